Context: an optimization exercise on an open-source flow, tuned for small area, a short achievable clock period and few clock cycles per item. The choices shown serve that exercise and are no tape-out recipe. RTL that was checked went through simulation tests only; none was proved equivalent to the original. Order is by start time. A run may have started before the one above it ended, and the first run may already hold edits. Some runs may be left out. An edit can pass the tests and still lose a function that they never use. Function not checked in runs 2 to 7, 9 to 21, 23, 25, 28, 30, 33, 35, 36, 40 to 43 and 48 to 51: the RTL went through the layout flow alone.

<file path="flow/config.mk">
export PLATFORM = sky130hd
export DESIGN_NAME = int_to_balanced_ternary_core
export DESIGN_NICKNAME = int_to_balanced_ternary_core
export VERILOG_FILES = /design/flow/design.v
export SDC_FILE = /design/flow/constraint.sdc
export NUM_CORES = 4
export LEC_CHECK = 0
export CAP_MARGIN = 20
export CORE_MARGIN = 2
export CORE_UTILIZATION = 40
export SLEW_MARGIN = 20
</file>
<file path="flow/design.v">
package itbt_pkg;
   localparam int VALUE_WIDTH = 32;
   localparam int MAX_TRITS   = 21;
   localparam int CNT_W = $clog2(MAX_TRITS + 1);
   localparam int IDX_W = $clog2(MAX_TRITS);
   localparam int RECIP_SHIFT = VALUE_WIDTH + 1;
   localparam logic [VALUE_WIDTH+1:0] RECIP_WIDE =
      (({2'b01, {(VALUE_WIDTH){1'b0}}} << 1) + (VALUE_WIDTH + 2)'(2)) / (VALUE_WIDTH + 2)'(3);
   localparam logic [VALUE_WIDTH:0] RECIP = RECIP_WIDE[VALUE_WIDTH:0];
   localparam logic [1:0] TRIT_ZERO = 2'b00;
   localparam logic [1:0] TRIT_POS  = 2'b01;
   localparam logic [1:0] TRIT_NEG  = 2'b11;
   typedef enum logic [1:0] {
      STEP_WAIT  = 2'd0,
      STEP_DIV   = 2'd1,
      STEP_DIGIT = 2'd2,
      STEP_EMIT  = 2'd3
   } step_type;
   typedef enum logic [1:0] {
      COND_ALWAYS   = 2'd0,
      COND_START    = 2'd1,
      COND_MORE     = 2'd2,
      COND_NOT_LAST = 2'd3
   } cond_type;
   typedef struct packed {
      logic     load;
      logic     div;
      logic     digit;
      logic     emit;
      cond_type cond;
      step_type jmp_true;
      step_type jmp_false;
   } ctrl_word_type;
   function automatic ctrl_word_type micro_rom(input step_type addr);
      case (addr)
         STEP_WAIT:  micro_rom = {1'b1, 1'b0, 1'b0, 1'b0, COND_START,    STEP_DIV,   STEP_WAIT};
         STEP_DIV:   micro_rom = {1'b0, 1'b1, 1'b0, 1'b0, COND_ALWAYS,   STEP_DIGIT, STEP_DIGIT};
         STEP_DIGIT: micro_rom = {1'b0, 1'b0, 1'b1, 1'b0, COND_MORE,     STEP_DIV,   STEP_EMIT};
         STEP_EMIT:  micro_rom = {1'b0, 1'b0, 1'b0, 1'b1, COND_NOT_LAST, STEP_EMIT,  STEP_WAIT};
         default:    micro_rom = {1'b0, 1'b0, 1'b0, 1'b0, COND_ALWAYS,   STEP_WAIT,  STEP_WAIT};
      endcase
   endfunction
endpackage
import itbt_pkg::*;
module int_to_balanced_ternary_core (
   input  logic                                   clock,
   input  logic                                   reset,
   input  logic                                   start,
   output logic                                   busy,
   input  logic signed [itbt_pkg::VALUE_WIDTH-1:0] req_value,
   output logic                                   rsp_strobe,
   output logic signed [1:0]                      rsp_trit,
   output logic                                   rsp_last_trit
);
   itbt_pkg::step_type                upc_ff, upc_in;
   logic [VALUE_WIDTH-1:0]    mag_ff, mag_in;
   logic [VALUE_WIDTH-1:0]    quot_ff, quot_in;
   logic                      neg_ff, neg_in;
   logic [CNT_W-1:0]          count_ff, count_in;
   logic [1:0]                store_ff [MAX_TRITS];
   logic                      strobe_ff, strobe_in;
   logic [1:0]                trit_ff, trit_in;
   logic                      last_ff, last_in;
   itbt_pkg::ctrl_word_type           ctrl;
   logic                      cond_true;
   logic [2*VALUE_WIDTH:0]    product;
   logic [VALUE_WIDTH-1:0]    triple;
   logic [VALUE_WIDTH-1:0]    diff;
   logic [1:0]                rem;
   logic                      carry;
   logic [1:0]                digit;
   logic [1:0]                digit_signed;
   logic [VALUE_WIDTH-1:0]    mag_next;
   logic [CNT_W-1:0]          count_inc;
   logic [CNT_W-1:0]          count_dec;
   logic [IDX_W-1:0]          wr_idx;
   logic [IDX_W-1:0]          rd_idx;
   assign ctrl = itbt_pkg::micro_rom(upc_ff);
   assign busy = (upc_ff != STEP_WAIT);
   assign product      = {{VALUE_WIDTH{1'b0}}, mag_ff} * {{VALUE_WIDTH{1'b0}}, RECIP};
   assign triple       = {quot_ff[VALUE_WIDTH-2:0], 1'b0} + quot_ff;
   assign diff         = mag_ff - triple;
   assign rem          = diff[1:0];
   assign carry        = (rem == 2'd2);
   assign mag_next     = quot_ff + {{(VALUE_WIDTH-1){1'b0}}, carry};
   assign digit        = carry ? TRIT_NEG : ((rem == 2'd1) ? TRIT_POS : TRIT_ZERO);
   assign digit_signed = neg_ff ? (~digit + 2'd1) : digit;
   assign count_inc = count_ff + CNT_W'(1);
   assign count_dec = count_ff - CNT_W'(1);
   assign wr_idx    = count_ff[IDX_W-1:0];
   assign rd_idx    = count_dec[IDX_W-1:0];
   always_comb begin
      case (ctrl.cond)
         COND_ALWAYS:   cond_true = 1'b1;
         COND_START:    cond_true = start;
         COND_MORE:     cond_true = (mag_next != '0) && (count_inc < CNT_W'(MAX_TRITS));
         COND_NOT_LAST: cond_true = (count_ff != CNT_W'(1));
         default:       cond_true = 1'b0;
      endcase
   end
   always_comb begin
      upc_in = cond_true ? ctrl.jmp_true : ctrl.jmp_false;
   end
   always_comb begin
      mag_in    = mag_ff;
      quot_in   = quot_ff;
      neg_in    = neg_ff;
      count_in  = count_ff;
      strobe_in = 1'b0;
      trit_in   = trit_ff;
      last_in   = last_ff;
      if (ctrl.load && start) begin
         neg_in   = req_value[VALUE_WIDTH-1];
         mag_in   = req_value[VALUE_WIDTH-1] ? (~req_value + VALUE_WIDTH'(1)) : req_value;
         count_in = '0;
      end
      if (ctrl.div) begin
         quot_in = product[RECIP_SHIFT +: VALUE_WIDTH];
      end
      if (ctrl.digit) begin
         mag_in   = mag_next;
         count_in = count_inc;
      end
      if (ctrl.emit) begin
         strobe_in = 1'b1;
         trit_in   = store_ff[rd_idx];
         last_in   = (count_ff == CNT_W'(1));
         count_in  = count_dec;
      end
   end
   always_ff @(posedge clock) begin
      if (reset) begin
         upc_ff    <= STEP_WAIT;
         strobe_ff <= 1'b0;
         count_ff  <= '0;
         neg_ff    <= 1'b0;
      end else begin
         upc_ff    <= upc_in;
         strobe_ff <= strobe_in;
         count_ff  <= count_in;
         neg_ff    <= neg_in;
      end
   end
   always_ff @(posedge clock) begin
      mag_ff  <= mag_in;
      quot_ff <= quot_in;
      trit_ff <= trit_in;
      last_ff <= last_in;
      if (ctrl.digit) begin
         store_ff[wr_idx] <= digit_signed;
      end
   end
   assign rsp_strobe    = strobe_ff;
   assign rsp_trit      = trit_ff;
   assign rsp_last_trit = last_ff;
endmodule
</file>
<file path="flow/constraint.sdc">
create_clock -name core_clock -period 8.5 [get_ports {clock}]
set_input_delay 1.7000 -clock core_clock [delete_from_list [all_inputs] [get_ports {clock}]]
set_output_delay 1.7000 -clock core_clock [all_outputs]
set_load 0.01 [all_outputs]
</file>
<file path="flow/run.sh">
#!/bin/bash
# synth_recipe.tcl (not shown) runs the flow's synth.tcl, then flattens the netlist and writes it again
# the make line also repeats each setting of config.mk as NAME=value (left out here)
make -C /OpenROAD-flow-scripts/flow DESIGN_CONFIG=/design/flow/config.mk WORK_HOME=/design/flow/orfs CLKGATE_MAP_FILE= SYNTH_SCRIPT=/design/flow/synth_recipe.tcl finish
</file>
==> flow_metrics.env, run 1 <==
export IMPL_vias=15486
export IMPL_synthMuxAreaShare=0.0156
export IMPL_place_congestion=1.04
export IMPL_startpoint_type="register"
export IMPL_final_area_um2=24200
export IMPL_cts_root_buffer="clkbuf_16"
export IMPL_dieArea_um2=57000
export IMPL_cap_violations=0
export IMPL_synth_enable_flop_cells=108
export IMPL_worstSetupPathType="register to register"
export IMPL_worst_slew_pin_slew_ns=1.05
export IMPL_dp_hpwl_mm=58.1
export IMPL_ys_seq_area_frac=0.155
export IMPL_antenna_left=0
export IMPL_drive_gt1_frac=0.0501
export IMPL_cts_made_buffers=17
export IMPL_synthSimpleGateAreaFrac=0.0786
export IMPL_synth_compound_area_share=0.0646
export IMPL_rows=86
export IMPL_crit_path_end_kind="register"
export IMPL_yosysTopAreaCell="fa_1"
export IMPL_antennaDiodeCount=0
export IMPL_clock_skew_ns=0.0193
export IMPL_fin_crit_sh=0.965
export IMPL_first_pass_iters=5
export IMPL_required_ns=8.69
export IMPL_grt_use_total=0.245
export IMPL_ys_ff_latch=117
export IMPL_nNetsFinal=2990
export IMPL_antenna_found_initial=0
export IMPL_yosysUniqueCellTypes=66
export IMPL_cts_sinks=117
export IMPL_status="timing/DRC/antenna clean"
export IMPL_synth_top_cell_area_share=0.319
export IMPL_clk_pin_slew_ns=0.07
export IMPL_pin_count=40
export IMPL_setup_tns_ns=0
export IMPL_avgSynthCellArea_um2=10.3
export IMPL_multi_input_area_um2=16500
export IMPL_port_buffer_count=39
export IMPL_drc=0
export IMPL_synth_comb_area_leader="adder cells"
export IMPL_synthArstFlopShare=0
export IMPL_grt_max_degree=46
export IMPL_maxSlewViolCount=0
export IMPL_max_stage_delay_ns=0.60
export IMPL_cp_max_fo=9
export IMPL_syn_inst=2149
export IMPL_routed_wl_mm=65.9
export IMPL_clk_path_buf_depth=2
export IMPL_synth_xor_area_frac=0.0533
export IMPL_slowest_stage="edfxtp_1"
export IMPL_post_drt_wl_per_cell_um=22.4
export IMPL_placed_area_um2=23500
export IMPL_syn_to_final_growth_pct=9.75
export IMPL_path_delay_family="adder cells"
export IMPL_critPathMostFrequentCell="fa_1"
export IMPL_grt_overflow_total=0
export IMPL_grt_pass1_wl_mm=102
export IMPL_ctsHtreeMaxLevel=4
export IMPL_cts_tree="built"
export IMPL_die_h_um=239
export IMPL_drtIter0Drc=1217
export IMPL_synth_area_leaders="fa_1 (32%), ha_1 (22%), edfxtp_1 (15%)"
export IMPL_start_util=0.402
export IMPL_grt_pass1_vias=16671
export IMPL_setup_violations=0
export IMPL_die_w_um=239
export IMPL_netlist_area_um2=22000
export IMPL_yosys_area_share_adder=0.536
export IMPL_rsz0062_at_grt="false"
export IMPL_clkLatencyLatePin_ns=0.46
export IMPL_max_freq_ghz=0.122
export IMPL_hold_viol_final=0
export IMPL_hold_path_class="register to register"
export IMPL_viasPerCell=5.27
export IMPL_post_route_min_period_ns=8.20
export IMPL_mostFrequentLayoutCells="inv_1 (542), ha_1 (382), fa_1 (351), edfxtp_1 (108), nand2_1 (87)"
export IMPL_area_sequential_um2=3420
export IMPL_syn_nets=2917
export IMPL_cp_arrival_ns=8.40
export IMPL_yosysWarningCount=1
export IMPL_final_common_cell="inv_1"
export IMPL_relSlewSlack=0.296
export IMPL_synth_main_ff_cell="edfxtp_1"
export IMPL_nFillCells=5252
export IMPL_rrSetupSlack_ns=0.30
export IMPL_path_buf_inv=4
export IMPL_core_area_um2=54800
-- through the flow --
| stage | cells | hold WS [ns] | util | worst slack [ns] |
|---|---|---|---|---|
| finish | 2939 | 0.486 | 0.442 | 0.299 |
| detailed placement | 2898 | 0.470 | 0.428 | 0.196 |
| global placement | 2898 | 0.466 | 0.428 | 0.183 |
| global route | 2939 | 0.512 | 0.442 | 0.0546 |
| floorplan | 2149 | 0.441 | - | 1.15 |
| CTS | 2930 | 0.483 | 0.439 | 0.119 |
-- final timing paths --
| kind | to | startpoint | cells after the start |
|---|---|---|---|
| max | quot_ff[30] | mag_ff[8] | 26 |
| min | neg_ff | neg_ff | 2 |
| max reg2reg | quot_ff[30] | mag_ff[8] | 26 |
| min reg2reg | neg_ff | neg_ff | 2 |
-- logic make-up (layout without fill, tap and decap cells) --
family                     count (synthesis)  count (layout)
adders and majority gates                733             733
xor gates and xnor gates                 134             134
buffers and inverters                    569             655
and+or+nand+nor                          343             343
AOI/OAI and AO/OA                        234             234
DFF                                      117             117
muxes                                     19              19
-- synthesized netlist by cell type, types with 5 or more instances --
library cell and count:
a211oi_1 8, a21oi_1 84, and3_1 17, nor4_1 6, inv_1 542, edfxtp_1 108, dfxtp_1 9, o31ai_1 11
clkbuf_1 21, o21a_1 7, nand3_1 34, fa_1 351, o21bai_1 7, or3_1 9, and4_1 11, o21ai_0 60
a21o_1 16, or2_2 6, nor2b_1 8, xor2_1 54, xnor2_1 80, nand2_1 87, mux4_2 12, mux2i_1 5
buf_1 6, ha_1 382, nor2_1 83, nor3_1 12, a31oi_1 9, nand2b_1 25, and2_1 16, nand4_1 13
-- routing by layer --
metal,wire (µm),global-route usage
met1,28600,0.329
met3,4060,0.0411
met2,30200,0.392
met5,0,0
met4,3070,0.105
-- state kept, by name, indices dropped and copies added (netlist names) --
register	flops
upc_ff	2
last_ff	1
count_ff	5
store_ff	42
quot_ff	31
strobe_ff	1
mag_ff	32
trit_ff	2
neg_ff	1
-- what timing repair did --
| action | in CTS | in global routing |
|---|---|---|
| setup buffers | 0 | 9 |
| resized for setup | 0 | 9 |
| endpoints found under the hold margin | 0 | 0 |
| endpoints found under the setup margin | 0 | 8 |
| hold buffers | 0 | 0 |
-- worst reg2reg max path, delay by kind of cell (launching register included) --
| family | cells | cell delay [ns] |
|---|---|---|
| xor+xnor | 2 | 0.49 |
| compound gates | 9 | 1.99 |
| simple gates | 2 | 0.20 |
| fa+ha+maj | 9 | 4.36 |
| flops | 1 | 0.60 |
| buf+inv | 4 | 0.31 |
-- layout make-up --
type                            count  share of cell area
Sequential cell                   117               0.142
Timing Repair Buffer               81              0.0292
Multi-Input combinational cell   1463               0.684
Inverter                          542              0.0841
Clock buffer                       17              0.0176
Clock inverter                     15             0.00729
Tap cell                          704              0.0364
Testbench counts, summed over its fixed seeds: cycles 136,376, conversions 2,400.
Power of run 1 is not shown: default switching activity piles up to over one toggle a cycle in this logic, so the estimate is an artifact.
==> run 2, diff against run 1 <==
==> flow/design.v (replaced) <==
package itbt_pkg;
   localparam int VALUE_WIDTH = 32;
   localparam int MAX_TRITS   = 21;
   localparam int QW = 34;
   localparam logic [QW-1:0] POW21 = 34'd10460353203;
   localparam logic signed [VALUE_WIDTH-1:0] HI = 32'sd1743392201;
   localparam logic signed [QW-1:0] B_POS_Z =  34'sd581130734;
   localparam logic signed [QW-1:0] B_NEG_Z = -34'sd581130734;
   localparam logic signed [QW-1:0] B_POS_P =  34'sd4067915135;
   localparam logic signed [QW-1:0] B_NEG_P =  34'sd2905653667;
   localparam logic signed [QW-1:0] B_POS_N = -34'sd2905653667;
   localparam logic signed [QW-1:0] B_NEG_N = -34'sd4067915135;
endpackage
import itbt_pkg::*;
module int_to_balanced_ternary_core (
   input  logic                                    clock,
   input  logic                                    reset,
   input  logic                                    start,
   output logic                                    busy,
   input  logic signed [itbt_pkg::VALUE_WIDTH-1:0] req_value,
   output logic                                    rsp_strobe,
   output logic signed [1:0]                       rsp_trit,
   output logic                                    rsp_last_trit
);
   logic signed [QW-1:0] q_ff;
   logic                 pos_ff;
   logic                 neg_ff;
   logic [4:0]           j_ff;
   logic                 active_ff;
   logic                 started_ff;
   logic [QW-1:0]        q_next;
   logic                 pos_next;
   logic                 neg_next;
   logic                 last_step;
   logic                 load;
   function automatic logic ge_const(input logic [QW-1:0] a, input logic [QW-1:0] c);
      logic r;
      r = 1'b1;
      for (int i = 0; i < QW - 1; i++)
         r = c[i] ? (a[i] & r) : (a[i] | r);
      ge_const = c[QW-1] ? (~a[QW-1] | r) : (~a[QW-1] & r);
   endfunction
   assign q_next = q_ff + {q_ff[QW-2:0], 1'b0} + (pos_ff ? -POW21 : (neg_ff ? POW21 : '0));
   assign pos_next = pos_ff ? ge_const(q_ff, B_POS_P) : (neg_ff ? ge_const(q_ff, B_POS_N) : ge_const(q_ff, B_POS_Z));
   assign neg_next = pos_ff ? ~ge_const(q_ff, B_NEG_P + 1'b1) : (neg_ff ? ~ge_const(q_ff, B_NEG_N + 1'b1) : ~ge_const(q_ff, B_NEG_Z + 1'b1));
   assign last_step = (j_ff == 5'd0);
   assign busy      = active_ff & ~last_step;
   assign load      = start & ~busy;
   always_ff @(posedge clock) begin
      if (reset)
         active_ff <= 1'b0;
      else if (load)
         active_ff <= 1'b1;
      else if (last_step)
         active_ff <= 1'b0;
   end
   always_ff @(posedge clock) begin
      if (load) begin
         q_ff       <= QW'(req_value);
         pos_ff     <= (req_value >= HI);
         neg_ff     <= (req_value <= -HI);
         j_ff       <= 5'd20;
         started_ff <= 1'b0;
      end else begin
         q_ff       <= q_next;
         pos_ff     <= pos_next;
         neg_ff     <= neg_next;
         j_ff       <= j_ff - 5'd1;
         started_ff <= started_ff | pos_ff | neg_ff;
      end
   end
   assign rsp_strobe    = active_ff & (started_ff | pos_ff | neg_ff | last_step);
   assign rsp_trit      = {neg_ff, pos_ff | neg_ff};
   assign rsp_last_trit = last_step;
endmodule
==> run 2 against run 1 <==
Largest cell class unchanged. Highest routed layer unchanged. Clock-buffer cell count shrank 12. Worst hold slack got worse by 0.037 ns. Critical path type unchanged. Die area down 78%.
==> flow_metrics.env, run 2 <==
export IMPL_first_pass_iters=5
export IMPL_drtIter0Drc=233
export IMPL_rsz0062_at_grt="false"
export IMPL_port_buffer_count=39
export IMPL_worst_slew_pin_slew_ns=0.766
export IMPL_fin_crit_sh=0.467
export IMPL_ys_seq_area_frac=0.187
export IMPL_crit_path_end_kind="register"
export IMPL_antenna_left=0
export IMPL_grt_use_total=0.219
export IMPL_post_drt_wl_per_cell_um=17.9
export IMPL_ys_ff_latch=43
export IMPL_required_ns=8.68
export IMPL_yosysTopAreaCell="dfxtp_1"
export IMPL_drive_gt1_frac=0.0422
export IMPL_post_cts_buffers=0
export IMPL_path_depth=11
export IMPL_drc=0
export IMPL_reg_top3="q_ff: 34 flops, j_ff: 5 flops"
export IMPL_max_stage_delay_ns=0.70
export IMPL_place_congestion=0.923
export IMPL_cts_made_buffers=5
export IMPL_max_freq_ghz=0.252
export IMPL_status="timing/DRC/antenna clean"
export IMPL_clk_pin_slew_ns=0.07
export IMPL_largest_register="q_ff"
export IMPL_final_common_cell="nand2_1"
export IMPL_synth_top_cell_area_share=0.187
export IMPL_whs_path_depth=1
export IMPL_synthArstFlopShare=0
export IMPL_hold_viol_final=0
export IMPL_start_util=0.406
export IMPL_hold_path_class="register to register"
export IMPL_highest_layer="met4"
export IMPL_syn_inst=556
export IMPL_cts_tree="built"
export IMPL_antennaDiodeCount=0
export IMPL_nNetsFinal=699
export IMPL_postCtsHoldBufs=0
export IMPL_clock_skew_ns=0.00290
export IMPL_synth_main_ff_cell="dfxtp_1"
export IMPL_die_w_um=111
export IMPL_path_buf_inv=1
export IMPL_viasPerCell=5.92
export IMPL_cts_root_buffer="clkbuf_16"
export IMPL_grt_max_degree=41
export IMPL_mostFrequentLayoutCells="nand2_1 (54), nor2_1 (51), a21oi_1 (49), dfxtp_1 (43)"
export IMPL_routed_wl_mm=13.1
export IMPL_netlist_area_um2=4600
export IMPL_synth_most_common_cell="nand2_1"
export IMPL_relSlewSlack=0.489
export IMPL_pin_count=40
export IMPL_path_delay_family="compound AO/OA/AOI/OAI gates"
export IMPL_largest_register_ff_count=34
export IMPL_cp_arrival_ns=4.15
export IMPL_antenna_found_initial=0
export IMPL_clk_path_buf_depth=2
export IMPL_synth_common_cells="nand2_1 (54), nor2_1 (51), a21oi_1 (49), dfxtp_1 (43), ha_1 (39)"
export IMPL_worstSetupPathType="register to register"
export IMPL_met1_length_mm=6.14
export IMPL_post_route_min_period_ns=3.97
export IMPL_dp_hpwl_mm=10.2
export IMPL_maxSlewViolCount=0
export IMPL_die_h_um=111
export IMPL_nFillCells=1129
export IMPL_cts_resized=0
export IMPL_wl_met3_um=806
export IMPL_setup_tns_ns=0
export IMPL_cts_sinks=43
export IMPL_grt_pass1_vias=4272
export IMPL_slowest_stage="a2111oi_0"
export IMPL_syn_to_final_growth_pct=16.0
export IMPL_grt_overflow_total=0
export IMPL_vias=4359
export IMPL_core_area_um2=11300
export IMPL_dieArea_um2=12400
export IMPL_avgSynthCellArea_um2=8.27
export IMPL_grt_pass1_wl_mm=21.8
export IMPL_dr_wl_met2_mm=5.95
export IMPL_cp_max_fo=19
export IMPL_syn_nets=663
export IMPL_r2r_cells=11
export IMPL_synth_enable_flop_cells=0
export IMPL_ctsHtreeMaxLevel=2
export IMPL_rows=39
export IMPL_setup_violations=0
export IMPL_cap_violations=0
export IMPL_clkLatencyLatePin_ns=0.30
export IMPL_path_cells="nor2b_2 > buf_4 > fa_1 > ha_1 > a2111oi_0 > a2111o_1 > o2111ai_2 > a311oi_1 > o21bai_1 > xnor2_1 > o21ai_0"
export IMPL_startpoint_type="register"
export IMPL_yosysUniqueCellTypes=64
export IMPL_yosysWarningCount=1
export IMPL_synth_area_leaders="dfxtp_1 (19%), fa_1 (14%), ha_1 (11%)"
## run 2: final timing paths
kind / startpoint / to / slack [ns]
max: neg_ff / q_ff[31] / 4.53
min: j_ff[0] / j_ff[0] / 0.45
max reg2reg: neg_ff / q_ff[31] / 4.53
min reg2reg: j_ff[0] / j_ff[0] / 0.45
## run 2: cell families (layout without fill, tap and decap cells)
group | Yosys count | in the layout | share of synthesized area
xor+xnor | 26 | 26 | 0.0495
simple gates | 195 | 195 | 0.211
compound gates | 182 | 182 | 0.270
buf+inv | 38 | 75 | 0.0321
flops | 43 | 43 | 0.187
fa+ha+maj | 72 | 72 | 0.250
## run 2: worst reg2reg max path, cell delays in order (launching register included)
cell       delay [ns]
dfxtp_1          0.48
nor2b_2          0.24
buf_4            0.36
fa_1             0.50
ha_1             0.28
a2111oi_0        0.70
a2111o_1         0.40
o2111ai_2        0.21
a311oi_1         0.35
o21bai_1         0.14
xnor2_1          0.13
o21ai_0          0.08
## run 2: final cells by class
type / instances / area (µm²) / share of cell area
Multi-Input combinational cell: 475 / 3590 / 0.673
Sequential cell: 43 / 861 / 0.161
Timing Repair Buffer: 43 / 420 / 0.0788
Tap cell: 143 / 179 / 0.0335
Clock buffer: 5 / 125 / 0.0235
Inverter: 24 / 90.1 / 0.0169
Clock inverter: 3 / 67.6 / 0.0127
## run 2: stage by stage
stage                     instances  worst slack [ns]  utilization  instance area, µm²  hold slack, ns
after global placement          728              4.64        0.454                5140           0.435
after CTS                       736              4.54        0.471                5330           0.453
final                           736              4.53        0.471                5330           0.448
after floorplan                 556              4.08            -                4600           0.413
after detailed placement        728              4.61        0.454                5140           0.437
after global routing            736              4.24        0.471                5330           0.479
## run 2: layer usage
layer,vias to the layer above,track usage
li1,2129,-
met1,2063,0.305
met2,143,0.347
met3,24,0.0394
met4,0,0.0691
met5,-,0
Power of run 2 is left out for the same reason.
==> run 3, diff against run 2 <==
--- a/flow/design.v
+++ b/flow/design.v
@@ -41,5 +41,32 @@
       ge_const = c[QW-1] ? (~a[QW-1] | r) : (~a[QW-1] & r);
    endfunction
-   assign q_next = q_ff + {q_ff[QW-2:0], 1'b0} + (pos_ff ? -POW21 : (neg_ff ? POW21 : '0));
+   always_comb begin
+      logic [QW-1:0] x;
+      logic [QW-1:0] s;
+      logic [QW-1:0] c;
+      logic [QW-1:0] b;
+      logic [QW-1:0] g;
+      logic [QW-1:0] p;
+      logic [QW-1:0] gg;
+      logic [QW-1:0] pp;
+      x = pos_ff ? -POW21 : (neg_ff ? POW21 : '0);
+      for (int i = 0; i < QW; i++) begin
+         s[i] = q_ff[i] ^ (i > 0 ? q_ff[i-1] : 1'b0) ^ x[i];
+         c[i] = (i > 0) ? ((q_ff[i] & q_ff[i-1]) | (q_ff[i] & x[i]) | (q_ff[i-1] & x[i])) : (q_ff[i] & x[i]);
+      end
+      b  = {c[QW-2:0], 1'b0};
+      g  = s & b;
+      p  = s ^ b;
+      gg = g;
+      pp = p;
+      for (int l = 0; (1 << l) < QW; l++)
+         for (int i = 0; i < QW; i++)
+            if (((i >> l) & 1) == 1) begin
+               gg[i] = gg[i] | (pp[i] & gg[((i >> l) << l) - 1]);
+               pp[i] = pp[i] & pp[((i >> l) << l) - 1];
+            end
+      for (int i = 0; i < QW; i++)
+         q_next[i] = p[i] ^ (i > 0 ? gg[i-1] : 1'b0);
+   end
    assign pos_next = pos_ff ? ge_const(q_ff, B_POS_P) : (neg_ff ? ge_const(q_ff, B_POS_N) : ge_const(q_ff, B_POS_Z));
    assign neg_next = pos_ff ? ~ge_const(q_ff, B_NEG_P + 1'b1) : (neg_ff ? ~ge_const(q_ff, B_NEG_N + 1'b1) : ~ge_const(q_ff, B_NEG_Z + 1'b1));
==> run 3 against run 2 <==
Non-clock buffer count unchanged. Maximum frequency fell by 9.9%. Core utilization up 0.66 points. Worst setup slack lost 0.43 ns. Clock skew increased by 0.0016 ns. Worst hold slack improved by 0.00088 ns. First-iteration DRC count shrank 26%. Register-to-register slack lost 0.43 ns. Synthesized cell count shrank 8.6%. Critical path type unchanged. Critical endpoint is now q_ff[33]. Highest routed layer unchanged.
==> flow_metrics.env, run 3 <==
export IMPL_status="timing/DRC/antenna clean"
export IMPL_antenna_found_initial=0
export IMPL_avgSynthCellArea_um2=8.50
export IMPL_grt_overflow_total=0
export IMPL_nNetsFinal=657
export IMPL_nFillCells=1047
export IMPL_syn_nets=618
export IMPL_cts_tree="built"
export IMPL_first_pass_iters=4
export IMPL_mostFrequentLayoutCells="nand2_1 (54), nor2_1 (48), a21oi_1 (44), dfxtp_1 (43), clkdlybuf4s50_1 (39)"
export IMPL_die_w_um=108
export IMPL_hold_viol_final=0
export IMPL_netlist_area_um2=4320
export IMPL_drc=0
export IMPL_grt_max_degree=45
export IMPL_synth_area_leaders="dfxtp_1 (20%), fa_1 (17%), ha_1 (11%)"
export IMPL_setup_tns_ns=0
export IMPL_cap_violations=0
export IMPL_dieArea_um2=11600
export IMPL_cp_arrival_ns=4.59
export IMPL_grt_pass1_vias=3848
export IMPL_path_cells="nand2b_1 > inv_1 > buf_4 > fa_1 > ha_1 > nand4_1 > or3_1 > a21o_1 > a31oi_4 > a41oi_4 > o311ai_4 > nand3_1 > nand2_1 > fa_1 > xnor2_1 > xnor2_1 > o21ai_0"
export IMPL_cp_max_fo=11
export IMPL_max_freq_ghz=0.227
export IMPL_max_stage_delay_ns=0.44
export IMPL_viasPerCell=5.67
export IMPL_die_h_um=108
export IMPL_grt_use_total=0.205
export IMPL_synth_common_cells="nand2_1 (54), nor2_1 (48), a21oi_1 (44), dfxtp_1 (43), ha_1 (38)"
export IMPL_synth_enable_flop_cells=0
export IMPL_slowest_stage="fa_1"
export IMPL_drive_gt1_frac=0.0401
export IMPL_cts_sinks=43
export IMPL_pin_count=40
export IMPL_largest_register_ff_count=34
export IMPL_cts_root_buffer="clkbuf_8"
export IMPL_clock_skew_ns=0.00451
export IMPL_rows=37
export IMPL_post_drt_wl_per_cell_um=16.5
export IMPL_required_ns=8.68
export IMPL_port_buffer_count=39
export IMPL_vias=3879
export IMPL_clkLatencyLatePin_ns=0.31
export IMPL_clk_path_buf_depth=2
export IMPL_largest_register="q_ff"
export IMPL_place_congestion=0.866
export IMPL_synth_main_ff_cell="dfxtp_1"
export IMPL_yosysTopAreaCell="dfxtp_1"
export IMPL_maxSlewViolCount=0
export IMPL_crit_path_end_kind="register"
export IMPL_start_util=0.415
export IMPL_ctsHtreeMaxLevel=2
export IMPL_cts_made_buffers=5
export IMPL_post_route_min_period_ns=4.41
export IMPL_routed_wl_mm=11.3
export IMPL_ys_ff_latch=43
export IMPL_clk_pin_slew_ns=0.09
export IMPL_yosysUniqueCellTypes=60
export IMPL_synthArstFlopShare=0
export IMPL_cts_resized=0
export IMPL_hold_path_class="register to register"
export IMPL_postCtsHoldBufs=0
export IMPL_drtIter0Drc=173
export IMPL_startpoint_type="register"
export IMPL_syn_inst=508
export IMPL_final_common_cell="nand2_1"
export IMPL_grt_pass1_wl_mm=18.9
export IMPL_worst_slew_pin_slew_ns=0.639
export IMPL_fin_crit_sh=0.519
export IMPL_synth_most_common_cell="nand2_1"
export IMPL_antenna_left=0
export IMPL_rsz0062_at_grt="false"
export IMPL_core_area_um2=10400
export IMPL_dp_hpwl_mm=8.76
export IMPL_synth_top_cell_area_share=0.199
export IMPL_reg_top3="q_ff: 34 flops, j_ff: 5 flops"
export IMPL_relSlewSlack=0.568
export IMPL_antennaDiodeCount=0
export IMPL_post_cts_buffers=0
export IMPL_worstSetupPathType="register to register"
export IMPL_setup_violations=0
export IMPL_syn_to_final_growth_pct=15.2
export IMPL_yosysWarningCount=1
export IMPL_ys_seq_area_frac=0.199
-- run 3: changes by cell type after synthesis, moves of 4 or more --
cell / delta
a21o_1: -11
a311o_1: -5
fa_1: +4
xnor2_1: +6
inv_1: +4
xor2_1: -6
nor4_1: -8
o21a_1: -5
a21oi_1: -5
-- run 3: worst paths after layout --
check          start       end  slack [ns]  cells past startpoint
min reg2reg  j_ff[0]   j_ff[0]        0.45                      1
min          j_ff[0]   j_ff[0]        0.45                      1
max           neg_ff  q_ff[33]        4.09                     17
max reg2reg   neg_ff  q_ff[33]        4.09                     17
-- run 3: logic make-up after synthesis --
logic type	synth area share
AND/OR/NAND/NOR	0.204
XOR/XNOR	0.0527
AO/OA/AOI/OAI	0.227
flip-flops	0.199
adder cells (fa/ha/maj)	0.282
buffers and inverters	0.0348
-- run 3: stage by stage --
step	utilization	hold slack (ns)	cell area (µm²)	std cells	worst slack (ns)
floorplan	-	0.413	4320	508	3.97
global placement	0.467	0.428	4860	676	4.18
detailed placement	0.467	0.438	4860	676	4.09
CTS	0.478	0.458	4980	684	4.06
global route	0.478	0.476	4980	684	3.76
finish	0.478	0.449	4980	684	4.09
-- run 3: per-layer routing --
layer	global-route usage	part of all wire
met1	0.288	0.49
met4	0.0495	0.014
met5	0	0
met3	0.0278	0.037
met2	0.333	0.46
-- run 3: layout make-up --
type                       count  area [µm²]  share of cell area
clock inverter                 3        43.8             0.00880
clock buffer                   5        68.8              0.0138
timing repair buffer          43         420              0.0845
multi-input combinational    426        3310               0.665
sequential                    43         861               0.173
inverter                      28         105              0.0211
tap                          136         170              0.0342
-- run 3: worst max-delay path: cells and delay by family, from the launching register on --
kind	cells	cell delay, ns
simple gates	5	0.83
buf+inv	2	0.67
xor+xnor	2	0.26
flops	1	0.42
fa+ha+maj	3	1.02
compound gates	5	1.05
Power of run 3 is left out for the same reason.
==> run 4, diff against run 3 <==
--- a/flow/design.v
+++ b/flow/design.v
@@ -41,32 +41,5 @@
       ge_const = c[QW-1] ? (~a[QW-1] | r) : (~a[QW-1] & r);
    endfunction
-   always_comb begin
-      logic [QW-1:0] x;
-      logic [QW-1:0] s;
-      logic [QW-1:0] c;
-      logic [QW-1:0] b;
-      logic [QW-1:0] g;
-      logic [QW-1:0] p;
-      logic [QW-1:0] gg;
-      logic [QW-1:0] pp;
-      x = pos_ff ? -POW21 : (neg_ff ? POW21 : '0);
-      for (int i = 0; i < QW; i++) begin
-         s[i] = q_ff[i] ^ (i > 0 ? q_ff[i-1] : 1'b0) ^ x[i];
-         c[i] = (i > 0) ? ((q_ff[i] & q_ff[i-1]) | (q_ff[i] & x[i]) | (q_ff[i-1] & x[i])) : (q_ff[i] & x[i]);
-      end
-      b  = {c[QW-2:0], 1'b0};
-      g  = s & b;
-      p  = s ^ b;
-      gg = g;
-      pp = p;
-      for (int l = 0; (1 << l) < QW; l++)
-         for (int i = 0; i < QW; i++)
-            if (((i >> l) & 1) == 1) begin
-               gg[i] = gg[i] | (pp[i] & gg[((i >> l) << l) - 1]);
-               pp[i] = pp[i] & pp[((i >> l) << l) - 1];
-            end
-      for (int i = 0; i < QW; i++)
-         q_next[i] = p[i] ^ (i > 0 ? gg[i-1] : 1'b0);
-   end
+   assign q_next = q_ff + {q_ff[QW-2:0], 1'b0} + (pos_ff ? -POW21 : (neg_ff ? POW21 : '0));
    assign pos_next = pos_ff ? ge_const(q_ff, B_POS_P) : (neg_ff ? ge_const(q_ff, B_POS_N) : ge_const(q_ff, B_POS_Z));
    assign neg_next = pos_ff ? ~ge_const(q_ff, B_NEG_P + 1'b1) : (neg_ff ? ~ge_const(q_ff, B_NEG_N + 1'b1) : ~ge_const(q_ff, B_NEG_Z + 1'b1));
--- a/flow/config.mk
+++ b/flow/config.mk
@@ -9,3 +9,4 @@
 export CORE_MARGIN = 2
 export CORE_UTILIZATION = 40
+export SETUP_SLACK_MARGIN = 5
 export SLEW_MARGIN = 20
==> run 4 against run 3 <==
Global-route usage rose by 1.2 points. Final cell count rose by 11%. Worst hold slack got worse by 0.0015 ns. Clock-buffer cell count did not move. Core utilization rose by 2.0 points.
==> flow_metrics.env, run 4 <==
export IMPL_rsz0062_at_grt="true"
export IMPL_postCtsHoldBufs=0
export IMPL_ctsHtreeMaxLevel=2
export IMPL_clock_skew_ns=0.00618
export IMPL_start_util=0.406
export IMPL_largest_register="q_ff"
export IMPL_synth_area_leaders="dfxtp_1 (19%), fa_1 (14%), ha_1 (11%)"
export IMPL_yosysTopAreaCell="dfxtp_1"
export IMPL_yosysUniqueCellTypes=64
export IMPL_synth_most_common_cell="nand2_1"
export IMPL_final_common_cell="nand2_1"
export IMPL_avgSynthCellArea_um2=8.27
export IMPL_max_freq_ghz=0.287
export IMPL_drive_gt1_frac=0.117
export IMPL_startpoint_type="input pin"
export IMPL_ys_ff_latch=43
export IMPL_drc=0
export IMPL_yosysWarningCount=1
export IMPL_vias=4389
export IMPL_clk_pin_slew_ns=0.07
export IMPL_cts_made_buffers=5
export IMPL_cp_arrival_ns=3.73
export IMPL_cap_violations=0
export IMPL_antenna_found_initial=0
export IMPL_clkLatencyLatePin_ns=0.31
export IMPL_grt_pass1_wl_mm=22.0
export IMPL_antenna_left=0
export IMPL_viasPerCell=5.81
export IMPL_grt_pass1_vias=4359
export IMPL_cts_root_buffer="clkbuf_16"
export IMPL_dp_hpwl_mm=9.58
export IMPL_rows=39
export IMPL_antennaDiodeCount=0
export IMPL_fin_crit_sh=0.410
export IMPL_crit_path_end_kind="register"
export IMPL_setup_tns_ns=0
export IMPL_status="timing/DRC/antenna clean"
export IMPL_grt_use_total=0.217
export IMPL_drtIter0Drc=229
export IMPL_dieArea_um2=12400
export IMPL_place_congestion=0.902
export IMPL_synth_main_ff_cell="dfxtp_1"
export IMPL_relSlewSlack=0.540
export IMPL_post_route_min_period_ns=3.48
export IMPL_synthArstFlopShare=0
export IMPL_cts_sinks=43
export IMPL_post_drt_wl_per_cell_um=17.4
export IMPL_cp_max_fo=3
export IMPL_worst_slew_pin_slew_ns=0.681
export IMPL_worstSetupPathType="input pin to register"
export IMPL_die_w_um=111
export IMPL_nFillCells=1126
export IMPL_grt_max_degree=48
export IMPL_reg_top3="q_ff: 34 flops, j_ff: 5 flops"
export IMPL_mostFrequentLayoutCells="nand2_1 (54), nor2_1 (51), a21oi_1 (48), dfxtp_1 (40), ha_1 (36)"
export IMPL_port_buffer_count=39
export IMPL_syn_inst=556
export IMPL_hold_viol_final=0
export IMPL_routed_wl_mm=13.1
export IMPL_nNetsFinal=719
export IMPL_clk_path_buf_depth=2
export IMPL_setup_violations=0
export IMPL_netlist_area_um2=4600
export IMPL_synth_common_cells="nand2_1 (54), nor2_1 (51), a21oi_1 (49), dfxtp_1 (43), ha_1 (39)"
export IMPL_largest_register_ff_count=34
export IMPL_syn_to_final_growth_pct=22.5
export IMPL_core_area_um2=11300
export IMPL_first_pass_iters=8
export IMPL_maxSlewViolCount=0
export IMPL_synth_top_cell_area_share=0.187
export IMPL_syn_nets=663
export IMPL_grt_overflow_total=0
export IMPL_ys_seq_area_frac=0.187
export IMPL_required_ns=8.75
export IMPL_hold_path_class="register to register"
export IMPL_cts_tree="built"
export IMPL_synth_enable_flop_cells=0
export IMPL_die_h_um=111
export IMPL_pin_count=40
-- run 4: area by class of cell --
cell class	instances	area, µm²	area share
Multi-Input combinational cell	476	3760	0.669
Sequential cell	43	870	0.154
Timing Repair Buffer	62	579	0.103
Tap cell	143	179	0.0318
Clock buffer	5	125	0.0222
Inverter	24	90.1	0.0160
Clock inverter	3	22.5	0.00400
-- run 4: stage by stage --
| step | util | area (µm²) | cells | setup WS, ns | hold WS, ns |
|---|---|---|---|---|---|
| 3_3_place_gp | 0.454 | 5130 | 726 | 4.48 | 0.425 |
| 5_1_grt | 0.497 | 5630 | 756 | 4.93 | 0.501 |
| 4_1_cts | 0.483 | 5470 | 748 | 5.01 | 0.449 |
| 2_1_floorplan | - | 4610 | 556 | 5.10 | 0.413 |
| 3_5_place_dp | 0.454 | 5130 | 726 | 4.37 | 0.433 |
| 6_report | 0.497 | 5630 | 756 | 5.02 | 0.448 |
-- run 4: per-layer routing --
metal  global-route usage  share of wire  routed length [µm]  up-vias
met3               0.0410          0.055                 719       13
li1                     -              -                   -     2169
met5                    0              0                   0        -
met1                0.307           0.47                6210     2092
met2                0.348           0.46                6070      115
met4               0.0412          0.011                 146        0
-- run 4: critical path, stage by stage --
cell	delay [ns]
clkdlybuf4s50_1	0.44
or4_4	0.54
nor4_4	0.28
o21ai_1	0.11
o21ai_2	0.10
o2bb2ai_2	0.16
a211oi_2	0.10
nor4_2	0.16
a211o_1	0.13
-- run 4: cells by family (layout without fill, tap and decap cells) --
| logic type | count (synthesis) | after routing | synth area share |
|---|---|---|---|
| simple gates | 195 | 196 | 0.211 |
| compound gates | 182 | 182 | 0.270 |
| fa+ha+maj | 72 | 72 | 0.250 |
| flops | 43 | 43 | 0.187 |
| buf+inv | 38 | 94 | 0.0321 |
| xor+xnor | 26 | 26 | 0.0495 |
-- run 4: worst paths after layout --
| check | slack (ns) | start | endpoint | cells past startpoint |
|---|---|---|---|---|
| worst max register to register | 5.08 | neg_ff | q_ff[25] | 14 |
| worst min register to register | 0.45 | j_ff[0] | j_ff[0] | 1 |
| worst max-delay path | 5.02 | req_value[2] | pos_ff | 9 |
| worst min-delay path | 0.45 | j_ff[0] | j_ff[0] | 1 |
-- run 4: what timing repair did --
action | in CTS | in global routing
cloned | 1 | 0
endpoints found under the setup margin | 28 | 14
resized for setup | 26 | 24
setup buffers | 13 | 8
pin swaps | 9 | 13
Power of run 4 is left out for the same reason.
==> run 5, diff against run 4 <==
--- a/flow/design.v
+++ b/flow/design.v
@@ -41,5 +41,32 @@
       ge_const = c[QW-1] ? (~a[QW-1] | r) : (~a[QW-1] & r);
    endfunction
-   assign q_next = q_ff + {q_ff[QW-2:0], 1'b0} + (pos_ff ? -POW21 : (neg_ff ? POW21 : '0));
+   always_comb begin
+      logic [QW-1:0] x;
+      logic [QW-1:0] s;
+      logic [QW-1:0] c;
+      logic [QW-1:0] b;
+      logic [QW-1:0] g;
+      logic [QW-1:0] p;
+      logic [QW-1:0] gg;
+      logic [QW-1:0] pp;
+      x = pos_ff ? -POW21 : (neg_ff ? POW21 : '0);
+      for (int i = 0; i < QW; i++) begin
+         s[i] = q_ff[i] ^ (i > 0 ? q_ff[i-1] : 1'b0) ^ x[i];
+         c[i] = (i > 0) ? ((q_ff[i] & q_ff[i-1]) | (q_ff[i] & x[i]) | (q_ff[i-1] & x[i])) : (q_ff[i] & x[i]);
+      end
+      b  = {c[QW-2:0], 1'b0};
+      g  = s & b;
+      p  = s ^ b;
+      gg = g;
+      pp = p;
+      for (int l = 0; (1 << l) < QW; l++)
+         for (int i = 0; i < QW; i++)
+            if (((i >> l) & 1) == 1) begin
+               gg[i] = gg[i] | (pp[i] & gg[((i >> l) << l) - 1]);
+               pp[i] = pp[i] & pp[((i >> l) << l) - 1];
+            end
+      for (int i = 0; i < QW; i++)
+         q_next[i] = p[i] ^ (i > 0 ? gg[i-1] : 1'b0);
+   end
    assign pos_next = pos_ff ? ge_const(q_ff, B_POS_P) : (neg_ff ? ge_const(q_ff, B_POS_N) : ge_const(q_ff, B_POS_Z));
    assign neg_next = pos_ff ? ~ge_const(q_ff, B_NEG_P + 1'b1) : (neg_ff ? ~ge_const(q_ff, B_NEG_N + 1'b1) : ~ge_const(q_ff, B_NEG_Z + 1'b1));
==> run 5 against run 4 <==
Still clean. Core utilization up 1.6 points. Die area is 5.9% lower. Worst hold slack got worse by 0.025 ns. Final cell count decreased by 7.4%. Routed wire length down 8.5%. Worst setup slack got worse by 0.17 ns. Clock skew rose by 0.0036 ns. Area after synthesis down 6.1%. Maximum frequency fell by 4.7%. Largest cell class unchanged. Highest routed layer unchanged.
==> flow_metrics.env, run 5 <==
export IMPL_cp_arrival_ns=3.85
export IMPL_cts_tree="built"
export IMPL_grt_pass1_vias=3998
export IMPL_reg_top3="q_ff: 34 flops, j_ff: 5 flops"
export IMPL_startpoint_type="register"
export IMPL_synthArstFlopShare=0
export IMPL_dr_wl_met2_mm=5.72
export IMPL_ys_ff_latch=43
export IMPL_largest_register_ff_count=34
export IMPL_cp_max_fo=5
export IMPL_clk_path_buf_depth=2
export IMPL_routed_wl_mm=12.0
export IMPL_synth_main_ff_cell="dfxtp_1"
export IMPL_start_util=0.415
export IMPL_crit_path_end_kind="register"
export IMPL_path_cells="nand2b_4 > clkinvlp_4 > buf_6 > fa_1 > ha_4 > nand4_4 > or3_1 > a21o_1 > a31oi_4 > a41oi_4 > o311ai_4 > nand3_1 > nand2_1 > fa_2 > xnor2_2 > xnor2_1 > o21ai_1"
export IMPL_yosysUniqueCellTypes=60
export IMPL_port_buffer_count=39
export IMPL_required_ns=8.69
export IMPL_cts_sinks=43
export IMPL_clkLatencyLatePin_ns=0.31
export IMPL_post_route_min_period_ns=3.65
export IMPL_final_common_cell="nand2_1"
export IMPL_viasPerCell=5.70
export IMPL_post_drt_wl_per_cell_um=17.2
export IMPL_drtIter0Drc=188
export IMPL_grt_overflow_total=0
export IMPL_ys_seq_area_frac=0.199
export IMPL_synth_common_cells="nand2_1 (54), nor2_1 (48), a21oi_1 (44), dfxtp_1 (43), ha_1 (38)"
export IMPL_status="timing/DRC/antenna clean"
export IMPL_antennaDiodeCount=0
export IMPL_dp_hpwl_mm=8.93
export IMPL_netlist_area_um2=4320
export IMPL_rows=37
export IMPL_setup_violations=0
export IMPL_cts_root_buffer="clkbuf_8"
export IMPL_pin_count=40
export IMPL_place_congestion=0.856
export IMPL_cts_made_buffers=5
export IMPL_hold_path_class="register to register"
export IMPL_grt_max_degree=45
export IMPL_die_h_um=108
export IMPL_max_stage_delay_ns=0.49
export IMPL_largest_register="q_ff"
export IMPL_wl_met3_um=498
export IMPL_postCtsHoldBufs=0
export IMPL_grt_pass1_wl_mm=19.8
export IMPL_fin_crit_sh=0.430
export IMPL_antenna_left=0
export IMPL_synth_most_common_cell="nand2_1"
export IMPL_avgSynthCellArea_um2=8.50
export IMPL_syn_inst=508
export IMPL_synth_top_cell_area_share=0.199
export IMPL_rsz0062_at_grt="true"
export IMPL_dieArea_um2=11600
export IMPL_core_area_um2=10400
export IMPL_yosysTopAreaCell="dfxtp_1"
export IMPL_grt_use_total=0.217
export IMPL_met1_length_mm=5.69
export IMPL_drive_gt1_frac=0.140
export IMPL_nFillCells=991
export IMPL_relSlewSlack=0.685
export IMPL_antenna_found_initial=0
export IMPL_hold_viol_final=0
export IMPL_synth_area_leaders="dfxtp_1 (20%), fa_1 (17%), ha_1 (11%)"
export IMPL_setup_tns_ns=0
export IMPL_clk_pin_slew_ns=0.10
export IMPL_die_w_um=108
export IMPL_ctsHtreeMaxLevel=2
export IMPL_mostFrequentLayoutCells="nand2_1 (54), nor2_1 (48), a21oi_1 (39), clkdlybuf4s50_1 (37), dfxtp_1 (36)"
export IMPL_slowest_stage="fa_1"
export IMPL_maxSlewViolCount=0
export IMPL_cap_violations=0
export IMPL_worst_slew_pin_slew_ns=0.473
export IMPL_nNetsFinal=673
export IMPL_vias=3989
export IMPL_syn_to_final_growth_pct=23.8
export IMPL_highest_layer="met4"
export IMPL_clock_skew_ns=0.00978
export IMPL_yosysWarningCount=1
export IMPL_drc=0
export IMPL_synth_enable_flop_cells=0
export IMPL_first_pass_iters=4
export IMPL_syn_nets=618
export IMPL_max_freq_ghz=0.274
export IMPL_worstSetupPathType="register to register"
run 5: cell count changes in the layout (fill, tap and decap cells not counted), moves of 6 or more:
| cell | before | now |
|---|---|---|
| nor4_1 | 8 | 2 |
| ha_4 | 0 | 6 |
| xor2_1 | 12 | 6 |
| a21o_1 | 19 | 8 |
| ha_1 | 36 | 29 |
| clkdlybuf4s50_1 | 30 | 37 |
| a21oi_1 | 48 | 39 |
run 5: metal layers:
metal,global-route usage,up-vias
met1,0.299,1953
met3,0.0321,10
met5,0,-
li1,-,1948
met4,0.0339,0
met2,0.367,78
run 5: worst paths after layout:
| check | start | cells past startpoint | slack, ns | to |
|---|---|---|---|---|
| hold reg to reg | j_ff[0] | 1 | 0.42 | j_ff[0] |
| setup / recovery | pos_ff | 17 | 4.85 | q_ff[33] |
| setup reg to reg | pos_ff | 17 | 4.85 | q_ff[33] |
| hold / removal | j_ff[0] | 1 | 0.42 | j_ff[0] |
run 5: repair_timing:
item	in CTS	in global routing
pin swaps	19	15
setup buffers	15	3
endpoints found under the setup margin	28	12
gates resized for setup	26	21
run 5: critical path, delay by kind of cell (launching register included):
family / cells / cell delay (ns)
flip-flops: 1 / 0.36
AO/OA/AOI/OAI: 5 / 0.91
adder cells (fa/ha/maj): 3 / 1.03
buffers and inverters: 2 / 0.23
AND/OR/NAND/NOR: 5 / 0.76
XOR/XNOR: 2 / 0.25
run 5: area by class of cell:
| class | instances | area [µm²] | share of cell area |
|---|---|---|---|
| Sequential cell | 43 | 875 | 0.164 |
| Clock inverter | 3 | 43.8 | 0.00819 |
| Multi-Input combinational cell | 426 | 3530 | 0.661 |
| Tap cell | 136 | 170 | 0.0318 |
| Timing Repair Buffer | 59 | 549 | 0.103 |
| Inverter | 28 | 109 | 0.0204 |
| Clock buffer | 5 | 68.8 | 0.0129 |
run 5: through the flow:
step	hold slack [ns]	std cells	area (µm²)	utilization	setup WS (ns)
floorplan	0.413	508	4370	-	4.45
global placement	0.427	674	4900	0.471	3.89
detailed placement	0.438	674	4900	0.471	3.81
CTS	0.424	697	5240	0.503	4.74
global route	0.452	700	5350	0.513	4.71
finish	0.422	700	5350	0.513	4.85
run 5: cell families after synthesis:
group                    count (synthesis)  synth area share
flip-flops                              43             0.199
buffers and inverters                   39            0.0348
AO/OA/AOI/OAI                          143             0.227
adder cells (fa/ha/maj)                 75             0.282
XOR/XNOR                                26            0.0527
AND/OR/NAND/NOR                        182             0.204
Power of run 5 is left out for the same reason.
==> run 6, diff against run 5 <==
==> flow/flow/run.sh (new file) <==
#!/bin/bash
# Standard layout, with two changes: adders are left to ABC instead of being mapped to
# full/half adder cells, and the port buffers are the smallest buffer.
set -euo pipefail
bash standard.sh ADDER_MAP_FILE= "BUFFER_PORTS_ARGS=-buffer_cell sky130_fd_sc_hd__buf_1" finish > standard_flow.log 2>&1
==> flow/standard.sh (new file) <==
#!/bin/bash
# synth_recipe.tcl (not shown) runs the flow's synth.tcl, then flattens the netlist and writes it again
# the make line also repeats each setting of config.mk as NAME=value (left out here)
make -C /OpenROAD-flow-scripts/flow DESIGN_CONFIG=/design/flow/config.mk WORK_HOME=/design/flow/orfs CLKGATE_MAP_FILE= SYNTH_SCRIPT=/design/flow/synth_recipe.tcl "${@:-finish}"
--- a/flow/config.mk
+++ b/flow/config.mk
@@ -6,4 +6,5 @@
 export NUM_CORES = 4
 export LEC_CHECK = 0
+export ABC_AREA = 1
 export CAP_MARGIN = 20
 export CORE_MARGIN = 2
removed: flow/run.sh
==> run 6 against run 5 <==
Die area is 20% higher. Via count grew 49%. Core utilization shrank 7.1 points. First-iteration DRC count increased by 110%. Maximum frequency is 8.7% higher. Cell area rose by 4.8%. Sequential share of layout area down 1.0 points. Area after synthesis rose by 21%. Still clean on timing, DRC and antenna. Flip-flop and latch count did not move. Worst hold slack improved by 0.019 ns. Highest routed layer unchanged.
==> flow_metrics.env, run 6 <==
export IMPL_status="timing/DRC/antenna clean"
export IMPL_maxSlewViolCount=0
export IMPL_mostFrequentLayoutCells="nand2_1 (400), inv_1 (141), nand3_1 (115), nor2_1 (77), dfxtp_1 (43)"
export IMPL_post_drt_wl_per_cell_um=12.3
export IMPL_path_delay_family="flip-flops"
export IMPL_netlist_area_um2=5200
export IMPL_clk_pin_slew_ns=0.07
export IMPL_path_buf_inv=2
export IMPL_reg_top3="q_ff: 34 flops, j_ff: 5 flops"
export IMPL_ys_ff_latch=43
export IMPL_cp_arrival_ns=1.66
export IMPL_largest_register_ff_count=34
export IMPL_crit_path_end_kind="output pin"
export IMPL_avgSynthCellArea_um2=5.24
export IMPL_max_freq_ghz=0.298
export IMPL_rows=41
export IMPL_drc=0
export IMPL_cts_root_buffer="clkbuf_16"
export IMPL_die_h_um=118
export IMPL_place_congestion=0.927
export IMPL_cap_violations=0
export IMPL_syn_to_final_growth_pct=7.72
export IMPL_final_common_cell="nand2_1"
export IMPL_relSlewSlack=0.531
export IMPL_synth_enable_flop_cells=0
export IMPL_path_cells="buf_6 > nor2_1 > a31oi_1 > buf_1"
export IMPL_clkLatencyLatePin_ns=0.29
export IMPL_yosysUniqueCellTypes=44
export IMPL_drtIter0Drc=395
export IMPL_syn_inst=993
export IMPL_viasPerCell=4.97
export IMPL_grt_max_degree=42
export IMPL_nNetsFinal=1058
export IMPL_synth_top_cell_area_share=0.289
export IMPL_hold_viol_final=0
export IMPL_core_area_um2=12700
export IMPL_dieArea_um2=13900
export IMPL_grt_pass1_wl_mm=24.5
export IMPL_cts_made_buffers=5
export IMPL_worstSetupPathType="register to output pin"
export IMPL_synth_common_cells="nand2_1 (401), inv_1 (141), nand3_1 (115), nor2_1 (78), dfxtp_1 (43)"
export IMPL_die_w_um=118
export IMPL_yosysTopAreaCell="nand2_1"
export IMPL_worst_slew_pin_slew_ns=0.685
export IMPL_setup_tns_ns=0
export IMPL_start_util=0.411
export IMPL_slowest_stage="dfxtp_1"
export IMPL_grt_overflow_total=0
export IMPL_hold_path_class="register to register"
export IMPL_required_ns=6.80
export IMPL_max_stage_delay_ns=0.58
export IMPL_first_pass_iters=7
export IMPL_antenna_found_initial=0
export IMPL_yosysWarningCount=1
export IMPL_synth_most_common_cell="nand2_1"
export IMPL_routed_wl_mm=14.8
export IMPL_startpoint_type="register"
export IMPL_stdcell_count=1196
export IMPL_drive_gt1_frac=0.0576
export IMPL_cts_resized=0
export IMPL_grt_pass1_vias=5252
export IMPL_largest_register="q_ff"
export IMPL_clk_path_buf_depth=2
export IMPL_rsz0062_at_grt="false"
export IMPL_dp_hpwl_mm=11.6
export IMPL_nFillCells=1396
export IMPL_antenna_left=0
export IMPL_synth_main_ff_cell="dfxtp_1"
export IMPL_cts_sinks=43
export IMPL_post_route_min_period_ns=3.36
export IMPL_vias=5942
export IMPL_syn_nets=1028
export IMPL_grt_use_total=0.211
export IMPL_clock_skew_ns=0.00931
export IMPL_ys_seq_area_frac=0.165
export IMPL_fin_crit_sh=0.395
export IMPL_synth_area_leaders="nand2_1 (29%), dfxtp_1 (17%), nand3_1 (11%)"
export IMPL_port_buffer_count=39
export IMPL_cts_tree="built"
export IMPL_hold_ws_ns=0.441
export IMPL_ctsHtreeMaxLevel=2
export IMPL_cp_max_fo=18
export IMPL_place_inst=1187
export IMPL_synthArstFlopShare=0
export IMPL_post_cts_buffers=0
export IMPL_antennaDiodeCount=0
export IMPL_setup_violations=0
export IMPL_postCtsHoldBufs=0
export IMPL_pin_count=40
-- run 6: layer usage --
metal,routed length (µm),vias up,track usage
met3,755,23,0.0252
met4,286,0,0.0550
met1,7030,2554,0.288
met5,0,-,0
li1,-,3217,-
met2,6690,148,0.352
-- run 6: worst paths after layout --
path,startpoint,endpoint,slack [ns],cells past startpoint
min reg2reg,j_ff[0],j_ff[0],0.44,1
max,pos_ff,rsp_strobe,5.14,4
max reg2reg,pos_ff,q_ff[21],5.41,20
min,j_ff[0],j_ff[0],0.44,1
-- run 6: through the flow --
| stage | cell area [µm²] | util | setup WS [ns] |
|---|---|---|---|
| CTS | 5580 | 0.440 | 5.10 |
| global placement | 5420 | 0.428 | 4.94 |
| floorplan | 5200 | - | 5.57 |
| detailed placement | 5420 | 0.428 | 4.90 |
| finish | 5610 | 0.442 | 5.14 |
| global route | 5610 | 0.442 | 5.01 |
-- run 6: layout make-up --
type,count,area (µm²),share of cell area
multi-input cells,785,3650,0.650
flip-flops and latches,43,861,0.154
inverters,146,551,0.0982
well taps,172,215,0.0384
repair buffers,42,173,0.0308
clock buffers,7,153,0.0272
clock inverters,1,7.51,0.00134
-- run 6: cells by family after synthesis --
logic type,Yosys count,synth area share
buffers and inverters,166,0.139
xor gates and xnor gates,14,0.0250
DFF,43,0.165
and+or+nand+nor,666,0.556
AOI/OAI and AO/OA,104,0.114
Power of run 6 is left out for the same reason.
==> run 7, diff against run 6 <==
==> flow/design.v (replaced) <==
package itbt_pkg;
   localparam int VALUE_WIDTH = 32;
   localparam int MAX_TRITS   = 21;
   localparam int QW = 34;
   localparam logic [QW-1:0] POW21 = 34'd10460353203;
   localparam logic signed [VALUE_WIDTH-1:0] HI = 32'sd1743392201;
   localparam logic signed [QW-1:0] B_POS_Z =  34'sd581130734;
   localparam logic signed [QW-1:0] B_NEG_Z = -34'sd581130734;
   localparam logic signed [QW-1:0] B_POS_P =  34'sd4067915135;
   localparam logic signed [QW-1:0] B_NEG_P =  34'sd2905653667;
   localparam logic signed [QW-1:0] B_POS_N = -34'sd2905653667;
   localparam logic signed [QW-1:0] B_NEG_N = -34'sd4067915135;
endpackage
import itbt_pkg::*;
module int_to_balanced_ternary_core (
   input  logic                                    clock,
   input  logic                                    reset,
   input  logic                                    start,
   output logic                                    busy,
   input  logic signed [itbt_pkg::VALUE_WIDTH-1:0] req_value,
   output logic                                    rsp_strobe,
   output logic signed [1:0]                       rsp_trit,
   output logic                                    rsp_last_trit
);
   logic signed [QW-1:0] q_ff;
   logic                 pos_ff;       
   logic                 neg_ff;       
   logic                 nz_ff;        
   logic [4:0]           j_ff;         
   logic                 busy_ff;      
   logic                 last_ff;      
   logic                 strobe_ff;    
   logic                 started_ff;   
   logic [QW-1:0]        q_next;
   logic [QW-1:0]        t_pos;
   logic [QW-1:0]        t_neg;
   logic                 pos_next;
   logic                 neg_next;
   logic                 in_pos;
   logic                 in_neg;
   logic                 load;
   function automatic logic ge_var(input logic [QW-1:0] a, input logic [QW-1:0] b);
      logic [63:0] gt;
      logic [63:0] eq;
      for (int i = 0; i < 64; i++) begin
         gt[i] = 1'b0;
         eq[i] = 1'b1;
      end
      for (int i = 0; i < QW - 1; i++) begin
         gt[i] = a[i] & ~b[i];
         eq[i] = a[i] | ~b[i];
      end
      gt[QW-1] = ~a[QW-1] & b[QW-1];
      eq[QW-1] = ~a[QW-1] | b[QW-1];
      for (int l = 0; l < 6; l++)
         for (int i = 0; i < 32; i++)
            if (i < (32 >> l)) begin
               gt[i] = gt[2*i+1] | (eq[2*i+1] & gt[2*i]);
               eq[i] = eq[2*i+1] & eq[2*i];
            end
      ge_var = gt[0] | eq[0];
   endfunction
   always_comb begin
      logic [QW-1:0] x;
      logic [QW-1:0] s;
      logic [QW-1:0] c;
      logic [QW-1:0] b;
      logic [QW-1:0] p;
      logic [QW-1:0] gg;
      logic [QW-1:0] pp;
      logic [QW-1:0] kp;
      logic [QW-1:0] kn;
      kp = -POW21;
      kn = POW21;
      for (int i = 0; i < QW; i++)
         x[i] = (kp[i] & kn[i]) ? nz_ff : (kp[i] ? pos_ff : (kn[i] ? neg_ff : 1'b0));
      for (int i = 0; i < QW; i++) begin
         s[i] = q_ff[i] ^ (i > 0 ? q_ff[i-1] : 1'b0) ^ x[i];
         c[i] = (i > 0) ? ((q_ff[i] & q_ff[i-1]) | (q_ff[i] & x[i]) | (q_ff[i-1] & x[i])) : (q_ff[i] & x[i]);
      end
      b  = {c[QW-2:0], 1'b0};
      p  = s ^ b;
      gg = s & b;
      pp = p;
      for (int l = 0; (1 << l) < QW; l++)
         for (int i = 0; i < QW; i++)
            if (((i >> l) & 1) == 1) begin
               gg[i] = gg[i] | (pp[i] & gg[((i >> l) << l) - 1]);
               pp[i] = pp[i] & pp[((i >> l) << l) - 1];
            end
      for (int i = 0; i < QW; i++)
         q_next[i] = p[i] ^ (i > 0 ? gg[i-1] : 1'b0);
   end
   always_comb begin
      logic [QW-1:0] pp_;
      logic [QW-1:0] pn_;
      logic [QW-1:0] pz_;
      logic [QW-1:0] np_;
      logic [QW-1:0] nn_;
      logic [QW-1:0] nz_;
      pp_ = B_POS_P;
      pn_ = B_POS_N;
      pz_ = B_POS_Z;
      np_ = B_NEG_P;
      nn_ = B_NEG_N;
      nz_ = B_NEG_Z;
      for (int i = 0; i < QW; i++) begin
         t_pos[i] = (pp_[i] & pos_ff) | (pn_[i] & neg_ff) | (pz_[i] & ~nz_ff);
         t_neg[i] = (np_[i] & pos_ff) | (nn_[i] & neg_ff) | (nz_[i] & ~nz_ff);
      end
   end
   assign pos_next = ge_var(q_ff, t_pos);
   assign neg_next = ge_var(t_neg, q_ff);
   assign in_pos = ge_var(QW'(req_value), QW'(HI));
   assign in_neg = ge_var(-QW'(HI), QW'(req_value));
   assign load = start & ~busy_ff;
   always_ff @(posedge clock) begin
      if (reset) begin
         busy_ff   <= 1'b0;
         last_ff   <= 1'b0;
         strobe_ff <= 1'b0;
      end else if (load) begin
         busy_ff   <= 1'b1;
         last_ff   <= 1'b0;
         strobe_ff <= in_pos | in_neg;
      end else if (busy_ff) begin
         busy_ff   <= (j_ff != 5'd1);
         last_ff   <= (j_ff == 5'd1);
         strobe_ff <= started_ff | nz_ff | pos_next | neg_next | (j_ff == 5'd1);
      end else begin
         busy_ff   <= 1'b0;
         last_ff   <= 1'b0;
         strobe_ff <= 1'b0;
      end
   end
   always_ff @(posedge clock) begin
      if (load) begin
         q_ff       <= QW'(req_value);
         pos_ff     <= in_pos;
         neg_ff     <= in_neg;
         nz_ff      <= in_pos | in_neg;
         j_ff       <= 5'd20;
         started_ff <= 1'b0;
      end else begin
         q_ff       <= q_next;
         pos_ff     <= pos_next;
         neg_ff     <= neg_next;
         nz_ff      <= pos_next | neg_next;
         j_ff       <= j_ff - 5'd1;
         started_ff <= started_ff | nz_ff;
      end
   end
   assign busy          = busy_ff;
   assign rsp_strobe    = strobe_ff;
   assign rsp_trit      = {neg_ff, nz_ff};
   assign rsp_last_trit = last_ff;
endmodule
==> run 7 against run 6 <==
Core utilization fell by 0.61 points. Register-to-register slack improved by 0.10 ns. Routed wire length rose by 6.2%. Largest cell class unchanged. Highest routed layer unchanged.
==> flow_metrics.env, run 7 <==
export IMPL_relSlewSlack=0.309
export IMPL_reg_top3="q_ff: 34 flops, j_ff: 5 flops"
export IMPL_synth_common_cells="nand2_1 (429), nand3_1 (122), inv_1 (115), nor2_1 (69)"
export IMPL_start_util=0.412
export IMPL_startpoint="start"
export IMPL_core_area_um2=13300
export IMPL_drive_gt1_frac=0.0655
export IMPL_fin_crit_sh=0.363
export IMPL_crit_path_end_kind="register"
export IMPL_dieArea_um2=14700
export IMPL_drc=0
export IMPL_synth_area_leaders="nand2_1 (29%), dfxtp_1 (17%), nand3_1 (11%)"
export IMPL_path_delay_family="buffers and inverters"
export IMPL_yosysTopAreaCell="nand2_1"
export IMPL_drtIter0Drc=453
export IMPL_syn_to_final_growth_pct=5.94
export IMPL_vias=6312
export IMPL_nNetsFinal=1102
export IMPL_grt_pass1_vias=5533
export IMPL_syn_inst=1045
export IMPL_setup_violations=0
export IMPL_hp_start="j_ff[0]"
export IMPL_pin_count=40
export IMPL_post_route_min_period_ns=3.09
export IMPL_port_buffer_count=39
export IMPL_grt_max_degree=49
export IMPL_grt_overflow_total=0
export IMPL_hold_ws_ns=0.460
export IMPL_clk_path_buf_depth=2
export IMPL_cts_sinks=46
export IMPL_nFillCells=1544
export IMPL_yosysWarningCount=1
export IMPL_final_common_cell="nand2_1"
export IMPL_clock_skew_ns=0.00729
export IMPL_yosysUniqueCellTypes=44
export IMPL_maxSlewViolCount=0
export IMPL_avgSynthCellArea_um2=5.26
export IMPL_critPathMostFrequentCell="nand2_1"
export IMPL_worst_slew_pin_slew_ns=1.04
export IMPL_first_pass_iters=6
export IMPL_grt_met3_usage=0.0249
export IMPL_synth_most_common_cell="nand2_1"
export IMPL_largest_register="q_ff"
export IMPL_synthArstFlopShare=0
export IMPL_setup_tns_ns=0
export IMPL_ys_ff_latch=46
export IMPL_grt_util_met2=0.356
export IMPL_viasPerCell=5.07
export IMPL_clk_pin_slew_ns=0.07
export IMPL_startpoint_type="input pin"
export IMPL_synth_main_ff_cell="dfxtp_1"
export IMPL_rsz0062_at_grt="false"
export IMPL_place_congestion=0.859
export IMPL_hold_viol_final=0
export IMPL_r2r_start="neg_ff"
export IMPL_required_ns=8.69
export IMPL_cap_violations=0
export IMPL_cp_arrival_ns=3.28
export IMPL_dp_hpwl_mm=12.0
export IMPL_max_freq_ghz=0.324
export IMPL_max_stage_delay_ns=0.62
export IMPL_rows=42
export IMPL_antennaDiodeCount=0
export IMPL_cts_tree="built"
export IMPL_synth_enable_flop_cells=0
export IMPL_die_h_um=121
export IMPL_post_drt_wl_per_cell_um=12.6
export IMPL_ctsHtreeMaxLevel=2
export IMPL_worstSetupPathType="input pin to register"
export IMPL_mostFrequentLayoutCells="nand2_1 (429), nand3_1 (122), inv_1 (114), nor2_1 (69)"
export IMPL_antenna_left=0
export IMPL_status="timing/DRC/antenna clean"
export IMPL_path_cells="buf_1 > nand2_1 > buf_4 > inv_1 > nand2_1 > nand2_1"
export IMPL_slowest_stage="inv_1"
export IMPL_grt_pass1_wl_mm=26.3
export IMPL_cts_root_buffer="clkbuf_16"
export IMPL_netlist_area_um2=5500
export IMPL_hold_path_class="register to register"
export IMPL_grt_use_total=0.222
export IMPL_routed_wl_mm=15.7
export IMPL_syn_nets=1080
export IMPL_antenna_found_initial=0
export IMPL_die_w_um=121
export IMPL_path_buf_inv=3
export IMPL_clkLatencyLatePin_ns=0.31
export IMPL_cp_max_fo=48
export IMPL_busiest_layer="met2"
export IMPL_cts_made_buffers=5
export IMPL_synth_top_cell_area_share=0.293
export IMPL_largest_register_ff_count=34
export IMPL_ys_seq_area_frac=0.168
export IMPL_use_met1=0.316
==> run 7: cell type report <==
type / instances / area, µm² / share of cell area
tap: 176 / 220 / 0.0378
clock buffer: 5 / 125 / 0.0215
clock inverter: 3 / 25.0 / 0.00430
inverter: 132 / 499 / 0.0857
sequential: 46 / 921 / 0.158
timing repair buffer: 42 / 169 / 0.0290
multi-input combinational: 840 / 3860 / 0.664
==> run 7: per-stage QoR <==
step	setup WS (ns)	cells	instance area (µm²)	util
2_1_floorplan	5.99	1045	5500	-
3_3_place_gp	5.10	1236	5670	0.425
3_5_place_dp	5.07	1236	5670	0.425
4_1_cts	5.39	1244	5820	0.436
5_1_grt	5.21	1244	5820	0.436
6_report	5.41	1244	5820	0.436
==> run 7: final timing paths <==
path                   end  slack [ns]  depth (start not counted)
hold / removal     j_ff[0]        0.46                          1
setup reg to reg  q_ff[17]        5.51                         15
setup / recovery  q_ff[33]        5.41                          6
hold reg to reg    j_ff[0]        0.46                          1
==> run 7: routing by layer <==
metal / up-vias / wire (µm)
li1: 3401 / -
met2: 135 / 6800
met4: 0 / 276
met5: - / 0
met3: 20 / 577
met1: 2756 / 8010
==> run 7: cells by family (layout without fill, tap and decap cells) <==
| logic type | count (synthesis) | after routing | share of synthesized area |
|---|---|---|---|
| AND/OR/NAND/NOR | 682 | 682 | 0.532 |
| buffers and inverters | 159 | 182 | 0.130 |
| AO/OA/AOI/OAI | 143 | 143 | 0.147 |
| flip-flops | 46 | 46 | 0.168 |
| XOR/XNOR | 15 | 15 | 0.0239 |
==> run 7: what timing repair did <==
action / in CTS / in global routing
endpoints found under the setup margin: 0 / 9
setup buffers: 0 / 0
hold buffers: 0 / 0
resized for setup: 0 / 1
Power of run 7 is left out for the same reason.
==> run 8, diff against run 7 <==
--- a/flow/design.v
+++ b/flow/design.v
@@ -24,5 +24,4 @@
 );
    logic signed [QW-1:0] q_ff;
-   logic                 pos_ff;       
    logic                 neg_ff;       
    logic                 nz_ff;        
@@ -32,4 +31,5 @@
    logic                 strobe_ff;    
    logic                 started_ff;   
+   logic                 pos;
    logic [QW-1:0]        q_next;
    logic [QW-1:0]        t_pos;
@@ -41,24 +41,11 @@
    logic                 load;
    function automatic logic ge_var(input logic [QW-1:0] a, input logic [QW-1:0] b);
-      logic [63:0] gt;
-      logic [63:0] eq;
-      for (int i = 0; i < 64; i++) begin
-         gt[i] = 1'b0;
-         eq[i] = 1'b1;
-      end
-      for (int i = 0; i < QW - 1; i++) begin
-         gt[i] = a[i] & ~b[i];
-         eq[i] = a[i] | ~b[i];
-      end
-      gt[QW-1] = ~a[QW-1] & b[QW-1];
-      eq[QW-1] = ~a[QW-1] | b[QW-1];
-      for (int l = 0; l < 6; l++)
-         for (int i = 0; i < 32; i++)
-            if (i < (32 >> l)) begin
-               gt[i] = gt[2*i+1] | (eq[2*i+1] & gt[2*i]);
-               eq[i] = eq[2*i+1] & eq[2*i];
-            end
-      ge_var = gt[0] | eq[0];
+      logic r;
+      r = 1'b1;
+      for (int i = 0; i < QW - 1; i++)
+         r = (a[i] & ~b[i]) | ((a[i] | ~b[i]) & r);
+      ge_var = (~a[QW-1] & b[QW-1]) | ((~a[QW-1] | b[QW-1]) & r);
    endfunction
+   assign pos = nz_ff & ~neg_ff;
    always_comb begin
       logic [QW-1:0] x;
@@ -69,10 +56,5 @@
       logic [QW-1:0] gg;
       logic [QW-1:0] pp;
-      logic [QW-1:0] kp;
-      logic [QW-1:0] kn;
-      kp = -POW21;
-      kn = POW21;
-      for (int i = 0; i < QW; i++)
-         x[i] = (kp[i] & kn[i]) ? nz_ff : (kp[i] ? pos_ff : (kn[i] ? neg_ff : 1'b0));
+      x = pos ? -POW21 : (neg_ff ? POW21 : '0);
       for (int i = 0; i < QW; i++) begin
          s[i] = q_ff[i] ^ (i > 0 ? q_ff[i-1] : 1'b0) ^ x[i];
@@ -92,26 +74,10 @@
          q_next[i] = p[i] ^ (i > 0 ? gg[i-1] : 1'b0);
    end
-   always_comb begin
-      logic [QW-1:0] pp_;
-      logic [QW-1:0] pn_;
-      logic [QW-1:0] pz_;
-      logic [QW-1:0] np_;
-      logic [QW-1:0] nn_;
-      logic [QW-1:0] nz_;
-      pp_ = B_POS_P;
-      pn_ = B_POS_N;
-      pz_ = B_POS_Z;
-      np_ = B_NEG_P;
-      nn_ = B_NEG_N;
-      nz_ = B_NEG_Z;
-      for (int i = 0; i < QW; i++) begin
-         t_pos[i] = (pp_[i] & pos_ff) | (pn_[i] & neg_ff) | (pz_[i] & ~nz_ff);
-         t_neg[i] = (np_[i] & pos_ff) | (nn_[i] & neg_ff) | (nz_[i] & ~nz_ff);
-      end
-   end
+   assign t_pos    = pos ? B_POS_P : (neg_ff ? B_POS_N : B_POS_Z);
+   assign t_neg    = pos ? B_NEG_P : (neg_ff ? B_NEG_N : B_NEG_Z);
    assign pos_next = ge_var(q_ff, t_pos);
    assign neg_next = ge_var(t_neg, q_ff);
-   assign in_pos = ge_var(QW'(req_value), QW'(HI));
-   assign in_neg = ge_var(-QW'(HI), QW'(req_value));
+   assign in_pos = (req_value >= HI);
+   assign in_neg = (req_value <= -HI);
    assign load = start & ~busy_ff;
    always_ff @(posedge clock) begin
@@ -137,5 +103,4 @@
       if (load) begin
          q_ff       <= QW'(req_value);
-         pos_ff     <= in_pos;
          neg_ff     <= in_neg;
          nz_ff      <= in_pos | in_neg;
@@ -144,5 +109,4 @@
       end else begin
          q_ff       <= q_next;
-         pos_ff     <= pos_next;
          neg_ff     <= neg_next;
          nz_ff      <= pos_next | neg_next;
==> run 8 against run 7 <==
Worst setup slack lost 0.23 ns. Synthesized cell count shrank 19%. Cell area shrank 9.8%. Routed wire length shrank 22%. First-iteration DRC count shrank 52%. Clock-buffer cell count is the same. Sequential share of layout area grew 1.4 points. Final cell count shrank 19%. Critical path depth grew 3. Register-to-register slack lost 0.18 ns. Global-route usage shrank 2.3 points. Critical endpoint is now strobe_ff.
==> flow_metrics.env, run 8 <==
export IMPL_synth_xor_area_frac=0.108
export IMPL_reg_top3="q_ff: 34 flops, j_ff: 5 flops"
export IMPL_relSlewSlack=0.576
export IMPL_place_congestion=0.838
export IMPL_syn_to_final_growth_pct=8.56
export IMPL_netlist_area_um2=4840
export IMPL_mostFrequentLayoutCells="nand2_1 (245), inv_1 (108), nor2_1 (106), a21oi_1 (54), dfxtp_1 (44)"
export IMPL_clk_path_buf_depth=2
export IMPL_antenna_found_initial=0
export IMPL_rows=40
export IMPL_synthArstFlopShare=0
export IMPL_rsz0062_at_grt="false"
export IMPL_synth_top_cell_area_share=0.190
export IMPL_core_area_um2=11900
export IMPL_cts_sinks=45
export IMPL_synth_comb_area_leader="simple AND/OR/NAND/NOR gates"
export IMPL_die_h_um=114
export IMPL_yosys_area_share_adder=0
export IMPL_fin_crit_sh=0.390
export IMPL_crit_path_end_kind="register"
export IMPL_path_delay_family="compound AO/OA/AOI/OAI gates"
export IMPL_final_common_cell="nand2_1"
export IMPL_drc=0
export IMPL_dieArea_um2=13000
export IMPL_antenna_left=0
export IMPL_r2r_start="neg_ff"
export IMPL_worst_slew_pin_slew_ns=0.632
export IMPL_slowest_stage="o41ai_1"
export IMPL_cts_root_buffer="clkbuf_16"
export IMPL_grt_pass1_wl_mm=20.7
export IMPL_path_buf_inv=1
export IMPL_yosysTopAreaCell="nand2_1"
export IMPL_synth_area_leaders="nand2_1 (19%), dfxtp_1 (19%), inv_1 (8.4%)"
export IMPL_yosysUniqueCellTypes=56
export IMPL_yosysWarningCount=1
export IMPL_routed_wl_mm=12.2
export IMPL_grt_max_degree=57
export IMPL_synth_compound_area_share=0.205
export IMPL_die_w_um=114
export IMPL_largest_register="q_ff"
export IMPL_first_pass_iters=5
export IMPL_ys_seq_area_frac=0.186
export IMPL_drtIter0Drc=217
export IMPL_post_cts_buffers=0
export IMPL_clkLatencyLatePin_ns=0.31
export IMPL_max_freq_ghz=0.301
export IMPL_grt_use_total=0.199
export IMPL_synth_common_cells="nand2_1 (245), inv_1 (108), nor2_1 (107), a21oi_1 (54), dfxtp_1 (45)"
export IMPL_port_buffer_count=39
export IMPL_antennaDiodeCount=0
export IMPL_cap_violations=0
export IMPL_path_cells="buf_1 > o41ai_1 > nand2_1 > nand2_1 > o2111ai_1 > nand3_1 > nand2_1 > o21a_1 > a21oi_1"
export IMPL_drive_gt1_frac=0.0832
export IMPL_ys_ff_latch=45
export IMPL_synthSimpleGateAreaFrac=0.371
export IMPL_startpoint_type="input pin"
export IMPL_synth_main_ff_cell="dfxtp_1"
export IMPL_multi_input_area_um2=3330
export IMPL_synth_most_common_cell="nand2_1"
export IMPL_cp_max_fo=3
export IMPL_syn_inst=842
export IMPL_dp_hpwl_mm=9.49
export IMPL_start_util=0.406
export IMPL_maxSlewViolCount=0
export IMPL_nNetsFinal=899
export IMPL_syn_nets=877
export IMPL_largest_register_ff_count=34
export IMPL_grt_overflow_total=0
export IMPL_synth_enable_flop_cells=0
export IMPL_nFillCells=1297
export IMPL_ctsHtreeMaxLevel=2
export IMPL_viasPerCell=4.81
export IMPL_post_drt_wl_per_cell_um=12.0
export IMPL_area_sequential_um2=902
export IMPL_max_stage_delay_ns=0.61
export IMPL_hold_path_class="register to register"
export IMPL_hold_viol_final=0
export IMPL_status="timing/DRC/antenna clean"
export IMPL_required_ns=8.75
export IMPL_hp_start="j_ff[1]"
export IMPL_setup_tns_ns=0
export IMPL_critPathMostFrequentCell="nand2_1"
export IMPL_synthMuxAreaShare=0
export IMPL_clock_skew_ns=0.0100
export IMPL_cts_tree="built"
export IMPL_cp_arrival_ns=3.56
export IMPL_worstSetupPathType="input pin to register"
export IMPL_setup_violations=0
export IMPL_avgSynthCellArea_um2=5.74
export IMPL_grt_pass1_vias=4336
export IMPL_cts_made_buffers=5
export IMPL_startpoint="req_value[8]"
export IMPL_post_route_min_period_ns=3.32
export IMPL_clk_pin_slew_ns=0.07
export IMPL_vias=4871
export IMPL_pin_count=40
## run 8: changes by cell type after synthesis, moves of 11 or more
cell,change
nand2_1,-184
nand2_2,-13
o21ai_0,-13
nand3_1,-104
xnor2_1,+11
o21ai_1,+21
xor2_1,+30
nor2_1,+38
## run 8: routing by layer
metal,vias to the layer above,wire length (µm),global-route usage
met2,75,5170,0.301
li1,2698,-,-
met3,14,403,0.0329
met5,-,0,0
met1,2084,6370,0.288
met4,0,238,0.0659
## run 8: cells by family (layout without fill, tap and decap cells)
family                    count (synthesis)  count (layout)
xor gates and xnor gates                 58              58
buffers and inverters                   153             176
and+or+nand+nor                         422             422
DFF                                      45              45
AOI/OAI and AO/OA                       164             164
## run 8: repair_timing
action                                  4_1_cts  5_1_grt
hold buffers                                  0        0
endpoints found under the setup margin       28       23
hold endpoints to repair                      0        0
gates cloned                                  0        0
pin swaps                                     0        0
resized for setup                             4        8
## run 8: layout make-up
cell class / instances / area share
Inverter: 127 / 0.0937
Sequential cell: 45 / 0.172
Timing Repair Buffer: 41 / 0.0322
Multi-Input combinational cell: 644 / 0.634
Tap cell: 147 / 0.0350
Clock inverter: 3 / 0.00906
Clock buffer: 5 / 0.0238
## run 8: through the flow
step                      area, µm²  setup slack [ns]   util  hold slack (ns)  cells
final                          5250              5.18  0.441            0.470   1012
after global routing           5250              5.01  0.441            0.496   1012
after global placement         5030              4.49  0.423            0.452   1004
after floorplan                4840              5.64      -            0.429    842
after CTS                      5230              5.05  0.439            0.474   1012
after detailed placement       5030              4.42  0.423            0.457   1004
## run 8: worst paths after layout
kind / endpoint / slack [ns] / depth (start not counted)
min reg2reg: j_ff[1] / 0.47 / 2
max: strobe_ff / 5.18 / 9
max reg2reg: q_ff[29] / 5.33 / 23
min: j_ff[1] / 0.47 / 2
## run 8: worst min-delay path: stages (launching register included)
cell     delay (ns)
dfxtp_1        0.32
nand2_1        0.05
a21oi_1        0.05
Testbench counts for the RTL of run 8, summed over its fixed seeds: cycles 50,408, conversions 2,400.
Power of run 8 is left out for the same reason.
==> run 9, diff against run 8 <==
--- a/flow/design.v
+++ b/flow/design.v
@@ -24,4 +24,5 @@
 );
    logic signed [QW-1:0] q_ff;
+   logic                 pos_ff;       
    logic                 neg_ff;       
    logic                 nz_ff;        
@@ -31,5 +32,4 @@
    logic                 strobe_ff;    
    logic                 started_ff;   
-   logic                 pos;
    logic [QW-1:0]        q_next;
    logic [QW-1:0]        t_pos;
@@ -41,11 +41,31 @@
    logic                 load;
    function automatic logic ge_var(input logic [QW-1:0] a, input logic [QW-1:0] b);
+      logic [63:0] gt;
+      logic [63:0] eq;
+      for (int i = 0; i < 64; i++) begin
+         gt[i] = 1'b0;
+         eq[i] = 1'b1;
+      end
+      for (int i = 0; i < QW - 1; i++) begin
+         gt[i] = a[i] & ~b[i];
+         eq[i] = a[i] | ~b[i];
+      end
+      gt[QW-1] = ~a[QW-1] & b[QW-1];
+      eq[QW-1] = ~a[QW-1] | b[QW-1];
+      for (int l = 0; l < 6; l++)
+         for (int i = 0; i < 32; i++)
+            if (i < (32 >> l)) begin
+               gt[i] = gt[2*i+1] | (eq[2*i+1] & gt[2*i]);
+               eq[i] = eq[2*i+1] & eq[2*i];
+            end
+      ge_var = gt[0] | eq[0];
+   endfunction
+   function automatic logic ge_chain(input logic [QW-1:0] a, input logic [QW-1:0] b);
       logic r;
       r = 1'b1;
       for (int i = 0; i < QW - 1; i++)
          r = (a[i] & ~b[i]) | ((a[i] | ~b[i]) & r);
-      ge_var = (~a[QW-1] & b[QW-1]) | ((~a[QW-1] | b[QW-1]) & r);
+      ge_chain = (~a[QW-1] & b[QW-1]) | ((~a[QW-1] | b[QW-1]) & r);
    endfunction
-   assign pos = nz_ff & ~neg_ff;
    always_comb begin
       logic [QW-1:0] x;
@@ -56,5 +76,10 @@
       logic [QW-1:0] gg;
       logic [QW-1:0] pp;
-      x = pos ? -POW21 : (neg_ff ? POW21 : '0);
+      logic [QW-1:0] kp;
+      logic [QW-1:0] kn;
+      kp = -POW21;
+      kn = POW21;
+      for (int i = 0; i < QW; i++)
+         x[i] = (kp[i] & kn[i]) ? nz_ff : (kp[i] ? pos_ff : (kn[i] ? neg_ff : 1'b0));
       for (int i = 0; i < QW; i++) begin
          s[i] = q_ff[i] ^ (i > 0 ? q_ff[i-1] : 1'b0) ^ x[i];
@@ -74,10 +99,26 @@
          q_next[i] = p[i] ^ (i > 0 ? gg[i-1] : 1'b0);
    end
-   assign t_pos    = pos ? B_POS_P : (neg_ff ? B_POS_N : B_POS_Z);
-   assign t_neg    = pos ? B_NEG_P : (neg_ff ? B_NEG_N : B_NEG_Z);
-   assign pos_next = ge_var(q_ff, t_pos);
-   assign neg_next = ge_var(t_neg, q_ff);
-   assign in_pos = (req_value >= HI);
-   assign in_neg = (req_value <= -HI);
+   always_comb begin
+      logic [QW-1:0] pp_;
+      logic [QW-1:0] pn_;
+      logic [QW-1:0] pz_;
+      logic [QW-1:0] np_;
+      logic [QW-1:0] nn_;
+      logic [QW-1:0] nz_;
+      pp_ = B_POS_P;
+      pn_ = B_POS_N;
+      pz_ = B_POS_Z;
+      np_ = B_NEG_P;
+      nn_ = B_NEG_N;
+      nz_ = B_NEG_Z;
+      for (int i = 0; i < QW; i++) begin
+         t_pos[i] = (pp_[i] & pos_ff) | (pn_[i] & neg_ff) | (pz_[i] & ~nz_ff);
+         t_neg[i] = (np_[i] & pos_ff) | (nn_[i] & neg_ff) | (nz_[i] & ~nz_ff);
+      end
+   end
+   assign pos_next = ge_chain(q_ff, t_pos);
+   assign neg_next = ge_chain(t_neg, q_ff);
+   assign in_pos = ge_var(QW'(req_value), QW'(HI));
+   assign in_neg = ge_var(-QW'(HI), QW'(req_value));
    assign load = start & ~busy_ff;
    always_ff @(posedge clock) begin
@@ -103,4 +144,5 @@
       if (load) begin
          q_ff       <= QW'(req_value);
+         pos_ff     <= in_pos;
          neg_ff     <= in_neg;
          nz_ff      <= in_pos | in_neg;
@@ -109,4 +151,5 @@
       end else begin
          q_ff       <= q_next;
+         pos_ff     <= pos_next;
          neg_ff     <= neg_next;
          nz_ff      <= pos_next | neg_next;
==> run 9 against run 8 <==
Non-clock buffer count is 1 higher. Routed wire length is 3.4% higher. Via count rose by 8.8%. First-iteration DRC count increased by 24%. Clock skew fell by 0.0050 ns. Sequential share of layout area up 0.17 points. Critical path depth increased by 16. Area after synthesis rose by 2.7%. Final cell count is 10% higher. Still clean on timing, DRC and antenna. Register-to-register slack better by 0.02 ns.
==> flow_metrics.env, run 9 <==
export IMPL_hp_start="j_ff[0]"
export IMPL_setup_violations=0
export IMPL_reg_top3="q_ff: 34 flops, j_ff: 5 flops"
export IMPL_first_pass_iters=5
export IMPL_required_ns=8.69
export IMPL_grt_pass1_wl_mm=21.3
export IMPL_yosysWarningCount=1
export IMPL_largest_register_ff_count=34
export IMPL_ctsHtreeMaxLevel=2
export IMPL_synth_top_cell_area_share=0.225
export IMPL_clk_pin_slew_ns=0.07
export IMPL_grt_overflow_total=0
export IMPL_avgSynthCellArea_um2=5.38
export IMPL_cts_made_buffers=5
export IMPL_hold_ws_ns=0.460
export IMPL_setup_tns_ns=0
export IMPL_final_common_cell="nand2_1"
export IMPL_path_buf_inv=1
export IMPL_worstSetupPathType="register to register"
export IMPL_yosysTopAreaCell="nand2_1"
export IMPL_drc=0
export IMPL_path_delay_family="simple AND/OR/NAND/NOR gates"
export IMPL_place_congestion=0.895
export IMPL_startpoint_type="register"
export IMPL_post_cts_buffers=0
export IMPL_die_w_um=115
export IMPL_synthArstFlopShare=0
export IMPL_grt_max_degree=51
export IMPL_syn_to_final_growth_pct=7.61
export IMPL_syn_inst=922
export IMPL_dieArea_um2=13300
export IMPL_startpoint="neg_ff"
export IMPL_cp_max_fo=50
export IMPL_post_route_min_period_ns=3.15
export IMPL_largest_register="q_ff"
export IMPL_critPathMostFrequentCell="nand2_1"
export IMPL_synth_area_leaders="nand2_1 (22%), dfxtp_1 (19%), inv_1 (11%)"
export IMPL_cap_violations=0
export IMPL_pin_count=40
export IMPL_drive_gt1_frac=0.0635
export IMPL_antennaDiodeCount=0
export IMPL_slowest_stage="dfxtp_2"
export IMPL_routed_wl_mm=12.6
export IMPL_mostFrequentLayoutCells="nand2_1 (295), inv_1 (142), nor2_1 (124), a21oi_1 (61), o21ai_0 (57)"
export IMPL_multi_input_area_um2=3330
export IMPL_ys_ff_latch=46
export IMPL_synth_common_cells="nand2_1 (297), inv_1 (142), nor2_1 (125), a21oi_1 (62), o21ai_0 (57)"
export IMPL_nNetsFinal=979
export IMPL_r2r_start="neg_ff"
export IMPL_hold_path_class="register to register"
export IMPL_post_drt_wl_per_cell_um=11.3
export IMPL_cts_tree="built"
export IMPL_status="timing/DRC/antenna clean"
export IMPL_start_util=0.412
export IMPL_maxSlewViolCount=0
export IMPL_ys_seq_area_frac=0.185
export IMPL_rsz0062_at_grt="true"
export IMPL_netlist_area_um2=4960
export IMPL_synth_enable_flop_cells=0
export IMPL_antenna_left=0
export IMPL_yosysUniqueCellTypes=43
export IMPL_port_buffer_count=39
export IMPL_clock_skew_ns=0.00497
export IMPL_syn_nets=957
export IMPL_core_area_um2=12100
export IMPL_area_sequential_um2=927
export IMPL_relSlewSlack=0.674
export IMPL_dp_hpwl_mm=9.72
export IMPL_viasPerCell=4.76
export IMPL_synth_most_common_cell="nand2_1"
export IMPL_drtIter0Drc=269
export IMPL_crit_path_end_kind="register"
export IMPL_synth_main_ff_cell="dfxtp_1"
export IMPL_cts_sinks=46
export IMPL_grt_pass1_vias=4681
export IMPL_die_h_um=115
export IMPL_clk_path_buf_depth=2
export IMPL_cts_root_buffer="clkbuf_16"
export IMPL_clkLatencyLatePin_ns=0.30
export IMPL_vias=5300
export IMPL_max_stage_delay_ns=0.41
export IMPL_grt_use_total=0.195
export IMPL_worst_slew_pin_slew_ns=0.488
export IMPL_antenna_found_initial=0
export IMPL_hold_viol_final=0
export IMPL_fin_crit_sh=0.371
export IMPL_max_freq_ghz=0.317
export IMPL_nFillCells=1387
export IMPL_rows=40
export IMPL_cp_arrival_ns=3.35
run 9: cell count changes after synthesis, sizes merged, moves of 7 or more:
cell   delta
a22oi     +7
inv      +22
nand2    +54
nand3    +32
nor2     +19
or2       -7
xor2     -23
run 9: path summary, 6_finish.rpt:
kind	end	slack [ns]	cells past startpoint
max	q_ff[33]	5.35	25
min	j_ff[0]	0.46	1
min reg2reg	j_ff[0]	0.46	1
max reg2reg	q_ff[33]	5.35	25
run 9: cells by family (layout without fill, tap and decap cells):
family,after synthesis,in the layout,synth area share
flops,46,46,0.185
compound gates,164,164,0.191
buf+inv,173,196,0.148
xor+xnor,29,29,0.0512
simple gates,510,510,0.425
run 9: what timing repair did:
item | in CTS | in global routing
hold buffers | 0 | 0
resized for setup | 1 | 10
setup endpoints to repair | 2 | 21
run 9: metrics by stage:
step	worst slack, ns	std cells	util	area (µm²)
after floorplan	5.68	922	-	4960
after global placement	5.01	1105	0.428	5160
after detailed placement	4.97	1105	0.428	5160
after CTS	5.10	1113	0.441	5320
after global routing	4.98	1113	0.443	5340
final	5.35	1113	0.443	5340
run 9: area by class of cell:
cell class              count  share of cell area
clock buffers               5              0.0234
well taps                 168              0.0393
repair buffers             42              0.0323
clock inverters             3             0.00468
multi-input cells         703               0.623
flip-flops and latches     46               0.174
inverters                 146               0.104
run 9: metal layers:
layer	wire, µm	up-vias	share of wire	track usage
met2	5500	71	0.44	0.333
met1	6440	2280	0.51	0.259
met4	222	0	0.018	0.0546
met3	426	14	0.034	0.0267
met5	0	-	0	0
li1	-	2935	-	-
run 9: worst reg2reg max path: stages (launching register included):
cell and delay (ns):
dfxtp_2 0.41, inv_6 0.33, nand2_1 0.12, nand2_2 0.09
o21ai_1 0.06, o21ai_1 0.12, nand3_2 0.11, nor2_2 0.15
nor2_2 0.05, nor2_2 0.13, o21ai_2 0.08, nand2_1 0.07
nand2_2 0.07, nand3_2 0.08, nand3_2 0.07, o211ai_2 0.11
nand4_2 0.14, nand2_2 0.10, o21a_4 0.22, nand3_1 0.13
nand2_1 0.11, nand2_2 0.06, nand2_1 0.06, nand2_1 0.04
nand3_1 0.06, nand2_1 0.06
Power of run 9 is left out for the same reason.
==> run 10, diff against run 9 <==
==> flow/flow/run.sh (replaced) <==
#!/bin/bash
# Standard layout, with two changes: adders are left to ABC instead of being mapped to
# full/half adder cells, and the port buffers are the smallest buffer.
set -euo pipefail
bash standard.sh ADDER_MAP_FILE= "BUFFER_PORTS_ARGS=-buffer_cell sky130_fd_sc_hd__buf_1" SETUP_SLACK_MARGIN=5.5 finish > standard_flow.log 2>&1
==> run 10 against run 9 <==
Still clean. Register-to-register slack gained 0.29 ns. Clock skew down 0.00084 ns. Die area stayed put. Synthesized cell count stayed put. Cell area rose by 10%. Maximum frequency grew 8.3%. Critical path type is now input pin to register. Largest cell class unchanged.
==> flow_metrics.env, run 10 <==
export IMPL_grt_pass1_vias=4728
export IMPL_synth_enable_flop_cells=0
export IMPL_drc=0
export IMPL_grt_max_degree=48
export IMPL_synth_most_common_cell="nand2_1"
export IMPL_max_freq_ghz=0.343
export IMPL_pin_count=40
export IMPL_drive_gt1_frac=0.142
export IMPL_syn_inst=922
export IMPL_final_common_cell="nand2_1"
export IMPL_drtIter0Drc=375
export IMPL_area_sequential_um2=945
export IMPL_netlist_area_um2=4960
export IMPL_antennaDiodeCount=0
export IMPL_grt_pass1_wl_mm=21.5
export IMPL_hold_path_class="register to register"
export IMPL_core_area_um2=12100
export IMPL_relSlewSlack=0.674
export IMPL_dieArea_um2=13300
export IMPL_status="timing/DRC/antenna clean"
export IMPL_required_ns=8.67
export IMPL_grt_use_total=0.198
export IMPL_rsz0062_at_grt="true"
export IMPL_mostFrequentLayoutCells="nand2_1 (289), inv_1 (139), nor2_1 (113), o21ai_0 (56), a21oi_1 (52)"
export IMPL_synth_common_cells="nand2_1 (297), inv_1 (142), nor2_1 (125), a21oi_1 (62), o21ai_0 (57)"
export IMPL_cap_violations=0
export IMPL_die_w_um=115
export IMPL_largest_register="q_ff"
export IMPL_grt_overflow_total=0
export IMPL_worst_slew_pin_slew_ns=0.489
export IMPL_cts_made_buffers=5
export IMPL_synth_main_ff_cell="dfxtp_1"
export IMPL_port_buffer_count=39
export IMPL_maxSlewViolCount=0
export IMPL_start_util=0.412
export IMPL_clk_path_buf_depth=2
export IMPL_avgSynthCellArea_um2=5.38
export IMPL_clkLatencyLatePin_ns=0.30
export IMPL_ys_seq_area_frac=0.185
export IMPL_cp_arrival_ns=3.08
export IMPL_cts_sinks=46
export IMPL_synthArstFlopShare=0
export IMPL_setup_tns_ns=0
export IMPL_yosysWarningCount=1
export IMPL_place_congestion=0.895
export IMPL_hold_viol_final=0
export IMPL_reg_top3="q_ff: 34 flops, j_ff: 5 flops"
export IMPL_syn_to_final_growth_pct=18.8
export IMPL_clk_pin_slew_ns=0.07
export IMPL_first_pass_iters=4
export IMPL_rows=40
export IMPL_cp_max_fo=2
export IMPL_synth_top_cell_area_share=0.225
export IMPL_vias=5570
export IMPL_syn_nets=957
export IMPL_crit_path_end_kind="register"
export IMPL_die_h_um=115
export IMPL_post_drt_wl_per_cell_um=12.0
export IMPL_synth_area_leaders="nand2_1 (22%), dfxtp_1 (19%), inv_1 (11%)"
export IMPL_yosysUniqueCellTypes=43
export IMPL_startpoint_type="input pin"
export IMPL_post_route_util=0.489
export IMPL_largest_register_ff_count=34
export IMPL_antenna_left=0
export IMPL_ys_ff_latch=46
export IMPL_antenna_found_initial=0
export IMPL_dp_hpwl_mm=9.72
export IMPL_cts_tree="built"
export IMPL_rrSetupSlack_ns=5.64
export IMPL_viasPerCell=4.87
export IMPL_yosysTopAreaCell="nand2_1"
export IMPL_nNetsFinal=1009
export IMPL_worstSetupPathType="input pin to register"
export IMPL_ctsHtreeMaxLevel=2
export IMPL_fin_crit_sh=0.343
export IMPL_multi_input_area_um2=3560
export IMPL_setup_violations=0
export IMPL_post_route_min_period_ns=2.91
export IMPL_clock_skew_ns=0.00412
export IMPL_routed_wl_mm=13.7
export IMPL_cts_root_buffer="clkbuf_16"
export IMPL_nFillCells=1340
[run 10: changes by cell type in the layout (fill, tap and decap cells not counted), moves of 4 or more]
cell | before | now
dfxtp_4 | 1 | 5
nor2_1 | 124 | 113
nor2_2 | 7 | 15
nand2_1 | 295 | 289
buf_4 | 2 | 26
a21oi_2 | 7 | 15
nand3_1 | 47 | 43
nand2_2 | 9 | 13
dfxtp_1 | 43 | 37
a21oi_1 | 61 | 52
[run 10: worst max-delay path, cell delays in order]
cell	delay [ns]
buf_1	0.09
nor2_2	0.16
nand3_2	0.12
o2111ai_1	0.19
inv_1	0.07
nor4_2	0.31
nor4_2	0.06
nor2_1	0.16
nor2_1	0.06
nand2_1	0.07
o21ai_0	0.08
[run 10: final cells by class]
cell class / count / share of cell area
Clock buffer: 5 / 0.0212
Timing Repair Buffer: 68 / 0.0689
Inverter: 146 / 0.100
Clock inverter: 3 / 0.00424
Sequential cell: 46 / 0.160
Multi-Input combinational cell: 703 / 0.603
Tap cell: 168 / 0.0356
Timing Repair inverter: 4 / 0.00636
[run 10: kinds of logic (layout without fill, tap and decap cells)]
logic type	Yosys count	in the layout	synth area share
simple gates	510	510	0.425
compound gates	164	164	0.191
flops	46	46	0.185
xor+xnor	29	29	0.0512
buf+inv	173	226	0.148
[run 10: routing by layer]
layer / GRT usage / wire length [µm] / vias up
met3: 0.0246 / 457 / 10
met4: 0.0546 / 154 / 0
met5: 0 / 0 / -
met2: 0.341 / 6380 / 97
li1: - / - / 2995
met1: 0.261 / 6730 / 2468
[run 10: final timing paths]
check	start	endpoint	cells past startpoint
max	req_value[5]	pos_ff	11
min	j_ff[0]	j_ff[0]	1
max reg2reg	pos_ff	q_ff[17]	19
min reg2reg	j_ff[0]	j_ff[0]	1
[run 10: repair_timing]
| action | CTS | global route |
|---|---|---|
| endpoints found under the hold margin | 0 | 0 |
| gates cloned | 1 | 4 |
| resized for setup | 18 | 69 |
| pin swaps | 0 | 14 |
| setup buffers | 0 | 25 |
| endpoints found under the setup margin | 23 | 22 |
| hold buffers | 0 | 0 |
[run 10: per-stage QoR]
stage / cell area [µm²] / setup slack (ns) / hold WS (ns) / instances
after floorplan: 4960 / 5.68 / 0.426 / 922
after global placement: 5160 / 5.01 / 0.438 / 1105
after detailed placement: 5160 / 4.97 / 0.450 / 1105
after CTS: 5370 / 5.50 / 0.467 / 1114
after global routing: 5900 / 5.40 / 0.483 / 1143
final: 5900 / 5.59 / 0.460 / 1143
Power of run 10 is left out for the same reason.
==> run 11, diff against run 10 <==
==> flow/flow/run.sh (replaced) <==
#!/bin/bash
# Standard layout, with two changes: adders are left to ABC instead of being mapped to
# full/half adder cells, and the port buffers are the smallest buffer.
set -euo pipefail
bash standard.sh ADDER_MAP_FILE= "BUFFER_PORTS_ARGS=-buffer_cell sky130_fd_sc_hd__buf_1" SETUP_SLACK_MARGIN=6 finish > standard_flow.log 2>&1
==> run 11 against run 10 <==
Final cell count grew 4.3%. Core utilization rose by 8.1 points. Worst hold slack got worse by 0.0022 ns. Global-route usage increased by 2.6 points. Clock skew is 0.0015 ns higher. Routed wire length up 18%. Maximum frequency rose by 0.32%. Via count rose by 7.4%. Register-to-register slack got worse by 0.04 ns. Die area unchanged. Cell area up 17%. Critical endpoint is now neg_ff. Largest cell class unchanged.
==> flow_metrics.env, run 11 <==
export IMPL_yosysUniqueCellTypes=43
export IMPL_dp_hpwl_mm=9.63
export IMPL_antenna_left=0
export IMPL_dieArea_um2=13300
export IMPL_ys_seq_area_frac=0.185
export IMPL_vias=5982
export IMPL_largest_register_ff_count=34
export IMPL_wl_met3_um=830
export IMPL_netlist_area_um2=4960
export IMPL_mostFrequentLayoutCells="nand2_1 (257), inv_1 (133), nor2_1 (100), buf_4 (58), o21ai_0 (47)"
export IMPL_clk_path_buf_depth=2
export IMPL_core_area_um2=12100
export IMPL_port_buffer_count=39
export IMPL_cap_violations=0
export IMPL_start_util=0.412
export IMPL_grt_pass1_vias=5171
export IMPL_clkLatencyLatePin_ns=0.30
export IMPL_fin_crit_sh=0.342
export IMPL_largest_register="q_ff"
export IMPL_avgSynthCellArea_um2=5.38
export IMPL_status="timing/DRC/antenna clean"
export IMPL_syn_to_final_growth_pct=38.6
export IMPL_antenna_found_initial=0
export IMPL_synth_enable_flop_cells=0
export IMPL_drc=0
export IMPL_pre_cts_slack_ns=4.84
export IMPL_highest_layer="met4"
export IMPL_cts_made_buffers=5
export IMPL_die_h_um=115
export IMPL_syn_inst=922
export IMPL_setup_violations=0
export IMPL_drive_gt1_frac=0.272
export IMPL_drtIter0Drc=418
export IMPL_worst_slew_pin_slew_ns=0.377
export IMPL_slowest_stage="o31ai_2"
export IMPL_cts_sinks=46
export IMPL_rows=40
export IMPL_relSlewSlack=0.746
export IMPL_cp_arrival_ns=3.08
export IMPL_synth_common_cells="nand2_1 (297), inv_1 (142), nor2_1 (125), a21oi_1 (62), o21ai_0 (57)"
export IMPL_yosysTopAreaCell="nand2_1"
export IMPL_grt_pass1_wl_mm=24.0
export IMPL_max_freq_ghz=0.344
export IMPL_dr_wl_met2_mm=7.81
export IMPL_grt_overflow_total=0
export IMPL_routed_wl_mm=16.2
export IMPL_area_sequential_um2=952
export IMPL_pin_count=40
export IMPL_post_route_min_period_ns=2.90
export IMPL_ctsHtreeMaxLevel=2
export IMPL_rsz0062_at_grt="true"
export IMPL_yosysWarningCount=1
export IMPL_met1_length_mm=7.28
export IMPL_hold_end="j_ff[0]"
export IMPL_path_cells="clkbuf_2 > nor2_4 > buf_4 > a21oi_2 > o2111ai_2 > inv_2 > nor4_4 > nor4_2 > nor2_1 > o31ai_2 > o21ai_1"
export IMPL_ys_ff_latch=46
export IMPL_worstSetupPathType="input pin to register"
export IMPL_reg_top3="q_ff: 34 flops, j_ff: 5 flops"
export IMPL_synth_area_leaders="nand2_1 (22%), dfxtp_1 (19%), inv_1 (11%)"
export IMPL_setup_tns_ns=0
export IMPL_startpoint_type="input pin"
export IMPL_final_common_cell="nand2_1"
export IMPL_hold_path_class="register to register"
export IMPL_die_w_um=115
export IMPL_path_delay_family="compound AO/OA/AOI/OAI gates"
export IMPL_cts_tree="built"
export IMPL_grt_use_total=0.224
export IMPL_synthArstFlopShare=0
export IMPL_place_congestion=0.850
export IMPL_synth_top_cell_area_share=0.225
export IMPL_rrSetupSlack_ns=5.60
export IMPL_whs_path_depth=1
export IMPL_multi_input_area_um2=4030
export IMPL_r2r_end="q_ff[17]"
export IMPL_grt_max_degree=29
export IMPL_required_ns=8.68
export IMPL_syn_nets=957
export IMPL_first_pass_iters=5
export IMPL_clk_pin_slew_ns=0.07
export IMPL_antennaDiodeCount=0
export IMPL_cts_root_buffer="clkbuf_16"
export IMPL_hold_viol_final=0
export IMPL_path_buf_inv=3
export IMPL_post_drt_wl_per_cell_um=13.6
export IMPL_cp_max_fo=2
export IMPL_synth_main_ff_cell="dfxtp_1"
export IMPL_r2r_cells=21
export IMPL_postCtsHoldBufs=0
export IMPL_clock_skew_ns=0.00562
export IMPL_hp_start="j_ff[0]"
export IMPL_viasPerCell=5.02
export IMPL_crit_path_end_kind="register"
export IMPL_r2r_start="pos_ff"
export IMPL_setup_ws_ns=5.60
export IMPL_nFillCells=1168
export IMPL_max_stage_delay_ns=0.25
export IMPL_maxSlewViolCount=0
export IMPL_nNetsFinal=1058
export IMPL_synth_most_common_cell="nand2_1"
==> run 11: worst max-delay path by stage <==
stage	from	end	slack [ns]	cells after the start
CTS	q_ff[1]	q_ff[17]	5.66	21
finish	req_value[5]	neg_ff	5.60	11
global placement	pos_ff	strobe_ff	4.91	34
global route	pos_ff	strobe_ff	5.35	35
detailed placement	pos_ff	pos_ff	4.84	29
floorplan	req_value[15]	pos_ff	5.74	8
==> run 11: logic make-up after synthesis <==
| family | Yosys count | share of synthesized area |
|---|---|---|
| xor+xnor | 29 | 0.0512 |
| flops | 46 | 0.185 |
| buf+inv | 173 | 0.148 |
| compound gates | 164 | 0.191 |
| simple gates | 510 | 0.425 |
==> run 11: routing by layer <==
layer	vias up	track usage
li1	3086	-
met1	2697	0.303
met2	174	0.380
met3	25	0.0293
met4	0	0.0530
met5	-	0
==> run 11: what timing repair did <==
action | 4_1_cts | 5_1_grt
endpoints found under the hold margin | 0 | 0
pin swaps | 21 | 74
resized for setup | 59 | 184
cloned | 4 | 2
endpoints found under the setup margin | 45 | 38
setup buffers | 35 | 39
==> run 11: worst reg2reg max path, cell delays in order (launching register included) <==
cell and delay (ns):
dfxtp_4 0.37, buf_12 0.16, buf_12 0.12, xor2_4 0.17
xnor2_2 0.14, nor2_2 0.07, nor2_2 0.12, nor2_2 0.06
o21ai_2 0.14, nand2_1 0.08, nand2_2 0.08, nand3_2 0.09
nand3_2 0.07, o211ai_2 0.10, nand4_2 0.10, nand2_2 0.07
o21a_4 0.27, buf_6 0.14, buf_6 0.11, a21oi_2 0.12
xnor2_1 0.13, o21ai_1 0.07
==> run 11: area by class of cell <==
type,instances,area share
Sequential cell,46,0.138
Multi-Input combinational cell,703,0.585
Timing Repair Buffer,117,0.132
Inverter,146,0.0868
Timing Repair inverter,4,0.00564
Clock inverter,3,0.00309
Clock buffer,5,0.0182
Tap cell,168,0.0306
==> run 11: metrics by stage <==
step	utilization	hold slack [ns]	cell area, µm²	instances
after floorplan	-	0.426	4980	922
after global placement	0.429	0.436	5170	1104
after detailed placement	0.429	0.445	5170	1104
after CTS	0.484	0.463	5840	1151
after global routing	0.570	0.490	6880	1192
final	0.570	0.458	6880	1192
Power of run 11 is left out for the same reason.
==> run 12, diff against run 11 <==
==> flow/flow/run.sh (replaced) <==
#!/bin/bash
# Standard layout, with three changes: adders are left to ABC instead of being mapped to
# full/half adder cells, ABC's area script maps with plain "map" (flow/abc_area.script),
# and the port buffers are the smallest buffer.
set -euo pipefail
rm -rf scripts
cp -r "$FLOW_HOME/scripts" scripts
cp flow/abc_area.script scripts/abc_area.script
bash standard.sh ADDER_MAP_FILE= SCRIPTS_DIR="$PWD/scripts" \
   "BUFFER_PORTS_ARGS=-buffer_cell sky130_fd_sc_hd__buf_1" finish > standard_flow.log 2>&1
==> flow/flow/abc_area.script (new file) <==
strash
dch
map
topo
stime -c
buffer -c
upsize -c
dnsize -c
==> run 12 against run 11 <==
Still clean. Core utilization decreased by 13 points. Die area down 7.7%. Non-clock buffer count shrank 73. Worst setup slack got worse by 0.33 ns. Clock-buffer cell count grew 2. Synthesized cell count down 18%. Register-to-register slack got worse by 0.33 ns. First-iteration DRC count fell by 34%. Critical path depth rose by 7. Via count shrank 17%. Critical endpoint is now q_ff[33].
==> flow_metrics.env, run 12 <==
export IMPL_viasPerCell=5.37
export IMPL_crit_path_end_kind="register"
export IMPL_largest_register_ff_count=34
export IMPL_grt_pass1_vias=4692
export IMPL_worstSetupPathType="register to register"
export IMPL_syn_inst=756
export IMPL_fin_crit_sh=0.380
export IMPL_relSlewSlack=0.561
export IMPL_place_congestion=0.834
export IMPL_dp_hpwl_mm=9.63
export IMPL_core_area_um2=11300
export IMPL_synthMuxAreaShare=0
export IMPL_rows=39
export IMPL_rsz0062_at_grt="true"
export IMPL_mostFrequentLayoutCells="nand2_1 (144), nor2_1 (130), inv_1 (80), a21oi_1 (62), o21ai_0 (60)"
export IMPL_maxSlewViolCount=0
export IMPL_first_pass_iters=5
export IMPL_start_util=0.405
export IMPL_grt_pass1_wl_mm=21.1
export IMPL_largest_register="q_ff"
export IMPL_syn_to_final_growth_pct=9.42
export IMPL_pin_count=40
export IMPL_die_h_um=111
export IMPL_clock_skew_ns=0.00618
export IMPL_antennaDiodeCount=0
export IMPL_worst_slew_pin_slew_ns=0.657
export IMPL_synth_top_cell_area_share=0.202
export IMPL_netlist_area_um2=4570
export IMPL_status="timing/DRC/antenna clean"
export IMPL_antenna_left=0
export IMPL_dieArea_um2=12300
export IMPL_reg_top3="q_ff: 34 flops, j_ff: 5 flops"
export IMPL_synth_most_common_cell="nand2_1"
export IMPL_synthSimpleGateAreaFrac=0.303
export IMPL_setup_tns_ns=0
export IMPL_routed_wl_mm=12.4
export IMPL_required_ns=8.72
export IMPL_synth_xor_area_frac=0.107
export IMPL_postCtsHoldBufs=0
export IMPL_drtIter0Drc=276
export IMPL_grt_use_total=0.206
export IMPL_ys_ff_latch=46
export IMPL_yosysTopAreaCell="dfxtp_1"
export IMPL_yosysWarningCount=1
export IMPL_synth_area_leaders="dfxtp_1 (20%), nand2_1 (12%), nor2_1 (11%)"
export IMPL_cts_tree="built"
export IMPL_grt_overflow_total=0
export IMPL_grt_max_degree=37
export IMPL_clk_pin_slew_ns=0.06
export IMPL_synth_compound_area_share=0.281
export IMPL_syn_nets=791
export IMPL_ys_seq_area_frac=0.202
export IMPL_post_drt_wl_per_cell_um=13.4
export IMPL_synth_enable_flop_cells=0
export IMPL_post_route_min_period_ns=3.23
export IMPL_synth_comb_area_leader="simple AND/OR/NAND/NOR gates"
export IMPL_final_common_cell="nand2_1"
export IMPL_cts_sinks=46
export IMPL_ctsHtreeMaxLevel=2
export IMPL_cp_arrival_ns=3.45
export IMPL_drc=0
export IMPL_max_freq_ghz=0.310
export IMPL_setup_violations=0
export IMPL_hold_viol_final=0
export IMPL_clkLatencyLatePin_ns=0.30
export IMPL_hold_path_class="register to register"
export IMPL_cts_root_buffer="clkbuf_16"
export IMPL_yosysUniqueCellTypes=60
export IMPL_avgSynthCellArea_um2=6.04
export IMPL_vias=4976
export IMPL_startpoint_type="register"
export IMPL_synth_main_ff_cell="dfxtp_1"
export IMPL_die_w_um=111
export IMPL_antenna_found_initial=0
export IMPL_synthArstFlopShare=0
export IMPL_nNetsFinal=818
export IMPL_clk_path_buf_depth=2
export IMPL_yosys_area_share_adder=0.00219
export IMPL_drive_gt1_frac=0.0714
export IMPL_cap_violations=0
export IMPL_cts_made_buffers=5
export IMPL_cp_max_fo=28
export IMPL_synth_common_cells="nand2_1 (144), nor2_1 (132), inv_1 (80), a21oi_1 (64), o21ai_0 (60)"
export IMPL_port_buffer_count=39
run 12: logic make-up (layout without fill, tap and decap cells):
| family | count (synthesis) | in the layout |
|---|---|---|
| buffers and inverters | 115 | 143 |
| adder cells (fa/ha/maj) | 1 | 1 |
| XOR/XNOR | 55 | 55 |
| flip-flops | 46 | 46 |
| AO/OA/AOI/OAI | 208 | 208 |
| AND/OR/NAND/NOR | 331 | 331 |
run 12: routing by layer:
layer	wire length [µm]	track usage
met1	5830	0.270
met3	656	0.0366
met2	5570	0.334
met4	378	0.0875
met5	0	0
run 12: critical path, stage by stage (launching register included):
cell and delay (ns):
dfxtp_2 0.37, buf_8 0.18, inv_8 0.18, nand2_2 0.10
nand2_1 0.12, xor2_2 0.22, xor2_1 0.25, nor2_1 0.10
a221oi_2 0.23, and2_4 0.22, nor3_4 0.05, nor2_4 0.19
o221ai_4 0.20, a21oi_4 0.20, nor2_4 0.05, o22ai_2 0.12
or2_1 0.14, nand3b_1 0.08, a31oi_1 0.15
run 12: layout make-up:
type                            count  area (µm²)
Clock buffer                        7         143
Clock inverter                      1        5.00
Fill cell                        1200        6270
Inverter                           91         354
Multi-Input combinational cell    595        3200
Sequential cell                    46         930
Tap cell                          143         179
Timing Repair Buffer               44         191
run 12: path summary, 6_finish.rpt:
path,startpoint,end,slack [ns],depth (start not counted)
setup / recovery,pos_ff,q_ff[33],5.27,18
hold reg to reg,j_ff[0],j_ff[0],0.47,1
setup reg to reg,pos_ff,q_ff[33],5.27,18
hold / removal,j_ff[0],j_ff[0],0.47,1
run 12: timing repair:
action,4_1_cts,5_1_grt
pin swaps,0,1
setup buffers,0,2
resized for setup,2,13
setup endpoints to repair,3,17
endpoints found under the hold margin,0,0
run 12: through the flow:
stage               hold WS (ns)  utilization  cell area (µm²)  std cells  worst slack, ns
finish                     0.470        0.443             5000        927             5.27
global route               0.486        0.443             5000        927             4.98
CTS                        0.466        0.438             4940        925             5.04
detailed placement         0.451        0.425             4790        917             4.96
global placement           0.435        0.425             4790        917             5.01
floorplan                  0.426            -             4570        756             5.78
Power of run 12 is left out for the same reason.
==> run 13, diff against run 12 <==
==> flow/flow/abc_area.script (replaced) <==
strash
dch -f
map
topo
stime -c
buffer -c
upsize -c
dnsize -c
==> run 13 against run 12 <==
Worst setup slack improved by 0.090 ns. Area after synthesis increased by 1.1%. Largest cell class unchanged. Register-to-register slack better by 0.09 ns. Sequential share of layout area hardly changed. Via count about the same. Global-route usage shrank 0.45 points. Cell area is essentially flat. Synthesized cell count up 4.9%.
==> flow_metrics.env, run 13 <==
export IMPL_status="timing/DRC/antenna clean"
export IMPL_vias=4978
export IMPL_syn_to_final_growth_pct=8.26
export IMPL_clkLatencyLatePin_ns=0.31
export IMPL_setup_tns_ns=0
export IMPL_whs_path_depth=1
export IMPL_multi_input_area_um2=3200
export IMPL_startpoint_type="register"
export IMPL_hold_viol_final=0
export IMPL_ctsHtreeMaxLevel=2
export IMPL_hp_start="j_ff[0]"
export IMPL_clk_path_buf_depth=2
export IMPL_cts_root_buffer="clkbuf_16"
export IMPL_max_freq_ghz=0.319
export IMPL_critPathMostFrequentCell="a21oi_1"
export IMPL_post_route_min_period_ns=3.14
export IMPL_synth_top_cell_area_share=0.199
export IMPL_worst_slew_pin_slew_ns=0.674
export IMPL_pin_count=40
export IMPL_nNetsFinal=849
export IMPL_dieArea_um2=12400
export IMPL_yosysWarningCount=1
export IMPL_port_buffer_count=39
export IMPL_syn_inst=793
export IMPL_relSlewSlack=0.549
export IMPL_netlist_area_um2=4620
export IMPL_yosysTopAreaCell="dfxtp_1"
export IMPL_synth_most_common_cell="nor2_1"
export IMPL_first_pass_iters=5
export IMPL_antennaDiodeCount=0
export IMPL_grt_pass1_vias=4502
export IMPL_path_buf_inv=1
export IMPL_drc=0
export IMPL_rrSetupSlack_ns=5.36
export IMPL_antenna_found_initial=0
export IMPL_postCtsHoldBufs=0
export IMPL_synth_area_leaders="dfxtp_1 (20%), nor2_1 (13%), nand2_1 (11%)"
export IMPL_largest_register="q_ff"
export IMPL_crit_path_end_kind="register"
export IMPL_required_ns=8.74
export IMPL_synth_main_ff_cell="dfxtp_1"
export IMPL_grt_pass1_wl_mm=20.8
export IMPL_maxSlewViolCount=0
export IMPL_yosysUniqueCellTypes=54
export IMPL_cts_sinks=46
export IMPL_post_cts_buffers=0
export IMPL_die_h_um=111
export IMPL_grt_use_total=0.202
export IMPL_setup_violations=0
export IMPL_clock_skew_ns=0.00604
export IMPL_viasPerCell=5.20
export IMPL_path_delay_family="compound AO/OA/AOI/OAI gates"
export IMPL_core_area_um2=11300
export IMPL_syn_nets=828
export IMPL_fin_crit_sh=0.369
export IMPL_r2r_start="nz_ff"
export IMPL_cp_arrival_ns=3.38
export IMPL_avgSynthCellArea_um2=5.82
export IMPL_cts_tree="built"
export IMPL_r2r_end="strobe_ff"
export IMPL_cp_max_fo=19
export IMPL_reg_top3="q_ff: 34 flops, j_ff: 5 flops"
export IMPL_final_common_cell="nor2_1"
export IMPL_drive_gt1_frac=0.0785
export IMPL_hold_end="j_ff[0]"
export IMPL_rows=39
export IMPL_largest_register_ff_count=34
export IMPL_area_sequential_um2=928
export IMPL_slowest_stage="nor2_1"
export IMPL_cap_violations=0
export IMPL_post_drt_wl_per_cell_um=12.7
export IMPL_grt_overflow_total=0
export IMPL_max_stage_delay_ns=0.54
export IMPL_rsz0062_at_grt="false"
export IMPL_ys_ff_latch=46
export IMPL_clk_pin_slew_ns=0.07
export IMPL_nFillCells=1221
export IMPL_grt_max_degree=49
export IMPL_place_congestion=0.877
export IMPL_path_cells="inv_2 > nor2_1 > o22ai_1 > a21oi_1 > o21bai_1 > a21oi_1 > o21bai_1 > a21oi_1 > o21bai_1 > a22oi_1 > o22ai_1 > a21oi_1 > o22ai_1 > a21oi_1 > o21bai_1 > a21oi_1"
export IMPL_startpoint="nz_ff"
export IMPL_drtIter0Drc=294
export IMPL_ys_seq_area_frac=0.199
export IMPL_start_util=0.408
export IMPL_hold_path_class="register to register"
export IMPL_die_w_um=111
export IMPL_synthArstFlopShare=0
export IMPL_antenna_left=0
export IMPL_synth_enable_flop_cells=0
export IMPL_cts_made_buffers=5
export IMPL_synth_common_cells="nor2_1 (162), nand2_1 (131), inv_1 (81), a21oi_1 (77), dfxtp_1 (46)"
export IMPL_worstSetupPathType="register to register"
export IMPL_r2r_cells=16
export IMPL_mostFrequentLayoutCells="nor2_1 (160), nand2_1 (131), inv_1 (80), a21oi_1 (77)"
export IMPL_dp_hpwl_mm=9.02
export IMPL_routed_wl_mm=12.2
[run 13: cell types whose count changed after synthesis, sizes merged, moves of 7 or more]
cell | before | now
nor2 | 138 | 168
inv | 91 | 99
nand2 | 146 | 136
xnor2 | 19 | 11
a21oi | 67 | 80
xor2 | 36 | 28
a31oi | 5 | 13
o22ai | 20 | 27
[run 13: final cells by class]
class                   count  area share
well taps                 143      0.0358
flip-flops and latches     46       0.186
clock buffers               5      0.0250
inverters                  99      0.0763
multi-input cells         621       0.640
repair buffers             41      0.0323
clock inverters             3     0.00526
[run 13: kinds of logic (layout without fill, tap and decap cells)]
family,Yosys count,after routing,share of synthesized area
simple gates,357,357,0.328
compound gates,224,224,0.285
buf+inv,126,148,0.111
flops,46,46,0.199
xor+xnor,39,39,0.0740
fa+ha+maj,1,1,0.00217
[run 13: worst max path at each step]
stage	to	slack, ns	cells past startpoint
3_5_place_dp	q_ff[31]	4.75	22
6_report	strobe_ff	5.36	16
4_1_cts	q_ff[31]	5.08	18
2_1_floorplan	neg_ff	5.80	8
3_3_place_gp	q_ff[32]	4.80	7
5_1_grt	q_ff[31]	5.05	19
[run 13: worst reg2reg max path, stage by stage, from the launching register on]
cell,delay (ns)
dfxtp_4,0.49
inv_2,0.16
nor2_1,0.55
o22ai_1,0.21
a21oi_1,0.18
o21bai_1,0.08
a21oi_1,0.12
o21bai_1,0.07
a21oi_1,0.14
o21bai_1,0.07
a22oi_1,0.13
o22ai_1,0.10
a21oi_1,0.16
o22ai_1,0.09
a21oi_1,0.28
o21bai_1,0.13
a21oi_1,0.12
[run 13: stage by stage]
stage	hold WS, ns	instance area, µm²	cells	setup slack, ns	utilization
after floorplan	0.426	4620	793	5.80	-
after global placement	0.440	4820	950	4.80	0.426
after detailed placement	0.443	4820	950	4.75	0.426
after CTS	0.461	4980	958	5.08	0.440
after global routing	0.493	5000	958	5.05	0.442
final	0.456	5000	958	5.36	0.442
[run 13: timing repair]
item,in CTS,in global routing
hold endpoints to repair,0,0
endpoints found under the setup margin,17,22
gates resized for setup,2,10
[run 13: metal layers]
| metal | track usage | vias up | share of wire |
|---|---|---|---|
| met5 | 0 | - | 0 |
| met4 | 0.0601 | 0 | 0.016 |
| met3 | 0.0343 | 11 | 0.047 |
| met2 | 0.337 | 97 | 0.45 |
| met1 | 0.268 | 2213 | 0.49 |
| li1 | - | 2657 | - |
Power of run 13 is left out for the same reason.
==> run 14, diff against run 13 <==
==> flow/design.v (replaced) <==
package itbt_pkg;
   localparam int VALUE_WIDTH = 32;
   localparam int MAX_TRITS   = 21;
   localparam int QW = 35;
   localparam logic [QW-1:0] POW22 = 35'd31381059609;
   localparam logic signed [QW-1:0] B_POS_Z =  35'sd1743392201;
   localparam logic signed [QW-1:0] B_NEG_Z = -35'sd1743392201;
   localparam logic signed [QW-1:0] B_POS_P =  35'sd12203745404;
   localparam logic signed [QW-1:0] B_NEG_P =  35'sd8716961002;
   localparam logic signed [QW-1:0] B_POS_N = -35'sd8716961002;
   localparam logic signed [QW-1:0] B_NEG_N = -35'sd12203745404;
endpackage
import itbt_pkg::*;
module int_to_balanced_ternary_core (
   input  logic                                    clock,
   input  logic                                    reset,
   input  logic                                    start,
   output logic                                    busy,
   input  logic signed [itbt_pkg::VALUE_WIDTH-1:0] req_value,
   output logic                                    rsp_strobe,
   output logic signed [1:0]                       rsp_trit,
   output logic                                    rsp_last_trit
);
   logic signed [QW-1:0] q_ff;
   logic                 pos_ff;       
   logic                 neg_ff;       
   logic                 nz_ff;        
   logic [4:0]           j_ff;         
   logic                 busy_ff;      
   logic                 fin_ff;       
   logic                 last_ff;      
   logic                 strobe_ff;    
   logic                 started_ff;   
   logic                 first;
   logic                 d_pos;
   logic                 d_neg;
   logic                 d_nz;
   logic [QW-1:0]        q_next;
   logic [QW-1:0]        t_pos;
   logic [QW-1:0]        t_neg;
   logic                 pos_next;
   logic                 neg_next;
   logic                 load;
   function automatic logic ge_chain(input logic [QW-1:0] a, input logic [QW-1:0] b);
      logic r;
      r = 1'b1;
      for (int i = 0; i < QW - 1; i++)
         r = (a[i] & ~b[i]) | ((a[i] | ~b[i]) & r);
      ge_chain = (~a[QW-1] & b[QW-1]) | ((~a[QW-1] | b[QW-1]) & r);
   endfunction
   assign first = (j_ff == 5'd21);
   assign d_pos = pos_ff & ~first;
   assign d_neg = neg_ff & ~first;
   assign d_nz  = nz_ff & ~first;
   always_comb begin
      logic [QW-1:0] x;
      logic [QW-1:0] s;
      logic [QW-1:0] c;
      logic [QW-1:0] b;
      logic [QW-1:0] p;
      logic [QW-1:0] gg;
      logic [QW-1:0] pp;
      logic [QW-1:0] kp;
      logic [QW-1:0] kn;
      kp = -POW22;
      kn = POW22;
      for (int i = 0; i < QW; i++)
         x[i] = (kp[i] & kn[i]) ? d_nz : (kp[i] ? d_pos : (kn[i] ? d_neg : 1'b0));
      for (int i = 0; i < QW; i++) begin
         s[i] = q_ff[i] ^ (i > 0 ? q_ff[i-1] : 1'b0) ^ x[i];
         c[i] = (i > 0) ? ((q_ff[i] & q_ff[i-1]) | (q_ff[i] & x[i]) | (q_ff[i-1] & x[i])) : (q_ff[i] & x[i]);
      end
      b  = {c[QW-2:0], 1'b0};
      p  = s ^ b;
      gg = s & b;
      pp = p;
      for (int l = 0; (1 << l) < QW; l++)
         for (int i = 0; i < QW; i++)
            if (((i >> l) & 1) == 1) begin
               gg[i] = gg[i] | (pp[i] & gg[((i >> l) << l) - 1]);
               pp[i] = pp[i] & pp[((i >> l) << l) - 1];
            end
      for (int i = 0; i < QW; i++)
         q_next[i] = p[i] ^ (i > 0 ? gg[i-1] : 1'b0);
   end
   always_comb begin
      logic [QW-1:0] pp_;
      logic [QW-1:0] pn_;
      logic [QW-1:0] pz_;
      logic [QW-1:0] np_;
      logic [QW-1:0] nn_;
      logic [QW-1:0] nz_;
      pp_ = B_POS_P;
      pn_ = B_POS_N;
      pz_ = B_POS_Z;
      np_ = B_NEG_P;
      nn_ = B_NEG_N;
      nz_ = B_NEG_Z;
      for (int i = 0; i < QW; i++) begin
         t_pos[i] = (pp_[i] & d_pos) | (pn_[i] & d_neg) | (pz_[i] & ~d_nz);
         t_neg[i] = (np_[i] & d_pos) | (nn_[i] & d_neg) | (nz_[i] & ~d_nz);
      end
   end
   assign pos_next = ge_chain(q_ff, t_pos);
   assign neg_next = ge_chain(t_neg, q_ff);
   assign load = start & ~busy_ff;
   always_ff @(posedge clock) begin
      if (reset) begin
         busy_ff   <= 1'b0;
         fin_ff    <= 1'b0;
         last_ff   <= 1'b0;
         strobe_ff <= 1'b0;
      end else begin
         busy_ff   <= load | (busy_ff & (j_ff != 5'd2));
         fin_ff    <= busy_ff & (j_ff == 5'd2);
         last_ff   <= fin_ff;
         if (fin_ff)
            strobe_ff <= 1'b1;
         else if (busy_ff)
            strobe_ff <= (started_ff & ~first) | d_nz | pos_next | neg_next;
         else
            strobe_ff <= 1'b0;
      end
   end
   always_ff @(posedge clock) begin
      if (load) begin
         q_ff <= QW'(req_value);
         j_ff <= 5'd21;
      end else begin
         q_ff <= q_next;
         j_ff <= j_ff - 5'd1;
      end
      pos_ff     <= pos_next;
      neg_ff     <= neg_next;
      nz_ff      <= pos_next | neg_next;
      started_ff <= (started_ff & ~first) | d_nz;
   end
   assign busy          = busy_ff;
   assign rsp_strobe    = strobe_ff;
   assign rsp_trit      = {neg_ff, nz_ff};
   assign rsp_last_trit = last_ff;
endmodule
==> flow/flow/abc_area.script (replaced) <==
strash
dch
map
topo
stime -c
buffer -c
upsize -c
dnsize -c
==> run 14 against run 13 <==
Worst setup slack lost 0.27 ns. Still clean on timing, DRC and antenna. Cell area grew 12%. Maximum frequency decreased by 8.0%. Critical endpoint is now nz_ff. Area after synthesis up 6.4%. Routed wire length up 2.4%. Die area rose by 6.2%. Via count increased by 4.1%. Synthesized cell count up 6.8%.
==> flow_metrics.env, run 14 <==
export IMPL_status="timing/DRC/antenna clean"
export IMPL_post_route_min_period_ns=3.41
export IMPL_rrSetupSlack_ns=5.09
export IMPL_viasPerCell=4.97
export IMPL_die_h_um=115
export IMPL_core_area_um2=12000
export IMPL_clock_skew_ns=0.00433
export IMPL_syn_nets=882
export IMPL_yosysTopAreaCell="dfxtp_1"
export IMPL_r2r_start="j_ff[0]"
export IMPL_yosysUniqueCellTypes=55
export IMPL_syn_inst=847
export IMPL_mostFrequentLayoutCells="nor2_1 (187), nand2_1 (143), inv_1 (130), a21oi_1 (53), dfxtp_1 (42)"
export IMPL_worstSetupPathType="register to register"
export IMPL_rows=40
export IMPL_netlist_area_um2=4910
export IMPL_crit_end="nz_ff"
export IMPL_synth_most_common_cell="nor2_1"
export IMPL_cts_tree="built"
export IMPL_routed_wl_mm=12.5
export IMPL_ctsHtreeMaxLevel=2
export IMPL_setup_violations=0
export IMPL_first_pass_iters=5
export IMPL_dieArea_um2=13200
export IMPL_reg_top3="q_ff: 35 flops, j_ff: 5 flops"
export IMPL_startpoint_type="register"
export IMPL_synth_area_leaders="dfxtp_1 (20%), nor2_1 (14%), nand2_1 (11%)"
export IMPL_slowest_stage="dfxtp_4"
export IMPL_setup_tns_ns=0
export IMPL_whs_path_depth=2
export IMPL_rsz0062_at_grt="true"
export IMPL_ys_ff_latch=48
export IMPL_max_freq_ghz=0.293
export IMPL_hold_path_class="register to register"
export IMPL_postCtsHoldBufs=0
export IMPL_synth_enable_flop_cells=0
export IMPL_cts_made_buffers=5
export IMPL_antennaDiodeCount=0
export IMPL_die_w_um=115
export IMPL_path_depth=26
export IMPL_cp_max_fo=6
export IMPL_ys_seq_area_frac=0.196
export IMPL_critPathMostFrequentCell="nand3_1"
export IMPL_required_ns=8.70
export IMPL_fin_crit_sh=0.401
export IMPL_largest_register_ff_count=35
export IMPL_grt_use_total=0.195
export IMPL_avgSynthCellArea_um2=5.80
export IMPL_clkLatencyLatePin_ns=0.30
export IMPL_synth_main_ff_cell="dfxtp_1"
export IMPL_synth_common_cells="nor2_1 (189), nand2_1 (144), inv_1 (131), a21oi_1 (55), dfxtp_1 (48)"
export IMPL_grt_pass1_vias=4683
export IMPL_grt_overflow_total=0
export IMPL_worst_slew_pin_slew_ns=0.397
export IMPL_clk_path_buf_depth=2
export IMPL_path_delay_family="compound AO/OA/AOI/OAI gates"
export IMPL_crit_path_end_kind="register"
export IMPL_relSlewSlack=0.734
export IMPL_start_util=0.409
export IMPL_largest_register="q_ff"
export IMPL_place_congestion=0.875
export IMPL_grt_pass1_wl_mm=21.2
export IMPL_post_drt_wl_per_cell_um=12.0
export IMPL_cp_arrival_ns=3.61
export IMPL_max_stage_delay_ns=0.36
export IMPL_drc=0
export IMPL_synth_top_cell_area_share=0.196
export IMPL_cts_sinks=48
export IMPL_hold_ws_ns=0.444
export IMPL_synthArstFlopShare=0
export IMPL_r2r_end="nz_ff"
export IMPL_grt_max_degree=36
export IMPL_cap_violations=0
export IMPL_dp_hpwl_mm=9.12
export IMPL_vias=5180
export IMPL_drtIter0Drc=294
export IMPL_path_buf_inv=2
export IMPL_port_buffer_count=39
export IMPL_final_common_cell="nor2_1"
export IMPL_clk_pin_slew_ns=0.07
export IMPL_maxSlewViolCount=0
export IMPL_hold_viol_final=0
export IMPL_syn_to_final_growth_pct=13.9
export IMPL_antenna_left=0
export IMPL_pin_count=40
export IMPL_startpoint="j_ff[0]"
export IMPL_r2r_cells=26
export IMPL_antenna_found_initial=0
export IMPL_nNetsFinal=930
export IMPL_drive_gt1_frac=0.0915
export IMPL_cts_root_buffer="clkbuf_16"
export IMPL_yosysWarningCount=1
## run 14: changes by cell type after synthesis, sizes merged, moves of 12 or more
cell   change
xnor2     +12
a21oi     -17
nand3     +20
inv       +41
o21ai     -24
nor2      +26
## run 14: layer usage
layer | share of wire | up-vias | routed length, µm | track usage
met1 | 0.52 | 2257 | 6450 | 0.271
li1 | - | 2804 | - | -
met4 | 0.016 | 0 | 195 | 0.0618
met3 | 0.038 | 12 | 475 | 0.0274
met2 | 0.43 | 107 | 5370 | 0.312
met5 | 0 | - | 0 | 0
## run 14: worst min path at each step
| stage | start | endpoint |
|---|---|---|
| floorplan | j_ff[0] | j_ff[0] |
| CTS | j_ff[0] | j_ff[0] |
| global route | j_ff[0] | j_ff[0] |
| detailed placement | j_ff[0] | j_ff[0] |
| global placement | j_ff[0] | j_ff[0] |
| finish | fin_ff | last_ff |
## run 14: metrics by stage
step,setup WS [ns],util,instances,area [µm²]
6_report,5.09,0.466,1043,5600
5_1_grt,4.81,0.466,1043,5600
4_1_cts,5.00,0.454,1034,5450
3_5_place_dp,4.16,0.429,1016,5160
3_3_place_gp,4.29,0.429,1016,5160
2_1_floorplan,5.57,-,847,4910
## run 14: cells by family after synthesis
group | share of synthesized area
AND/OR/NAND/NOR | 0.344
AO/OA/AOI/OAI | 0.227
buffers and inverters | 0.131
XOR/XNOR | 0.0995
flip-flops | 0.196
adder cells (fa/ha/maj) | 0.00280
## run 14: worst reg2reg max path: stages, from the launching register on
cell and delay [ns]:
dfxtp_4 0.36, nor3b_4 0.16, buf_4 0.14, a21oi_4 0.20, buf_6 0.16, o2111ai_1 0.11
a31oi_1 0.22, o22ai_1 0.10, nand3_1 0.08, nand3_1 0.06, nand3_1 0.06, nand3_1 0.06
nand3_1 0.07, nand3_1 0.07, nand3_1 0.07, nand3_1 0.09, a21oi_2 0.12, o22ai_1 0.08
a21oi_1 0.13, o22ai_1 0.08, a21oi_1 0.13, o22ai_1 0.10, a21oi_1 0.17, o22ai_1 0.10
a21oi_2 0.15, nor2_1 0.06, or2_1 0.19
## run 14: final cells by class
cell class              instances  area [µm²]
repair buffers                 60         338
clock inverters                 3        47.5
inverters                     142         541
fillers                      1358        6410
clock buffers                   5         125
well taps                     147         184
multi-input cells             638        3390
flip-flops and latches         48         973
## run 14: what timing repair did
action | CTS | global route
resized for setup | 11 | 19
pin swaps | 2 | 8
setup buffers | 10 | 7
gates cloned | 0 | 2
setup endpoints to repair | 28 | 25
Power of run 14 is left out for the same reason.
==> run 15, diff against run 14 <==
==> flow/flow/abc_area.script (replaced) <==
strash
dch -f
map
topo
stime -c
buffer -c
upsize -c
dnsize -c
==> run 15 against run 14 <==
First-iteration DRC count down 14%. Area after synthesis fell by 3.0%. Cell area grew 5.4%. Via count down 0.56%. Non-clock buffer count increased by 23.
==> flow_metrics.env, run 15 <==
export IMPL_cp_arrival_ns=3.75
export IMPL_synth_most_common_cell="nor2_1"
export IMPL_reg_top3="q_ff: 35 flops, j_ff: 5 flops"
export IMPL_syn_inst=839
export IMPL_clk_path_buf_depth=2
export IMPL_netlist_area_um2=4770
export IMPL_pin_count=40
export IMPL_max_freq_ghz=0.284
export IMPL_first_pass_iters=16
export IMPL_drc=0
export IMPL_antenna_left=0
export IMPL_grt_overflow_total=0
export IMPL_cts_tree="built"
export IMPL_fin_crit_sh=0.415
export IMPL_antenna_found_initial=0
export IMPL_routed_wl_mm=13.0
export IMPL_synthArstFlopShare=0
export IMPL_start_util=0.414
export IMPL_die_h_um=113
export IMPL_grt_max_degree=60
export IMPL_antennaDiodeCount=0
export IMPL_rows=39
export IMPL_yosysUniqueCellTypes=47
export IMPL_maxSlewViolCount=0
export IMPL_dieArea_um2=12800
export IMPL_yosysWarningCount=1
export IMPL_hold_viol_final=0
export IMPL_largest_register="q_ff"
export IMPL_viasPerCell=4.88
export IMPL_drive_gt1_frac=0.133
export IMPL_clk_pin_slew_ns=0.07
export IMPL_drtIter0Drc=253
export IMPL_cts_root_buffer="clkbuf_16"
export IMPL_mostFrequentLayoutCells="nor2_1 (183), nand2_1 (152), inv_1 (131), dfxtp_1 (44), o21ai_0 (42)"
export IMPL_grt_pass1_vias=4731
export IMPL_post_route_min_period_ns=3.52
export IMPL_final_area_um2=5900
export IMPL_ys_seq_area_frac=0.202
export IMPL_rsz0062_at_grt="true"
export IMPL_cap_violations=0
export IMPL_worstSetupPathType="register to register"
export IMPL_post_drt_wl_per_cell_um=12.3
export IMPL_setup_tns_ns=0
export IMPL_synth_enable_flop_cells=0
export IMPL_port_buffer_count=39
export IMPL_synth_common_cells="nor2_1 (186), nand2_1 (161), inv_1 (134), o21ai_0 (55), dfxtp_1 (48)"
export IMPL_cts_sinks=48
export IMPL_status="timing/DRC/antenna clean"
export IMPL_place_congestion=0.863
export IMPL_final_common_cell="nor2_1"
export IMPL_synth_top_cell_area_share=0.202
export IMPL_cts_made_buffers=5
export IMPL_startpoint_type="register"
export IMPL_setup_violations=0
export IMPL_avgSynthCellArea_um2=5.68
export IMPL_syn_to_final_growth_pct=23.8
export IMPL_core_area_um2=11500
export IMPL_grt_pass1_wl_mm=21.5
export IMPL_ctsHtreeMaxLevel=2
export IMPL_vias=5151
export IMPL_worst_slew_pin_slew_ns=0.882
export IMPL_yosysTopAreaCell="dfxtp_1"
export IMPL_crit_path_end_kind="register"
export IMPL_synth_area_leaders="dfxtp_1 (20%), nor2_1 (15%), nand2_1 (13%)"
export IMPL_hold_path_class="register to register"
export IMPL_largest_register_ff_count=35
export IMPL_clock_skew_ns=0.00712
export IMPL_relSlewSlack=0.411
export IMPL_clkLatencyLatePin_ns=0.30
export IMPL_synth_main_ff_cell="dfxtp_1"
export IMPL_syn_nets=874
export IMPL_die_w_um=113
export IMPL_dp_hpwl_mm=8.59
export IMPL_cp_max_fo=5
export IMPL_ys_ff_latch=48
export IMPL_placed_area_um2=5000
export IMPL_nNetsFinal=947
export IMPL_required_ns=8.72
export IMPL_grt_use_total=0.202
[run 15: changes by cell type after synthesis, sizes merged, moves of 5 or more]
cell,change
o21ai,+19
nand2,+18
a21oi,-17
a31oi,-9
o22ai,-6
xor2,+5
[run 15: routing by layer]
layer  share of wire  track usage
met1            0.48        0.268
met2            0.47        0.341
met3           0.035       0.0268
met4           0.017       0.0585
met5               0            0
[run 15: cell families after synthesis]
logic type | count (synthesis) | synth area share
AOI/OAI and AO/OA | 163 | 0.203
buffers and inverters | 157 | 0.128
DFF | 48 | 0.202
and+or+nand+nor | 413 | 0.362
xor gates and xnor gates | 58 | 0.107
[run 15: path summary, 6_finish.rpt]
check	from	endpoint	slack (ns)	cells after the start
setup / recovery	j_ff[3]	q_ff[29]	4.98	22
hold / removal	fin_ff	last_ff	0.43	2
setup reg to reg	j_ff[3]	q_ff[29]	4.98	22
hold reg to reg	fin_ff	last_ff	0.43	2
[run 15: area by class of cell]
type                       instances  area [µm²]
clock buffer                       5         125
clock inverter                     3        47.5
fill                            1239        5620
inverter                         137         538
multi-input combinational        636        3470
sequential                        48         968
tap                              143         179
timing repair buffer              83         564
timing repair inverter             1        5.00
[run 15: worst max-delay path, stage by stage (launching register included)]
cell and delay [ns]:
dfxtp_2 0.34, nor3b_4 0.23, nand2_4 0.12, nand2_8 0.11, buf_12 0.12, a21boi_4 0.06, o22ai_2 0.14, nand2_2 0.08
o21a_1 0.19, o21a_1 0.19, nor2_2 0.10, a21oi_2 0.05, o21ai_2 0.16, and3_4 0.22, nor2_4 0.04, nor2_4 0.10
nor2_4 0.06, nor4_4 0.24, nor2_4 0.11, o31ai_4 0.26, nor2_1 0.08, or3_1 0.30, a31oi_1 0.12
[run 15: stage by stage]
stage	hold WS (ns)	util	setup WS [ns]	cells
floorplan	0.405	-	5.27	839
CTS	0.434	0.488	4.87	1043
global placement	0.424	0.434	4.02	1001
detailed placement	0.423	0.434	3.96	1001
finish	0.433	0.512	4.98	1056
global route	0.455	0.512	4.69	1056
[run 15: what timing repair did]
action	4_1_cts	5_1_grt
setup buffers	31	13
pin swaps	19	17
resized for setup	38	51
endpoints found under the setup margin	31	24
hold buffers	0	0
gates cloned	3	0
Power of run 15 is left out for the same reason.
==> run 16, diff against run 15 <==
==> flow/design.v: back to that of run 9 <==
==> flow/flow/run.sh (replaced) <==
#!/bin/bash
# Standard layout, with four changes: adders are left to ABC instead of being mapped to
# full/half adder cells, ABC's area script maps with plain "map" (flow/abc_area.script),
# the port buffers are the smallest buffer, and the clock tree uses small clock buffers
# without dummy loads.
set -euo pipefail
rm -rf scripts
cp -r "$FLOW_HOME/scripts" scripts
cp flow/abc_area.script scripts/abc_area.script
bash standard.sh ADDER_MAP_FILE= SCRIPTS_DIR="$PWD/scripts" \
   "BUFFER_PORTS_ARGS=-buffer_cell sky130_fd_sc_hd__buf_1" \
   "CTS_ARGS=-sink_clustering_enable -repair_clock_nets -dont_use_dummy_load -buf_list {sky130_fd_sc_hd__clkbuf_2 sky130_fd_sc_hd__clkbuf_4 sky130_fd_sc_hd__clkbuf_8} -root_buf sky130_fd_sc_hd__clkbuf_8" \
   finish > standard_flow.log 2>&1
==> flow/flow/abc_area.script (replaced) <==
strash
dch
map
topo
stime -c
buffer -c
upsize -c
dnsize -c
==> run 16 against run 15 <==
Area after synthesis is 4.2% lower. Clock-buffer cell count stayed put. Clock skew hardly changed. Via count is 4.7% lower. Routed wire length is 5.3% lower. Critical path depth is 4 lower. Maximum frequency is 8.6% higher. Worst hold slack better by 0.035 ns. Global-route usage is 0.47 points higher. Critical path type unchanged.
==> flow_metrics.env, run 16 <==
export IMPL_cts_sinks=46
export IMPL_drive_gt1_frac=0.0679
export IMPL_hold_path_class="register to register"
export IMPL_postCtsHoldBufs=0
export IMPL_max_stage_delay_ns=0.41
export IMPL_rsz0062_at_grt="true"
export IMPL_worst_slew_pin_slew_ns=0.675
export IMPL_dr_wl_met2_mm=5.60
export IMPL_synth_main_ff_cell="dfxtp_1"
export IMPL_r2r_start="pos_ff"
export IMPL_highest_layer="met4"
export IMPL_final_common_cell="nand2_1"
export IMPL_vias=4908
export IMPL_antennaDiodeCount=0
export IMPL_hp_start="started_ff"
export IMPL_nNetsFinal=818
export IMPL_hold_ws_ns=0.467
export IMPL_worstSetupPathType="register to register"
export IMPL_wl_met3_um=551
export IMPL_cp_max_fo=28
export IMPL_dieArea_um2=12300
export IMPL_clock_skew_ns=0.00745
export IMPL_grt_pass1_wl_mm=21.2
export IMPL_yosysTopAreaCell="dfxtp_1"
export IMPL_path_cells="buf_6 > inv_8 > nand2_2 > nand2_1 > xor2_2 > xor2_1 > nor2_1 > a221oi_2 > and2_4 > nor3_4 > nor2_4 > o221ai_4 > a21oi_4 > nor2_4 > o22ai_2 > or2_1 > nand3b_1 > a31oi_1"
export IMPL_path_buf_inv=2
export IMPL_rows=39
export IMPL_netlist_area_um2=4570
export IMPL_yosysWarningCount=1
export IMPL_first_pass_iters=4
export IMPL_syn_to_final_growth_pct=7.53
export IMPL_met1_length_mm=5.89
export IMPL_crit_path_end_kind="register"
export IMPL_dp_hpwl_mm=9.63
export IMPL_grt_overflow_total=0
export IMPL_mostFrequentLayoutCells="nand2_1 (144), nor2_1 (130), inv_1 (80), a21oi_1 (63), o21ai_0 (60)"
export IMPL_routed_wl_mm=12.3
export IMPL_largest_register_ff_count=34
export IMPL_die_h_um=111
export IMPL_setup_violations=0
export IMPL_die_w_um=111
export IMPL_drtIter0Drc=277
export IMPL_max_freq_ghz=0.308
export IMPL_clk_path_buf_depth=2
export IMPL_ys_seq_area_frac=0.202
export IMPL_antenna_left=0
export IMPL_largest_register="q_ff"
export IMPL_rrSetupSlack_ns=5.26
export IMPL_antenna_found_initial=0
export IMPL_pin_count=40
export IMPL_cts_tree="built"
export IMPL_setup_tns_ns=0
export IMPL_required_ns=8.75
export IMPL_synth_top_cell_area_share=0.202
export IMPL_synth_common_cells="nand2_1 (144), nor2_1 (132), inv_1 (80), a21oi_1 (64), o21ai_0 (60)"
export IMPL_post_route_min_period_ns=3.24
export IMPL_path_delay_family="simple AND/OR/NAND/NOR gates"
export IMPL_reg_top3="q_ff: 34 flops, j_ff: 5 flops"
export IMPL_grt_pass1_vias=4670
export IMPL_clkLatencyLatePin_ns=0.32
export IMPL_post_drt_wl_per_cell_um=13.4
export IMPL_place_congestion=0.834
export IMPL_synth_enable_flop_cells=0
export IMPL_critPathMostFrequentCell="nor2_4"
export IMPL_relSlewSlack=0.549
export IMPL_yosysUniqueCellTypes=60
export IMPL_startpoint="pos_ff"
export IMPL_synthArstFlopShare=0
export IMPL_cp_arrival_ns=3.49
export IMPL_syn_nets=791
export IMPL_core_area_um2=11300
export IMPL_fin_crit_sh=0.382
export IMPL_clk_pin_slew_ns=0.09
export IMPL_ctsHtreeMaxLevel=2
export IMPL_hold_viol_final=0
export IMPL_synth_area_leaders="dfxtp_1 (20%), nand2_1 (12%), nor2_1 (11%)"
export IMPL_maxSlewViolCount=0
export IMPL_cts_root_buffer="clkbuf_8"
export IMPL_slowest_stage="dfxtp_2"
export IMPL_cts_made_buffers=5
export IMPL_grt_max_degree=37
export IMPL_start_util=0.405
export IMPL_startpoint_type="register"
export IMPL_viasPerCell=5.31
export IMPL_port_buffer_count=39
export IMPL_cap_violations=0
export IMPL_avgSynthCellArea_um2=6.04
export IMPL_syn_inst=756
export IMPL_grt_use_total=0.206
export IMPL_drc=0
export IMPL_status="timing/DRC/antenna clean"
export IMPL_ys_ff_latch=46
export IMPL_synth_most_common_cell="nand2_1"
## run 16: final timing paths
check,end,cells after the start
setup reg to reg,q_ff[33],18
hold reg to reg,started_ff,2
hold / removal,started_ff,2
setup / recovery,q_ff[33],18
## run 16: routing by layer
metal	GRT usage	vias to the layer above
met3	0.0377	23
met5	0	-
met4	0.0808	0
li1	-	2543
met1	0.271	2227
met2	0.335	115
## run 16: what timing repair did
item | in CTS | in global routing
resized for setup | 2 | 11
endpoints found under the setup margin | 3 | 18
setup buffers | 0 | 2
pin swaps | 0 | 1
## run 16: worst min-delay path, cell delays in order (launching register included)
cell and delay [ns]:
dfxtp_1 0.31, inv_1 0.06, a21oi_1 0.06
## run 16: stage by stage
step	util	setup WS, ns	instance area (µm²)	cells
global route	0.436	4.96	4910	924
finish	0.436	5.26	4910	924
global placement	0.425	5.01	4790	917
detailed placement	0.425	4.96	4790	917
CTS	0.431	5.03	4860	922
floorplan	-	5.78	4570	756
## run 16: kinds of logic after synthesis
kind of cell	count (synthesis)	share of synthesized area
AO/OA/AOI/OAI	208	0.281
XOR/XNOR	55	0.107
adder cells (fa/ha/maj)	1	0.00219
buffers and inverters	115	0.105
flip-flops	46	0.202
AND/OR/NAND/NOR	331	0.303
## run 16: layout make-up
cell class,instances,area (µm²)
clock buffers,5,68.8
fillers,1212,6360
inverters,91,354
multi-input cells,595,3190
flip-flops and latches,46,930
well taps,143,179
repair buffers,44,188
Power of run 16 is left out for the same reason.
==> run 17, diff against run 16 <==
==> flow/design.v (replaced) <==
package itbt_pkg;
   localparam int VALUE_WIDTH = 32;
   localparam int MAX_TRITS   = 21;
   localparam int QW = 35;
   localparam logic [QW-1:0] POW22 = 35'd31381059609;
   localparam logic signed [QW-1:0] B_POS_Z =  35'sd1743392201;
   localparam logic signed [QW-1:0] B_NEG_Z = -35'sd1743392201;
   localparam logic signed [QW-1:0] B_POS_P =  35'sd12203745404;
   localparam logic signed [QW-1:0] B_NEG_P =  35'sd8716961002;
   localparam logic signed [QW-1:0] B_POS_N = -35'sd8716961002;
   localparam logic signed [QW-1:0] B_NEG_N = -35'sd12203745404;
endpackage
import itbt_pkg::*;
module int_to_balanced_ternary_core (
   input  logic                                    clock,
   input  logic                                    reset,
   input  logic                                    start,
   output logic                                    busy,
   input  logic signed [itbt_pkg::VALUE_WIDTH-1:0] req_value,
   output logic                                    rsp_strobe,
   output logic signed [1:0]                       rsp_trit,
   output logic                                    rsp_last_trit
);
   logic signed [QW-1:0] q_ff;
   logic                 pos_ff;       
   logic                 neg_ff;       
   logic                 nz_ff;        
   logic                 show_neg_ff;  
   logic                 show_nz_ff;   
   logic [4:0]           j_ff;         
   logic                 busy_ff;      
   logic                 fin_ff;       
   logic                 last_ff;      
   logic                 strobe_ff;    
   logic                 started_ff;   
   logic                 d_pos;
   logic                 d_neg;
   logic                 d_nz;
   logic [QW-1:0]        q_next;
   logic [QW-1:0]        t_pos;
   logic [QW-1:0]        t_neg;
   logic                 pos_next;
   logic                 neg_next;
   logic                 load;
   function automatic logic ge_chain(input logic [QW-1:0] a, input logic [QW-1:0] b);
      logic r;
      r = 1'b1;
      for (int i = 0; i < QW - 1; i++)
         r = (a[i] & ~b[i]) | ((a[i] | ~b[i]) & r);
      ge_chain = (~a[QW-1] & b[QW-1]) | ((~a[QW-1] | b[QW-1]) & r);
   endfunction
   assign d_pos = pos_ff;
   assign d_neg = neg_ff;
   assign d_nz  = nz_ff;
   always_comb begin
      logic [QW-1:0] x;
      logic [QW-1:0] s;
      logic [QW-1:0] c;
      logic [QW-1:0] b;
      logic [QW-1:0] p;
      logic [QW-1:0] gg;
      logic [QW-1:0] pp;
      logic [QW-1:0] kp;
      logic [QW-1:0] kn;
      kp = -POW22;
      kn = POW22;
      for (int i = 0; i < QW; i++)
         x[i] = (kp[i] & kn[i]) ? d_nz : (kp[i] ? d_pos : (kn[i] ? d_neg : 1'b0));
      for (int i = 0; i < QW; i++) begin
         s[i] = q_ff[i] ^ (i > 0 ? q_ff[i-1] : 1'b0) ^ x[i];
         c[i] = (i > 0) ? ((q_ff[i] & q_ff[i-1]) | (q_ff[i] & x[i]) | (q_ff[i-1] & x[i])) : (q_ff[i] & x[i]);
      end
      b  = {c[QW-2:0], 1'b0};
      p  = s ^ b;
      gg = s & b;
      pp = p;
      for (int l = 0; (1 << l) < QW; l++)
         for (int i = 0; i < QW; i++)
            if (((i >> l) & 1) == 1) begin
               gg[i] = gg[i] | (pp[i] & gg[((i >> l) << l) - 1]);
               pp[i] = pp[i] & pp[((i >> l) << l) - 1];
            end
      for (int i = 0; i < QW; i++)
         q_next[i] = p[i] ^ (i > 0 ? gg[i-1] : 1'b0);
   end
   always_comb begin
      logic [QW-1:0] pp_;
      logic [QW-1:0] pn_;
      logic [QW-1:0] pz_;
      logic [QW-1:0] np_;
      logic [QW-1:0] nn_;
      logic [QW-1:0] nz_;
      pp_ = B_POS_P;
      pn_ = B_POS_N;
      pz_ = B_POS_Z;
      np_ = B_NEG_P;
      nn_ = B_NEG_N;
      nz_ = B_NEG_Z;
      for (int i = 0; i < QW; i++) begin
         t_pos[i] = (pp_[i] & d_pos) | (pn_[i] & d_neg) | (pz_[i] & ~d_nz);
         t_neg[i] = (np_[i] & d_pos) | (nn_[i] & d_neg) | (nz_[i] & ~d_nz);
      end
   end
   assign pos_next = ge_chain(q_ff, t_pos);
   assign neg_next = ge_chain(t_neg, q_ff);
   assign load = start & ~busy_ff;
   always_ff @(posedge clock) begin
      if (reset) begin
         busy_ff   <= 1'b0;
         fin_ff    <= 1'b0;
         last_ff   <= 1'b0;
         strobe_ff <= 1'b0;
      end else begin
         busy_ff   <= load | (busy_ff & (j_ff != 5'd2));
         fin_ff    <= busy_ff & (j_ff == 5'd2);
         last_ff   <= fin_ff;
         if (fin_ff)
            strobe_ff <= 1'b1;
         else if (busy_ff)
            strobe_ff <= started_ff | nz_ff | pos_next | neg_next;
         else
            strobe_ff <= 1'b0;
      end
   end
   always_ff @(posedge clock) begin
      if (load) begin
         q_ff       <= QW'(req_value);
         j_ff       <= 5'd21;
         pos_ff     <= 1'b0;
         neg_ff     <= 1'b0;
         nz_ff      <= 1'b0;
         started_ff <= 1'b0;
      end else begin
         q_ff       <= q_next;
         j_ff       <= j_ff - 5'd1;
         pos_ff     <= pos_next;
         neg_ff     <= neg_next;
         nz_ff      <= pos_next | neg_next;
         started_ff <= started_ff | nz_ff;
      end
      show_neg_ff <= neg_next;
      show_nz_ff  <= pos_next | neg_next;
   end
   assign busy          = busy_ff;
   assign rsp_strobe    = strobe_ff;
   assign rsp_trit      = {show_neg_ff, show_nz_ff};
   assign rsp_last_trit = last_ff;
endmodule
==> flow/flow/run.sh (replaced) <==
#!/bin/bash
# Standard layout, with three changes: adders are left to ABC instead of being mapped to
# full/half adder cells, ABC's area script maps with plain "map" (flow/abc_area.script),
# and the port buffers are the smallest buffer.
set -euo pipefail
rm -rf scripts
cp -r "$FLOW_HOME/scripts" scripts
cp flow/abc_area.script scripts/abc_area.script
bash standard.sh ADDER_MAP_FILE= SCRIPTS_DIR="$PWD/scripts" \
   "BUFFER_PORTS_ARGS=-buffer_cell sky130_fd_sc_hd__buf_1" finish > standard_flow.log 2>&1
==> run 17 against run 16 <==
Via count grew 2.6%. Cell area grew 5.5%. Core utilization grew 1.2 points. Still clean. Global-route usage down 0.99 points. Final cell count grew 4.8%. First-iteration DRC count decreased by 14%. Flip-flop and latch count increased by 4.
==> flow_metrics.env, run 17 <==
export IMPL_status="timing/DRC/antenna clean"
export IMPL_reg_top3="q_ff: 35 flops, j_ff: 5 flops"
export IMPL_synth_common_cells="nand2_1 (156), nor2_1 (140), inv_1 (95), a21oi_1 (71), o21ai_0 (56)"
export IMPL_cts_tree="built"
export IMPL_viasPerCell=5.20
export IMPL_nNetsFinal=859
export IMPL_synth_area_leaders="dfxtp_1 (21%), nand2_1 (12%), nor2_1 (11%)"
export IMPL_antenna_found_initial=0
export IMPL_max_stage_delay_ns=0.40
export IMPL_critPathMostFrequentCell="a21oi_1"
export IMPL_largest_register_ff_count=35
export IMPL_synthMuxAreaShare=0
export IMPL_synth_compound_area_share=0.267
export IMPL_port_buffer_count=39
export IMPL_grt_overflow_total=0
export IMPL_slowest_stage="dfxtp_1"
export IMPL_drtIter0Drc=238
export IMPL_first_pass_iters=5
export IMPL_syn_nets=833
export IMPL_drive_gt1_frac=0.0800
export IMPL_start_util=0.414
export IMPL_yosysTopAreaCell="dfxtp_1"
export IMPL_synth_main_ff_cell="dfxtp_1"
export IMPL_clkLatencyLatePin_ns=0.31
export IMPL_grt_pass1_vias=4616
export IMPL_fin_crit_sh=0.385
export IMPL_worstSetupPathType="register to register"
export IMPL_dp_hpwl_mm=9.06
export IMPL_synth_comb_area_leader="simple AND/OR/NAND/NOR gates"
export IMPL_grt_pass1_wl_mm=20.8
export IMPL_synth_top_cell_area_share=0.209
export IMPL_routed_wl_mm=12.0
export IMPL_clk_path_buf_depth=2
export IMPL_synth_xor_area_frac=0.0909
export IMPL_antennaDiodeCount=0
export IMPL_worst_slew_pin_slew_ns=0.729
export IMPL_mostFrequentLayoutCells="nand2_1 (155), nor2_1 (139), inv_1 (94), a21oi_1 (71), o21ai_0 (55)"
export IMPL_cp_max_fo=32
export IMPL_pin_count=40
export IMPL_maxSlewViolCount=0
export IMPL_synthArstFlopShare=0
export IMPL_setup_tns_ns=0
export IMPL_yosys_area_share_adder=0.00209
export IMPL_max_freq_ghz=0.306
export IMPL_startpoint_type="register"
export IMPL_drc=0
export IMPL_yosysUniqueCellTypes=57
export IMPL_syn_inst=798
export IMPL_dieArea_um2=12900
export IMPL_place_congestion=0.836
export IMPL_final_common_cell="nand2_1"
export IMPL_yosysWarningCount=1
export IMPL_hold_viol_final=0
export IMPL_post_route_min_period_ns=3.27
export IMPL_ctsHtreeMaxLevel=2
export IMPL_clock_skew_ns=0.00723
export IMPL_die_w_um=113
export IMPL_ys_seq_area_frac=0.209
export IMPL_die_h_um=113
export IMPL_cts_sinks=50
export IMPL_vias=5038
export IMPL_rows=39
export IMPL_grt_use_total=0.196
export IMPL_crit_path_end_kind="register"
export IMPL_ys_ff_latch=50
export IMPL_syn_to_final_growth_pct=8.12
export IMPL_rsz0062_at_grt="true"
export IMPL_synth_most_common_cell="nand2_1"
export IMPL_hold_path_class="register to register"
export IMPL_cp_arrival_ns=3.46
export IMPL_synth_enable_flop_cells=0
export IMPL_cts_made_buffers=5
export IMPL_largest_register="q_ff"
export IMPL_antenna_left=0
export IMPL_relSlewSlack=0.514
export IMPL_netlist_area_um2=4790
export IMPL_setup_violations=0
export IMPL_synthSimpleGateAreaFrac=0.317
export IMPL_avgSynthCellArea_um2=6.01
export IMPL_cap_violations=0
export IMPL_required_ns=8.69
export IMPL_core_area_um2=11600
export IMPL_path_cells="clkinv_4 > nand2_2 > o221ai_1 > o2bb2ai_1 > a21oi_1 > o22ai_1 > a21oi_1 > o21ai_0 > a21oi_1 > o21ai_0 > a21oi_1 > o22ai_1 > a21oi_1 > o22ai_1 > a31oi_1 > o221a_2 > nand3_1 > o2bb2ai_1"
export IMPL_cts_root_buffer="clkbuf_16"
export IMPL_grt_max_degree=56
export IMPL_clk_pin_slew_ns=0.07
export IMPL_hold_ws_ns=0.424
export IMPL_post_drt_wl_per_cell_um=12.4
-- run 17: repair_timing --
item                                    4_1_cts  5_1_grt
endpoints found under the setup margin        0       13
resized for setup                             0       12
hold buffers                                  0        0
endpoints found under the hold margin         0        0
setup buffers                                 0        2
-- run 17: worst paths after layout --
path / start / end / slack [ns] / cells after the start
hold / removal: j_ff[0] / j_ff[0] / 0.42 / 1
setup reg to reg: pos_ff / strobe_ff / 5.23 / 18
hold reg to reg: j_ff[0] / j_ff[0] / 0.42 / 1
setup / recovery: pos_ff / strobe_ff / 5.23 / 18
-- run 17: cell type report --
class,count,area (µm²)
sequential,50,1000
clock buffer,6,139
fill,1234,6380
multi-input combinational,622,3260
tap,143,179
clock inverter,2,16.3
timing repair buffer,44,195
inverter,101,390
-- run 17: critical path, delay by kind of cell (launching register included) --
| kind | cells | cell delay, ns |
|---|---|---|
| and+or+nand+nor | 2 | 0.49 |
| DFF | 1 | 0.40 |
| AOI/OAI and AO/OA | 15 | 2.01 |
| buffers and inverters | 1 | 0.26 |
-- run 17: cell families (layout without fill, tap and decap cells) --
family          count (synthesis)  after routing
simple gates                  359            359
compound gates                214            214
buf+inv                       126            153
flops                          50             50
xor+xnor                       48             48
fa+ha+maj                       1              1
-- run 17: through the flow --
stage | util | instance area, µm² | worst slack (ns) | instances
final | 0.448 | 5180 | 5.23 | 968
after global routing | 0.448 | 5180 | 4.98 | 968
after CTS | 0.444 | 5140 | 5.03 | 966
after detailed placement | 0.431 | 4980 | 5.07 | 958
after global placement | 0.431 | 4980 | 5.10 | 958
after floorplan | - | 4790 | 5.82 | 798
-- run 17: layer usage --
layer | share of wire | global-route usage | vias up
met2 | 0.47 | 0.333 | 103
met5 | 0 | 0 | -
met1 | 0.48 | 0.257 | 2266
met3 | 0.044 | 0.0340 | 11
li1 | - | - | 2658
met4 | 0.012 | 0.0545 | 0
Power of run 17 is left out for the same reason.
==> run 18, diff against run 17 <==
==> flow/design.v: back to that of run 9 <==
==> flow/flow/run.sh (replaced) <==
#!/bin/bash
# Standard layout, with four changes: adders are left to ABC instead of being mapped to
# full/half adder cells, ABC's area script maps with plain "map" (flow/abc_area.script),
# the port buffers are the smallest buffer, and the clock tree uses small clock buffers
# without dummy loads.
set -euo pipefail
rm -rf scripts
cp -r "$FLOW_HOME/scripts" scripts
cp flow/abc_area.script scripts/abc_area.script
bash standard.sh ADDER_MAP_FILE= SCRIPTS_DIR="$PWD/scripts" \
   "BUFFER_PORTS_ARGS=-buffer_cell sky130_fd_sc_hd__buf_1" \
   "CTS_ARGS=-sink_clustering_enable -repair_clock_nets -dont_use_dummy_load -buf_list {sky130_fd_sc_hd__clkbuf_2 sky130_fd_sc_hd__clkbuf_4 sky130_fd_sc_hd__clkbuf_8} -root_buf sky130_fd_sc_hd__clkbuf_8" \
   finish > standard_flow.log 2>&1
--- a/flow/config.mk
+++ b/flow/config.mk
@@ -10,4 +10,4 @@
 export CORE_MARGIN = 2
 export CORE_UTILIZATION = 40
-export SETUP_SLACK_MARGIN = 5
+export SETUP_SLACK_MARGIN = 4.5
 export SLEW_MARGIN = 20
==> run 18 against run 17 <==
Synthesized cell count down 5.3%. Global-route usage up 0.99 points. Non-clock buffer count down 2. Area after synthesis is 4.7% lower. Flip-flop and latch count down 4. Register-to-register slack worse by 0.30 ns. Critical path type unchanged. Critical endpoint is now q_ff[33]. Largest cell class unchanged. Highest routed layer unchanged.
==> flow_metrics.env, run 18 <==
export IMPL_status="timing/DRC/antenna clean"
export IMPL_worst_slew_pin_slew_ns=0.756
export IMPL_post_drt_wl_per_cell_um=13.4
export IMPL_syn_nets=791
export IMPL_setup_ws_ns=4.93
export IMPL_die_h_um=111
export IMPL_mostFrequentLayoutCells="nand2_1 (144), nor2_1 (130), inv_1 (80), a21oi_1 (64), o21ai_0 (60)"
export IMPL_pin_count=40
export IMPL_reg_top3="q_ff: 34 flops, j_ff: 5 flops"
export IMPL_hold_path_class="register to register"
export IMPL_grt_pass1_wl_mm=21.2
export IMPL_rows=39
export IMPL_final_common_cell="nand2_1"
export IMPL_clk_pin_slew_ns=0.09
export IMPL_ys_ff_latch=46
export IMPL_startpoint_type="register"
export IMPL_vias=4911
export IMPL_die_w_um=111
export IMPL_setup_tns_ns=0
export IMPL_grt_use_total=0.206
export IMPL_synthArstFlopShare=0
export IMPL_first_pass_iters=5
export IMPL_crit_path_end_kind="register"
export IMPL_postCtsHoldBufs=0
export IMPL_synth_most_common_cell="nand2_1"
export IMPL_relSlewSlack=0.496
export IMPL_cts_made_buffers=5
export IMPL_synth_enable_flop_cells=0
export IMPL_synthSimpleGateAreaFrac=0.303
export IMPL_ys_seq_area_frac=0.202
export IMPL_ctsHtreeMaxLevel=2
export IMPL_maxSlewViolCount=0
export IMPL_rsz0062_at_grt="false"
export IMPL_synth_xor_area_frac=0.107
export IMPL_hold_ws_ns=0.468
export IMPL_worstSetupPathType="register to register"
export IMPL_yosysWarningCount=1
export IMPL_drc=0
export IMPL_clock_skew_ns=0.00590
export IMPL_drive_gt1_frac=0.0591
export IMPL_synth_common_cells="nand2_1 (144), nor2_1 (132), inv_1 (80), a21oi_1 (64), o21ai_0 (60)"
export IMPL_core_area_um2=11300
export IMPL_grt_max_degree=37
export IMPL_largest_register="q_ff"
export IMPL_drtIter0Drc=260
export IMPL_synth_area_leaders="dfxtp_1 (20%), nand2_1 (12%), nor2_1 (11%)"
export IMPL_antennaDiodeCount=0
export IMPL_clkLatencyLatePin_ns=0.32
export IMPL_antenna_found_initial=0
export IMPL_yosysTopAreaCell="dfxtp_1"
export IMPL_largest_register_ff_count=34
export IMPL_viasPerCell=5.33
export IMPL_synth_main_ff_cell="dfxtp_1"
export IMPL_pre_cts_slack_ns=4.96
export IMPL_hold_viol_final=0
export IMPL_port_buffer_count=39
export IMPL_synthMuxAreaShare=0
export IMPL_dp_hpwl_mm=9.63
export IMPL_clk_path_buf_depth=2
export IMPL_antenna_left=0
export IMPL_start_util=0.405
export IMPL_nNetsFinal=816
export IMPL_yosysUniqueCellTypes=60
export IMPL_post_route_min_period_ns=3.57
export IMPL_grt_pass1_vias=4670
export IMPL_netlist_area_um2=4570
export IMPL_fin_crit_sh=0.420
export IMPL_avgSynthCellArea_um2=6.04
export IMPL_synth_compound_area_share=0.281
export IMPL_required_ns=8.70
export IMPL_setup_violations=0
export IMPL_cts_root_buffer="clkbuf_8"
export IMPL_syn_to_final_growth_pct=6.47
export IMPL_grt_overflow_total=0
export IMPL_cts_sinks=46
export IMPL_routed_wl_mm=12.4
export IMPL_cts_tree="built"
export IMPL_synth_top_cell_area_share=0.202
export IMPL_max_freq_ghz=0.280
export IMPL_yosys_area_share_adder=0.00219
export IMPL_cp_max_fo=20
export IMPL_cp_arrival_ns=3.77
export IMPL_place_congestion=0.834
export IMPL_synth_comb_area_leader="simple AND/OR/NAND/NOR gates"
export IMPL_cap_violations=0
export IMPL_syn_inst=756
export IMPL_dieArea_um2=12300
==> run 18: cells by family after synthesis <==
kind of cell / Yosys count
buffers and inverters: 115
DFF: 46
and+or+nand+nor: 331
adders and majority gates: 1
xor gates and xnor gates: 55
AOI/OAI and AO/OA: 208
==> run 18: worst max-delay path, stage by stage, from the launching register on <==
cell	delay (ns)
dfxtp_1	0.82
inv_2	0.25
nor2_1	0.19
inv_1	0.08
nor2_2	0.16
inv_2	0.05
o21bai_2	0.14
nand2_1	0.09
nand2_2	0.11
nand4_1	0.09
and2_4	0.19
nor3_4	0.19
nor2_4	0.08
o221ai_4	0.29
a21oi_4	0.11
nor2_4	0.11
o22ai_2	0.08
or2_1	0.24
nand3b_1	0.09
a31oi_1	0.08
==> run 18: path summary, 6_finish.rpt <==
kind	startpoint	end	slack, ns	cells after the start
max	nz_ff	q_ff[33]	4.93	19
min	started_ff	started_ff	0.47	2
max reg2reg	nz_ff	q_ff[33]	4.93	19
min reg2reg	started_ff	started_ff	0.47	2
==> run 18: area by class of cell <==
type	instances	area, µm²
inverter	91	347
clock buffer	5	68.8
tap	143	179
multi-input combinational	595	3180
fill	1220	6410
sequential	46	921
timing repair buffer	42	169
==> run 18: routing by layer <==
metal  share of wire  global-route usage
met5               0                   0
met4           0.025              0.0808
met3           0.046              0.0377
met2            0.45               0.335
met1            0.48               0.271
==> run 18: timing repair <==
item	CTS	global route
setup endpoints to repair	0	1
gates resized for setup	0	1
setup buffers	0	0
==> run 18: through the flow <==
step | cell area [µm²] | util | std cells
finish | 4860 | 0.431 | 922
global route | 4860 | 0.431 | 922
CTS | 4860 | 0.431 | 922
detailed placement | 4790 | 0.425 | 917
global placement | 4790 | 0.425 | 917
floorplan | 4570 | - | 756
Power of run 18 is left out for the same reason.
==> run 19, diff against run 18 <==
--- a/flow/design.v
+++ b/flow/design.v
@@ -118,5 +118,5 @@
    end
    assign pos_next = ge_chain(q_ff, t_pos);
-   assign neg_next = ge_chain(t_neg, q_ff);
+   assign neg_next = ~ge_chain(q_ff, t_neg + 1'b1);
    assign in_pos = ge_var(QW'(req_value), QW'(HI));
    assign in_neg = ge_var(-QW'(HI), QW'(req_value));
--- a/flow/config.mk
+++ b/flow/config.mk
@@ -10,4 +10,4 @@
 export CORE_MARGIN = 2
 export CORE_UTILIZATION = 40
-export SETUP_SLACK_MARGIN = 4.5
+export SETUP_SLACK_MARGIN = 5
 export SLEW_MARGIN = 20
==> run 19 against run 18 <==
First-iteration DRC count fell by 1.2%. Sequential share of layout area grew 0.31 points. Highest routed layer unchanged. Area after synthesis decreased by 1.2%. Synthesized cell count is 1.9% higher. Critical path type unchanged.
==> flow_metrics.env, run 19 <==
export IMPL_cts_root_buffer="clkbuf_8"
export IMPL_antennaDiodeCount=0
export IMPL_clk_path_buf_depth=2
export IMPL_setup_tns_ns=0
export IMPL_first_pass_iters=5
export IMPL_rsz0062_at_grt="true"
export IMPL_viasPerCell=5.18
export IMPL_grt_pass1_wl_mm=20.2
export IMPL_placed_area_um2=4730
export IMPL_netlist_area_um2=4510
export IMPL_cp_arrival_ns=3.46
export IMPL_synth_area_leaders="dfxtp_1 (20%), nand2_1 (12%), nor2_1 (11%)"
export IMPL_post_drt_wl_per_cell_um=12.7
export IMPL_ys_ff_latch=46
export IMPL_yosysTopAreaCell="dfxtp_1"
export IMPL_grt_met3_usage=0.0323
export IMPL_syn_nets=805
export IMPL_place_inst=927
export IMPL_cts_sinks=46
export IMPL_clkLatencyLatePin_ns=0.33
export IMPL_final_area_um2=4820
export IMPL_rows=38
export IMPL_status="timing/DRC/antenna clean"
export IMPL_syn_to_final_growth_pct=6.93
export IMPL_fin_crit_sh=0.383
export IMPL_die_h_um=110
export IMPL_yosysWarningCount=1
export IMPL_grt_max_degree=69
export IMPL_stdcell_count=932
export IMPL_cp_max_fo=26
export IMPL_synth_most_common_cell="nand2_1"
export IMPL_port_buffer_count=39
export IMPL_antenna_left=0
export IMPL_startpoint_type="register"
export IMPL_post_cts_buffers=0
export IMPL_drtIter0Drc=257
export IMPL_synth_top_cell_area_share=0.204
export IMPL_max_freq_ghz=0.307
export IMPL_reg_top3="q_ff: 34 flops, j_ff: 5 flops"
export IMPL_grt_util_met2=0.359
export IMPL_core_area_um2=10900
export IMPL_routed_wl_mm=11.8
export IMPL_area_sequential_um2=928
export IMPL_hold_path_class="register to register"
export IMPL_relSlewSlack=0.593
export IMPL_die_w_um=110
export IMPL_worst_slew_pin_slew_ns=0.609
export IMPL_busiest_layer="met2"
export IMPL_setup_violations=0
export IMPL_dieArea_um2=12100
export IMPL_dp_hpwl_mm=9.00
export IMPL_start_util=0.412
export IMPL_nFillCells=1209
export IMPL_largest_register_ff_count=34
export IMPL_drc=0
export IMPL_drive_gt1_frac=0.0543
export IMPL_crit_path_end_kind="register"
export IMPL_vias=4831
export IMPL_maxSlewViolCount=0
export IMPL_cts_tree="built"
export IMPL_synth_main_ff_cell="dfxtp_1"
export IMPL_multi_input_area_um2=3130
export IMPL_ys_seq_area_frac=0.204
export IMPL_final_common_cell="nand2_1"
export IMPL_worstSetupPathType="register to register"
export IMPL_avgSynthCellArea_um2=5.86
export IMPL_synth_common_cells="nand2_1 (149), nor2_1 (133), inv_1 (82), a21oi_1 (74), o21ai_0 (60)"
export IMPL_cap_violations=0
export IMPL_hold_viol_final=0
export IMPL_grt_use_total=0.206
export IMPL_largest_register="q_ff"
export IMPL_required_ns=8.71
export IMPL_nNetsFinal=829
export IMPL_place_congestion=0.878
export IMPL_synthArstFlopShare=0
export IMPL_cts_made_buffers=5
export IMPL_antenna_found_initial=0
export IMPL_synth_enable_flop_cells=0
export IMPL_pin_count=40
export IMPL_mostFrequentLayoutCells="nand2_1 (149), nor2_1 (131), inv_1 (82), a21oi_1 (74), o21ai_0 (60)"
export IMPL_syn_inst=770
export IMPL_yosysUniqueCellTypes=50
export IMPL_ctsHtreeMaxLevel=2
export IMPL_grt_pass1_vias=4470
export IMPL_clock_skew_ns=0.0220
export IMPL_post_route_min_period_ns=3.26
export IMPL_use_met1=0.267
export IMPL_clk_pin_slew_ns=0.10
export IMPL_grt_overflow_total=0
[run 19: cell count changes in the layout (fill, tap and decap cells not counted), moves of 4 or more]
cell     previous run  this run
nand2_1           144       149
a21oi_1            64        74
or2_2               2         7
xnor2_1            19        15
o21ai_1             7        18
a22oi_1            11         7
[run 19: cell type report]
class,instances,area share
clock buffer,5,0.0143
inverter,92,0.0732
multi-input combinational,608,0.650
sequential,46,0.192
tap,140,0.0363
timing repair buffer,41,0.0342
[run 19: per-layer routing]
metal  share of wire  wire (µm)  up-vias
met1            0.48       5680     2149
met2            0.46       5460      101
li1                -          -     2568
met3           0.049        580       13
met4          0.0096        114        0
met5               0          0        -
[run 19: logic make-up after synthesis]
logic type | count (synthesis) | synth area share
and+or+nand+nor | 340 | 0.314
DFF | 46 | 0.204
AOI/OAI and AO/OA | 217 | 0.280
buffers and inverters | 116 | 0.103
xor gates and xnor gates | 51 | 0.0990
[run 19: through the flow]
step,setup slack [ns],hold WS (ns),util
6_report,5.24,0.470,0.441
5_1_grt,4.97,0.504,0.441
4_1_cts,5.05,0.478,0.440
3_5_place_dp,4.58,0.462,0.433
3_3_place_gp,4.67,0.441,0.433
2_1_floorplan,5.64,0.426,-
[run 19: path summary, 6_finish.rpt]
kind	startpoint	endpoint	slack (ns)	depth (start not counted)
setup reg to reg	pos_ff	q_ff[28]	5.24	14
hold reg to reg	started_ff	started_ff	0.47	2
setup / recovery	pos_ff	q_ff[28]	5.24	14
hold / removal	started_ff	started_ff	0.47	2
[run 19: critical path, cell delays in order (launching register included)]
cell      delay, ns
dfxtp_4        0.45
inv_4          0.26
a21oi_1        0.17
a21oi_1        0.14
nor2_1         0.06
or2_1          0.24
nand2_1        0.13
nor2_1         0.06
a221oi_1       0.39
o221ai_1       0.19
nor2_2         0.32
o21ai_4        0.14
a311oi_1       0.32
xnor2_1        0.16
o21ai_1        0.07
[run 19: what timing repair did]
item,CTS,global route
setup endpoints to repair,23,16
pin swaps,0,0
gates resized for setup,3,8
hold buffers,0,0
Power of run 19 is left out for the same reason.
==> run 20, diff against run 19 <==
--- a/flow/design.v
+++ b/flow/design.v
@@ -118,5 +118,5 @@
    end
    assign pos_next = ge_chain(q_ff, t_pos);
-   assign neg_next = ~ge_chain(q_ff, t_neg + 1'b1);
+   assign neg_next = ge_chain(t_neg, q_ff);
    assign in_pos = ge_var(QW'(req_value), QW'(HI));
    assign in_neg = ge_var(-QW'(HI), QW'(req_value));
--- a/flow/config.mk
+++ b/flow/config.mk
@@ -9,5 +9,6 @@
 export CAP_MARGIN = 20
 export CORE_MARGIN = 2
-export CORE_UTILIZATION = 40
+export CORE_UTILIZATION = 65
+export PLACE_DENSITY = 0.8
 export SETUP_SLACK_MARGIN = 5
 export SLEW_MARGIN = 20
==> run 20 against run 19 <==
Clock skew increased by 0.0036 ns. Core utilization increased by 27 points. Area after synthesis increased by 1.2%. Die area decreased by 36%. Sequential share of layout area increased by 0.076 points. Worst setup slack got worse by 0.027 ns. First-iteration DRC count increased by 32%. Flip-flop and latch count unchanged. Maximum frequency decreased by 0.82%. Worst hold slack got worse by 0.0027 ns. Global-route usage increased by 9.4 points. Final cell count decreased by 6.2%.
==> flow_metrics.env, run 20 <==
export IMPL_dp_hpwl_mm=8.54
export IMPL_ys_seq_area_frac=0.202
export IMPL_yosysUniqueCellTypes=60
export IMPL_rsz0062_at_grt="true"
export IMPL_drive_gt1_frac=0.0617
export IMPL_vias=4940
export IMPL_die_w_um=87.8
export IMPL_avgSynthCellArea_um2=6.04
export IMPL_synth_area_leaders="dfxtp_1 (20%), nand2_1 (12%), nor2_1 (11%)"
export IMPL_synth_main_ff_cell="dfxtp_1"
export IMPL_slowest_stage="dfxtp_4"
export IMPL_viasPerCell=5.65
export IMPL_setup_tns_ns=0
export IMPL_antennaDiodeCount=0
export IMPL_yosysTopAreaCell="dfxtp_1"
export IMPL_relSlewSlack=0.555
export IMPL_critPathMostFrequentCell="nor2_1"
export IMPL_required_ns=8.70
export IMPL_post_route_util=0.708
export IMPL_cts_made_buffers=5
export IMPL_ctsHtreeMaxLevel=2
export IMPL_nNetsFinal=815
export IMPL_max_stage_delay_ns=0.45
export IMPL_cap_violations=0
export IMPL_maxSlewViolCount=0
export IMPL_cp_max_fo=28
export IMPL_syn_inst=756
export IMPL_grt_use_total=0.300
export IMPL_place_congestion=0.933
export IMPL_path_delay_family="compound AO/OA/AOI/OAI gates"
export IMPL_largest_register="q_ff"
export IMPL_synth_top_cell_area_share=0.202
export IMPL_setup_violations=0
export IMPL_syn_nets=791
export IMPL_dieArea_um2=7710
export IMPL_syn_to_final_growth_pct=5.34
export IMPL_start_util=0.672
export IMPL_port_buffer_count=39
export IMPL_core_area_um2=6790
export IMPL_synth_enable_flop_cells=0
export IMPL_die_h_um=87.8
export IMPL_first_pass_iters=5
export IMPL_drc=0
export IMPL_path_cells="inv_6 > a21oi_1 > a21oi_1 > nor2_1 > or2_1 > nand2_1 > nor2_1 > a211oi_1 > o221ai_2 > nor2_4 > o221ai_4 > a21oi_4 > nor2_4 > o22ai_2 > nor2_1 > o21ai_0 > a31oi_1"
export IMPL_path_buf_inv=1
export IMPL_antenna_left=0
export IMPL_grt_pass1_vias=4616
export IMPL_clock_skew_ns=0.0256
export IMPL_post_drt_wl_per_cell_um=12.8
export IMPL_reg_top3="q_ff: 34 flops, j_ff: 5 flops"
export IMPL_hold_path_class="register to register"
export IMPL_worstSetupPathType="register to register"
export IMPL_hold_viol_final=0
export IMPL_clk_path_buf_depth=2
export IMPL_worst_slew_pin_slew_ns=0.665
export IMPL_cp_arrival_ns=3.49
export IMPL_synth_most_common_cell="nand2_1"
export IMPL_cts_tree="built"
export IMPL_cts_root_buffer="clkbuf_8"
export IMPL_yosysWarningCount=1
export IMPL_grt_overflow_total=0
export IMPL_startpoint_type="register"
export IMPL_synthArstFlopShare=0
export IMPL_ys_ff_latch=46
export IMPL_routed_wl_mm=11.2
export IMPL_crit_path_end_kind="register"
export IMPL_grt_max_degree=37
export IMPL_synth_common_cells="nand2_1 (144), nor2_1 (132), inv_1 (80), a21oi_1 (64), o21ai_0 (60)"
export IMPL_largest_register_ff_count=34
export IMPL_final_common_cell="nand2_1"
export IMPL_grt_pass1_wl_mm=19.1
export IMPL_fin_crit_sh=0.386
export IMPL_max_freq_ghz=0.305
export IMPL_clk_pin_slew_ns=0.10
export IMPL_netlist_area_um2=4570
export IMPL_clkLatencyLatePin_ns=0.32
export IMPL_drtIter0Drc=338
export IMPL_mostFrequentLayoutCells="nand2_1 (144), nor2_1 (130), inv_1 (80), a21oi_1 (64), o21ai_0 (60)"
export IMPL_post_route_min_period_ns=3.28
export IMPL_pin_count=40
export IMPL_status="timing/DRC/antenna clean"
export IMPL_antenna_found_initial=0
export IMPL_rows=30
export IMPL_cts_sinks=46
[run 20: worst reg2reg max path, delay by kind of cell, from the launching register on]
kind            cells  cell delay, ns
flops               1            0.45
simple gates        7            0.81
buf+inv             1            0.24
compound gates      9            1.68
[run 20: area by class of cell]
type / count / area, µm²
clock buffers: 5 / 68.8
fillers: 636 / 1980
inverters: 91 / 349
multi-input cells: 595 / 3180
flip-flops and latches: 46 / 930
well taps: 96 / 120
repair buffers: 41 / 165
[run 20: worst paths after layout]
path                            slack [ns]  startpoint  depth (start not counted)    endpoint
worst max-delay path                  5.22      pos_ff                         17    q_ff[33]
worst min-delay path                  0.47  started_ff                          2  started_ff
worst max register to register        5.22      pos_ff                         17    q_ff[33]
worst min register to register        0.47  started_ff                          2  started_ff
[run 20: timing repair]
| action | in CTS | in global routing |
|---|---|---|
| pin swaps | 0 | 0 |
| resized for setup | 3 | 4 |
| hold buffers | 0 | 0 |
| hold endpoints to repair | 0 | 0 |
| endpoints found under the setup margin | 22 | 14 |
| setup buffers | 0 | 1 |
[run 20: kinds of logic (layout without fill, tap and decap cells)]
group           after synthesis  count (layout)  synth area share
buf+inv                     115             137             0.105
flops                        46              46             0.202
fa+ha+maj                     1               1           0.00219
compound gates              208             208             0.281
simple gates                331             331             0.303
xor+xnor                     55              55             0.107
[run 20: metrics by stage]
step / cells / area [µm²] / hold slack [ns] / setup slack (ns)
floorplan: 756 / 4570 / 0.426 / 5.78
global placement: 868 / 4720 / 0.435 / 4.71
detailed placement: 868 / 4720 / 0.443 / 4.49
CTS: 873 / 4790 / 0.464 / 5.01
global route: 874 / 4810 / 0.499 / 4.97
finish: 874 / 4810 / 0.467 / 5.22
[run 20: layer usage]
metal	track usage	wire, µm	up-vias
li1	-	-	2539
met1	0.372	5050	2225
met2	0.522	5280	152
met3	0.0396	544	24
met4	0.126	285	0
met5	0	0	-
Power of run 20 is left out for the same reason.
==> run 21, diff against run 20 <==
--- a/flow/design.v
+++ b/flow/design.v
@@ -119,6 +119,6 @@
    assign pos_next = ge_chain(q_ff, t_pos);
    assign neg_next = ge_chain(t_neg, q_ff);
-   assign in_pos = ge_var(QW'(req_value), QW'(HI));
-   assign in_neg = ge_var(-QW'(HI), QW'(req_value));
+   assign in_pos = ge_var({{(QW-VALUE_WIDTH){req_value[VALUE_WIDTH-1]}}, req_value}, {{(QW-VALUE_WIDTH){HI[VALUE_WIDTH-1]}}, HI});
+   assign in_neg = ge_var(-{{(QW-VALUE_WIDTH){HI[VALUE_WIDTH-1]}}, HI}, {{(QW-VALUE_WIDTH){req_value[VALUE_WIDTH-1]}}, req_value});
    assign load = start & ~busy_ff;
    always_ff @(posedge clock) begin
@@ -143,5 +143,5 @@
    always_ff @(posedge clock) begin
       if (load) begin
-         q_ff       <= QW'(req_value);
+         q_ff       <= {{(QW-VALUE_WIDTH){req_value[VALUE_WIDTH-1]}}, req_value};
          pos_ff     <= in_pos;
          neg_ff     <= in_neg;
--- a/flow/config.mk
+++ b/flow/config.mk
@@ -9,6 +9,5 @@
 export CAP_MARGIN = 20
 export CORE_MARGIN = 2
-export CORE_UTILIZATION = 65
-export PLACE_DENSITY = 0.8
+export CORE_UTILIZATION = 40
 export SETUP_SLACK_MARGIN = 5
 export SLEW_MARGIN = 20
==> run 21 against run 20 <==
Highest routed layer unchanged. Sequential share of layout area fell by 1.1 points. Largest cell class unchanged. Critical path depth grew 3. Clock skew is 0.0017 ns higher. Die area up 63%. Core utilization is 26 points lower. Area after synthesis increased by 2.6%. Clock-buffer cell count did not move. Cell area is 6.1% higher. Still clean. Worst hold slack improved by 0.0021 ns. Register-to-register slack about the same.
==> flow_metrics.env, run 21 <==
export IMPL_largest_register="q_ff"
export IMPL_ys_seq_area_frac=0.197
export IMPL_wl_met3_um=505
export IMPL_die_w_um=112
export IMPL_syn_to_final_growth_pct=8.97
export IMPL_highest_layer="met4"
export IMPL_worstSetupPathType="register to register"
export IMPL_r2r_cells=20
export IMPL_ctsHtreeMaxLevel=2
export IMPL_synth_enable_flop_cells=0
export IMPL_post_route_min_period_ns=3.29
export IMPL_stdcell_count=945
export IMPL_mostFrequentLayoutCells="nand2_1 (140), nor2_1 (133), inv_1 (86), o21ai_0 (66), a21oi_1 (56)"
export IMPL_grt_pass1_wl_mm=20.6
export IMPL_setup_violations=0
export IMPL_clk_path_buf_depth=2
export IMPL_antenna_left=0
export IMPL_cts_sinks=46
export IMPL_synth_top_cell_area_share=0.197
export IMPL_path_buf_inv=3
export IMPL_hp_start="j_ff[0]"
export IMPL_dieArea_um2=12600
export IMPL_startpoint_type="register"
export IMPL_pin_count=40
export IMPL_netlist_area_um2=4680
export IMPL_cp_arrival_ns=3.52
export IMPL_syn_nets=809
export IMPL_startpoint="neg_ff"
export IMPL_hold_viol_final=0
export IMPL_cap_violations=0
export IMPL_relSlewSlack=0.664
export IMPL_first_pass_iters=5
export IMPL_grt_overflow_total=0
export IMPL_avgSynthCellArea_um2=6.05
export IMPL_antenna_found_initial=0
export IMPL_max_stage_delay_ns=0.36
export IMPL_yosysUniqueCellTypes=56
export IMPL_worst_slew_pin_slew_ns=0.503
export IMPL_setup_tns_ns=0
export IMPL_crit_path_end_kind="register"
export IMPL_grt_use_total=0.198
export IMPL_syn_inst=774
export IMPL_status="timing/DRC/antenna clean"
export IMPL_clk_pin_slew_ns=0.11
export IMPL_dp_hpwl_mm=9.30
export IMPL_clkLatencyLatePin_ns=0.34
export IMPL_critPathMostFrequentCell="nand2_1"
export IMPL_whs_path_depth=1
export IMPL_place_inst=934
export IMPL_cts_tree="built"
export IMPL_synthArstFlopShare=0
export IMPL_start_util=0.410
export IMPL_clock_skew_ns=0.0273
export IMPL_routed_wl_mm=12.3
export IMPL_cts_root_buffer="clkbuf_8"
export IMPL_post_drt_wl_per_cell_um=13.0
export IMPL_cp_max_fo=31
export IMPL_yosysTopAreaCell="dfxtp_1"
export IMPL_place_congestion=0.877
export IMPL_required_ns=8.73
export IMPL_rows=39
export IMPL_synth_main_ff_cell="dfxtp_1"
export IMPL_hold_path_class="register to register"
export IMPL_fin_crit_sh=0.387
export IMPL_path_delay_family="compound AO/OA/AOI/OAI gates"
export IMPL_nNetsFinal=839
export IMPL_core_area_um2=11400
export IMPL_vias=4947
export IMPL_slowest_stage="dfxtp_4"
export IMPL_largest_register_ff_count=34
export IMPL_drive_gt1_frac=0.0960
export IMPL_synth_most_common_cell="nand2_1"
export IMPL_final_common_cell="nand2_1"
export IMPL_max_freq_ghz=0.304
export IMPL_synth_area_leaders="dfxtp_1 (20%), nand2_1 (11%), nor2_1 (11%)"
export IMPL_viasPerCell=5.23
export IMPL_cts_made_buffers=5
export IMPL_maxSlewViolCount=0
export IMPL_synth_common_cells="nand2_1 (140), nor2_1 (135), inv_1 (86), o21ai_0 (66), a21oi_1 (56)"
export IMPL_drc=0
export IMPL_drtIter0Drc=263
export IMPL_r2r_start="neg_ff"
export IMPL_antennaDiodeCount=0
export IMPL_met1_length_mm=6.14
export IMPL_grt_max_degree=68
export IMPL_reg_top3="q_ff: 34 flops, j_ff: 5 flops"
export IMPL_dr_wl_met2_mm=5.54
export IMPL_path_cells="buf_6 > inv_6 > nand2_1 > nand2_1 > o21ai_0 > o21ai_1 > nand2_1 > o21a_1 > nor4_4 > a311oi_4 > nor3_4 > nor2_2 > o21ai_4 > a31oi_2 > o21bai_2 > inv_2 > o21ai_2 > nand2_2 > a21oi_2 > o22ai_2"
export IMPL_yosysWarningCount=1
export IMPL_ys_ff_latch=46
export IMPL_rsz0062_at_grt="true"
export IMPL_grt_pass1_vias=4577
export IMPL_port_buffer_count=39
export IMPL_path_depth=20
export IMPL_die_h_um=112
## run 21: repair_timing
| item | in CTS | in global routing |
|---|---|---|
| hold buffers | 0 | 0 |
| endpoints found under the setup margin | 24 | 14 |
| endpoints found under the hold margin | 0 | 0 |
| pin swaps | 0 | 1 |
| resized for setup | 14 | 12 |
| setup buffers | 0 | 6 |
## run 21: cells by family after synthesis
group / count (synthesis) / synth area share
AND/OR/NAND/NOR: 340 / 0.309
XOR/XNOR: 51 / 0.0970
flip-flops: 46 / 0.197
AO/OA/AOI/OAI: 215 / 0.286
buffers and inverters: 122 / 0.111
## run 21: path summary, 6_finish.rpt
| kind | end | slack (ns) |
|---|---|---|
| worst min-delay path | j_ff[0] | 0.47 |
| worst max register to register | q_ff[33] | 5.21 |
| worst min register to register | j_ff[0] | 0.47 |
| worst max-delay path | q_ff[33] | 5.21 |
## run 21: cell type report
cell class                 count  area, µm²
fill                        1240       6310
multi-input combinational    606       3330
sequential                    46        930
inverter                      97        372
timing repair buffer          48        225
tap                          143        179
clock buffer                   5       68.8
## run 21: per-layer routing
metal,up-vias,global-route usage
met2,78,0.334
met3,9,0.0389
met5,-,0
met1,2247,0.260
met4,0,0.0528
li1,2613,-
## run 21: through the flow
step / hold WS, ns / worst slack (ns) / instance area [µm²] / util
floorplan: 0.426 / 5.53 / 4680 / -
global placement: 0.435 / 4.07 / 4880 / 0.428
detailed placement: 0.449 / 4.12 / 4880 / 0.428
CTS: 0.476 / 5.02 / 5000 / 0.438
global route: 0.493 / 4.93 / 5100 / 0.447
finish: 0.470 / 5.21 / 5100 / 0.447
## run 21: worst reg2reg max path, stage by stage (launching register included)
cell and delay, ns:
dfxtp_4 0.36, buf_6 0.16, inv_6 0.21, nand2_1 0.10, nand2_1 0.10, o21ai_0 0.08
o21ai_1 0.13, nand2_1 0.11, o21a_1 0.24, nor4_4 0.22, a311oi_4 0.10, nor3_4 0.19
nor2_2 0.09, o21ai_4 0.25, a31oi_2 0.17, o21bai_2 0.15, inv_2 0.06, o21ai_2 0.14
nand2_2 0.08, a21oi_2 0.14, o22ai_2 0.08
Power of run 21 is left out for the same reason.
==> run 22, diff against run 21 <==
--- a/flow/design.v
+++ b/flow/design.v
@@ -29,5 +29,4 @@
    logic [4:0]           j_ff;         
    logic                 busy_ff;      
-   logic                 last_ff;      
    logic                 strobe_ff;    
    logic                 started_ff;   
@@ -125,17 +124,13 @@
       if (reset) begin
          busy_ff   <= 1'b0;
-         last_ff   <= 1'b0;
          strobe_ff <= 1'b0;
       end else if (load) begin
          busy_ff   <= 1'b1;
-         last_ff   <= 1'b0;
          strobe_ff <= in_pos | in_neg;
       end else if (busy_ff) begin
          busy_ff   <= (j_ff != 5'd1);
-         last_ff   <= (j_ff == 5'd1);
          strobe_ff <= started_ff | nz_ff | pos_next | neg_next | (j_ff == 5'd1);
       end else begin
          busy_ff   <= 1'b0;
-         last_ff   <= 1'b0;
          strobe_ff <= 1'b0;
       end
@@ -161,4 +156,4 @@
    assign rsp_strobe    = strobe_ff;
    assign rsp_trit      = {neg_ff, nz_ff};
-   assign rsp_last_trit = last_ff;
+   assign rsp_last_trit = (j_ff == 5'd0);
 endmodule
==> run 22 against run 21 <==
Via count decreased by 1.2%. Sequential share of layout area increased by 0.065 points. Core utilization increased by 0.49 points. Clock-buffer cell count unchanged. Critical endpoint is now strobe_ff. Area after synthesis decreased by 2.9%. Flip-flop and latch count decreased by 1. Cell area decreased by 2.8%. Clock skew increased by 0.0091 ns. Synthesized cell count decreased by 1.7%. Worst hold slack improved by 0.0077 ns. Global-route usage increased by 0.19 points. Register-to-register slack improved by 0.03 ns.
==> flow_metrics.env, run 22 <==
export IMPL_place_congestion=0.858
export IMPL_synthArstFlopShare=0
export IMPL_postCtsHoldBufs=0
export IMPL_hold_viol_final=0
export IMPL_setup_violations=0
export IMPL_antenna_left=0
export IMPL_synth_common_cells="nand2_1 (153), nor2_1 (127), inv_1 (80), a21oi_1 (66), o21ai_0 (60)"
export IMPL_worst_slew_pin_slew_ns=0.593
export IMPL_grt_use_total=0.200
export IMPL_relSlewSlack=0.604
export IMPL_clkLatencyLatePin_ns=0.33
export IMPL_synth_top_cell_area_share=0.198
export IMPL_synth_main_ff_cell="dfxtp_1"
export IMPL_post_route_min_period_ns=3.27
export IMPL_reg_top3="q_ff: 34 flops, j_ff: 5 flops"
export IMPL_vias=4889
export IMPL_drtIter0Drc=312
export IMPL_slowest_stage="a2111oi_4"
export IMPL_rows=38
export IMPL_hold_end="started_ff"
export IMPL_max_freq_ghz=0.306
export IMPL_nNetsFinal=822
export IMPL_cts_sinks=45
export IMPL_cap_violations=0
export IMPL_die_w_um=111
export IMPL_start_util=0.414
export IMPL_drc=0
export IMPL_synth_enable_flop_cells=0
export IMPL_port_buffer_count=39
export IMPL_ys_seq_area_frac=0.198
export IMPL_post_drt_wl_per_cell_um=13.3
export IMPL_final_common_cell="nand2_1"
export IMPL_drive_gt1_frac=0.0803
export IMPL_dieArea_um2=12200
export IMPL_dp_hpwl_mm=9.26
export IMPL_hp_start="started_ff"
export IMPL_antennaDiodeCount=0
export IMPL_max_stage_delay_ns=0.41
export IMPL_hold_path_class="register to register"
export IMPL_r2r_cells=19
export IMPL_maxSlewViolCount=0
export IMPL_antenna_found_initial=0
export IMPL_setup_tns_ns=0
export IMPL_synth_most_common_cell="nand2_1"
export IMPL_whs_path_depth=2
export IMPL_cp_arrival_ns=3.53
export IMPL_largest_register_ff_count=34
export IMPL_netlist_area_um2=4550
export IMPL_rrSetupSlack_ns=5.23
export IMPL_r2r_end="q_ff[33]"
export IMPL_cts_root_buffer="clkbuf_8"
export IMPL_core_area_um2=11000
export IMPL_fin_crit_sh=0.384
export IMPL_ys_ff_latch=45
export IMPL_clk_path_buf_depth=2
export IMPL_yosysUniqueCellTypes=55
export IMPL_clk_pin_slew_ns=0.11
export IMPL_grt_pass1_wl_mm=20.9
export IMPL_syn_nets=796
export IMPL_required_ns=8.77
export IMPL_yosysTopAreaCell="dfxtp_1"
export IMPL_grt_pass1_vias=4638
export IMPL_yosysWarningCount=1
export IMPL_pin_count=40
export IMPL_rsz0062_at_grt="true"
export IMPL_avgSynthCellArea_um2=5.98
export IMPL_path_cells="buf_1 > o31ai_1 > nand2_1 > a41oi_2 > o211ai_1 > nand3_1 > a2111oi_4 > o31ai_2 > and2_1 > a21oi_1"
export IMPL_status="timing/DRC/antenna clean"
export IMPL_syn_inst=761
export IMPL_cts_made_buffers=5
export IMPL_largest_register="q_ff"
export IMPL_grt_overflow_total=0
export IMPL_syn_to_final_growth_pct=9.10
export IMPL_startpoint_type="input pin"
export IMPL_r2r_start="pos_ff"
export IMPL_viasPerCell=5.29
export IMPL_first_pass_iters=5
export IMPL_post_cts_buffers=0
export IMPL_cts_tree="built"
export IMPL_grt_max_degree=68
export IMPL_cp_max_fo=3
export IMPL_ctsHtreeMaxLevel=2
export IMPL_mostFrequentLayoutCells="nand2_1 (152), nor2_1 (124), inv_1 (80), a21oi_1 (66), o21ai_0 (59)"
export IMPL_crit_path_end_kind="register"
export IMPL_synth_area_leaders="dfxtp_1 (20%), nand2_1 (13%), nor2_1 (10%)"
export IMPL_routed_wl_mm=12.3
export IMPL_clock_skew_ns=0.0364
export IMPL_die_h_um=111
export IMPL_worstSetupPathType="input pin to register"
run 22: cell types whose count changed after synthesis, sizes merged, moves of 3 or more:
cell	previous run	this run
or2	7	13
nor3	10	6
xor2	36	39
a21oi	61	70
clkinv	0	3
nand3	14	17
xnor2	15	18
inv	97	86
and2	9	5
nand2	146	156
nor2	143	131
o21ai	79	66
and3	0	3
run 22: timing repair:
action                                  in CTS  in global routing
pin swaps                                    0                  1
cloned                                       0                  1
resized for setup                            8                 20
endpoints found under the setup margin       5                 16
run 22: kinds of logic (layout without fill, tap and decap cells):
kind of cell,after synthesis,count (layout),share of synthesized area
AO/OA/AOI/OAI,208,208,0.274
buffers and inverters,113,137,0.105
AND/OR/NAND/NOR,338,338,0.308
XOR/XNOR,57,57,0.115
flip-flops,45,45,0.198
run 22: worst max path at each step:
stage / startpoint / endpoint / cells after the start / slack, ns
5_1_grt: pos_ff / q_ff[33] / 19 / 4.97
2_1_floorplan: req_value[2] / strobe_ff / 9 / 5.56
3_5_place_dp: req_value[3] / strobe_ff / 10 / 4.31
4_1_cts: pos_ff / pos_ff / 15 / 5.02
3_3_place_gp: req_value[3] / strobe_ff / 10 / 4.28
6_report: req_value[3] / strobe_ff / 10 / 5.23
run 22: stage by stage:
step	worst slack (ns)	cell area (µm²)	cells	utilization	hold slack (ns)
global placement	4.28	4760	919	0.433	0.438
CTS	5.02	4860	924	0.442	0.482
floorplan	5.56	4550	761	-	0.426
global route	4.97	4960	925	0.452	0.492
finish	5.23	4960	925	0.452	0.477
detailed placement	4.31	4760	919	0.433	0.454
run 22: area by class of cell:
cell class,instances,area [µm²]
inverter,89,354
timing repair buffer,43,210
sequential,45,907
clock buffer,5,68.8
tap,140,175
fill,1178,6020
multi-input combinational,603,3250
run 22: worst max-delay path, delay by kind of cell:
| family | cells | cell delay, ns |
|---|---|---|
| AO/OA/AOI/OAI | 6 | 1.23 |
| AND/OR/NAND/NOR | 3 | 0.48 |
| buffers and inverters | 1 | 0.12 |
run 22: routing by layer:
metal  track usage  vias up  wire (µm)
met5             0        -          0
met4        0.0517        0        106
met3        0.0280       12        480
met2         0.343      105       5770
met1         0.263     2207       5910
li1              -     2565          -
Testbench counts for the RTL of run 22, summed over its fixed seeds: cycles 50,408, conversions 2,400.
Power of run 22 is left out for the same reason.
==> run 23, diff against run 22 <==
--- a/flow/design.v
+++ b/flow/design.v
@@ -91,7 +91,13 @@
       for (int l = 0; (1 << l) < QW; l++)
          for (int i = 0; i < QW; i++)
-            if (((i >> l) & 1) == 1) begin
-               gg[i] = gg[i] | (pp[i] & gg[((i >> l) << l) - 1]);
-               pp[i] = pp[i] & pp[((i >> l) << l) - 1];
+            if ((i + 1) % (2 << l) == 0) begin
+               gg[i] = gg[i] | (pp[i] & gg[i - (1 << l)]);
+               pp[i] = pp[i] & pp[i - (1 << l)];
+            end
+      for (int l = 5; l >= 0; l--)
+         for (int i = 0; i < QW; i++)
+            if ((i + 1) % (2 << l) == (1 << l) && i >= (2 << l)) begin
+               gg[i] = gg[i] | (pp[i] & gg[i - (1 << l)]);
+               pp[i] = pp[i] & pp[i - (1 << l)];
             end
       for (int i = 0; i < QW; i++)
==> run 23 against run 22 <==
Final cell count up 2.9%. Cell area is 0.50% higher. Routed wire length fell by 1.3%. Die area rose by 0.95%. Area after synthesis rose by 0.99%. Worst hold slack worse by 0.017 ns. Largest cell class unchanged.
==> flow_metrics.env, run 23 <==
export IMPL_routed_wl_mm=12.1
export IMPL_cp_arrival_ns=3.60
export IMPL_yosysWarningCount=1
export IMPL_dr_wl_met2_mm=5.71
export IMPL_cp_max_fo=3
export IMPL_yosysTopAreaCell="dfxtp_1"
export IMPL_setup_violations=0
export IMPL_required_ns=8.77
export IMPL_post_route_util=0.441
export IMPL_drc=0
export IMPL_cts_made_buffers=5
export IMPL_final_common_cell="nor2_1"
export IMPL_synthArstFlopShare=0
export IMPL_netlist_area_um2=4590
export IMPL_ys_seq_area_frac=0.196
export IMPL_crit_path_end_kind="register"
export IMPL_dieArea_um2=12400
export IMPL_slowest_stage="a2111oi_4"
export IMPL_ctsHtreeMaxLevel=2
export IMPL_core_area_um2=11300
export IMPL_antenna_left=0
export IMPL_die_h_um=111
export IMPL_fin_crit_sh=0.392
export IMPL_clock_skew_ns=0.0191
export IMPL_avgSynthCellArea_um2=5.84
export IMPL_path_cells="buf_1 > o31ai_1 > nand2_1 > a41oi_2 > o211ai_1 > nand3_2 > a2111oi_4 > o31ai_4 > and2_1 > a21oi_1"
export IMPL_post_route_min_period_ns=3.33
export IMPL_antennaDiodeCount=0
export IMPL_largest_register_ff_count=34
export IMPL_cts_sinks=45
export IMPL_start_util=0.406
export IMPL_synth_enable_flop_cells=0
export IMPL_place_congestion=0.884
export IMPL_hold_ws_ns=0.460
export IMPL_highest_layer="met4"
export IMPL_stdcell_count=952
export IMPL_port_buffer_count=39
export IMPL_setup_tns_ns=0
export IMPL_clk_pin_slew_ns=0.10
export IMPL_dp_hpwl_mm=9.22
export IMPL_die_w_um=111
export IMPL_max_freq_ghz=0.300
export IMPL_vias=4972
export IMPL_grt_pass1_wl_mm=20.8
export IMPL_rsz0062_at_grt="false"
export IMPL_synth_top_cell_area_share=0.196
export IMPL_multi_input_area_um2=3250
export IMPL_hold_viol_final=0
export IMPL_area_sequential_um2=906
export IMPL_cts_root_buffer="clkbuf_8"
export IMPL_met1_length_mm=5.81
export IMPL_path_delay_family="compound AO/OA/AOI/OAI gates"
export IMPL_first_pass_iters=5
export IMPL_clkLatencyLatePin_ns=0.33
export IMPL_mostFrequentLayoutCells="nor2_1 (161), nand2_1 (134), inv_1 (96), a21oi_1 (70), o21ai_0 (52)"
export IMPL_drtIter0Drc=294
export IMPL_worstSetupPathType="input pin to register"
export IMPL_hold_path_class="register to register"
export IMPL_syn_nets=822
export IMPL_nFillCells=1229
export IMPL_grt_use_total=0.201
export IMPL_largest_register="q_ff"
export IMPL_status="timing/DRC/antenna clean"
export IMPL_ys_ff_latch=45
export IMPL_grt_max_degree=54
export IMPL_relSlewSlack=0.495
export IMPL_cap_violations=0
export IMPL_drive_gt1_frac=0.0692
export IMPL_synth_most_common_cell="nor2_1"
export IMPL_yosysUniqueCellTypes=53
export IMPL_maxSlewViolCount=0
export IMPL_worst_slew_pin_slew_ns=0.757
export IMPL_syn_inst=787
export IMPL_viasPerCell=5.22
export IMPL_startpoint_type="input pin"
export IMPL_synth_area_leaders="dfxtp_1 (20%), nor2_1 (13%), nand2_1 (11%)"
export IMPL_pin_count=40
export IMPL_path_buf_inv=1
export IMPL_grt_pass1_vias=4621
export IMPL_synth_common_cells="nor2_1 (163), nand2_1 (134), inv_1 (96), a21oi_1 (71), o21ai_0 (53)"
export IMPL_post_drt_wl_per_cell_um=12.7
export IMPL_rows=39
export IMPL_reg_top3="q_ff: 34 flops, j_ff: 5 flops"
export IMPL_max_stage_delay_ns=0.51
export IMPL_wl_met3_um=468
export IMPL_synth_main_ff_cell="dfxtp_1"
export IMPL_nNetsFinal=846
export IMPL_postCtsHoldBufs=0
export IMPL_antenna_found_initial=0
export IMPL_grt_overflow_total=0
export IMPL_clk_path_buf_depth=2
export IMPL_syn_to_final_growth_pct=8.58
export IMPL_place_inst=946
export IMPL_cts_tree="built"
==> run 23: cell type report <==
type                            instances  share of cell area
Multi-Input combinational cell        613               0.651
Clock buffer                            5              0.0138
Sequential cell                        45               0.182
Timing Repair Buffer                   43              0.0379
Tap cell                              143              0.0359
Inverter                              103              0.0795
==> run 23: kinds of logic after synthesis <==
logic type,after synthesis,share of synthesized area
buffers and inverters,129,0.113
and+or+nand+nor,354,0.321
adders and majority gates,1,0.00218
DFF,45,0.196
xor gates and xnor gates,38,0.0724
AOI/OAI and AO/OA,220,0.295
==> run 23: worst paths after layout <==
kind	start	end	slack, ns	cells after the start
hold reg to reg	started_ff	started_ff	0.46	2
setup / recovery	req_value[1]	strobe_ff	5.17	10
setup reg to reg	pos_ff	q_ff[31]	5.27	20
hold / removal	started_ff	started_ff	0.46	2
==> run 23: worst reg2reg max path: stages (launching register included) <==
cell     delay [ns]
dfxtp_1        0.40
buf_6          0.26
o21ai_1        0.14
o21ai_2        0.18
nor2_1         0.08
nor2_2         0.13
nand2_1        0.09
o21ai_2        0.11
nand2_2        0.08
nand2_2        0.10
a21oi_2        0.08
o21a_4         0.21
a21oi_4        0.21
a31oi_4        0.17
o21a_4         0.26
nor2_4         0.12
nor2_1         0.08
o21ai_2        0.15
nand2_1        0.10
a21oi_1        0.15
o21ai_1        0.08
==> run 23: what timing repair did <==
item | CTS | global route
pin swaps | 0 | 4
setup buffers | 0 | 1
setup endpoints to repair | 10 | 22
gates resized for setup | 3 | 23
==> run 23: through the flow <==
step | area (µm²) | setup slack (ns)
global placement | 4820 | 4.22
finish | 4990 | 5.17
global route | 4990 | 4.99
CTS | 4900 | 4.91
detailed placement | 4820 | 4.23
floorplan | 4590 | 5.54
==> run 23: per-layer routing <==
| metal | track usage | vias up |
|---|---|---|
| met3 | 0.0388 | 8 |
| met5 | 0 | - |
| met2 | 0.345 | 87 |
| met4 | 0.0560 | 0 |
| li1 | - | 2639 |
| met1 | 0.257 | 2238 |
Power of run 23 is left out for the same reason.
==> run 24, diff against run 23 <==
--- a/flow/design.v
+++ b/flow/design.v
@@ -91,13 +91,7 @@
       for (int l = 0; (1 << l) < QW; l++)
          for (int i = 0; i < QW; i++)
-            if ((i + 1) % (2 << l) == 0) begin
-               gg[i] = gg[i] | (pp[i] & gg[i - (1 << l)]);
-               pp[i] = pp[i] & pp[i - (1 << l)];
-            end
-      for (int l = 5; l >= 0; l--)
-         for (int i = 0; i < QW; i++)
-            if ((i + 1) % (2 << l) == (1 << l) && i >= (2 << l)) begin
-               gg[i] = gg[i] | (pp[i] & gg[i - (1 << l)]);
-               pp[i] = pp[i] & pp[i - (1 << l)];
+            if (((i >> l) & 1) == 1) begin
+               gg[i] = gg[i] | (pp[i] & gg[((i >> l) << l) - 1]);
+               pp[i] = pp[i] & pp[((i >> l) << l) - 1];
             end
       for (int i = 0; i < QW; i++)
==> flow/flow/abc_area.script (replaced) <==
strash
dch -f
map
topo
stime -c
buffer -c
upsize -c
dnsize -c
==> run 24 against run 23 <==
First-iteration DRC count increased by 6.8%. Worst hold slack improved by 0.0098 ns. Synthesized cell count increased by 8.9%. Clock-buffer cell count unchanged.
==> flow_metrics.env, run 24 <==
export IMPL_r2r_end="q_ff[29]"
export IMPL_relSlewSlack=0.424
export IMPL_routed_wl_mm=13.5
export IMPL_cts_sinks=45
export IMPL_antennaDiodeCount=0
export IMPL_grt_use_total=0.215
export IMPL_post_route_min_period_ns=3.31
export IMPL_cts_root_buffer="clkbuf_8"
export IMPL_nNetsFinal=916
export IMPL_startpoint_type="input pin"
export IMPL_clock_skew_ns=0.0261
export IMPL_hp_start="j_ff[0]"
export IMPL_cts_resized=3
export IMPL_final_common_cell="nor2_1"
export IMPL_yosysTopAreaCell="dfxtp_1"
export IMPL_clkLatencyLatePin_ns=0.33
export IMPL_path_cells="buf_1 > nor4_1 > a31oi_1 > a2111oi_0 > o31ai_1 > a41oi_1 > a21oi_1"
export IMPL_fin_crit_sh=0.389
export IMPL_largest_register_ff_count=34
export IMPL_hold_path_class="register to register"
export IMPL_syn_to_final_growth_pct=6.35
export IMPL_dp_hpwl_mm=10.4
export IMPL_cts_tree="built"
export IMPL_synth_area_leaders="dfxtp_1 (19%), nor2_1 (15%), nand2_1 (9.8%)"
export IMPL_first_pass_iters=5
export IMPL_antenna_left=0
export IMPL_cap_violations=0
export IMPL_r2r_start="neg_ff"
export IMPL_avgSynthCellArea_um2=5.68
export IMPL_grt_pass1_wl_mm=22.6
export IMPL_grt_overflow_total=0
export IMPL_port_buffer_count=39
export IMPL_max_freq_ghz=0.302
export IMPL_clk_path_buf_depth=2
export IMPL_setup_violations=0
export IMPL_drtIter0Drc=314
export IMPL_synth_most_common_cell="nor2_1"
export IMPL_antenna_found_initial=0
export IMPL_viasPerCell=5.24
export IMPL_start_util=0.407
export IMPL_post_cts_buffers=0
export IMPL_ys_ff_latch=45
export IMPL_grt_pass1_vias=4815
export IMPL_r2r_cells=19
export IMPL_stdcell_count=1026
export IMPL_setup_tns_ns=0
export IMPL_ys_seq_area_frac=0.185
export IMPL_cp_arrival_ns=3.54
export IMPL_worst_slew_pin_slew_ns=0.842
export IMPL_cp_max_fo=3
export IMPL_drc=0
export IMPL_slowest_stage="a2111oi_0"
export IMPL_worstSetupPathType="input pin to register"
export IMPL_whs_path_depth=1
export IMPL_netlist_area_um2=4860
export IMPL_rows=40
export IMPL_pin_count=40
export IMPL_vias=5378
export IMPL_grt_max_degree=40
export IMPL_rsz0062_at_grt="false"
export IMPL_ctsHtreeMaxLevel=2
export IMPL_clk_pin_slew_ns=0.11
export IMPL_postCtsHoldBufs=0
export IMPL_post_drt_wl_per_cell_um=13.2
export IMPL_place_congestion=0.876
export IMPL_max_stage_delay_ns=0.69
export IMPL_drive_gt1_frac=0.0546
export IMPL_crit_path_end_kind="register"
export IMPL_status="timing/DRC/antenna clean"
export IMPL_yosysWarningCount=1
export IMPL_yosysUniqueCellTypes=51
export IMPL_mostFrequentLayoutCells="nor2_1 (188), nand2_1 (127), inv_1 (122), a21oi_1 (91), o21ai_0 (48)"
export IMPL_place_inst=1021
export IMPL_dieArea_um2=13100
export IMPL_hold_viol_final=0
export IMPL_die_h_um=114
export IMPL_required_ns=8.73
export IMPL_syn_nets=892
export IMPL_synth_common_cells="nor2_1 (190), nand2_1 (127), inv_1 (122), a21oi_1 (91), o21ai_0 (48)"
export IMPL_maxSlewViolCount=0
export IMPL_rrSetupSlack_ns=5.30
export IMPL_largest_register="q_ff"
export IMPL_hold_end="j_ff[0]"
export IMPL_cts_made_buffers=5
export IMPL_synth_main_ff_cell="dfxtp_1"
export IMPL_reg_top3="q_ff: 34 flops, j_ff: 5 flops"
export IMPL_syn_inst=857
export IMPL_synthArstFlopShare=0
export IMPL_synth_top_cell_area_share=0.185
export IMPL_die_w_um=114
export IMPL_core_area_um2=12000
export IMPL_synth_enable_flop_cells=0
## run 24: cell types whose count changed in the layout (fill, tap and decap cells not counted), sizes merged, moves of 4 or more
cell    delta
nand4      +5
xnor2      -5
a21oi     +20
a31oi     +11
nand3      +6
o21ai      -5
or2        +4
o211ai     +5
nor2      +29
o21a       -6
inv       +24
nand2      -5
## run 24: how the worst max path moves through the flow
stage                        from         to  cells past startpoint
floorplan            req_value[2]  strobe_ff                      8
global placement           neg_ff      nz_ff                     19
detailed placement         neg_ff      nz_ff                     19
CTS                        neg_ff      nz_ff                     19
global route               neg_ff   q_ff[19]                     19
finish              req_value[15]  strobe_ff                      7
## run 24: through the flow
stage	util	area, µm²	hold WS (ns)	setup slack [ns]
finish	0.433	5170	0.470	5.19
global placement	0.424	5070	0.447	4.88
CTS	0.431	5150	0.470	5.14
detailed placement	0.424	5070	0.450	4.88
global route	0.433	5170	0.494	5.01
floorplan	-	4860	0.426	5.66
## run 24: worst max-delay path: cells and delay by family
family                 cells  cell delay (ns)
AO/OA/AOI/OAI              5             1.30
buffers and inverters      1             0.10
AND/OR/NAND/NOR            1             0.46
## run 24: cells by family (layout without fill, tap and decap cells)
logic type / count (synthesis) / count (layout) / synth area share
AO/OA/AOI/OAI: 237 / 237 / 0.292
XOR/XNOR: 34 / 34 / 0.0628
buffers and inverters: 152 / 174 / 0.128
flip-flops: 45 / 45 / 0.185
AND/OR/NAND/NOR: 389 / 389 / 0.332
## run 24: cell type report
cell class,count,area (µm²)
sequential,45,905
inverter,126,480
timing repair buffer,43,180
tap,147,184
fill,1340,6790
clock buffer,5,68.8
multi-input combinational,660,3360
## run 24: layer usage
layer	vias up	routed length (µm)	track usage	share of wire
met5	-	0	0	0
met2	114	5920	0.354	0.44
li1	2874	-	-	-
met4	0	214	0.0569	0.016
met1	2376	6870	0.296	0.51
met3	14	522	0.0265	0.039
Testbench counts for the RTL of run 24, summed over its fixed seeds: cycles 50,408, conversions 2,400.
Power of run 24 is left out for the same reason.
==> run 25, diff against run 24 <==
==> flow/design.v: back to that of run 17 <==
==> flow/flow/abc_area.script (replaced) <==
strash
dch
map
topo
stime -c
buffer -c
upsize -c
dnsize -c
==> run 25 against run 24 <==
Maximum frequency rose by 3.1%. Cell area fell by 1.6%. Synthesized cell count fell by 6.9%. Die area fell by 1.4%. Routed wire length fell by 11%. Still clean. Worst hold slack got worse by 0.039 ns. Core utilization rose by 0.77 points.
==> flow_metrics.env, run 25 <==
export IMPL_syn_inst=798
export IMPL_place_congestion=0.836
export IMPL_syn_to_final_growth_pct=6.24
export IMPL_rows=39
export IMPL_netlist_area_um2=4790
export IMPL_critPathMostFrequentCell="a21oi_1"
export IMPL_post_route_min_period_ns=3.21
export IMPL_startpoint_type="register"
export IMPL_ys_seq_area_frac=0.209
export IMPL_vias=5044
export IMPL_setup_ws_ns=5.29
export IMPL_cts_made_buffers=5
export IMPL_grt_pass1_vias=4629
export IMPL_post_drt_wl_per_cell_um=12.5
export IMPL_max_stage_delay_ns=0.36
export IMPL_cts_sinks=50
export IMPL_postCtsHoldBufs=0
export IMPL_die_w_um=113
export IMPL_worst_slew_pin_slew_ns=0.725
export IMPL_slowest_stage="dfxtp_1"
export IMPL_drc=0
export IMPL_rsz0062_at_grt="true"
export IMPL_pin_count=40
export IMPL_cap_violations=0
export IMPL_synth_most_common_cell="nand2_1"
export IMPL_crit_path_end_kind="register"
export IMPL_grt_pass1_wl_mm=20.8
export IMPL_mostFrequentLayoutCells="nand2_1 (155), nor2_1 (139), inv_1 (94), a21oi_1 (71), o21ai_0 (55)"
export IMPL_antenna_found_initial=0
export IMPL_grt_overflow_total=0
export IMPL_synth_common_cells="nand2_1 (156), nor2_1 (140), inv_1 (95), a21oi_1 (71), o21ai_0 (56)"
export IMPL_multi_input_area_um2=3260
export IMPL_pre_cts_slack_ns=5.07
export IMPL_drtIter0Drc=268
export IMPL_max_freq_ghz=0.311
export IMPL_viasPerCell=5.23
export IMPL_port_buffer_count=39
export IMPL_setup_tns_ns=0
export IMPL_relSlewSlack=0.516
export IMPL_placed_area_um2=4980
export IMPL_grt_max_degree=56
export IMPL_ctsHtreeMaxLevel=2
export IMPL_dieArea_um2=12900
export IMPL_nFillCells=1245
export IMPL_die_h_um=113
export IMPL_synth_top_cell_area_share=0.209
export IMPL_cp_arrival_ns=3.44
export IMPL_clk_path_buf_depth=2
export IMPL_hold_path_class="register to register"
export IMPL_start_util=0.414
export IMPL_routed_wl_mm=12.1
export IMPL_cp_max_fo=32
export IMPL_fin_crit_sh=0.378
export IMPL_synth_area_leaders="dfxtp_1 (21%), nand2_1 (12%), nor2_1 (11%)"
export IMPL_drive_gt1_frac=0.0766
export IMPL_maxSlewViolCount=0
export IMPL_nNetsFinal=859
export IMPL_clock_skew_ns=0.0110
export IMPL_status="timing/DRC/antenna clean"
export IMPL_yosysUniqueCellTypes=57
export IMPL_cts_tree="built"
export IMPL_clk_pin_slew_ns=0.09
export IMPL_antennaDiodeCount=0
export IMPL_ys_ff_latch=50
export IMPL_clkLatencyLatePin_ns=0.33
export IMPL_yosysTopAreaCell="dfxtp_1"
export IMPL_required_ns=8.73
export IMPL_antenna_left=0
export IMPL_dp_hpwl_mm=9.06
export IMPL_synth_enable_flop_cells=0
export IMPL_hold_viol_final=0
export IMPL_area_sequential_um2=1000
export IMPL_final_common_cell="nand2_1"
export IMPL_largest_register="q_ff"
export IMPL_core_area_um2=11600
export IMPL_final_area_um2=5090
export IMPL_syn_nets=833
export IMPL_synthArstFlopShare=0
export IMPL_largest_register_ff_count=35
export IMPL_first_pass_iters=5
export IMPL_setup_violations=0
export IMPL_worstSetupPathType="register to register"
export IMPL_synth_main_ff_cell="dfxtp_1"
export IMPL_path_cells="inv_6 > nand2_1 > inv_1 > o22ai_1 > o211ai_1 > a21oi_1 > o21bai_1 > a21oi_1 > o22ai_1 > a21oi_1 > o21bai_1 > a21oi_1 > o21bai_1 > a21oi_1 > o21bai_1 > a21oi_1 > o22ai_2 > nand3_1 > o2bb2ai_1"
export IMPL_yosysWarningCount=1
export IMPL_grt_use_total=0.196
export IMPL_avgSynthCellArea_um2=6.01
export IMPL_cts_root_buffer="clkbuf_8"
export IMPL_reg_top3="q_ff: 35 flops, j_ff: 5 flops"
## run 25: worst paths after layout
check / slack [ns] / startpoint / to / depth (start not counted)
setup / recovery: 5.29 / pos_ff / strobe_ff / 19
hold / removal: 0.43 / j_ff[0] / j_ff[0] / 1
setup reg to reg: 5.29 / pos_ff / strobe_ff / 19
hold reg to reg: 0.43 / j_ff[0] / j_ff[0] / 1
## run 25: cell families after synthesis
kind of cell,synth area share
AO/OA/AOI/OAI,0.267
XOR/XNOR,0.0909
adder cells (fa/ha/maj),0.00209
AND/OR/NAND/NOR,0.317
flip-flops,0.209
buffers and inverters,0.114
## run 25: critical path: cells and delay by family (launching register included)
kind / cells / cell delay (ns)
buffers and inverters: 2 / 0.46
and+or+nand+nor: 2 / 0.40
DFF: 1 / 0.36
AOI/OAI and AO/OA: 15 / 1.86
## run 25: routing by layer
metal,global-route usage,part of all wire,vias up
li1,-,-,2658
met1,0.256,0.48,2280
met2,0.333,0.47,96
met3,0.0345,0.040,10
met4,0.0537,0.012,0
met5,0,0,-
## run 25: final cells by class
| class | instances | share of cell area |
|---|---|---|
| sequential | 50 | 0.197 |
| multi-input combinational | 622 | 0.640 |
| clock buffer | 5 | 0.0135 |
| inverter | 101 | 0.0767 |
| timing repair buffer | 44 | 0.0376 |
| tap | 143 | 0.0351 |
## run 25: metrics by stage
stage                     cells  utilization  hold WS [ns]
after CTS                   963        0.437         0.435
final                       965        0.440         0.431
after global routing        965        0.440         0.457
after floorplan             798            -         0.393
after global placement      958        0.431         0.409
after detailed placement    958        0.431         0.414
## run 25: repair_timing
item                       4_1_cts  5_1_grt
resized for setup                0       10
setup buffers                    0        2
setup endpoints to repair        0       13
Power of run 25 is left out for the same reason.
==> run 26, diff against run 25 <==
==> flow/design.v (replaced) <==
package itbt_pkg;
   localparam int VALUE_WIDTH = 32;
   localparam int MAX_TRITS   = 21;
   localparam int QW = 34;
   localparam logic [QW-1:0] POW21 = 34'd10460353203;
   localparam logic signed [VALUE_WIDTH-1:0] HI = 32'sd1743392201;
   localparam logic signed [QW-1:0] B_POS_Z =  34'sd581130734;
   localparam logic signed [QW-1:0] B_NEG_Z = -34'sd581130734;
   localparam logic signed [QW-1:0] B_POS_P =  34'sd4067915135;
   localparam logic signed [QW-1:0] B_NEG_P =  34'sd2905653667;
   localparam logic signed [QW-1:0] B_POS_N = -34'sd2905653667;
   localparam logic signed [QW-1:0] B_NEG_N = -34'sd4067915135;
endpackage
import itbt_pkg::*;
module int_to_balanced_ternary_core (
   input  logic                                    clock,
   input  logic                                    reset,
   input  logic                                    start,
   output logic                                    busy,
   input  logic signed [itbt_pkg::VALUE_WIDTH-1:0] req_value,
   output logic                                    rsp_strobe,
   output logic signed [1:0]                       rsp_trit,
   output logic                                    rsp_last_trit
);
   logic signed [QW-1:0] q_ff;
   logic                 pos_ff;       
   logic                 neg_ff;       
   logic                 nz_ff;        
   logic [4:0]           j_ff;         
   logic                 busy_ff;      
   logic                 strobe_ff;    
   logic                 started_ff;   
   logic [QW-1:0]        q_next;
   logic [QW-1:0]        t_pos;
   logic [QW-1:0]        t_neg;
   logic                 pos_next;
   logic                 neg_next;
   logic                 in_pos;
   logic                 in_neg;
   logic                 load;
   function automatic logic ge_var(input logic [QW-1:0] a, input logic [QW-1:0] b);
      logic [63:0] gt;
      logic [63:0] eq;
      for (int i = 0; i < 64; i++) begin
         gt[i] = 1'b0;
         eq[i] = 1'b1;
      end
      for (int i = 0; i < QW - 1; i++) begin
         gt[i] = a[i] & ~b[i];
         eq[i] = a[i] | ~b[i];
      end
      gt[QW-1] = ~a[QW-1] & b[QW-1];
      eq[QW-1] = ~a[QW-1] | b[QW-1];
      for (int l = 0; l < 6; l++)
         for (int i = 0; i < 32; i++)
            if (i < (32 >> l)) begin
               gt[i] = gt[2*i+1] | (eq[2*i+1] & gt[2*i]);
               eq[i] = eq[2*i+1] & eq[2*i];
            end
      ge_var = gt[0] | eq[0];
   endfunction
   function automatic logic ge_chain(input logic [QW-1:0] a, input logic [QW-1:0] b);
      logic r;
      r = 1'b1;
      for (int i = 0; i < QW - 1; i++)
         r = (a[i] & ~b[i]) | ((a[i] | ~b[i]) & r);
      ge_chain = (~a[QW-1] & b[QW-1]) | ((~a[QW-1] | b[QW-1]) & r);
   endfunction
   always_comb begin
      logic [QW-1:0] x;
      logic [QW-1:0] s;
      logic [QW-1:0] c;
      logic [QW-1:0] b;
      logic [QW-1:0] p;
      logic [QW-1:0] gg;
      logic [QW-1:0] pp;
      logic [QW-1:0] kp;
      logic [QW-1:0] kn;
      kp = -POW21;
      kn = POW21;
      for (int i = 0; i < QW; i++)
         x[i] = (kp[i] & kn[i]) ? nz_ff : (kp[i] ? pos_ff : (kn[i] ? neg_ff : 1'b0));
      for (int i = 0; i < QW; i++) begin
         s[i] = q_ff[i] ^ (i > 0 ? q_ff[i-1] : 1'b0) ^ x[i];
         c[i] = (i > 0) ? ((q_ff[i] & q_ff[i-1]) | (q_ff[i] & x[i]) | (q_ff[i-1] & x[i])) : (q_ff[i] & x[i]);
      end
      b  = {c[QW-2:0], 1'b0};
      p  = s ^ b;
      gg = s & b;
      pp = p;
      for (int l = 0; (1 << l) < QW; l++)
         for (int i = 0; i < QW; i++)
            if (((i >> l) & 1) == 1) begin
               gg[i] = gg[i] | (pp[i] & gg[((i >> l) << l) - 1]);
               pp[i] = pp[i] & pp[((i >> l) << l) - 1];
            end
      for (int i = 0; i < QW; i++)
         q_next[i] = p[i] ^ (i > 0 ? gg[i-1] : 1'b0);
   end
   always_comb begin
      logic [QW-1:0] pp_;
      logic [QW-1:0] pn_;
      logic [QW-1:0] pz_;
      logic [QW-1:0] np_;
      logic [QW-1:0] nn_;
      logic [QW-1:0] nz_;
      pp_ = B_POS_P;
      pn_ = B_POS_N;
      pz_ = B_POS_Z;
      np_ = B_NEG_P + 1'b1;
      nn_ = B_NEG_N + 1'b1;
      nz_ = B_NEG_Z + 1'b1;
      for (int i = 0; i < QW; i++) begin
         t_pos[i] = (pp_[i] & pos_ff) | (pn_[i] & neg_ff) | (pz_[i] & ~nz_ff);
         t_neg[i] = (np_[i] & pos_ff) | (nn_[i] & neg_ff) | (nz_[i] & ~nz_ff);
      end
   end
   assign pos_next = ge_chain(q_ff, t_pos);
   assign neg_next = ~ge_chain(q_ff, t_neg);
   assign in_pos = ge_var({{(QW-VALUE_WIDTH){req_value[VALUE_WIDTH-1]}}, req_value}, {{(QW-VALUE_WIDTH){HI[VALUE_WIDTH-1]}}, HI});
   assign in_neg = ge_var(-{{(QW-VALUE_WIDTH){HI[VALUE_WIDTH-1]}}, HI}, {{(QW-VALUE_WIDTH){req_value[VALUE_WIDTH-1]}}, req_value});
   assign load = start & ~busy_ff;
   always_ff @(posedge clock) begin
      if (reset) begin
         busy_ff   <= 1'b0;
         strobe_ff <= 1'b0;
      end else if (load) begin
         busy_ff   <= 1'b1;
         strobe_ff <= in_pos | in_neg;
      end else if (busy_ff) begin
         busy_ff   <= (j_ff != 5'd1);
         strobe_ff <= started_ff | nz_ff | pos_next | neg_next | (j_ff == 5'd1);
      end else begin
         busy_ff   <= 1'b0;
         strobe_ff <= 1'b0;
      end
   end
   always_ff @(posedge clock) begin
      if (load) begin
         q_ff       <= {{(QW-VALUE_WIDTH){req_value[VALUE_WIDTH-1]}}, req_value};
         pos_ff     <= in_pos;
         neg_ff     <= in_neg;
         nz_ff      <= in_pos | in_neg;
         j_ff       <= 5'd20;
         started_ff <= 1'b0;
      end else begin
         q_ff       <= q_next;
         pos_ff     <= pos_next;
         neg_ff     <= neg_next;
         nz_ff      <= pos_next | neg_next;
         j_ff       <= j_ff - 5'd1;
         started_ff <= started_ff | nz_ff;
      end
   end
   assign busy          = busy_ff;
   assign rsp_strobe    = strobe_ff;
   assign rsp_trit      = {neg_ff, nz_ff};
   assign rsp_last_trit = (j_ff == 5'd0);
endmodule
==> run 26 against run 25 <==
Synthesized cell count down 0.25%. Core utilization down 0.15 points. Global-route usage up 1.1 points. Via count down 1.4%. Critical path type unchanged. Highest routed layer unchanged. Largest cell class unchanged.
==> flow_metrics.env, run 26 <==
export IMPL_status="timing/DRC/antenna clean"
export IMPL_clkLatencyLatePin_ns=0.34
export IMPL_cts_tree="built"
export IMPL_cap_violations=0
export IMPL_nNetsFinal=861
export IMPL_synth_most_common_cell="nand2_1"
export IMPL_vias=4972
export IMPL_fin_crit_sh=0.377
export IMPL_worst_slew_pin_slew_ns=0.595
export IMPL_rsz0062_at_grt="false"
export IMPL_hp_start="j_ff[3]"
export IMPL_synthArstFlopShare=0
export IMPL_syn_nets=831
export IMPL_ys_seq_area_frac=0.192
export IMPL_synth_xor_area_frac=0.113
export IMPL_postCtsHoldBufs=0
export IMPL_synth_enable_flop_cells=0
export IMPL_grt_max_degree=64
export IMPL_largest_register_ff_count=34
export IMPL_drc=0
export IMPL_hold_path_class="register to register"
export IMPL_relSlewSlack=0.603
export IMPL_antenna_left=0
export IMPL_port_buffer_count=39
export IMPL_dieArea_um2=12600
export IMPL_startpoint_type="register"
export IMPL_synth_area_leaders="dfxtp_1 (19%), nand2_1 (13%), nor2_1 (12%)"
export IMPL_grt_use_total=0.206
export IMPL_reg_top3="q_ff: 34 flops, j_ff: 5 flops"
export IMPL_start_util=0.410
export IMPL_ys_ff_latch=45
export IMPL_drtIter0Drc=234
export IMPL_required_ns=8.73
export IMPL_cts_root_buffer="clkbuf_8"
export IMPL_hold_viol_final=0
export IMPL_clk_pin_slew_ns=0.10
export IMPL_synth_compound_area_share=0.241
export IMPL_r2r_start="pos_ff"
export IMPL_synthSimpleGateAreaFrac=0.336
export IMPL_max_freq_ghz=0.312
export IMPL_synth_main_ff_cell="dfxtp_1"
export IMPL_setup_tns_ns=0
export IMPL_r2r_cells=22
export IMPL_whs_path_depth=2
export IMPL_post_drt_wl_per_cell_um=13.2
export IMPL_post_route_min_period_ns=3.20
export IMPL_syn_to_final_growth_pct=7.00
export IMPL_ctsHtreeMaxLevel=2
export IMPL_yosysTopAreaCell="dfxtp_1"
export IMPL_setup_violations=0
export IMPL_die_w_um=112
export IMPL_largest_register="q_ff"
export IMPL_cp_max_fo=18
export IMPL_die_h_um=112
export IMPL_routed_wl_mm=12.8
export IMPL_yosysWarningCount=1
export IMPL_synthMuxAreaShare=0
export IMPL_syn_inst=796
export IMPL_cp_arrival_ns=3.44
export IMPL_core_area_um2=11400
export IMPL_synth_top_cell_area_share=0.192
export IMPL_clk_path_buf_depth=2
export IMPL_hold_end="j_ff[3]"
export IMPL_r2r_end="q_ff[33]"
export IMPL_grt_overflow_total=0
export IMPL_avgSynthCellArea_um2=5.88
export IMPL_drive_gt1_frac=0.0692
export IMPL_nFillCells=1277
export IMPL_maxSlewViolCount=0
export IMPL_first_pass_iters=5
export IMPL_pin_count=40
export IMPL_rrSetupSlack_ns=5.30
export IMPL_yosys_area_share_adder=0.00454
export IMPL_netlist_area_um2=4680
export IMPL_clock_skew_ns=0.0310
export IMPL_mostFrequentLayoutCells="nand2_1 (168), nor2_1 (147), inv_1 (100), o21ai_0 (64), a21oi_1 (55)"
export IMPL_place_congestion=0.905
export IMPL_cts_made_buffers=5
export IMPL_grt_pass1_vias=4531
export IMPL_crit_path_end_kind="register"
export IMPL_dp_hpwl_mm=9.91
export IMPL_worstSetupPathType="register to register"
export IMPL_synth_common_cells="nand2_1 (168), nor2_1 (148), inv_1 (100), o21ai_0 (65), a21oi_1 (55)"
export IMPL_rows=39
export IMPL_antennaDiodeCount=0
export IMPL_final_common_cell="nand2_1"
export IMPL_viasPerCell=5.14
export IMPL_antenna_found_initial=0
export IMPL_yosysUniqueCellTypes=51
export IMPL_synth_comb_area_leader="simple AND/OR/NAND/NOR gates"
export IMPL_grt_pass1_wl_mm=21.3
export IMPL_cts_sinks=45
run 26: layout make-up:
cell class                      instances  area (µm²)  area share
Multi-Input combinational cell        625        3260       0.652
Inverter                              105         402      0.0802
Timing Repair Buffer                   44         184      0.0367
Clock buffer                            5        68.8      0.0137
Tap cell                              143         179      0.0357
Sequential cell                        45         912       0.182
run 26: through the flow:
stage                      util  hold WS, ns  worst slack, ns  instance area, µm²  std cells
final                     0.439        0.468             5.30                5010        967
after global routing      0.439        0.492             5.02                5010        967
after CTS                 0.437        0.476             5.08                4990        965
after detailed placement  0.430        0.452             4.66                4910        960
after global placement    0.430        0.443             4.80                4910        960
after floorplan               -        0.426             5.82                4680        796
run 26: how the worst max path moves through the flow:
stage | slack [ns] | endpoint | from
floorplan | 5.82 | strobe_ff | req_value[8]
global placement | 4.80 | q_ff[33] | pos_ff
detailed placement | 4.66 | q_ff[33] | pos_ff
CTS | 5.08 | q_ff[33] | pos_ff
global route | 5.02 | q_ff[33] | neg_ff
finish | 5.30 | q_ff[33] | pos_ff
run 26: logic make-up (layout without fill, tap and decap cells):
group,count (synthesis),after routing
adder cells (fa/ha/maj),2,2
XOR/XNOR,58,58
buffers and inverters,126,154
AO/OA/AOI/OAI,191,191
AND/OR/NAND/NOR,374,374
flip-flops,45,45
run 26: per-layer routing:
| layer | track usage | part of all wire | wire length (µm) |
|---|---|---|---|
| met5 | 0 | 0 | 0 |
| met4 | 0.0537 | 0.015 | 186 |
| met3 | 0.0346 | 0.040 | 513 |
| met2 | 0.333 | 0.44 | 5680 |
| met1 | 0.287 | 0.50 | 6400 |
run 26: critical path, stage by stage, from the launching register on:
cell and delay, ns:
dfxtp_4 0.37, buf_4 0.20, inv_4 0.20, nand2_1 0.13, nand2_2 0.10, xor2_2 0.17
nor2_1 0.09, nor2_4 0.12, inv_2 0.05, nor2_4 0.07, nand4_1 0.11, o2111ai_2 0.14
nand3_2 0.11, nand2_2 0.15, nand2_2 0.08, a21oi_4 0.25, nand2_2 0.08, nand2_2 0.08
nand3_2 0.08, a31oi_2 0.18, nand2_2 0.10, a21oi_1 0.14, o21ai_1 0.08
run 26: what timing repair did:
| action | in CTS | in global routing |
|---|---|---|
| setup endpoints to repair | 20 | 7 |
| setup buffers | 0 | 2 |
| hold endpoints to repair | 0 | 0 |
| gates resized for setup | 4 | 5 |
| pin swaps | 0 | 0 |
Testbench counts for the RTL of run 26, summed over its fixed seeds: cycles 50,408, conversions 2,400.
Power of run 26 is left out for the same reason.
==> run 27, diff against run 26 <==
--- a/flow/design.v
+++ b/flow/design.v
@@ -108,7 +108,7 @@
       pn_ = B_POS_N;
       pz_ = B_POS_Z;
-      np_ = B_NEG_P + 1'b1;
-      nn_ = B_NEG_N + 1'b1;
-      nz_ = B_NEG_Z + 1'b1;
+      np_ = B_NEG_P;
+      nn_ = B_NEG_N;
+      nz_ = B_NEG_Z;
       for (int i = 0; i < QW; i++) begin
          t_pos[i] = (pp_[i] & pos_ff) | (pn_[i] & neg_ff) | (pz_[i] & ~nz_ff);
@@ -117,5 +117,5 @@
    end
    assign pos_next = ge_chain(q_ff, t_pos);
-   assign neg_next = ~ge_chain(q_ff, t_neg);
+   assign neg_next = ge_chain(t_neg, q_ff);
    assign in_pos = ge_var({{(QW-VALUE_WIDTH){req_value[VALUE_WIDTH-1]}}, req_value}, {{(QW-VALUE_WIDTH){HI[VALUE_WIDTH-1]}}, HI});
    assign in_neg = ge_var(-{{(QW-VALUE_WIDTH){HI[VALUE_WIDTH-1]}}, HI}, {{(QW-VALUE_WIDTH){req_value[VALUE_WIDTH-1]}}, req_value});
==> flow/flow/abc_area.script (replaced) <==
&get -n
&st
&dch
&nf
&put
topo
stime -c
buffer -c
upsize -c
dnsize -c
==> run 27 against run 26 <==
Worst hold slack improved by 0.0085 ns. Core utilization increased by 3.9 points. Critical path depth decreased by 3. Critical endpoint unchanged. Highest routed layer unchanged.
==> flow_metrics.env, run 27 <==
export IMPL_die_h_um=111
export IMPL_dp_hpwl_mm=8.07
export IMPL_ys_ff_latch=45
export IMPL_max_stage_delay_ns=0.44
export IMPL_fin_crit_sh=0.474
export IMPL_syn_to_final_growth_pct=17.7
export IMPL_avgSynthCellArea_um2=7.11
export IMPL_relSlewSlack=0.600
export IMPL_cap_violations=0
export IMPL_largest_register="q_ff"
export IMPL_final_common_cell="nor2_1"
export IMPL_clkLatencyLatePin_ns=0.33
export IMPL_maxSlewViolCount=0
export IMPL_reg_top3="q_ff: 34 flops, j_ff: 5 flops"
export IMPL_nNetsFinal=719
export IMPL_syn_inst=644
export IMPL_worstSetupPathType="register to register"
export IMPL_synth_area_leaders="dfxtp_1 (20%), xnor2_1 (11%), a21oi_1 (6.2%)"
export IMPL_path_cells="buf_12 > maj3_2 > o21ai_4 > xor2_4 > a22oi_2 > o211ai_2 > a21o_4 > a41o_4 > a221oi_4 > o21bai_4 > a41oi_4 > or4_4 > or3_4 > a21oi_4 > a21oi_2 > o21ai_2 > maj3_2 > xnor2_1 > a21oi_1"
export IMPL_yosysTopAreaCell="dfxtp_1"
export IMPL_drive_gt1_frac=0.167
export IMPL_synth_enable_flop_cells=0
export IMPL_rsz0062_at_grt="true"
export IMPL_grt_pass1_wl_mm=20.5
export IMPL_synth_main_ff_cell="dfxtp_1"
export IMPL_cts_tree="built"
export IMPL_start_util=0.406
export IMPL_syn_nets=679
export IMPL_post_route_min_period_ns=4.03
export IMPL_routed_wl_mm=12.1
export IMPL_hold_viol_final=0
export IMPL_critPathMostFrequentCell="maj3_2"
export IMPL_synthArstFlopShare=0
export IMPL_place_congestion=0.850
export IMPL_setup_ws_ns=4.47
export IMPL_max_freq_ghz=0.248
export IMPL_clk_path_buf_depth=2
export IMPL_mostFrequentLayoutCells="nor2_1 (73), a21oi_1 (56), nand2_1 (53), xnor2_1 (52), buf_4 (42)"
export IMPL_cp_arrival_ns=4.22
export IMPL_yosysUniqueCellTypes=69
export IMPL_synth_most_common_cell="nor2_1"
export IMPL_pin_count=40
export IMPL_port_buffer_count=39
export IMPL_setup_tns_ns=0
export IMPL_hp_start="started_ff"
export IMPL_pre_cts_slack_ns=3.88
export IMPL_required_ns=8.70
export IMPL_busiest_layer="met2"
export IMPL_synth_top_cell_area_share=0.197
export IMPL_dieArea_um2=12300
export IMPL_cts_made_buffers=5
export IMPL_rows=39
export IMPL_cts_root_buffer="clkbuf_8"
export IMPL_cp_max_fo=10
export IMPL_vias=4591
export IMPL_antennaDiodeCount=0
export IMPL_antenna_left=0
export IMPL_viasPerCell=5.56
export IMPL_antenna_found_initial=0
export IMPL_core_area_um2=11300
export IMPL_grt_util_met2=0.331
export IMPL_slowest_stage="or4_4"
export IMPL_crit_path_end_kind="register"
export IMPL_post_drt_wl_per_cell_um=14.7
export IMPL_startpoint_type="register"
export IMPL_status="timing/DRC/antenna clean"
export IMPL_grt_max_degree=57
export IMPL_hold_path_class="register to register"
export IMPL_grt_overflow_total=0
export IMPL_cts_sinks=45
export IMPL_drtIter0Drc=162
export IMPL_netlist_area_um2=4580
export IMPL_r2r_start="neg_ff"
export IMPL_startpoint="neg_ff"
export IMPL_clock_skew_ns=0.0183
export IMPL_setup_violations=0
export IMPL_drc=0
export IMPL_yosysWarningCount=1
export IMPL_ctsHtreeMaxLevel=2
export IMPL_largest_register_ff_count=34
export IMPL_clk_pin_slew_ns=0.09
export IMPL_ys_seq_area_frac=0.197
export IMPL_die_w_um=111
export IMPL_grt_use_total=0.199
export IMPL_worst_slew_pin_slew_ns=0.601
export IMPL_first_pass_iters=4
export IMPL_postCtsHoldBufs=0
export IMPL_grt_pass1_vias=4333
export IMPL_grt_met3_usage=0.0273
export IMPL_synth_common_cells="nor2_1 (76), a21oi_1 (57), xnor2_1 (56), nand2_1 (54), dfxtp_1 (45)"
export IMPL_use_met1=0.265
-- run 27: cell type report --
class	instances	area, µm²
timing repair buffer	88	622
multi-input combinational	531	3560
tap	143	179
inverter	13	52.6
clock buffer	5	68.8
sequential	45	911
fill	1136	5880
-- run 27: worst max-delay path, delay by kind of cell (launching register included) --
family,cells,cell delay [ns]
fa+ha+maj,2,0.55
xor+xnor,2,0.32
flops,1,0.38
compound gates,12,1.68
simple gates,2,0.80
buf+inv,1,0.15
-- run 27: final timing paths --
check	end	slack, ns	depth (start not counted)
max	q_ff[33]	4.47	19
min	started_ff	0.48	2
max reg2reg	q_ff[33]	4.47	19
min reg2reg	started_ff	0.48	2
-- run 27: through the flow --
step                hold slack, ns  utilization  instance area (µm²)  cells
floorplan                    0.422            -                 4660    644
global placement             0.449        0.420                 4730    774
detailed placement           0.452        0.420                 4730    774
CTS                          0.475        0.464                 5230    813
global route                 0.522        0.478                 5390    825
finish                       0.476        0.478                 5390    825
-- run 27: cells by family (layout without fill, tap and decap cells) --
logic type | Yosys count | in the layout | synth area share
AOI/OAI and AO/OA | 186 | 186 | 0.272
adders and majority gates | 25 | 25 | 0.0563
xor gates and xnor gates | 81 | 81 | 0.161
buffers and inverters | 68 | 106 | 0.0658
and+or+nand+nor | 239 | 239 | 0.248
DFF | 45 | 45 | 0.197
-- run 27: timing repair --
item,CTS,global route
gates resized for setup,25,16
pin swaps,25,28
cloned,3,0
setup buffers,31,12
endpoints found under the setup margin,21,17
-- run 27: layer usage --
| metal | vias to the layer above | part of all wire |
|---|---|---|
| met5 | - | 0 |
| met4 | 0 | 0.022 |
| met3 | 18 | 0.030 |
| met2 | 82 | 0.47 |
| met1 | 2157 | 0.47 |
| li1 | 2334 | - |
Testbench counts for the RTL of run 27, summed over its fixed seeds: cycles 50,408, conversions 2,400.
Power of run 27 is left out for the same reason.
==> run 28, diff against run 27 <==
--- a/flow/design.v
+++ b/flow/design.v
@@ -39,25 +39,4 @@
    logic                 in_neg;
    logic                 load;
-   function automatic logic ge_var(input logic [QW-1:0] a, input logic [QW-1:0] b);
-      logic [63:0] gt;
-      logic [63:0] eq;
-      for (int i = 0; i < 64; i++) begin
-         gt[i] = 1'b0;
-         eq[i] = 1'b1;
-      end
-      for (int i = 0; i < QW - 1; i++) begin
-         gt[i] = a[i] & ~b[i];
-         eq[i] = a[i] | ~b[i];
-      end
-      gt[QW-1] = ~a[QW-1] & b[QW-1];
-      eq[QW-1] = ~a[QW-1] | b[QW-1];
-      for (int l = 0; l < 6; l++)
-         for (int i = 0; i < 32; i++)
-            if (i < (32 >> l)) begin
-               gt[i] = gt[2*i+1] | (eq[2*i+1] & gt[2*i]);
-               eq[i] = eq[2*i+1] & eq[2*i];
-            end
-      ge_var = gt[0] | eq[0];
-   endfunction
    function automatic logic ge_chain(input logic [QW-1:0] a, input logic [QW-1:0] b);
       logic r;
@@ -108,7 +87,7 @@
       pn_ = B_POS_N;
       pz_ = B_POS_Z;
-      np_ = B_NEG_P;
-      nn_ = B_NEG_N;
-      nz_ = B_NEG_Z;
+      np_ = B_NEG_P + 1'b1;
+      nn_ = B_NEG_N + 1'b1;
+      nz_ = B_NEG_Z + 1'b1;
       for (int i = 0; i < QW; i++) begin
          t_pos[i] = (pp_[i] & pos_ff) | (pn_[i] & neg_ff) | (pz_[i] & ~nz_ff);
@@ -117,7 +96,7 @@
    end
    assign pos_next = ge_chain(q_ff, t_pos);
-   assign neg_next = ge_chain(t_neg, q_ff);
-   assign in_pos = ge_var({{(QW-VALUE_WIDTH){req_value[VALUE_WIDTH-1]}}, req_value}, {{(QW-VALUE_WIDTH){HI[VALUE_WIDTH-1]}}, HI});
-   assign in_neg = ge_var(-{{(QW-VALUE_WIDTH){HI[VALUE_WIDTH-1]}}, HI}, {{(QW-VALUE_WIDTH){req_value[VALUE_WIDTH-1]}}, req_value});
+   assign neg_next = ~ge_chain(q_ff, t_neg);
+   assign in_pos = ge_chain({{(QW-VALUE_WIDTH){req_value[VALUE_WIDTH-1]}}, req_value}, {{(QW-VALUE_WIDTH){HI[VALUE_WIDTH-1]}}, HI});
+   assign in_neg = ge_chain(-{{(QW-VALUE_WIDTH){HI[VALUE_WIDTH-1]}}, HI}, {{(QW-VALUE_WIDTH){req_value[VALUE_WIDTH-1]}}, req_value});
    assign load = start & ~busy_ff;
    always_ff @(posedge clock) begin
==> flow/flow/abc_area.script (replaced) <==
strash
dch
map
topo
stime -c
buffer -c
upsize -c
dnsize -c
==> run 28 against run 27 <==
Still clean. Critical path depth down 6. Sequential share of layout area up 0.97 points. Routed wire length up 1.9%. Critical endpoint is now strobe_ff.
==> flow_metrics.env, run 28 <==
export IMPL_vias=4984
export IMPL_pin_count=40
export IMPL_die_w_um=112
export IMPL_yosysWarningCount=1
export IMPL_yosys_area_share_adder=0
export IMPL_hold_ws_ns=0.475
export IMPL_post_route_util=0.442
export IMPL_worstSetupPathType="input pin to register"
export IMPL_synth_xor_area_frac=0.102
export IMPL_viasPerCell=5.15
export IMPL_clkLatencyLatePin_ns=0.33
export IMPL_hold_end="j_ff[0]"
export IMPL_drtIter0Drc=360
export IMPL_whs_path_depth=1
export IMPL_post_route_min_period_ns=3.32
export IMPL_syn_nets=835
export IMPL_mostFrequentLayoutCells="nor2_1 (165), nand2_1 (139), inv_1 (105), a21oi_1 (68), o21ai_0 (55)"
export IMPL_postCtsHoldBufs=0
export IMPL_avgSynthCellArea_um2=5.85
export IMPL_setup_tns_ns=0
export IMPL_grt_use_total=0.200
export IMPL_synthMuxAreaShare=0
export IMPL_cts_tree="built"
export IMPL_r2r_end="q_ff[31]"
export IMPL_cts_sinks=45
export IMPL_nNetsFinal=862
export IMPL_synth_enable_flop_cells=0
export IMPL_largest_register_ff_count=34
export IMPL_rrSetupSlack_ns=5.25
export IMPL_grt_pass1_vias=4631
export IMPL_synth_main_ff_cell="dfxtp_1"
export IMPL_yosysTopAreaCell="dfxtp_1"
export IMPL_setup_violations=0
export IMPL_worst_slew_pin_slew_ns=0.634
export IMPL_synthArstFlopShare=0
export IMPL_post_drt_wl_per_cell_um=12.8
export IMPL_syn_to_final_growth_pct=7.95
export IMPL_core_area_um2=11400
export IMPL_rows=39
export IMPL_place_congestion=0.871
export IMPL_reg_top3="q_ff: 34 flops, j_ff: 5 flops"
export IMPL_path_cells="clkbuf_2 > o31ai_1 > nand2_1 > nand4_1 > a21oi_2 > nor4_1 > a21oi_1 > o21ai_1 > nand2_1 > nand4_1 > a2111oi_4 > a21oi_2 > a21oi_1"
export IMPL_startpoint_type="input pin"
export IMPL_synth_common_cells="nor2_1 (167), nand2_1 (139), inv_1 (106), a21oi_1 (70), o21ai_0 (57)"
export IMPL_area_sequential_um2=902
export IMPL_antenna_left=0
export IMPL_cp_max_fo=3
export IMPL_clk_pin_slew_ns=0.10
export IMPL_synth_area_leaders="dfxtp_1 (19%), nor2_1 (13%), nand2_1 (11%)"
export IMPL_r2r_start="pos_ff"
export IMPL_grt_pass1_wl_mm=20.9
export IMPL_crit_path_end_kind="register"
export IMPL_dp_hpwl_mm=9.21
export IMPL_start_util=0.410
export IMPL_antenna_found_initial=0
export IMPL_nFillCells=1253
export IMPL_routed_wl_mm=12.4
export IMPL_cap_violations=0
export IMPL_dieArea_um2=12600
export IMPL_synth_compound_area_share=0.269
export IMPL_drc=0
export IMPL_synth_top_cell_area_share=0.193
export IMPL_cp_arrival_ns=3.58
export IMPL_hold_path_class="register to register"
export IMPL_max_stage_delay_ns=0.43
export IMPL_ys_seq_area_frac=0.193
export IMPL_ctsHtreeMaxLevel=2
export IMPL_slowest_stage="a2111oi_4"
export IMPL_netlist_area_um2=4680
export IMPL_port_buffer_count=39
export IMPL_multi_input_area_um2=3250
export IMPL_status="timing/DRC/antenna clean"
export IMPL_ys_ff_latch=45
export IMPL_synth_comb_area_leader="simple AND/OR/NAND/NOR gates"
export IMPL_relSlewSlack=0.577
export IMPL_synth_most_common_cell="nor2_1"
export IMPL_syn_inst=800
export IMPL_hp_start="j_ff[0]"
export IMPL_fin_crit_sh=0.390
export IMPL_hold_viol_final=0
export IMPL_clk_path_buf_depth=2
export IMPL_grt_overflow_total=0
export IMPL_yosysUniqueCellTypes=52
export IMPL_cts_made_buffers=5
export IMPL_grt_max_degree=67
export IMPL_drive_gt1_frac=0.0667
export IMPL_required_ns=8.77
export IMPL_clock_skew_ns=0.0298
export IMPL_die_h_um=112
export IMPL_synthSimpleGateAreaFrac=0.315
export IMPL_antennaDiodeCount=0
export IMPL_rsz0062_at_grt="false"
export IMPL_r2r_cells=20
export IMPL_largest_register="q_ff"
export IMPL_maxSlewViolCount=0
export IMPL_final_common_cell="nor2_1"
export IMPL_max_freq_ghz=0.301
export IMPL_first_pass_iters=5
export IMPL_cts_root_buffer="clkbuf_8"
==> run 28: per-layer routing <==
metal  track usage  up-vias  routed length, µm
li1              -     2660                  -
met1         0.259     2233               6150
met2         0.341       80               5580
met3        0.0324       11                443
met4        0.0602        0                182
met5             0        -                  0
==> run 28: logic make-up (layout without fill, tap and decap cells) <==
group | after synthesis | count (layout)
xor gates and xnor gates | 52 | 52
DFF | 45 | 45
AOI/OAI and AO/OA | 206 | 206
buffers and inverters | 137 | 162
and+or+nand+nor | 360 | 360
==> run 28: cell type report <==
cell class | count | share of cell area
inverter | 111 | 0.0848
timing repair inverter | 1 | 0.00149
sequential | 45 | 0.179
tap | 143 | 0.0354
multi-input combinational | 618 | 0.644
timing repair buffer | 45 | 0.0419
clock buffer | 5 | 0.0136
==> run 28: repair_timing <==
action	4_1_cts	5_1_grt
endpoints found under the setup margin	13	23
setup buffers	0	3
resized for setup	3	19
pin swaps	0	4
gates cloned	1	0
==> run 28: worst max-delay path, delay by kind of cell <==
| kind | cells | cell delay (ns) |
|---|---|---|
| AND/OR/NAND/NOR | 5 | 0.51 |
| AO/OA/AOI/OAI | 7 | 1.25 |
| buffers and inverters | 1 | 0.11 |
==> run 28: how the worst max path moves through the flow <==
stage,start,end,slack (ns),depth (start not counted)
global placement,req_value[3],strobe_ff,4.65,13
floorplan,req_value[2],strobe_ff,5.42,12
detailed placement,req_value[3],strobe_ff,4.59,13
global route,pos_ff,q_ff[22],4.99,17
CTS,pos_ff,q_ff[31],4.97,19
finish,req_value[3],strobe_ff,5.18,13
==> run 28: metrics by stage <==
| stage | std cells | worst slack, ns | cell area, µm² |
|---|---|---|---|
| 5_1_grt | 968 | 4.99 | 5050 |
| 2_1_floorplan | 800 | 5.42 | 4680 |
| 3_3_place_gp | 959 | 4.65 | 4880 |
| 6_report | 968 | 5.18 | 5050 |
| 3_5_place_dp | 959 | 4.59 | 4880 |
| 4_1_cts | 965 | 4.97 | 4960 |
Power of run 28 is left out for the same reason.
==> run 29, diff against run 28 <==
--- a/flow/design.v
+++ b/flow/design.v
@@ -39,4 +39,25 @@
    logic                 in_neg;
    logic                 load;
+   function automatic logic ge_var(input logic [QW-1:0] a, input logic [QW-1:0] b);
+      logic [63:0] gt;
+      logic [63:0] eq;
+      for (int i = 0; i < 64; i++) begin
+         gt[i] = 1'b0;
+         eq[i] = 1'b1;
+      end
+      for (int i = 0; i < QW - 1; i++) begin
+         gt[i] = a[i] & ~b[i];
+         eq[i] = a[i] | ~b[i];
+      end
+      gt[QW-1] = ~a[QW-1] & b[QW-1];
+      eq[QW-1] = ~a[QW-1] | b[QW-1];
+      for (int l = 0; l < 6; l++)
+         for (int i = 0; i < 32; i++)
+            if (i < (32 >> l)) begin
+               gt[i] = gt[2*i+1] | (eq[2*i+1] & gt[2*i]);
+               eq[i] = eq[2*i+1] & eq[2*i];
+            end
+      ge_var = gt[0] | eq[0];
+   endfunction
    function automatic logic ge_chain(input logic [QW-1:0] a, input logic [QW-1:0] b);
       logic r;
@@ -97,6 +118,6 @@
    assign pos_next = ge_chain(q_ff, t_pos);
    assign neg_next = ~ge_chain(q_ff, t_neg);
-   assign in_pos = ge_chain({{(QW-VALUE_WIDTH){req_value[VALUE_WIDTH-1]}}, req_value}, {{(QW-VALUE_WIDTH){HI[VALUE_WIDTH-1]}}, HI});
-   assign in_neg = ge_chain(-{{(QW-VALUE_WIDTH){HI[VALUE_WIDTH-1]}}, HI}, {{(QW-VALUE_WIDTH){req_value[VALUE_WIDTH-1]}}, req_value});
+   assign in_pos = ge_var({{(QW-VALUE_WIDTH){req_value[VALUE_WIDTH-1]}}, req_value}, {{(QW-VALUE_WIDTH){HI[VALUE_WIDTH-1]}}, HI});
+   assign in_neg = ge_var(-{{(QW-VALUE_WIDTH){HI[VALUE_WIDTH-1]}}, HI}, {{(QW-VALUE_WIDTH){req_value[VALUE_WIDTH-1]}}, req_value});
    assign load = start & ~busy_ff;
    always_ff @(posedge clock) begin
--- a/flow/flow/run.sh
+++ b/flow/flow/run.sh
@@ -11,3 +11,3 @@
    "BUFFER_PORTS_ARGS=-buffer_cell sky130_fd_sc_hd__buf_1" \
    "CTS_ARGS=-sink_clustering_enable -repair_clock_nets -dont_use_dummy_load -buf_list {sky130_fd_sc_hd__clkbuf_2 sky130_fd_sc_hd__clkbuf_4 sky130_fd_sc_hd__clkbuf_8} -root_buf sky130_fd_sc_hd__clkbuf_8" \
-   finish > standard_flow.log 2>&1
+   SETUP_SLACK_MARGIN=5.5 finish > standard_flow.log 2>&1
==> run 29 against run 28 <==
Critical path depth down 5. Maximum frequency up 9.7%. Register-to-register slack better by 0.24 ns. Synthesized cell count down 0.50%. Largest cell class unchanged. Highest routed layer unchanged.
==> flow_metrics.env, run 29 <==
export IMPL_antenna_left=0
export IMPL_post_route_min_period_ns=3.02
export IMPL_rsz0062_at_grt="true"
export IMPL_largest_register="q_ff"
export IMPL_grt_max_degree=64
export IMPL_r2r_start="neg_ff"
export IMPL_clock_skew_ns=0.0303
export IMPL_clkLatencyLatePin_ns=0.34
export IMPL_rrSetupSlack_ns=5.49
export IMPL_die_h_um=112
export IMPL_port_buffer_count=39
export IMPL_cp_arrival_ns=3.26
export IMPL_max_stage_delay_ns=0.38
export IMPL_first_pass_iters=5
export IMPL_hold_viol_final=0
export IMPL_pre_cts_slack_ns=4.66
export IMPL_cts_made_buffers=5
export IMPL_grt_overflow_total=0
export IMPL_place_congestion=0.905
export IMPL_postCtsHoldBufs=0
export IMPL_yosysUniqueCellTypes=51
export IMPL_whs_path_depth=2
export IMPL_synth_enable_flop_cells=0
export IMPL_cts_tree="built"
export IMPL_viasPerCell=5.14
export IMPL_rows=39
export IMPL_antennaDiodeCount=0
export IMPL_netlist_area_um2=4680
export IMPL_startpoint_type="input pin"
export IMPL_hold_end="j_ff[3]"
export IMPL_grt_use_total=0.208
export IMPL_mostFrequentLayoutCells="nand2_1 (162), nor2_1 (140), inv_1 (97), o21ai_0 (60), a21oi_1 (50)"
export IMPL_setup_tns_ns=0
export IMPL_ys_seq_area_frac=0.192
export IMPL_drc=0
export IMPL_dp_hpwl_mm=9.91
export IMPL_die_w_um=112
export IMPL_grt_pass1_wl_mm=21.4
export IMPL_pin_count=40
export IMPL_routed_wl_mm=13.3
export IMPL_stdcell_count=993
export IMPL_worstSetupPathType="input pin to register"
export IMPL_cap_violations=0
export IMPL_hold_path_class="register to register"
export IMPL_max_freq_ghz=0.331
export IMPL_hp_start="j_ff[3]"
export IMPL_status="timing/DRC/antenna clean"
export IMPL_critPathMostFrequentCell="a21oi_1"
export IMPL_r2r_end="strobe_ff"
export IMPL_r2r_cells=20
export IMPL_syn_nets=831
export IMPL_path_cells="buf_1 > inv_1 > nor3_1 > o31ai_2 > a21oi_1 > o211ai_1 > a22oi_1 > a21oi_1"
export IMPL_drive_gt1_frac=0.146
export IMPL_crit_path_end_kind="register"
export IMPL_path_delay_family="compound AO/OA/AOI/OAI gates"
export IMPL_start_util=0.410
export IMPL_place_inst=960
export IMPL_worst_slew_pin_slew_ns=0.594
export IMPL_cts_root_buffer="clkbuf_8"
export IMPL_cp_max_fo=2
export IMPL_final_common_cell="nand2_1"
export IMPL_required_ns=8.73
export IMPL_vias=5104
export IMPL_syn_inst=796
export IMPL_ctsHtreeMaxLevel=2
export IMPL_synth_common_cells="nand2_1 (168), nor2_1 (148), inv_1 (100), o21ai_0 (65), a21oi_1 (55)"
export IMPL_clk_path_buf_depth=2
export IMPL_dieArea_um2=12600
export IMPL_post_drt_wl_per_cell_um=13.4
export IMPL_antenna_found_initial=0
export IMPL_placed_area_um2=4910
export IMPL_nFillCells=1229
export IMPL_fin_crit_sh=0.356
export IMPL_syn_to_final_growth_pct=17.1
export IMPL_synth_main_ff_cell="dfxtp_1"
export IMPL_nNetsFinal=887
export IMPL_synth_top_cell_area_share=0.192
export IMPL_synth_area_leaders="dfxtp_1 (19%), nand2_1 (13%), nor2_1 (12%)"
export IMPL_maxSlewViolCount=0
export IMPL_slowest_stage="nor3_1"
export IMPL_clk_pin_slew_ns=0.10
export IMPL_setup_violations=0
export IMPL_synth_most_common_cell="nand2_1"
export IMPL_largest_register_ff_count=34
export IMPL_final_area_um2=5480
export IMPL_relSlewSlack=0.603
export IMPL_path_buf_inv=2
export IMPL_drtIter0Drc=269
export IMPL_yosysTopAreaCell="dfxtp_1"
export IMPL_core_area_um2=11400
export IMPL_cts_sinks=45
export IMPL_avgSynthCellArea_um2=5.88
export IMPL_setup_ws_ns=5.48
export IMPL_ys_ff_latch=45
export IMPL_yosysWarningCount=1
export IMPL_grt_pass1_vias=4583
export IMPL_synthArstFlopShare=0
export IMPL_reg_top3="q_ff: 34 flops, j_ff: 5 flops"
-- run 29: cell types whose count changed in the layout (fill, tap and decap cells not counted), sizes merged, moves of 3 or more --
cell | previous run | this run
buf | 43 | 69
o21ai | 65 | 69
nand2 | 145 | 177
a21oi | 75 | 58
xor2 | 37 | 41
inv | 109 | 104
nor2 | 172 | 155
o31ai | 6 | 3
-- run 29: stage by stage --
stage	hold slack, ns	util
finish	0.466	0.480
global placement	0.443	0.430
detailed placement	0.452	0.430
CTS	0.476	0.445
global route	0.503	0.480
floorplan	0.426	-
-- run 29: what timing repair did --
action,4_1_cts,5_1_grt
resized for setup,16,66
pin swaps,1,34
setup buffers,6,21
cloned,0,1
endpoints found under the setup margin,32,28
-- run 29: final cells by class --
type	instances	area, µm²	share of cell area
Tap cell	143	179	0.0326
Clock buffer	5	68.8	0.0126
Sequential cell	45	928	0.169
Multi-Input combinational cell	625	3430	0.625
Inverter	105	420	0.0767
Timing Repair Buffer	70	459	0.0838
-- run 29: worst min-delay path, delay by kind of cell (launching register included) --
kind | cells | cell delay (ns)
AOI/OAI and AO/OA | 1 | 0.05
DFF | 1 | 0.33
and+or+nand+nor | 1 | 0.05
-- run 29: how the worst max path moves through the flow --
stage                  startpoint            end  slack (ns)  depth (start not counted)
floorplan            req_value[8]      strobe_ff        5.82                          7
global placement           pos_ff       q_ff[33]        4.80                         23
finish              req_value[16]      strobe_ff        5.48                          8
CTS                       j_ff[1]  rsp_last_trit        5.50                          6
global route               neg_ff      strobe_ff        5.25                         20
detailed placement         pos_ff       q_ff[33]        4.66                         23
-- run 29: layer usage --
metal / track usage / wire, µm / up-vias
met5: 0 / 0 / -
met2: 0.336 / 6090 / 102
met3: 0.0346 / 683 / 11
li1: - / - / 2685
met4: 0.0577 / 165 / 0
met1: 0.288 / 6400 / 2306
-- run 29: kinds of logic after synthesis --
family | Yosys count | share of synthesized area
AOI/OAI and AO/OA | 191 | 0.241
and+or+nand+nor | 374 | 0.336
adders and majority gates | 2 | 0.00454
xor gates and xnor gates | 58 | 0.113
buffers and inverters | 126 | 0.112
DFF | 45 | 0.192
Testbench counts for the RTL of run 29, summed over its fixed seeds: cycles 50,408, conversions 2,400.
Power of run 29 is left out for the same reason.
==> run 30, diff against run 29 <==
--- a/flow/design.v
+++ b/flow/design.v
@@ -91,7 +91,13 @@
       for (int l = 0; (1 << l) < QW; l++)
          for (int i = 0; i < QW; i++)
-            if (((i >> l) & 1) == 1) begin
-               gg[i] = gg[i] | (pp[i] & gg[((i >> l) << l) - 1]);
-               pp[i] = pp[i] & pp[((i >> l) << l) - 1];
+            if ((i + 1) % (2 << l) == 0) begin
+               gg[i] = gg[i] | (pp[i] & gg[i - (1 << l)]);
+               pp[i] = pp[i] & pp[i - (1 << l)];
+            end
+      for (int l = 5; l >= 0; l--)
+         for (int i = 0; i < QW; i++)
+            if ((i + 1) % (2 << l) == (1 << l) && i >= (2 << l)) begin
+               gg[i] = gg[i] | (pp[i] & gg[i - (1 << l)]);
+               pp[i] = pp[i] & pp[i - (1 << l)];
             end
       for (int i = 0; i < QW; i++)
--- a/flow/flow/run.sh
+++ b/flow/flow/run.sh
@@ -11,3 +11,3 @@
    "BUFFER_PORTS_ARGS=-buffer_cell sky130_fd_sc_hd__buf_1" \
    "CTS_ARGS=-sink_clustering_enable -repair_clock_nets -dont_use_dummy_load -buf_list {sky130_fd_sc_hd__clkbuf_2 sky130_fd_sc_hd__clkbuf_4 sky130_fd_sc_hd__clkbuf_8} -root_buf sky130_fd_sc_hd__clkbuf_8" \
-   SETUP_SLACK_MARGIN=5.5 finish > standard_flow.log 2>&1
+   SETUP_SLACK_MARGIN=5.25 finish > standard_flow.log 2>&1
==> run 30 against run 29 <==
Still clean on timing, DRC and antenna. Synthesized cell count is 0.88% lower. Critical path depth grew 3. Die area is 0.67% lower. Flip-flop and latch count is the same. Worst hold slack hardly changed. Highest routed layer unchanged.
==> flow_metrics.env, run 30 <==
export IMPL_antenna_found_initial=0
export IMPL_synth_main_ff_cell="dfxtp_1"
export IMPL_final_common_cell="nand2_1"
export IMPL_cap_violations=0
export IMPL_rows=39
export IMPL_synth_most_common_cell="nor2_1"
export IMPL_synth_area_leaders="dfxtp_1 (19%), nor2_1 (12%), nand2_1 (12%)"
export IMPL_die_w_um=112
export IMPL_crit_end="strobe_ff"
export IMPL_rrSetupSlack_ns=5.48
export IMPL_synthMuxAreaShare=0
export IMPL_synth_common_cells="nor2_1 (153), nand2_1 (151), inv_1 (92), a21oi_1 (66), dfxtp_1 (45)"
export IMPL_mostFrequentLayoutCells="nand2_1 (149), nor2_1 (147), inv_1 (92), a21oi_1 (63), dfxtp_1 (41)"
export IMPL_core_area_um2=11400
export IMPL_max_freq_ghz=0.311
export IMPL_cts_made_buffers=5
export IMPL_largest_register="q_ff"
export IMPL_worstSetupPathType="input pin to register"
export IMPL_routed_wl_mm=13.2
export IMPL_grt_pass1_vias=4591
export IMPL_r2r_start="pos_ff"
export IMPL_r2r_end="q_ff[29]"
export IMPL_nNetsFinal=860
export IMPL_port_buffer_count=39
export IMPL_grt_use_total=0.205
export IMPL_postCtsHoldBufs=0
export IMPL_post_drt_wl_per_cell_um=13.7
export IMPL_relSlewSlack=0.478
export IMPL_clock_skew_ns=0.0292
export IMPL_clk_path_buf_depth=2
export IMPL_drive_gt1_frac=0.108
export IMPL_startpoint_type="input pin"
export IMPL_grt_overflow_total=0
export IMPL_clkLatencyLatePin_ns=0.33
export IMPL_grt_max_degree=35
export IMPL_ys_ff_latch=45
export IMPL_pin_count=40
export IMPL_largest_register_ff_count=34
export IMPL_antennaDiodeCount=0
export IMPL_whs_path_depth=2
export IMPL_syn_nets=824
export IMPL_yosysWarningCount=1
export IMPL_drtIter0Drc=323
export IMPL_cts_sinks=45
export IMPL_cp_arrival_ns=3.49
export IMPL_startpoint="req_value[2]"
export IMPL_fin_crit_sh=0.378
export IMPL_required_ns=8.78
export IMPL_ctsHtreeMaxLevel=2
export IMPL_worst_slew_pin_slew_ns=0.782
export IMPL_setup_violations=0
export IMPL_reg_top3="q_ff: 34 flops, j_ff: 5 flops"
export IMPL_hold_viol_final=0
export IMPL_grt_pass1_wl_mm=21.3
export IMPL_setup_tns_ns=0
export IMPL_synthArstFlopShare=0
export IMPL_dieArea_um2=12500
export IMPL_rsz0062_at_grt="true"
export IMPL_cts_tree="built"
export IMPL_post_route_min_period_ns=3.21
export IMPL_status="timing/DRC/antenna clean"
export IMPL_synth_comb_area_leader="simple AND/OR/NAND/NOR gates"
export IMPL_synth_xor_area_frac=0.0971
export IMPL_synthSimpleGateAreaFrac=0.343
export IMPL_synth_compound_area_share=0.249
export IMPL_synth_enable_flop_cells=0
export IMPL_r2r_cells=18
export IMPL_cts_root_buffer="clkbuf_8"
export IMPL_dp_hpwl_mm=9.12
export IMPL_ys_seq_area_frac=0.194
export IMPL_viasPerCell=5.23
export IMPL_hold_path_class="register to register"
export IMPL_yosys_area_share_adder=0.00242
export IMPL_crit_path_end_kind="register"
export IMPL_die_h_um=112
export IMPL_antenna_left=0
export IMPL_clk_pin_slew_ns=0.11
export IMPL_drc=0
export IMPL_start_util=0.409
export IMPL_cp_max_fo=3
export IMPL_yosysUniqueCellTypes=59
export IMPL_maxSlewViolCount=0
export IMPL_vias=5050
export IMPL_syn_inst=789
export IMPL_netlist_area_um2=4650
export IMPL_first_pass_iters=5
export IMPL_syn_to_final_growth_pct=12.7
export IMPL_yosysTopAreaCell="dfxtp_1"
export IMPL_place_congestion=0.837
export IMPL_synth_top_cell_area_share=0.194
export IMPL_avgSynthCellArea_um2=5.89
-- run 30: changes by cell type after synthesis, sizes merged, moves of 4 or more --
cell   previous run  this run
a22oi            14         9
nand2           177       157
nor3              8        13
a31oi             8        12
o21a              0         5
a21oi            58        67
o21ai            69        49
xor2             41        35
or2               6        11
nand3            14        19
nor2            155       159
-- run 30: timing repair --
item,in CTS,in global routing
endpoints found under the hold margin,0,0
gates cloned,2,2
pin swaps,1,9
setup endpoints to repair,24,19
setup buffers,0,6
gates resized for setup,12,40
-- run 30: worst min-delay path by stage --
stage,from,endpoint,slack (ns)
after floorplan,j_ff[0],j_ff[0],0.43
after global placement,j_ff[0],j_ff[0],0.43
after detailed placement,j_ff[0],j_ff[0],0.46
after CTS,j_ff[3],j_ff[3],0.47
after global routing,j_ff[0],j_ff[0],0.51
final,j_ff[3],j_ff[3],0.47
-- run 30: logic make-up after synthesis --
kind of cell,after synthesis
AND/OR/NAND/NOR,376
AO/OA/AOI/OAI,190
XOR/XNOR,49
buffers and inverters,128
flip-flops,45
adder cells (fa/ha/maj),1
-- run 30: cell type report --
type	count	area [µm²]
inverter	106	430
sequential	45	911
clock buffer	5	68.8
timing repair buffer	49	298
tap	143	179
multi-input combinational	618	3350
fill	1219	6130
-- run 30: per-stage QoR --
stage               worst slack (ns)  area [µm²]   util  cells  hold WS (ns)
floorplan                       5.57        4650      -    789         0.426
global placement                3.83        4860  0.428    951         0.433
detailed placement              3.70        4860  0.428    951         0.455
CTS                             5.25        4990  0.439    958         0.473
global route                    5.20        5240  0.461    966         0.506
finish                          5.29        5240  0.461    966         0.467
-- run 30: worst max-delay path: stages --
cell and delay, ns:
buf_1 0.11, o31ai_2 0.11, nand2_1 0.10, a41o_1 0.18, nand3_2 0.10, a31oi_4 0.20, a211oi_2 0.08, o41ai_2 0.43
nand4_1 0.20, o21a_1 0.16, a21oi_2 0.13
-- run 30: per-layer routing --
layer | wire [µm] | track usage | up-vias | share of wire
li1 | - | - | 2655 | -
met1 | 6250 | 0.275 | 2272 | 0.47
met2 | 6200 | 0.353 | 110 | 0.47
met3 | 557 | 0.0278 | 13 | 0.042
met4 | 187 | 0.0444 | 0 | 0.014
met5 | 0 | 0 | - | 0
Power of run 30 is left out for the same reason.
==> run 31, diff against run 30 <==
--- a/flow/design.v
+++ b/flow/design.v
@@ -91,13 +91,7 @@
       for (int l = 0; (1 << l) < QW; l++)
          for (int i = 0; i < QW; i++)
-            if ((i + 1) % (2 << l) == 0) begin
-               gg[i] = gg[i] | (pp[i] & gg[i - (1 << l)]);
-               pp[i] = pp[i] & pp[i - (1 << l)];
-            end
-      for (int l = 5; l >= 0; l--)
-         for (int i = 0; i < QW; i++)
-            if ((i + 1) % (2 << l) == (1 << l) && i >= (2 << l)) begin
-               gg[i] = gg[i] | (pp[i] & gg[i - (1 << l)]);
-               pp[i] = pp[i] & pp[i - (1 << l)];
+            if (((i >> l) & 1) == 1) begin
+               gg[i] = gg[i] | (pp[i] & gg[((i >> l) << l) - 1]);
+               pp[i] = pp[i] & pp[((i >> l) << l) - 1];
             end
       for (int i = 0; i < QW; i++)
==> run 31 against run 30 <==
Still clean. Clock-buffer cell count did not move. Flip-flop and latch count did not move. Sequential share of layout area rose by 0.41 points. First-iteration DRC count fell by 18%. Global-route usage rose by 0.18 points. Critical path type is now register to register. Critical endpoint is now q_ff[33].
==> flow_metrics.env, run 31 <==
export IMPL_path_cells="buf_4 > buf_4 > o21ai_0 > or2_2 > nand2_1 > nor2_4 > nand4_1 > o2111ai_4 > nand3_2 > nand2_4 > nand2_2 > a21oi_4 > nand2_2 > nand2_2 > nand3_2 > a31oi_4 > nand2_2 > a21oi_1 > o21ai_1"
export IMPL_cts_root_buffer="clkbuf_8"
export IMPL_crit_end="q_ff[33]"
export IMPL_r2r_end="q_ff[33]"
export IMPL_worstSetupPathType="register to register"
export IMPL_drive_gt1_frac=0.0877
export IMPL_rsz0062_at_grt="true"
export IMPL_netlist_area_um2=4680
export IMPL_pin_count=40
export IMPL_relSlewSlack=0.589
export IMPL_path_delay_family="simple AND/OR/NAND/NOR gates"
export IMPL_antennaDiodeCount=0
export IMPL_max_stage_delay_ns=0.37
export IMPL_slowest_stage="dfxtp_4"
export IMPL_worst_slew_pin_slew_ns=0.617
export IMPL_cts_tree="built"
export IMPL_grt_pass1_vias=4552
export IMPL_maxSlewViolCount=0
export IMPL_post_route_min_period_ns=3.05
export IMPL_syn_to_final_growth_pct=10.1
export IMPL_largest_register_ff_count=34
export IMPL_ys_seq_area_frac=0.192
export IMPL_core_area_um2=11400
export IMPL_synth_enable_flop_cells=0
export IMPL_fin_crit_sh=0.359
export IMPL_cap_violations=0
export IMPL_yosysUniqueCellTypes=51
export IMPL_vias=5009
export IMPL_startpoint="pos_ff"
export IMPL_synth_most_common_cell="nand2_1"
export IMPL_synth_top_cell_area_share=0.192
export IMPL_synthArstFlopShare=0
export IMPL_antenna_left=0
export IMPL_cp_max_fo=8
export IMPL_yosysWarningCount=1
export IMPL_grt_pass1_wl_mm=21.3
export IMPL_ys_ff_latch=45
export IMPL_setup_tns_ns=0
export IMPL_synth_main_ff_cell="dfxtp_1"
export IMPL_crit_path_end_kind="register"
export IMPL_status="timing/DRC/antenna clean"
export IMPL_port_buffer_count=39
export IMPL_viasPerCell=5.14
export IMPL_dieArea_um2=12600
export IMPL_first_pass_iters=6
export IMPL_reg_top3="q_ff: 34 flops, j_ff: 5 flops"
export IMPL_die_w_um=112
export IMPL_post_drt_wl_per_cell_um=13.3
export IMPL_cts_made_buffers=5
export IMPL_largest_register="q_ff"
export IMPL_rrSetupSlack_ns=5.45
export IMPL_critPathMostFrequentCell="nand2_2"
export IMPL_drtIter0Drc=266
export IMPL_synth_area_leaders="dfxtp_1 (19%), nand2_1 (13%), nor2_1 (12%)"
export IMPL_clkLatencyLatePin_ns=0.34
export IMPL_path_buf_inv=2
export IMPL_final_common_cell="nand2_1"
export IMPL_r2r_start="pos_ff"
export IMPL_nNetsFinal=869
export IMPL_avgSynthCellArea_um2=5.88
export IMPL_cp_arrival_ns=3.28
export IMPL_clk_pin_slew_ns=0.10
export IMPL_max_freq_ghz=0.328
export IMPL_rows=39
export IMPL_antenna_found_initial=0
export IMPL_required_ns=8.74
export IMPL_postCtsHoldBufs=0
export IMPL_grt_overflow_total=0
export IMPL_place_congestion=0.905
export IMPL_die_h_um=112
export IMPL_ctsHtreeMaxLevel=2
export IMPL_syn_nets=831
export IMPL_grt_use_total=0.207
export IMPL_path_depth=19
export IMPL_hold_viol_final=0
export IMPL_mostFrequentLayoutCells="nand2_1 (167), nor2_1 (146), inv_1 (100), o21ai_0 (64), a21oi_1 (55)"
export IMPL_dp_hpwl_mm=9.91
export IMPL_hold_path_class="register to register"
export IMPL_startpoint_type="register"
export IMPL_synth_common_cells="nand2_1 (168), nor2_1 (148), inv_1 (100), o21ai_0 (65), a21oi_1 (55)"
export IMPL_nFillCells=1256
export IMPL_setup_violations=0
export IMPL_cts_sinks=45
export IMPL_syn_inst=796
export IMPL_r2r_cells=19
export IMPL_grt_max_degree=64
export IMPL_clock_skew_ns=0.0303
export IMPL_routed_wl_mm=13.0
export IMPL_drc=0
export IMPL_clk_path_buf_depth=2
export IMPL_start_util=0.410
export IMPL_yosysTopAreaCell="dfxtp_1"
run 31: changes by cell type in the layout (fill, tap and decap cells not counted), sizes merged, moves of 6 or more:
cell,delta
o21ai,+20
nand2,+20
nor2,-6
xor2,+6
a21oi,-9
run 31: worst min path at each step:
| stage | depth (start not counted) | end | from |
|---|---|---|---|
| 5_1_grt | 1 | j_ff[0] | j_ff[0] |
| 3_3_place_gp | 1 | j_ff[0] | j_ff[0] |
| 2_1_floorplan | 1 | j_ff[0] | j_ff[0] |
| 4_1_cts | 2 | j_ff[3] | j_ff[3] |
| 6_report | 2 | j_ff[3] | j_ff[3] |
| 3_5_place_dp | 1 | j_ff[0] | j_ff[0] |
run 31: logic make-up (layout without fill, tap and decap cells):
logic type | count (synthesis) | in the layout | share of synthesized area
AO/OA/AOI/OAI | 191 | 191 | 0.241
XOR/XNOR | 58 | 58 | 0.113
adder cells (fa/ha/maj) | 2 | 2 | 0.00454
buffers and inverters | 126 | 162 | 0.112
flip-flops | 45 | 45 | 0.192
AND/OR/NAND/NOR | 374 | 374 | 0.336
run 31: area by class of cell:
class / count / area, µm² / share of cell area
clock buffers: 5 / 68.8 / 0.0134
inverters: 105 / 412 / 0.0799
multi-input cells: 625 / 3330 / 0.645
flip-flops and latches: 45 / 917 / 0.178
well taps: 143 / 179 / 0.0347
repair buffers: 52 / 251 / 0.0488
run 31: metrics by stage:
step | instances | setup WS (ns) | area [µm²] | util | hold WS (ns)
final | 975 | 5.45 | 5150 | 0.451 | 0.468
after global routing | 975 | 5.21 | 5150 | 0.451 | 0.492
after CTS | 968 | 5.26 | 5020 | 0.440 | 0.476
after detailed placement | 960 | 4.66 | 4910 | 0.430 | 0.452
after global placement | 960 | 4.80 | 4910 | 0.430 | 0.443
after floorplan | 796 | 5.82 | 4680 | - | 0.426
run 31: layer usage:
| layer | up-vias | part of all wire | track usage |
|---|---|---|---|
| li1 | 2656 | - | - |
| met1 | 2260 | 0.50 | 0.287 |
| met2 | 80 | 0.45 | 0.335 |
| met3 | 13 | 0.034 | 0.0346 |
| met4 | 0 | 0.014 | 0.0537 |
| met5 | - | 0 | 0 |
run 31: worst min-delay path, delay by kind of cell (launching register included):
family          cells  cell delay, ns
compound gates      1            0.05
flops               1            0.32
simple gates        1            0.06
run 31: timing repair:
action                                  CTS  global route
gates resized for setup                   8            20
setup buffers                             3             7
pin swaps                                 0             4
endpoints found under the setup margin   27            12
Testbench counts for the RTL of run 31, summed over its fixed seeds: cycles 50,408, conversions 2,400.
Power of run 31 is left out for the same reason.
==> run 32, diff against run 31 <==
--- a/flow/config.mk
+++ b/flow/config.mk
@@ -9,5 +9,5 @@
 export CAP_MARGIN = 20
 export CORE_MARGIN = 2
-export CORE_UTILIZATION = 40
+export CORE_UTILIZATION = 60
 export SETUP_SLACK_MARGIN = 5
 export SLEW_MARGIN = 20
==> run 32 against run 31 <==
Flip-flop and latch count stayed put. Sequential share of layout area decreased by 0.63 points. Critical path type unchanged. Die area down 32%. Still clean. Cell area grew 3.8%. Non-clock buffer count rose by 10. Clock skew decreased by 0.0068 ns. Core utilization up 25 points. Routed wire length increased by 4.1%. Worst hold slack unchanged.
==> flow_metrics.env, run 32 <==
export IMPL_hold_path_class="register to register"
export IMPL_path_delay_family="simple AND/OR/NAND/NOR gates"
export IMPL_viasPerCell=5.55
export IMPL_synth_most_common_cell="nand2_1"
export IMPL_clk_pin_slew_ns=0.10
export IMPL_cp_arrival_ns=3.29
export IMPL_setup_violations=0
export IMPL_post_route_min_period_ns=3.08
export IMPL_pin_count=40
export IMPL_hold_viol_final=0
export IMPL_maxSlewViolCount=0
export IMPL_yosys_area_share_adder=0.00454
export IMPL_synth_common_cells="nand2_1 (168), nor2_1 (148), inv_1 (100), o21ai_0 (65), a21oi_1 (55)"
export IMPL_netlist_area_um2=4680
export IMPL_dieArea_um2=8530
export IMPL_ys_ff_latch=45
export IMPL_avgSynthCellArea_um2=5.88
export IMPL_worstSetupPathType="register to register"
export IMPL_cp_max_fo=27
export IMPL_die_h_um=92.3
export IMPL_path_buf_inv=2
export IMPL_synth_xor_area_frac=0.113
export IMPL_ys_seq_area_frac=0.192
export IMPL_grt_max_degree=64
export IMPL_grt_pass1_wl_mm=20.9
export IMPL_synth_enable_flop_cells=0
export IMPL_fin_crit_sh=0.362
export IMPL_grt_overflow_total=0
export IMPL_clkLatencyLatePin_ns=0.32
export IMPL_final_common_cell="nand2_1"
export IMPL_antenna_found_initial=0
export IMPL_synth_area_leaders="dfxtp_1 (19%), nand2_1 (13%), nor2_1 (12%)"
export IMPL_dp_hpwl_mm=9.43
export IMPL_syn_inst=796
export IMPL_rows=32
export IMPL_grt_use_total=0.299
export IMPL_worst_slew_pin_slew_ns=0.623
export IMPL_grt_pass1_vias=4596
export IMPL_reg_top3="q_ff: 34 flops, j_ff: 5 flops"
export IMPL_syn_nets=831
export IMPL_clk_path_buf_depth=2
export IMPL_vias=5239
export IMPL_drtIter0Drc=476
export IMPL_post_drt_wl_per_cell_um=14.3
export IMPL_startpoint_type="register"
export IMPL_mostFrequentLayoutCells="nand2_1 (165), nor2_1 (145), inv_1 (99), o21ai_0 (62), a21oi_1 (50)"
export IMPL_synth_comb_area_leader="simple AND/OR/NAND/NOR gates"
export IMPL_cts_made_buffers=5
export IMPL_ctsHtreeMaxLevel=2
export IMPL_synthArstFlopShare=0
export IMPL_relSlewSlack=0.584
export IMPL_port_buffer_count=39
export IMPL_clock_skew_ns=0.0235
export IMPL_yosysUniqueCellTypes=51
export IMPL_setup_tns_ns=0
export IMPL_cts_tree="built"
export IMPL_rsz0062_at_grt="true"
export IMPL_yosysWarningCount=1
export IMPL_core_area_um2=7650
export IMPL_place_congestion=0.900
export IMPL_cts_sinks=45
export IMPL_nNetsFinal=879
export IMPL_synth_compound_area_share=0.241
export IMPL_synthSimpleGateAreaFrac=0.336
export IMPL_start_util=0.612
export IMPL_die_w_um=92.3
export IMPL_path_cells="buf_12 > clkinv_16 > nor2_1 > nor2_1 > nor2_2 > maj3_2 > nand2_1 > nand2_2 > nand4_1 > o2111ai_4 > nand3_2 > nand2_4 > nand2_2 > a21oi_4 > nand2_2 > nand2_2 > nand3_2 > a31oi_4 > nand2_2 > a21oi_2 > o21ai_1"
export IMPL_drc=0
export IMPL_max_stage_delay_ns=0.40
export IMPL_cts_root_buffer="clkbuf_8"
export IMPL_cap_violations=0
export IMPL_largest_register="q_ff"
export IMPL_slowest_stage="dfxtp_4"
export IMPL_first_pass_iters=7
export IMPL_syn_to_final_growth_pct=14.2
export IMPL_synth_top_cell_area_share=0.192
export IMPL_max_freq_ghz=0.325
export IMPL_nFillCells=699
export IMPL_synthMuxAreaShare=0
export IMPL_required_ns=8.72
export IMPL_synth_main_ff_cell="dfxtp_1"
export IMPL_yosysTopAreaCell="dfxtp_1"
export IMPL_largest_register_ff_count=34
export IMPL_critPathMostFrequentCell="nand2_2"
export IMPL_antenna_left=0
export IMPL_routed_wl_mm=13.5
export IMPL_antennaDiodeCount=0
export IMPL_crit_path_end_kind="register"
export IMPL_drive_gt1_frac=0.115
export IMPL_status="timing/DRC/antenna clean"
## run 32: metal layers
layer	wire length, µm	GRT usage
met5	0	0
met2	6240	0.493
met1	6010	0.408
met4	350	0.0958
met3	878	0.0366
## run 32: area by class of cell
| type | instances | area, µm² | area share |
|---|---|---|---|
| tap | 102 | 128 | 0.0239 |
| timing repair buffer | 62 | 409 | 0.0765 |
| multi-input combinational | 625 | 3390 | 0.633 |
| clock buffer | 5 | 68.8 | 0.0129 |
| sequential | 45 | 918 | 0.172 |
| inverter | 105 | 439 | 0.0821 |
## run 32: cell families after synthesis
family                   Yosys count
buffers and inverters            126
AO/OA/AOI/OAI                    191
XOR/XNOR                          58
flip-flops                        45
AND/OR/NAND/NOR                  374
adder cells (fa/ha/maj)            2
## run 32: final timing paths
path | cells past startpoint | slack (ns) | startpoint | to
setup reg to reg | 21 | 5.42 | neg_ff | q_ff[33]
hold reg to reg | 2 | 0.47 | j_ff[3] | j_ff[3]
hold / removal | 2 | 0.47 | j_ff[3] | j_ff[3]
setup / recovery | 21 | 5.42 | neg_ff | q_ff[33]
## run 32: tightest hold or removal path, delay by kind of cell (launching register included)
| kind | cells | cell delay [ns] |
|---|---|---|
| flops | 1 | 0.32 |
| compound gates | 1 | 0.05 |
| simple gates | 1 | 0.06 |
## run 32: metrics by stage
step,util,instance area [µm²],setup slack [ns],std cells,hold WS [ns]
after floorplan,-,4680,5.82,796,0.426
after global placement,0.636,4860,5.10,919,0.440
after detailed placement,0.636,4860,5.11,919,0.452
after CTS,0.647,4950,5.26,924,0.469
after global routing,0.699,5350,5.21,944,0.495
final,0.699,5350,5.42,944,0.468
## run 32: repair_timing
action,CTS,global route
setup buffers,0,17
hold buffers,0,0
setup endpoints to repair,6,19
pin swaps,0,10
gates resized for setup,6,49
gates cloned,0,3
Power of run 32 is left out for the same reason.
==> run 33, diff against run 32 <==
--- a/flow/design.v
+++ b/flow/design.v
@@ -27,4 +27,6 @@
    logic                 neg_ff;       
    logic                 nz_ff;        
+   logic                 pos_x_ff;     
+   logic                 neg_x_ff;     
    logic [4:0]           j_ff;         
    logic                 busy_ff;      
@@ -80,5 +82,5 @@
       kn = POW21;
       for (int i = 0; i < QW; i++)
-         x[i] = (kp[i] & kn[i]) ? nz_ff : (kp[i] ? pos_ff : (kn[i] ? neg_ff : 1'b0));
+         x[i] = (kp[i] & kn[i]) ? nz_ff : (kp[i] ? pos_x_ff : (kn[i] ? neg_x_ff : 1'b0));
       for (int i = 0; i < QW; i++) begin
          s[i] = q_ff[i] ^ (i > 0 ? q_ff[i-1] : 1'b0) ^ x[i];
@@ -141,4 +143,6 @@
          pos_ff     <= in_pos;
          neg_ff     <= in_neg;
+         pos_x_ff   <= in_pos & ~in_neg;
+         neg_x_ff   <= in_neg & ~in_pos;
          nz_ff      <= in_pos | in_neg;
          j_ff       <= 5'd20;
@@ -148,4 +152,6 @@
          pos_ff     <= pos_next;
          neg_ff     <= neg_next;
+         pos_x_ff   <= pos_next & ~neg_next;
+         neg_x_ff   <= neg_next & ~pos_next;
          nz_ff      <= pos_next | neg_next;
          j_ff       <= j_ff - 5'd1;
--- a/flow/config.mk
+++ b/flow/config.mk
@@ -9,5 +9,5 @@
 export CAP_MARGIN = 20
 export CORE_MARGIN = 2
-export CORE_UTILIZATION = 60
+export CORE_UTILIZATION = 40
 export SETUP_SLACK_MARGIN = 5
 export SLEW_MARGIN = 20
==> run 33 against run 32 <==
Flip-flop and latch count is 2 higher. Clock skew decreased by 0.0061 ns. Largest cell class unchanged. Area after synthesis about the same. Worst hold slack improved by 0.0023 ns. Final cell count rose by 5.7%. Sequential share of layout area grew 1.4 points. Register-to-register slack better by 0.11 ns. Worst setup slack lost 0.045 ns. Routed wire length down 5.2%. Cell area down 3.1%. Non-clock buffer count is 5 lower.
==> flow_metrics.env, run 33 <==
export IMPL_avgSynthCellArea_um2=5.73
export IMPL_synthArstFlopShare=0
export IMPL_grt_max_degree=33
export IMPL_hold_viol_final=0
export IMPL_grt_pass1_wl_mm=21.7
export IMPL_pin_count=40
export IMPL_core_area_um2=11400
export IMPL_antenna_found_initial=0
export IMPL_synth_common_cells="nor2_1 (161), nand2_1 (159), inv_1 (106), a21oi_1 (72), o21ai_0 (59)"
export IMPL_path_delay_family="compound AO/OA/AOI/OAI gates"
export IMPL_port_buffer_count=39
export IMPL_antennaDiodeCount=0
export IMPL_cp_arrival_ns=3.34
export IMPL_worst_slew_pin_slew_ns=0.491
export IMPL_viasPerCell=5.10
export IMPL_max_freq_ghz=0.320
export IMPL_synth_top_cell_area_share=0.201
export IMPL_drc=0
export IMPL_fin_crit_sh=0.367
export IMPL_ys_ff_latch=47
export IMPL_rows=39
export IMPL_dieArea_um2=12600
export IMPL_postCtsHoldBufs=0
export IMPL_dp_hpwl_mm=9.78
export IMPL_nNetsFinal=892
export IMPL_relSlewSlack=0.670
export IMPL_path_cells="buf_1 > o31ai_1 > nand2_1 > a41o_1 > nand3_1 > a31oi_1 > a211oi_2 > o41ai_2 > a22oi_2 > nand3_1"
export IMPL_reg_top3="q_ff: 34 flops, j_ff: 5 flops"
export IMPL_synth_enable_flop_cells=0
export IMPL_cp_max_fo=3
export IMPL_syn_inst=816
export IMPL_nFillCells=1316
export IMPL_critPathMostFrequentCell="nand3_1"
export IMPL_required_ns=8.72
export IMPL_cts_sinks=47
export IMPL_grt_overflow_total=0
export IMPL_setup_ws_ns=5.38
export IMPL_cts_tree="built"
export IMPL_startpoint="req_value[2]"
export IMPL_largest_register="q_ff"
export IMPL_grt_use_total=0.209
export IMPL_die_w_um=112
export IMPL_synth_main_ff_cell="dfxtp_1"
export IMPL_first_pass_iters=5
export IMPL_largest_register_ff_count=34
export IMPL_maxSlewViolCount=0
export IMPL_antenna_left=0
export IMPL_synth_area_leaders="dfxtp_1 (20%), nor2_1 (13%), nand2_1 (13%)"
export IMPL_cts_root_buffer="clkbuf_8"
export IMPL_mostFrequentLayoutCells="nor2_1 (160), nand2_1 (157), inv_1 (103), a21oi_1 (69), o21ai_0 (59)"
export IMPL_synth_most_common_cell="nor2_1"
export IMPL_status="timing/DRC/antenna clean"
export IMPL_setup_tns_ns=0
export IMPL_r2r_start="q_ff[1]"
export IMPL_multi_input_area_um2=3230
export IMPL_pre_cts_slack_ns=4.25
export IMPL_post_route_util=0.454
export IMPL_slowest_stage="o31ai_1"
export IMPL_area_sequential_um2=961
export IMPL_start_util=0.410
export IMPL_setup_violations=0
export IMPL_max_stage_delay_ns=0.29
export IMPL_yosysTopAreaCell="dfxtp_1"
export IMPL_syn_nets=851
export IMPL_crit_path_end_kind="register"
export IMPL_startpoint_type="input pin"
export IMPL_hold_path_class="register to register"
export IMPL_drtIter0Drc=256
export IMPL_hp_start="j_ff[0]"
export IMPL_clkLatencyLatePin_ns=0.33
export IMPL_cts_made_buffers=5
export IMPL_routed_wl_mm=12.8
export IMPL_stdcell_count=998
export IMPL_final_common_cell="nor2_1"
export IMPL_cap_violations=0
export IMPL_grt_pass1_vias=4586
export IMPL_clock_skew_ns=0.0174
export IMPL_netlist_area_um2=4680
export IMPL_drive_gt1_frac=0.0760
export IMPL_die_h_um=112
export IMPL_ctsHtreeMaxLevel=2
export IMPL_clk_path_buf_depth=2
export IMPL_syn_to_final_growth_pct=10.7
export IMPL_yosysWarningCount=1
export IMPL_post_route_min_period_ns=3.12
export IMPL_place_inst=976
export IMPL_clk_pin_slew_ns=0.10
export IMPL_worstSetupPathType="input pin to register"
export IMPL_place_congestion=0.838
export IMPL_yosysUniqueCellTypes=50
export IMPL_rsz0062_at_grt="true"
export IMPL_post_drt_wl_per_cell_um=12.8
export IMPL_vias=5089
export IMPL_ys_seq_area_frac=0.201
export IMPL_path_buf_inv=1
==> run 33: cell count changes in the layout (fill, tap and decap cells not counted), sizes merged, moves of 4 or more <==
cell | before | now
a21oi | 58 | 75
nand3 | 14 | 18
or2 | 6 | 10
and2 | 5 | 0
o22ai | 19 | 25
nand2 | 177 | 160
nor2 | 155 | 163
inv | 102 | 109
xor2 | 41 | 29
==> run 33: logic make-up (layout without fill, tap and decap cells) <==
kind of cell    count (synthesis)  in the layout  synth area share
simple gates                  370            370             0.319
flops                          47             47             0.201
xor+xnor                       43             43            0.0805
compound gates                220            220             0.278
buf+inv                       136            175             0.121
==> run 33: routing by layer <==
layer  GRT usage  up-vias  wire, µm
met4      0.0480        0       135
li1            -     2751         -
met3      0.0346        8       485
met1       0.289     2246      6420
met2       0.345       84      5750
met5           0        -         0
==> run 33: cell type report <==
class / count / area share
Multi-Input combinational cell: 633 / 0.624
Inverter: 112 / 0.0864
Tap cell: 143 / 0.0345
Clock buffer: 5 / 0.0133
Timing Repair Buffer: 57 / 0.0558
Sequential cell: 47 / 0.185
Timing Repair inverter: 1 / 0.000966
==> run 33: metrics by stage <==
| step | hold WS [ns] | area, µm² |
|---|---|---|
| 6_report | 0.470 | 5180 |
| 5_1_grt | 0.495 | 5180 |
| 4_1_cts | 0.471 | 4990 |
| 3_5_place_dp | 0.447 | 4870 |
| 3_3_place_gp | 0.451 | 4870 |
| 2_1_floorplan | 0.426 | 4680 |
==> run 33: final timing paths <==
kind,endpoint,slack (ns),cells past startpoint
worst max-delay path,nz_ff,5.38,10
worst min-delay path,j_ff[0],0.47,1
worst max register to register,q_ff[31],5.53,20
worst min register to register,j_ff[0],0.47,1
==> run 33: repair_timing <==
action | CTS | global route
setup buffers | 0 | 16
resized for setup | 13 | 22
gates cloned | 1 | 0
pin swaps | 0 | 3
setup endpoints to repair | 30 | 24
Power of run 33 is left out for the same reason.
==> run 34, diff against run 33 <==
--- a/flow/design.v
+++ b/flow/design.v
@@ -27,6 +27,4 @@
    logic                 neg_ff;       
    logic                 nz_ff;        
-   logic                 pos_x_ff;     
-   logic                 neg_x_ff;     
    logic [4:0]           j_ff;         
    logic                 busy_ff;      
@@ -82,5 +80,5 @@
       kn = POW21;
       for (int i = 0; i < QW; i++)
-         x[i] = (kp[i] & kn[i]) ? nz_ff : (kp[i] ? pos_x_ff : (kn[i] ? neg_x_ff : 1'b0));
+         x[i] = (kp[i] & kn[i]) ? nz_ff : (kp[i] ? pos_ff : (kn[i] ? neg_ff : 1'b0));
       for (int i = 0; i < QW; i++) begin
          s[i] = q_ff[i] ^ (i > 0 ? q_ff[i-1] : 1'b0) ^ x[i];
@@ -143,6 +141,4 @@
          pos_ff     <= in_pos;
          neg_ff     <= in_neg;
-         pos_x_ff   <= in_pos & ~in_neg;
-         neg_x_ff   <= in_neg & ~in_pos;
          nz_ff      <= in_pos | in_neg;
          j_ff       <= 5'd20;
@@ -152,6 +148,4 @@
          pos_ff     <= pos_next;
          neg_ff     <= neg_next;
-         pos_x_ff   <= pos_next & ~neg_next;
-         neg_x_ff   <= neg_next & ~pos_next;
          nz_ff      <= pos_next | neg_next;
          j_ff       <= j_ff - 5'd1;
--- a/flow/flow/run.sh
+++ b/flow/flow/run.sh
@@ -11,3 +11,3 @@
    "BUFFER_PORTS_ARGS=-buffer_cell sky130_fd_sc_hd__buf_1" \
    "CTS_ARGS=-sink_clustering_enable -repair_clock_nets -dont_use_dummy_load -buf_list {sky130_fd_sc_hd__clkbuf_2 sky130_fd_sc_hd__clkbuf_4 sky130_fd_sc_hd__clkbuf_8} -root_buf sky130_fd_sc_hd__clkbuf_8" \
-   SETUP_SLACK_MARGIN=5.25 finish > standard_flow.log 2>&1
+   SETUP_SLACK_MARGIN=5.4 finish > standard_flow.log 2>&1
==> run 34 against run 33 <==
Worst setup slack gained 0.043 ns. Cell area increased by 1.2%. Routed wire length increased by 2.5%. Synthesized cell count down 2.5%. Worst hold slack worse by 0.0023 ns. Flip-flop and latch count shrank 2. Clock skew rose by 0.013 ns. Non-clock buffer count rose by 1. Global-route usage is 0.16 points lower. Core utilization rose by 0.54 points. Critical endpoint is now strobe_ff.
==> flow_metrics.env, run 34 <==
export IMPL_nFillCells=1252
export IMPL_avgSynthCellArea_um2=5.88
export IMPL_place_congestion=0.905
export IMPL_synth_main_ff_cell="dfxtp_1"
export IMPL_synth_top_cell_area_share=0.192
export IMPL_startpoint="req_value[16]"
export IMPL_clk_share=0.0131
export IMPL_clkbuf_count=5
export IMPL_dp_hpwl_mm=9.91
export IMPL_ys_ff_latch=45
export IMPL_largest_register_ff_count=34
export IMPL_first_pass_iters=4
export IMPL_vias=5041
export IMPL_netlist_area_um2=4680
export IMPL_setup_violations=0
export IMPL_status="timing/DRC/antenna clean"
export IMPL_yosysTopAreaCell="dfxtp_1"
export IMPL_reg_top3="q_ff: 34 flops, j_ff: 5 flops"
export IMPL_bufAreaShareNonClock=0.0582
export IMPL_die_w_um=112
export IMPL_synth_area_leaders="dfxtp_1 (19%), nand2_1 (13%), nor2_1 (12%)"
export IMPL_rsz0062_at_grt="true"
export IMPL_ys_seq_area_frac=0.192
export IMPL_path_buf_inv=2
export IMPL_final_common_cell="nand2_1"
export IMPL_signal_buffers=58
export IMPL_setup_ws_ns=5.42
export IMPL_synth_common_cells="nand2_1 (168), nor2_1 (148), inv_1 (100), o21ai_0 (65), a21oi_1 (55)"
export IMPL_port_buffer_count=39
export IMPL_grt_overflow_total=0
export IMPL_cts_sinks=45
export IMPL_synthArstFlopShare=0
export IMPL_worst_slew_pin_slew_ns=0.582
export IMPL_slowest_stage="nor3_1"
export IMPL_pin_count=40
export IMPL_clk_pin_slew_ns=0.10
export IMPL_die_h_um=112
export IMPL_core_area_um2=11400
export IMPL_viasPerCell=5.14
export IMPL_path_depth=8
export IMPL_grt_pass1_wl_mm=21.4
export IMPL_syn_to_final_growth_pct=12.0
export IMPL_required_ns=8.73
export IMPL_crit_path_end_kind="register"
export IMPL_rows=39
export IMPL_drtIter0Drc=274
export IMPL_antennaDiodeCount=0
export IMPL_inv_count=105
export IMPL_drive_gt1_frac=0.105
export IMPL_max_stage_delay_ns=0.40
export IMPL_yosysUniqueCellTypes=51
export IMPL_cp_arrival_ns=3.31
export IMPL_worstSetupPathType="input pin to register"
export IMPL_cts_root_buffer="clkbuf_8"
export IMPL_start_util=0.410
export IMPL_pre_cts_slack_ns=4.66
export IMPL_routed_wl_mm=13.1
export IMPL_syn_inst=796
export IMPL_max_freq_ghz=0.325
export IMPL_antenna_found_initial=0
export IMPL_post_route_min_period_ns=3.08
export IMPL_synth_enable_flop_cells=0
export IMPL_largest_register="q_ff"
export IMPL_dieArea_um2=12600
export IMPL_cap_violations=0
export IMPL_fin_crit_sh=0.362
export IMPL_ctsHtreeMaxLevel=2
export IMPL_yosysWarningCount=1
export IMPL_path_delay_family="compound AO/OA/AOI/OAI gates"
export IMPL_nNetsFinal=875
export IMPL_r2r_cells=23
export IMPL_r2r_start="pos_ff"
export IMPL_clkLatencyLatePin_ns=0.34
export IMPL_path_cells="buf_1 > inv_1 > nor3_1 > o31ai_1 > a21oi_1 > o211ai_1 > a22oi_1 > a21oi_1"
export IMPL_multi_input_area_um2=3360
export IMPL_syn_nets=831
export IMPL_clk_path_buf_depth=2
export IMPL_cts_tree="built"
export IMPL_cts_made_buffers=5
export IMPL_grt_pass1_vias=4588
export IMPL_rrSetupSlack_ns=5.54
export IMPL_largest_class="multi-input gates"
export IMPL_mostFrequentLayoutCells="nand2_1 (167), nor2_1 (147), inv_1 (98), o21ai_0 (61), a21oi_1 (53)"
export IMPL_maxSlewViolCount=0
export IMPL_cp_max_fo=2
export IMPL_r2r_end="q_ff[33]"
export IMPL_drc=0
export IMPL_critPathMostFrequentCell="a21oi_1"
export IMPL_nMultiInputCombCells=625
export IMPL_clock_skew_ns=0.0303
export IMPL_hold_path_class="register to register"
export IMPL_seq_share=0.175
export IMPL_relSlewSlack=0.612
export IMPL_setup_tns_ns=0
export IMPL_n_tap_cell=143
export IMPL_synth_most_common_cell="nand2_1"
export IMPL_crit_end="strobe_ff"
export IMPL_area_sequential_um2=920
export IMPL_post_drt_wl_per_cell_um=13.4
export IMPL_antenna_left=0
export IMPL_multi_input_area_share=0.640
export IMPL_postCtsHoldBufs=0
export IMPL_startpoint_type="input pin"
export IMPL_grt_max_degree=64
export IMPL_hold_viol_final=0
export IMPL_seq_cells=45
export IMPL_grt_use_total=0.208
-- run 34: cell count changes in the layout (fill, tap and decap cells not counted), moves of 7 or more --
cell	previous run	this run
nand2_1	157	167
a21oi_1	69	53
nand3_1	18	11
xor2_1	29	36
nand2_2	2	9
nor2_1	160	147
-- run 34: worst reg2reg max path, stage by stage, from the launching register on --
cell	delay (ns)
dfxtp_4	0.37
buf_4	0.16
buf_4	0.17
nand2_2	0.08
nand2_2	0.06
xor2_2	0.15
nand2_2	0.11
inv_2	0.05
nor2_4	0.09
inv_2	0.05
nor2_4	0.07
nand4_1	0.13
o2111ai_4	0.13
nand3_2	0.12
nand2_4	0.13
nand2_2	0.08
a21oi_4	0.18
nand2_2	0.07
nand2_2	0.09
nand3_4	0.09
a31oi_4	0.16
nand2_2	0.09
a21oi_1	0.13
o21ai_1	0.08
-- run 34: repair_timing --
item	in CTS	in global routing
resized for setup	14	28
pin swaps	1	7
endpoints found under the setup margin	30	23
setup buffers	6	10
cloned	0	0
-- run 34: cells by family (layout without fill, tap and decap cells) --
| group | after synthesis | count (layout) | share of synthesized area |
|---|---|---|---|
| DFF | 45 | 45 | 0.192 |
| AOI/OAI and AO/OA | 191 | 191 | 0.241 |
| xor gates and xnor gates | 58 | 58 | 0.113 |
| buffers and inverters | 126 | 168 | 0.112 |
| and+or+nand+nor | 374 | 374 | 0.336 |
| adders and majority gates | 2 | 2 | 0.00454 |
-- run 34: per-stage QoR --
step           hold WS [ns]   util  cell area, µm²  std cells
2_1_floorplan         0.426      -            4680        796
3_3_place_gp          0.443  0.430            4910        960
3_5_place_dp          0.452  0.430            4910        960
4_1_cts               0.476  0.443            5060        971
5_1_grt               0.492  0.459            5240        981
6_report              0.468  0.459            5240        981
-- run 34: worst min-delay path by stage --
stage / start / endpoint / slack, ns / cells past startpoint
after floorplan: j_ff[0] / j_ff[0] / 0.43 / 1
after global placement: j_ff[0] / j_ff[0] / 0.44 / 1
after detailed placement: j_ff[0] / j_ff[0] / 0.45 / 1
after CTS: j_ff[3] / j_ff[3] / 0.48 / 2
after global routing: j_ff[0] / j_ff[0] / 0.49 / 1
final: j_ff[3] / j_ff[3] / 0.47 / 2
-- run 34: routing by layer --
layer | share of wire | GRT usage | vias up
met5 | 0 | 0 | -
met4 | 0.016 | 0.0577 | 0
met3 | 0.054 | 0.0346 | 15
met2 | 0.45 | 0.336 | 108
met1 | 0.48 | 0.287 | 2251
li1 | - | - | 2667
Testbench counts for the RTL of run 34, summed over its fixed seeds: cycles 50,408, conversions 2,400.
Power of run 34 is left out for the same reason.
==> run 35, diff against run 34 <==
--- a/flow/design.v
+++ b/flow/design.v
@@ -23,5 +23,6 @@
    output logic                                    rsp_last_trit
 );
-   logic signed [QW-1:0] q_ff;
+   logic [QW-2:0]        q_ff;         
+   logic [QW-1:0]        q;            
    logic                 pos_ff;       
    logic                 neg_ff;       
@@ -67,4 +68,5 @@
       ge_chain = (~a[QW-1] & b[QW-1]) | ((~a[QW-1] | b[QW-1]) & r);
    endfunction
+   assign q = {neg_ff | (~pos_ff & q_ff[QW-2]), q_ff};
    always_comb begin
       logic [QW-1:0] x;
@@ -82,6 +84,6 @@
          x[i] = (kp[i] & kn[i]) ? nz_ff : (kp[i] ? pos_ff : (kn[i] ? neg_ff : 1'b0));
       for (int i = 0; i < QW; i++) begin
-         s[i] = q_ff[i] ^ (i > 0 ? q_ff[i-1] : 1'b0) ^ x[i];
-         c[i] = (i > 0) ? ((q_ff[i] & q_ff[i-1]) | (q_ff[i] & x[i]) | (q_ff[i-1] & x[i])) : (q_ff[i] & x[i]);
+         s[i] = q[i] ^ (i > 0 ? q[i-1] : 1'b0) ^ x[i];
+         c[i] = (i > 0) ? ((q[i] & q[i-1]) | (q[i] & x[i]) | (q[i-1] & x[i])) : (q[i] & x[i]);
       end
       b  = {c[QW-2:0], 1'b0};
@@ -116,6 +118,6 @@
       end
    end
-   assign pos_next = ge_chain(q_ff, t_pos);
-   assign neg_next = ~ge_chain(q_ff, t_neg);
+   assign pos_next = ge_chain(q, t_pos);
+   assign neg_next = ~ge_chain(q, t_neg);
    assign in_pos = ge_var({{(QW-VALUE_WIDTH){req_value[VALUE_WIDTH-1]}}, req_value}, {{(QW-VALUE_WIDTH){HI[VALUE_WIDTH-1]}}, HI});
    assign in_neg = ge_var(-{{(QW-VALUE_WIDTH){HI[VALUE_WIDTH-1]}}, HI}, {{(QW-VALUE_WIDTH){req_value[VALUE_WIDTH-1]}}, req_value});
@@ -138,5 +140,5 @@
    always_ff @(posedge clock) begin
       if (load) begin
-         q_ff       <= {{(QW-VALUE_WIDTH){req_value[VALUE_WIDTH-1]}}, req_value};
+         q_ff       <= {req_value[VALUE_WIDTH-1], req_value};
          pos_ff     <= in_pos;
          neg_ff     <= in_neg;
@@ -145,5 +147,5 @@
          started_ff <= 1'b0;
       end else begin
-         q_ff       <= q_next;
+         q_ff       <= q_next[QW-2:0];
          pos_ff     <= pos_next;
          neg_ff     <= neg_next;
--- a/flow/flow/run.sh
+++ b/flow/flow/run.sh
@@ -11,3 +11,3 @@
    "BUFFER_PORTS_ARGS=-buffer_cell sky130_fd_sc_hd__buf_1" \
    "CTS_ARGS=-sink_clustering_enable -repair_clock_nets -dont_use_dummy_load -buf_list {sky130_fd_sc_hd__clkbuf_2 sky130_fd_sc_hd__clkbuf_4 sky130_fd_sc_hd__clkbuf_8} -root_buf sky130_fd_sc_hd__clkbuf_8" \
-   SETUP_SLACK_MARGIN=5.4 finish > standard_flow.log 2>&1
+   finish > standard_flow.log 2>&1
==> run 35 against run 34 <==
Still clean. Final cell count is 3.5% lower. Global-route usage fell by 0.50 points. Die area is 2.4% lower. Non-clock buffer count fell by 11. Flip-flop and latch count shrank 1. Critical endpoint unchanged.
==> flow_metrics.env, run 35 <==
export IMPL_status="timing/DRC/antenna clean"
export IMPL_required_ns=8.75
export IMPL_syn_nets=808
export IMPL_grt_use_total=0.203
export IMPL_grt_pass1_wl_mm=20.9
export IMPL_synth_area_leaders="dfxtp_1 (19%), nor2_1 (14%), nand2_1 (11%)"
export IMPL_drtIter0Drc=258
export IMPL_synthMuxAreaShare=0
export IMPL_r2r_cells=17
export IMPL_antenna_left=0
export IMPL_startpoint_type="input pin"
export IMPL_synthSimpleGateAreaFrac=0.336
export IMPL_die_w_um=111
export IMPL_cts_root_buffer="clkbuf_8"
export IMPL_whs_path_depth=2
export IMPL_port_buffer_count=39
export IMPL_rsz0062_at_grt="false"
export IMPL_setup_violations=0
export IMPL_grt_max_degree=35
export IMPL_maxSlewViolCount=0
export IMPL_crit_path_end_kind="register"
export IMPL_dieArea_um2=12300
export IMPL_first_pass_iters=5
export IMPL_final_common_cell="nor2_1"
export IMPL_synth_top_cell_area_share=0.193
export IMPL_viasPerCell=5.25
export IMPL_path_cells="buf_1 > o31ai_1 > nand2_1 > a41o_1 > nand3_1 > a31oi_1 > a211oi_2 > o41ai_2 > nand4_1 > and2_1 > a21oi_1"
export IMPL_clk_path_buf_depth=2
export IMPL_relSlewSlack=0.462
export IMPL_grt_pass1_vias=4602
export IMPL_start_util=0.405
export IMPL_largest_register_ff_count=33
export IMPL_drive_gt1_frac=0.0833
export IMPL_clkLatencyLatePin_ns=0.32
export IMPL_netlist_area_um2=4570
export IMPL_grt_overflow_total=0
export IMPL_ctsHtreeMaxLevel=2
export IMPL_yosysUniqueCellTypes=58
export IMPL_syn_to_final_growth_pct=9.01
export IMPL_nFillCells=1226
export IMPL_synth_enable_flop_cells=0
export IMPL_die_h_um=111
export IMPL_pin_count=40
export IMPL_cp_max_fo=3
export IMPL_max_stage_delay_ns=0.36
export IMPL_core_area_um2=11300
export IMPL_place_congestion=0.828
export IMPL_avgSynthCellArea_um2=5.91
export IMPL_cts_tree="built"
export IMPL_yosys_area_share_adder=0
export IMPL_post_route_min_period_ns=3.36
export IMPL_mostFrequentLayoutCells="nor2_1 (168), nand2_1 (136), inv_1 (93), a21oi_1 (66), o21ai_0 (53)"
export IMPL_hold_path_class="register to register"
export IMPL_synth_xor_area_frac=0.0956
export IMPL_worst_slew_pin_slew_ns=0.806
export IMPL_synth_most_common_cell="nor2_1"
export IMPL_cts_made_buffers=5
export IMPL_yosysTopAreaCell="dfxtp_1"
export IMPL_yosysWarningCount=1
export IMPL_nNetsFinal=841
export IMPL_clk_pin_slew_ns=0.08
export IMPL_post_drt_wl_per_cell_um=13.0
export IMPL_largest_register="q_ff"
export IMPL_slowest_stage="o41ai_2"
export IMPL_cp_arrival_ns=3.61
export IMPL_synth_compound_area_share=0.264
export IMPL_fin_crit_sh=0.395
export IMPL_ys_seq_area_frac=0.193
export IMPL_setup_tns_ns=0
export IMPL_dp_hpwl_mm=9.46
export IMPL_synth_common_cells="nor2_1 (169), nand2_1 (136), inv_1 (95), a21oi_1 (68), o21ai_0 (53)"
export IMPL_worstSetupPathType="input pin to register"
export IMPL_rows=39
export IMPL_hold_viol_final=0
export IMPL_routed_wl_mm=12.3
export IMPL_reg_top3="q_ff: 33 flops, j_ff: 5 flops"
export IMPL_cap_violations=0
export IMPL_max_freq_ghz=0.298
export IMPL_ys_ff_latch=44
export IMPL_synth_comb_area_leader="simple AND/OR/NAND/NOR gates"
export IMPL_synth_main_ff_cell="dfxtp_1"
export IMPL_syn_inst=773
export IMPL_drc=0
export IMPL_antenna_found_initial=0
export IMPL_synthArstFlopShare=0
export IMPL_antennaDiodeCount=0
export IMPL_cts_sinks=44
export IMPL_clock_skew_ns=0.00344
export IMPL_vias=4970
-- run 35: what timing repair did --
item                                    in CTS  in global routing
endpoints found under the setup margin      13                 27
hold endpoints to repair                     0                  0
gates resized for setup                     10                 11
pin swaps                                    0                  1
gates cloned                                 1                  1
setup buffers                                0                  5
hold buffers                                 0                  0
-- run 35: area by class of cell --
| cell class | instances | area, µm² | share of cell area |
|---|---|---|---|
| repair inverters | 2 | 10.0 | 0.00201 |
| well taps | 143 | 179 | 0.0359 |
| multi-input cells | 606 | 3210 | 0.645 |
| flip-flops and latches | 44 | 890 | 0.179 |
| inverters | 100 | 395 | 0.0794 |
| repair buffers | 47 | 223 | 0.0447 |
| clock buffers | 5 | 68.8 | 0.0138 |
-- run 35: critical path: cells and delay by family --
kind	cells	cell delay [ns]
simple gates	4	0.61
buf+inv	1	0.17
compound gates	6	1.13
-- run 35: path summary, 6_finish.rpt --
path           endpoint    startpoint  slack (ns)
max           strobe_ff  req_value[3]        5.14
max reg2reg   strobe_ff        neg_ff        5.27
min reg2reg  started_ff    started_ff        0.46
min          started_ff    started_ff        0.46
-- run 35: logic make-up (layout without fill, tap and decap cells) --
| logic type | after synthesis | after routing |
|---|---|---|
| AOI/OAI and AO/OA | 197 | 197 |
| DFF | 44 | 44 |
| and+or+nand+nor | 363 | 363 |
| xor gates and xnor gates | 46 | 46 |
| buffers and inverters | 123 | 154 |
-- run 35: through the flow --
stage / area (µm²) / util / std cells / hold slack, ns / setup slack, ns
CTS: 4900 / 0.434 / 941 / 0.466 / 4.99
global placement: 4790 / 0.425 / 935 / 0.437 / 4.34
global route: 4980 / 0.442 / 947 / 0.499 / 4.99
finish: 4980 / 0.442 / 947 / 0.463 / 5.14
detailed placement: 4790 / 0.425 / 935 / 0.453 / 4.28
floorplan: 4570 / - / 773 / 0.426 / 5.48
-- run 35: per-layer routing --
metal	vias to the layer above	track usage	routed length [µm]
met5	-	0	0
met4	0	0.0425	206
met3	15	0.0377	540
met2	107	0.349	5680
met1	2247	0.265	5850
li1	2601	-	-
Power of run 35 is left out for the same reason.
==> run 36, diff against run 35 <==
--- a/flow/flow/run.sh
+++ b/flow/flow/run.sh
@@ -11,3 +11,3 @@
    "BUFFER_PORTS_ARGS=-buffer_cell sky130_fd_sc_hd__buf_1" \
    "CTS_ARGS=-sink_clustering_enable -repair_clock_nets -dont_use_dummy_load -buf_list {sky130_fd_sc_hd__clkbuf_2 sky130_fd_sc_hd__clkbuf_4 sky130_fd_sc_hd__clkbuf_8} -root_buf sky130_fd_sc_hd__clkbuf_8" \
-   finish > standard_flow.log 2>&1
+   SETUP_SLACK_MARGIN=5.25 finish > standard_flow.log 2>&1
==> run 36 against run 35 <==
Worst setup slack gained 0.19 ns. Via count grew 0.36%. Area after synthesis stayed put. Critical path depth stayed put. Sequential share of layout area is 0.70 points lower. Core utilization increased by 2.3 points. Register-to-register slack better by 0.20 ns. Still clean. Clock-buffer cell count unchanged. Non-clock buffer count grew 5.
==> flow_metrics.env, run 36 <==
export IMPL_hold_path_class="register to register"
export IMPL_nFillCells=1194
export IMPL_crit_path_end_kind="register"
export IMPL_ys_seq_area_frac=0.193
export IMPL_maxSlewViolCount=0
export IMPL_first_pass_iters=5
export IMPL_antennaDiodeCount=0
export IMPL_drtIter0Drc=265
export IMPL_grt_overflow_total=0
export IMPL_setup_violations=0
export IMPL_yosysWarningCount=1
export IMPL_final_area_um2=5230
export IMPL_syn_inst=773
export IMPL_fin_crit_sh=0.373
export IMPL_pin_count=40
export IMPL_max_freq_ghz=0.316
export IMPL_place_congestion=0.828
export IMPL_grt_max_degree=35
export IMPL_vias=4988
export IMPL_largest_register="q_ff"
export IMPL_clock_skew_ns=0.00472
export IMPL_clk_path_buf_depth=2
export IMPL_synth_top_cell_area_share=0.193
export IMPL_syn_to_final_growth_pct=14.6
export IMPL_synth_area_leaders="dfxtp_1 (19%), nor2_1 (14%), nand2_1 (11%)"
export IMPL_start_util=0.405
export IMPL_ctsHtreeMaxLevel=2
export IMPL_dieArea_um2=12300
export IMPL_hold_viol_final=0
export IMPL_yosysTopAreaCell="dfxtp_1"
export IMPL_synth_main_ff_cell="dfxtp_1"
export IMPL_yosysUniqueCellTypes=58
export IMPL_startpoint_type="input pin"
export IMPL_viasPerCell=5.24
export IMPL_antenna_found_initial=0
export IMPL_required_ns=8.71
export IMPL_status="timing/DRC/antenna clean"
export IMPL_hold_ws_ns=0.462
export IMPL_final_common_cell="nor2_1"
export IMPL_netlist_area_um2=4570
export IMPL_synth_most_common_cell="nor2_1"
export IMPL_worstSetupPathType="input pin to register"
export IMPL_dp_hpwl_mm=9.46
export IMPL_clkLatencyLatePin_ns=0.32
export IMPL_cts_made_buffers=5
export IMPL_grt_use_total=0.207
export IMPL_core_area_um2=11300
export IMPL_drive_gt1_frac=0.126
export IMPL_cp_max_fo=3
export IMPL_placed_area_um2=4790
export IMPL_grt_pass1_wl_mm=21.3
export IMPL_rows=39
export IMPL_worst_slew_pin_slew_ns=0.528
export IMPL_avgSynthCellArea_um2=5.91
export IMPL_die_h_um=111
export IMPL_die_w_um=111
export IMPL_port_buffer_count=39
export IMPL_synth_common_cells="nor2_1 (169), nand2_1 (136), inv_1 (95), a21oi_1 (68), o21ai_0 (53)"
export IMPL_nNetsFinal=846
export IMPL_cap_violations=0
export IMPL_cp_arrival_ns=3.38
export IMPL_rrSetupSlack_ns=5.47
export IMPL_cts_tree="built"
export IMPL_ys_ff_latch=44
export IMPL_rsz0062_at_grt="false"
export IMPL_grt_pass1_vias=4694
export IMPL_drc=0
export IMPL_clk_pin_slew_ns=0.08
export IMPL_mostFrequentLayoutCells="nor2_1 (162), nand2_1 (135), inv_1 (93), a21oi_1 (60), o21ai_0 (53)"
export IMPL_largest_register_ff_count=33
export IMPL_post_drt_wl_per_cell_um=13.5
export IMPL_synthArstFlopShare=0
export IMPL_reg_top3="q_ff: 33 flops, j_ff: 5 flops"
export IMPL_cts_sinks=44
export IMPL_syn_nets=808
export IMPL_synth_enable_flop_cells=0
export IMPL_relSlewSlack=0.646
export IMPL_cts_root_buffer="clkbuf_8"
export IMPL_routed_wl_mm=12.8
export IMPL_setup_tns_ns=0
export IMPL_antenna_left=0
export IMPL_post_route_min_period_ns=3.17
run 36: worst max-delay path, stage by stage:
cell	delay, ns
buf_1	0.10
o31ai_2	0.30
nand2_1	0.11
a41o_1	0.22
nand3_2	0.10
a31oi_4	0.10
a211oi_4	0.31
o41ai_4	0.12
nand4_1	0.12
and2_1	0.14
a21oi_1	0.06
run 36: cell type report:
type	count	area, µm²	share of cell area
Clock buffer	5	68.8	0.0131
Inverter	100	412	0.0787
Multi-Input combinational cell	606	3370	0.644
Sequential cell	44	898	0.172
Tap cell	143	179	0.0342
Timing Repair Buffer	52	298	0.0569
Timing Repair inverter	2	10.0	0.00191
run 36: final timing paths:
| check | start | end | cells after the start |
|---|---|---|---|
| worst max-delay path | req_value[2] | strobe_ff | 11 |
| worst min-delay path | started_ff | started_ff | 2 |
| worst max register to register | pos_ff | q_ff[32] | 21 |
| worst min register to register | started_ff | started_ff | 2 |
run 36: stage by stage:
stage                     cells  setup WS, ns   util
after floorplan             773          5.48      -
after global placement      935          4.34  0.425
after detailed placement    935          4.28  0.425
after CTS                   944          5.18  0.444
after global routing        952          5.23  0.464
final                       952          5.33  0.464
run 36: timing repair:
action / 4_1_cts / 5_1_grt
setup buffers: 2 / 7
pin swaps: 10 / 16
hold buffers: 0 / 0
gates cloned: 2 / 1
gates resized for setup: 29 / 39
setup endpoints to repair: 35 / 13
run 36: cell families (layout without fill, tap and decap cells):
family | Yosys count | in the layout | share of synthesized area
DFF | 44 | 44 | 0.193
and+or+nand+nor | 363 | 363 | 0.336
buffers and inverters | 123 | 159 | 0.111
AOI/OAI and AO/OA | 197 | 197 | 0.264
xor gates and xnor gates | 46 | 46 | 0.0956
run 36: per-layer routing:
| layer | up-vias | share of wire | track usage |
|---|---|---|---|
| li1 | 2605 | - | - |
| met1 | 2290 | 0.47 | 0.269 |
| met2 | 80 | 0.48 | 0.359 |
| met3 | 13 | 0.038 | 0.0366 |
| met4 | 0 | 0.012 | 0.0458 |
| met5 | - | 0 | 0 |
Power of run 36 is left out for the same reason.
==> run 37, diff against run 36 <==
--- a/flow/design.v
+++ b/flow/design.v
@@ -23,6 +23,5 @@
    output logic                                    rsp_last_trit
 );
-   logic [QW-2:0]        q_ff;         
-   logic [QW-1:0]        q;            
+   logic signed [QW-1:0] q_ff;
    logic                 pos_ff;       
    logic                 neg_ff;       
@@ -68,5 +67,4 @@
       ge_chain = (~a[QW-1] & b[QW-1]) | ((~a[QW-1] | b[QW-1]) & r);
    endfunction
-   assign q = {neg_ff | (~pos_ff & q_ff[QW-2]), q_ff};
    always_comb begin
       logic [QW-1:0] x;
@@ -84,6 +82,6 @@
          x[i] = (kp[i] & kn[i]) ? nz_ff : (kp[i] ? pos_ff : (kn[i] ? neg_ff : 1'b0));
       for (int i = 0; i < QW; i++) begin
-         s[i] = q[i] ^ (i > 0 ? q[i-1] : 1'b0) ^ x[i];
-         c[i] = (i > 0) ? ((q[i] & q[i-1]) | (q[i] & x[i]) | (q[i-1] & x[i])) : (q[i] & x[i]);
+         s[i] = q_ff[i] ^ (i > 0 ? q_ff[i-1] : 1'b0) ^ x[i];
+         c[i] = (i > 0) ? ((q_ff[i] & q_ff[i-1]) | (q_ff[i] & x[i]) | (q_ff[i-1] & x[i])) : (q_ff[i] & x[i]);
       end
       b  = {c[QW-2:0], 1'b0};
@@ -118,6 +116,6 @@
       end
    end
-   assign pos_next = ge_chain(q, t_pos);
-   assign neg_next = ~ge_chain(q, t_neg);
+   assign pos_next = ge_chain(q_ff, t_pos);
+   assign neg_next = ~ge_chain(q_ff, t_neg);
    assign in_pos = ge_var({{(QW-VALUE_WIDTH){req_value[VALUE_WIDTH-1]}}, req_value}, {{(QW-VALUE_WIDTH){HI[VALUE_WIDTH-1]}}, HI});
    assign in_neg = ge_var(-{{(QW-VALUE_WIDTH){HI[VALUE_WIDTH-1]}}, HI}, {{(QW-VALUE_WIDTH){req_value[VALUE_WIDTH-1]}}, req_value});
@@ -140,5 +138,5 @@
    always_ff @(posedge clock) begin
       if (load) begin
-         q_ff       <= {req_value[VALUE_WIDTH-1], req_value};
+         q_ff       <= {{(QW-VALUE_WIDTH){req_value[VALUE_WIDTH-1]}}, req_value};
          pos_ff     <= in_pos;
          neg_ff     <= in_neg;
@@ -147,5 +145,5 @@
          started_ff <= 1'b0;
       end else begin
-         q_ff       <= q_next[QW-2:0];
+         q_ff       <= q_next;
          pos_ff     <= pos_next;
          neg_ff     <= neg_next;
--- a/flow/flow/run.sh
+++ b/flow/flow/run.sh
@@ -11,3 +11,3 @@
    "BUFFER_PORTS_ARGS=-buffer_cell sky130_fd_sc_hd__buf_1" \
    "CTS_ARGS=-sink_clustering_enable -repair_clock_nets -dont_use_dummy_load -buf_list {sky130_fd_sc_hd__clkbuf_2 sky130_fd_sc_hd__clkbuf_4 sky130_fd_sc_hd__clkbuf_8} -root_buf sky130_fd_sc_hd__clkbuf_8" \
-   SETUP_SLACK_MARGIN=5.25 finish > standard_flow.log 2>&1
+   SETUP_SLACK_MARGIN=5.32 finish > standard_flow.log 2>&1
==> run 37 against run 36 <==
Critical endpoint is now q_ff[33]. Register-to-register slack is essentially flat. Via count increased by 3.0%. Maximum frequency rose by 4.1%. Clock-buffer cell count did not move. Sequential share of layout area decreased by 0.054 points. Core utilization rose by 0.90 points. Routed wire length up 4.1%. Global-route usage about the same. Worst setup slack improved by 0.12 ns. Highest routed layer unchanged.
==> flow_metrics.env, run 37 <==
export IMPL_mostFrequentLayoutCells="nand2_1 (165), nor2_1 (145), inv_1 (98), o21ai_0 (61), a21oi_1 (51)"
export IMPL_hold_ws_ns=0.468
export IMPL_status="timing/DRC/antenna clean"
export IMPL_rows=39
export IMPL_r2r_end="q_ff[33]"
export IMPL_reg_top3="q_ff: 34 flops, j_ff: 5 flops"
export IMPL_drtIter0Drc=274
export IMPL_setup_violations=0
export IMPL_cts_made_buffers=5
export IMPL_ys_seq_area_frac=0.192
export IMPL_synth_most_common_cell="nand2_1"
export IMPL_grt_overflow_total=0
export IMPL_grt_max_degree=64
export IMPL_cp_max_fo=27
export IMPL_largest_register="q_ff"
export IMPL_routed_wl_mm=13.4
export IMPL_maxSlewViolCount=0
export IMPL_synth_area_leaders="dfxtp_1 (19%), nand2_1 (13%), nor2_1 (12%)"
export IMPL_yosysWarningCount=1
export IMPL_avgSynthCellArea_um2=5.88
export IMPL_dieArea_um2=12600
export IMPL_max_freq_ghz=0.329
export IMPL_netlist_area_um2=4680
export IMPL_post_drt_wl_per_cell_um=13.5
export IMPL_rsz0062_at_grt="true"
export IMPL_placed_area_um2=4910
export IMPL_r2r_start="neg_ff"
export IMPL_start_util=0.410
export IMPL_grt_pass1_vias=4549
export IMPL_final_area_um2=5400
export IMPL_post_route_min_period_ns=3.04
export IMPL_synth_main_ff_cell="dfxtp_1"
export IMPL_fin_crit_sh=0.358
export IMPL_antenna_left=0
export IMPL_place_congestion=0.905
export IMPL_path_cells="clkinv_8 > nor2_1 > inv_1 > nand2_1 > xor2_1 > nor2_1 > nor2_1 > nand2_2 > o21ai_4 > nor2_1 > a21oi_4 > nand2_2 > nand2_2 > nand3_4 > a31oi_4 > nand2_2 > nand3_2 > nand2_1 > o21ai_1"
export IMPL_port_buffer_count=39
export IMPL_clkLatencyLatePin_ns=0.34
export IMPL_antennaDiodeCount=0
export IMPL_die_h_um=112
export IMPL_clk_pin_slew_ns=0.10
export IMPL_vias=5138
export IMPL_grt_use_total=0.207
export IMPL_syn_to_final_growth_pct=15.4
export IMPL_clk_path_buf_depth=2
export IMPL_worst_slew_pin_slew_ns=0.595
export IMPL_core_area_um2=11400
export IMPL_yosysUniqueCellTypes=51
export IMPL_die_w_um=112
export IMPL_syn_inst=796
export IMPL_met1_length_mm=6.50
export IMPL_dr_wl_met2_mm=6.05
export IMPL_hold_path_class="register to register"
export IMPL_cap_violations=0
export IMPL_synth_common_cells="nand2_1 (168), nor2_1 (148), inv_1 (100), o21ai_0 (65), a21oi_1 (55)"
export IMPL_hp_start="j_ff[3]"
export IMPL_syn_nets=831
export IMPL_drc=0
export IMPL_slowest_stage="dfxtp_4"
export IMPL_wl_met3_um=634
export IMPL_ctsHtreeMaxLevel=2
export IMPL_r2r_cells=19
export IMPL_cp_arrival_ns=3.32
export IMPL_cts_tree="built"
export IMPL_first_pass_iters=5
export IMPL_worstSetupPathType="register to register"
export IMPL_drive_gt1_frac=0.129
export IMPL_dp_hpwl_mm=9.91
export IMPL_cts_sinks=45
export IMPL_rrSetupSlack_ns=5.46
export IMPL_largest_register_ff_count=34
export IMPL_whs_path_depth=2
export IMPL_hold_viol_final=0
export IMPL_cts_root_buffer="clkbuf_8"
export IMPL_ys_ff_latch=45
export IMPL_setup_tns_ns=0
export IMPL_relSlewSlack=0.603
export IMPL_pre_cts_slack_ns=4.66
export IMPL_final_common_cell="nand2_1"
export IMPL_synth_enable_flop_cells=0
export IMPL_clock_skew_ns=0.0292
export IMPL_nNetsFinal=885
export IMPL_max_stage_delay_ns=0.44
export IMPL_crit_path_end_kind="register"
export IMPL_yosysTopAreaCell="dfxtp_1"
export IMPL_hold_end="j_ff[3]"
export IMPL_postCtsHoldBufs=0
export IMPL_viasPerCell=5.18
export IMPL_setup_ws_ns=5.46
export IMPL_synth_top_cell_area_share=0.192
export IMPL_grt_pass1_wl_mm=21.3
export IMPL_highest_layer="met4"
export IMPL_antenna_found_initial=0
export IMPL_startpoint_type="register"
export IMPL_pin_count=40
export IMPL_required_ns=8.78
export IMPL_synthArstFlopShare=0
## run 37: cell types whose count changed after synthesis, sizes merged, moves of 3 or more
cell | previous run | this run
xnor2 | 10 | 17
nand2 | 143 | 177
xor2 | 36 | 41
nand4 | 7 | 3
a21oi | 68 | 58
nand3 | 9 | 14
nor4 | 0 | 4
o21ai | 59 | 69
buf | 15 | 12
inv | 100 | 105
or2 | 12 | 6
nor2 | 175 | 155
a22oi | 8 | 14
o22ai | 26 | 19
## run 37: cell type report
cell class	instances	area, µm²
clock buffers	5	68.8
fillers	1245	6010
inverters	105	420
multi-input cells	625	3420
flip-flops and latches	45	925
well taps	143	179
repair buffers	68	395
## run 37: cells by family (layout without fill, tap and decap cells)
kind of cell               Yosys count  in the layout  synth area share
and+or+nand+nor                    374            374             0.336
buffers and inverters              126            178             0.112
adders and majority gates            2              2           0.00454
AOI/OAI and AO/OA                  191            191             0.241
xor gates and xnor gates            58             58             0.113
DFF                                 45             45             0.192
## run 37: layer usage
metal,track usage,vias up
li1,-,2684
met1,0.287,2316
met2,0.335,127
met3,0.0346,11
met4,0.0537,0
met5,0,-
## run 37: worst max-delay path by stage
stage | start | end | slack [ns]
floorplan | req_value[8] | strobe_ff | 5.82
global placement | pos_ff | q_ff[33] | 4.80
detailed placement | pos_ff | q_ff[33] | 4.66
CTS | neg_ff | q_ff[33] | 5.33
global route | neg_ff | q_ff[33] | 5.22
finish | neg_ff | q_ff[33] | 5.46
## run 37: what timing repair did
item | in CTS | in global routing
hold endpoints to repair | 0 | 0
setup endpoints to repair | 29 | 18
gates resized for setup | 9 | 56
setup buffers | 3 | 23
cloned | 0 | 0
pin swaps | 0 | 13
## run 37: worst max-delay path: cells and delay by family (launching register included)
kind            cells  cell delay, ns
simple gates       12            1.31
buf+inv             2            0.23
xor+xnor            1            0.21
compound gates      4            0.77
flops               1            0.44
## run 37: per-stage QoR
| step | cells | util |
|---|---|---|
| after floorplan | 796 | - |
| after global placement | 960 | 0.430 |
| after detailed placement | 960 | 0.430 |
| after CTS | 968 | 0.440 |
| after global routing | 991 | 0.473 |
| final | 991 | 0.473 |
Testbench counts for the RTL of run 37, summed over its fixed seeds: cycles 50,408, conversions 2,400.
Power of run 37 is left out for the same reason.
==> run 38, diff against run 37 <==
--- a/flow/flow/run.sh
+++ b/flow/flow/run.sh
@@ -11,3 +11,3 @@
    "BUFFER_PORTS_ARGS=-buffer_cell sky130_fd_sc_hd__buf_1" \
    "CTS_ARGS=-sink_clustering_enable -repair_clock_nets -dont_use_dummy_load -buf_list {sky130_fd_sc_hd__clkbuf_2 sky130_fd_sc_hd__clkbuf_4 sky130_fd_sc_hd__clkbuf_8} -root_buf sky130_fd_sc_hd__clkbuf_8" \
-   SETUP_SLACK_MARGIN=5.32 finish > standard_flow.log 2>&1
+   SETUP_SLACK_MARGIN=5.25 finish > standard_flow.log 2>&1
==> flow/flow/abc_area.script (replaced) <==
strash
dch
map -D 2500
topo
stime -c
buffer -c
upsize -c
dnsize -c
==> run 38 against run 37 <==
Flip-flop and latch count stayed put. Critical path depth decreased by 1. First-iteration DRC count decreased by 0.36%. Sequential share of layout area up 0.31 points. Cell area decreased by 2.3%. Die area decreased by 2.9%. Largest cell class unchanged. Maximum frequency decreased by 8.4%.
==> flow_metrics.env, run 38 <==
export IMPL_grt_max_degree=37
export IMPL_die_h_um=111
export IMPL_final_common_cell="nor2_1"
export IMPL_place_congestion=0.863
export IMPL_synth_area_leaders="dfxtp_1 (20%), nor2_1 (14%), nand2_1 (12%)"
export IMPL_cts_sinks=45
export IMPL_core_area_um2=10900
export IMPL_fin_crit_sh=0.391
export IMPL_largest_register="q_ff"
export IMPL_clk_path_buf_depth=2
export IMPL_r2r_start="pos_ff"
export IMPL_synth_top_cell_area_share=0.198
export IMPL_crit_path_end_kind="register"
export IMPL_place_inst=951
export IMPL_antenna_found_initial=0
export IMPL_avgSynthCellArea_um2=5.73
export IMPL_cts_made_buffers=5
export IMPL_setup_tns_ns=0
export IMPL_grt_use_total=0.209
export IMPL_netlist_area_um2=4540
export IMPL_ys_seq_area_frac=0.198
export IMPL_drive_gt1_frac=0.125
export IMPL_startpoint="pos_ff"
export IMPL_routed_wl_mm=13.2
export IMPL_r2r_cells=18
export IMPL_ctsHtreeMaxLevel=2
export IMPL_worstSetupPathType="register to register"
export IMPL_synth_common_cells="nor2_1 (171), nand2_1 (145), inv_1 (87), o21ai_0 (65), a21oi_1 (64)"
export IMPL_cap_violations=0
export IMPL_stdcell_count=974
export IMPL_max_freq_ghz=0.301
export IMPL_rows=38
export IMPL_port_buffer_count=39
export IMPL_hp_start="j_ff[3]"
export IMPL_postCtsHoldBufs=0
export IMPL_required_ns=8.75
export IMPL_pin_count=40
export IMPL_syn_inst=792
export IMPL_drc=0
export IMPL_ys_ff_latch=45
export IMPL_cp_max_fo=6
export IMPL_first_pass_iters=5
export IMPL_die_w_um=111
export IMPL_synth_most_common_cell="nor2_1"
export IMPL_dp_hpwl_mm=9.61
export IMPL_worst_slew_pin_slew_ns=0.747
export IMPL_largest_register_ff_count=34
export IMPL_clkLatencyLatePin_ns=0.33
export IMPL_yosysWarningCount=1
export IMPL_yosysUniqueCellTypes=51
export IMPL_clk_pin_slew_ns=0.09
export IMPL_nNetsFinal=871
export IMPL_syn_to_final_growth_pct=16.3
export IMPL_post_route_util=0.483
export IMPL_cts_root_buffer="clkbuf_8"
export IMPL_grt_pass1_wl_mm=21.2
export IMPL_viasPerCell=5.29
export IMPL_post_route_min_period_ns=3.32
export IMPL_drtIter0Drc=273
export IMPL_status="timing/DRC/antenna clean"
export IMPL_rsz0062_at_grt="true"
export IMPL_startpoint_type="register"
export IMPL_grt_overflow_total=0
export IMPL_yosysTopAreaCell="dfxtp_1"
export IMPL_rrSetupSlack_ns=5.18
export IMPL_antenna_left=0
export IMPL_crit_end="q_ff[33]"
export IMPL_grt_pass1_vias=4623
export IMPL_vias=5154
export IMPL_synth_enable_flop_cells=0
export IMPL_relSlewSlack=0.497
export IMPL_hold_viol_final=0
export IMPL_start_util=0.415
export IMPL_syn_nets=827
export IMPL_hold_path_class="register to register"
export IMPL_mostFrequentLayoutCells="nor2_1 (160), nand2_1 (139), inv_1 (87), o21ai_0 (62), a21oi_1 (57)"
export IMPL_maxSlewViolCount=0
export IMPL_reg_top3="q_ff: 34 flops, j_ff: 5 flops"
export IMPL_synth_main_ff_cell="dfxtp_1"
export IMPL_dieArea_um2=12200
export IMPL_synthArstFlopShare=0
export IMPL_cp_arrival_ns=3.58
export IMPL_antennaDiodeCount=0
export IMPL_r2r_end="q_ff[33]"
export IMPL_cts_tree="built"
export IMPL_post_drt_wl_per_cell_um=13.5
export IMPL_clock_skew_ns=0.0214
export IMPL_setup_violations=0
run 38: worst min-delay path by stage:
stage,endpoint,slack (ns),cells past startpoint
6_report,j_ff[3],0.46,2
3_5_place_dp,j_ff[3],0.45,2
3_3_place_gp,j_ff[0],0.44,1
5_1_grt,j_ff[3],0.50,2
4_1_cts,j_ff[3],0.47,2
2_1_floorplan,j_ff[0],0.43,1
run 38: area by class of cell:
cell class | instances | area [µm²]
tap | 140 | 175
multi-input combinational | 622 | 3300
fill | 1180 | 5660
timing repair buffer | 61 | 389
inverter | 101 | 423
sequential | 45 | 920
clock buffer | 5 | 68.8
run 38: cells by family after synthesis:
| logic type | share of synthesized area |
|---|---|
| flops | 0.198 |
| simple gates | 0.335 |
| buf+inv | 0.110 |
| compound gates | 0.264 |
| xor+xnor | 0.0926 |
run 38: timing repair:
item                                    CTS  global route
pin swaps                                 3            17
cloned                                    1             1
setup buffers                             6            10
endpoints found under the hold margin     0             0
endpoints found under the setup margin   22            17
resized for setup                        20            60
run 38: worst max-delay path, cell delays in order (launching register included):
cell     delay [ns]
dfxtp_4        0.36
buf_12         0.14
buf_12         0.14
nor3_1         0.19
o22ai_1        0.12
and2_1         0.16
or2_4          0.24
or2_1          0.27
o21ai_2        0.21
a21oi_2        0.09
and2_4         0.18
o21ai_4        0.18
a31oi_4        0.13
nor2_4         0.14
inv_2          0.06
a31oi_4        0.17
nand2_2        0.10
and3_4         0.17
o31ai_4        0.20
run 38: per-stage QoR:
stage | area, µm² | setup WS (ns) | hold WS (ns)
detailed placement | 4770 | 4.60 | 0.452
CTS | 4980 | 5.23 | 0.467
global route | 5280 | 5.02 | 0.496
finish | 5280 | 5.18 | 0.463
global placement | 4770 | 4.69 | 0.440
floorplan | 4540 | 5.64 | 0.426
run 38: metal layers:
| metal | track usage | vias to the layer above | share of wire |
|---|---|---|---|
| met5 | 0 | - | 0 |
| met4 | 0.0800 | 0 | 0.026 |
| met3 | 0.0263 | 22 | 0.029 |
| met2 | 0.359 | 96 | 0.48 |
| met1 | 0.265 | 2365 | 0.47 |
| li1 | - | 2671 | - |
Power of run 38 is left out for the same reason.
==> run 39, diff against run 38 <==
--- a/flow/flow/run.sh
+++ b/flow/flow/run.sh
@@ -11,3 +11,3 @@
    "BUFFER_PORTS_ARGS=-buffer_cell sky130_fd_sc_hd__buf_1" \
    "CTS_ARGS=-sink_clustering_enable -repair_clock_nets -dont_use_dummy_load -buf_list {sky130_fd_sc_hd__clkbuf_2 sky130_fd_sc_hd__clkbuf_4 sky130_fd_sc_hd__clkbuf_8} -root_buf sky130_fd_sc_hd__clkbuf_8" \
-   SETUP_SLACK_MARGIN=5.25 finish > standard_flow.log 2>&1
+   SETUP_SLACK_MARGIN=5.15 finish > standard_flow.log 2>&1
==> flow/flow/abc_area.script (replaced) <==
strash
dch
map
topo
stime -c
buffer -c
upsize -c
dnsize -c
==> run 39 against run 38 <==
Still clean on timing, DRC and antenna. Core utilization fell by 3.6 points. Cell area is 3.4% lower. Critical path depth grew 2. Worst hold slack better by 0.0050 ns. Final cell count did not move. Largest cell class unchanged.
==> flow_metrics.env, run 39 <==
export IMPL_postCtsHoldBufs=0
export IMPL_stdcell_count=974
export IMPL_netlist_area_um2=4680
export IMPL_nFillCells=1267
export IMPL_synth_common_cells="nand2_1 (168), nor2_1 (148), inv_1 (100), o21ai_0 (65), a21oi_1 (55)"
export IMPL_clk_pin_slew_ns=0.10
export IMPL_startpoint="pos_ff"
export IMPL_maxSlewViolCount=0
export IMPL_hold_viol_final=0
export IMPL_slowest_stage="dfxtp_4"
export IMPL_pin_count=40
export IMPL_required_ns=8.74
export IMPL_crit_path_end_kind="register"
export IMPL_yosysWarningCount=1
export IMPL_hp_start="j_ff[3]"
export IMPL_synth_enable_flop_cells=0
export IMPL_area_sequential_um2=912
export IMPL_max_freq_ghz=0.325
export IMPL_cts_sinks=45
export IMPL_max_stage_delay_ns=0.38
export IMPL_worst_slew_pin_slew_ns=0.599
export IMPL_place_congestion=0.905
export IMPL_setup_violations=0
export IMPL_drc=0
export IMPL_rows=39
export IMPL_grt_pass1_vias=4531
export IMPL_hold_path_class="register to register"
export IMPL_startpoint_type="register"
export IMPL_synth_main_ff_cell="dfxtp_1"
export IMPL_port_buffer_count=39
export IMPL_drive_gt1_frac=0.0782
export IMPL_path_buf_inv=1
export IMPL_cts_made_buffers=5
export IMPL_first_pass_iters=4
export IMPL_cp_max_fo=9
export IMPL_cts_tree="built"
export IMPL_worstSetupPathType="register to register"
export IMPL_dp_hpwl_mm=9.91
export IMPL_synth_area_leaders="dfxtp_1 (19%), nand2_1 (13%), nor2_1 (12%)"
export IMPL_start_util=0.410
export IMPL_largest_register="q_ff"
export IMPL_nNetsFinal=868
export IMPL_drtIter0Drc=251
export IMPL_cp_arrival_ns=3.31
export IMPL_ys_ff_latch=45
export IMPL_synth_top_cell_area_share=0.192
export IMPL_vias=4987
export IMPL_viasPerCell=5.12
export IMPL_fin_crit_sh=0.362
export IMPL_r2r_start="pos_ff"
export IMPL_syn_inst=796
export IMPL_setup_tns_ns=0
export IMPL_dieArea_um2=12600
export IMPL_antenna_found_initial=0
export IMPL_routed_wl_mm=12.9
export IMPL_largest_register_ff_count=34
export IMPL_core_area_um2=11400
export IMPL_multi_input_area_um2=3290
export IMPL_place_inst=960
export IMPL_rrSetupSlack_ns=5.42
export IMPL_status="timing/DRC/antenna clean"
export IMPL_die_h_um=112
export IMPL_path_cells="buf_4 > xnor2_4 > xor2_1 > or2_2 > and2_1 > nand2_1 > nand2_1 > nand4_1 > o2111ai_2 > nand3_2 > nand2_4 > nand2_2 > a21oi_4 > nand2_2 > nand2_2 > nand3_2 > a31oi_2 > nand2_2 > a21oi_1 > o21ai_1"
export IMPL_clkLatencyLatePin_ns=0.34
export IMPL_avgSynthCellArea_um2=5.88
export IMPL_grt_use_total=0.206
export IMPL_mostFrequentLayoutCells="nand2_1 (168), nor2_1 (147), inv_1 (100), o21ai_0 (64), a21oi_1 (55)"
export IMPL_cts_root_buffer="clkbuf_8"
export IMPL_antennaDiodeCount=0
export IMPL_clock_skew_ns=0.0301
export IMPL_grt_max_degree=64
export IMPL_die_w_um=112
export IMPL_grt_pass1_wl_mm=21.3
export IMPL_relSlewSlack=0.601
export IMPL_ctsHtreeMaxLevel=2
export IMPL_syn_to_final_growth_pct=8.93
export IMPL_critPathMostFrequentCell="nand2_2"
export IMPL_reg_top3="q_ff: 34 flops, j_ff: 5 flops"
export IMPL_yosysTopAreaCell="dfxtp_1"
export IMPL_synthArstFlopShare=0
export IMPL_post_route_util=0.447
export IMPL_yosysUniqueCellTypes=51
export IMPL_ys_seq_area_frac=0.192
export IMPL_final_common_cell="nand2_1"
export IMPL_path_delay_family="simple AND/OR/NAND/NOR gates"
export IMPL_syn_nets=831
export IMPL_synth_most_common_cell="nand2_1"
export IMPL_grt_overflow_total=0
export IMPL_rsz0062_at_grt="false"
export IMPL_post_route_min_period_ns=3.08
export IMPL_cap_violations=0
export IMPL_clk_path_buf_depth=2
export IMPL_post_drt_wl_per_cell_um=13.2
export IMPL_antenna_left=0
run 39: changes by cell type after synthesis, sizes merged, moves of 6 or more:
cell,before,now
nand2,146,177
nor2,175,155
o21ai,78,69
a21oi,66,58
xnor2,9,17
inv,99,105
o22ai,13,19
run 39: stage by stage:
stage               cell area, µm²  setup WS [ns]  hold slack [ns]
floorplan                     4680           5.82            0.426
global placement              4910           4.80            0.443
detailed placement            4910           4.66            0.452
CTS                           4990           5.15            0.476
global route                  5100           5.14            0.492
finish                        5100           5.42            0.468
run 39: logic make-up (layout without fill, tap and decap cells):
| group | after synthesis | count (layout) | synth area share |
|---|---|---|---|
| AOI/OAI and AO/OA | 191 | 191 | 0.241 |
| and+or+nand+nor | 374 | 374 | 0.336 |
| adders and majority gates | 2 | 2 | 0.00454 |
| DFF | 45 | 45 | 0.192 |
| xor gates and xnor gates | 58 | 58 | 0.113 |
| buffers and inverters | 126 | 161 | 0.112 |
run 39: metal layers:
layer,routed length [µm],vias up,track usage
met5,0,-,0
met4,176,0,0.0537
met3,482,12,0.0346
met2,5820,79,0.333
met1,6410,2248,0.287
li1,-,2648,-
run 39: worst paths after layout:
| kind | end | depth (start not counted) |
|---|---|---|
| setup reg to reg | q_ff[33] | 20 |
| hold reg to reg | j_ff[3] | 2 |
| hold / removal | j_ff[3] | 2 |
| setup / recovery | q_ff[33] | 20 |
run 39: what timing repair did:
| action | 4_1_cts | 5_1_grt |
|---|---|---|
| setup buffers | 0 | 9 |
| pin swaps | 0 | 1 |
| endpoints found under the setup margin | 25 | 11 |
| hold endpoints to repair | 0 | 0 |
| gates resized for setup | 6 | 11 |
run 39: cell type report:
class	instances	area share
flip-flops and latches	45	0.179
inverters	105	0.0807
clock buffers	5	0.0135
multi-input cells	625	0.645
well taps	143	0.0351
repair buffers	51	0.0471
run 39: tightest hold or removal path: stages, from the launching register on:
cell     delay, ns
dfxtp_1       0.32
nand2_1       0.06
a21oi_1       0.05
Power of run 39 is left out for the same reason.
==> run 40, diff against run 39 <==
--- a/flow/design.v
+++ b/flow/design.v
@@ -90,8 +90,8 @@
       pp = p;
       for (int l = 0; (1 << l) < QW; l++)
-         for (int i = 0; i < QW; i++)
-            if (((i >> l) & 1) == 1) begin
-               gg[i] = gg[i] | (pp[i] & gg[((i >> l) << l) - 1]);
-               pp[i] = pp[i] & pp[((i >> l) << l) - 1];
+         for (int i = QW - 1; i >= 0; i--)
+            if (i >= (1 << l)) begin
+               gg[i] = gg[i] | (pp[i] & gg[i - (1 << l)]);
+               pp[i] = pp[i] & pp[i - (1 << l)];
             end
       for (int i = 0; i < QW; i++)
==> run 40 against run 39 <==
Still clean on timing, DRC and antenna. Sequential share of layout area fell by 2.6 points. Critical path depth did not move. Via count rose by 24%. Register-to-register slack got worse by 0.06 ns. Critical path type unchanged.
==> flow_metrics.env, run 40 <==
export IMPL_status="timing/DRC/antenna clean"
export IMPL_dieArea_um2=14800
export IMPL_antenna_left=0
export IMPL_mostFrequentLayoutCells="nor2_1 (180), nand2_1 (163), inv_1 (126), a21oi_1 (81), o21ai_0 (69)"
export IMPL_startpoint_type="register"
export IMPL_grt_use_total=0.253
export IMPL_yosysTopAreaCell="dfxtp_1"
export IMPL_clk_path_buf_depth=2
export IMPL_multi_input_area_um2=3930
export IMPL_nNetsFinal=1020
export IMPL_synth_most_common_cell="nor2_1"
export IMPL_cts_sinks=45
export IMPL_grt_pass1_wl_mm=29.4
export IMPL_maxSlewViolCount=0
export IMPL_path_delay_family="compound AO/OA/AOI/OAI gates"
export IMPL_synth_top_cell_area_share=0.163
export IMPL_post_route_min_period_ns=3.14
export IMPL_netlist_area_um2=5530
export IMPL_largest_register="q_ff"
export IMPL_final_common_cell="nor2_1"
export IMPL_startpoint="neg_ff"
export IMPL_rows=42
export IMPL_crit_path_end_kind="register"
export IMPL_area_sequential_um2=906
export IMPL_max_stage_delay_ns=0.36
export IMPL_largest_register_ff_count=34
export IMPL_syn_nets=991
export IMPL_pin_count=40
export IMPL_core_area_um2=13300
export IMPL_synth_enable_flop_cells=0
export IMPL_first_pass_iters=6
export IMPL_rrSetupSlack_ns=5.36
export IMPL_ys_seq_area_frac=0.163
export IMPL_vias=6204
export IMPL_grt_overflow_total=0
export IMPL_die_w_um=122
export IMPL_syn_inst=956
export IMPL_setup_violations=0
export IMPL_path_cells="buf_4 > nor2_4 > inv_2 > o21ai_0 > o21bai_1 > a21oi_1 > o22ai_1 > a21oi_1 > o22ai_1 > a21oi_1 > o22ai_1 > a21oi_1 > o22ai_1 > a21oi_1 > o22ai_1 > a21oi_1 > o21bai_1 > nand3_1 > o21bai_1 > a21oi_1"
export IMPL_yosysUniqueCellTypes=63
export IMPL_clk_pin_slew_ns=0.10
export IMPL_relSlewSlack=0.683
export IMPL_cts_root_buffer="clkbuf_8"
export IMPL_clkLatencyLatePin_ns=0.33
export IMPL_drive_gt1_frac=0.112
export IMPL_place_congestion=0.990
export IMPL_grt_pass1_vias=5755
export IMPL_max_freq_ghz=0.318
export IMPL_post_drt_wl_per_cell_um=15.5
export IMPL_yosysWarningCount=1
export IMPL_dp_hpwl_mm=14.2
export IMPL_hold_viol_final=0
export IMPL_required_ns=8.77
export IMPL_path_buf_inv=2
export IMPL_clock_skew_ns=0.0287
export IMPL_r2r_end="strobe_ff"
export IMPL_cts_tree="built"
export IMPL_antennaDiodeCount=0
export IMPL_antenna_found_initial=0
export IMPL_routed_wl_mm=18.0
export IMPL_setup_tns_ns=0
export IMPL_cp_max_fo=16
export IMPL_rsz0062_at_grt="false"
export IMPL_nFillCells=1494
export IMPL_grt_max_degree=50
export IMPL_worst_slew_pin_slew_ns=0.475
export IMPL_synth_common_cells="nor2_1 (182), nand2_1 (164), inv_1 (126), a21oi_1 (82), o21ai_0 (69)"
export IMPL_cts_made_buffers=5
export IMPL_cap_violations=0
export IMPL_hold_path_class="register to register"
export IMPL_start_util=0.414
export IMPL_fin_crit_sh=0.369
export IMPL_place_inst=1151
export IMPL_slowest_stage="dfxtp_1"
export IMPL_stdcell_count=1159
export IMPL_syn_to_final_growth_pct=7.29
export IMPL_crit_end="strobe_ff"
export IMPL_synthArstFlopShare=0
export IMPL_synth_area_leaders="dfxtp_1 (16%), nor2_1 (12%), nand2_1 (11%)"
export IMPL_viasPerCell=5.35
export IMPL_synth_main_ff_cell="dfxtp_1"
export IMPL_r2r_cells=20
export IMPL_ys_ff_latch=45
export IMPL_port_buffer_count=39
export IMPL_drtIter0Drc=550
export IMPL_worstSetupPathType="register to register"
export IMPL_critPathMostFrequentCell="a21oi_1"
export IMPL_r2r_start="neg_ff"
export IMPL_cp_arrival_ns=3.41
export IMPL_drc=0
export IMPL_path_depth=20
export IMPL_avgSynthCellArea_um2=5.78
export IMPL_ctsHtreeMaxLevel=2
export IMPL_die_h_um=122
export IMPL_reg_top3="q_ff: 34 flops, j_ff: 5 flops"
==> run 40: cell count changes after synthesis, sizes merged, moves of 9 or more <==
cell | before | now
a21oi | 58 | 93
nand3 | 14 | 23
o21ai | 69 | 95
nor2 | 155 | 197
xnor2 | 17 | 7
inv | 105 | 149
xor2 | 41 | 30
==> run 40: how the worst min path moves through the flow <==
stage                  from      end  depth (start not counted)
floorplan           j_ff[0]  j_ff[0]                          1
global route        j_ff[0]  j_ff[0]                          1
detailed placement  j_ff[0]  j_ff[0]                          1
finish              j_ff[3]  j_ff[3]                          2
CTS                 j_ff[3]  j_ff[3]                          2
global placement    j_ff[0]  j_ff[0]                          1
==> run 40: stage by stage <==
step / worst slack [ns] / area [µm²] / hold WS [ns] / utilization
after detailed placement: 4.91 / 5780 / 0.448 / 0.433
after global placement: 5.05 / 5780 / 0.440 / 0.433
after floorplan: 5.69 / 5530 / 0.426 / -
after global routing: 5.15 / 5930 / 0.496 / 0.444
final: 5.36 / 5930 / 0.466 / 0.444
after CTS: 5.24 / 5860 / 0.467 / 0.439
==> run 40: metal layers <==
metal | wire length [µm] | share of wire | vias up | global-route usage
li1 | - | - | 3186 | -
met1 | 8550 | 0.48 | 2778 | 0.359
met2 | 8020 | 0.45 | 224 | 0.411
met3 | 1180 | 0.066 | 16 | 0.0272
met4 | 245 | 0.014 | 0 | 0.0625
met5 | 0 | 0 | - | 0
==> run 40: area by class of cell <==
| cell class | instances | area share |
|---|---|---|
| Multi-Input combinational cell | 735 | 0.663 |
| Sequential cell | 45 | 0.153 |
| Inverter | 151 | 0.0981 |
| Timing Repair Buffer | 47 | 0.0376 |
| Tap cell | 176 | 0.0371 |
| Clock buffer | 5 | 0.0116 |
==> run 40: cells by family after synthesis <==
kind of cell,Yosys count,share of synthesized area
simple gates,430,0.334
compound gates,268,0.305
buf+inv,176,0.131
flops,45,0.163
xor+xnor,37,0.0668
==> run 40: repair_timing <==
item                       in CTS  in global routing
hold buffers                    0                  0
setup buffers                   0                  3
setup endpoints to repair      17                 19
gates resized for setup         4                 16
pin swaps                       0                  1
==> run 40: tightest hold or removal path: stages, from the launching register on <==
cell     delay (ns)
dfxtp_1        0.32
nand2_1        0.06
a21oi_1        0.05
Power of run 40 is left out for the same reason.
==> run 41, diff against run 40 <==
--- a/flow/design.v
+++ b/flow/design.v
@@ -89,10 +89,20 @@
       gg = s & b;
       pp = p;
-      for (int l = 0; (1 << l) < QW; l++)
+      for (int i = QW - 1; i >= 1; i--)
+         if ((i & 1) == 1) begin
+            gg[i] = gg[i] | (pp[i] & gg[i - 1]);
+            pp[i] = pp[i] & pp[i - 1];
+         end
+      for (int l = 1; (1 << l) < QW; l++)
          for (int i = QW - 1; i >= 0; i--)
-            if (i >= (1 << l)) begin
+            if ((i & 1) == 1 && i >= (1 << l) + 1) begin
                gg[i] = gg[i] | (pp[i] & gg[i - (1 << l)]);
                pp[i] = pp[i] & pp[i - (1 << l)];
             end
+      for (int i = QW - 1; i >= 2; i--)
+         if ((i & 1) == 0) begin
+            gg[i] = gg[i] | (pp[i] & gg[i - 1]);
+            pp[i] = pp[i] & pp[i - 1];
+         end
       for (int i = 0; i < QW; i++)
          q_next[i] = p[i] ^ (i > 0 ? gg[i-1] : 1'b0);
==> run 41 against run 40 <==
Via count shrank 17%. Worst hold slack better by 0.0064 ns. Global-route usage shrank 3.8 points. Final cell count fell by 15%. Sequential share of layout area increased by 1.8 points. Still clean on timing, DRC and antenna. Routed wire length down 24%. Worst setup slack got worse by 0.11 ns. Critical path depth is the same. Cell area shrank 10%. Non-clock buffer count increased by 11. Core utilization rose by 1.8 points.
==> flow_metrics.env, run 41 <==
export IMPL_synth_main_ff_cell="dfxtp_1"
export IMPL_die_h_um=113
export IMPL_cts_made_buffers=5
export IMPL_startpoint_type="register"
export IMPL_place_congestion=0.898
export IMPL_hold_path_class="register to register"
export IMPL_clk_path_buf_depth=2
export IMPL_synth_area_leaders="dfxtp_1 (19%), nor2_1 (13%), nand2_1 (11%)"
export IMPL_rrSetupSlack_ns=5.25
export IMPL_r2r_cells=20
export IMPL_post_drt_wl_per_cell_um=13.8
export IMPL_drtIter0Drc=320
export IMPL_cts_tree="built"
export IMPL_maxSlewViolCount=0
export IMPL_yosysUniqueCellTypes=55
export IMPL_grt_max_degree=63
export IMPL_clock_skew_ns=0.0341
export IMPL_crit_end="q_ff[33]"
export IMPL_cp_max_fo=16
export IMPL_antennaDiodeCount=0
export IMPL_placed_area_um2=4980
export IMPL_startpoint="neg_ff"
export IMPL_fin_crit_sh=0.382
export IMPL_grt_pass1_vias=4891
export IMPL_netlist_area_um2=4750
export IMPL_post_route_min_period_ns=3.25
export IMPL_nNetsFinal=879
export IMPL_place_inst=965
export IMPL_final_common_cell="nor2_1"
export IMPL_max_freq_ghz=0.308
export IMPL_nFillCells=1220
export IMPL_area_sequential_um2=910
export IMPL_syn_inst=803
export IMPL_cap_violations=0
export IMPL_rsz0062_at_grt="true"
export IMPL_drive_gt1_frac=0.0962
export IMPL_routed_wl_mm=13.6
export IMPL_antenna_found_initial=0
export IMPL_ctsHtreeMaxLevel=2
export IMPL_syn_to_final_growth_pct=12.2
export IMPL_cp_arrival_ns=3.52
export IMPL_grt_overflow_total=0
export IMPL_grt_pass1_wl_mm=22.5
export IMPL_grt_use_total=0.215
export IMPL_dieArea_um2=12800
export IMPL_viasPerCell=5.24
export IMPL_hold_ws_ns=0.472
export IMPL_r2r_start="neg_ff"
export IMPL_vias=5158
export IMPL_antenna_left=0
export IMPL_drc=0
export IMPL_worst_slew_pin_slew_ns=0.616
export IMPL_pin_count=40
export IMPL_required_ns=8.78
export IMPL_synth_most_common_cell="nor2_1"
export IMPL_port_buffer_count=39
export IMPL_cts_sinks=45
export IMPL_crit_path_end_kind="register"
export IMPL_final_area_um2=5330
export IMPL_relSlewSlack=0.589
export IMPL_synth_enable_flop_cells=0
export IMPL_dp_hpwl_mm=10.3
export IMPL_stdcell_count=985
export IMPL_status="timing/DRC/antenna clean"
export IMPL_postCtsHoldBufs=0
export IMPL_worstSetupPathType="register to register"
export IMPL_die_w_um=113
export IMPL_ys_seq_area_frac=0.190
export IMPL_synth_top_cell_area_share=0.190
export IMPL_first_pass_iters=18
export IMPL_clk_pin_slew_ns=0.10
export IMPL_setup_tns_ns=0
export IMPL_start_util=0.412
export IMPL_reg_top3="q_ff: 34 flops, j_ff: 5 flops"
export IMPL_r2r_end="q_ff[33]"
export IMPL_largest_register_ff_count=34
export IMPL_hold_viol_final=0
export IMPL_multi_input_area_um2=3400
export IMPL_core_area_um2=11500
export IMPL_clkLatencyLatePin_ns=0.34
export IMPL_synth_common_cells="nor2_1 (163), nand2_1 (139), inv_1 (104), a21oi_1 (75), o21ai_0 (57)"
export IMPL_synthArstFlopShare=0
export IMPL_ys_ff_latch=45
export IMPL_yosysWarningCount=1
export IMPL_syn_nets=838
export IMPL_rows=39
export IMPL_cts_root_buffer="clkbuf_8"
export IMPL_largest_register="q_ff"
export IMPL_setup_violations=0
export IMPL_avgSynthCellArea_um2=5.91
export IMPL_yosysTopAreaCell="dfxtp_1"
export IMPL_mostFrequentLayoutCells="nor2_1 (161), nand2_1 (139), inv_1 (103), a21oi_1 (73), o21ai_0 (55)"
## run 41: cell types whose count changed after synthesis, sizes merged, moves of 3 or more
cell    delta
inv       -43
nand2     -32
nor2      -29
o21ai     -25
xor2      +15
nand3     -12
a21oi     -11
a31oi      -9
xnor2      +5
buf        -4
nand4      -4
clkbuf     +3
or3        -3
## run 41: per-layer routing
layer / track usage / wire (µm)
met4: 0.0894 / 393
met5: 0 / 0
met2: 0.361 / 6160
met1: 0.282 / 6330
met3: 0.0262 / 765
## run 41: stage by stage
stage                     setup slack (ns)   util
after CTS                             5.14  0.442
after global routing                  5.11  0.463
after floorplan                       5.81      -
final                                 5.25  0.463
after global placement                4.97  0.432
after detailed placement              4.90  0.432
## run 41: cell type report
type / instances / share of cell area
flip-flops and latches: 45 / 0.171
repair buffers: 58 / 0.0669
clock buffers: 5 / 0.0129
inverters: 107 / 0.0768
well taps: 143 / 0.0336
multi-input cells: 627 / 0.639
## run 41: kinds of logic (layout without fill, tap and decap cells)
logic type	count (synthesis)	after routing	synth area share
XOR/XNOR	57	57	0.108
buffers and inverters	131	170	0.112
flip-flops	45	45	0.190
AND/OR/NAND/NOR	355	355	0.310
AO/OA/AOI/OAI	215	215	0.279
## run 41: how the worst min path moves through the flow
stage               slack [ns]        from  cells after the start          to
finish                    0.47     j_ff[0]                      1     j_ff[0]
global route              0.52  started_ff                      2  started_ff
CTS                       0.48     j_ff[0]                      1     j_ff[0]
detailed placement        0.45     j_ff[0]                      1     j_ff[0]
global placement          0.44     j_ff[0]                      1     j_ff[0]
floorplan                 0.43     j_ff[0]                      1     j_ff[0]
## run 41: repair_timing
action / in CTS / in global routing
setup endpoints to repair: 14 / 17
resized for setup: 6 / 27
hold endpoints to repair: 0 / 0
cloned: 0 / 2
pin swaps: 0 / 13
setup buffers: 3 / 10
## run 41: worst max-delay path, stage by stage (launching register included)
cell and delay [ns]:
dfxtp_4 0.37, buf_12 0.16, clkinvlp_4 0.12, buf_8 0.15, nor2_1 0.12, nor2_1 0.07
nor3_2 0.24, nand2_1 0.12, o21ai_2 0.12, a21oi_4 0.10, o21ai_4 0.21, a21oi_4 0.11
o21ai_4 0.27, a21oi_4 0.12, o211ai_4 0.25, a21oi_4 0.10, o21ai_2 0.18, nand2_2 0.09
nand3_2 0.06, nand2_1 0.04, o21ai_1 0.16
Power of run 41 is left out for the same reason.
==> run 42, diff against run 41 <==
==> flow/design.v: back to that of run 35 <==
==> run 42 against run 41 <==
Still clean. Routed wire length decreased by 8.3%. First-iteration DRC count down 20%. Clock skew shrank 0.030 ns. Flip-flop and latch count decreased by 1. Global-route usage shrank 1.0 points. Maximum frequency decreased by 1.0%. Critical path depth decreased by 11. Worst hold slack worse by 0.0088 ns. Sequential share of layout area increased by 0.32 points. Area after synthesis decreased by 3.8%. Largest cell class unchanged.
==> flow_metrics.env, run 42 <==
export IMPL_status="timing/DRC/antenna clean"
export IMPL_ys_ff_latch=44
export IMPL_worst_slew_pin_slew_ns=0.524
export IMPL_clk_pin_slew_ns=0.08
export IMPL_yosysUniqueCellTypes=58
export IMPL_synth_area_leaders="dfxtp_1 (19%), nor2_1 (14%), nand2_1 (11%)"
export IMPL_syn_inst=773
export IMPL_ctsHtreeMaxLevel=2
export IMPL_cts_tree="built"
export IMPL_fin_crit_sh=0.386
export IMPL_cap_violations=0
export IMPL_dp_hpwl_mm=9.46
export IMPL_synthArstFlopShare=0
export IMPL_antenna_left=0
export IMPL_clock_skew_ns=0.00383
export IMPL_startpoint_type="input pin"
export IMPL_required_ns=8.75
export IMPL_nFillCells=1204
export IMPL_die_h_um=111
export IMPL_largest_register="q_ff"
export IMPL_yosysWarningCount=1
export IMPL_clk_path_buf_depth=2
export IMPL_synth_common_cells="nor2_1 (169), nand2_1 (136), inv_1 (95), a21oi_1 (68), o21ai_0 (53)"
export IMPL_post_route_min_period_ns=3.28
export IMPL_viasPerCell=5.26
export IMPL_crit_path_end_kind="register"
export IMPL_grt_pass1_wl_mm=21.1
export IMPL_synth_most_common_cell="nor2_1"
export IMPL_hold_viol_final=0
export IMPL_avgSynthCellArea_um2=5.91
export IMPL_cts_made_buffers=5
export IMPL_synth_top_cell_area_share=0.193
export IMPL_dieArea_um2=12300
export IMPL_reg_top3="q_ff: 33 flops, j_ff: 5 flops"
export IMPL_synth_main_ff_cell="dfxtp_1"
export IMPL_die_w_um=111
export IMPL_drtIter0Drc=256
export IMPL_cts_sinks=44
export IMPL_maxSlewViolCount=0
export IMPL_hold_path_class="register to register"
export IMPL_setup_violations=0
export IMPL_routed_wl_mm=12.5
export IMPL_cp_max_fo=3
export IMPL_syn_to_final_growth_pct=12.5
export IMPL_rows=39
export IMPL_antenna_found_initial=0
export IMPL_grt_use_total=0.205
export IMPL_max_freq_ghz=0.305
export IMPL_cp_arrival_ns=3.53
export IMPL_core_area_um2=11300
export IMPL_relSlewSlack=0.649
export IMPL_largest_register_ff_count=33
export IMPL_first_pass_iters=4
export IMPL_vias=5014
export IMPL_netlist_area_um2=4570
export IMPL_drive_gt1_frac=0.109
export IMPL_grt_max_degree=35
export IMPL_clkLatencyLatePin_ns=0.32
export IMPL_postCtsHoldBufs=0
export IMPL_antennaDiodeCount=0
export IMPL_final_common_cell="nor2_1"
export IMPL_port_buffer_count=39
export IMPL_nNetsFinal=847
export IMPL_rsz0062_at_grt="true"
export IMPL_grt_pass1_vias=4686
export IMPL_worstSetupPathType="input pin to register"
export IMPL_grt_overflow_total=0
export IMPL_synth_enable_flop_cells=0
export IMPL_place_congestion=0.828
export IMPL_ys_seq_area_frac=0.193
export IMPL_syn_nets=808
export IMPL_start_util=0.405
export IMPL_mostFrequentLayoutCells="nor2_1 (167), nand2_1 (135), inv_1 (93), a21oi_1 (62), o21ai_0 (53)"
export IMPL_post_drt_wl_per_cell_um=13.1
export IMPL_drc=0
export IMPL_yosysTopAreaCell="dfxtp_1"
export IMPL_cts_root_buffer="clkbuf_8"
export IMPL_pin_count=40
export IMPL_setup_tns_ns=0
[run 42: path summary, 6_finish.rpt]
kind | startpoint | endpoint | slack, ns | depth (start not counted)
max | req_value[8] | strobe_ff | 5.22 | 9
min | started_ff | started_ff | 0.46 | 2
min reg2reg | started_ff | started_ff | 0.46 | 2
max reg2reg | pos_ff | q_ff[32] | 5.38 | 19
[run 42: critical path: stages]
cell,delay (ns)
buf_1,0.10
nor3_1,0.19
a21boi_0,0.18
o31ai_2,0.32
a21oi_2,0.15
o311ai_4,0.35
nand4_1,0.19
and2_1,0.20
a21oi_1,0.13
[run 42: stage by stage]
step                      utilization  setup slack, ns  hold slack (ns)  std cells  area, µm²
final                           0.456             5.22            0.463        953       5140
after global routing            0.456             5.10            0.499        953       5140
after CTS                       0.442             5.15            0.466        942       4980
after detailed placement        0.425             4.28            0.453        935       4790
after global placement          0.425             4.34            0.437        935       4790
after floorplan                     -             5.48            0.426        773       4570
[run 42: logic make-up (layout without fill, tap and decap cells)]
group | after synthesis | in the layout | synth area share
buffers and inverters | 123 | 160 | 0.111
XOR/XNOR | 46 | 46 | 0.0956
flip-flops | 44 | 44 | 0.193
AO/OA/AOI/OAI | 197 | 197 | 0.264
AND/OR/NAND/NOR | 363 | 363 | 0.336
[run 42: metal layers]
metal / wire (µm) / GRT usage / vias to the layer above
met4: 186 / 0.0492 / 0
met3: 519 / 0.0372 / 15
met5: 0 / 0 / -
met1: 5850 / 0.266 / 2296
li1: - / - / 2607
met2: 5940 / 0.354 / 96
[run 42: timing repair]
action                     4_1_cts  5_1_grt
setup endpoints to repair       27       36
gates cloned                     2        0
pin swaps                        6        5
setup buffers                    0       11
gates resized for setup         26       18
[run 42: area by class of cell]
cell class | count | area [µm²] | area share
Multi-Input combinational cell | 606 | 3310 | 0.644
Sequential cell | 44 | 893 | 0.174
Inverter | 100 | 398 | 0.0775
Timing Repair Buffer | 53 | 278 | 0.0541
Tap cell | 143 | 179 | 0.0348
Clock buffer | 5 | 68.8 | 0.0134
Timing Repair inverter | 2 | 10.0 | 0.00195
Power of run 42 is left out for the same reason.
==> run 43, diff against run 42 <==
--- a/flow/design.v
+++ b/flow/design.v
@@ -23,6 +23,5 @@
    output logic                                    rsp_last_trit
 );
-   logic [QW-2:0]        q_ff;         
-   logic [QW-1:0]        q;            
+   logic signed [QW-1:0] q_ff;
    logic                 pos_ff;       
    logic                 neg_ff;       
@@ -68,36 +67,11 @@
       ge_chain = (~a[QW-1] & b[QW-1]) | ((~a[QW-1] | b[QW-1]) & r);
    endfunction
-   assign q = {neg_ff | (~pos_ff & q_ff[QW-2]), q_ff};
-   always_comb begin
-      logic [QW-1:0] x;
-      logic [QW-1:0] s;
-      logic [QW-1:0] c;
-      logic [QW-1:0] b;
-      logic [QW-1:0] p;
-      logic [QW-1:0] gg;
-      logic [QW-1:0] pp;
-      logic [QW-1:0] kp;
-      logic [QW-1:0] kn;
-      kp = -POW21;
-      kn = POW21;
-      for (int i = 0; i < QW; i++)
-         x[i] = (kp[i] & kn[i]) ? nz_ff : (kp[i] ? pos_ff : (kn[i] ? neg_ff : 1'b0));
-      for (int i = 0; i < QW; i++) begin
-         s[i] = q[i] ^ (i > 0 ? q[i-1] : 1'b0) ^ x[i];
-         c[i] = (i > 0) ? ((q[i] & q[i-1]) | (q[i] & x[i]) | (q[i-1] & x[i])) : (q[i] & x[i]);
-      end
-      b  = {c[QW-2:0], 1'b0};
-      p  = s ^ b;
-      gg = s & b;
-      pp = p;
-      for (int l = 0; (1 << l) < QW; l++)
-         for (int i = 0; i < QW; i++)
-            if (((i >> l) & 1) == 1) begin
-               gg[i] = gg[i] | (pp[i] & gg[((i >> l) << l) - 1]);
-               pp[i] = pp[i] & pp[((i >> l) << l) - 1];
-            end
-      for (int i = 0; i < QW; i++)
-         q_next[i] = p[i] ^ (i > 0 ? gg[i-1] : 1'b0);
-   end
+   itbt_next_q u_next_q (
+      .q      (q_ff),
+      .pos    (pos_ff),
+      .neg    (neg_ff),
+      .nz     (nz_ff),
+      .q_next (q_next)
+   );
    always_comb begin
       logic [QW-1:0] pp_;
@@ -118,6 +92,6 @@
       end
    end
-   assign pos_next = ge_chain(q, t_pos);
-   assign neg_next = ~ge_chain(q, t_neg);
+   assign pos_next = ge_chain(q_ff, t_pos);
+   assign neg_next = ~ge_chain(q_ff, t_neg);
    assign in_pos = ge_var({{(QW-VALUE_WIDTH){req_value[VALUE_WIDTH-1]}}, req_value}, {{(QW-VALUE_WIDTH){HI[VALUE_WIDTH-1]}}, HI});
    assign in_neg = ge_var(-{{(QW-VALUE_WIDTH){HI[VALUE_WIDTH-1]}}, HI}, {{(QW-VALUE_WIDTH){req_value[VALUE_WIDTH-1]}}, req_value});
@@ -140,5 +114,5 @@
    always_ff @(posedge clock) begin
       if (load) begin
-         q_ff       <= {req_value[VALUE_WIDTH-1], req_value};
+         q_ff       <= {{(QW-VALUE_WIDTH){req_value[VALUE_WIDTH-1]}}, req_value};
          pos_ff     <= in_pos;
          neg_ff     <= in_neg;
@@ -147,5 +121,5 @@
          started_ff <= 1'b0;
       end else begin
-         q_ff       <= q_next[QW-2:0];
+         q_ff       <= q_next;
          pos_ff     <= pos_next;
          neg_ff     <= neg_next;
@@ -160,2 +134,41 @@
    assign rsp_last_trit = (j_ff == 5'd0);
 endmodule
+module itbt_next_q (
+   input  logic [itbt_pkg::QW-1:0] q,
+   input  logic                    pos,
+   input  logic                    neg,
+   input  logic                    nz,
+   output logic [itbt_pkg::QW-1:0] q_next
+);
+   always_comb begin
+      logic [QW-1:0] x;
+      logic [QW-1:0] s;
+      logic [QW-1:0] c;
+      logic [QW-1:0] b;
+      logic [QW-1:0] p;
+      logic [QW-1:0] gg;
+      logic [QW-1:0] pp;
+      logic [QW-1:0] kp;
+      logic [QW-1:0] kn;
+      kp = -POW21;
+      kn = POW21;
+      for (int i = 0; i < QW; i++)
+         x[i] = (kp[i] & kn[i]) ? nz : (kp[i] ? pos : (kn[i] ? neg : 1'b0));
+      for (int i = 0; i < QW; i++) begin
+         s[i] = q[i] ^ (i > 0 ? q[i-1] : 1'b0) ^ x[i];
+         c[i] = (i > 0) ? ((q[i] & q[i-1]) | (q[i] & x[i]) | (q[i-1] & x[i])) : (q[i] & x[i]);
+      end
+      b  = {c[QW-2:0], 1'b0};
+      p  = s ^ b;
+      gg = s & b;
+      pp = p;
+      for (int l = 0; (1 << l) < QW; l++)
+         for (int i = 0; i < QW; i++)
+            if (((i >> l) & 1) == 1) begin
+               gg[i] = gg[i] | (pp[i] & gg[((i >> l) << l) - 1]);
+               pp[i] = pp[i] & pp[((i >> l) << l) - 1];
+            end
+      for (int i = 0; i < QW; i++)
+         q_next[i] = p[i] ^ (i > 0 ? gg[i-1] : 1'b0);
+   end
+endmodule
--- a/flow/config.mk
+++ b/flow/config.mk
@@ -12,2 +12,3 @@
 export SETUP_SLACK_MARGIN = 5
 export SLEW_MARGIN = 20
+export SYNTH_HIERARCHICAL = 1
==> run 43 against run 42 <==
Critical path depth is 1 higher. Still clean on timing, DRC and antenna. Area after synthesis is 25% higher. Via count is 29% higher. Largest cell class unchanged. Flip-flop and latch count is 1 higher. Non-clock buffer count is 3 lower.
==> flow_metrics.env, run 43 <==
export IMPL_status="timing/DRC/antenna clean"
export IMPL_clk_pin_slew_ns=0.10
export IMPL_area_sequential_um2=907
export IMPL_synth_most_common_cell="nand2_1"
export IMPL_netlist_area_um2=5700
export IMPL_clock_skew_ns=0.0199
export IMPL_drive_gt1_frac=0.0755
export IMPL_first_pass_iters=6
export IMPL_rows=43
export IMPL_drc=0
export IMPL_grt_use_total=0.220
export IMPL_hold_viol_final=0
export IMPL_pin_count=40
export IMPL_nNetsFinal=1017
export IMPL_yosysUniqueCellTypes=61
export IMPL_dr_wl_met2_mm=7.41
export IMPL_cap_violations=0
export IMPL_post_drt_wl_per_cell_um=14.2
export IMPL_grt_max_degree=62
export IMPL_syn_inst=965
export IMPL_cts_sinks=45
export IMPL_ctsHtreeMaxLevel=2
export IMPL_ys_seq_area_frac=0.158
export IMPL_start_util=0.411
export IMPL_cp_arrival_ns=3.54
export IMPL_hold_path_class="register to register"
export IMPL_synth_top_cell_area_share=0.192
export IMPL_largest_register="q_ff"
export IMPL_synth_comb_area_leader="simple AND/OR/NAND/NOR gates"
export IMPL_worst_slew_pin_slew_ns=0.588
export IMPL_avgSynthCellArea_um2=5.91
export IMPL_startpoint_type="input pin"
export IMPL_syn_to_final_growth_pct=5.66
export IMPL_relSlewSlack=0.607
export IMPL_nFillCells=1538
export IMPL_final_common_cell="nand2_1"
export IMPL_setup_tns_ns=0
export IMPL_synthSimpleGateAreaFrac=0.419
export IMPL_max_stage_delay_ns=0.47
export IMPL_maxSlewViolCount=0
export IMPL_rsz0062_at_grt="true"
export IMPL_mostFrequentLayoutCells="nand2_1 (290), nor2_1 (72), inv_1 (67), a21oi_1 (58), o21ai_0 (57)"
export IMPL_wl_met3_um=849
export IMPL_met1_length_mm=7.78
export IMPL_grt_pass1_vias=5578
export IMPL_drtIter0Drc=466
export IMPL_setup_violations=0
export IMPL_post_route_min_period_ns=3.26
export IMPL_postCtsHoldBufs=0
export IMPL_slowest_stage="a2111oi_2"
export IMPL_synth_enable_flop_cells=0
export IMPL_vias=6474
export IMPL_cts_made_buffers=5
export IMPL_synth_compound_area_share=0.296
export IMPL_worstSetupPathType="input pin to register"
export IMPL_synth_area_leaders="nand2_1 (19%), dfxtp_1 (16%), a21oi_1 (5.1%)"
export IMPL_ys_ff_latch=45
export IMPL_cts_tree="built"
export IMPL_core_area_um2=13900
export IMPL_path_cells="buf_1 > o31ai_1 > nand2_1 > a41oi_1 > o2111ai_1 > nand3_1 > a2111oi_2 > o31ai_2 > nor2b_1 > a21oi_1"
export IMPL_port_buffer_count=39
export IMPL_reg_top3="q_ff: 34 flops, j_ff: 5 flops"
export IMPL_max_freq_ghz=0.307
export IMPL_grt_overflow_total=0
export IMPL_largest_register_ff_count=34
export IMPL_syn_nets=1000
export IMPL_dp_hpwl_mm=12.1
export IMPL_antenna_found_initial=0
export IMPL_die_h_um=123
export IMPL_synthArstFlopShare=0
export IMPL_synth_main_ff_cell="dfxtp_1"
export IMPL_required_ns=8.78
export IMPL_viasPerCell=5.58
export IMPL_yosysWarningCount=8
export IMPL_synthMuxAreaShare=0
export IMPL_clk_path_buf_depth=2
export IMPL_cts_root_buffer="clkbuf_8"
export IMPL_multi_input_area_um2=4270
export IMPL_place_congestion=0.938
export IMPL_die_w_um=123
export IMPL_yosysTopAreaCell="nand2_1"
export IMPL_antenna_left=0
export IMPL_fin_crit_sh=0.383
export IMPL_crit_path_end_kind="register"
export IMPL_routed_wl_mm=16.4
export IMPL_highest_layer="met4"
export IMPL_synth_common_cells="nand2_1 (292), nor2_1 (72), inv_1 (68), a21oi_1 (58), o21ai_0 (57)"
export IMPL_clkLatencyLatePin_ns=0.34
export IMPL_grt_pass1_wl_mm=27.1
export IMPL_hold_ws_ns=0.465
export IMPL_dieArea_um2=15200
export IMPL_antennaDiodeCount=0
export IMPL_synth_xor_area_frac=0.0292
export IMPL_yosys_area_share_adder=0
export IMPL_cp_max_fo=3
## run 43: changes by cell type in the layout (fill, tap and decap cells not counted), moves of 8 or more
cell / delta
o21bai_1: +8
xor2_1: -24
inv_1: -26
o21ai_1: +18
nand2_1: +155
nand4_1: +28
nor2_1: -95
nor3_1: +8
a21boi_0: +8
nand3_1: +48
## run 43: cell type report
cell class                 instances  share of cell area
multi-input combinational        806               0.709
tap                              180              0.0374
inverter                          74              0.0465
timing repair buffer              50              0.0449
sequential                        45               0.151
clock buffer                       5              0.0114
## run 43: kinds of logic after synthesis
family | after synthesis
compound gates | 264
xor+xnor | 19
buf+inv | 114
flops | 45
simple gates | 523
## run 43: worst paths after layout
kind	startpoint	endpoint	slack [ns]	depth (start not counted)
setup / recovery	req_value[3]	strobe_ff	5.24	10
hold / removal	j_ff[0]	j_ff[0]	0.47	1
setup reg to reg	pos_ff	strobe_ff	5.44	21
hold reg to reg	j_ff[0]	j_ff[0]	0.47	1
## run 43: modules after synthesis (local to each module, per instance)
module | times used | flops+latches
int_to_balanced_ternary_core | 1 | 45
itbt_next_q | 1 | 0
## run 43: worst max-delay path: cells and delay by family
kind | cells | cell delay [ns]
AO/OA/AOI/OAI | 6 | 1.30
buffers and inverters | 1 | 0.12
AND/OR/NAND/NOR | 3 | 0.41
## run 43: metal layers
layer / GRT usage / up-vias
met5: 0 / -
met2: 0.351 / 166
li1: - / 3390
met4: 0.0668 / 0
met1: 0.308 / 2892
met3: 0.0281 / 26
## run 43: repair_timing
item	CTS	global route
setup endpoints to repair	20	19
pin swaps	1	1
resized for setup	6	10
gates cloned	0	0
setup buffers	3	3
## run 43: stage by stage
| stage | cells | setup WS (ns) | area, µm² | util |
|---|---|---|---|---|
| after floorplan | 965 | 5.51 | 5700 | - |
| after global placement | 1149 | 4.74 | 5840 | 0.421 |
| after detailed placement | 1149 | 4.60 | 5840 | 0.421 |
| after CTS | 1157 | 5.18 | 5970 | 0.430 |
| after global routing | 1160 | 5.12 | 6030 | 0.434 |
| final | 1160 | 5.24 | 6030 | 0.434 |
Power of run 43 is left out for the same reason.
==> run 44, diff against run 43 <==
==> flow/design.v: back to that of run 26 <==
--- a/flow/config.mk
+++ b/flow/config.mk
@@ -10,5 +10,5 @@
 export CORE_MARGIN = 2
 export CORE_UTILIZATION = 40
+export PLACE_DENSITY = 0.7
 export SETUP_SLACK_MARGIN = 5
 export SLEW_MARGIN = 20
-export SYNTH_HIERARCHICAL = 1
==> run 44 against run 43 <==
First-iteration DRC count down 43%. Non-clock buffer count down 1. Critical endpoint unchanged. Register-to-register slack worse by 0.04 ns. Still clean.
==> flow_metrics.env, run 44 <==
export IMPL_setup_tns_ns=0
export IMPL_avgSynthCellArea_um2=5.88
export IMPL_cap_violations=0
export IMPL_netlist_area_um2=4680
export IMPL_post_drt_wl_per_cell_um=12.8
export IMPL_dieArea_um2=12600
export IMPL_post_route_min_period_ns=3.17
export IMPL_yosys_area_share_adder=0.00454
export IMPL_synth_compound_area_share=0.241
export IMPL_multi_input_area_um2=3310
export IMPL_startpoint="req_value[8]"
export IMPL_pin_count=40
export IMPL_synth_most_common_cell="nand2_1"
export IMPL_core_area_um2=11400
export IMPL_maxSlewViolCount=0
export IMPL_worstSetupPathType="input pin to register"
export IMPL_crit_path_end_kind="register"
export IMPL_pre_cts_slack_ns=5.01
export IMPL_place_congestion=0.865
export IMPL_cts_tree="built"
export IMPL_drive_gt1_frac=0.0808
export IMPL_start_util=0.410
export IMPL_antenna_found_initial=0
export IMPL_ys_seq_area_frac=0.192
export IMPL_port_buffer_count=39
export IMPL_grt_met3_usage=0.0221
export IMPL_hold_path_class="register to register"
export IMPL_die_w_um=112
export IMPL_yosysUniqueCellTypes=51
export IMPL_area_sequential_um2=910
export IMPL_relSlewSlack=0.556
export IMPL_drc=0
export IMPL_ctsHtreeMaxLevel=2
export IMPL_rows=39
export IMPL_cts_made_buffers=5
export IMPL_synth_xor_area_frac=0.113
export IMPL_synth_common_cells="nand2_1 (168), nor2_1 (148), inv_1 (100), o21ai_0 (65), a21oi_1 (55)"
export IMPL_status="timing/DRC/antenna clean"
export IMPL_grt_use_total=0.194
export IMPL_syn_nets=831
export IMPL_ys_ff_latch=45
export IMPL_reg_top3="q_ff: 34 flops, j_ff: 5 flops"
export IMPL_grt_pass1_wl_mm=20.5
export IMPL_cp_arrival_ns=3.43
export IMPL_grt_max_degree=64
export IMPL_hold_viol_final=0
export IMPL_grt_util_met2=0.305
export IMPL_synth_enable_flop_cells=0
export IMPL_use_met1=0.279
export IMPL_synth_area_leaders="dfxtp_1 (19%), nand2_1 (13%), nor2_1 (12%)"
export IMPL_largest_register_ff_count=34
export IMPL_clock_skew_ns=0.0310
export IMPL_synth_comb_area_leader="simple AND/OR/NAND/NOR gates"
export IMPL_max_freq_ghz=0.316
export IMPL_synthSimpleGateAreaFrac=0.336
export IMPL_clkLatencyLatePin_ns=0.32
export IMPL_grt_overflow_total=0
export IMPL_synthArstFlopShare=0
export IMPL_r2r_start="neg_ff"
export IMPL_cts_root_buffer="clkbuf_8"
export IMPL_yosysWarningCount=1
export IMPL_dp_hpwl_mm=9.16
export IMPL_syn_to_final_growth_pct=10.3
export IMPL_routed_wl_mm=12.5
export IMPL_cp_max_fo=3
export IMPL_clk_path_buf_depth=2
export IMPL_synthMuxAreaShare=0
export IMPL_busiest_layer="met2"
export IMPL_required_ns=8.76
export IMPL_startpoint_type="input pin"
export IMPL_setup_violations=0
export IMPL_drtIter0Drc=264
export IMPL_die_h_um=112
export IMPL_worst_slew_pin_slew_ns=0.666
export IMPL_first_pass_iters=5
export IMPL_postCtsHoldBufs=0
export IMPL_antenna_left=0
export IMPL_fin_crit_sh=0.373
export IMPL_synth_top_cell_area_share=0.192
export IMPL_largest_register="q_ff"
export IMPL_viasPerCell=5.14
export IMPL_grt_pass1_vias=4364
export IMPL_rsz0062_at_grt="false"
export IMPL_cts_sinks=45
export IMPL_mostFrequentLayoutCells="nand2_1 (168), nor2_1 (147), inv_1 (100), o21ai_0 (63), a21oi_1 (52)"
export IMPL_setup_ws_ns=5.33
export IMPL_hp_start="j_ff[0]"
export IMPL_nFillCells=1221
export IMPL_clk_pin_slew_ns=0.10
export IMPL_yosysTopAreaCell="dfxtp_1"
export IMPL_synth_main_ff_cell="dfxtp_1"
export IMPL_vias=4993
export IMPL_final_common_cell="nand2_1"
export IMPL_syn_inst=796
export IMPL_antennaDiodeCount=0
export IMPL_nNetsFinal=866
[run 44: cell count changes after synthesis, sizes merged, moves of 16 or more]
| cell | change |
|---|---|
| nand4 | -34 |
| nand3 | -47 |
| inv | +31 |
| xor2 | +31 |
| nand2 | -115 |
| buf | -19 |
| nor2 | +79 |
| a21boi | -16 |
| o21ai | -16 |
| nor3 | -19 |
[run 44: kinds of logic (layout without fill, tap and decap cells)]
kind of cell,after synthesis,in the layout
AND/OR/NAND/NOR,374,374
AO/OA/AOI/OAI,191,191
buffers and inverters,126,159
XOR/XNOR,58,58
flip-flops,45,45
adder cells (fa/ha/maj),2,2
[run 44: critical path, stage by stage]
cell and delay [ns]:
buf_1 0.11, nor3_1 0.19, a21boi_0 0.19, o31ai_1 0.41, a21oi_1 0.21, o211ai_1 0.32, a22oi_1 0.13, a21oi_1 0.17
[run 44: timing repair]
action / 4_1_cts / 5_1_grt
setup buffers: 0 / 5
endpoints found under the setup margin: 3 / 10
cloned: 0 / 2
pin swaps: 0 / 1
gates resized for setup: 3 / 25
[run 44: metal layers]
layer | up-vias | routed length [µm]
met1 | 2175 | 5970
met4 | 0 | 299
met2 | 143 | 5460
met3 | 18 | 731
met5 | - | 0
li1 | 2657 | -
[run 44: cell type report]
type	count	area share
Timing Repair Buffer	49	0.0545
Multi-Input combinational cell	625	0.642
Sequential cell	45	0.176
Inverter	105	0.0797
Clock buffer	5	0.0133
Tap cell	143	0.0346
[run 44: metrics by stage]
stage	cell area [µm²]	utilization	instances	hold WS (ns)
final	5160	0.452	972	0.467
after detailed placement	4910	0.430	960	0.451
after global placement	4910	0.430	960	0.444
after floorplan	4680	-	796	0.426
after global routing	5160	0.452	972	0.494
after CTS	4990	0.437	965	0.474
[run 44: final timing paths]
| kind | end | slack [ns] | depth (start not counted) |
|---|---|---|---|
| max | strobe_ff | 5.33 | 8 |
| min | j_ff[0] | 0.47 | 1 |
| max reg2reg | q_ff[33] | 5.40 | 22 |
| min reg2reg | j_ff[0] | 0.47 | 1 |
Testbench counts for the RTL of run 44, summed over its fixed seeds: cycles 50,408, conversions 2,400.
Power of run 44 is left out for the same reason.
==> run 45, diff against run 44 <==
--- a/flow/config.mk
+++ b/flow/config.mk
@@ -10,5 +10,5 @@
 export CORE_MARGIN = 2
 export CORE_UTILIZATION = 40
-export PLACE_DENSITY = 0.7
+export GPL_ROUTABILITY_DRIVEN = 0
 export SETUP_SLACK_MARGIN = 5
 export SLEW_MARGIN = 20
==> run 45 against run 44 <==
Maximum frequency is 3.0% higher. Routed wire length is 3.4% higher. Critical path depth is 12 higher. Via count is 0.12% lower. Synthesized cell count stayed put. Sequential share of layout area is 0.27 points higher. Register-to-register slack better by 0.02 ns. Flip-flop and latch count stayed put. Clock-buffer cell count stayed put. Worst setup slack better by 0.091 ns. Final cell count is 0.21% higher.
==> flow_metrics.env, run 45 <==
export IMPL_yosysUniqueCellTypes=51
export IMPL_startpoint_type="register"
export IMPL_required_ns=8.74
export IMPL_rows=39
export IMPL_status="timing/DRC/antenna clean"
export IMPL_viasPerCell=5.12
export IMPL_largest_register_ff_count=34
export IMPL_post_drt_wl_per_cell_um=13.2
export IMPL_clk_path_buf_depth=2
export IMPL_clk_pin_slew_ns=0.10
export IMPL_synth_top_cell_area_share=0.192
export IMPL_cp_arrival_ns=3.31
export IMPL_die_w_um=112
export IMPL_drc=0
export IMPL_synth_common_cells="nand2_1 (168), nor2_1 (148), inv_1 (100), o21ai_0 (65), a21oi_1 (55)"
export IMPL_cts_made_buffers=5
export IMPL_synth_area_leaders="dfxtp_1 (19%), nand2_1 (13%), nor2_1 (12%)"
export IMPL_relSlewSlack=0.601
export IMPL_grt_pass1_wl_mm=21.3
export IMPL_max_freq_ghz=0.325
export IMPL_vias=4987
export IMPL_reg_top3="q_ff: 34 flops, j_ff: 5 flops"
export IMPL_grt_max_degree=64
export IMPL_die_h_um=112
export IMPL_cap_violations=0
export IMPL_crit_path_end_kind="register"
export IMPL_hold_viol_final=0
export IMPL_yosysWarningCount=1
export IMPL_antennaDiodeCount=0
export IMPL_ys_seq_area_frac=0.192
export IMPL_nNetsFinal=868
export IMPL_netlist_area_um2=4680
export IMPL_yosysTopAreaCell="dfxtp_1"
export IMPL_synth_enable_flop_cells=0
export IMPL_synth_most_common_cell="nand2_1"
export IMPL_worst_slew_pin_slew_ns=0.599
export IMPL_dp_hpwl_mm=9.91
export IMPL_hold_path_class="register to register"
export IMPL_antenna_found_initial=0
export IMPL_routed_wl_mm=12.9
export IMPL_drtIter0Drc=251
export IMPL_setup_ws_ns=5.42
export IMPL_mostFrequentLayoutCells="nand2_1 (168), nor2_1 (147), inv_1 (100), o21ai_0 (64), a21oi_1 (55)"
export IMPL_final_common_cell="nand2_1"
export IMPL_avgSynthCellArea_um2=5.88
export IMPL_synthArstFlopShare=0
export IMPL_cts_sinks=45
export IMPL_syn_nets=831
export IMPL_antenna_left=0
export IMPL_fin_crit_sh=0.362
export IMPL_pre_cts_slack_ns=4.66
export IMPL_clock_skew_ns=0.0301
export IMPL_setup_violations=0
export IMPL_synth_main_ff_cell="dfxtp_1"
export IMPL_grt_pass1_vias=4531
export IMPL_core_area_um2=11400
export IMPL_syn_to_final_growth_pct=8.93
export IMPL_dieArea_um2=12600
export IMPL_port_buffer_count=39
export IMPL_first_pass_iters=4
export IMPL_ys_ff_latch=45
export IMPL_cp_max_fo=9
export IMPL_clkLatencyLatePin_ns=0.34
export IMPL_ctsHtreeMaxLevel=2
export IMPL_worstSetupPathType="register to register"
export IMPL_start_util=0.410
export IMPL_pin_count=40
export IMPL_maxSlewViolCount=0
export IMPL_rsz0062_at_grt="false"
export IMPL_largest_register="q_ff"
export IMPL_syn_inst=796
export IMPL_post_route_min_period_ns=3.08
export IMPL_cts_tree="built"
export IMPL_grt_use_total=0.206
export IMPL_grt_overflow_total=0
export IMPL_setup_tns_ns=0
export IMPL_cts_root_buffer="clkbuf_8"
export IMPL_drive_gt1_frac=0.0782
run 45: cell counts after synthesis:
Identical to the previous run, type by type.
run 45: routing by layer:
layer  GRT usage  share of wire  vias up
met5           0              0        -
met4      0.0537          0.014        0
met3      0.0346          0.037       12
met2       0.333           0.45       79
met1       0.287           0.50     2248
li1            -              -     2648
run 45: timing repair:
item,in CTS,in global routing
pin swaps,0,1
endpoints found under the setup margin,25,11
setup buffers,0,9
hold buffers,0,0
gates resized for setup,6,11
run 45: stage by stage:
step	std cells	hold WS [ns]	util	cell area [µm²]
detailed placement	960	0.452	0.430	4910
floorplan	796	0.426	-	4680
finish	974	0.468	0.447	5100
CTS	965	0.476	0.437	4990
global placement	960	0.443	0.430	4910
global route	974	0.492	0.447	5100
run 45: final cells by class:
type | instances | area (µm²)
timing repair buffer | 51 | 240
multi-input combinational | 625 | 3290
inverter | 105 | 412
tap | 143 | 179
sequential | 45 | 912
clock buffer | 5 | 68.8
fill | 1267 | 6320
run 45: cells by family (layout without fill, tap and decap cells):
group | Yosys count | in the layout | share of synthesized area
simple gates | 374 | 374 | 0.336
compound gates | 191 | 191 | 0.241
buf+inv | 126 | 161 | 0.112
xor+xnor | 58 | 58 | 0.113
flops | 45 | 45 | 0.192
fa+ha+maj | 2 | 2 | 0.00454
run 45: worst paths after layout:
kind | cells after the start | startpoint | slack [ns] | to
setup / recovery | 20 | pos_ff | 5.42 | q_ff[33]
hold / removal | 2 | j_ff[3] | 0.47 | j_ff[3]
setup reg to reg | 20 | pos_ff | 5.42 | q_ff[33]
hold reg to reg | 2 | j_ff[3] | 0.47 | j_ff[3]
run 45: critical path: stages, from the launching register on:
cell and delay (ns):
dfxtp_4 0.38, buf_4 0.18, xnor2_4 0.21, xor2_1 0.18, or2_2 0.14, and2_1 0.14
nand2_1 0.06, nand2_1 0.12, nand4_1 0.12, o2111ai_2 0.14, nand3_2 0.13, nand2_4 0.12
nand2_2 0.07, a21oi_4 0.24, nand2_2 0.07, nand2_2 0.07, nand3_2 0.08, a31oi_2 0.18
nand2_2 0.10, a21oi_1 0.14, o21ai_1 0.08
Power of run 45 is left out for the same reason.
==> run 46, diff against run 45 <==
--- a/flow/config.mk
+++ b/flow/config.mk
@@ -7,8 +7,7 @@
 export LEC_CHECK = 0
 export ABC_AREA = 1
-export CAP_MARGIN = 20
+export CAP_MARGIN = 0
 export CORE_MARGIN = 2
 export CORE_UTILIZATION = 40
-export GPL_ROUTABILITY_DRIVEN = 0
 export SETUP_SLACK_MARGIN = 5
-export SLEW_MARGIN = 20
+export SLEW_MARGIN = 0
==> run 46 against run 45 <==
Still clean on timing, DRC and antenna. Sequential share of layout area unchanged. Worst hold slack unchanged. Clock skew unchanged. Synthesized cell count unchanged. Flip-flop and latch count unchanged. Via count unchanged. Die area unchanged. Core utilization unchanged. Register-to-register slack about the same. Global-route usage unchanged. Clock-buffer cell count unchanged. Cell area unchanged. Critical endpoint unchanged.
==> flow_metrics.env, run 46 <==
export IMPL_cts_root_buffer="clkbuf_8"
export IMPL_clkLatencyLatePin_ns=0.34
export IMPL_netlist_area_um2=4680
export IMPL_synth_main_ff_cell="dfxtp_1"
export IMPL_routed_wl_mm=12.9
export IMPL_synthArstFlopShare=0
export IMPL_drc=0
export IMPL_synth_top_cell_area_share=0.192
export IMPL_ctsHtreeMaxLevel=2
export IMPL_status="timing/DRC/antenna clean"
export IMPL_dieArea_um2=12600
export IMPL_rows=39
export IMPL_yosysUniqueCellTypes=51
export IMPL_setup_violations=0
export IMPL_cts_sinks=45
export IMPL_hold_viol_final=0
export IMPL_viasPerCell=5.12
export IMPL_cp_arrival_ns=3.31
export IMPL_worst_slew_pin_slew_ns=0.599
export IMPL_largest_register_ff_count=34
export IMPL_drtIter0Drc=251
export IMPL_grt_overflow_total=0
export IMPL_ys_seq_area_frac=0.192
export IMPL_slowest_stage="dfxtp_4"
export IMPL_post_route_util=0.447
export IMPL_cts_made_buffers=5
export IMPL_synth_most_common_cell="nand2_1"
export IMPL_final_common_cell="nand2_1"
export IMPL_core_area_um2=11400
export IMPL_max_stage_delay_ns=0.38
export IMPL_clk_path_buf_depth=2
export IMPL_synth_common_cells="nand2_1 (168), nor2_1 (148), inv_1 (100), o21ai_0 (65), a21oi_1 (55)"
export IMPL_fin_crit_sh=0.362
export IMPL_post_drt_wl_per_cell_um=13.2
export IMPL_ys_ff_latch=45
export IMPL_die_w_um=112
export IMPL_first_pass_iters=4
export IMPL_nNetsFinal=868
export IMPL_mostFrequentLayoutCells="nand2_1 (168), nor2_1 (147), inv_1 (100), o21ai_0 (64), a21oi_1 (55)"
export IMPL_dp_hpwl_mm=9.91
export IMPL_cts_tree="built"
export IMPL_relSlewSlack=0.601
export IMPL_grt_use_total=0.206
export IMPL_place_congestion=0.905
export IMPL_maxSlewViolCount=0
export IMPL_yosysWarningCount=1
export IMPL_required_ns=8.74
export IMPL_syn_to_final_growth_pct=8.93
export IMPL_antennaDiodeCount=0
export IMPL_avgSynthCellArea_um2=5.88
export IMPL_cp_max_fo=9
export IMPL_postCtsHoldBufs=0
export IMPL_startpoint_type="register"
export IMPL_critPathMostFrequentCell="nand2_2"
export IMPL_reg_top3="q_ff: 34 flops, j_ff: 5 flops"
export IMPL_grt_pass1_wl_mm=21.3
export IMPL_max_freq_ghz=0.325
export IMPL_crit_path_end_kind="register"
export IMPL_yosysTopAreaCell="dfxtp_1"
export IMPL_start_util=0.410
export IMPL_synth_enable_flop_cells=0
export IMPL_syn_inst=796
export IMPL_cap_violations=0
export IMPL_worstSetupPathType="register to register"
export IMPL_synth_area_leaders="dfxtp_1 (19%), nand2_1 (13%), nor2_1 (12%)"
export IMPL_post_route_min_period_ns=3.08
export IMPL_largest_register="q_ff"
export IMPL_clk_pin_slew_ns=0.10
export IMPL_grt_pass1_vias=4531
export IMPL_clock_skew_ns=0.0301
export IMPL_path_cells="buf_4 > xnor2_4 > xor2_1 > or2_2 > and2_1 > nand2_1 > nand2_1 > nand4_1 > o2111ai_2 > nand3_2 > nand2_4 > nand2_2 > a21oi_4 > nand2_2 > nand2_2 > nand3_2 > a31oi_2 > nand2_2 > a21oi_1 > o21ai_1"
export IMPL_drive_gt1_frac=0.0782
export IMPL_pin_count=40
export IMPL_setup_tns_ns=0
export IMPL_port_buffer_count=39
export IMPL_hold_path_class="register to register"
export IMPL_antenna_found_initial=0
export IMPL_syn_nets=831
export IMPL_grt_max_degree=64
export IMPL_die_h_um=112
export IMPL_rsz0062_at_grt="false"
export IMPL_antenna_left=0
export IMPL_vias=4987
[run 46: cell counts after synthesis]
Identical to the previous run, type by type.
[run 46: layout make-up]
type / instances / area (µm²)
Clock buffer: 5 / 68.8
Fill cell: 1267 / 6320
Inverter: 105 / 412
Multi-Input combinational cell: 625 / 3290
Sequential cell: 45 / 912
Tap cell: 143 / 179
Timing Repair Buffer: 51 / 240
[run 46: metal layers]
layer / GRT usage / share of wire / vias to the layer above
met5: 0 / 0 / -
met4: 0.0537 / 0.014 / 0
met3: 0.0346 / 0.037 / 12
met2: 0.333 / 0.45 / 79
met1: 0.287 / 0.50 / 2248
li1: - / - / 2648
[run 46: critical path, delay by kind of cell (launching register included)]
kind / cells / cell delay (ns)
compound gates: 5 / 0.78
xor+xnor: 2 / 0.39
buf+inv: 1 / 0.18
flops: 1 / 0.38
simple gates: 12 / 1.22
[run 46: cell families (layout without fill, tap and decap cells)]
group | count (synthesis) | in the layout | share of synthesized area
and+or+nand+nor | 374 | 374 | 0.336
adders and majority gates | 2 | 2 | 0.00454
xor gates and xnor gates | 58 | 58 | 0.113
AOI/OAI and AO/OA | 191 | 191 | 0.241
DFF | 45 | 45 | 0.192
buffers and inverters | 126 | 161 | 0.112
[run 46: through the flow]
step	setup WS (ns)	std cells	hold slack (ns)	instance area, µm²
final	5.42	974	0.468	5100
after floorplan	5.82	796	0.426	4680
after global routing	5.14	974	0.492	5100
after CTS	5.15	965	0.476	4990
after global placement	4.80	960	0.443	4910
after detailed placement	4.66	960	0.452	4910
[run 46: timing repair]
item	in CTS	in global routing
endpoints found under the setup margin	25	11
resized for setup	6	11
setup buffers	0	9
pin swaps	0	1
cloned	0	0
[run 46: path summary, 6_finish.rpt]
kind | endpoint | startpoint | slack, ns | cells past startpoint
worst max-delay path | q_ff[33] | pos_ff | 5.42 | 20
worst min-delay path | j_ff[3] | j_ff[3] | 0.47 | 2
worst max register to register | q_ff[33] | pos_ff | 5.42 | 20
worst min register to register | j_ff[3] | j_ff[3] | 0.47 | 2
Power of run 46 is left out for the same reason.
==> run 47, diff against run 46 <==
--- a/flow/config.mk
+++ b/flow/config.mk
@@ -7,7 +7,8 @@
 export LEC_CHECK = 0
 export ABC_AREA = 1
-export CAP_MARGIN = 0
+export CAP_MARGIN = 20
 export CORE_MARGIN = 2
 export CORE_UTILIZATION = 40
 export SETUP_SLACK_MARGIN = 5
-export SLEW_MARGIN = 0
+export SLEW_MARGIN = 20
+export TNS_END_PERCENT = 5
==> run 47 against run 46 <==
Still clean. Largest cell class unchanged. Core utilization is the same. Worst hold slack is the same. Worst setup slack is the same. Non-clock buffer count is the same. Global-route usage is the same. First-iteration DRC count is the same.
==> flow_metrics.env, run 47 <==
export IMPL_hold_ws_ns=0.468
export IMPL_place_inst=960
export IMPL_nNetsFinal=868
export IMPL_reg_top3="q_ff: 34 flops, j_ff: 5 flops"
export IMPL_clkLatencyLatePin_ns=0.34
export IMPL_setup_tns_ns=0
export IMPL_hold_path_class="register to register"
export IMPL_synthMuxAreaShare=0
export IMPL_cap_violations=0
export IMPL_routed_wl_mm=12.9
export IMPL_yosysTopAreaCell="dfxtp_1"
export IMPL_ys_seq_area_frac=0.192
export IMPL_viasPerCell=5.12
export IMPL_avgSynthCellArea_um2=5.88
export IMPL_grt_overflow_total=0
export IMPL_hp_start="j_ff[3]"
export IMPL_clock_skew_ns=0.0301
export IMPL_ctsHtreeMaxLevel=2
export IMPL_post_route_min_period_ns=3.08
export IMPL_hold_viol_final=0
export IMPL_startpoint_type="register"
export IMPL_final_common_cell="nand2_1"
export IMPL_required_ns=8.74
export IMPL_antenna_left=0
export IMPL_mostFrequentLayoutCells="nand2_1 (168), nor2_1 (147), inv_1 (100), o21ai_0 (64), a21oi_1 (55)"
export IMPL_max_freq_ghz=0.325
export IMPL_worst_slew_pin_slew_ns=0.599
export IMPL_syn_inst=796
export IMPL_die_h_um=112
export IMPL_synth_area_leaders="dfxtp_1 (19%), nand2_1 (13%), nor2_1 (12%)"
export IMPL_drtIter0Drc=251
export IMPL_syn_to_final_growth_pct=8.93
export IMPL_syn_nets=831
export IMPL_largest_register_ff_count=34
export IMPL_die_w_um=112
export IMPL_fin_crit_sh=0.362
export IMPL_yosysWarningCount=1
export IMPL_pin_count=40
export IMPL_clk_pin_slew_ns=0.10
export IMPL_synth_xor_area_frac=0.113
export IMPL_antennaDiodeCount=0
export IMPL_ys_ff_latch=45
export IMPL_yosys_area_share_adder=0.00454
export IMPL_vias=4987
export IMPL_dieArea_um2=12600
export IMPL_whs_path_depth=2
export IMPL_synthArstFlopShare=0
export IMPL_clk_path_buf_depth=2
export IMPL_stdcell_count=974
export IMPL_grt_max_degree=64
export IMPL_synth_comb_area_leader="simple AND/OR/NAND/NOR gates"
export IMPL_maxSlewViolCount=0
export IMPL_post_drt_wl_per_cell_um=13.2
export IMPL_cts_made_buffers=5
export IMPL_synth_most_common_cell="nand2_1"
export IMPL_grt_pass1_vias=4531
export IMPL_dp_hpwl_mm=9.91
export IMPL_place_congestion=0.905
export IMPL_cp_max_fo=9
export IMPL_crit_path_end_kind="register"
export IMPL_port_buffer_count=39
export IMPL_cts_root_buffer="clkbuf_8"
export IMPL_yosysUniqueCellTypes=51
export IMPL_drive_gt1_frac=0.0782
export IMPL_rows=39
export IMPL_setup_violations=0
export IMPL_synth_top_cell_area_share=0.192
export IMPL_first_pass_iters=4
export IMPL_synth_common_cells="nand2_1 (168), nor2_1 (148), inv_1 (100), o21ai_0 (65), a21oi_1 (55)"
export IMPL_core_area_um2=11400
export IMPL_cts_tree="built"
export IMPL_worstSetupPathType="register to register"
export IMPL_r2r_start="pos_ff"
export IMPL_netlist_area_um2=4680
export IMPL_cts_sinks=45
export IMPL_start_util=0.410
export IMPL_synth_enable_flop_cells=0
export IMPL_synth_compound_area_share=0.241
export IMPL_drc=0
export IMPL_grt_use_total=0.206
export IMPL_status="timing/DRC/antenna clean"
export IMPL_rsz0062_at_grt="false"
export IMPL_grt_pass1_wl_mm=21.3
export IMPL_antenna_found_initial=0
export IMPL_largest_register="q_ff"
export IMPL_synthSimpleGateAreaFrac=0.336
export IMPL_relSlewSlack=0.601
export IMPL_r2r_cells=20
export IMPL_cp_arrival_ns=3.31
export IMPL_synth_main_ff_cell="dfxtp_1"
export IMPL_startpoint="pos_ff"
==> run 47: cell counts after synthesis <==
Identical to the previous run, type by type.
==> run 47: repair_timing <==
item | in CTS | in global routing
endpoints found under the hold margin | 0 | 0
hold buffers | 0 | 0
pin swaps | 0 | 1
setup buffers | 0 | 9
gates resized for setup | 6 | 11
endpoints found under the setup margin | 25 | 11
==> run 47: logic make-up after synthesis <==
group,after synthesis
simple gates,374
compound gates,191
buf+inv,126
xor+xnor,58
flops,45
fa+ha+maj,2
==> run 47: routing by layer <==
metal	routed length, µm	vias to the layer above	global-route usage
met5	0	-	0
met4	176	0	0.0537
met3	482	12	0.0346
met2	5820	79	0.333
met1	6410	2248	0.287
li1	-	2648	-
==> run 47: area by class of cell <==
class,instances,area [µm²]
Fill cell,1267,6320
Multi-Input combinational cell,625,3290
Sequential cell,45,912
Inverter,105,412
Timing Repair Buffer,51,240
Tap cell,143,179
Clock buffer,5,68.8
==> run 47: path summary, 6_finish.rpt <==
path / endpoint / slack [ns]
max: q_ff[33] / 5.42
min: j_ff[3] / 0.47
max reg2reg: q_ff[33] / 5.42
min reg2reg: j_ff[3] / 0.47
==> run 47: critical path, cell delays in order (launching register included) <==
cell and delay (ns):
dfxtp_4 0.38, buf_4 0.18, xnor2_4 0.21, xor2_1 0.18, or2_2 0.14, and2_1 0.14, nand2_1 0.06, nand2_1 0.12
nand4_1 0.12, o2111ai_2 0.14, nand3_2 0.13, nand2_4 0.12, nand2_2 0.07, a21oi_4 0.24, nand2_2 0.07, nand2_2 0.07
nand3_2 0.08, a31oi_2 0.18, nand2_2 0.10, a21oi_1 0.14, o21ai_1 0.08
==> run 47: metrics by stage <==
step / utilization / area, µm² / setup WS [ns]
2_1_floorplan: - / 4680 / 5.82
3_3_place_gp: 0.430 / 4910 / 4.80
3_5_place_dp: 0.430 / 4910 / 4.66
4_1_cts: 0.437 / 4990 / 5.15
5_1_grt: 0.447 / 5100 / 5.14
6_report: 0.447 / 5100 / 5.42
Power of run 47 is left out for the same reason.
==> run 48, diff against run 47 <==
--- a/flow/design.v
+++ b/flow/design.v
@@ -29,4 +29,8 @@
    logic [4:0]           j_ff;         
    logic                 busy_ff;      
+   logic                 tail_ff;      
+   logic                 tail_neg_ff;  
+   logic                 tail_nz_ff;   
+   logic                 tail_last_ff; 
    logic                 strobe_ff;    
    logic                 started_ff;   
@@ -39,4 +43,6 @@
    logic                 in_neg;
    logic                 load;
+   logic [4:0]           j_next;
+   logic                 tail_next;
    function automatic logic ge_var(input logic [QW-1:0] a, input logic [QW-1:0] b);
       logic [63:0] gt;
@@ -121,17 +127,42 @@
    assign in_neg = ge_var(-{{(QW-VALUE_WIDTH){HI[VALUE_WIDTH-1]}}, HI}, {{(QW-VALUE_WIDTH){req_value[VALUE_WIDTH-1]}}, req_value});
    assign load = start & ~busy_ff;
+   always_comb begin
+      if (load)
+         j_next = 5'd20;
+      else if (j_ff == 5'd0)
+         j_next = 5'd0;
+      else
+         j_next = j_ff - 5'd1;
+   end
+   assign tail_next = tail_ff ? strobe_ff : (load & (j_ff == 5'd1));
    always_ff @(posedge clock) begin
       if (reset) begin
+         j_ff      <= 5'd0;
          busy_ff   <= 1'b0;
          strobe_ff <= 1'b0;
-      end else if (load) begin
-         busy_ff   <= 1'b1;
-         strobe_ff <= in_pos | in_neg;
-      end else if (busy_ff) begin
-         busy_ff   <= (j_ff != 5'd1);
-         strobe_ff <= started_ff | nz_ff | pos_next | neg_next | (j_ff == 5'd1);
+         tail_ff   <= 1'b0;
       end else begin
-         busy_ff   <= 1'b0;
-         strobe_ff <= 1'b0;
+         j_ff      <= j_next;
+         busy_ff   <= (j_next != 5'd0) & ((j_next != 5'd1) | tail_next);
+         tail_ff   <= tail_next;
+         if (load)
+            strobe_ff <= in_pos | in_neg;
+         else if (j_ff == 5'd1)
+            strobe_ff <= 1'b1;
+         else if (j_ff == 5'd0)
+            strobe_ff <= 1'b0;
+         else
+            strobe_ff <= started_ff | nz_ff | pos_next | neg_next;
+      end
+   end
+   always_ff @(posedge clock) begin
+      if (tail_ff) begin
+         tail_neg_ff  <= neg_ff;
+         tail_nz_ff   <= nz_ff;
+         tail_last_ff <= (j_ff == 5'd0);
+      end else begin
+         tail_neg_ff  <= neg_next;
+         tail_nz_ff   <= pos_next | neg_next;
+         tail_last_ff <= 1'b1;
       end
    end
@@ -142,5 +173,4 @@
          neg_ff     <= in_neg;
          nz_ff      <= in_pos | in_neg;
-         j_ff       <= 5'd20;
          started_ff <= 1'b0;
       end else begin
@@ -149,11 +179,10 @@
          neg_ff     <= neg_next;
          nz_ff      <= pos_next | neg_next;
-         j_ff       <= j_ff - 5'd1;
          started_ff <= started_ff | nz_ff;
       end
    end
    assign busy          = busy_ff;
-   assign rsp_strobe    = strobe_ff;
-   assign rsp_trit      = {neg_ff, nz_ff};
-   assign rsp_last_trit = (j_ff == 5'd0);
+   assign rsp_strobe    = tail_ff | strobe_ff;
+   assign rsp_trit      = tail_ff ? {tail_neg_ff, tail_nz_ff} : {neg_ff, nz_ff};
+   assign rsp_last_trit = tail_ff ? tail_last_ff : (j_ff == 5'd0);
 endmodule
--- a/flow/flow/run.sh
+++ b/flow/flow/run.sh
@@ -11,3 +11,3 @@
    "BUFFER_PORTS_ARGS=-buffer_cell sky130_fd_sc_hd__buf_1" \
    "CTS_ARGS=-sink_clustering_enable -repair_clock_nets -dont_use_dummy_load -buf_list {sky130_fd_sc_hd__clkbuf_2 sky130_fd_sc_hd__clkbuf_4 sky130_fd_sc_hd__clkbuf_8} -root_buf sky130_fd_sc_hd__clkbuf_8" \
-   SETUP_SLACK_MARGIN=5.15 finish > standard_flow.log 2>&1
+   SETUP_SLACK_MARGIN=5.25 finish > standard_flow.log 2>&1
--- a/flow/config.mk
+++ b/flow/config.mk
@@ -12,3 +12,2 @@
 export SETUP_SLACK_MARGIN = 5
 export SLEW_MARGIN = 20
-export TNS_END_PERCENT = 5
==> run 48 against run 47 <==
Worst setup slack lost 0.10 ns. Worst hold slack better by 0.020 ns. Synthesized cell count grew 2.5%. Final cell count increased by 2.6%. Routed wire length fell by 0.38%.
==> flow_metrics.env, run 48 <==
export IMPL_port_buffer_count=39
export IMPL_dieArea_um2=12700
export IMPL_worst_slew_pin_slew_ns=0.432
export IMPL_maxSlewViolCount=0
export IMPL_nNetsFinal=893
export IMPL_synth_top_cell_area_share=0.207
export IMPL_first_pass_iters=16
export IMPL_yosysUniqueCellTypes=50
export IMPL_path_delay_family="compound AO/OA/AOI/OAI gates"
export IMPL_path_buf_inv=1
export IMPL_grt_pass1_wl_mm=21.4
export IMPL_vias=5045
export IMPL_grt_pass1_vias=4725
export IMPL_cp_max_fo=2
export IMPL_drtIter0Drc=366
export IMPL_cts_made_buffers=5
export IMPL_placed_area_um2=4970
export IMPL_max_freq_ghz=0.314
export IMPL_post_route_min_period_ns=3.18
export IMPL_cts_sinks=49
export IMPL_syn_to_final_growth_pct=14.5
export IMPL_status="timing/DRC/antenna clean"
export IMPL_antennaDiodeCount=0
export IMPL_viasPerCell=5.05
export IMPL_fin_crit_sh=0.374
export IMPL_reg_top3="q_ff: 34 flops, j_ff: 5 flops"
export IMPL_synthArstFlopShare=0
export IMPL_clk_path_buf_depth=2
export IMPL_antenna_left=0
export IMPL_cp_arrival_ns=3.40
export IMPL_final_area_um2=5430
export IMPL_largest_register="q_ff"
export IMPL_syn_inst=816
export IMPL_worstSetupPathType="input pin to register"
export IMPL_required_ns=8.72
export IMPL_syn_nets=851
export IMPL_yosysWarningCount=1
export IMPL_clkLatencyLatePin_ns=0.33
export IMPL_cap_violations=0
export IMPL_largest_register_ff_count=34
export IMPL_setup_violations=0
export IMPL_synth_most_common_cell="nand2_1"
export IMPL_drive_gt1_frac=0.126
export IMPL_synth_main_ff_cell="dfxtp_1"
export IMPL_final_common_cell="nand2_1"
export IMPL_rsz0062_at_grt="true"
export IMPL_cts_root_buffer="clkbuf_8"
export IMPL_nFillCells=1283
export IMPL_netlist_area_um2=4740
export IMPL_synth_area_leaders="dfxtp_1 (21%), nand2_1 (13%), nor2_1 (13%)"
export IMPL_clock_skew_ns=0.0237
export IMPL_grt_overflow_total=0
export IMPL_dp_hpwl_mm=9.13
export IMPL_hold_viol_final=0
export IMPL_post_drt_wl_per_cell_um=12.9
export IMPL_hold_path_class="register to register"
export IMPL_synth_enable_flop_cells=0
export IMPL_place_congestion=0.797
export IMPL_ctsHtreeMaxLevel=2
export IMPL_pin_count=40
export IMPL_slowest_stage="a211oi_2"
export IMPL_start_util=0.412
export IMPL_antenna_found_initial=0
export IMPL_die_w_um=113
export IMPL_core_area_um2=11500
export IMPL_ys_ff_latch=49
export IMPL_grt_max_degree=62
export IMPL_synth_common_cells="nand2_1 (163), nor2_1 (159), inv_1 (83), a21oi_1 (65), o21ai_0 (58)"
export IMPL_die_h_um=113
export IMPL_yosysTopAreaCell="dfxtp_1"
export IMPL_startpoint_type="input pin"
export IMPL_relSlewSlack=0.712
export IMPL_cts_tree="built"
export IMPL_ys_seq_area_frac=0.207
export IMPL_path_cells="buf_8 > o31ai_4 > nand2_2 > nand4_1 > a21oi_2 > nor4_2 > nor2_1 > a211oi_2 > nor4_2 > o31ai_2 > nand2_1 > a21oi_2 > a21oi_1"
export IMPL_rows=39
export IMPL_grt_use_total=0.202
export IMPL_mostFrequentLayoutCells="nand2_1 (161), nor2_1 (154), inv_1 (79), a21oi_1 (59), o21ai_0 (55)"
export IMPL_clk_pin_slew_ns=0.10
export IMPL_avgSynthCellArea_um2=5.81
export IMPL_setup_tns_ns=0
export IMPL_drc=0
export IMPL_max_stage_delay_ns=0.26
export IMPL_crit_path_end_kind="register"
export IMPL_routed_wl_mm=12.8
## run 48: cell type report
cell class | instances | area (µm²) | share of cell area
Inverter | 101 | 400 | 0.0737
Sequential cell | 49 | 1000 | 0.184
Timing Repair Buffer | 58 | 373 | 0.0687
Multi-Input combinational cell | 643 | 3410 | 0.628
Tap cell | 143 | 179 | 0.0330
Clock buffer | 5 | 68.8 | 0.0127
## run 48: cell families after synthesis
family / Yosys count / share of synthesized area
simple gates: 389 / 0.340
flops: 49 / 0.207
xor+xnor: 54 / 0.0998
fa+ha+maj: 1 / 0.00238
buf+inv: 124 / 0.107
compound gates: 199 / 0.244
## run 48: per-layer routing
layer,global-route usage,part of all wire,up-vias
li1,-,-,2734
met1,0.283,0.50,2200
met2,0.328,0.45,97
met3,0.0311,0.046,14
met4,0.0520,0.013,0
met5,0,0,-
## run 48: final timing paths
kind         slack [ns]         start  cells past startpoint          to
min                0.49    started_ff                      2  started_ff
min reg2reg        0.49    started_ff                      2  started_ff
max reg2reg        5.48        pos_ff                     20    q_ff[33]
max                5.32  req_value[0]                     13   strobe_ff
## run 48: worst register-to-register path: cells and delay by family (launching register included)
kind / cells / cell delay, ns
xor+xnor: 2 / 0.44
flops: 1 / 0.42
compound gates: 6 / 0.82
buf+inv: 1 / 0.17
simple gates: 11 / 1.07
## run 48: what timing repair did
item / 4_1_cts / 5_1_grt
gates resized for setup: 27 / 46
setup buffers: 5 / 9
hold buffers: 0 / 0
endpoints found under the setup margin: 26 / 29
pin swaps: 10 / 15
cloned: 0 / 2
## run 48: stage by stage
step	hold slack, ns	utilization	setup slack, ns	std cells
2_1_floorplan	0.436	-	5.29	816
3_3_place_gp	0.443	0.431	4.55	978
3_5_place_dp	0.461	0.431	4.54	978
4_1_cts	0.489	0.449	5.13	988
5_1_grt	0.536	0.471	5.20	999
6_report	0.488	0.471	5.32	999
Power of run 48 is left out for the same reason.
==> run 49, diff against run 48 <==
--- a/flow/flow/run.sh
+++ b/flow/flow/run.sh
@@ -11,3 +11,3 @@
    "BUFFER_PORTS_ARGS=-buffer_cell sky130_fd_sc_hd__buf_1" \
    "CTS_ARGS=-sink_clustering_enable -repair_clock_nets -dont_use_dummy_load -buf_list {sky130_fd_sc_hd__clkbuf_2 sky130_fd_sc_hd__clkbuf_4 sky130_fd_sc_hd__clkbuf_8} -root_buf sky130_fd_sc_hd__clkbuf_8" \
-   SETUP_SLACK_MARGIN=5.25 finish > standard_flow.log 2>&1
+   SETUP_SLACK_MARGIN=5.15 finish > standard_flow.log 2>&1
==> run 49 against run 48 <==
Worst setup slack lost 0.10 ns. Clock-buffer cell count is the same. Flip-flop and latch count is the same. Final cell count shrank 0.60%. Routed wire length shrank 1.0%. Non-clock buffer count shrank 6. Clock skew grew 0.0021 ns. Sequential share of layout area grew 0.23 points. Die area is the same. Cell area shrank 2.1%. Maximum frequency shrank 3.1%. Highest routed layer unchanged.
==> flow_metrics.env, run 49 <==
export IMPL_hold_viol_final=0
export IMPL_netlist_area_um2=4740
export IMPL_synthArstFlopShare=0
export IMPL_yosysWarningCount=1
export IMPL_rows=39
export IMPL_required_ns=8.73
export IMPL_cts_root_buffer="clkbuf_8"
export IMPL_startpoint_type="input pin"
export IMPL_grt_pass1_vias=4704
export IMPL_drc=0
export IMPL_rsz0062_at_grt="true"
export IMPL_cp_arrival_ns=3.51
export IMPL_final_common_cell="nand2_1"
export IMPL_whs_path_depth=2
export IMPL_postCtsHoldBufs=0
export IMPL_place_congestion=0.797
export IMPL_setup_tns_ns=0
export IMPL_cap_violations=0
export IMPL_synth_main_ff_cell="dfxtp_1"
export IMPL_crit_path_end_kind="register"
export IMPL_worst_slew_pin_slew_ns=0.594
export IMPL_cp_max_fo=2
export IMPL_reg_top3="q_ff: 34 flops, j_ff: 5 flops"
export IMPL_cts_tree="built"
export IMPL_clock_skew_ns=0.0258
export IMPL_largest_register="q_ff"
export IMPL_synth_enable_flop_cells=0
export IMPL_ys_ff_latch=49
export IMPL_grt_max_degree=62
export IMPL_setup_violations=0
export IMPL_largest_register_ff_count=34
export IMPL_ctsHtreeMaxLevel=2
export IMPL_yosysUniqueCellTypes=50
export IMPL_antenna_left=0
export IMPL_post_drt_wl_per_cell_um=12.8
export IMPL_antenna_found_initial=0
export IMPL_die_w_um=113
export IMPL_clk_pin_slew_ns=0.11
export IMPL_drive_gt1_frac=0.104
export IMPL_synth_area_leaders="dfxtp_1 (21%), nand2_1 (13%), nor2_1 (13%)"
export IMPL_nFillCells=1293
export IMPL_clk_path_buf_depth=2
export IMPL_hold_path_class="register to register"
export IMPL_max_freq_ghz=0.305
export IMPL_clkLatencyLatePin_ns=0.34
export IMPL_grt_use_total=0.203
export IMPL_grt_overflow_total=0
export IMPL_syn_to_final_growth_pct=12.1
export IMPL_pin_count=40
export IMPL_cts_made_buffers=5
export IMPL_start_util=0.412
export IMPL_r2r_cells=19
export IMPL_status="timing/DRC/antenna clean"
export IMPL_first_pass_iters=16
export IMPL_relSlewSlack=0.604
export IMPL_routed_wl_mm=12.7
export IMPL_antennaDiodeCount=0
export IMPL_maxSlewViolCount=0
export IMPL_vias=5031
export IMPL_core_area_um2=11500
export IMPL_worstSetupPathType="input pin to register"
export IMPL_drtIter0Drc=337
export IMPL_die_h_um=113
export IMPL_ys_seq_area_frac=0.207
export IMPL_avgSynthCellArea_um2=5.81
export IMPL_nNetsFinal=887
export IMPL_port_buffer_count=39
export IMPL_mostFrequentLayoutCells="nand2_1 (161), nor2_1 (154), inv_1 (80), a21oi_1 (62), o21ai_0 (55)"
export IMPL_syn_inst=816
export IMPL_yosysTopAreaCell="dfxtp_1"
export IMPL_syn_nets=851
export IMPL_synth_most_common_cell="nand2_1"
export IMPL_synth_common_cells="nand2_1 (163), nor2_1 (159), inv_1 (83), a21oi_1 (65), o21ai_0 (58)"
export IMPL_post_route_min_period_ns=3.28
export IMPL_dieArea_um2=12700
export IMPL_synth_top_cell_area_share=0.207
export IMPL_cts_sinks=49
export IMPL_dp_hpwl_mm=9.13
export IMPL_fin_crit_sh=0.386
export IMPL_viasPerCell=5.07
export IMPL_grt_pass1_wl_mm=21.4
## run 49: cell counts after synthesis
Identical to the previous run, type by type.
## run 49: worst paths after layout
| check | startpoint | slack, ns | to |
|---|---|---|---|
| setup reg to reg | neg_ff | 5.38 | q_ff[33] |
| setup / recovery | req_value[1] | 5.22 | strobe_ff |
| hold / removal | started_ff | 0.49 | started_ff |
| hold reg to reg | started_ff | 0.49 | started_ff |
## run 49: through the flow
step,setup slack [ns],util,cells,area [µm²],hold slack (ns)
after CTS,5.11,0.442,984,5090,0.489
final,5.22,0.461,993,5310,0.489
after global placement,4.55,0.431,978,4970,0.443
after floorplan,5.29,-,816,4740,0.436
after global routing,5.03,0.461,993,5310,0.536
after detailed placement,4.54,0.431,978,4970,0.461
## run 49: area by class of cell
type | count | area (µm²) | area share
Inverter | 101 | 398 | 0.0749
Sequential cell | 49 | 992 | 0.187
Multi-Input combinational cell | 643 | 3350 | 0.631
Clock buffer | 5 | 68.8 | 0.0130
Timing Repair Buffer | 52 | 324 | 0.0610
Tap cell | 143 | 179 | 0.0337
## run 49: logic make-up (layout without fill, tap and decap cells)
family,Yosys count,in the layout,share of synthesized area
buffers and inverters,124,158,0.107
XOR/XNOR,54,54,0.0998
flip-flops,49,49,0.207
AO/OA/AOI/OAI,199,199,0.244
adder cells (fa/ha/maj),1,1,0.00238
AND/OR/NAND/NOR,389,389,0.340
## run 49: repair_timing
| action | CTS | global route |
|---|---|---|
| resized for setup | 16 | 39 |
| setup endpoints to repair | 19 | 28 |
| setup buffers | 1 | 7 |
| pin swaps | 6 | 15 |
| gates cloned | 0 | 2 |
## run 49: worst max-delay path, cell delays in order
cell,delay (ns)
buf_8,0.10
o31ai_4,0.27
nand2_2,0.09
nand4_1,0.12
a21oi_2,0.08
nor4_2,0.15
nor2_1,0.09
a211oi_2,0.30
nor4_2,0.11
o31ai_2,0.24
nand2_1,0.10
a21oi_2,0.10
a21oi_1,0.06
## run 49: layer usage
metal | share of wire | track usage | up-vias
li1 | - | - | 2721
met5 | 0 | 0 | -
met2 | 0.44 | 0.325 | 96
met1 | 0.50 | 0.284 | 2200
met4 | 0.014 | 0.0545 | 0
met3 | 0.044 | 0.0327 | 14
Power of run 49 is left out for the same reason.
==> run 50, diff against run 49 <==
--- a/flow/design.v
+++ b/flow/design.v
@@ -35,4 +35,5 @@
    logic                 strobe_ff;    
    logic                 started_ff;   
+   logic                 first_ff;     
    logic [QW-1:0]        q_next;
    logic [QW-1:0]        t_pos;
@@ -45,4 +46,5 @@
    logic [4:0]           j_next;
    logic                 tail_next;
+   logic                 shown;
    function automatic logic ge_var(input logic [QW-1:0] a, input logic [QW-1:0] b);
       logic [63:0] gt;
@@ -127,4 +129,5 @@
    assign in_neg = ge_var(-{{(QW-VALUE_WIDTH){HI[VALUE_WIDTH-1]}}, HI}, {{(QW-VALUE_WIDTH){req_value[VALUE_WIDTH-1]}}, req_value});
    assign load = start & ~busy_ff;
+   assign shown = strobe_ff | (first_ff & nz_ff);
    always_comb begin
       if (load)
@@ -135,5 +138,5 @@
          j_next = j_ff - 5'd1;
    end
-   assign tail_next = tail_ff ? strobe_ff : (load & (j_ff == 5'd1));
+   assign tail_next = tail_ff ? shown : (load & (j_ff == 5'd1));
    always_ff @(posedge clock) begin
       if (reset) begin
@@ -142,10 +145,12 @@
          strobe_ff <= 1'b0;
          tail_ff   <= 1'b0;
+         first_ff  <= 1'b0;
       end else begin
+         first_ff  <= load;
          j_ff      <= j_next;
          busy_ff   <= (j_next != 5'd0) & ((j_next != 5'd1) | tail_next);
          tail_ff   <= tail_next;
          if (load)
-            strobe_ff <= in_pos | in_neg;
+            strobe_ff <= 1'b0;
          else if (j_ff == 5'd1)
             strobe_ff <= 1'b1;
@@ -183,5 +188,5 @@
    end
    assign busy          = busy_ff;
-   assign rsp_strobe    = tail_ff | strobe_ff;
+   assign rsp_strobe    = tail_ff | shown;
    assign rsp_trit      = tail_ff ? {tail_neg_ff, tail_nz_ff} : {neg_ff, nz_ff};
    assign rsp_last_trit = tail_ff ? tail_last_ff : (j_ff == 5'd0);
--- a/flow/flow/run.sh
+++ b/flow/flow/run.sh
@@ -11,3 +11,3 @@
    "BUFFER_PORTS_ARGS=-buffer_cell sky130_fd_sc_hd__buf_1" \
    "CTS_ARGS=-sink_clustering_enable -repair_clock_nets -dont_use_dummy_load -buf_list {sky130_fd_sc_hd__clkbuf_2 sky130_fd_sc_hd__clkbuf_4 sky130_fd_sc_hd__clkbuf_8} -root_buf sky130_fd_sc_hd__clkbuf_8" \
-   SETUP_SLACK_MARGIN=5.15 finish > standard_flow.log 2>&1
+   SETUP_SLACK_MARGIN=5.25 finish > standard_flow.log 2>&1
==> run 50 against run 49 <==
Still clean. Via count up 9.1%. Final cell count up 5.4%. Flip-flop and latch count up 1. Worst setup slack worse by 0.066 ns. Routed wire length up 8.9%. Area after synthesis up 2.9%. First-iteration DRC count down 23%. Non-clock buffer count up 4. Synthesized cell count up 5.1%. Die area up 2.8%. Largest cell class unchanged.
==> flow_metrics.env, run 50 <==
export IMPL_status="timing/DRC/antenna clean"
export IMPL_drc=0
export IMPL_hold_path_class="register to register"
export IMPL_drtIter0Drc=261
export IMPL_antenna_left=0
export IMPL_cp_arrival_ns=3.55
export IMPL_yosysTopAreaCell="dfxtp_1"
export IMPL_cts_root_buffer="clkbuf_8"
export IMPL_cts_made_buffers=5
export IMPL_worstSetupPathType="input pin to register"
export IMPL_ys_ff_latch=50
export IMPL_required_ns=8.70
export IMPL_die_h_um=114
export IMPL_core_area_um2=12000
export IMPL_r2r_cells=19
export IMPL_relSlewSlack=0.601
export IMPL_syn_to_final_growth_pct=13.8
export IMPL_rows=40
export IMPL_rsz0062_at_grt="true"
export IMPL_fin_crit_sh=0.394
export IMPL_ys_seq_area_frac=0.205
export IMPL_drive_gt1_frac=0.103
export IMPL_antennaDiodeCount=0
export IMPL_netlist_area_um2=4880
export IMPL_ctsHtreeMaxLevel=2
export IMPL_grt_overflow_total=0
export IMPL_first_pass_iters=5
export IMPL_synth_area_leaders="dfxtp_1 (21%), nor2_1 (15%), nand2_1 (12%)"
export IMPL_worst_slew_pin_slew_ns=0.593
export IMPL_synthArstFlopShare=0
export IMPL_port_buffer_count=39
export IMPL_setup_violations=0
export IMPL_antenna_found_initial=0
export IMPL_cts_sinks=50
export IMPL_startpoint_type="input pin"
export IMPL_grt_pass1_vias=5093
export IMPL_hold_end="started_ff"
export IMPL_mostFrequentLayoutCells="nor2_1 (184), nand2_1 (150), inv_1 (116), a21oi_1 (69), o21ai_0 (59)"
export IMPL_post_drt_wl_per_cell_um=13.2
export IMPL_cp_max_fo=2
export IMPL_setup_tns_ns=0
export IMPL_crit_path_end_kind="register"
export IMPL_viasPerCell=5.24
export IMPL_grt_pass1_wl_mm=23.3
export IMPL_grt_max_degree=48
export IMPL_yosysWarningCount=1
export IMPL_yosysUniqueCellTypes=57
export IMPL_whs_path_depth=2
export IMPL_avgSynthCellArea_um2=5.69
export IMPL_syn_inst=858
export IMPL_largest_register="q_ff"
export IMPL_pin_count=40
export IMPL_dp_hpwl_mm=10.3
export IMPL_rrSetupSlack_ns=5.44
export IMPL_nFillCells=1313
export IMPL_nNetsFinal=937
export IMPL_synth_most_common_cell="nor2_1"
export IMPL_synth_main_ff_cell="dfxtp_1"
export IMPL_dieArea_um2=13100
export IMPL_start_util=0.408
export IMPL_maxSlewViolCount=0
export IMPL_vias=5491
export IMPL_grt_use_total=0.218
export IMPL_hold_viol_final=0
export IMPL_place_congestion=0.841
export IMPL_setup_ws_ns=5.15
export IMPL_cap_violations=0
export IMPL_cts_tree="built"
export IMPL_hold_ws_ns=0.484
export IMPL_synth_common_cells="nor2_1 (190), nand2_1 (152), inv_1 (121), a21oi_1 (70), o21ai_0 (61)"
export IMPL_r2r_end="q_ff[23]"
export IMPL_clk_pin_slew_ns=0.11
export IMPL_syn_nets=893
export IMPL_clkLatencyLatePin_ns=0.34
export IMPL_clk_path_buf_depth=2
export IMPL_r2r_start="pos_ff"
export IMPL_pre_cts_slack_ns=4.71
export IMPL_post_route_min_period_ns=3.35
export IMPL_clock_skew_ns=0.0299
export IMPL_largest_register_ff_count=34
export IMPL_die_w_um=114
export IMPL_hp_start="started_ff"
export IMPL_synth_top_cell_area_share=0.205
export IMPL_routed_wl_mm=13.8
export IMPL_reg_top3="q_ff: 34 flops, j_ff: 5 flops"
export IMPL_max_freq_ghz=0.299
export IMPL_final_common_cell="nor2_1"
export IMPL_synth_enable_flop_cells=0
run 50: per-layer routing:
layer	wire length (µm)	share of wire	global-route usage
met1	6470	0.47	0.282
met2	6600	0.48	0.383
met4	205	0.015	0.0472
met5	0	0	0
met3	563	0.041	0.0349
run 50: how the worst max path moves through the flow:
| stage | start | end | slack (ns) | depth (start not counted) |
|---|---|---|---|---|
| 2_1_floorplan | req_value[2] | nz_ff | 5.50 | 9 |
| 3_3_place_gp | req_value[0] | nz_ff | 4.70 | 10 |
| 3_5_place_dp | start | nz_ff | 4.71 | 8 |
| 4_1_cts | req_value[0] | nz_ff | 5.18 | 10 |
| 5_1_grt | req_value[2] | nz_ff | 5.03 | 10 |
| 6_report | req_value[2] | nz_ff | 5.15 | 10 |
run 50: logic make-up after synthesis:
kind of cell,Yosys count,share of synthesized area
fa+ha+maj,1,0.00231
flops,50,0.205
simple gates,407,0.342
compound gates,215,0.264
xor+xnor,38,0.0682
buf+inv,147,0.118
run 50: final cells by class:
cell class / count / area (µm²) / area share
Multi-Input combinational cell: 661 / 3460 / 0.623
Sequential cell: 50 / 1020 / 0.184
Inverter: 126 / 493 / 0.0888
Timing Repair Buffer: 56 / 310 / 0.0559
Tap cell: 147 / 184 / 0.0331
Clock buffer: 5 / 68.8 / 0.0124
Timing Repair inverter: 2 / 12.5 / 0.00225
run 50: worst max-delay path: stages:
cell and delay (ns):
clkbuf_2 0.11, o31ai_4 0.23, nand2_2 0.10, a41oi_2 0.17
o211ai_1 0.18, a311oi_2 0.38, nor3_2 0.11, nor3_2 0.23
o32ai_2 0.13, nand3b_1 0.19
run 50: stage by stage:
stage                util  cells  cell area, µm²
detailed placement  0.430   1026            5140
global route        0.464   1047            5550
finish              0.464   1047            5550
CTS                 0.445   1039            5320
global placement    0.430   1026            5140
floorplan               -    858            4880
run 50: what timing repair did:
| action | CTS | global route |
|---|---|---|
| hold buffers | 0 | 0 |
| pin swaps | 4 | 14 |
| setup buffers | 7 | 7 |
| resized for setup | 19 | 46 |
| endpoints found under the hold margin | 0 | 0 |
| cloned | 1 | 1 |
| endpoints found under the setup margin | 33 | 27 |
Power of run 50 is left out for the same reason.
==> run 51, diff against run 50 <==
--- a/flow/flow/run.sh
+++ b/flow/flow/run.sh
@@ -11,3 +11,3 @@
    "BUFFER_PORTS_ARGS=-buffer_cell sky130_fd_sc_hd__buf_1" \
    "CTS_ARGS=-sink_clustering_enable -repair_clock_nets -dont_use_dummy_load -buf_list {sky130_fd_sc_hd__clkbuf_2 sky130_fd_sc_hd__clkbuf_4 sky130_fd_sc_hd__clkbuf_8} -root_buf sky130_fd_sc_hd__clkbuf_8" \
-   SETUP_SLACK_MARGIN=5.25 finish > standard_flow.log 2>&1
+   SETUP_SLACK_MARGIN=5.15 finish > standard_flow.log 2>&1
==> run 51 against run 50 <==
Still clean. Worst hold slack improved by 0.0026 ns. Register-to-register slack got worse by 0.05 ns. Non-clock buffer count decreased by 1. Critical endpoint unchanged. Highest routed layer unchanged.
==> flow_metrics.env, run 51 <==
export IMPL_status="timing/DRC/antenna clean"
export IMPL_critPathMostFrequentCell="nor3_2"
export IMPL_cap_violations=0
export IMPL_final_common_cell="nor2_1"
export IMPL_core_area_um2=12000
export IMPL_r2r_start="pos_ff"
export IMPL_setup_tns_ns=0
export IMPL_cts_made_buffers=5
export IMPL_hold_viol_final=0
export IMPL_r2r_end="q_ff[23]"
export IMPL_slowest_stage="a311oi_2"
export IMPL_ys_ff_latch=50
export IMPL_routed_wl_mm=13.7
export IMPL_synth_common_cells="nor2_1 (190), nand2_1 (152), inv_1 (121), a21oi_1 (70), o21ai_0 (61)"
export IMPL_antenna_left=0
export IMPL_pin_count=40
export IMPL_startpoint="req_value[2]"
export IMPL_cts_tree="built"
export IMPL_syn_to_final_growth_pct=12.1
export IMPL_vias=5478
export IMPL_relSlewSlack=0.518
export IMPL_rows=40
export IMPL_clk_path_buf_depth=2
export IMPL_postCtsHoldBufs=0
export IMPL_crit_end="nz_ff"
export IMPL_maxSlewViolCount=0
export IMPL_max_stage_delay_ns=0.39
export IMPL_dieArea_um2=13100
export IMPL_grt_pass1_vias=5064
export IMPL_hold_path_class="register to register"
export IMPL_synth_most_common_cell="nor2_1"
export IMPL_path_depth=10
export IMPL_r2r_cells=19
export IMPL_port_buffer_count=39
export IMPL_max_freq_ghz=0.298
export IMPL_path_delay_family="compound AO/OA/AOI/OAI gates"
export IMPL_start_util=0.408
export IMPL_yosysTopAreaCell="dfxtp_1"
export IMPL_placed_area_um2=5140
export IMPL_clock_skew_ns=0.0304
export IMPL_synth_area_leaders="dfxtp_1 (21%), nor2_1 (15%), nand2_1 (12%)"
export IMPL_die_w_um=114
export IMPL_startpoint_type="input pin"
export IMPL_yosysWarningCount=1
export IMPL_antennaDiodeCount=0
export IMPL_area_sequential_um2=1010
export IMPL_path_buf_inv=1
export IMPL_largest_register_ff_count=34
export IMPL_nFillCells=1326
export IMPL_grt_pass1_wl_mm=23.0
export IMPL_place_congestion=0.841
export IMPL_clk_pin_slew_ns=0.11
export IMPL_worstSetupPathType="input pin to register"
export IMPL_largest_register="q_ff"
export IMPL_synthArstFlopShare=0
export IMPL_avgSynthCellArea_um2=5.69
export IMPL_cts_sinks=50
export IMPL_grt_use_total=0.216
export IMPL_dp_hpwl_mm=10.3
export IMPL_grt_max_degree=48
export IMPL_clkLatencyLatePin_ns=0.34
export IMPL_rrSetupSlack_ns=5.39
export IMPL_path_cells="clkbuf_2 > o31ai_4 > nand2_2 > a41oi_2 > o211ai_1 > a311oi_2 > nor3_2 > nor3_2 > o32ai_2 > nand3b_1"
export IMPL_syn_inst=858
export IMPL_antenna_found_initial=0
export IMPL_worst_slew_pin_slew_ns=0.719
export IMPL_die_h_um=114
export IMPL_synth_top_cell_area_share=0.205
export IMPL_final_area_um2=5470
export IMPL_viasPerCell=5.24
export IMPL_netlist_area_um2=4880
export IMPL_yosysUniqueCellTypes=57
export IMPL_cts_root_buffer="clkbuf_8"
export IMPL_crit_path_end_kind="register"
export IMPL_post_route_util=0.457
export IMPL_reg_top3="q_ff: 34 flops, j_ff: 5 flops"
export IMPL_cp_arrival_ns=3.56
export IMPL_first_pass_iters=5
export IMPL_mostFrequentLayoutCells="nor2_1 (184), nand2_1 (150), inv_1 (118), a21oi_1 (69), o21ai_0 (60)"
export IMPL_post_route_min_period_ns=3.36
export IMPL_nNetsFinal=936
export IMPL_grt_overflow_total=0
export IMPL_synth_enable_flop_cells=0
export IMPL_syn_nets=893
export IMPL_multi_input_area_um2=3400
export IMPL_drc=0
export IMPL_synth_main_ff_cell="dfxtp_1"
export IMPL_ys_seq_area_frac=0.205
export IMPL_fin_crit_sh=0.395
export IMPL_ctsHtreeMaxLevel=2
export IMPL_required_ns=8.70
export IMPL_cp_max_fo=2
export IMPL_drive_gt1_frac=0.0912
export IMPL_drtIter0Drc=241
export IMPL_post_drt_wl_per_cell_um=13.1
export IMPL_rsz0062_at_grt="true"
export IMPL_setup_violations=0
## run 51: cell count changes in the layout (fill, tap and decap cells not counted), moves of 3 or more
| cell | change |
|---|---|
| dfxtp_1 | +3 |
| dfxtp_4 | -3 |
| nor2_2 | +4 |
| nor2_4 | -4 |
## run 51: tightest hold or removal path: stages (launching register included)
cell	delay, ns
dfxtp_1	0.32
nor2_1	0.05
nor2_1	0.09
## run 51: layer usage
layer,vias to the layer above,share of wire,GRT usage
met2,79,0.48,0.380
met5,-,0,0
met1,2502,0.48,0.277
li1,2888,-,-
met3,9,0.032,0.0355
met4,0,0.013,0.0480
## run 51: worst min path at each step
| stage | from | end | cells after the start |
|---|---|---|---|
| floorplan | tail_ff | tail_last_ff | 1 |
| global placement | started_ff | started_ff | 2 |
| detailed placement | started_ff | started_ff | 2 |
| CTS | started_ff | started_ff | 2 |
| global route | started_ff | started_ff | 2 |
| finish | started_ff | started_ff | 2 |
## run 51: layout make-up
| class | count | area share |
|---|---|---|
| multi-input cells | 661 | 0.622 |
| flip-flops and latches | 50 | 0.185 |
| inverters | 126 | 0.0893 |
| repair buffers | 55 | 0.0554 |
| well taps | 147 | 0.0336 |
| clock buffers | 5 | 0.0126 |
| repair inverters | 2 | 0.00183 |
## run 51: kinds of logic after synthesis
family	Yosys count	share of synthesized area
and+or+nand+nor	407	0.342
AOI/OAI and AO/OA	215	0.264
buffers and inverters	147	0.118
DFF	50	0.205
xor gates and xnor gates	38	0.0682
adders and majority gates	1	0.00231
## run 51: per-stage QoR
step	setup WS, ns	hold WS [ns]	cells
after floorplan	5.50	0.430	858
after global placement	4.70	0.450	1026
after detailed placement	4.71	0.457	1026
after CTS	5.12	0.487	1035
after global routing	5.03	0.497	1046
final	5.14	0.487	1046
## run 51: repair_timing
| action | in CTS | in global routing |
|---|---|---|
| endpoints found under the hold margin | 0 | 0 |
| resized for setup | 12 | 32 |
| cloned | 1 | 1 |
| setup buffers | 3 | 10 |
| pin swaps | 2 | 11 |
| endpoints found under the setup margin | 31 | 32 |
Power of run 51 is left out for the same reason.

==> re-timing with driven ports <==
In the flow no input, the clock included, has a driving cell. The finished layouts below were timed again as built, in two steps.
Step 1 sets driving cells, clkbuf_16 on the clock port and buf_2 on the other inputs (assumed; they add their load-dependent delay and slew).
Step 2 also shifts input and output timing later by t, the mid clock arrival at the registers, as if the neighbouring blocks saw the same clock.
a / b / c = no drivers / after step 1 / after step 2; a / b = the first two.
| run | shift t [ns] | setup WS [ns] | hold WS [ns] | worst slew at a driven data input, ns |
|---|---|---|---|---|
| run 1 | 0.497 | 0.299 / 0.299 / 0.299 | 0.486 / 0.486 / 0.486 | 0.03 |
| run 2 | 0.339 | 4.527 / 4.527 / 4.527 | 0.448 / 0.448 / 0.448 | 0.05 |
| run 3 | 0.339 | 4.092 / 4.092 / 4.092 | 0.449 / 0.449 / 0.449 | 0.04 |
| run 4 | 0.343 | 5.018 / 5.033 / 4.690 | 0.448 / 0.448 / 0.448 | 0.04 |
| run 5 | 0.343 | 4.848 / 4.848 / 4.741 | 0.422 / 0.422 / 0.422 | 0.04 |
| run 6 | 0.327 | 5.141 / 5.104 / 4.901 | 0.441 / 0.441 / 0.441 | 0.04 |
| run 7 | 0.346 | 5.413 / 5.417 / 5.092 | 0.460 / 0.460 / 0.460 | 0.03 |
| run 8 | 0.344 | 5.181 / 5.199 / 4.855 | 0.470 / 0.470 / 0.470 | 0.04 |
| run 9 | 0.337 | 5.346 / 5.346 / 5.106 | 0.460 / 0.460 / 0.460 | 0.04 |
| run 10 | 0.337 | 5.586 / 5.607 / 5.270 | 0.460 / 0.460 / 0.460 | 0.04 |
| run 11 | 0.341 | 5.596 / 5.603 / 5.271 | 0.458 / 0.458 / 0.458 | 0.04 |
| run 12 | 0.334 | 5.270 / 5.270 / 5.027 | 0.470 / 0.470 / 0.470 | 0.04 |
| run 13 | 0.347 | 5.361 / 5.361 / 5.169 | 0.456 / 0.456 / 0.456 | 0.03 |
| run 14 | 0.343 | 5.088 / 5.088 / 5.088 | 0.444 / 0.444 / 0.444 | 0.04 |
| run 15 | 0.336 | 4.975 / 4.975 / 4.915 | 0.433 / 0.433 / 0.433 | 0.03 |
| run 16 | 0.350 | 5.256 / 5.256 / 5.022 | 0.467 / 0.467 / 0.467 | 0.03 |
| run 17 | 0.344 | 5.232 / 5.232 / 5.232 | 0.424 / 0.424 / 0.424 | 0.03 |
| run 18 | 0.349 | 4.930 / 4.930 / 4.930 | 0.468 / 0.468 / 0.468 | 0.04 |
| run 19 | 0.353 | 5.244 / 5.244 / 5.209 | 0.470 / 0.470 / 0.470 | 0.03 |
| run 20 | 0.337 | 5.217 / 5.217 / 5.217 | 0.467 / 0.467 / 0.467 | 0.03 |
| run 21 | 0.362 | 5.210 / 5.210 / 4.901 | 0.470 / 0.470 / 0.470 | 0.03 |
| run 22 | 0.343 | 5.235 / 5.244 / 4.902 | 0.477 / 0.477 / 0.477 | 0.04 |
| run 23 | 0.356 | 5.169 / 5.180 / 4.823 | 0.460 / 0.460 / 0.460 | 0.03 |
| run 24 | 0.353 | 5.191 / 5.202 / 4.849 | 0.470 / 0.470 / 0.470 | 0.03 |
| run 25 | 0.358 | 5.289 / 5.289 / 5.265 | 0.431 / 0.431 / 0.431 | 0.03 |
| run 26 | 0.356 | 5.296 / 5.296 / 5.132 | 0.468 / 0.468 / 0.468 | 0.03 |
| run 27 | 0.352 | 4.473 / 4.473 / 4.473 | 0.476 / 0.476 / 0.476 | 0.03 |
| run 28 | 0.351 | 5.183 / 5.195 / 4.844 | 0.475 / 0.475 / 0.475 | 0.03 |
| run 29 | 0.359 | 5.477 / 5.479 / 5.120 | 0.466 / 0.466 / 0.466 | 0.03 |
| run 30 | 0.350 | 5.285 / 5.293 / 4.943 | 0.467 / 0.467 / 0.467 | 0.04 |
| run 31 | 0.358 | 5.451 / 5.451 / 5.110 | 0.468 / 0.468 / 0.468 | 0.03 |
| run 32 | 0.337 | 5.425 / 5.425 / 5.190 | 0.468 / 0.468 / 0.468 | 0.03 |
| run 33 | 0.353 | 5.379 / 5.371 / 5.038 | 0.470 / 0.470 / 0.470 | 0.03 |
| run 34 | 0.356 | 5.423 / 5.424 / 5.068 | 0.468 / 0.468 / 0.468 | 0.03 |
| run 35 | 0.349 | 5.140 / 5.152 / 4.803 | 0.463 / 0.463 / 0.463 | 0.04 |
| run 36 | 0.352 | 5.333 / 5.342 / 4.996 | 0.462 / 0.462 / 0.462 | 0.04 |
| run 37 | 0.358 | 5.457 / 5.457 / 5.176 | 0.468 / 0.468 / 0.468 | 0.03 |
| run 38 | 0.354 | 5.179 / 5.179 / 5.060 | 0.463 / 0.463 / 0.463 | 0.03 |
| run 39 | 0.358 | 5.422 / 5.422 / 5.146 | 0.468 / 0.468 / 0.468 | 0.03 |
| run 40 | 0.349 | 5.359 / 5.359 / 5.285 | 0.466 / 0.466 / 0.466 | 0.03 |
| run 41 | 0.357 | 5.253 / 5.253 / 4.963 | 0.472 / 0.472 / 0.472 | 0.04 |
| run 42 | 0.349 | 5.220 / 5.234 / 4.885 | 0.463 / 0.463 / 0.463 | 0.04 |
| run 43 | 0.360 | 5.242 / 5.254 / 4.893 | 0.465 / 0.465 / 0.465 | 0.03 |
| run 44 | 0.335 | 5.330 / 5.340 / 5.006 | 0.467 / 0.467 / 0.467 | 0.03 |
| run 45 | 0.358 | 5.422 / 5.422 / 5.146 | 0.468 / 0.468 / 0.468 | 0.03 |
| run 46 | 0.358 | 5.422 / 5.422 / 5.146 | 0.468 / 0.468 / 0.468 | 0.03 |
| run 47 | 0.358 | 5.422 / 5.422 / 5.146 | 0.468 / 0.468 / 0.468 | 0.03 |
| run 48 | 0.357 | 5.320 / 5.305 / 4.957 | 0.488 / 0.488 / 0.488 | 0.05 |
| run 49 | 0.361 | 5.218 / 5.204 / 4.854 | 0.489 / 0.489 / 0.489 | 0.05 |
| run 50 | 0.358 | 5.153 / 5.158 / 4.800 | 0.484 / 0.484 / 0.484 | 0.04 |
| run 51 | 0.358 | 5.140 / 5.146 / 4.788 | 0.487 / 0.487 / 0.487 | 0.04 |
After both steps setup and hold are still met in every run listed. The setup slack of run 49, which loses most, moves by -0.014 ns with the drivers and by -0.364 ns with both steps.
